Source: an optimization exercise on an open RTL-to-GDS flow (aim: small area, a short achievable clock period and few clock cycles per item). Production flows keep margins and buffers that such runs may drop. RTL that was checked went through simulation tests only; none was proved equivalent to the original. Order is by start time. A run may have started before the one above it ended, and the first run may already hold edits. Not every run is shown, and edits may drop behaviour that the tests do not exercise. The RTL of runs 4, 5 and 8 was laid out without a check of its function.

File: design/flow/config.mk
export PLATFORM = sky130hd
export DESIGN_NAME = fm_keycode_to_fnum_block
export DESIGN_NICKNAME = fm_keycode_to_fnum_block
export VERILOG_FILES = /design/flow/design.v
export SDC_FILE = /design/flow/constraint.sdc
export NUM_CORES = 8
export LEC_CHECK = 0
export CAP_MARGIN = 20
export CORE_MARGIN = 2
export CORE_UTILIZATION = 40
export SLEW_MARGIN = 20
export SYNTH_MEMORY_MAX_BITS = 65536
File: design/flow/constraint.sdc
create_clock -name core_clock -period 12.0 [get_ports {clk}]
set_input_delay 2.4000 -clock core_clock [delete_from_list [all_inputs] [get_ports {clk}]]
set_output_delay 2.4000 -clock core_clock [all_outputs]
set_load 0.01 [all_outputs]
File: design/flow/design.v
package fkf_pkg;
	localparam int CLK_W       = 26;
	localparam int MANT_W      = 26;
	localparam int TABLE_LEN   = 768;
	localparam int TABLE_IDX_W = 10;
	localparam int EXP_W       = 4;
	localparam int QBITS       = 61;
	localparam int MANT_FRAC   = 24;
	localparam int Q_W         = 21;
	localparam int CSRC_W      = 42;
	localparam int DEN_W       = 48;
	localparam int QUEUE_DEPTH = 4;
	localparam logic [15:0] PITCH_SCALE = 16'd63360;
	localparam logic [21:0] SRC_STD     = 22'd3579545;
	localparam logic [10:0] FNUM_LO     = 11'd1024;
	localparam logic [10:0] FNUM_HI     = 11'd2047;
	localparam logic [0:0] REG_SOURCE_CLOCK = 1'b0;
	localparam logic [0:0] REG_TARGET_CLOCK = 1'b1;
	typedef struct packed {
		logic [EXP_W-1:0]       octave_exp;
		logic [TABLE_IDX_W-1:0] mant_idx;
	} item_t;
	typedef struct packed {
		logic [CLK_W-1:0] source_clock_hz;
		logic [CLK_W-1:0] target_clock_hz;
	} cfg_t;
	function automatic logic [3:0] note_semi(input logic [3:0] code);
		logic [3:0] s;
		case (code)
			4'd0:    s = 4'd0;
			4'd1:    s = 4'd1;
			4'd2:    s = 4'd2;
			4'd3:    s = 4'd2;
			4'd4:    s = 4'd3;
			4'd5:    s = 4'd4;
			4'd6:    s = 4'd5;
			4'd7:    s = 4'd5;
			4'd8:    s = 4'd6;
			4'd9:    s = 4'd7;
			4'd10:   s = 4'd8;
			4'd11:   s = 4'd8;
			4'd12:   s = 4'd9;
			4'd13:   s = 4'd10;
			4'd14:   s = 4'd11;
			default: s = 4'd11;
		endcase
		note_semi = s;
	endfunction
	function automatic logic [MANT_W-1:0] mant_rom(input logic [TABLE_IDX_W-1:0] idx);
		logic [MANT_W-1:0] v;
		case (idx)
			10'd0: v = 26'h1000000;
			10'd1: v = 26'h1003b2d;
			10'd2: v = 26'h1007667;
			10'd3: v = 26'h100b1b0;
			10'd4: v = 26'h100ed06;
			10'd5: v = 26'h1012869;
			10'd6: v = 26'h10163db;
			10'd7: v = 26'h1019f5a;
			10'd8: v = 26'h101dae7;
			10'd9: v = 26'h1021681;
			10'd10: v = 26'h102522a;
			10'd11: v = 26'h1028de0;
			10'd12: v = 26'h102c9a4;
			10'd13: v = 26'h1030576;
			10'd14: v = 26'h1034155;
			10'd15: v = 26'h1037d43;
			10'd16: v = 26'h103b93e;
			10'd17: v = 26'h103f547;
			10'd18: v = 26'h104315f;
			10'd19: v = 26'h1046d84;
			10'd20: v = 26'h104a9b6;
			10'd21: v = 26'h104e5f7;
			10'd22: v = 26'h1052246;
			10'd23: v = 26'h1055ea3;
			10'd24: v = 26'h1059b0d;
			10'd25: v = 26'h105d786;
			10'd26: v = 26'h106140c;
			10'd27: v = 26'h10650a1;
			10'd28: v = 26'h1068d43;
			10'd29: v = 26'h106c9f4;
			10'd30: v = 26'h10706b3;
			10'd31: v = 26'h107437f;
			10'd32: v = 26'h107805a;
			10'd33: v = 26'h107bd43;
			10'd34: v = 26'h107fa3a;
			10'd35: v = 26'h108373e;
			10'd36: v = 26'h1087452;
			10'd37: v = 26'h108b173;
			10'd38: v = 26'h108eea2;
			10'd39: v = 26'h1092bdf;
			10'd40: v = 26'h109692b;
			10'd41: v = 26'h109a685;
			10'd42: v = 26'h109e3ed;
			10'd43: v = 26'h10a2163;
			10'd44: v = 26'h10a5ee7;
			10'd45: v = 26'h10a9c7a;
			10'd46: v = 26'h10ada1a;
			10'd47: v = 26'h10b17ca;
			10'd48: v = 26'h10b5587;
			10'd49: v = 26'h10b9352;
			10'd50: v = 26'h10bd12c;
			10'd51: v = 26'h10c0f14;
			10'd52: v = 26'h10c4d0b;
			10'd53: v = 26'h10c8b10;
			10'd54: v = 26'h10cc923;
			10'd55: v = 26'h10d0744;
			10'd56: v = 26'h10d4574;
			10'd57: v = 26'h10d83b2;
			10'd58: v = 26'h10dc1ff;
			10'd59: v = 26'h10e005a;
			10'd60: v = 26'h10e3ec3;
			10'd61: v = 26'h10e7d3b;
			10'd62: v = 26'h10ebbc1;
			10'd63: v = 26'h10efa56;
			10'd64: v = 26'h10f38f9;
			10'd65: v = 26'h10f77ab;
			10'd66: v = 26'h10fb66b;
			10'd67: v = 26'h10ff53a;
			10'd68: v = 26'h1103417;
			10'd69: v = 26'h1107303;
			10'd70: v = 26'h110b1fd;
			10'd71: v = 26'h110f106;
			10'd72: v = 26'h111301d;
			10'd73: v = 26'h1116f43;
			10'd74: v = 26'h111ae78;
			10'd75: v = 26'h111edbb;
			10'd76: v = 26'h1122d0d;
			10'd77: v = 26'h1126c6d;
			10'd78: v = 26'h112abdc;
			10'd79: v = 26'h112eb5a;
			10'd80: v = 26'h1132ae6;
			10'd81: v = 26'h1136a81;
			10'd82: v = 26'h113aa2b;
			10'd83: v = 26'h113e9e4;
			10'd84: v = 26'h11429ab;
			10'd85: v = 26'h1146981;
			10'd86: v = 26'h114a966;
			10'd87: v = 26'h114e959;
			10'd88: v = 26'h115295c;
			10'd89: v = 26'h115696d;
			10'd90: v = 26'h115a98d;
			10'd91: v = 26'h115e9bb;
			10'd92: v = 26'h11629f9;
			10'd93: v = 26'h1166a45;
			10'd94: v = 26'h116aaa1;
			10'd95: v = 26'h116eb0b;
			10'd96: v = 26'h1172b84;
			10'd97: v = 26'h1176c0c;
			10'd98: v = 26'h117aca3;
			10'd99: v = 26'h117ed48;
			10'd100: v = 26'h1182dfd;
			10'd101: v = 26'h1186ec1;
			10'd102: v = 26'h118af94;
			10'd103: v = 26'h118f075;
			10'd104: v = 26'h1193166;
			10'd105: v = 26'h1197266;
			10'd106: v = 26'h119b374;
			10'd107: v = 26'h119f492;
			10'd108: v = 26'h11a35bf;
			10'd109: v = 26'h11a76fb;
			10'd110: v = 26'h11ab845;
			10'd111: v = 26'h11af9a0;
			10'd112: v = 26'h11b3b09;
			10'd113: v = 26'h11b7c81;
			10'd114: v = 26'h11bbe08;
			10'd115: v = 26'h11bff9f;
			10'd116: v = 26'h11c4144;
			10'd117: v = 26'h11c82f9;
			10'd118: v = 26'h11cc4bd;
			10'd119: v = 26'h11d0691;
			10'd120: v = 26'h11d4873;
			10'd121: v = 26'h11d8a65;
			10'd122: v = 26'h11dcc66;
			10'd123: v = 26'h11e0e76;
			10'd124: v = 26'h11e5095;
			10'd125: v = 26'h11e92c4;
			10'd126: v = 26'h11ed502;
			10'd127: v = 26'h11f1750;
			10'd128: v = 26'h11f59ac;
			10'd129: v = 26'h11f9c18;
			10'd130: v = 26'h11fde94;
			10'd131: v = 26'h120211e;
			10'd132: v = 26'h12063b9;
			10'd133: v = 26'h120a662;
			10'd134: v = 26'h120e91b;
			10'd135: v = 26'h1212be3;
			10'd136: v = 26'h1216ebb;
			10'd137: v = 26'h121b1a2;
			10'd138: v = 26'h121f499;
			10'd139: v = 26'h122379f;
			10'd140: v = 26'h1227ab5;
			10'd141: v = 26'h122bdda;
			10'd142: v = 26'h123010f;
			10'd143: v = 26'h1234453;
			10'd144: v = 26'h12387a7;
			10'd145: v = 26'h123cb0a;
			10'd146: v = 26'h1240e7d;
			10'd147: v = 26'h1245200;
			10'd148: v = 26'h1249592;
			10'd149: v = 26'h124d934;
			10'd150: v = 26'h1251ce5;
			10'd151: v = 26'h12560a6;
			10'd152: v = 26'h125a477;
			10'd153: v = 26'h125e857;
			10'd154: v = 26'h1262c47;
			10'd155: v = 26'h1267047;
			10'd156: v = 26'h126b456;
			10'd157: v = 26'h126f876;
			10'd158: v = 26'h1273ca5;
			10'd159: v = 26'h12780e3;
			10'd160: v = 26'h127c532;
			10'd161: v = 26'h1280990;
			10'd162: v = 26'h1284dfe;
			10'd163: v = 26'h128927c;
			10'd164: v = 26'h128d70a;
			10'd165: v = 26'h1291ba7;
			10'd166: v = 26'h1296055;
			10'd167: v = 26'h129a512;
			10'd168: v = 26'h129e9df;
			10'd169: v = 26'h12a2ebc;
			10'd170: v = 26'h12a73a9;
			10'd171: v = 26'h12ab8a6;
			10'd172: v = 26'h12afdb3;
			10'd173: v = 26'h12b42d0;
			10'd174: v = 26'h12b87fd;
			10'd175: v = 26'h12bcd3a;
			10'd176: v = 26'h12c1287;
			10'd177: v = 26'h12c57e4;
			10'd178: v = 26'h12c9d50;
			10'd179: v = 26'h12ce2cd;
			10'd180: v = 26'h12d285a;
			10'd181: v = 26'h12d6df8;
			10'd182: v = 26'h12db3a5;
			10'd183: v = 26'h12df962;
			10'd184: v = 26'h12e3f2f;
			10'd185: v = 26'h12e850d;
			10'd186: v = 26'h12ecafb;
			10'd187: v = 26'h12f10f8;
			10'd188: v = 26'h12f5706;
			10'd189: v = 26'h12f9d25;
			10'd190: v = 26'h12fe353;
			10'd191: v = 26'h1302992;
			10'd192: v = 26'h1306fe1;
			10'd193: v = 26'h130b640;
			10'd194: v = 26'h130fcaf;
			10'd195: v = 26'h131432f;
			10'd196: v = 26'h13189bf;
			10'd197: v = 26'h131d05f;
			10'd198: v = 26'h1321710;
			10'd199: v = 26'h1325dd1;
			10'd200: v = 26'h132a4a2;
			10'd201: v = 26'h132eb84;
			10'd202: v = 26'h1333276;
			10'd203: v = 26'h1337978;
			10'd204: v = 26'h133c08b;
			10'd205: v = 26'h13407ae;
			10'd206: v = 26'h1344ee2;
			10'd207: v = 26'h1349626;
			10'd208: v = 26'h134dd7b;
			10'd209: v = 26'h13524e0;
			10'd210: v = 26'h1356c56;
			10'd211: v = 26'h135b3dc;
			10'd212: v = 26'h135fb73;
			10'd213: v = 26'h136431a;
			10'd214: v = 26'h1368ad2;
			10'd215: v = 26'h136d29a;
			10'd216: v = 26'h1371a73;
			10'd217: v = 26'h137625d;
			10'd218: v = 26'h137aa57;
			10'd219: v = 26'h137f262;
			10'd220: v = 26'h1383a7e;
			10'd221: v = 26'h13882aa;
			10'd222: v = 26'h138cae7;
			10'd223: v = 26'h1391334;
			10'd224: v = 26'h1395b93;
			10'd225: v = 26'h139a402;
			10'd226: v = 26'h139ec81;
			10'd227: v = 26'h13a3512;
			10'd228: v = 26'h13a7db3;
			10'd229: v = 26'h13ac665;
			10'd230: v = 26'h13b0f28;
			10'd231: v = 26'h13b57fc;
			10'd232: v = 26'h13ba0e1;
			10'd233: v = 26'h13be9d6;
			10'd234: v = 26'h13c32dc;
			10'd235: v = 26'h13c7bf3;
			10'd236: v = 26'h13cc51b;
			10'd237: v = 26'h13d0e54;
			10'd238: v = 26'h13d579e;
			10'd239: v = 26'h13da0f9;
			10'd240: v = 26'h13dea65;
			10'd241: v = 26'h13e33e1;
			10'd242: v = 26'h13e7d6f;
			10'd243: v = 26'h13ec70e;
			10'd244: v = 26'h13f10be;
			10'd245: v = 26'h13f5a7e;
			10'd246: v = 26'h13fa450;
			10'd247: v = 26'h13fee33;
			10'd248: v = 26'h1403827;
			10'd249: v = 26'h140822c;
			10'd250: v = 26'h140cc42;
			10'd251: v = 26'h141166a;
			10'd252: v = 26'h14160a2;
			10'd253: v = 26'h141aaec;
			10'd254: v = 26'h141f546;
			10'd255: v = 26'h1423fb2;
			10'd256: v = 26'h1428a30;
			10'd257: v = 26'h142d4be;
			10'd258: v = 26'h1431f5e;
			10'd259: v = 26'h1436a0e;
			10'd260: v = 26'h143b4d1;
			10'd261: v = 26'h143ffa4;
			10'd262: v = 26'h1444a89;
			10'd263: v = 26'h144957f;
			10'd264: v = 26'h144e086;
			10'd265: v = 26'h1452b9f;
			10'd266: v = 26'h14576c9;
			10'd267: v = 26'h145c204;
			10'd268: v = 26'h1460d51;
			10'd269: v = 26'h14658af;
			10'd270: v = 26'h146a41f;
			10'd271: v = 26'h146efa0;
			10'd272: v = 26'h1473b32;
			10'd273: v = 26'h14786d6;
			10'd274: v = 26'h147d28c;
			10'd275: v = 26'h1481e53;
			10'd276: v = 26'h1486a2b;
			10'd277: v = 26'h148b615;
			10'd278: v = 26'h1490211;
			10'd279: v = 26'h1494e1e;
			10'd280: v = 26'h1499a3d;
			10'd281: v = 26'h149e66d;
			10'd282: v = 26'h14a32af;
			10'd283: v = 26'h14a7f03;
			10'd284: v = 26'h14acb68;
			10'd285: v = 26'h14b17df;
			10'd286: v = 26'h14b6467;
			10'd287: v = 26'h14bb101;
			10'd288: v = 26'h14bfdad;
			10'd289: v = 26'h14c4a6b;
			10'd290: v = 26'h14c973a;
			10'd291: v = 26'h14ce41c;
			10'd292: v = 26'h14d310e;
			10'd293: v = 26'h14d7e13;
			10'd294: v = 26'h14dcb2a;
			10'd295: v = 26'h14e1852;
			10'd296: v = 26'h14e658c;
			10'd297: v = 26'h14eb2d8;
			10'd298: v = 26'h14f0036;
			10'd299: v = 26'h14f4da6;
			10'd300: v = 26'h14f9b27;
			10'd301: v = 26'h14fe8bb;
			10'd302: v = 26'h1503660;
			10'd303: v = 26'h1508418;
			10'd304: v = 26'h150d1e1;
			10'd305: v = 26'h1511fbd;
			10'd306: v = 26'h1516daa;
			10'd307: v = 26'h151bbaa;
			10'd308: v = 26'h15209bb;
			10'd309: v = 26'h15257df;
			10'd310: v = 26'h152a614;
			10'd311: v = 26'h152f45c;
			10'd312: v = 26'h15342b5;
			10'd313: v = 26'h1539121;
			10'd314: v = 26'h153df9f;
			10'd315: v = 26'h1542e2f;
			10'd316: v = 26'h1547cd2;
			10'd317: v = 26'h154cb86;
			10'd318: v = 26'h1551a4d;
			10'd319: v = 26'h1556925;
			10'd320: v = 26'h155b811;
			10'd321: v = 26'h156070e;
			10'd322: v = 26'h156561d;
			10'd323: v = 26'h156a53f;
			10'd324: v = 26'h156f473;
			10'd325: v = 26'h15743ba;
			10'd326: v = 26'h1579313;
			10'd327: v = 26'h157e27e;
			10'd328: v = 26'h15831fb;
			10'd329: v = 26'h158818b;
			10'd330: v = 26'h158d12d;
			10'd331: v = 26'h15920e2;
			10'd332: v = 26'h15970a9;
			10'd333: v = 26'h159c082;
			10'd334: v = 26'h15a106e;
			10'd335: v = 26'h15a606d;
			10'd336: v = 26'h15ab07e;
			10'd337: v = 26'h15b00a1;
			10'd338: v = 26'h15b50d7;
			10'd339: v = 26'h15ba120;
			10'd340: v = 26'h15bf17b;
			10'd341: v = 26'h15c41e8;
			10'd342: v = 26'h15c9269;
			10'd343: v = 26'h15ce2fb;
			10'd344: v = 26'h15d33a1;
			10'd345: v = 26'h15d8459;
			10'd346: v = 26'h15dd524;
			10'd347: v = 26'h15e2601;
			10'd348: v = 26'h15e76f1;
			10'd349: v = 26'h15ec7f4;
			10'd350: v = 26'h15f190a;
			10'd351: v = 26'h15f6a32;
			10'd352: v = 26'h15fbb6d;
			10'd353: v = 26'h1600cbb;
			10'd354: v = 26'h1605e1c;
			10'd355: v = 26'h160af8f;
			10'd356: v = 26'h1610115;
			10'd357: v = 26'h16152ae;
			10'd358: v = 26'h161a45a;
			10'd359: v = 26'h161f619;
			10'd360: v = 26'h16247eb;
			10'd361: v = 26'h16299d0;
			10'd362: v = 26'h162ebc7;
			10'd363: v = 26'h1633dd2;
			10'd364: v = 26'h1638fef;
			10'd365: v = 26'h163e220;
			10'd366: v = 26'h1643463;
			10'd367: v = 26'h16486ba;
			10'd368: v = 26'h164d923;
			10'd369: v = 26'h1652ba0;
			10'd370: v = 26'h1657e30;
			10'd371: v = 26'h165d0d2;
			10'd372: v = 26'h1662388;
			10'd373: v = 26'h1667651;
			10'd374: v = 26'h166c92d;
			10'd375: v = 26'h1671c1c;
			10'd376: v = 26'h1676f1f;
			10'd377: v = 26'h167c234;
			10'd378: v = 26'h168155d;
			10'd379: v = 26'h1686899;
			10'd380: v = 26'h168bbe9;
			10'd381: v = 26'h1690f4b;
			10'd382: v = 26'h16962c1;
			10'd383: v = 26'h169b64a;
			10'd384: v = 26'h16a09e6;
			10'd385: v = 26'h16a5d96;
			10'd386: v = 26'h16ab159;
			10'd387: v = 26'h16b0530;
			10'd388: v = 26'h16b5919;
			10'd389: v = 26'h16bad17;
			10'd390: v = 26'h16c0127;
			10'd391: v = 26'h16c554b;
			10'd392: v = 26'h16ca983;
			10'd393: v = 26'h16cfdce;
			10'd394: v = 26'h16d522c;
			10'd395: v = 26'h16da69e;
			10'd396: v = 26'h16dfb24;
			10'd397: v = 26'h16e4fbd;
			10'd398: v = 26'h16ea469;
			10'd399: v = 26'h16ef92a;
			10'd400: v = 26'h16f4dfd;
			10'd401: v = 26'h16fa2e5;
			10'd402: v = 26'h16ff7e0;
			10'd403: v = 26'h1704cee;
			10'd404: v = 26'h170a210;
			10'd405: v = 26'h170f746;
			10'd406: v = 26'h1714c90;
			10'd407: v = 26'h171a1ed;
			10'd408: v = 26'h171f75f;
			10'd409: v = 26'h1724ce3;
			10'd410: v = 26'h172a27c;
			10'd411: v = 26'h172f828;
			10'd412: v = 26'h1734de9;
			10'd413: v = 26'h173a3bd;
			10'd414: v = 26'h173f9a5;
			10'd415: v = 26'h1744fa0;
			10'd416: v = 26'h174a5b0;
			10'd417: v = 26'h174fbd3;
			10'd418: v = 26'h175520b;
			10'd419: v = 26'h175a856;
			10'd420: v = 26'h175feb5;
			10'd421: v = 26'h1765529;
			10'd422: v = 26'h176abb0;
			10'd423: v = 26'h177024b;
			10'd424: v = 26'h17758fa;
			10'd425: v = 26'h177afbe;
			10'd426: v = 26'h1780695;
			10'd427: v = 26'h1785d80;
			10'd428: v = 26'h178b480;
			10'd429: v = 26'h1790b94;
			10'd430: v = 26'h17962bb;
			10'd431: v = 26'h179b9f7;
			10'd432: v = 26'h17a1147;
			10'd433: v = 26'h17a68ab;
			10'd434: v = 26'h17ac024;
			10'd435: v = 26'h17b17b1;
			10'd436: v = 26'h17b6f51;
			10'd437: v = 26'h17bc707;
			10'd438: v = 26'h17c1ed0;
			10'd439: v = 26'h17c76ae;
			10'd440: v = 26'h17ccea0;
			10'd441: v = 26'h17d26a6;
			10'd442: v = 26'h17d7ec1;
			10'd443: v = 26'h17dd6f0;
			10'd444: v = 26'h17e2f33;
			10'd445: v = 26'h17e878b;
			10'd446: v = 26'h17edff8;
			10'd447: v = 26'h17f3878;
			10'd448: v = 26'h17f910d;
			10'd449: v = 26'h17fe9b7;
			10'd450: v = 26'h1804275;
			10'd451: v = 26'h1809b48;
			10'd452: v = 26'h180f42f;
			10'd453: v = 26'h1814d2b;
			10'd454: v = 26'h181a63b;
			10'd455: v = 26'h181ff60;
			10'd456: v = 26'h182589a;
			10'd457: v = 26'h182b1e8;
			10'd458: v = 26'h1830b4a;
			10'd459: v = 26'h18364c2;
			10'd460: v = 26'h183be4e;
			10'd461: v = 26'h18417ef;
			10'd462: v = 26'h18471a4;
			10'd463: v = 26'h184cb6f;
			10'd464: v = 26'h185254e;
			10'd465: v = 26'h1857f41;
			10'd466: v = 26'h185d94a;
			10'd467: v = 26'h1863367;
			10'd468: v = 26'h1868d9a;
			10'd469: v = 26'h186e7e1;
			10'd470: v = 26'h187423d;
			10'd471: v = 26'h1879cae;
			10'd472: v = 26'h187f733;
			10'd473: v = 26'h18851ce;
			10'd474: v = 26'h188ac7e;
			10'd475: v = 26'h1890742;
			10'd476: v = 26'h189621c;
			10'd477: v = 26'h189bd0a;
			10'd478: v = 26'h18a180e;
			10'd479: v = 26'h18a7326;
			10'd480: v = 26'h18ace54;
			10'd481: v = 26'h18b2997;
			10'd482: v = 26'h18b84ef;
			10'd483: v = 26'h18be05c;
			10'd484: v = 26'h18c3bde;
			10'd485: v = 26'h18c9775;
			10'd486: v = 26'h18cf321;
			10'd487: v = 26'h18d4ee3;
			10'd488: v = 26'h18daaba;
			10'd489: v = 26'h18e06a6;
			10'd490: v = 26'h18e62a7;
			10'd491: v = 26'h18ebebe;
			10'd492: v = 26'h18f1aea;
			10'd493: v = 26'h18f772b;
			10'd494: v = 26'h18fd381;
			10'd495: v = 26'h1902fed;
			10'd496: v = 26'h1908c6e;
			10'd497: v = 26'h190e905;
			10'd498: v = 26'h19145b1;
			10'd499: v = 26'h191a272;
			10'd500: v = 26'h191ff49;
			10'd501: v = 26'h1925c35;
			10'd502: v = 26'h192b937;
			10'd503: v = 26'h193164e;
			10'd504: v = 26'h193737b;
			10'd505: v = 26'h193d0bd;
			10'd506: v = 26'h1942e15;
			10'd507: v = 26'h1948b83;
			10'd508: v = 26'h194e906;
			10'd509: v = 26'h195469e;
			10'd510: v = 26'h195a44d;
			10'd511: v = 26'h1960211;
			10'd512: v = 26'h1965fea;
			10'd513: v = 26'h196bdda;
			10'd514: v = 26'h1971bdf;
			10'd515: v = 26'h19779f9;
			10'd516: v = 26'h197d82a;
			10'd517: v = 26'h1983670;
			10'd518: v = 26'h19894cc;
			10'd519: v = 26'h198f33e;
			10'd520: v = 26'h19951c6;
			10'd521: v = 26'h199b064;
			10'd522: v = 26'h19a0f17;
			10'd523: v = 26'h19a6de0;
			10'd524: v = 26'h19accc0;
			10'd525: v = 26'h19b2bb5;
			10'd526: v = 26'h19b8ac0;
			10'd527: v = 26'h19be9e1;
			10'd528: v = 26'h19c4918;
			10'd529: v = 26'h19ca865;
			10'd530: v = 26'h19d07c8;
			10'd531: v = 26'h19d6742;
			10'd532: v = 26'h19dc6d1;
			10'd533: v = 26'h19e2676;
			10'd534: v = 26'h19e8632;
			10'd535: v = 26'h19ee603;
			10'd536: v = 26'h19f45eb;
			10'd537: v = 26'h19fa5e9;
			10'd538: v = 26'h1a005fd;
			10'd539: v = 26'h1a06627;
			10'd540: v = 26'h1a0c668;
			10'd541: v = 26'h1a126be;
			10'd542: v = 26'h1a1872c;
			10'd543: v = 26'h1a1e7af;
			10'd544: v = 26'h1a24848;
			10'd545: v = 26'h1a2a8f8;
			10'd546: v = 26'h1a309bf;
			10'd547: v = 26'h1a36a9b;
			10'd548: v = 26'h1a3cb8f;
			10'd549: v = 26'h1a42c98;
			10'd550: v = 26'h1a48db8;
			10'd551: v = 26'h1a4eeee;
			10'd552: v = 26'h1a5503b;
			10'd553: v = 26'h1a5b19e;
			10'd554: v = 26'h1a61318;
			10'd555: v = 26'h1a674a9;
			10'd556: v = 26'h1a6d650;
			10'd557: v = 26'h1a7380d;
			10'd558: v = 26'h1a799e1;
			10'd559: v = 26'h1a7fbcc;
			10'd560: v = 26'h1a85dcd;
			10'd561: v = 26'h1a8bfe5;
			10'd562: v = 26'h1a92214;
			10'd563: v = 26'h1a98459;
			10'd564: v = 26'h1a9e6b5;
			10'd565: v = 26'h1aa4928;
			10'd566: v = 26'h1aaabb2;
			10'd567: v = 26'h1ab0e52;
			10'd568: v = 26'h1ab7109;
			10'd569: v = 26'h1abd3d7;
			10'd570: v = 26'h1ac36bc;
			10'd571: v = 26'h1ac99b8;
			10'd572: v = 26'h1acfcca;
			10'd573: v = 26'h1ad5ff4;
			10'd574: v = 26'h1adc334;
			10'd575: v = 26'h1ae268b;
			10'd576: v = 26'h1ae89fa;
			10'd577: v = 26'h1aeed7f;
			10'd578: v = 26'h1af511b;
			10'd579: v = 26'h1afb4ce;
			10'd580: v = 26'h1b01899;
			10'd581: v = 26'h1b07c7a;
			10'd582: v = 26'h1b0e073;
			10'd583: v = 26'h1b14482;
			10'd584: v = 26'h1b1a8a9;
			10'd585: v = 26'h1b20ce7;
			10'd586: v = 26'h1b2713c;
			10'd587: v = 26'h1b2d5a8;
			10'd588: v = 26'h1b33a2c;
			10'd589: v = 26'h1b39ec6;
			10'd590: v = 26'h1b40378;
			10'd591: v = 26'h1b46841;
			10'd592: v = 26'h1b4cd22;
			10'd593: v = 26'h1b5321a;
			10'd594: v = 26'h1b59729;
			10'd595: v = 26'h1b5fc4f;
			10'd596: v = 26'h1b6618d;
			10'd597: v = 26'h1b6c6e3;
			10'd598: v = 26'h1b72c4f;
			10'd599: v = 26'h1b791d4;
			10'd600: v = 26'h1b7f76f;
			10'd601: v = 26'h1b85d22;
			10'd602: v = 26'h1b8c2ed;
			10'd603: v = 26'h1b928cf;
			10'd604: v = 26'h1b98ec9;
			10'd605: v = 26'h1b9f4da;
			10'd606: v = 26'h1ba5b03;
			10'd607: v = 26'h1bac144;
			10'd608: v = 26'h1bb279c;
			10'd609: v = 26'h1bb8e0b;
			10'd610: v = 26'h1bbf493;
			10'd611: v = 26'h1bc5b32;
			10'd612: v = 26'h1bcc1e9;
			10'd613: v = 26'h1bd28b8;
			10'd614: v = 26'h1bd8f9e;
			10'd615: v = 26'h1bdf69c;
			10'd616: v = 26'h1be5db2;
			10'd617: v = 26'h1bec4e0;
			10'd618: v = 26'h1bf2c26;
			10'd619: v = 26'h1bf9383;
			10'd620: v = 26'h1bffaf9;
			10'd621: v = 26'h1c06286;
			10'd622: v = 26'h1c0ca2b;
			10'd623: v = 26'h1c131e9;
			10'd624: v = 26'h1c199be;
			10'd625: v = 26'h1c201ab;
			10'd626: v = 26'h1c269b0;
			10'd627: v = 26'h1c2d1ce;
			10'd628: v = 26'h1c33a03;
			10'd629: v = 26'h1c3a250;
			10'd630: v = 26'h1c40ab6;
			10'd631: v = 26'h1c47334;
			10'd632: v = 26'h1c4dbca;
			10'd633: v = 26'h1c54478;
			10'd634: v = 26'h1c5ad3e;
			10'd635: v = 26'h1c6161c;
			10'd636: v = 26'h1c67f13;
			10'd637: v = 26'h1c6e822;
			10'd638: v = 26'h1c75149;
			10'd639: v = 26'h1c7ba89;
			10'd640: v = 26'h1c823e0;
			10'd641: v = 26'h1c88d51;
			10'd642: v = 26'h1c8f6d9;
			10'd643: v = 26'h1c9607a;
			10'd644: v = 26'h1c9ca34;
			10'd645: v = 26'h1ca3405;
			10'd646: v = 26'h1ca9df0;
			10'd647: v = 26'h1cb07f3;
			10'd648: v = 26'h1cb720e;
			10'd649: v = 26'h1cbdc42;
			10'd650: v = 26'h1cc468e;
			10'd651: v = 26'h1ccb0f3;
			10'd652: v = 26'h1cd1b70;
			10'd653: v = 26'h1cd8607;
			10'd654: v = 26'h1cdf0b5;
			10'd655: v = 26'h1ce5b7d;
			10'd656: v = 26'h1cec65d;
			10'd657: v = 26'h1cf3156;
			10'd658: v = 26'h1cf9c67;
			10'd659: v = 26'h1d00792;
			10'd660: v = 26'h1d072d5;
			10'd661: v = 26'h1d0de30;
			10'd662: v = 26'h1d149a5;
			10'd663: v = 26'h1d1b533;
			10'd664: v = 26'h1d220d9;
			10'd665: v = 26'h1d28c98;
			10'd666: v = 26'h1d2f871;
			10'd667: v = 26'h1d36462;
			10'd668: v = 26'h1d3d06c;
			10'd669: v = 26'h1d43c8f;
			10'd670: v = 26'h1d4a8cb;
			10'd671: v = 26'h1d51520;
			10'd672: v = 26'h1d5818e;
			10'd673: v = 26'h1d5ee15;
			10'd674: v = 26'h1d65ab5;
			10'd675: v = 26'h1d6c76f;
			10'd676: v = 26'h1d73441;
			10'd677: v = 26'h1d7a12d;
			10'd678: v = 26'h1d80e31;
			10'd679: v = 26'h1d87b4f;
			10'd680: v = 26'h1d8e887;
			10'd681: v = 26'h1d955d7;
			10'd682: v = 26'h1d9c341;
			10'd683: v = 26'h1da30c4;
			10'd684: v = 26'h1da9e60;
			10'd685: v = 26'h1db0c16;
			10'd686: v = 26'h1db79e5;
			10'd687: v = 26'h1dbe7cd;
			10'd688: v = 26'h1dc55cf;
			10'd689: v = 26'h1dcc3ea;
			10'd690: v = 26'h1dd321f;
			10'd691: v = 26'h1dda06d;
			10'd692: v = 26'h1de0ed5;
			10'd693: v = 26'h1de7d56;
			10'd694: v = 26'h1deebf1;
			10'd695: v = 26'h1df5aa5;
			10'd696: v = 26'h1dfc973;
			10'd697: v = 26'h1e0385b;
			10'd698: v = 26'h1e0a75c;
			10'd699: v = 26'h1e11677;
			10'd700: v = 26'h1e185ab;
			10'd701: v = 26'h1e1f4f9;
			10'd702: v = 26'h1e26461;
			10'd703: v = 26'h1e2d3e3;
			10'd704: v = 26'h1e3437e;
			10'd705: v = 26'h1e3b334;
			10'd706: v = 26'h1e42303;
			10'd707: v = 26'h1e492ec;
			10'd708: v = 26'h1e502ee;
			10'd709: v = 26'h1e5730b;
			10'd710: v = 26'h1e5e342;
			10'd711: v = 26'h1e65392;
			10'd712: v = 26'h1e6c3fd;
			10'd713: v = 26'h1e73481;
			10'd714: v = 26'h1e7a520;
			10'd715: v = 26'h1e815d8;
			10'd716: v = 26'h1e886ab;
			10'd717: v = 26'h1e8f797;
			10'd718: v = 26'h1e9689e;
			10'd719: v = 26'h1e9d9bf;
			10'd720: v = 26'h1ea4afa;
			10'd721: v = 26'h1eabc4f;
			10'd722: v = 26'h1eb2dbf;
			10'd723: v = 26'h1eb9f48;
			10'd724: v = 26'h1ec10ec;
			10'd725: v = 26'h1ec82aa;
			10'd726: v = 26'h1ecf483;
			10'd727: v = 26'h1ed6676;
			10'd728: v = 26'h1edd883;
			10'd729: v = 26'h1ee4aaa;
			10'd730: v = 26'h1eebcec;
			10'd731: v = 26'h1ef2f48;
			10'd732: v = 26'h1efa1bf;
			10'd733: v = 26'h1f01450;
			10'd734: v = 26'h1f086fc;
			10'd735: v = 26'h1f0f9c2;
			10'd736: v = 26'h1f16ca2;
			10'd737: v = 26'h1f1df9e;
			10'd738: v = 26'h1f252b3;
			10'd739: v = 26'h1f2c5e4;
			10'd740: v = 26'h1f3392f;
			10'd741: v = 26'h1f3ac95;
			10'd742: v = 26'h1f42015;
			10'd743: v = 26'h1f493b0;
			10'd744: v = 26'h1f50766;
			10'd745: v = 26'h1f57b36;
			10'd746: v = 26'h1f5ef22;
			10'd747: v = 26'h1f66328;
			10'd748: v = 26'h1f6d748;
			10'd749: v = 26'h1f74b84;
			10'd750: v = 26'h1f7bfdb;
			10'd751: v = 26'h1f8344c;
			10'd752: v = 26'h1f8a8d9;
			10'd753: v = 26'h1f91d80;
			10'd754: v = 26'h1f99242;
			10'd755: v = 26'h1fa0720;
			10'd756: v = 26'h1fa7c18;
			10'd757: v = 26'h1faf12b;
			10'd758: v = 26'h1fb665a;
			10'd759: v = 26'h1fbdba3;
			10'd760: v = 26'h1fc5108;
			10'd761: v = 26'h1fcc688;
			10'd762: v = 26'h1fd3c23;
			10'd763: v = 26'h1fdb1d9;
			10'd764: v = 26'h1fe27aa;
			10'd765: v = 26'h1fe9d97;
			10'd766: v = 26'h1ff139f;
			10'd767: v = 26'h1ff89c2;
			default: v = '0;
		endcase
		mant_rom = v;
	endfunction
endpackage
module fkf_front (
	input  logic       clk,
	input  logic       arst_n,
	input  logic       in_valid,
	output logic       in_stall,
	input  logic [7:0] key_code,
	input  logic [7:0] key_fraction,
	input  logic       queue_full,
	output logic       push,
	output fkf_pkg::item_t      push_item
);
	logic       valid_s1;
	fkf_pkg::item_t      item_s1;
	logic       accept;
	logic [3:0] semi;
	logic       wrap;
	logic [3:0] rel;
	assign in_stall  = valid_s1 && queue_full;
	assign accept    = in_valid && !in_stall;
	assign push      = valid_s1 && !queue_full;
	assign push_item = item_s1;
	assign semi = fkf_pkg::note_semi(key_code[3:0]);
	assign wrap = semi >= 4'd9;
	assign rel  = wrap ? semi - 4'd9 : semi + 4'd3;
	always_ff @(posedge clk or negedge arst_n) begin
		if (!arst_n) begin
			valid_s1 <= 1'b0;
		end else if (accept) begin
			valid_s1 <= 1'b1;
		end else if (push) begin
			valid_s1 <= 1'b0;
		end
	end
	always_ff @(posedge clk) begin
		if (accept) begin
			item_s1.octave_exp <= {1'b0, key_code[6:4]} + {3'd0, wrap};
			item_s1.mant_idx   <= {rel, key_fraction[7:2]};
		end
	end
endmodule
module fkf_queue (
	input  logic  clk,
	input  logic  arst_n,
	input  logic  push,
	input  fkf_pkg::item_t push_item,
	input  logic  pop,
	output logic  full,
	output logic  not_empty,
	output fkf_pkg::item_t head
);
	localparam int QUEUE_DEPTH = fkf_pkg::QUEUE_DEPTH;
	localparam int PTR_W = $clog2(QUEUE_DEPTH);
	logic [fkf_pkg::EXP_W+fkf_pkg::TABLE_IDX_W-1:0] entry_q [0:QUEUE_DEPTH-1];
	logic [PTR_W-1:0] wr_ptr_q;
	logic [PTR_W-1:0] rd_ptr_q;
	logic [PTR_W:0]   count_q;
	assign full      = count_q == (PTR_W + 1)'(fkf_pkg::QUEUE_DEPTH);
	assign not_empty = count_q != '0;
	assign head      = entry_q[rd_ptr_q];
	always_ff @(posedge clk or negedge arst_n) begin
		if (!arst_n) begin
			wr_ptr_q <= '0;
			rd_ptr_q <= '0;
			count_q  <= '0;
		end else begin
			if (push)
				wr_ptr_q <= wr_ptr_q + 1'b1;
			if (pop)
				rd_ptr_q <= rd_ptr_q + 1'b1;
			if (push && !pop)
				count_q <= count_q + 1'b1;
			else if (pop && !push)
				count_q <= count_q - 1'b1;
		end
	end
	always_ff @(posedge clk) begin
		if (push)
			entry_q[wr_ptr_q] <= push_item;
	end
endmodule
module fkf_back (
	input  logic        clk,
	input  logic        arst_n,
	input  fkf_pkg::cfg_t        cfg,
	input  logic        queue_not_empty,
	input  fkf_pkg::item_t       head,
	output logic        pop,
	output logic        out_valid,
	input  logic        out_stall,
	output logic [2:0]  block,
	output logic [10:0] freq_number
);
	localparam int DIV_STAGES = 7;
	localparam int DIV_BITS   = fkf_pkg::Q_W / DIV_STAGES;
	localparam int N_W        = fkf_pkg::CSRC_W + fkf_pkg::MANT_W;
	localparam int NP_W       = N_W + 10;
	localparam int DSH        = fkf_pkg::MANT_FRAC - 16;
	localparam int REM_W      = fkf_pkg::DEN_W + DSH + 1;
	logic                   en;
	logic [fkf_pkg::CSRC_W-1:0]      csrc_q;
	logic [fkf_pkg::DEN_W-1:0]       den_q;
	logic [fkf_pkg::CLK_W-1:0]       tgt_nz;
	logic [REM_W-1:0]       dsc;
	logic                   vld_s2, vld_s3, vld_s4, vld_s5;
	logic [fkf_pkg::MANT_W-1:0]      mant_s2;
	logic [fkf_pkg::EXP_W-1:0]       exp_s2, exp_s3, exp_s4;
	logic [46:0]            plo_s3, phi_s3;
	logic [N_W-1:0]         n_s4;
	logic                   ovf_s5;
	logic [REM_W-1:0]       rem_s5;
	logic [fkf_pkg::Q_W-1:0]         low_s5;
	logic                   div_vld_s [DIV_STAGES];
	logic                   div_ovf_s [DIV_STAGES];
	logic [REM_W-1:0]       div_rem_s [DIV_STAGES];
	logic [fkf_pkg::Q_W-1:0]         div_low_s [DIV_STAGES];
	logic [fkf_pkg::Q_W-1:0]         div_quo_s [DIV_STAGES];
	logic [fkf_pkg::MANT_W-1:0]      mant_rd [3];
	logic [fkf_pkg::MANT_W-1:0]      mant_sel;
	logic [NP_W-1:0]        np;
	logic [fkf_pkg::Q_W-1:0]         quo;
	logic [fkf_pkg::Q_W-1:0]         fnum [8];
	logic [2:0]             blk_sel;
	logic [10:0]            fnum_sel;
	logic                   found;
	assign en  = !(out_valid && out_stall);
	assign pop = en && queue_not_empty;
	assign tgt_nz = (cfg.target_clock_hz == '0) ? fkf_pkg::CLK_W'(1) : cfg.target_clock_hz;
	always_ff @(posedge clk) begin
		csrc_q <= fkf_pkg::CSRC_W'(fkf_pkg::PITCH_SCALE) * fkf_pkg::CSRC_W'(cfg.source_clock_hz);
		den_q  <= fkf_pkg::DEN_W'(fkf_pkg::SRC_STD) * fkf_pkg::DEN_W'(tgt_nz);
	end
	assign dsc = REM_W'({den_q, DSH'(0)});
	for (genvar g = 0; g < 3; g++) begin : g_bank
		assign mant_rd[g] = fkf_pkg::mant_rom({2'(g), head.mant_idx[7:0]});
	end
	always_comb begin
		case (head.mant_idx[9:8])
			2'd0:    mant_sel = mant_rd[0];
			2'd1:    mant_sel = mant_rd[1];
			default: mant_sel = mant_rd[2];
		endcase
	end
	assign np = NP_W'(n_s4) << (exp_s4 + 4'd1);
	always_ff @(posedge clk or negedge arst_n) begin
		if (!arst_n) begin
			vld_s2 <= 1'b0;
			vld_s3 <= 1'b0;
			vld_s4 <= 1'b0;
			vld_s5 <= 1'b0;
		end else if (en) begin
			vld_s2 <= pop;
			vld_s3 <= vld_s2;
			vld_s4 <= vld_s3;
			vld_s5 <= vld_s4;
		end
	end
	always_ff @(posedge clk) begin
		if (en) begin
			mant_s2 <= mant_sel;
			exp_s2  <= head.octave_exp;
			plo_s3  <= 47'(csrc_q[20:0]) * 47'(mant_s2);
			phi_s3  <= 47'(csrc_q[41:21]) * 47'(mant_s2);
			exp_s3  <= exp_s2;
			n_s4    <= N_W'({21'd0, plo_s3}) + N_W'({phi_s3, 21'd0});
			exp_s4  <= exp_s3;
			ovf_s5  <= np >= {dsc, fkf_pkg::Q_W'(0)};
			rem_s5  <= np[REM_W+fkf_pkg::Q_W-1:fkf_pkg::Q_W];
			low_s5  <= np[fkf_pkg::Q_W-1:0];
		end
	end
	for (genvar k = 0; k < DIV_STAGES; k++) begin : g_div
		logic [REM_W-1:0] r_in;
		logic [fkf_pkg::Q_W-1:0]   l_in;
		logic [fkf_pkg::Q_W-1:0]   q_in;
		logic             v_in;
		logic             o_in;
		logic [REM_W-1:0] r_out;
		logic [fkf_pkg::Q_W-1:0]   l_out;
		logic [fkf_pkg::Q_W-1:0]   q_out;
		if (k == 0) begin : g_first
			assign r_in = rem_s5;
			assign l_in = low_s5;
			assign q_in = '0;
			assign v_in = vld_s5;
			assign o_in = ovf_s5;
		end else begin : g_next
			assign r_in = div_rem_s[k-1];
			assign l_in = div_low_s[k-1];
			assign q_in = div_quo_s[k-1];
			assign v_in = div_vld_s[k-1];
			assign o_in = div_ovf_s[k-1];
		end
		always_comb begin
			r_out = r_in;
			l_out = l_in;
			q_out = q_in;
			for (int j = 0; j < DIV_BITS; j++) begin
				r_out = {r_out[REM_W-2:0], l_out[fkf_pkg::Q_W-1]};
				l_out = {l_out[fkf_pkg::Q_W-2:0], 1'b0};
				q_out = {q_out[fkf_pkg::Q_W-2:0], 1'b0};
				if (r_out >= dsc) begin
					r_out = r_out - dsc;
					q_out[0] = 1'b1;
				end
			end
		end
		always_ff @(posedge clk or negedge arst_n) begin
			if (!arst_n)
				div_vld_s[k] <= 1'b0;
			else if (en)
				div_vld_s[k] <= v_in;
		end
		always_ff @(posedge clk) begin
			if (en) begin
				div_rem_s[k] <= r_out;
				div_low_s[k] <= l_out;
				div_quo_s[k] <= q_out;
				div_ovf_s[k] <= o_in;
			end
		end
	end
	assign quo = div_ovf_s[DIV_STAGES-1] ? '1 : div_quo_s[DIV_STAGES-1];
	for (genvar b = 0; b < 8; b++) begin : g_blk
		assign fnum[b] = fkf_pkg::Q_W'(({1'b0, quo >> b} + (fkf_pkg::Q_W + 1)'(1)) >> 1);
	end
	always_comb begin
		found    = 1'b0;
		blk_sel  = 3'd0;
		fnum_sel = fnum[0][10:0];
		for (int b = 0; b < 8; b++) begin
			if (!found && fnum[b] >= fkf_pkg::Q_W'(fkf_pkg::FNUM_LO) && fnum[b] <= fkf_pkg::Q_W'(fkf_pkg::FNUM_HI)) begin
				found    = 1'b1;
				blk_sel  = 3'(b);
				fnum_sel = fnum[b][10:0];
			end
		end
		if (!found && fnum[0] >= fkf_pkg::Q_W'(fkf_pkg::FNUM_LO)) begin
			blk_sel  = 3'd7;
			fnum_sel = (fnum[7] > fkf_pkg::Q_W'(fkf_pkg::FNUM_HI)) ? fkf_pkg::FNUM_HI : fnum[7][10:0];
		end
	end
	always_ff @(posedge clk or negedge arst_n) begin
		if (!arst_n)
			out_valid <= 1'b0;
		else if (en)
			out_valid <= div_vld_s[DIV_STAGES-1];
	end
	always_ff @(posedge clk) begin
		if (en) begin
			block       <= blk_sel;
			freq_number <= fnum_sel;
		end
	end
endmodule
module fm_keycode_to_fnum_block (
	input  logic             clk,
	input  logic             arst_n,
	input  logic             cfg_we,
	input  logic [0:0]       cfg_index,
	input  logic [fkf_pkg::CLK_W-1:0] cfg_data,
	input  logic             in_valid,
	output logic             in_stall,
	input  logic [7:0]       key_code,
	input  logic [7:0]       key_fraction,
	output logic             out_valid,
	input  logic             out_stall,
	output logic [2:0]       block,
	output logic [10:0]      freq_number
);
	fkf_pkg::cfg_t  cfg_q;
	logic  queue_full;
	logic  queue_not_empty;
	logic  push;
	logic  pop;
	fkf_pkg::item_t push_item;
	fkf_pkg::item_t head;
	always_ff @(posedge clk or negedge arst_n) begin
		if (!arst_n) begin
			cfg_q.source_clock_hz <= fkf_pkg::CLK_W'(3579545);
			cfg_q.target_clock_hz <= fkf_pkg::CLK_W'(7670453);
		end else if (cfg_we) begin
			case (cfg_index)
				fkf_pkg::REG_SOURCE_CLOCK: cfg_q.source_clock_hz <= cfg_data;
				fkf_pkg::REG_TARGET_CLOCK: cfg_q.target_clock_hz <= cfg_data;
				default: ;
			endcase
		end
	end
	fkf_front u_front (
		.clk          (clk),
		.arst_n       (arst_n),
		.in_valid     (in_valid),
		.in_stall     (in_stall),
		.key_code     (key_code),
		.key_fraction (key_fraction),
		.queue_full   (queue_full),
		.push         (push),
		.push_item    (push_item)
	);
	fkf_queue u_queue (
		.clk       (clk),
		.arst_n    (arst_n),
		.push      (push),
		.push_item (push_item),
		.pop       (pop),
		.full      (queue_full),
		.not_empty (queue_not_empty),
		.head      (head)
	);
	fkf_back u_back (
		.clk             (clk),
		.arst_n          (arst_n),
		.cfg             (cfg_q),
		.queue_not_empty (queue_not_empty),
		.head            (head),
		.pop             (pop),
		.out_valid       (out_valid),
		.out_stall       (out_stall),
		.block           (block),
		.freq_number     (freq_number)
	);
endmodule
File: design/flow/run.sh
#!/bin/bash
# synth_recipe.tcl (not shown) runs the flow's synth.tcl, then flattens the netlist and writes it again
# the make line also repeats each setting of config.mk as NAME=value (left out here)
make -C /OpenROAD-flow-scripts/flow DESIGN_CONFIG=/design/flow/config.mk WORK_HOME=/design/flow/orfs CLKGATE_MAP_FILE= SYNTH_SCRIPT=/design/flow/synth_recipe.tcl finish
==> impl_metrics.env, run 1 <==
export IMPL_io_pins=64
export IMPL_port_buffer_count=60
export IMPL_worst_pin_slew_ns=1.40
export IMPL_syn_area_sq_um=157000
export IMPL_max_slew_margin_pct=6.02
export IMPL_timing_fmax_mhz=87.5
export IMPL_synth_edf_count=787
export IMPL_wl_per_cell_microns=28.1
export IMPL_drt_iter0_drc=15055
export IMPL_fillers=39088
export IMPL_grt_max_degree=145
export IMPL_track_usage_pct=32.9
export IMPL_wl_mm=669
export IMPL_finalSetupTns_ns=0
export IMPL_hold_depth=0
export IMPL_gp_congestion=1.10
export IMPL_r2r_setup_slack_ns=0.57
export IMPL_holdBufCountCts=0
export IMPL_grt_overflow=0
export IMPL_cts_tree="built"
export IMPL_r2r_cells=43
export IMPL_slowest_delay_ns=0.42
export IMPL_drc=0
export IMPL_drive_gt1_share_pct=10.2
export IMPL_antenna_found_initial=84
export IMPL_fin_nets=21312
export IMPL_cts_buffer_depth=4
export IMPL_hold_viol_final=0
export IMPL_cts_made_buffers=123
export IMPL_clk_latency_ns=0.93
export IMPL_min_period_ns=11.43
export IMPL_initial_utilization_pct=40.1
export IMPL_required_ns=12.64
export IMPL_num_vias=146889
export IMPL_dr_pass1_iters=10
export IMPL_status="no timing/DRC/antenna violations"
export IMPL_synth_cells=18451
export IMPL_cts_root_buffer_cell="clkbuf_16"
export IMPL_crit_arrival_ns=12.08
export IMPL_seq_area_frac_synth_pct=17.3
export IMPL_htreeDepth=3
export IMPL_fin_skew_ns=0.0613
export IMPL_grt_pass1_wl_mm=974
export IMPL_slew_viol_final=0
export IMPL_ys_ff_latch=942
export IMPL_die_h_microns=631
export IMPL_hp_class="flop to flop"
export IMPL_grt_pass1_vias=142519
export IMPL_syn2layout_area_growth_pct=8.93
export IMPL_synth_avg_cell_area_sq_um=8.51
export IMPL_synth_ff_type="edfxtp_1"
export IMPL_antenna_left=0
export IMPL_clk_pin_slew_ns=0.06
export IMPL_core_area_sq_um=392000
export IMPL_critical_path_peak_fanout=41
export IMPL_crit_top_cell="o31a_1"
export IMPL_pre_cts_slack_ns=0.505
export IMPL_synthArstFlopShare_pct=7.64
export IMPL_finalSetupViolCount=0
export IMPL_ys_warnings_count=11
export IMPL_die_w_microns=631
export IMPL_num_rows=230
export IMPL_die_area_sq_um=398000
export IMPL_crit_slowest_cell="ha_1"
export IMPL_period_share_pct=95.3
export IMPL_worst_setup_path_type="flop to flop"
export IMPL_fin_ws_ns=0.566
export IMPL_cts_sinks=942
export IMPL_avgViaCountPerCell=6.17
export IMPL_startpoint_type="flop"
export IMPL_maxCapViolCount=0
export IMPL_rsz0062_at_grt="no"
export IMPL_hpwlAfterDp_mm=508
export IMPL_end_kind="flop"
export IMPL_synth_cell_types=116
## per-layer routing
| layer | GRT usage (%) | vias to the layer above | share of wire [%] |
|---|---|---|---|
| li1 | - | 66180 | - |
| met1 | 41.4 | 71400 | 40 |
| met2 | 50.4 | 7043 | 43 |
| met3 | 9.14 | 2220 | 9.2 |
| met4 | 19.4 | 46 | 7.3 |
| met5 | 0 | - | 0.046 |
## metrics by stage
| step | cell area, sq um | hold slack [ns] | std cells | utilization [%] |
|---|---|---|---|---|
| finish | 171000 | 0.401 | 23791 | 43.7 |
| global route | 171000 | 0.395 | 23756 | 43.7 |
| CTS | 171000 | 0.389 | 23733 | 43.6 |
| detailed placement | 166000 | 0.405 | 23504 | 42.5 |
| global placement | 166000 | 0.401 | 23501 | 42.5 |
| floorplan | 157000 | 0.400 | 18451 | - |
## critical path: cells and delay by family, from the launching register on
family / cells / cell delay (ns)
AO/OA/AOI/OAI: 24 / 5.87
adder cells (fa/ha/maj): 3 / 1.11
buffers and inverters: 6 / 1.33
flip-flops: 1 / 0.32
multiplexers: 3 / 1.15
AND/OR/NAND/NOR: 7 / 1.29
## area by class of cell
type | count | area, sq um | share of cell area, %
repair buffers | 719 | 6000 | 3.51
multi-input cells | 14982 | 121000 | 70.7
clock inverters | 77 | 918 | 0.537
clock buffers | 152 | 3290 | 1.92
diodes | 42 | 105 | 0.0614
flip-flops and latches | 942 | 27100 | 15.9
well taps | 5220 | 6530 | 3.82
inverters | 1657 | 6230 | 3.64
## Yosys cell counts, types with 41 or more instances
| cell | n | area share (%) |
|---|---|---|
| a2111oi_0 | 71 | 0.40 |
| a211o_1 | 47 | 0.26 |
| a211oi_1 | 196 | 0.94 |
| a21boi_0 | 44 | 0.21 |
| a21o_1 | 656 | 3.1 |
| a21oi_1 | 1615 | 5.1 |
| a221oi_1 | 64 | 0.36 |
| a31oi_1 | 203 | 0.81 |
| and2_1 | 494 | 2.0 |
| and3_1 | 119 | 0.47 |
| buf_1 | 82 | 0.20 |
| buf_2 | 73 | 0.23 |
| clkbuf_1 | 689 | 1.6 |
| dfrtp_1 | 47 | 0.75 |
| dfxtp_1 | 83 | 1.1 |
| edfxtp_1 | 787 | 15 |
| fa_1 | 1094 | 14 |
| ha_1 | 1745 | 14 |
| inv_1 | 1645 | 3.9 |
| mux2_1 | 49 | 0.35 |
| mux2_2 | 654 | 4.7 |
| mux2i_1 | 98 | 0.62 |
| nand2_1 | 1567 | 3.7 |
| nand2b_1 | 146 | 0.58 |
| nand3_1 | 366 | 1.2 |
| nand4_1 | 260 | 1.0 |
| nor2_1 | 1176 | 2.8 |
| nor2b_1 | 175 | 0.70 |
| nor3_1 | 278 | 0.89 |
| nor4_1 | 167 | 0.67 |
| o211ai_1 | 103 | 0.49 |
| o21a_1 | 179 | 0.86 |
| o21ai_0 | 975 | 3.1 |
| o21bai_1 | 183 | 0.87 |
| o221ai_1 | 65 | 0.36 |
| o22ai_1 | 206 | 0.82 |
| o311ai_0 | 41 | 0.23 |
| o31ai_1 | 77 | 0.37 |
| or2_2 | 42 | 0.17 |
| or3_1 | 63 | 0.25 |
| xnor2_1 | 773 | 4.3 |
| xor2_1 | 347 | 1.9 |
## flip-flops by register name, summed over array words and instances (netlist names), 4 cells and up
register            count
cfg_q                  52
u_back.csrc_q          35
u_back.den_q           48
u_back.div_low_s       26
u_back.div_ovf_s        7
u_back.div_quo_s       84
u_back.div_rem_s      331
u_back.div_vld_s        7
u_back.exp_s2           4
u_back.exp_s3           4
u_back.exp_s4           4
u_back.freq_number     11
u_back.low_s5          14
u_back.mant_s2         24
u_back.n_s4            61
u_back.phi_s3          47
u_back.plo_s3          40
u_back.rem_s5          56
u_front.item_s1        14
u_queue.entry_q        56
## cell families (layout without fill, tap and decap cells)
family | Yosys count | after routing | synth area share, %
AO/OA/AOI/OAI | 5140 | 5140 | 20.8
XOR/XNOR | 1120 | 1120 | 6.24
adder cells (fa/ha/maj) | 2839 | 2839 | 27.8
buffers and inverters | 2527 | 2605 | 6.17
flip-flops | 942 | 942 | 17.3
multiplexers | 849 | 849 | 6.31
other | 0 | 42 | 0
AND/OR/NAND/NOR | 5034 | 5034 | 15.4
## final timing paths
| path | from | endpoint |
|---|---|---|
| setup / recovery | u_back.den_q[11] | u_back.div_rem_s[5][23] |
| hold / removal | u_back.div_low_s[1][14] | u_back.div_low_s[2][17] |
| setup reg to reg | u_back.den_q[11] | u_back.div_rem_s[5][23] |
| hold reg to reg | u_back.div_low_s[1][14] | u_back.div_low_s[2][17] |
| max in group asynchronous | arst_n | cfg_q[37] |
| min in group asynchronous | arst_n | u_queue.count_q[1] |
## placed cells by master, fill, tap and decap left out, types with 78 or more instances in the layout
cell | synthesis | layout
ha_1 | 1745 | 1744
a21oi_1 | 1615 | 1613
inv_1 | 1645 | 1602
nand2_1 | 1567 | 1549
nor2_1 | 1176 | 1154
fa_1 | 1094 | 1094
o21ai_0 | 975 | 965
edfxtp_1 | 787 | 787
xnor2_1 | 773 | 771
a21o_1 | 656 | 656
mux2_2 | 654 | 654
buf_4 | 18 | 619
and2_1 | 494 | 490
nand3_1 | 366 | 366
xor2_1 | 347 | 345
nor3_1 | 278 | 272
nand4_1 | 260 | 260
o22ai_1 | 206 | 206
a31oi_1 | 203 | 203
a211oi_1 | 196 | 192
o21bai_1 | 183 | 182
o21a_1 | 179 | 179
nor2b_1 | 175 | 167
nor4_1 | 167 | 159
nand2b_1 | 146 | 145
clkbuf_16 | 0 | 126
and3_1 | 119 | 119
o211ai_1 | 103 | 103
mux2i_1 | 98 | 97
dfxtp_1 | 83 | 78
## timing repair
action | 4_1_cts | 5_1_grt
setup buffers | 0 | 5
gates resized for setup | 0 | 17
endpoints found under the setup margin | 0 | 227
Testbench counts, summed over its fixed seeds: cycles 13,040, items 12,288.
Power of run 1 is left out: the tool's default activity adds up to more than one toggle a clock period on the data nets, which glitch-free logic cannot reach.
==> run 2, diff against run 1 <==
==> design/flow/design.v (replaced) <==
package fkf_pkg;
	localparam int CLK_W = 26;
	localparam logic [25:0] SRC_RESET = 26'd3579545;
	localparam logic [25:0] TGT_RESET = 26'd7670453;
	localparam logic [0:0] REG_SOURCE_CLOCK = 1'b0;
	localparam logic [0:0] REG_TARGET_CLOCK = 1'b1;
	localparam int Z_W   = 14;
	localparam int DIV_SPS = 2;
	localparam int DIV_STAGES = (Z_W + DIV_SPS - 1) / DIV_SPS;
	localparam int CAP = 14;
	function automatic logic [23:0] mant_lo(input logic [9:0] idx);
		logic [23:0] v;
		case (idx)
			10'd0: v = 24'h306fe1;
			10'd1: v = 24'h30b640;
			10'd2: v = 24'h30fcaf;
			10'd3: v = 24'h31432f;
			10'd4: v = 24'h3189bf;
			10'd5: v = 24'h31d05f;
			10'd6: v = 24'h321710;
			10'd7: v = 24'h325dd1;
			10'd8: v = 24'h32a4a2;
			10'd9: v = 24'h32eb84;
			10'd10: v = 24'h333276;
			10'd11: v = 24'h337978;
			10'd12: v = 24'h33c08b;
			10'd13: v = 24'h3407ae;
			10'd14: v = 24'h344ee2;
			10'd15: v = 24'h349626;
			10'd16: v = 24'h34dd7b;
			10'd17: v = 24'h3524e0;
			10'd18: v = 24'h356c56;
			10'd19: v = 24'h35b3dc;
			10'd20: v = 24'h35fb73;
			10'd21: v = 24'h36431a;
			10'd22: v = 24'h368ad2;
			10'd23: v = 24'h36d29a;
			10'd24: v = 24'h371a73;
			10'd25: v = 24'h37625d;
			10'd26: v = 24'h37aa57;
			10'd27: v = 24'h37f262;
			10'd28: v = 24'h383a7e;
			10'd29: v = 24'h3882aa;
			10'd30: v = 24'h38cae7;
			10'd31: v = 24'h391334;
			10'd32: v = 24'h395b93;
			10'd33: v = 24'h39a402;
			10'd34: v = 24'h39ec81;
			10'd35: v = 24'h3a3512;
			10'd36: v = 24'h3a7db3;
			10'd37: v = 24'h3ac665;
			10'd38: v = 24'h3b0f28;
			10'd39: v = 24'h3b57fc;
			10'd40: v = 24'h3ba0e1;
			10'd41: v = 24'h3be9d6;
			10'd42: v = 24'h3c32dc;
			10'd43: v = 24'h3c7bf3;
			10'd44: v = 24'h3cc51b;
			10'd45: v = 24'h3d0e54;
			10'd46: v = 24'h3d579e;
			10'd47: v = 24'h3da0f9;
			10'd48: v = 24'h3dea65;
			10'd49: v = 24'h3e33e1;
			10'd50: v = 24'h3e7d6f;
			10'd51: v = 24'h3ec70e;
			10'd52: v = 24'h3f10be;
			10'd53: v = 24'h3f5a7e;
			10'd54: v = 24'h3fa450;
			10'd55: v = 24'h3fee33;
			10'd56: v = 24'h403827;
			10'd57: v = 24'h40822c;
			10'd58: v = 24'h40cc42;
			10'd59: v = 24'h41166a;
			10'd60: v = 24'h4160a2;
			10'd61: v = 24'h41aaec;
			10'd62: v = 24'h41f546;
			10'd63: v = 24'h423fb2;
			10'd64: v = 24'h428a30;
			10'd65: v = 24'h42d4be;
			10'd66: v = 24'h431f5e;
			10'd67: v = 24'h436a0e;
			10'd68: v = 24'h43b4d1;
			10'd69: v = 24'h43ffa4;
			10'd70: v = 24'h444a89;
			10'd71: v = 24'h44957f;
			10'd72: v = 24'h44e086;
			10'd73: v = 24'h452b9f;
			10'd74: v = 24'h4576c9;
			10'd75: v = 24'h45c204;
			10'd76: v = 24'h460d51;
			10'd77: v = 24'h4658af;
			10'd78: v = 24'h46a41f;
			10'd79: v = 24'h46efa0;
			10'd80: v = 24'h473b32;
			10'd81: v = 24'h4786d6;
			10'd82: v = 24'h47d28c;
			10'd83: v = 24'h481e53;
			10'd84: v = 24'h486a2b;
			10'd85: v = 24'h48b615;
			10'd86: v = 24'h490211;
			10'd87: v = 24'h494e1e;
			10'd88: v = 24'h499a3d;
			10'd89: v = 24'h49e66d;
			10'd90: v = 24'h4a32af;
			10'd91: v = 24'h4a7f03;
			10'd92: v = 24'h4acb68;
			10'd93: v = 24'h4b17df;
			10'd94: v = 24'h4b6467;
			10'd95: v = 24'h4bb101;
			10'd96: v = 24'h4bfdad;
			10'd97: v = 24'h4c4a6b;
			10'd98: v = 24'h4c973a;
			10'd99: v = 24'h4ce41c;
			10'd100: v = 24'h4d310e;
			10'd101: v = 24'h4d7e13;
			10'd102: v = 24'h4dcb2a;
			10'd103: v = 24'h4e1852;
			10'd104: v = 24'h4e658c;
			10'd105: v = 24'h4eb2d8;
			10'd106: v = 24'h4f0036;
			10'd107: v = 24'h4f4da6;
			10'd108: v = 24'h4f9b27;
			10'd109: v = 24'h4fe8bb;
			10'd110: v = 24'h503660;
			10'd111: v = 24'h508418;
			10'd112: v = 24'h50d1e1;
			10'd113: v = 24'h511fbd;
			10'd114: v = 24'h516daa;
			10'd115: v = 24'h51bbaa;
			10'd116: v = 24'h5209bb;
			10'd117: v = 24'h5257df;
			10'd118: v = 24'h52a614;
			10'd119: v = 24'h52f45c;
			10'd120: v = 24'h5342b5;
			10'd121: v = 24'h539121;
			10'd122: v = 24'h53df9f;
			10'd123: v = 24'h542e2f;
			10'd124: v = 24'h547cd2;
			10'd125: v = 24'h54cb86;
			10'd126: v = 24'h551a4d;
			10'd127: v = 24'h556925;
			10'd128: v = 24'h55b811;
			10'd129: v = 24'h56070e;
			10'd130: v = 24'h56561d;
			10'd131: v = 24'h56a53f;
			10'd132: v = 24'h56f473;
			10'd133: v = 24'h5743ba;
			10'd134: v = 24'h579313;
			10'd135: v = 24'h57e27e;
			10'd136: v = 24'h5831fb;
			10'd137: v = 24'h58818b;
			10'd138: v = 24'h58d12d;
			10'd139: v = 24'h5920e2;
			10'd140: v = 24'h5970a9;
			10'd141: v = 24'h59c082;
			10'd142: v = 24'h5a106e;
			10'd143: v = 24'h5a606d;
			10'd144: v = 24'h5ab07e;
			10'd145: v = 24'h5b00a1;
			10'd146: v = 24'h5b50d7;
			10'd147: v = 24'h5ba120;
			10'd148: v = 24'h5bf17b;
			10'd149: v = 24'h5c41e8;
			10'd150: v = 24'h5c9269;
			10'd151: v = 24'h5ce2fb;
			10'd152: v = 24'h5d33a1;
			10'd153: v = 24'h5d8459;
			10'd154: v = 24'h5dd524;
			10'd155: v = 24'h5e2601;
			10'd156: v = 24'h5e76f1;
			10'd157: v = 24'h5ec7f4;
			10'd158: v = 24'h5f190a;
			10'd159: v = 24'h5f6a32;
			10'd160: v = 24'h5fbb6d;
			10'd161: v = 24'h600cbb;
			10'd162: v = 24'h605e1c;
			10'd163: v = 24'h60af8f;
			10'd164: v = 24'h610115;
			10'd165: v = 24'h6152ae;
			10'd166: v = 24'h61a45a;
			10'd167: v = 24'h61f619;
			10'd168: v = 24'h6247eb;
			10'd169: v = 24'h6299d0;
			10'd170: v = 24'h62ebc7;
			10'd171: v = 24'h633dd2;
			10'd172: v = 24'h638fef;
			10'd173: v = 24'h63e220;
			10'd174: v = 24'h643463;
			10'd175: v = 24'h6486ba;
			10'd176: v = 24'h64d923;
			10'd177: v = 24'h652ba0;
			10'd178: v = 24'h657e30;
			10'd179: v = 24'h65d0d2;
			10'd180: v = 24'h662388;
			10'd181: v = 24'h667651;
			10'd182: v = 24'h66c92d;
			10'd183: v = 24'h671c1c;
			10'd184: v = 24'h676f1f;
			10'd185: v = 24'h67c234;
			10'd186: v = 24'h68155d;
			10'd187: v = 24'h686899;
			10'd188: v = 24'h68bbe9;
			10'd189: v = 24'h690f4b;
			10'd190: v = 24'h6962c1;
			10'd191: v = 24'h69b64a;
			10'd192: v = 24'h55b811;
			10'd193: v = 24'h56070e;
			10'd194: v = 24'h56561d;
			10'd195: v = 24'h56a53f;
			10'd196: v = 24'h56f473;
			10'd197: v = 24'h5743ba;
			10'd198: v = 24'h579313;
			10'd199: v = 24'h57e27e;
			10'd200: v = 24'h5831fb;
			10'd201: v = 24'h58818b;
			10'd202: v = 24'h58d12d;
			10'd203: v = 24'h5920e2;
			10'd204: v = 24'h5970a9;
			10'd205: v = 24'h59c082;
			10'd206: v = 24'h5a106e;
			10'd207: v = 24'h5a606d;
			10'd208: v = 24'h5ab07e;
			10'd209: v = 24'h5b00a1;
			10'd210: v = 24'h5b50d7;
			10'd211: v = 24'h5ba120;
			10'd212: v = 24'h5bf17b;
			10'd213: v = 24'h5c41e8;
			10'd214: v = 24'h5c9269;
			10'd215: v = 24'h5ce2fb;
			10'd216: v = 24'h5d33a1;
			10'd217: v = 24'h5d8459;
			10'd218: v = 24'h5dd524;
			10'd219: v = 24'h5e2601;
			10'd220: v = 24'h5e76f1;
			10'd221: v = 24'h5ec7f4;
			10'd222: v = 24'h5f190a;
			10'd223: v = 24'h5f6a32;
			10'd224: v = 24'h5fbb6d;
			10'd225: v = 24'h600cbb;
			10'd226: v = 24'h605e1c;
			10'd227: v = 24'h60af8f;
			10'd228: v = 24'h610115;
			10'd229: v = 24'h6152ae;
			10'd230: v = 24'h61a45a;
			10'd231: v = 24'h61f619;
			10'd232: v = 24'h6247eb;
			10'd233: v = 24'h6299d0;
			10'd234: v = 24'h62ebc7;
			10'd235: v = 24'h633dd2;
			10'd236: v = 24'h638fef;
			10'd237: v = 24'h63e220;
			10'd238: v = 24'h643463;
			10'd239: v = 24'h6486ba;
			10'd240: v = 24'h64d923;
			10'd241: v = 24'h652ba0;
			10'd242: v = 24'h657e30;
			10'd243: v = 24'h65d0d2;
			10'd244: v = 24'h662388;
			10'd245: v = 24'h667651;
			10'd246: v = 24'h66c92d;
			10'd247: v = 24'h671c1c;
			10'd248: v = 24'h676f1f;
			10'd249: v = 24'h67c234;
			10'd250: v = 24'h68155d;
			10'd251: v = 24'h686899;
			10'd252: v = 24'h68bbe9;
			10'd253: v = 24'h690f4b;
			10'd254: v = 24'h6962c1;
			10'd255: v = 24'h69b64a;
			10'd256: v = 24'h6a09e6;
			10'd257: v = 24'h6a5d96;
			10'd258: v = 24'h6ab159;
			10'd259: v = 24'h6b0530;
			10'd260: v = 24'h6b5919;
			10'd261: v = 24'h6bad17;
			10'd262: v = 24'h6c0127;
			10'd263: v = 24'h6c554b;
			10'd264: v = 24'h6ca983;
			10'd265: v = 24'h6cfdce;
			10'd266: v = 24'h6d522c;
			10'd267: v = 24'h6da69e;
			10'd268: v = 24'h6dfb24;
			10'd269: v = 24'h6e4fbd;
			10'd270: v = 24'h6ea469;
			10'd271: v = 24'h6ef92a;
			10'd272: v = 24'h6f4dfd;
			10'd273: v = 24'h6fa2e5;
			10'd274: v = 24'h6ff7e0;
			10'd275: v = 24'h704cee;
			10'd276: v = 24'h70a210;
			10'd277: v = 24'h70f746;
			10'd278: v = 24'h714c90;
			10'd279: v = 24'h71a1ed;
			10'd280: v = 24'h71f75f;
			10'd281: v = 24'h724ce3;
			10'd282: v = 24'h72a27c;
			10'd283: v = 24'h72f828;
			10'd284: v = 24'h734de9;
			10'd285: v = 24'h73a3bd;
			10'd286: v = 24'h73f9a5;
			10'd287: v = 24'h744fa0;
			10'd288: v = 24'h74a5b0;
			10'd289: v = 24'h74fbd3;
			10'd290: v = 24'h75520b;
			10'd291: v = 24'h75a856;
			10'd292: v = 24'h75feb5;
			10'd293: v = 24'h765529;
			10'd294: v = 24'h76abb0;
			10'd295: v = 24'h77024b;
			10'd296: v = 24'h7758fa;
			10'd297: v = 24'h77afbe;
			10'd298: v = 24'h780695;
			10'd299: v = 24'h785d80;
			10'd300: v = 24'h78b480;
			10'd301: v = 24'h790b94;
			10'd302: v = 24'h7962bb;
			10'd303: v = 24'h79b9f7;
			10'd304: v = 24'h7a1147;
			10'd305: v = 24'h7a68ab;
			10'd306: v = 24'h7ac024;
			10'd307: v = 24'h7b17b1;
			10'd308: v = 24'h7b6f51;
			10'd309: v = 24'h7bc707;
			10'd310: v = 24'h7c1ed0;
			10'd311: v = 24'h7c76ae;
			10'd312: v = 24'h7ccea0;
			10'd313: v = 24'h7d26a6;
			10'd314: v = 24'h7d7ec1;
			10'd315: v = 24'h7dd6f0;
			10'd316: v = 24'h7e2f33;
			10'd317: v = 24'h7e878b;
			10'd318: v = 24'h7edff8;
			10'd319: v = 24'h7f3878;
			10'd320: v = 24'h7f910d;
			10'd321: v = 24'h7fe9b7;
			10'd322: v = 24'h804275;
			10'd323: v = 24'h809b48;
			10'd324: v = 24'h80f42f;
			10'd325: v = 24'h814d2b;
			10'd326: v = 24'h81a63b;
			10'd327: v = 24'h81ff60;
			10'd328: v = 24'h82589a;
			10'd329: v = 24'h82b1e8;
			10'd330: v = 24'h830b4a;
			10'd331: v = 24'h8364c2;
			10'd332: v = 24'h83be4e;
			10'd333: v = 24'h8417ef;
			10'd334: v = 24'h8471a4;
			10'd335: v = 24'h84cb6f;
			10'd336: v = 24'h85254e;
			10'd337: v = 24'h857f41;
			10'd338: v = 24'h85d94a;
			10'd339: v = 24'h863367;
			10'd340: v = 24'h868d9a;
			10'd341: v = 24'h86e7e1;
			10'd342: v = 24'h87423d;
			10'd343: v = 24'h879cae;
			10'd344: v = 24'h87f733;
			10'd345: v = 24'h8851ce;
			10'd346: v = 24'h88ac7e;
			10'd347: v = 24'h890742;
			10'd348: v = 24'h89621c;
			10'd349: v = 24'h89bd0a;
			10'd350: v = 24'h8a180e;
			10'd351: v = 24'h8a7326;
			10'd352: v = 24'h8ace54;
			10'd353: v = 24'h8b2997;
			10'd354: v = 24'h8b84ef;
			10'd355: v = 24'h8be05c;
			10'd356: v = 24'h8c3bde;
			10'd357: v = 24'h8c9775;
			10'd358: v = 24'h8cf321;
			10'd359: v = 24'h8d4ee3;
			10'd360: v = 24'h8daaba;
			10'd361: v = 24'h8e06a6;
			10'd362: v = 24'h8e62a7;
			10'd363: v = 24'h8ebebe;
			10'd364: v = 24'h8f1aea;
			10'd365: v = 24'h8f772b;
			10'd366: v = 24'h8fd381;
			10'd367: v = 24'h902fed;
			10'd368: v = 24'h908c6e;
			10'd369: v = 24'h90e905;
			10'd370: v = 24'h9145b1;
			10'd371: v = 24'h91a272;
			10'd372: v = 24'h91ff49;
			10'd373: v = 24'h925c35;
			10'd374: v = 24'h92b937;
			10'd375: v = 24'h93164e;
			10'd376: v = 24'h93737b;
			10'd377: v = 24'h93d0bd;
			10'd378: v = 24'h942e15;
			10'd379: v = 24'h948b83;
			10'd380: v = 24'h94e906;
			10'd381: v = 24'h95469e;
			10'd382: v = 24'h95a44d;
			10'd383: v = 24'h960211;
			10'd384: v = 24'h965fea;
			10'd385: v = 24'h96bdda;
			10'd386: v = 24'h971bdf;
			10'd387: v = 24'h9779f9;
			10'd388: v = 24'h97d82a;
			10'd389: v = 24'h983670;
			10'd390: v = 24'h9894cc;
			10'd391: v = 24'h98f33e;
			10'd392: v = 24'h9951c6;
			10'd393: v = 24'h99b064;
			10'd394: v = 24'h9a0f17;
			10'd395: v = 24'h9a6de0;
			10'd396: v = 24'h9accc0;
			10'd397: v = 24'h9b2bb5;
			10'd398: v = 24'h9b8ac0;
			10'd399: v = 24'h9be9e1;
			10'd400: v = 24'h9c4918;
			10'd401: v = 24'h9ca865;
			10'd402: v = 24'h9d07c8;
			10'd403: v = 24'h9d6742;
			10'd404: v = 24'h9dc6d1;
			10'd405: v = 24'h9e2676;
			10'd406: v = 24'h9e8632;
			10'd407: v = 24'h9ee603;
			10'd408: v = 24'h9f45eb;
			10'd409: v = 24'h9fa5e9;
			10'd410: v = 24'ha005fd;
			10'd411: v = 24'ha06627;
			10'd412: v = 24'ha0c668;
			10'd413: v = 24'ha126be;
			10'd414: v = 24'ha1872c;
			10'd415: v = 24'ha1e7af;
			10'd416: v = 24'ha24848;
			10'd417: v = 24'ha2a8f8;
			10'd418: v = 24'ha309bf;
			10'd419: v = 24'ha36a9b;
			10'd420: v = 24'ha3cb8f;
			10'd421: v = 24'ha42c98;
			10'd422: v = 24'ha48db8;
			10'd423: v = 24'ha4eeee;
			10'd424: v = 24'ha5503b;
			10'd425: v = 24'ha5b19e;
			10'd426: v = 24'ha61318;
			10'd427: v = 24'ha674a9;
			10'd428: v = 24'ha6d650;
			10'd429: v = 24'ha7380d;
			10'd430: v = 24'ha799e1;
			10'd431: v = 24'ha7fbcc;
			10'd432: v = 24'ha85dcd;
			10'd433: v = 24'ha8bfe5;
			10'd434: v = 24'ha92214;
			10'd435: v = 24'ha98459;
			10'd436: v = 24'ha9e6b5;
			10'd437: v = 24'haa4928;
			10'd438: v = 24'haaabb2;
			10'd439: v = 24'hab0e52;
			10'd440: v = 24'hab7109;
			10'd441: v = 24'habd3d7;
			10'd442: v = 24'hac36bc;
			10'd443: v = 24'hac99b8;
			10'd444: v = 24'hacfcca;
			10'd445: v = 24'had5ff4;
			10'd446: v = 24'hadc334;
			10'd447: v = 24'hae268b;
			10'd448: v = 24'h965fea;
			10'd449: v = 24'h96bdda;
			10'd450: v = 24'h971bdf;
			10'd451: v = 24'h9779f9;
			10'd452: v = 24'h97d82a;
			10'd453: v = 24'h983670;
			10'd454: v = 24'h9894cc;
			10'd455: v = 24'h98f33e;
			10'd456: v = 24'h9951c6;
			10'd457: v = 24'h99b064;
			10'd458: v = 24'h9a0f17;
			10'd459: v = 24'h9a6de0;
			10'd460: v = 24'h9accc0;
			10'd461: v = 24'h9b2bb5;
			10'd462: v = 24'h9b8ac0;
			10'd463: v = 24'h9be9e1;
			10'd464: v = 24'h9c4918;
			10'd465: v = 24'h9ca865;
			10'd466: v = 24'h9d07c8;
			10'd467: v = 24'h9d6742;
			10'd468: v = 24'h9dc6d1;
			10'd469: v = 24'h9e2676;
			10'd470: v = 24'h9e8632;
			10'd471: v = 24'h9ee603;
			10'd472: v = 24'h9f45eb;
			10'd473: v = 24'h9fa5e9;
			10'd474: v = 24'ha005fd;
			10'd475: v = 24'ha06627;
			10'd476: v = 24'ha0c668;
			10'd477: v = 24'ha126be;
			10'd478: v = 24'ha1872c;
			10'd479: v = 24'ha1e7af;
			10'd480: v = 24'ha24848;
			10'd481: v = 24'ha2a8f8;
			10'd482: v = 24'ha309bf;
			10'd483: v = 24'ha36a9b;
			10'd484: v = 24'ha3cb8f;
			10'd485: v = 24'ha42c98;
			10'd486: v = 24'ha48db8;
			10'd487: v = 24'ha4eeee;
			10'd488: v = 24'ha5503b;
			10'd489: v = 24'ha5b19e;
			10'd490: v = 24'ha61318;
			10'd491: v = 24'ha674a9;
			10'd492: v = 24'ha6d650;
			10'd493: v = 24'ha7380d;
			10'd494: v = 24'ha799e1;
			10'd495: v = 24'ha7fbcc;
			10'd496: v = 24'ha85dcd;
			10'd497: v = 24'ha8bfe5;
			10'd498: v = 24'ha92214;
			10'd499: v = 24'ha98459;
			10'd500: v = 24'ha9e6b5;
			10'd501: v = 24'haa4928;
			10'd502: v = 24'haaabb2;
			10'd503: v = 24'hab0e52;
			10'd504: v = 24'hab7109;
			10'd505: v = 24'habd3d7;
			10'd506: v = 24'hac36bc;
			10'd507: v = 24'hac99b8;
			10'd508: v = 24'hacfcca;
			10'd509: v = 24'had5ff4;
			10'd510: v = 24'hadc334;
			10'd511: v = 24'hae268b;
			10'd512: v = 24'hae89fa;
			10'd513: v = 24'haeed7f;
			10'd514: v = 24'haf511b;
			10'd515: v = 24'hafb4ce;
			10'd516: v = 24'hb01899;
			10'd517: v = 24'hb07c7a;
			10'd518: v = 24'hb0e073;
			10'd519: v = 24'hb14482;
			10'd520: v = 24'hb1a8a9;
			10'd521: v = 24'hb20ce7;
			10'd522: v = 24'hb2713c;
			10'd523: v = 24'hb2d5a8;
			10'd524: v = 24'hb33a2c;
			10'd525: v = 24'hb39ec6;
			10'd526: v = 24'hb40378;
			10'd527: v = 24'hb46841;
			10'd528: v = 24'hb4cd22;
			10'd529: v = 24'hb5321a;
			10'd530: v = 24'hb59729;
			10'd531: v = 24'hb5fc4f;
			10'd532: v = 24'hb6618d;
			10'd533: v = 24'hb6c6e3;
			10'd534: v = 24'hb72c4f;
			10'd535: v = 24'hb791d4;
			10'd536: v = 24'hb7f76f;
			10'd537: v = 24'hb85d22;
			10'd538: v = 24'hb8c2ed;
			10'd539: v = 24'hb928cf;
			10'd540: v = 24'hb98ec9;
			10'd541: v = 24'hb9f4da;
			10'd542: v = 24'hba5b03;
			10'd543: v = 24'hbac144;
			10'd544: v = 24'hbb279c;
			10'd545: v = 24'hbb8e0b;
			10'd546: v = 24'hbbf493;
			10'd547: v = 24'hbc5b32;
			10'd548: v = 24'hbcc1e9;
			10'd549: v = 24'hbd28b8;
			10'd550: v = 24'hbd8f9e;
			10'd551: v = 24'hbdf69c;
			10'd552: v = 24'hbe5db2;
			10'd553: v = 24'hbec4e0;
			10'd554: v = 24'hbf2c26;
			10'd555: v = 24'hbf9383;
			10'd556: v = 24'hbffaf9;
			10'd557: v = 24'hc06286;
			10'd558: v = 24'hc0ca2b;
			10'd559: v = 24'hc131e9;
			10'd560: v = 24'hc199be;
			10'd561: v = 24'hc201ab;
			10'd562: v = 24'hc269b0;
			10'd563: v = 24'hc2d1ce;
			10'd564: v = 24'hc33a03;
			10'd565: v = 24'hc3a250;
			10'd566: v = 24'hc40ab6;
			10'd567: v = 24'hc47334;
			10'd568: v = 24'hc4dbca;
			10'd569: v = 24'hc54478;
			10'd570: v = 24'hc5ad3e;
			10'd571: v = 24'hc6161c;
			10'd572: v = 24'hc67f13;
			10'd573: v = 24'hc6e822;
			10'd574: v = 24'hc75149;
			10'd575: v = 24'hc7ba89;
			10'd576: v = 24'hc823e0;
			10'd577: v = 24'hc88d51;
			10'd578: v = 24'hc8f6d9;
			10'd579: v = 24'hc9607a;
			10'd580: v = 24'hc9ca34;
			10'd581: v = 24'hca3405;
			10'd582: v = 24'hca9df0;
			10'd583: v = 24'hcb07f3;
			10'd584: v = 24'hcb720e;
			10'd585: v = 24'hcbdc42;
			10'd586: v = 24'hcc468e;
			10'd587: v = 24'hccb0f3;
			10'd588: v = 24'hcd1b70;
			10'd589: v = 24'hcd8607;
			10'd590: v = 24'hcdf0b5;
			10'd591: v = 24'hce5b7d;
			10'd592: v = 24'hcec65d;
			10'd593: v = 24'hcf3156;
			10'd594: v = 24'hcf9c67;
			10'd595: v = 24'hd00792;
			10'd596: v = 24'hd072d5;
			10'd597: v = 24'hd0de30;
			10'd598: v = 24'hd149a5;
			10'd599: v = 24'hd1b533;
			10'd600: v = 24'hd220d9;
			10'd601: v = 24'hd28c98;
			10'd602: v = 24'hd2f871;
			10'd603: v = 24'hd36462;
			10'd604: v = 24'hd3d06c;
			10'd605: v = 24'hd43c8f;
			10'd606: v = 24'hd4a8cb;
			10'd607: v = 24'hd51520;
			10'd608: v = 24'hd5818e;
			10'd609: v = 24'hd5ee15;
			10'd610: v = 24'hd65ab5;
			10'd611: v = 24'hd6c76f;
			10'd612: v = 24'hd73441;
			10'd613: v = 24'hd7a12d;
			10'd614: v = 24'hd80e31;
			10'd615: v = 24'hd87b4f;
			10'd616: v = 24'hd8e887;
			10'd617: v = 24'hd955d7;
			10'd618: v = 24'hd9c341;
			10'd619: v = 24'hda30c4;
			10'd620: v = 24'hda9e60;
			10'd621: v = 24'hdb0c16;
			10'd622: v = 24'hdb79e5;
			10'd623: v = 24'hdbe7cd;
			10'd624: v = 24'hdc55cf;
			10'd625: v = 24'hdcc3ea;
			10'd626: v = 24'hdd321f;
			10'd627: v = 24'hdda06d;
			10'd628: v = 24'hde0ed5;
			10'd629: v = 24'hde7d56;
			10'd630: v = 24'hdeebf1;
			10'd631: v = 24'hdf5aa5;
			10'd632: v = 24'hdfc973;
			10'd633: v = 24'he0385b;
			10'd634: v = 24'he0a75c;
			10'd635: v = 24'he11677;
			10'd636: v = 24'he185ab;
			10'd637: v = 24'he1f4f9;
			10'd638: v = 24'he26461;
			10'd639: v = 24'he2d3e3;
			10'd640: v = 24'he3437e;
			10'd641: v = 24'he3b334;
			10'd642: v = 24'he42303;
			10'd643: v = 24'he492ec;
			10'd644: v = 24'he502ee;
			10'd645: v = 24'he5730b;
			10'd646: v = 24'he5e342;
			10'd647: v = 24'he65392;
			10'd648: v = 24'he6c3fd;
			10'd649: v = 24'he73481;
			10'd650: v = 24'he7a520;
			10'd651: v = 24'he815d8;
			10'd652: v = 24'he886ab;
			10'd653: v = 24'he8f797;
			10'd654: v = 24'he9689e;
			10'd655: v = 24'he9d9bf;
			10'd656: v = 24'hea4afa;
			10'd657: v = 24'heabc4f;
			10'd658: v = 24'heb2dbf;
			10'd659: v = 24'heb9f48;
			10'd660: v = 24'hec10ec;
			10'd661: v = 24'hec82aa;
			10'd662: v = 24'hecf483;
			10'd663: v = 24'hed6676;
			10'd664: v = 24'hedd883;
			10'd665: v = 24'hee4aaa;
			10'd666: v = 24'heebcec;
			10'd667: v = 24'hef2f48;
			10'd668: v = 24'hefa1bf;
			10'd669: v = 24'hf01450;
			10'd670: v = 24'hf086fc;
			10'd671: v = 24'hf0f9c2;
			10'd672: v = 24'hf16ca2;
			10'd673: v = 24'hf1df9e;
			10'd674: v = 24'hf252b3;
			10'd675: v = 24'hf2c5e4;
			10'd676: v = 24'hf3392f;
			10'd677: v = 24'hf3ac95;
			10'd678: v = 24'hf42015;
			10'd679: v = 24'hf493b0;
			10'd680: v = 24'hf50766;
			10'd681: v = 24'hf57b36;
			10'd682: v = 24'hf5ef22;
			10'd683: v = 24'hf66328;
			10'd684: v = 24'hf6d748;
			10'd685: v = 24'hf74b84;
			10'd686: v = 24'hf7bfdb;
			10'd687: v = 24'hf8344c;
			10'd688: v = 24'hf8a8d9;
			10'd689: v = 24'hf91d80;
			10'd690: v = 24'hf99242;
			10'd691: v = 24'hfa0720;
			10'd692: v = 24'hfa7c18;
			10'd693: v = 24'hfaf12b;
			10'd694: v = 24'hfb665a;
			10'd695: v = 24'hfbdba3;
			10'd696: v = 24'hfc5108;
			10'd697: v = 24'hfcc688;
			10'd698: v = 24'hfd3c23;
			10'd699: v = 24'hfdb1d9;
			10'd700: v = 24'hfe27aa;
			10'd701: v = 24'hfe9d97;
			10'd702: v = 24'hff139f;
			10'd703: v = 24'hff89c2;
			10'd704: v = 24'he3437e;
			10'd705: v = 24'he3b334;
			10'd706: v = 24'he42303;
			10'd707: v = 24'he492ec;
			10'd708: v = 24'he502ee;
			10'd709: v = 24'he5730b;
			10'd710: v = 24'he5e342;
			10'd711: v = 24'he65392;
			10'd712: v = 24'he6c3fd;
			10'd713: v = 24'he73481;
			10'd714: v = 24'he7a520;
			10'd715: v = 24'he815d8;
			10'd716: v = 24'he886ab;
			10'd717: v = 24'he8f797;
			10'd718: v = 24'he9689e;
			10'd719: v = 24'he9d9bf;
			10'd720: v = 24'hea4afa;
			10'd721: v = 24'heabc4f;
			10'd722: v = 24'heb2dbf;
			10'd723: v = 24'heb9f48;
			10'd724: v = 24'hec10ec;
			10'd725: v = 24'hec82aa;
			10'd726: v = 24'hecf483;
			10'd727: v = 24'hed6676;
			10'd728: v = 24'hedd883;
			10'd729: v = 24'hee4aaa;
			10'd730: v = 24'heebcec;
			10'd731: v = 24'hef2f48;
			10'd732: v = 24'hefa1bf;
			10'd733: v = 24'hf01450;
			10'd734: v = 24'hf086fc;
			10'd735: v = 24'hf0f9c2;
			10'd736: v = 24'hf16ca2;
			10'd737: v = 24'hf1df9e;
			10'd738: v = 24'hf252b3;
			10'd739: v = 24'hf2c5e4;
			10'd740: v = 24'hf3392f;
			10'd741: v = 24'hf3ac95;
			10'd742: v = 24'hf42015;
			10'd743: v = 24'hf493b0;
			10'd744: v = 24'hf50766;
			10'd745: v = 24'hf57b36;
			10'd746: v = 24'hf5ef22;
			10'd747: v = 24'hf66328;
			10'd748: v = 24'hf6d748;
			10'd749: v = 24'hf74b84;
			10'd750: v = 24'hf7bfdb;
			10'd751: v = 24'hf8344c;
			10'd752: v = 24'hf8a8d9;
			10'd753: v = 24'hf91d80;
			10'd754: v = 24'hf99242;
			10'd755: v = 24'hfa0720;
			10'd756: v = 24'hfa7c18;
			10'd757: v = 24'hfaf12b;
			10'd758: v = 24'hfb665a;
			10'd759: v = 24'hfbdba3;
			10'd760: v = 24'hfc5108;
			10'd761: v = 24'hfcc688;
			10'd762: v = 24'hfd3c23;
			10'd763: v = 24'hfdb1d9;
			10'd764: v = 24'hfe27aa;
			10'd765: v = 24'hfe9d97;
			10'd766: v = 24'hff139f;
			10'd767: v = 24'hff89c2;
			10'd768: v = 24'h000000;
			10'd769: v = 24'h003b2d;
			10'd770: v = 24'h007667;
			10'd771: v = 24'h00b1b0;
			10'd772: v = 24'h00ed06;
			10'd773: v = 24'h012869;
			10'd774: v = 24'h0163db;
			10'd775: v = 24'h019f5a;
			10'd776: v = 24'h01dae7;
			10'd777: v = 24'h021681;
			10'd778: v = 24'h02522a;
			10'd779: v = 24'h028de0;
			10'd780: v = 24'h02c9a4;
			10'd781: v = 24'h030576;
			10'd782: v = 24'h034155;
			10'd783: v = 24'h037d43;
			10'd784: v = 24'h03b93e;
			10'd785: v = 24'h03f547;
			10'd786: v = 24'h04315f;
			10'd787: v = 24'h046d84;
			10'd788: v = 24'h04a9b6;
			10'd789: v = 24'h04e5f7;
			10'd790: v = 24'h052246;
			10'd791: v = 24'h055ea3;
			10'd792: v = 24'h059b0d;
			10'd793: v = 24'h05d786;
			10'd794: v = 24'h06140c;
			10'd795: v = 24'h0650a1;
			10'd796: v = 24'h068d43;
			10'd797: v = 24'h06c9f4;
			10'd798: v = 24'h0706b3;
			10'd799: v = 24'h07437f;
			10'd800: v = 24'h07805a;
			10'd801: v = 24'h07bd43;
			10'd802: v = 24'h07fa3a;
			10'd803: v = 24'h08373e;
			10'd804: v = 24'h087452;
			10'd805: v = 24'h08b173;
			10'd806: v = 24'h08eea2;
			10'd807: v = 24'h092bdf;
			10'd808: v = 24'h09692b;
			10'd809: v = 24'h09a685;
			10'd810: v = 24'h09e3ed;
			10'd811: v = 24'h0a2163;
			10'd812: v = 24'h0a5ee7;
			10'd813: v = 24'h0a9c7a;
			10'd814: v = 24'h0ada1a;
			10'd815: v = 24'h0b17ca;
			10'd816: v = 24'h0b5587;
			10'd817: v = 24'h0b9352;
			10'd818: v = 24'h0bd12c;
			10'd819: v = 24'h0c0f14;
			10'd820: v = 24'h0c4d0b;
			10'd821: v = 24'h0c8b10;
			10'd822: v = 24'h0cc923;
			10'd823: v = 24'h0d0744;
			10'd824: v = 24'h0d4574;
			10'd825: v = 24'h0d83b2;
			10'd826: v = 24'h0dc1ff;
			10'd827: v = 24'h0e005a;
			10'd828: v = 24'h0e3ec3;
			10'd829: v = 24'h0e7d3b;
			10'd830: v = 24'h0ebbc1;
			10'd831: v = 24'h0efa56;
			10'd832: v = 24'h0f38f9;
			10'd833: v = 24'h0f77ab;
			10'd834: v = 24'h0fb66b;
			10'd835: v = 24'h0ff53a;
			10'd836: v = 24'h103417;
			10'd837: v = 24'h107303;
			10'd838: v = 24'h10b1fd;
			10'd839: v = 24'h10f106;
			10'd840: v = 24'h11301d;
			10'd841: v = 24'h116f43;
			10'd842: v = 24'h11ae78;
			10'd843: v = 24'h11edbb;
			10'd844: v = 24'h122d0d;
			10'd845: v = 24'h126c6d;
			10'd846: v = 24'h12abdc;
			10'd847: v = 24'h12eb5a;
			10'd848: v = 24'h132ae6;
			10'd849: v = 24'h136a81;
			10'd850: v = 24'h13aa2b;
			10'd851: v = 24'h13e9e4;
			10'd852: v = 24'h1429ab;
			10'd853: v = 24'h146981;
			10'd854: v = 24'h14a966;
			10'd855: v = 24'h14e959;
			10'd856: v = 24'h15295c;
			10'd857: v = 24'h15696d;
			10'd858: v = 24'h15a98d;
			10'd859: v = 24'h15e9bb;
			10'd860: v = 24'h1629f9;
			10'd861: v = 24'h166a45;
			10'd862: v = 24'h16aaa1;
			10'd863: v = 24'h16eb0b;
			10'd864: v = 24'h172b84;
			10'd865: v = 24'h176c0c;
			10'd866: v = 24'h17aca3;
			10'd867: v = 24'h17ed48;
			10'd868: v = 24'h182dfd;
			10'd869: v = 24'h186ec1;
			10'd870: v = 24'h18af94;
			10'd871: v = 24'h18f075;
			10'd872: v = 24'h193166;
			10'd873: v = 24'h197266;
			10'd874: v = 24'h19b374;
			10'd875: v = 24'h19f492;
			10'd876: v = 24'h1a35bf;
			10'd877: v = 24'h1a76fb;
			10'd878: v = 24'h1ab845;
			10'd879: v = 24'h1af9a0;
			10'd880: v = 24'h1b3b09;
			10'd881: v = 24'h1b7c81;
			10'd882: v = 24'h1bbe08;
			10'd883: v = 24'h1bff9f;
			10'd884: v = 24'h1c4144;
			10'd885: v = 24'h1c82f9;
			10'd886: v = 24'h1cc4bd;
			10'd887: v = 24'h1d0691;
			10'd888: v = 24'h1d4873;
			10'd889: v = 24'h1d8a65;
			10'd890: v = 24'h1dcc66;
			10'd891: v = 24'h1e0e76;
			10'd892: v = 24'h1e5095;
			10'd893: v = 24'h1e92c4;
			10'd894: v = 24'h1ed502;
			10'd895: v = 24'h1f1750;
			10'd896: v = 24'h1f59ac;
			10'd897: v = 24'h1f9c18;
			10'd898: v = 24'h1fde94;
			10'd899: v = 24'h20211e;
			10'd900: v = 24'h2063b9;
			10'd901: v = 24'h20a662;
			10'd902: v = 24'h20e91b;
			10'd903: v = 24'h212be3;
			10'd904: v = 24'h216ebb;
			10'd905: v = 24'h21b1a2;
			10'd906: v = 24'h21f499;
			10'd907: v = 24'h22379f;
			10'd908: v = 24'h227ab5;
			10'd909: v = 24'h22bdda;
			10'd910: v = 24'h23010f;
			10'd911: v = 24'h234453;
			10'd912: v = 24'h2387a7;
			10'd913: v = 24'h23cb0a;
			10'd914: v = 24'h240e7d;
			10'd915: v = 24'h245200;
			10'd916: v = 24'h249592;
			10'd917: v = 24'h24d934;
			10'd918: v = 24'h251ce5;
			10'd919: v = 24'h2560a6;
			10'd920: v = 24'h25a477;
			10'd921: v = 24'h25e857;
			10'd922: v = 24'h262c47;
			10'd923: v = 24'h267047;
			10'd924: v = 24'h26b456;
			10'd925: v = 24'h26f876;
			10'd926: v = 24'h273ca5;
			10'd927: v = 24'h2780e3;
			10'd928: v = 24'h27c532;
			10'd929: v = 24'h280990;
			10'd930: v = 24'h284dfe;
			10'd931: v = 24'h28927c;
			10'd932: v = 24'h28d70a;
			10'd933: v = 24'h291ba7;
			10'd934: v = 24'h296055;
			10'd935: v = 24'h29a512;
			10'd936: v = 24'h29e9df;
			10'd937: v = 24'h2a2ebc;
			10'd938: v = 24'h2a73a9;
			10'd939: v = 24'h2ab8a6;
			10'd940: v = 24'h2afdb3;
			10'd941: v = 24'h2b42d0;
			10'd942: v = 24'h2b87fd;
			10'd943: v = 24'h2bcd3a;
			10'd944: v = 24'h2c1287;
			10'd945: v = 24'h2c57e4;
			10'd946: v = 24'h2c9d50;
			10'd947: v = 24'h2ce2cd;
			10'd948: v = 24'h2d285a;
			10'd949: v = 24'h2d6df8;
			10'd950: v = 24'h2db3a5;
			10'd951: v = 24'h2df962;
			10'd952: v = 24'h2e3f2f;
			10'd953: v = 24'h2e850d;
			10'd954: v = 24'h2ecafb;
			10'd955: v = 24'h2f10f8;
			10'd956: v = 24'h2f5706;
			10'd957: v = 24'h2f9d25;
			10'd958: v = 24'h2fe353;
			10'd959: v = 24'h302992;
			10'd960: v = 24'h1f59ac;
			10'd961: v = 24'h1f9c18;
			10'd962: v = 24'h1fde94;
			10'd963: v = 24'h20211e;
			10'd964: v = 24'h2063b9;
			10'd965: v = 24'h20a662;
			10'd966: v = 24'h20e91b;
			10'd967: v = 24'h212be3;
			10'd968: v = 24'h216ebb;
			10'd969: v = 24'h21b1a2;
			10'd970: v = 24'h21f499;
			10'd971: v = 24'h22379f;
			10'd972: v = 24'h227ab5;
			10'd973: v = 24'h22bdda;
			10'd974: v = 24'h23010f;
			10'd975: v = 24'h234453;
			10'd976: v = 24'h2387a7;
			10'd977: v = 24'h23cb0a;
			10'd978: v = 24'h240e7d;
			10'd979: v = 24'h245200;
			10'd980: v = 24'h249592;
			10'd981: v = 24'h24d934;
			10'd982: v = 24'h251ce5;
			10'd983: v = 24'h2560a6;
			10'd984: v = 24'h25a477;
			10'd985: v = 24'h25e857;
			10'd986: v = 24'h262c47;
			10'd987: v = 24'h267047;
			10'd988: v = 24'h26b456;
			10'd989: v = 24'h26f876;
			10'd990: v = 24'h273ca5;
			10'd991: v = 24'h2780e3;
			10'd992: v = 24'h27c532;
			10'd993: v = 24'h280990;
			10'd994: v = 24'h284dfe;
			10'd995: v = 24'h28927c;
			10'd996: v = 24'h28d70a;
			10'd997: v = 24'h291ba7;
			10'd998: v = 24'h296055;
			10'd999: v = 24'h29a512;
			10'd1000: v = 24'h29e9df;
			10'd1001: v = 24'h2a2ebc;
			10'd1002: v = 24'h2a73a9;
			10'd1003: v = 24'h2ab8a6;
			10'd1004: v = 24'h2afdb3;
			10'd1005: v = 24'h2b42d0;
			10'd1006: v = 24'h2b87fd;
			10'd1007: v = 24'h2bcd3a;
			10'd1008: v = 24'h2c1287;
			10'd1009: v = 24'h2c57e4;
			10'd1010: v = 24'h2c9d50;
			10'd1011: v = 24'h2ce2cd;
			10'd1012: v = 24'h2d285a;
			10'd1013: v = 24'h2d6df8;
			10'd1014: v = 24'h2db3a5;
			10'd1015: v = 24'h2df962;
			10'd1016: v = 24'h2e3f2f;
			10'd1017: v = 24'h2e850d;
			10'd1018: v = 24'h2ecafb;
			10'd1019: v = 24'h2f10f8;
			10'd1020: v = 24'h2f5706;
			10'd1021: v = 24'h2f9d25;
			10'd1022: v = 24'h2fe353;
			10'd1023: v = 24'h302992;
			default: v = '0;
		endcase
		mant_lo = v;
	endfunction
endpackage
module fkf_front (
	input  logic        clk,
	input  logic        arst_n,
	input  logic        accept,
	input  logic [7:0]  key_code,
	input  logic [7:0]  key_fraction,
	output logic        vld_s2,
	output logic [23:0] mlo_s2,
	output logic [3:0]  exp_s2
);
	logic       vld_s1;
	logic [6:0] kc_s1;
	logic [5:0] kf_s1;
	logic       wrap;
	assign wrap = kc_s1[3] && kc_s1[2];
	always_ff @(posedge clk or negedge arst_n) begin
		if (!arst_n) begin
			vld_s1 <= 1'b0;
			vld_s2 <= 1'b0;
		end else begin
			vld_s1 <= accept;
			vld_s2 <= vld_s1;
		end
	end
	always_ff @(posedge clk) begin
		kc_s1  <= key_code[6:0];
		kf_s1  <= key_fraction[7:2];
		mlo_s2 <= fkf_pkg::mant_lo({kc_s1[3:0], kf_s1});
		exp_s2 <= {1'b0, kc_s1[6:4]} + {3'd0, wrap};
	end
endmodule
module fkf_queue (
	input  logic        clk,
	input  logic        arst_n,
	input  logic        res_valid,
	input  logic [13:0] res,
	output logic        out_valid,
	input  logic        out_stall,
	output logic [2:0]  block,
	output logic [10:0] freq_number
);
	localparam int DEPTH = fkf_pkg::CAP - 1;
	localparam int PTR_W = $clog2(DEPTH);
	localparam int CNT_W = $clog2(DEPTH + 1);
	logic [13:0]      entry_q [0:DEPTH-1];
	logic [PTR_W-1:0] wr_q;
	logic [PTR_W-1:0] rd_q;
	logic [CNT_W-1:0] cnt_q;
	logic             load;
	logic             from_q;
	logic             push;
	logic             pop;
	assign load   = !out_valid || !out_stall;
	assign from_q = cnt_q != '0;
	assign pop    = load && from_q;
	assign push   = res_valid && !(load && !from_q);
	always_ff @(posedge clk or negedge arst_n) begin
		if (!arst_n) begin
			wr_q      <= '0;
			rd_q      <= '0;
			cnt_q     <= '0;
			out_valid <= 1'b0;
		end else begin
			if (push)
				wr_q <= (wr_q == PTR_W'(DEPTH - 1)) ? '0 : wr_q + 1'b1;
			if (pop)
				rd_q <= (rd_q == PTR_W'(DEPTH - 1)) ? '0 : rd_q + 1'b1;
			cnt_q <= cnt_q + CNT_W'(push) - CNT_W'(pop);
			if (load)
				out_valid <= from_q || res_valid;
		end
	end
	always_ff @(posedge clk) begin
		if (push)
			entry_q[wr_q] <= res;
		if (load)
			{block, freq_number} <= from_q ? entry_q[rd_q] : res;
	end
endmodule
module fkf_back (
	input  logic        clk,
	input  logic        arst_n,
	input  logic [25:0] src,
	input  logic [25:0] tgt,
	input  logic        accept,
	input  logic [7:0]  key_code,
	input  logic [7:0]  key_fraction,
	output logic        res_valid,
	output logic [13:0] res
);
	localparam int Z_W = fkf_pkg::Z_W;
	localparam int SPS = fkf_pkg::DIV_SPS;
	localparam int NST = fkf_pkg::DIV_STAGES;
	logic [25:0] tgt_nz;
	logic [4:0]  ps, pt;
	logic [25:0] sn, tn;
	logic [4:0]  ps_q, pt_q;
	logic [25:0] sn_q, tn_q;
	logic        src_zero_q, src_zero_c;
	logic [32:0] a_raw;
	logic [45:0] b_raw;
	logic [32:0] an_c;
	logic [45:0] bn_c;
	logic [5:0]  gc_c;
	logic [32:0] an_q;
	logic [45:0] bn_q;
	logic signed [5:0] gc_q;
	assign tgt_nz = (tgt == '0) ? 26'd1 : tgt;
	always_comb begin
		ps = '0;
		pt = '0;
		for (int i = 0; i < 26; i++) begin
			if (src[i])
				ps = 5'(i);
			if (tgt_nz[i])
				pt = 5'(i);
		end
	end
	assign sn = src << (5'd25 - ps);
	assign tn = tgt_nz << (5'd25 - pt);
	always_ff @(posedge clk) begin
		ps_q       <= ps;
		pt_q       <= pt;
		sn_q       <= sn;
		tn_q       <= tn;
		src_zero_q <= src == '0;
	end
	logic [45:0] b_lo_q, b_hi_q;
	logic [4:0]  pt_q2;
	logic [4:0]  ps_q2;
	logic        fa_q;
	always_ff @(posedge clk) begin
		b_lo_q <= 46'(tn_q) * 46'(715909 % 1024);
		b_hi_q <= 46'(tn_q) * 46'(715909 / 1024);
	end
	assign a_raw = 33'(sn_q) * 33'd99;
	assign b_raw = b_lo_q + {b_hi_q[35:0], 10'd0};
	assign an_c  = a_raw[32] ? a_raw : {a_raw[31:0], 1'b0};
	assign bn_c  = b_raw[45] ? b_raw : {b_raw[44:0], 1'b0};
	assign gc_c  = 6'({1'b0, ps_q2}) - 6'({1'b0, pt_q2}) + 6'(fa_q) - 6'(b_raw[45]);
	always_ff @(posedge clk) begin
		fa_q       <= a_raw[32];
		ps_q2      <= ps_q;
		pt_q2      <= pt_q;
		an_q       <= an_c;
		bn_q       <= bn_c;
		gc_q       <= gc_c;
		src_zero_c <= src_zero_q;
	end
	logic        vld_s2;
	logic [23:0] mlo_s2;
	logic [3:0]  exp_s2;
	fkf_front u_front (
		.clk          (clk),
		.arst_n       (arst_n),
		.accept       (accept),
		.key_code     (key_code),
		.key_fraction (key_fraction),
		.vld_s2       (vld_s2),
		.mlo_s2       (mlo_s2),
		.exp_s2       (exp_s2)
	);
	logic        vld_s3, vld_s4;
	logic [3:0]  exp_s3, exp_s4;
	logic [44:0] pl_s3, ph_s3;
	logic [57:0] p;
	logic [45:0] r_s4;
	logic [Z_W-1:0] l_s4;
	assign p = {1'b0, an_q, 24'd0} + {1'b0, ph_s3, 12'd0} + 58'(pl_s3);
	always_ff @(posedge clk or negedge arst_n) begin
		if (!arst_n) begin
			vld_s3 <= 1'b0;
			vld_s4 <= 1'b0;
		end else begin
			vld_s3 <= vld_s2;
			vld_s4 <= vld_s3;
		end
	end
	always_ff @(posedge clk) begin
		pl_s3  <= 45'(an_q) * 45'(mlo_s2[11:0]);
		ph_s3  <= 45'(an_q) * 45'(mlo_s2[23:12]);
		exp_s3 <= exp_s2;
		r_s4   <= {1'b0, p[57:13]};
		l_s4   <= {p[12:0], 1'b0};
		exp_s4 <= exp_s3;
	end
	logic           dv_vld [NST];
	logic [45:0]    dv_r   [NST];
	logic [Z_W-1:0] dv_l   [NST];
	logic [3:0]     dv_exp [NST];
	for (genvar k = 0; k < NST; k++) begin : g_div
		logic           v_in;
		logic [45:0]    r_in;
		logic [Z_W-1:0] l_in;
		logic [3:0]     e_in;
		logic [45:0]    r_out;
		logic [Z_W-1:0] l_out;
		if (k == 0) begin : g_first
			assign v_in = vld_s4;
			assign r_in = r_s4;
			assign l_in = l_s4;
			assign e_in = exp_s4;
		end else begin : g_next
			assign v_in = dv_vld[k-1];
			assign r_in = dv_r[k-1];
			assign l_in = dv_l[k-1];
			assign e_in = dv_exp[k-1];
		end
		always_comb begin
			logic [46:0] t;
			logic [47:0] d;
			r_out = r_in;
			l_out = l_in;
			for (int j = 0; j < SPS; j++) begin
				if (k * SPS + j < Z_W) begin
					t = {r_out, l_out[Z_W-1]};
					d = {1'b0, t} - {2'b0, bn_q};
					l_out = {l_out[Z_W-2:0], !d[47]};
					r_out = d[47] ? t[45:0] : d[45:0];
				end
			end
		end
		always_ff @(posedge clk or negedge arst_n) begin
			if (!arst_n)
				dv_vld[k] <= 1'b0;
			else
				dv_vld[k] <= v_in;
		end
		always_ff @(posedge clk) begin
			dv_r[k]   <= r_out;
			dv_l[k]   <= l_out;
			dv_exp[k] <= e_in;
		end
	end
	logic [Z_W-1:0]    z;
	logic signed [7:0] g;
	logic [1:0]        dd;
	logic [2:0]        kk;
	logic signed [7:0] braw;
	logic [Z_W-1:0]    w;
	logic [11:0]       f;
	logic [2:0]        blk;
	logic [10:0]       fn;
	logic [7:0]        sh0;
	assign z = dv_l[NST-1];
	assign g = 8'(dv_exp[NST-1]) + 8'(gc_q);
	always_comb begin
		dd = z[13] ? 2'd2 : (z[12] ? 2'd1 : 2'd0);
		kk = 3'(dd) + 3'((z >> dd) == 14'd4095);
		braw = g + 8'(kk) - 8'sd1;
		sh0 = 8'sd1 - g;
		if (braw <= 8'sd0) begin
			w   = (sh0 >= 8'd14) ? '0 : z >> sh0[3:0];
			blk = 3'd0;
		end else begin
			w   = z >> kk;
			blk = braw[2:0];
		end
		f  = 12'((13'(w) + 13'd1) >> 1);
		fn = f[10:0];
		if (src_zero_c) begin
			blk = 3'd0;
			fn  = 11'd0;
		end else if (braw > 8'sd7) begin
			blk = 3'd7;
			fn  = 11'd2047;
		end
	end
	always_ff @(posedge clk or negedge arst_n) begin
		if (!arst_n)
			res_valid <= 1'b0;
		else
			res_valid <= dv_vld[NST-1];
	end
	always_ff @(posedge clk) begin
		res <= {blk, fn};
	end
endmodule
module fm_keycode_to_fnum_block (
	input  logic             clk,
	input  logic             arst_n,
	input  logic             cfg_we,
	input  logic [0:0]       cfg_index,
	input  logic [fkf_pkg::CLK_W-1:0] cfg_data,
	input  logic             in_valid,
	output logic             in_stall,
	input  logic [7:0]       key_code,
	input  logic [7:0]       key_fraction,
	output logic             out_valid,
	input  logic             out_stall,
	output logic [2:0]       block,
	output logic [10:0]      freq_number
);
	localparam int CNT_W = $clog2(fkf_pkg::CAP + 1);
	logic [fkf_pkg::CLK_W-1:0] src_q;
	logic [fkf_pkg::CLK_W-1:0] tgt_q;
	logic              accept;
	logic              take;
	logic [CNT_W-1:0]  cnt_q;
	logic              cnt_full_q;
	logic              cnt_last_q;
	logic [CNT_W-1:0]  cnt_d;
	logic              res_valid;
	logic [13:0]       res;
	always_ff @(posedge clk or negedge arst_n) begin
		if (!arst_n) begin
			src_q <= fkf_pkg::SRC_RESET;
			tgt_q <= fkf_pkg::TGT_RESET;
		end else if (cfg_we) begin
			case (cfg_index)
				fkf_pkg::REG_SOURCE_CLOCK: src_q <= cfg_data;
				fkf_pkg::REG_TARGET_CLOCK: tgt_q <= cfg_data;
				default: ;
			endcase
		end
	end
	assign accept = in_valid && !in_stall;
	assign take   = out_valid && !out_stall;
	assign cnt_d  = cnt_q + CNT_W'(accept) - CNT_W'(take);
	always_ff @(posedge clk or negedge arst_n) begin
		if (!arst_n) begin
			cnt_q      <= '0;
			cnt_full_q <= 1'b0;
			cnt_last_q <= 1'b0;
			in_stall   <= 1'b0;
		end else begin
			cnt_q      <= cnt_d;
			cnt_full_q <= cnt_d == CNT_W'(fkf_pkg::CAP);
			cnt_last_q <= cnt_d == CNT_W'(fkf_pkg::CAP - 1);
			in_stall   <= (cnt_full_q && !take) || (cnt_last_q && in_valid && !take);
		end
	end
	fkf_back u_back (
		.clk          (clk),
		.arst_n       (arst_n),
		.src          (src_q),
		.tgt          (tgt_q),
		.accept       (accept),
		.key_code     (key_code),
		.key_fraction (key_fraction),
		.res_valid    (res_valid),
		.res          (res)
	);
	fkf_queue u_queue (
		.clk         (clk),
		.arst_n      (arst_n),
		.res_valid   (res_valid),
		.res         (res),
		.out_valid   (out_valid),
		.out_stall   (out_stall),
		.block       (block),
		.freq_number (freq_number)
	);
endmodule
==> run 2 against run 1 <==
Still clean; global-route usage fell by 2.8 points; worst hold slack got worse by 0.11 ns; critical path depth fell by 12; utilization rose by 0.093 points; design area fell by 22%.
==> impl_metrics.env, run 2 <==
export IMPL_largest_register_ffs=276
export IMPL_grt_pass1_wl_mm=703
export IMPL_fillers=30760
export IMPL_wl_per_cell_microns=25.6
export IMPL_core_area_sq_um=306000
export IMPL_cts_tree="built"
export IMPL_rsz0062_at_grt="no"
export IMPL_period_share_pct=78.5
export IMPL_top_layer="met5"
export IMPL_die_area_sq_um=312000
export IMPL_critical_path_peak_fanout=65
export IMPL_ys_warnings_count=8
export IMPL_cts_resized=0
export IMPL_r2r_setup_slack_ns=2.58
export IMPL_regMostFlops="u_back.dv_r"
export IMPL_synth_cells=14571
export IMPL_port_buffer_count=60
export IMPL_end_kind="flop"
export IMPL_worst_setup_path_type="flop to flop"
export IMPL_synth_most_common_cell="nand2_1"
export IMPL_clk_latency_ns=0.88
export IMPL_cts_made_buffers=148
export IMPL_synthArstFlopShare_pct=7.53
export IMPL_max_slew_margin_pct=4.34
export IMPL_synth_cell_types=107
export IMPL_grt_overflow=0
export IMPL_ys_ff_latch=1116
export IMPL_io_pins=64
export IMPL_wl_mm=479
export IMPL_holdBufCountCts=0
export IMPL_slew_viol_final=0
export IMPL_final_cell_mix="nand2_1, inv_1, ha_1, a21oi_1, o21ai_0"
export IMPL_hp_class="flop to flop"
export IMPL_drive_gt1_share_pct=8.98
export IMPL_hold_viol_final=0
export IMPL_num_vias=110696
export IMPL_finalSetupViolCount=0
export IMPL_maxCapViolCount=0
export IMPL_ys_top_cells_by_area="dfxtp_1, fa_1, ha_1, a21oi_1, nand2_1"
export IMPL_synth_edf_count=196
export IMPL_status="no timing/DRC/antenna violations"
export IMPL_min_period_ns=9.42
export IMPL_hpwlAfterDp_mm=365
export IMPL_drt_iter0_drc=10313
export IMPL_drt_met1_wl_mm=203
export IMPL_crit_slowest_cell="nor4bb_1"
export IMPL_antenna_found_initial=61
export IMPL_cts_sinks=1116
export IMPL_top_regs="u_back.dv_r: 276 flops, u_queue.entry_q: 182 flops, u_back.dv_l: 92 flops"
export IMPL_num_rows=203
export IMPL_clk_pin_slew_ns=0.06
export IMPL_synth_avg_cell_area_sq_um=8.44
export IMPL_startpoint_type="flop"
export IMPL_grt_pass1_vias=108342
export IMPL_finalSetupTns_ns=0
export IMPL_die_w_microns=558
export IMPL_wl_met2_mm=198
export IMPL_yosys_area_top_type="dfxtp_1"
export IMPL_initial_utilization_pct=40.2
export IMPL_drc=0
export IMPL_avgViaCountPerCell=5.92
export IMPL_multi_input_area_sq_um=90800
export IMPL_synth_ff_type="dfxtp_1"
export IMPL_yosys_top_cells_count="nand2_1, inv_1, ha_1"
export IMPL_syn2layout_area_growth_pct=8.90
export IMPL_cts_root_buffer_cell="clkbuf_16"
export IMPL_post_cts_buffers=0
export IMPL_htreeDepth=4
export IMPL_grt_max_degree=154
export IMPL_syn_area_sq_um=123000
export IMPL_cts_buffer_depth=4
export IMPL_required_ns=12.71
export IMPL_seqCellArea_sq_um=24800
export IMPL_timing_fmax_mhz=106
export IMPL_dr_pass1_iters=7
export IMPL_mostFrequentLayoutCell="nand2_1"
export IMPL_antenna_left=0
export IMPL_seq_area_frac_synth_pct=20.1
export IMPL_fin_skew_ns=0.0828
export IMPL_die_h_microns=558
export IMPL_gp_congestion=1.11
export IMPL_crit_arrival_ns=10.13
export IMPL_route_met3_wl_mm=50.4
export IMPL_track_usage_pct=30.1
export IMPL_fin_nets=16597
export IMPL_worst_pin_slew_ns=1.43
export IMPL_slowest_delay_ns=0.80
export IMPL_synth_top_cell_area_share_pct=13.6
run 2: worst paths after layout:
path | startpoint | endpoint | cells past startpoint
min | u_back.dv_l[3][2] | u_back.dv_l[4][4] | 0
max reg2reg | u_back.bn_q[8] | u_back.dv_r[4][3] | 31
min reg2reg | u_back.dv_l[3][2] | u_back.dv_l[4][4] | 0
max | u_back.bn_q[8] | u_back.dv_r[4][3] | 31
min in group asynchronous | arst_n | u_queue.wr_q[3] | 1
max in group asynchronous | arst_n | src_q[8] | 2
run 2: final cells by class:
| type | count | area share [%] |
|---|---|---|
| flip-flops and latches | 1116 | 18.5 |
| clock buffers | 180 | 2.98 |
| multi-input cells | 11441 | 67.8 |
| well taps | 4100 | 3.83 |
| clock inverters | 83 | 0.644 |
| diodes | 51 | 0.0953 |
| repair buffers | 372 | 2.27 |
| inverters | 1370 | 3.84 |
run 2: stage by stage:
stage	cells	hold slack, ns	instance area, sq um	setup WS, ns	util [%]
final	18713	0.295	134000	2.58	43.8
after floorplan	14571	0.310	123000	4.44	-
after global placement	18394	0.310	129000	2.60	42.1
after global routing	18683	0.302	134000	1.95	43.8
after CTS	18657	0.294	134000	2.58	43.7
after detailed placement	18394	0.312	129000	2.58	42.1
run 2: logic make-up (layout without fill, tap and decap cells):
family                     Yosys count  in the layout  synth area share [%]
AOI/OAI and AO/OA                 3985           3985                  20.5
xor gates and xnor gates           744            744                  5.32
adders and majority gates         2100           2100                  26.5
buffers and inverters             2014           2005                  6.25
DFF                               1116           1116                  20.1
muxes                              626            626                  6.59
other                                0             51                     0
and+or+nand+nor                   3986           3986                  14.7
run 2: metal layers:
layer	track usage (%)	up-vias
met2	44.6	4607
met4	14.8	42
met1	38.7	53848
li1	-	51010
met3	10.5	1189
met5	0.123	-
run 2: critical path: cells and delay by family (launching register included):
kind	cells	cell delay (ns)
buffers and inverters	6	1.22
adder cells (fa/ha/maj)	2	0.61
AO/OA/AOI/OAI	14	3.47
flip-flops	1	0.30
multiplexers	2	0.80
AND/OR/NAND/NOR	7	2.77
Testbench counts for the RTL of run 2, summed over its fixed seeds: cycles 12,992, items 12,288.
Power of run 2 is left out for the same reason.
==> run 3: too many edits to list; what changed since run 2 <==
design/flow/design.v: 1396 -> 3539 lines; modules unchanged: 0
  fkf_front: edited, 31 -> 47 lines
  fkf_mul: new, 1986 lines, shown in part
  fkf_queue: edited, 48 -> 46 lines
  fkf_cfg: new, 123 lines
  fkf_back: edited, 199 -> 150 lines
  fm_keycode_to_fnum_block: edited, 76 -> 106 lines
  code outside the modules changed too, not shown
==> module fkf_front as of run 3 <==
module fkf_front (
	input  logic        clk,
	input  logic        arst_n,
	input  logic        accept,
	input  logic [7:0]  key_code,
	input  logic [7:0]  key_fraction,
	input  logic [33:0] an,
	input  logic [35:0] a3,
	output logic        vld_s3,
	output logic [62:0] s_s3,
	output logic [62:0] c_s3,
	output logic [3:0]  exp_s3
);
	logic        vld_s1, vld_s2;
	logic [6:0]  kc_s1;
	logic [5:0]  kf_s1;
	logic [23:0] mlo_s2;
	logic [3:0]  exp_s2;
	logic [62:0] s, c;
	always_ff @(posedge clk or negedge arst_n) begin
		if (!arst_n) begin
			vld_s1 <= 1'b0;
			vld_s2 <= 1'b0;
			vld_s3 <= 1'b0;
		end else begin
			vld_s1 <= accept;
			vld_s2 <= vld_s1;
			vld_s3 <= vld_s2;
		end
	end
	fkf_mul u_mul (
		.mlo (mlo_s2),
		.an  (an),
		.a3  (a3),
		.s   (s),
		.c   (c)
	);
	always_ff @(posedge clk) begin
		kc_s1  <= key_code[6:0];
		kf_s1  <= key_fraction[7:2];
		mlo_s2 <= fkf_pkg::mant_lo({kc_s1[3:0], kf_s1});
		exp_s2 <= {1'b0, kc_s1[6:4]} + {3'd0, kc_s1[3] & kc_s1[2]};
		s_s3   <= s;
		c_s3   <= c;
		exp_s3 <= exp_s2;
	end
endmodule
==> module fkf_mul as of run 3, first 120 of 1986 lines <==
module fkf_mul (
	input  logic [23:0] mlo,
	input  logic [33:0] an,
	input  logic [35:0] a3,
	output logic [62:0] s,
	output logic [62:0] c
);
	logic [24:0] m;
	assign m = {1'b1, mlo};
	logic e1_0;
	logic e2_0;
	logic e3_0;
	logic e4_0;
	logic en_0;
	logic pp0_0;
	logic pp0_1;
	logic pp0_2;
	logic pp0_3;
	logic pp0_4;
	logic pp0_5;
	logic pp0_6;
	logic pp0_7;
	logic pp0_8;
	logic pp0_9;
	logic pp0_10;
	logic pp0_11;
	logic pp0_12;
	logic pp0_13;
	logic pp0_14;
	logic pp0_15;
	logic pp0_16;
	logic pp0_17;
	logic pp0_18;
	logic pp0_19;
	logic pp0_20;
	logic pp0_21;
	logic pp0_22;
	logic pp0_23;
	logic pp0_24;
	logic pp0_25;
	logic pp0_26;
	logic pp0_27;
	logic pp0_28;
	logic pp0_29;
	logic pp0_30;
	logic pp0_31;
	logic pp0_32;
	logic pp0_33;
	logic pp0_34;
	logic pp0_35;
	logic pp0_36;
	logic ens0;
	logic e1_1;
	logic e2_1;
	logic e3_1;
	logic e4_1;
	logic en_1;
	logic pp1_0;
	logic pp1_1;
	logic pp1_2;
	logic pp1_3;
	logic pp1_4;
	logic pp1_5;
	logic pp1_6;
	logic pp1_7;
	logic pp1_8;
	logic pp1_9;
	logic pp1_10;
	logic pp1_11;
	logic pp1_12;
	logic pp1_13;
	logic pp1_14;
	logic pp1_15;
	logic pp1_16;
	logic pp1_17;
	logic pp1_18;
	logic pp1_19;
	logic pp1_20;
	logic pp1_21;
	logic pp1_22;
	logic pp1_23;
	logic pp1_24;
	logic pp1_25;
	logic pp1_26;
	logic pp1_27;
	logic pp1_28;
	logic pp1_29;
	logic pp1_30;
	logic pp1_31;
	logic pp1_32;
	logic pp1_33;
	logic pp1_34;
	logic pp1_35;
	logic pp1_36;
	logic ens1;
	logic e1_2;
	logic e2_2;
	logic e3_2;
	logic e4_2;
	logic en_2;
	logic pp2_0;
	logic pp2_1;
	logic pp2_2;
	logic pp2_3;
	logic pp2_4;
	logic pp2_5;
	logic pp2_6;
	logic pp2_7;
	logic pp2_8;
	logic pp2_9;
	logic pp2_10;
	logic pp2_11;
	logic pp2_12;
	logic pp2_13;
	logic pp2_14;
	logic pp2_15;
	logic pp2_16;
	logic pp2_17;
	logic pp2_18;
	logic pp2_19;
==> module fkf_queue as of run 3 <==
module fkf_queue (
	input  logic        clk,
	input  logic        arst_n,
	input  logic        res_valid,
	input  logic [13:0] res,
	output logic        out_valid,
	input  logic        out_stall,
	output logic [2:0]  block,
	output logic [10:0] freq_number
);
	localparam int DEPTH = fkf_pkg::CAP - 1;
	localparam int PTR_W = $clog2(DEPTH);
	localparam int CNT_W = $clog2(DEPTH + 1);
	logic [13:0]      entry_q [0:DEPTH-1];
	logic [PTR_W-1:0] wr_q;
	logic [PTR_W-1:0] rd_q;
	logic [CNT_W-1:0] cnt_q;
	logic             held;
	logic             load;
	logic             pop;
	assign held = cnt_q != '0;
	assign load = !out_valid || !out_stall;
	assign pop  = load && (held || res_valid);
	always_ff @(posedge clk or negedge arst_n) begin
		if (!arst_n) begin
			wr_q      <= '0;
			rd_q      <= '0;
			cnt_q     <= '0;
			out_valid <= 1'b0;
		end else begin
			if (res_valid)
				wr_q <= (wr_q == PTR_W'(DEPTH - 1)) ? '0 : wr_q + 1'b1;
			if (pop)
				rd_q <= (rd_q == PTR_W'(DEPTH - 1)) ? '0 : rd_q + 1'b1;
			cnt_q <= cnt_q + CNT_W'(res_valid) - CNT_W'(pop);
			if (load)
				out_valid <= held || res_valid;
		end
	end
	always_ff @(posedge clk) begin
		if (res_valid)
			entry_q[wr_q] <= res;
		if (load)
			{block, freq_number} <= held ? entry_q[rd_q] : res;
	end
endmodule
==> module fkf_cfg as of run 3 <==
module fkf_cfg (
	input  logic        clk,
	input  logic        arst_n,
	input  logic        cfg_we,
	input  logic [0:0]  cfg_index,
	input  logic [25:0] cfg_data,
	output logic        busy,
	output logic [33:0] an,
	output logic [35:0] a3,
	output logic [45:0] bn,
	output logic [27:0] th,
	output logic [6:0]  gc,
	output logic        zero
);
	logic [25:0] src_q, tgt_q;
	logic [4:0]  ps_q, pt_q;
	logic [3:0]  step_q;
	logic        fa_q;
	logic [6:0]  gp_q;
	logic        sz;
	logic [25:0] t1;
	logic [4:0]  lzs, lzt;
	logic [25:0] sn, tn;
	assign sz = src_q == '0;
	assign t1 = (tgt_q == '0) ? 26'd1 : tgt_q;
	always_comb begin
		lzs = '0;
		lzt = '0;
		for (int i = 0; i < 26; i++) begin
			if (src_q[i])
				lzs = 5'(25 - i);
			if (t1[i])
				lzt = 5'(25 - i);
		end
	end
	assign sn = src_q << lzs;
	assign tn = t1 << lzt;
	logic [2:0]  bsh;
	logic        bneg;
	logic [45:0] bsum;
	logic [1:0]  ash;
	logic [32:0] asum;
	logic        nr;
	always_comb begin
		case (step_q)
			4'd2, 4'd3, 4'd5, 4'd8: bsh = 3'd2;
			4'd4:                   bsh = 3'd4;
			4'd6:                   bsh = 3'd3;
			default:                bsh = 3'd5;
		endcase
		bneg = step_q < 4'd6;
		ash  = (step_q == 4'd3) ? 2'd3 : 2'd0;
	end
	logic [45:0] tw;
	assign tw   = 46'(tgt_q) ^ {46{bneg}};
	assign bsum = (bn << bsh) + tw + 46'(bneg);
	assign asum = (an[32:0] << (3'(ash) + 3'd1)) + 33'(src_q);
	assign nr   = {an[32:0], 13'd0} < bn;
	always_ff @(posedge clk or negedge arst_n) begin
		if (!arst_n) begin
			src_q  <= fkf_pkg::SRC_N_RESET;
			ps_q   <= fkf_pkg::SRC_P_RESET;
			tgt_q  <= fkf_pkg::TGT_N_RESET;
			pt_q   <= fkf_pkg::TGT_P_RESET;
			step_q <= '0;
			an     <= fkf_pkg::AN_RESET;
			a3     <= fkf_pkg::A3_RESET;
			bn     <= fkf_pkg::BN_RESET;
			gc     <= fkf_pkg::GC_RESET;
			zero   <= 1'b0;
		end else if (cfg_we) begin
			case (cfg_index)
				fkf_pkg::REG_SOURCE_CLOCK: begin
					src_q <= cfg_data;
					ps_q  <= 5'd25;
				end
				fkf_pkg::REG_TARGET_CLOCK: begin
					tgt_q <= cfg_data;
					pt_q  <= 5'd25;
				end
				default: ;
			endcase
			step_q <= 4'd1;
		end else begin
			step_q <= (step_q == 4'd0 || step_q == 4'd10) ? 4'd0 : step_q + 4'd1;
			case (step_q)
				4'd1: begin
					src_q <= sn;
					ps_q  <= ps_q - lzs;
					tgt_q <= tn;
					pt_q  <= pt_q - lzt;
					zero  <= sz;
					an    <= 34'(sn);
					bn    <= 46'(tn);
				end
				4'd2, 4'd3: begin
					an <= 34'(asum);
					bn <= bsum;
				end
				4'd4: begin
					an <= asum[32] ? 34'(asum) : 34'({asum[31:0], 1'b0});
					bn <= bsum;
				end
				4'd5, 4'd6, 4'd7: bn <= bsum;
				4'd8: bn <= bsum[45] ? bsum : {bsum[44:0], 1'b0};
				4'd9: begin
					an <= nr ? {an[32:0], 1'b0} : an;
					gc <= gp_q - 7'(nr);
				end
				4'd10: a3 <= 36'(an) + {1'b0, an, 1'b0};
				default: ;
			endcase
		end
	end
	always_ff @(posedge clk) begin
		if (step_q == 4'd4)
			fa_q <= asum[32];
		if (step_q == 4'd8)
			gp_q <= 7'(ps_q) - 7'(pt_q) + 7'(fa_q) - 7'(bsum[45]);
	end
	assign th = fkf_pkg::srt_th(bn[44:42]);
	assign busy = cfg_we || (step_q != 4'd0 && step_q < 4'd8);
endmodule
==> module fkf_back as of run 3 <==
module fkf_back (
	input  logic        clk,
	input  logic        arst_n,
	input  logic [45:0] bn,
	input  logic [27:0] th,
	input  logic [6:0]  gc,
	input  logic        zero,
	input  logic        vld_s3,
	input  logic [62:0] s_s3,
	input  logic [62:0] c_s3,
	input  logic [3:0]  exp_s3,
	output logic        res_valid,
	output logic [13:0] res
);
	localparam int NST = 7;
	logic [48:0] d1, d2, nd1, nd2;
	logic signed [6:0] thv [4];
	assign d1  = {3'b0, bn};
	assign d2  = {2'b0, bn, 1'b0};
	assign nd1 = ~d1;
	assign nd2 = ~d2;
	assign {thv[3], thv[2], thv[1], thv[0]} = th;
	logic        dv_v  [NST];
	logic [48:0] dv_ws [NST];
	logic [48:0] dv_wc [NST];
	logic [13:0] dv_ls [NST];
	logic [13:0] dv_lc [NST];
	logic [13:0] dv_qp [NST];
	logic [13:0] dv_qn [NST];
	logic [3:0]  dv_e  [NST];
	for (genvar k = 0; k < NST; k++) begin : g_div
		logic        v_in;
		logic [48:0] ws_in, wc_in;
		logic [13:0] ls_in, lc_in, qp_in, qn_in;
		logic [3:0]  e_in;
		logic [48:0] ys, yc, op;
		logic signed [6:0] est;
		logic [3:0]  ge;
		logic        p2, p1, n1, n2;
		if (k == 0) begin : g_first
			assign v_in  = vld_s3;
			assign ws_in = s_s3[62:14];
			assign wc_in = c_s3[62:14];
			assign ls_in = s_s3[13:0];
			assign lc_in = c_s3[13:0];
			assign qp_in = '0;
			assign qn_in = '0;
			assign e_in  = exp_s3;
		end else begin : g_next
			assign v_in  = dv_v[k-1];
			assign ws_in = dv_ws[k-1];
			assign wc_in = dv_wc[k-1];
			assign ls_in = dv_ls[k-1];
			assign lc_in = dv_lc[k-1];
			assign qp_in = dv_qp[k-1];
			assign qn_in = dv_qn[k-1];
			assign e_in  = dv_e[k-1];
		end
		assign ys  = {ws_in[46:0], ls_in[13:12]};
		assign yc  = {wc_in[46:0], lc_in[13:12]};
		assign est = ys[48:42] + yc[48:42];
		always_comb begin
			for (int i = 0; i < 4; i++)
				ge[i] = est >= thv[i];
		end
		assign p2 = ge[3];
		assign p1 = ge[2] && !ge[3];
		assign n1 = ge[0] && !ge[1];
		assign n2 = !ge[0];
		assign op = ({49{p2}} & nd2) | ({49{p1}} & nd1) | ({49{n1}} & d1) | ({49{n2}} & d2);
		always_ff @(posedge clk or negedge arst_n) begin
			if (!arst_n)
				dv_v[k] <= 1'b0;
			else
				dv_v[k] <= v_in;
		end
		always_ff @(posedge clk) begin
			dv_ws[k] <= ys ^ yc ^ op;
			dv_wc[k] <= {(ys[47:0] & yc[47:0]) | (ys[47:0] & op[47:0]) | (yc[47:0] & op[47:0]), p2 || p1};
			dv_ls[k] <= {ls_in[11:0], 2'b0};
			dv_lc[k] <= {lc_in[11:0], 2'b0};
			dv_qp[k] <= {qp_in[11:0], p2, p1};
			dv_qn[k] <= {qn_in[11:0], n2, n1};
			dv_e[k]  <= e_in;
		end
	end
	logic        f1_v;
	logic [48:0] rsum;
	logic        f1_neg;
	logic [13:0] f1_zq, f1_zm;
	logic signed [7:0] f1_g;
	assign rsum = dv_ws[NST-1] + dv_wc[NST-1];
	always_ff @(posedge clk) begin
		f1_neg <= rsum[48];
		f1_zq  <= dv_qp[NST-1] - dv_qn[NST-1];
		f1_zm  <= dv_qp[NST-1] + ~dv_qn[NST-1];
		f1_g   <= 8'(dv_e[NST-1]) + {gc[6], gc};
	end
	logic              f2_v;
	logic [12:0]       z;
	logic              dd, fff;
	logic [1:0]        kk;
	logic signed [7:0] b;
	logic [7:0]        sh;
	logic [12:0]       f2_z;
	logic [3:0]        f2_sh;
	logic [2:0]        f2_blk;
	logic              f2_sat, f2_zero;
	assign z = f1_neg ? f1_zm[12:0] : f1_zq[12:0];
	always_comb begin
		dd  = z[12];
		fff = dd ? (z[12:1] == 12'hfff) : (z[11:0] == 12'hfff);
		kk  = 2'(dd) + 2'(fff);
		b   = f1_g + 8'(kk);
		sh  = (b <= 8'sd0) ? 8'(-f1_g) : 8'(kk);
	end
	always_ff @(posedge clk) begin
		f2_z    <= z;
		f2_sh   <= (sh > 8'd13) ? 4'd13 : sh[3:0];
		f2_blk  <= (b <= 8'sd0) ? 3'd0 : b[2:0];
		f2_sat  <= b > 8'sd7;
		f2_zero <= zero;
	end
	logic [12:0] w;
	logic [10:0] fn;
	logic [2:0]  blk;
	always_comb begin
		w   = f2_z >> f2_sh;
		fn  = 11'(w[12:1] + 12'(w[0]));
		blk = f2_blk;
		if (f2_zero) begin
			blk = 3'd0;
			fn  = 11'd0;
		end else if (f2_sat) begin
			blk = 3'd7;
			fn  = 11'd2047;
		end
	end
	always_ff @(posedge clk or negedge arst_n) begin
		if (!arst_n) begin
			f1_v <= 1'b0;
			f2_v <= 1'b0;
		end else begin
			f1_v <= dv_v[NST-1];
			f2_v <= f1_v;
		end
	end
	assign res_valid = f2_v;
	assign res       = {blk, fn};
endmodule
==> module fm_keycode_to_fnum_block as of run 3 <==
module fm_keycode_to_fnum_block (
	input  logic             clk,
	input  logic             arst_n,
	input  logic             cfg_we,
	input  logic [0:0]       cfg_index,
	input  logic [fkf_pkg::CLK_W-1:0] cfg_data,
	input  logic             in_valid,
	output logic             in_stall,
	input  logic [7:0]       key_code,
	input  logic [7:0]       key_fraction,
	output logic             out_valid,
	input  logic             out_stall,
	output logic [2:0]       block,
	output logic [10:0]      freq_number
);
	localparam int CAP   = fkf_pkg::CAP;
	localparam int CNT_W = $clog2(CAP + 1);
	logic              accept;
	logic              take;
	logic              inc, dec;
	logic [CNT_W-1:0]  cnt_q;
	logic              full_q, last_q;
	logic              busy;
	logic [33:0]       an;
	logic [35:0]       a3;
	logic [45:0]       bn;
	logic [27:0]       th;
	logic [6:0]        gc;
	logic              zero;
	logic              vld_s3;
	logic [62:0]       s_s3, c_s3;
	logic [3:0]        exp_s3;
	logic              res_valid;
	logic [13:0]       res;
	assign accept = in_valid && !in_stall;
	assign take   = out_valid && !out_stall;
	assign inc    = accept && !take;
	assign dec    = take && !accept;
	always_ff @(posedge clk or negedge arst_n) begin
		if (!arst_n) begin
			cnt_q    <= '0;
			full_q   <= 1'b0;
			last_q   <= 1'b0;
			in_stall <= 1'b0;
		end else begin
			if (inc)
				cnt_q <= cnt_q + 1'b1;
			else if (dec)
				cnt_q <= cnt_q - 1'b1;
			full_q   <= inc ? last_q : (!dec && full_q);
			last_q   <= inc ? (cnt_q == CNT_W'(CAP - 2)) : (dec ? full_q : last_q);
			in_stall <= (full_q && !take) || (last_q && inc) || busy;
		end
	end
	fkf_cfg u_cfg (
		.clk       (clk),
		.arst_n    (arst_n),
		.cfg_we    (cfg_we),
		.cfg_index (cfg_index),
		.cfg_data  (cfg_data),
		.busy      (busy),
		.an        (an),
		.a3        (a3),
		.bn        (bn),
		.th        (th),
		.gc        (gc),
		.zero      (zero)
	);
	fkf_front u_front (
		.clk          (clk),
		.arst_n       (arst_n),
		.accept       (accept),
		.key_code     (key_code),
		.key_fraction (key_fraction),
		.an           (an),
		.a3           (a3),
		.vld_s3       (vld_s3),
		.s_s3         (s_s3),
		.c_s3         (c_s3),
		.exp_s3       (exp_s3)
	);
	fkf_back u_back (
		.clk       (clk),
		.arst_n    (arst_n),
		.bn        (bn),
		.th        (th),
		.gc        (gc),
		.zero      (zero),
		.vld_s3    (vld_s3),
		.s_s3      (s_s3),
		.c_s3      (c_s3),
		.exp_s3    (exp_s3),
		.res_valid (res_valid),
		.res       (res)
	);
	fkf_queue u_queue (
		.clk         (clk),
		.arst_n      (arst_n),
		.res_valid   (res_valid),
		.res         (res),
		.out_valid   (out_valid),
		.out_stall   (out_stall),
		.block       (block),
		.freq_number (freq_number)
	);
endmodule
==> run 3 against run 2 <==
Die area fell by 13%; highest routed layer unchanged; worst hold slack got worse by 0.0033 ns; sequential share of layout area rose by 9.9 points; setup slack improved by 1.3 ns; critical endpoint is now u_cfg.gp_q[6]; synthesized cell count shrank 14%; maximum frequency up 15%; largest cell class unchanged; still clean; design area shrank 12%; clock skew up 0.011 ns; non-clock buffer count rose by 99; synthesized area fell by 13%.
==> impl_metrics.env, run 3 <==
export IMPL_status="no timing/DRC/antenna violations"
export IMPL_ys_ff_latch=1506
export IMPL_grt_pass1_vias=97201
export IMPL_io_pins=64
export IMPL_path_delay_family="compound AO/OA/AOI/OAI gates"
export IMPL_grt_pass1_wl_mm=790
export IMPL_r2r_start="u_cfg.step_q[0]"
export IMPL_seqCellArea_sq_um=33500
export IMPL_antenna_left=0
export IMPL_crit_top_cell="ha_1"
export IMPL_synthArstFlopShare_pct=14.7
export IMPL_synth_most_common_cell="inv_1"
export IMPL_syn2layout_area_growth_pct=10.3
export IMPL_hold_viol_final=0
export IMPL_grt_max_degree=115
export IMPL_cts_tree="built"
export IMPL_holdCritStartpoint="u_back.dv_e[0][0]"
export IMPL_cts_sinks=1506
export IMPL_path_buf_inv=4
export IMPL_cts_root_buffer_cell="clkbuf_16"
export IMPL_track_usage_pct=41.2
export IMPL_drc=0
export IMPL_die_area_sq_um=271000
export IMPL_hpwlAfterDp_mm=396
export IMPL_utilization_pct=44.4
export IMPL_crit_path_end="u_cfg.gp_q[6]"
export IMPL_r2r_cells=26
export IMPL_required_ns=12.67
export IMPL_clk_latency_ns=0.89
export IMPL_yosys_top_cells_count="inv_1, dfxtp_1, nand2_1"
export IMPL_synth_cell_types=115
export IMPL_maxCapViolCount=0
export IMPL_path_depth=26
export IMPL_ys_top_cells_by_area="dfxtp_1, fa_1, inv_1, ha_1, edfxtp_1"
export IMPL_grt_overflow=0
export IMPL_synthAdderAreaFrac_pct=16.6
export IMPL_port_buffer_count=60
export IMPL_finalSetupTns_ns=0
export IMPL_period_share_pct=68.0
export IMPL_seq_area_frac_synth_pct=31.3
export IMPL_hold_depth=0
export IMPL_worst_pin_slew_ns=1.35
export IMPL_synth_xor_area_share_pct=4.39
export IMPL_htreeDepth=4
export IMPL_fillers=25731
export IMPL_gp_congestion=1.07
export IMPL_cts_resized=0
export IMPL_drive_gt1_share_pct=9.93
export IMPL_multi_input_area_sq_um=63400
export IMPL_worst_setup_path_type="flop to flop"
export IMPL_drt_iter0_drc=13277
export IMPL_cts_buffer_depth=4
export IMPL_wl_mm=564
export IMPL_ys_warnings_count=15
export IMPL_holdBufCountCts=0
export IMPL_antenna_found_initial=60
export IMPL_avgViaCountPerCell=6.36
export IMPL_final_cell_mix="inv_1, dfxtp_1, nand2_1, o21ai_0, a21oi_1"
export IMPL_post_cts_buffers=0
export IMPL_cts_made_buffers=172
export IMPL_synth_ff_type="dfxtp_1"
export IMPL_hp_class="flop to flop"
export IMPL_synth_simple_area_share_pct=10.3
export IMPL_die_w_microns=520
export IMPL_rsz0062_at_grt="no"
export IMPL_finalSetupViolCount=0
export IMPL_slew_viol_final=0
export IMPL_critPathLaunch="u_cfg.step_q[0]"
export IMPL_fin_skew_ns=0.0935
export IMPL_timing_fmax_mhz=123
export IMPL_crit_arrival_ns=8.83
export IMPL_end_kind="flop"
export IMPL_synthMuxAreaShare_pct=4.25
export IMPL_min_period_ns=8.16
export IMPL_fin_nets=13250
export IMPL_synth_cells=12532
export IMPL_synth_avg_cell_area_sq_um=8.51
export IMPL_critical_path_peak_fanout=38
export IMPL_wl_per_cell_microns=35.5
export IMPL_slowest_delay_ns=0.79
export IMPL_mostFrequentLayoutCell="inv_1"
export IMPL_initial_utilization_pct=40.2
export IMPL_synth_edf_count=204
export IMPL_clk_pin_slew_ns=0.06
export IMPL_yosys_area_top_type="dfxtp_1"
export IMPL_core_area_sq_um=265000
export IMPL_crit_slowest_cell="a31o_2"
export IMPL_synth_compound_area_share_pct=23.1
export IMPL_num_vias=100921
export IMPL_r2r_setup_slack_ns=3.84
export IMPL_reg2reg_to="u_cfg.gp_q[6]"
export IMPL_synth_top_cell_area_share_pct=20.3
export IMPL_syn_area_sq_um=107000
export IMPL_synth_comb_area_leader="compound AO/OA/AOI/OAI gates"
export IMPL_num_rows=189
export IMPL_startpoint_type="flop"
export IMPL_max_slew_margin_pct=9.65
export IMPL_top_regs="u_back.dv_wc: 331 flops, u_back.dv_ws: 331 flops, u_queue.entry_q: 182 flops"
export IMPL_dr_pass1_iters=15
export IMPL_die_h_microns=520
==> run 3: cell count changes after synthesis, moves of 242 or more <==
cell / before / now
ha_1: 1265 / 492
nand2_1: 1629 / 977
inv_1: 1352 / 1729
clkbuf_1: 526 / 889
a21oi_1: 1228 / 882
mux2_2: 383 / 92
a22oi_1: 42 / 332
fa_1: 835 / 575
dfxtp_1: 836 / 1080
and2_1: 287 / 45
==> run 3: logic make-up (layout without fill, tap and decap cells) <==
logic type | count (synthesis) | after routing
AO/OA/AOI/OAI | 3728 | 3728
XOR/XNOR | 533 | 533
adder cells (fa/ha/maj) | 1067 | 1067
buffers and inverters | 2824 | 2561
flip-flops | 1506 | 1506
multiplexers | 355 | 355
other | 2 | 65
AND/OR/NAND/NOR | 2517 | 2517
==> run 3: per-layer routing <==
layer  track usage (%)  vias to the layer above  share of wire [%]
met3              12.4                     2129                9.6
li1                  -                    42472                  -
met4              33.8                       32                 10
met2              63.7                     6404                 44
met1              47.2                    49884                 36
met5                 0                        -              0.035
==> run 3: worst min-delay path by stage <==
stage,endpoint,slack [ns]
after floorplan,u_back.dv_e[0][0],0.31
after global placement,u_back.dv_lc[4][10],0.31
after detailed placement,u_back.dv_e[2][1],0.31
after CTS,u_back.dv_e[1][0],0.28
after global routing,u_back.dv_e[1][0],0.29
final,u_back.dv_e[1][0],0.29
==> run 3: stage by stage <==
stage	setup WS (ns)	hold WS, ns	instances	instance area, sq um
finish	3.84	0.291	15865	118000
global route	3.26	0.294	15816	117000
CTS	3.96	0.284	15789	117000
detailed placement	4.00	0.312	15480	111000
global placement	3.97	0.310	15480	111000
floorplan	6.07	0.310	12533	107000
==> run 3: area by class of cell <==
cell class | count | share of cell area, %
flip-flops and latches | 1506 | 28.5
diodes | 62 | 0.132
inverters | 1781 | 5.69
multi-input cells | 8203 | 53.9
clock buffers | 222 | 4.03
well taps | 3533 | 3.76
clock inverters | 87 | 0.742
repair buffers | 471 | 3.31
==> run 3: worst register-to-register path, stage by stage (launching register included) <==
cell and delay, ns:
dfrtp_1 0.46, inv_1 0.09, ha_1 0.29, o21ai_1 0.45
a31o_2 0.79, buf_4 0.52, mux2i_1 0.35, nand2_1 0.11
nand3_1 0.11, o21ai_0 0.14, ha_1 0.42, nand3_1 0.15
or2_2 0.33, o211ai_1 0.48, a31oi_1 0.46, o31a_1 0.45
xnor2_2 0.48, inv_1 0.29, ha_1 0.35, inv_1 0.04
ha_1 0.22, fa_1 0.46, a21oi_1 0.16, nor2_1 0.05
nor2_1 0.15, o21bai_1 0.08, a21oi_1 0.15
Testbench counts for the RTL of run 3, summed over its fixed seeds: cycles 13,312, items 12,288.
Power of run 3 is left out for the same reason.
==> run 4, diff against run 3 <==
--- a/design/flow/design.v
+++ b/design/flow/design.v
@@ -3147,5 +3147,8 @@
 			if (pop)
 				rd_q <= (rd_q == PTR_W'(DEPTH - 1)) ? '0 : rd_q + 1'b1;
-			cnt_q <= cnt_q + CNT_W'(res_valid) - CNT_W'(pop);
+			if (load)
+				cnt_q <= (held && !res_valid) ? cnt_q - 1'b1 : cnt_q;
+			else
+				cnt_q <= res_valid ? cnt_q + 1'b1 : cnt_q;
 			if (load)
 				out_valid <= held || res_valid;
--- a/design/flow/config.mk
+++ b/design/flow/config.mk
@@ -8,5 +8,6 @@
 export CAP_MARGIN = 20
 export CORE_MARGIN = 2
-export CORE_UTILIZATION = 40
+export CORE_UTILIZATION = 60
+export SETUP_SLACK_MARGIN = 5
 export SLEW_MARGIN = 20
-export SYNTH_MEMORY_MAX_BITS = 65536
+export TNS_END_PERCENT = 100
==> run 4 against run 3 <==
The run now fails in synthesis (1_2_yosys).
==> impl_metrics.env, run 4 <==
export IMPL_status="aborted with a tool error"
export IMPL_haltStage="synthesis (1_2_yosys)"
export IMPL_error="ERROR: TCL interpreter returned an error: Source files actually used in the design:"
export IMPL_ys_warnings_count=15
==> run 5, diff against run 4 <==
--- a/design/flow/design.v
+++ b/design/flow/design.v
@@ -7,8 +7,4 @@
 	localparam logic [25:0] TGT_N_RESET = 26'h3a855a8;
 	localparam logic [4:0]  TGT_P_RESET = 5'd22;
-	localparam logic [33:0] AN_RESET = 34'h151f552b0;
-	localparam logic [35:0] A3_RESET = 36'h3f5dff810;
-	localparam logic [45:0] BN_RESET = 46'h27f46dfb6048;
-	localparam logic [6:0]  GC_RESET = -7'sd1;
 	localparam int CAP = 14;
 	function automatic logic [27:0] srt_th(input logic [2:0] dtop);
@@ -3179,5 +3175,5 @@
 	logic [4:0]  ps_q, pt_q;
 	logic [3:0]  step_q;
-	logic        fa_q;
+	logic        fa_q, fb_q, nr_q;
 	logic [6:0]  gp_q;
 	logic        sz;
@@ -3201,4 +3197,5 @@
 	logic [2:0]  bsh;
 	logic        bneg;
+	logic [45:0] tw;
 	logic [45:0] bsum;
 	logic [1:0]  ash;
@@ -3215,5 +3212,4 @@
 		ash  = (step_q == 4'd3) ? 2'd3 : 2'd0;
 	end
-	logic [45:0] tw;
 	assign tw   = 46'(tgt_q) ^ {46{bneg}};
 	assign bsum = (bn << bsh) + tw + 46'(bneg);
@@ -3226,10 +3222,5 @@
 			tgt_q  <= fkf_pkg::TGT_N_RESET;
 			pt_q   <= fkf_pkg::TGT_P_RESET;
-			step_q <= '0;
-			an     <= fkf_pkg::AN_RESET;
-			a3     <= fkf_pkg::A3_RESET;
-			bn     <= fkf_pkg::BN_RESET;
-			gc     <= fkf_pkg::GC_RESET;
-			zero   <= 1'b0;
+			step_q <= 4'd1;
 		end else if (cfg_we) begin
 			case (cfg_index)
@@ -3247,40 +3238,46 @@
 		end else begin
 			step_q <= (step_q == 4'd0 || step_q == 4'd10) ? 4'd0 : step_q + 4'd1;
-			case (step_q)
-				4'd1: begin
-					src_q <= sn;
-					ps_q  <= ps_q - lzs;
-					tgt_q <= tn;
-					pt_q  <= pt_q - lzt;
-					zero  <= sz;
-					an    <= 34'(sn);
-					bn    <= 46'(tn);
-				end
-				4'd2, 4'd3: begin
-					an <= 34'(asum);
-					bn <= bsum;
-				end
-				4'd4: begin
-					an <= asum[32] ? 34'(asum) : 34'({asum[31:0], 1'b0});
-					bn <= bsum;
-				end
-				4'd5, 4'd6, 4'd7: bn <= bsum;
-				4'd8: bn <= bsum[45] ? bsum : {bsum[44:0], 1'b0};
-				4'd9: begin
-					an <= nr ? {an[32:0], 1'b0} : an;
-					gc <= gp_q - 7'(nr);
-				end
-				4'd10: a3 <= 36'(an) + {1'b0, an, 1'b0};
-				default: ;
-			endcase
+			if (step_q == 4'd1) begin
+				src_q <= sn;
+				ps_q  <= ps_q - lzs;
+				tgt_q <= tn;
+				pt_q  <= pt_q - lzt;
+			end
 		end
 	end
 	always_ff @(posedge clk) begin
-		if (step_q == 4'd4)
-			fa_q <= asum[32];
-		if (step_q == 4'd8)
-			gp_q <= 7'(ps_q) - 7'(pt_q) + 7'(fa_q) - 7'(bsum[45]);
+		case (step_q)
+			4'd1: begin
+				zero <= sz;
+				an   <= 34'(sn);
+				bn   <= 46'(tn);
+			end
+			4'd2, 4'd3: begin
+				an <= 34'(asum);
+				bn <= bsum;
+			end
+			4'd4: begin
+				an   <= asum[32] ? 34'(asum) : 34'({asum[31:0], 1'b0});
+				fa_q <= asum[32];
+				bn   <= bsum;
+			end
+			4'd5, 4'd6, 4'd7: bn <= bsum;
+			4'd8: begin
+				bn   <= bsum[45] ? bsum : {bsum[44:0], 1'b0};
+				fb_q <= bsum[45];
+			end
+			4'd9: begin
+				an   <= nr ? {an[32:0], 1'b0} : an;
+				nr_q <= nr;
+				gp_q <= 7'(ps_q) - 7'(pt_q) + 7'(fa_q) - 7'(fb_q);
+				th   <= fkf_pkg::srt_th(bn[44:42]);
+			end
+			4'd10: begin
+				gc <= gp_q - 7'(nr_q);
+				a3 <= 36'(an) + {1'b0, an, 1'b0};
+			end
+			default: ;
+		endcase
 	end
-	assign th = fkf_pkg::srt_th(bn[44:42]);
 	assign busy = cfg_we || (step_q != 4'd0 && step_q < 4'd8);
 endmodule
@@ -3371,47 +3368,65 @@
 		end
 	end
-	logic        f1_v;
+	logic        f1_v, f2_v;
 	logic [48:0] rsum;
+	logic [13:0] zq, zm;
+	logic signed [7:0] g;
+	logic signed [7:0] gk [3];
 	logic        f1_neg;
-	logic [13:0] f1_zq, f1_zm;
-	logic signed [7:0] f1_g;
+	logic [12:0] f1_zq, f1_zm;
+	logic [1:0]  f1_kq, f1_km;
+	logic [2:0]  f1_le0, f1_gt7;
+	logic [2:0]  f1_blk [3];
+	logic [3:0]  f1_shg;
+	logic        f1_zero;
 	assign rsum = dv_ws[NST-1] + dv_wc[NST-1];
+	assign zq   = dv_qp[NST-1] - dv_qn[NST-1];
+	assign zm   = dv_qp[NST-1] + ~dv_qn[NST-1];
+	assign g    = 8'(dv_e[NST-1]) + {gc[6], gc};
+	assign gk[0] = g;
+	assign gk[1] = g + 8'sd1;
+	assign gk[2] = g + 8'sd2;
+	function automatic logic [1:0] kof(input logic [12:0] z);
+		logic fff;
+		fff = z[12] ? (z[12:1] == 12'hfff) : (z[11:0] == 12'hfff);
+		kof = 2'(z[12]) + 2'(fff);
+	endfunction
 	always_ff @(posedge clk) begin
-		f1_neg <= rsum[48];
-		f1_zq  <= dv_qp[NST-1] - dv_qn[NST-1];
-		f1_zm  <= dv_qp[NST-1] + ~dv_qn[NST-1];
-		f1_g   <= 8'(dv_e[NST-1]) + {gc[6], gc};
-	end
-	logic              f2_v;
-	logic [12:0]       z;
-	logic              dd, fff;
-	logic [1:0]        kk;
-	logic signed [7:0] b;
-	logic [7:0]        sh;
-	logic [12:0]       f2_z;
-	logic [3:0]        f2_sh;
-	logic [2:0]        f2_blk;
-	logic              f2_sat, f2_zero;
-	assign z = f1_neg ? f1_zm[12:0] : f1_zq[12:0];
-	always_comb begin
-		dd  = z[12];
-		fff = dd ? (z[12:1] == 12'hfff) : (z[11:0] == 12'hfff);
-		kk  = 2'(dd) + 2'(fff);
-		b   = f1_g + 8'(kk);
-		sh  = (b <= 8'sd0) ? 8'(-f1_g) : 8'(kk);
+		f1_neg  <= rsum[48];
+		f1_zq   <= zq[12:0];
+		f1_zm   <= zm[12:0];
+		f1_kq   <= kof(zq[12:0]);
+		f1_km   <= kof(zm[12:0]);
+		for (int k = 0; k < 3; k++) begin
+			f1_le0[k] <= gk[k] <= 8'sd0;
+			f1_gt7[k] <= gk[k] > 8'sd7;
+			f1_blk[k] <= gk[k][2:0];
+		end
+		f1_shg  <= (g < -8'sd13) ? 4'd13 : 4'(-g);
+		f1_zero <= zero;
 	end
+	logic [12:0] z;
+	logic [1:0]  kk;
+	logic        le0;
+	logic [3:0]  sh;
+	logic [13:0] f2_zr;
+	logic [3:0]  f2_sh1;
+	logic [2:0]  f2_blk;
+	logic        f2_sat, f2_zero;
+	assign z   = f1_neg ? f1_zm : f1_zq;
+	assign kk  = f1_neg ? f1_km : f1_kq;
+	assign le0 = f1_le0[kk];
+	assign sh  = le0 ? f1_shg : 4'(kk);
 	always_ff @(posedge clk) begin
-		f2_z    <= z;
-		f2_sh   <= (sh > 8'd13) ? 4'd13 : sh[3:0];
-		f2_blk  <= (b <= 8'sd0) ? 3'd0 : b[2:0];
-		f2_sat  <= b > 8'sd7;
-		f2_zero <= zero;
+		f2_zr   <= 14'(z) + (14'd1 << sh);
+		f2_sh1  <= sh + 4'd1;
+		f2_blk  <= le0 ? 3'd0 : f1_blk[kk];
+		f2_sat  <= f1_gt7[kk];
+		f2_zero <= f1_zero;
 	end
-	logic [12:0] w;
 	logic [10:0] fn;
 	logic [2:0]  blk;
 	always_comb begin
-		w   = f2_z >> f2_sh;
-		fn  = 11'(w[12:1] + 12'(w[0]));
+		fn  = 11'(f2_zr >> f2_sh1);
 		blk = f2_blk;
 		if (f2_zero) begin
@@ -3478,5 +3493,5 @@
 			full_q   <= 1'b0;
 			last_q   <= 1'b0;
-			in_stall <= 1'b0;
+			in_stall <= 1'b1;
 		end else begin
 			if (inc)
==> design/flow/flow/run.sh (new file) <==
#!/bin/bash
set -euo pipefail
export SETUP_SLACK_MARGIN=7.5
export TNS_END_PERCENT=100
bash standard.sh > standard.log 2>&1
==> design/flow/standard.sh (new file) <==
#!/bin/bash
# synth_recipe.tcl (not shown) runs the flow's synth.tcl, then flattens the netlist and writes it again
# the make line also repeats each setting of config.mk as NAME=value (left out here)
make -C /OpenROAD-flow-scripts/flow DESIGN_CONFIG=/design/flow/config.mk WORK_HOME=/design/flow/orfs CLKGATE_MAP_FILE= SYNTH_SCRIPT=/design/flow/synth_recipe.tcl "${@:-finish}"
--- a/design/flow/config.mk
+++ b/design/flow/config.mk
@@ -6,8 +6,7 @@
 export NUM_CORES = 8
 export LEC_CHECK = 0
-export CAP_MARGIN = 20
+export CAP_MARGIN = 70
 export CORE_MARGIN = 2
 export CORE_UTILIZATION = 60
-export SETUP_SLACK_MARGIN = 5
-export SLEW_MARGIN = 20
-export TNS_END_PERCENT = 100
+export SLEW_MARGIN = 70
+export SYNTH_MEMORY_MAX_BITS = 65536
removed: design/flow/run.sh
==> run 5 against run 4 <==
The run fails in global routing (5_1_grt).
==> impl_metrics.env, run 5 <==
export IMPL_synth_edf_count=345
export IMPL_synth_ff_type="dfxtp_1"
export IMPL_cts_sinks=1539
export IMPL_haltStage="global routing (5_1_grt)"
export IMPL_die_h_microns=429
export IMPL_initial_utilization_pct=60.5
export IMPL_ys_ff_latch=1539
export IMPL_synth_top_cell_area_share_pct=20.3
export IMPL_ys_warnings_count=17
export IMPL_gp_congestion=1.15
export IMPL_status="aborted with a tool error"
export IMPL_seq_area_frac_synth_pct=32.1
export IMPL_track_usage_pct=79.0
export IMPL_synth_most_common_cell="inv_1"
export IMPL_cts_buffer_depth=3
export IMPL_syn_area_sq_um=108000
export IMPL_synthArstFlopShare_pct=6.37
export IMPL_grt_max_degree=74
export IMPL_grt_overflow=587
export IMPL_pre_cts_slack_ns=5.50
export IMPL_error="[ERROR GRT-0232] Routing congestion too high. Check the congestion heatmap in the GUI."
export IMPL_cts_root_buffer_cell="clkbuf_16"
export IMPL_yosys_top_cells_count="inv_1, dfxtp_1, clkbuf_1"
export IMPL_synth_avg_cell_area_sq_um=8.64
export IMPL_num_rows=155
export IMPL_port_buffer_count=60
export IMPL_holdBufCountCts=0
export IMPL_synth_cell_types=99
export IMPL_die_w_microns=429
export IMPL_synth_cells=12531
export IMPL_ys_top_cells_by_area="dfxtp_1, fa_1, edfxtp_1, inv_1, ha_1"
export IMPL_htreeDepth=4
export IMPL_io_pins=64
export IMPL_hpwlAfterDp_mm=374
export IMPL_cts_made_buffers=159
export IMPL_post_dp_cell_area_sq_um=116000
export IMPL_yosys_area_top_type="dfxtp_1"
==> run 5: worst min path at each step <==
stage	start	endpoint	slack (ns)	depth (start not counted)
after floorplan	u_front.exp_s3[0]	u_back.dv_e[0][0]	0.31	0
after detailed placement	u_back.dv_e[1][1]	u_back.dv_e[2][1]	0.31	0
after global placement	u_back.dv_ls[2][10]	u_back.dv_ls[3][12]	0.31	0
after CTS	u_back.dv_ls[0][4]	u_back.dv_ls[1][6]	0.28	0
==> run 5: logic make-up after synthesis <==
group / share of synthesized area [%]
fa+ha+maj: 16.5
compound gates: 23.2
flops: 32.1
xor+xnor: 4.27
buf+inv: 9.94
mux: 3.99
simple gates: 9.90
other cells: 0.00693
==> run 5: repair_timing <==
action                                  CTS
gates resized for setup                 342
setup buffers                           182
pin swaps                               102
endpoints found under the setup margin  267
endpoints found under the hold margin     0
gates cloned                             13
==> run 5: through the flow <==
stage               std cells  utilization [%]
CTS                     14950             70.1
detailed placement      14459             65.0
global placement        14222             62.1
floorplan               12532                -
==> run 5: per-layer routing <==
layer / overflow / GRT usage, %
met5: 10 / 47.2
met4: 244 / 74.1
met3: 63 / 67.6
met2: 239 / 91.4
met1: 31 / 80.4
==> run 6, diff against run 5 <==
--- a/design/flow/design.v
+++ b/design/flow/design.v
@@ -3195,5 +3195,4 @@
 	assign sn = src_q << lzs;
 	assign tn = t1 << lzt;
-	logic [2:0]  bsh;
 	logic        bneg;
 	logic [45:0] tw;
@@ -3202,16 +3201,23 @@
 	logic [32:0] asum;
 	logic        nr;
+	logic [3:0]  bsh_q;
+	logic [3:0]  bsh_d;
+	logic [45:0] bsv;
 	always_comb begin
 		case (step_q)
-			4'd2, 4'd3, 4'd5, 4'd8: bsh = 3'd2;
-			4'd4:                   bsh = 3'd4;
-			4'd6:                   bsh = 3'd3;
-			default:                bsh = 3'd5;
+			4'd1, 4'd2, 4'd4, 4'd7: bsh_d = 4'b0001;
+			4'd3:                   bsh_d = 4'b0100;
+			4'd5:                   bsh_d = 4'b0010;
+			default:                bsh_d = 4'b1000;
 		endcase
 		bneg = step_q < 4'd6;
 		ash  = (step_q == 4'd3) ? 2'd3 : 2'd0;
 	end
+	always_ff @(posedge clk)
+		bsh_q <= bsh_d;
+	assign bsv  = ({46{bsh_q[0]}} & (bn << 2)) | ({46{bsh_q[1]}} & (bn << 3)) |
+	              ({46{bsh_q[2]}} & (bn << 4)) | ({46{bsh_q[3]}} & (bn << 5));
 	assign tw   = 46'(tgt_q) ^ {46{bneg}};
-	assign bsum = (bn << bsh) + tw + 46'(bneg);
+	assign bsum = bsv + tw + 46'(bneg);
 	assign asum = (an[32:0] << (3'(ash) + 3'd1)) + 33'(src_q);
 	assign nr   = {an[32:0], 13'd0} < bn;
@@ -3237,5 +3243,5 @@
 			step_q <= 4'd1;
 		end else begin
-			step_q <= (step_q == 4'd0 || step_q == 4'd10) ? 4'd0 : step_q + 4'd1;
+			step_q <= (step_q == 4'd0 || step_q == 4'd11) ? 4'd0 : step_q + 4'd1;
 			if (step_q == 4'd1) begin
 				src_q <= sn;
@@ -3253,19 +3259,19 @@
 				bn   <= 46'(tn);
 			end
-			4'd2, 4'd3: begin
+			4'd2, 4'd3, 4'd4: begin
 				an <= 34'(asum);
 				bn <= bsum;
 			end
-			4'd4: begin
-				an   <= asum[32] ? 34'(asum) : 34'({asum[31:0], 1'b0});
-				fa_q <= asum[32];
+			4'd5: begin
+				an   <= an[32] ? an : {an[32:0], 1'b0};
+				fa_q <= an[32];
 				bn   <= bsum;
 			end
-			4'd5, 4'd6, 4'd7: bn <= bsum;
-			4'd8: begin
-				bn   <= bsum[45] ? bsum : {bsum[44:0], 1'b0};
-				fb_q <= bsum[45];
-			end
+			4'd6, 4'd7, 4'd8: bn <= bsum;
 			4'd9: begin
+				bn   <= bn[45] ? bn : {bn[44:0], 1'b0};
+				fb_q <= bn[45];
+			end
+			4'd10: begin
 				an   <= nr ? {an[32:0], 1'b0} : an;
 				nr_q <= nr;
@@ -3273,5 +3279,5 @@
 				th   <= fkf_pkg::srt_th(bn[44:42]);
 			end
-			4'd10: begin
+			4'd11: begin
 				gc <= gp_q - 7'(nr_q);
 				a3 <= 36'(an) + {1'b0, an, 1'b0};
@@ -3280,5 +3286,5 @@
 		endcase
 	end
-	assign busy = cfg_we || (step_q != 4'd0 && step_q < 4'd8);
+	assign busy = cfg_we || (step_q != 4'd0 && step_q < 4'd9);
 endmodule
 module fkf_back (
@@ -3409,7 +3415,6 @@
 	logic [1:0]  kk;
 	logic        le0;
-	logic [3:0]  sh;
-	logic [13:0] f2_zr;
-	logic [3:0]  f2_sh1;
+	logic [12:0] f2_z;
+	logic [3:0]  f2_sh;
 	logic [2:0]  f2_blk;
 	logic        f2_sat, f2_zero;
@@ -3417,16 +3422,17 @@
 	assign kk  = f1_neg ? f1_km : f1_kq;
 	assign le0 = f1_le0[kk];
-	assign sh  = le0 ? f1_shg : 4'(kk);
 	always_ff @(posedge clk) begin
-		f2_zr   <= 14'(z) + (14'd1 << sh);
-		f2_sh1  <= sh + 4'd1;
+		f2_z    <= z;
+		f2_sh   <= le0 ? f1_shg : 4'(kk);
 		f2_blk  <= le0 ? 3'd0 : f1_blk[kk];
 		f2_sat  <= f1_gt7[kk];
 		f2_zero <= f1_zero;
 	end
+	logic [12:0] w;
 	logic [10:0] fn;
 	logic [2:0]  blk;
 	always_comb begin
-		fn  = 11'(f2_zr >> f2_sh1);
+		w   = f2_z >> f2_sh;
+		fn  = 11'(w[12:1] + 12'(w[0]));
 		blk = f2_blk;
 		if (f2_zero) begin
==> design/flow/flow/run.sh (replaced) <==
#!/bin/bash
set -euo pipefail
export SETUP_SLACK_MARGIN=7.3
export TNS_END_PERCENT=100
export BUFFER_PORTS_ARGS="-buffer_cell sky130_fd_sc_hd__buf_4"
bash standard.sh > standard.log 2>&1
--- a/design/flow/config.mk
+++ b/design/flow/config.mk
@@ -8,5 +8,5 @@
 export CAP_MARGIN = 70
 export CORE_MARGIN = 2
-export CORE_UTILIZATION = 60
+export CORE_UTILIZATION = 50
 export SLEW_MARGIN = 70
 export SYNTH_MEMORY_MAX_BITS = 65536
==> run 6 against run 5 <==
Now clean on timing, DRC and antenna; synthesized area shrank 0.83%; synthesized cell count fell by 0.77%.
==> impl_metrics.env, run 6 <==
export IMPL_status="no timing/DRC/antenna violations"
export IMPL_mostFrequentLayoutCell="inv_1"
export IMPL_track_usage_pct=46.0
export IMPL_drive_gt1_share_pct=14.3
export IMPL_clk_pin_slew_ns=0.06
export IMPL_startpoint_type="flop"
export IMPL_worst_pin_slew_ns=0.517
export IMPL_antenna_found_initial=56
export IMPL_reg2reg_to="u_front.mlo_s2[13]"
export IMPL_fillers=18487
export IMPL_hold_end="u_back.dv_lc[2][12]"
export IMPL_grt_pass1_vias=97381
export IMPL_critical_path_peak_fanout=15
export IMPL_worst_setup_path_type="flop to flop"
export IMPL_seq_area_frac_synth_pct=32.4
export IMPL_num_rows=170
export IMPL_finalSetupTns_ns=0
export IMPL_io_pins=64
export IMPL_hp_class="flop to flop"
export IMPL_end_kind="flop"
export IMPL_ys_ff_latch=1542
export IMPL_slew_viol_final=0
export IMPL_avgViaCountPerCell=6.71
export IMPL_top_regs="u_back.dv_wc: 331 flops, u_back.dv_ws: 331 flops, u_queue.entry_q: 182 flops"
export IMPL_clk_latency_ns=0.92
export IMPL_drt_iter0_drc=16589
export IMPL_cts_root_buffer_cell="clkbuf_16"
export IMPL_cts_made_buffers=168
export IMPL_synth_top_cell_area_share_pct=20.5
export IMPL_synth_cells=12435
export IMPL_grt_max_degree=73
export IMPL_synth_most_common_cell="inv_1"
export IMPL_grt_pass1_wl_mm=721
export IMPL_holdBufCountCts=0
export IMPL_num_vias=102155
export IMPL_cts_buffer_depth=3
export IMPL_htreeDepth=4
export IMPL_syn2layout_area_growth_pct=14.8
export IMPL_fin_skew_ns=0.0995
export IMPL_max_slew_margin_pct=65.2
export IMPL_finalSetupViolCount=0
export IMPL_final_cell_mix="inv_1, dfxtp_1, nand2_1, o21ai_0, a21oi_1"
export IMPL_synthArstFlopShare_pct=6.36
export IMPL_die_w_microns=468
export IMPL_die_area_sq_um=219000
export IMPL_hpwlAfterDp_mm=364
export IMPL_required_ns=12.65
export IMPL_crit_arrival_ns=5.44
export IMPL_wl_mm=514
export IMPL_ys_warnings_count=17
export IMPL_synth_ff_type="dfxtp_1"
export IMPL_period_share_pct=39.9
export IMPL_yosys_top_cells_count="inv_1, dfxtp_1, nand2_1"
export IMPL_initial_utilization_pct=50.2
export IMPL_die_h_microns=468
export IMPL_cts_sinks=1542
export IMPL_syn_area_sq_um=107000
export IMPL_synth_avg_cell_area_sq_um=8.64
export IMPL_hold_depth=0
export IMPL_rsz0062_at_grt="yes"
export IMPL_wl_per_cell_microns=33.7
export IMPL_r2r_cells=17
export IMPL_min_period_ns=4.79
export IMPL_core_area_sq_um=214000
export IMPL_antenna_left=0
export IMPL_hold_viol_final=0
export IMPL_cts_tree="built"
export IMPL_r2r_start="u_front.kf_s1[1]"
export IMPL_yosys_area_top_type="dfxtp_1"
export IMPL_ys_top_cells_by_area="dfxtp_1, fa_1, edfxtp_1, inv_1, ha_1"
export IMPL_timing_fmax_mhz=209
export IMPL_port_buffer_count=60
export IMPL_grt_overflow=0
export IMPL_holdCritStartpoint="u_back.dv_lc[1][10]"
export IMPL_synth_cell_types=110
export IMPL_r2r_setup_slack_ns=7.21
export IMPL_dr_pass1_iters=14
export IMPL_drc=0
export IMPL_fin_nets=13336
export IMPL_gp_congestion=1.11
export IMPL_synth_edf_count=345
export IMPL_maxCapViolCount=0
## run 6: kinds of logic (layout without fill, tap and decap cells)
family | after synthesis | in the layout | synth area share (%)
and+or+nand+nor | 2504 | 2504 | 10.2
adders and majority gates | 1069 | 1069 | 16.5
AOI/OAI and AO/OA | 3676 | 3676 | 23.0
DFF | 1542 | 1542 | 32.4
other | 1 | 31 | 0.00349
buffers and inverters | 2847 | 2775 | 10.0
muxes | 271 | 271 | 3.57
xor gates and xnor gates | 525 | 525 | 4.28
## run 6: per-layer routing
layer  part of all wire [%]  vias to the layer above  track usage [%]
met2                     41                     7914             65.2
met4                    8.4                       46             30.1
li1                       -                    42572                -
met1                     37                    49544             57.4
met3                     14                     2079             18.5
met5                   0.11                        -            0.988
## run 6: area by class of cell
type / instances / area, sq um / area share, %
Antenna cell: 30 / 75.1 / 0.0609
Clock buffer: 234 / 4820 / 3.91
Clock inverter: 80 / 1200 / 0.977
Inverter: 1791 / 6790 / 5.50
Multi-Input combinational cell: 8046 / 65100 / 52.8
Sequential cell: 1542 / 34900 / 28.3
Tap cell: 2838 / 3550 / 2.88
Timing Repair Buffer: 670 / 6840 / 5.55
## run 6: through the flow
step	hold WS, ns	cell area, sq um	util (%)	worst slack (ns)	std cells
floorplan	0.310	107000	-	7.32	12435
global placement	0.311	111000	51.8	6.38	14649
detailed placement	0.312	116000	54.1	7.03	14837
CTS	0.313	122000	57.0	7.31	15151
global route	0.315	123000	57.6	7.24	15207
finish	0.314	123000	57.6	7.21	15231
## run 6: worst max path at each step
stage | slack (ns) | cells after the start | start | endpoint
after global routing | 7.24 | 18 | u_cfg.step_q[1] | u_cfg.an[30]
after CTS | 7.31 | 17 | u_front.kf_s1[1] | u_front.mlo_s2[5]
after global placement | 6.38 | 17 | u_front.kf_s1[1] | u_front.mlo_s2[15]
after detailed placement | 7.03 | 16 | u_front.kf_s1[1] | u_front.mlo_s2[7]
final | 7.21 | 17 | u_front.kf_s1[1] | u_front.mlo_s2[13]
after floorplan | 7.32 | 20 | u_cfg.step_q[0] | u_cfg.an[30]
## run 6: worst max-delay path, cell delays in order, from the launching register on
cell,delay [ns]
dfxtp_1,0.34
buf_8,0.29
clkinvlp_4,0.29
buf_4,0.30
ha_4,0.33
buf_12,0.19
buf_4,0.20
and2_1,0.23
buf_4,0.24
nor2_2,0.44
nor2_1,0.07
buf_4,0.23
nor3_1,0.20
a311oi_1,0.08
a211oi_2,0.35
a21oi_1,0.16
o221ai_1,0.28
o2111ai_2,0.29
## run 6: repair_timing
action / CTS / global route
resized for setup: 8 / 22
pin swaps: 0 / 2
endpoints found under the setup margin: 26 / 33
setup buffers: 0 / 10
Testbench counts for the RTL of run 6, summed over its fixed seeds: cycles 13,416, items 12,288.
Power of run 6 is left out for the same reason.
==> run 7, diff against run 6 <==
==> design/flow/run.sh (new file) <==
#!/bin/bash
# synth_recipe.tcl (not shown) runs the flow's synth.tcl, then flattens the netlist and writes it again
# the make line also repeats each setting of config.mk as NAME=value (left out here)
make -C /OpenROAD-flow-scripts/flow DESIGN_CONFIG=/design/flow/config.mk WORK_HOME=/design/flow/orfs CLKGATE_MAP_FILE= SYNTH_SCRIPT=/design/flow/synth_recipe.tcl finish
--- a/design/flow/config.mk
+++ b/design/flow/config.mk
@@ -8,5 +8,6 @@
 export CAP_MARGIN = 70
 export CORE_MARGIN = 2
-export CORE_UTILIZATION = 50
+export CORE_UTILIZATION = 45
+export SETUP_SLACK_MARGIN = 5
 export SLEW_MARGIN = 70
 export SYNTH_MEMORY_MAX_BITS = 65536
removed: design/flow/flow/run.sh
removed: design/flow/standard.sh
==> run 7 against run 6 <==
Critical path depth down 1; synthesized cell count unchanged; clock-buffer cell count down 8; largest cell class unchanged; still clean; clock skew up 0.024 ns; non-clock buffer count up 39; design area up 0.66%.
==> impl_metrics.env, run 7 <==
export IMPL_r2r_cells=16
export IMPL_die_area_sq_um=243000
export IMPL_hold_depth=0
export IMPL_rsz0062_at_grt="no"
export IMPL_drive_gt1_share_pct=14.4
export IMPL_antenna_found_initial=51
export IMPL_synthArstFlopShare_pct=6.36
export IMPL_wl_mm=536
export IMPL_max_slew_margin_pct=64.5
export IMPL_worst_setup_path_type="flop to flop"
export IMPL_synth_most_common_cell="inv_1"
export IMPL_initial_utilization_pct=45.2
export IMPL_synth_cells=12435
export IMPL_holdWs_ns=0.278
export IMPL_num_rows=179
export IMPL_clk_pin_slew_ns=0.07
export IMPL_track_usage_pct=43.0
export IMPL_cts_buffer_depth=3
export IMPL_drc=0
export IMPL_slew_viol_final=0
export IMPL_ys_ff_latch=1542
export IMPL_fin_skew_ns=0.124
export IMPL_cts_sinks=1542
export IMPL_cts_root_buffer_cell="clkbuf_16"
export IMPL_cts_resized=0
export IMPL_seq_area_frac_synth_pct=32.4
export IMPL_holdBufCountCts=0
export IMPL_synth_edf_count=345
export IMPL_num_vias=101963
export IMPL_htreeDepth=4
export IMPL_status="no timing/DRC/antenna violations"
export IMPL_maxCapViolCount=0
export IMPL_timing_fmax_mhz=188
export IMPL_avgViaCountPerCell=6.53
export IMPL_dr_pass1_iters=15
export IMPL_mostFrequentLayoutCell="inv_1"
export IMPL_drt_iter0_drc=15788
export IMPL_required_ns=12.71
export IMPL_finalSetupTns_ns=0
export IMPL_yosys_top_cells_count="inv_1, dfxtp_1, nand2_1"
export IMPL_grt_pass1_vias=97397
export IMPL_final_cell_mix="inv_1, dfxtp_1, nand2_1, o21ai_0, a21oi_1"
export IMPL_core_area_sq_um=238000
export IMPL_synth_top_cell_area_share_pct=20.5
export IMPL_die_w_microns=493
export IMPL_yosys_area_top_type="dfxtp_1"
export IMPL_synth_ff_type="dfxtp_1"
export IMPL_syn2layout_area_growth_pct=15.6
export IMPL_hp_class="flop to flop"
export IMPL_die_h_microns=493
export IMPL_antenna_left=0
export IMPL_hold_viol_final=0
export IMPL_period_share_pct=44.4
export IMPL_cts_made_buffers=169
export IMPL_hpwlAfterDp_mm=391
export IMPL_syn_area_sq_um=107000
export IMPL_startpoint_type="flop"
export IMPL_worst_pin_slew_ns=0.529
export IMPL_clk_latency_ns=0.92
export IMPL_finalSetupViolCount=0
export IMPL_gp_congestion=1.10
export IMPL_io_pins=64
export IMPL_crit_arrival_ns=6.04
export IMPL_grt_max_degree=63
export IMPL_top_regs="u_back.dv_wc: 331 flops, u_back.dv_ws: 331 flops, u_queue.entry_q: 182 flops"
export IMPL_post_cts_buffers=0
export IMPL_port_buffer_count=60
export IMPL_synth_cell_types=110
export IMPL_fin_nets=13376
export IMPL_grt_pass1_wl_mm=748
export IMPL_cts_tree="built"
export IMPL_grt_overflow=0
export IMPL_ys_warnings_count=17
export IMPL_min_period_ns=5.33
export IMPL_end_kind="flop"
export IMPL_synth_avg_cell_area_sq_um=8.64
export IMPL_critical_path_peak_fanout=14
export IMPL_wl_per_cell_microns=34.4
export IMPL_ys_top_cells_by_area="dfxtp_1, fa_1, edfxtp_1, inv_1, ha_1"
run 7: cell counts after synthesis:
Identical to the previous run, type by type.
run 7: cells by family (layout without fill, tap and decap cells):
family | count (synthesis) | in the layout | synth area share [%]
AOI/OAI and AO/OA | 3676 | 3676 | 23.0
xor gates and xnor gates | 525 | 525 | 4.28
adders and majority gates | 1069 | 1069 | 16.5
buffers and inverters | 2847 | 2815 | 10.0
DFF | 1542 | 1542 | 32.4
muxes | 271 | 271 | 3.57
other | 1 | 35 | 0.00349
and+or+nand+nor | 2504 | 2504 | 10.2
run 7: stage by stage:
stage	util (%)	instance area (sq um)	setup slack, ns	cells
5_1_grt	52.2	124000	6.71	15575
2_1_floorplan	-	107000	6.39	12435
3_5_place_dp	49.2	117000	7.10	15225
6_report	52.3	124000	6.67	15604
3_3_place_gp	47.0	112000	6.38	15008
4_1_cts	51.8	123000	7.01	15540
run 7: cell type report:
cell class	instances	area, sq um
fillers	21384	113000
multi-input cells	8046	65400
flip-flops and latches	1542	34900
repair buffers	709	7000
inverters	1791	6790
clock buffers	226	4670
well taps	3167	3960
clock inverters	89	1380
diodes	34	85.1
run 7: routing by layer:
metal	routed length [microns]	global-route usage [%]	up-vias
met4	41600	26.6	32
met2	220000	62.0	7485
met1	206000	55.2	49968
li1	-	-	42667
met3	68400	14.8	1811
met5	265	0.196	-
run 7: final timing paths:
kind,startpoint,endpoint,slack (ns)
hold / removal,u_back.dv_ls[0][10],u_back.dv_ls[1][12],0.28
setup reg to reg,u_front.kf_s1[1],u_front.mlo_s2[15],6.67
setup / recovery,u_front.kf_s1[1],u_front.mlo_s2[15],6.67
hold reg to reg,u_back.dv_ls[0][10],u_back.dv_ls[1][12],0.28
max in group asynchronous,arst_n,u_cfg.tgt_q[19],9.65
min in group asynchronous,arst_n,u_cfg.src_q[0],1.44
run 7: critical path, stage by stage (launching register included):
cell     delay (ns)
dfxtp_1        0.31
buf_4          0.31
inv_2          0.27
buf_4          0.34
ha_4           0.57
buf_4          0.38
nor2b_4        0.26
buf_6          0.36
nor2_4         0.18
buf_4          0.26
nand2_2        0.22
nand2_1        0.08
mux4_2         0.56
mux4_2         0.53
nand2_1        0.08
o21ai_0        0.09
buf_4          0.23
Power of run 7 is left out for the same reason.
==> run 8, diff against run 7 <==
--- a/design/flow/design.v
+++ b/design/flow/design.v
@@ -3272,19 +3272,18 @@
 				bn   <= bn[45] ? bn : {bn[44:0], 1'b0};
 				fb_q <= bn[45];
+				a3   <= 36'(an) + {1'b0, an, 1'b0};
 			end
 			4'd10: begin
 				an   <= nr ? {an[32:0], 1'b0} : an;
+				a3   <= nr ? {a3[34:0], 1'b0} : a3;
 				nr_q <= nr;
 				gp_q <= 7'(ps_q) - 7'(pt_q) + 7'(fa_q) - 7'(fb_q);
 				th   <= fkf_pkg::srt_th(bn[44:42]);
 			end
-			4'd11: begin
-				gc <= gp_q - 7'(nr_q);
-				a3 <= 36'(an) + {1'b0, an, 1'b0};
-			end
+			4'd11: gc <= gp_q - 7'(nr_q);
 			default: ;
 		endcase
 	end
-	assign busy = cfg_we || (step_q != 4'd0 && step_q < 4'd9);
+	assign busy = cfg_we || (step_q != 4'd0 && step_q < 4'd8);
 endmodule
 module fkf_back (
==> design/flow/flow/run.sh (new file) <==
#!/bin/bash
set -euo pipefail
export SETUP_SLACK_MARGIN=8.0
export TNS_END_PERCENT=100
export BUFFER_PORTS_ARGS="-buffer_cell sky130_fd_sc_hd__buf_4"
bash standard.sh > standard.log 2>&1
==> design/flow/standard.sh (new file) <==
#!/bin/bash
# synth_recipe.tcl (not shown) runs the flow's synth.tcl, then flattens the netlist and writes it again
# the make line also repeats each setting of config.mk as NAME=value (left out here)
make -C /OpenROAD-flow-scripts/flow DESIGN_CONFIG=/design/flow/config.mk WORK_HOME=/design/flow/orfs CLKGATE_MAP_FILE= SYNTH_SCRIPT=/design/flow/synth_recipe.tcl "${@:-finish}"
--- a/design/flow/config.mk
+++ b/design/flow/config.mk
@@ -9,5 +9,4 @@
 export CORE_MARGIN = 2
 export CORE_UTILIZATION = 45
-export SETUP_SLACK_MARGIN = 5
 export SLEW_MARGIN = 70
 export SYNTH_MEMORY_MAX_BITS = 65536
removed: design/flow/run.sh
==> run 8 against run 7 <==
Still clean on timing, DRC and antenna; critical path depth is 3 higher; flip-flop and latch count is the same; non-clock buffer count increased by 254; maximum frequency rose by 24%; utilization is 2.3 points higher; clock-buffer cell count down 4; synthesized cell count increased by 1.6%; largest cell class unchanged; highest routed layer unchanged.
==> impl_metrics.env, run 8 <==
export IMPL_fin_nets=13784
export IMPL_slew_viol_final=0
export IMPL_num_vias=107806
export IMPL_slowest_delay_ns=0.44
export IMPL_initial_utilization_pct=45.1
export IMPL_synth_top_cell_area_share_pct=20.3
export IMPL_avgViaCountPerCell=6.72
export IMPL_mostFrequentLayoutCell="inv_1"
export IMPL_end_kind="flop"
export IMPL_maxCapViolCount=0
export IMPL_ys_ff_latch=1542
export IMPL_fillers=21228
export IMPL_htreeDepth=4
export IMPL_gp_congestion=1.11
export IMPL_hpwlAfterDp_mm=402
export IMPL_status="no timing/DRC/antenna violations"
export IMPL_synth_edf_count=345
export IMPL_ys_top_cells_by_area="dfxtp_1, fa_1, edfxtp_1, inv_1, ha_1"
export IMPL_drc=0
export IMPL_clk_pin_slew_ns=0.06
export IMPL_yosys_top_cells_count="inv_1, dfxtp_1, nand2_1"
export IMPL_die_area_sq_um=245000
export IMPL_holdBufCountCts=0
export IMPL_utilization_pct=54.6
export IMPL_multi_input_area_sq_um=68500
export IMPL_synth_most_common_cell="inv_1"
export IMPL_seq_area_frac_synth_pct=32.2
export IMPL_top_regs="u_back.dv_wc: 331 flops, u_back.dv_ws: 331 flops, u_queue.entry_q: 182 flops"
export IMPL_port_buffer_count=60
export IMPL_dr_pass1_iters=17
export IMPL_synth_avg_cell_area_sq_um=8.58
export IMPL_met3_usage_pct=16.5
export IMPL_min_period_ns=4.29
export IMPL_seqCellArea_sq_um=35000
export IMPL_syn_area_sq_um=108000
export IMPL_cts_made_buffers=168
export IMPL_path_cells="buf_12, a21oi_4, buf_6, buf_12, xor2_2, ha_1, buf_4, nor4bb_4, a221oi_2, o211ai_1, a211oi_2, buf_4, o311ai_4, buf_6, a221oi_4, nor3_2, o21ai_2, a21oi_2, o31ai_4"
export IMPL_holdWs_ns=0.270
export IMPL_worst_pin_slew_ns=0.545
export IMPL_antenna_found_initial=59
export IMPL_cts_sinks=1542
export IMPL_die_h_microns=495
export IMPL_required_ns=12.56
export IMPL_finalSetupViolCount=0
export IMPL_finalSetupTns_ns=0
export IMPL_core_area_sq_um=240000
export IMPL_hp_class="flop to flop"
export IMPL_synthArstFlopShare_pct=6.36
export IMPL_grt_pass1_vias=101373
export IMPL_die_w_microns=495
export IMPL_wl_mm=584
export IMPL_pre_cts_slack_ns=7.12
export IMPL_antenna_left=0
export IMPL_hold_viol_final=0
export IMPL_wl_per_cell_microns=36.4
export IMPL_drive_gt1_share_pct=20.1
export IMPL_cts_buffer_depth=3
export IMPL_worst_setup_path_type="flop to flop"
export IMPL_grt_pass1_wl_mm=792
export IMPL_grt_overflow=0
export IMPL_crit_slowest_cell="dfrtp_2"
export IMPL_crit_arrival_ns=4.85
export IMPL_synth_cell_types=104
export IMPL_fin_ws_ns=7.71
export IMPL_max_slew_margin_pct=63.4
export IMPL_yosys_area_top_type="dfxtp_1"
export IMPL_synth_cells=12634
export IMPL_syn2layout_area_growth_pct=21.0
export IMPL_use_met2_pct=65.8
export IMPL_track_usage_pct=45.6
export IMPL_num_rows=180
export IMPL_top_usage_layer="met2"
export IMPL_grt_util_met1_pct=57.6
export IMPL_synth_ff_type="dfxtp_1"
export IMPL_cts_tree="built"
export IMPL_rsz0062_at_grt="yes"
export IMPL_period_share_pct=35.7
export IMPL_grt_max_degree=60
export IMPL_clk_latency_ns=0.89
export IMPL_cts_root_buffer_cell="clkbuf_16"
export IMPL_fin_skew_ns=0.127
export IMPL_final_cell_mix="inv_1, dfxtp_1, nand2_1, o21ai_0, a21oi_1"
export IMPL_drt_iter0_drc=17695
export IMPL_ys_warnings_count=17
export IMPL_io_pins=64
export IMPL_startpoint_type="flop"
export IMPL_timing_fmax_mhz=233
export IMPL_critical_path_peak_fanout=6
[run 8: cell count changes in the layout (fill, tap and decap cells not counted), sizes merged, moves of 35 or more]
| cell | before | now |
|---|---|---|
| o22ai | 156 | 101 |
| o21ai | 836 | 948 |
| nand3 | 136 | 177 |
| a22o | 238 | 195 |
| clkdlybuf4s50 | 53 | 0 |
| a21oi | 765 | 844 |
| a22oi | 322 | 363 |
| inv | 1785 | 1750 |
| buf | 633 | 909 |
[run 8: cell families (layout without fill, tap and decap cells)]
family | after synthesis | count (layout) | synth area share (%)
buffers and inverters | 2880 | 3059 | 10.1
AND/OR/NAND/NOR | 2520 | 2522 | 10.3
multiplexers | 275 | 275 | 3.51
XOR/XNOR | 524 | 524 | 4.24
AO/OA/AOI/OAI | 3823 | 3823 | 23.5
other | 1 | 53 | 0.00346
adder cells (fa/ha/maj) | 1069 | 1069 | 16.3
flip-flops | 1542 | 1542 | 32.2
[run 8: per-layer routing]
metal / share of wire, % / up-vias
met5: 0.071 / -
met4: 8.3 / 34
met3: 14 / 2369
met2: 41 / 8889
met1: 37 / 52578
li1: - / 43936
[run 8: worst paths after layout]
path,start,end,cells after the start,slack [ns]
worst max register to register,u_cfg.step_q[1],u_cfg.bn[45],19,7.71
worst min register to register,u_back.dv_qp[3][2],u_back.dv_qp[4][4],0,0.27
worst min-delay path,u_back.dv_qp[3][2],u_back.dv_qp[4][4],0,0.27
worst max-delay path,u_cfg.step_q[1],u_cfg.bn[45],19,7.71
min in group asynchronous,arst_n,u_cfg.src_q[23],1,1.38
max in group asynchronous,arst_n,u_cfg.src_q[7],4,9.59
[run 8: per-stage QoR]
step | cell area (sq um) | std cells
after floorplan | 109000 | 12634
after global placement | 113000 | 15195
after detailed placement | 118000 | 15419
after CTS | 127000 | 15849
after global routing | 131000 | 16007
final | 131000 | 16052
[run 8: cell type report]
cell class / count / share of cell area, %
Sequential cell: 1542 / 26.7
Antenna cell: 52 / 0.0993
Inverter: 1778 / 5.20
Tap cell: 3185 / 3.04
Clock buffer: 222 / 3.63
Clock inverter: 96 / 1.00
Multi-Input combinational cell: 8214 / 52.3
Timing Repair Buffer: 963 / 8.06
[run 8: what timing repair did]
action / 4_1_cts / 5_1_grt
setup buffers: 89 / 96
pin swaps: 107 / 219
endpoints found under the setup margin: 586 / 478
cloned: 23 / 19
gates resized for setup: 339 / 421
[run 8: worst max-delay path: cells and delay by family (launching register included)]
family | cells | cell delay (ns)
buf+inv | 6 | 0.88
compound gates | 9 | 1.98
fa+ha+maj | 1 | 0.29
flops | 1 | 0.44
simple gates | 2 | 0.24
xor+xnor | 1 | 0.15
Power of run 8 is left out for the same reason.
==> run 9, diff against run 8 <==
--- a/design/flow/design.v
+++ b/design/flow/design.v
@@ -3221,5 +3221,7 @@
 	assign bsum = bsv + tw + 46'(bneg);
 	assign asum = (an[32:0] << (3'(ash) + 3'd1)) + 33'(src_q);
-	assign nr   = {an[32:0], 13'd0} < bn;
+	logic [45:0] bnn;
+	assign bnn  = bn[45] ? bn : {bn[44:0], 1'b0};
+	assign nr   = {an[32:0], 13'd0} < bnn;
 	always_ff @(posedge clk or negedge arst_n) begin
 		if (!arst_n) begin
@@ -3270,14 +3272,14 @@
 			4'd6, 4'd7, 4'd8: bn <= bsum;
 			4'd9: begin
-				bn   <= bn[45] ? bn : {bn[44:0], 1'b0};
+				bn   <= bnn;
 				fb_q <= bn[45];
 				a3   <= 36'(an) + {1'b0, an, 1'b0};
+				nr_q <= nr;
+				th   <= fkf_pkg::srt_th(bnn[44:42]);
 			end
 			4'd10: begin
-				an   <= nr ? {an[32:0], 1'b0} : an;
-				a3   <= nr ? {a3[34:0], 1'b0} : a3;
-				nr_q <= nr;
+				an   <= nr_q ? {an[32:0], 1'b0} : an;
+				a3   <= nr_q ? {a3[34:0], 1'b0} : a3;
 				gp_q <= 7'(ps_q) - 7'(pt_q) + 7'(fa_q) - 7'(fb_q);
-				th   <= fkf_pkg::srt_th(bn[44:42]);
 			end
 			4'd11: gc <= gp_q - 7'(nr_q);
==> design/flow/flow/run.sh (replaced) <==
#!/bin/bash
set -euo pipefail
export SETUP_SLACK_MARGIN=7.5
export TNS_END_PERCENT=100
export BUFFER_PORTS_ARGS="-buffer_cell sky130_fd_sc_hd__buf_4"
bash standard.sh > standard.log 2>&1
--- a/design/flow/config.mk
+++ b/design/flow/config.mk
@@ -8,5 +8,5 @@
 export CAP_MARGIN = 70
 export CORE_MARGIN = 2
-export CORE_UTILIZATION = 45
+export CORE_UTILIZATION = 50
 export SLEW_MARGIN = 70
 export SYNTH_MEMORY_MAX_BITS = 65536
==> run 9 against run 8 <==
Clock skew decreased by 0.043 ns; clock-buffer cell count increased by 6; non-clock buffer count decreased by 257; sequential share of layout area increased by 1.3 points; critical path type unchanged; final cell count decreased by 3.5%; setup slack got worse by 0.38 ns; design area decreased by 4.8%; via count decreased by 2.6%; maximum frequency decreased by 8.1%.
==> impl_metrics.env, run 9 <==
export IMPL_status="no timing/DRC/antenna violations"
export IMPL_ys_ff_latch=1542
export IMPL_crit_arrival_ns=5.39
export IMPL_crit_slowest_cell="ha_1"
export IMPL_wl_per_cell_microns=34.3
export IMPL_drive_gt1_share_pct=14.5
export IMPL_timing_fmax_mhz=214
export IMPL_period_share_pct=38.9
export IMPL_num_vias=105034
export IMPL_worst_pin_slew_ns=0.525
export IMPL_ys_warnings_count=17
export IMPL_holdCritStartpoint="u_front.exp_s2[2]"
export IMPL_finalSetupTns_ns=0
export IMPL_maxCapViolCount=0
export IMPL_final_cell_mix="inv_1, dfxtp_1, nor2_1, nand2_1, o21ai_0"
export IMPL_synth_most_common_cell="inv_1"
export IMPL_min_period_ns=4.67
export IMPL_startpoint_type="flop"
export IMPL_dr_pass1_iters=17
export IMPL_track_usage_pct=46.7
export IMPL_top_regs="u_back.dv_wc: 331 flops, u_back.dv_ws: 331 flops, u_queue.entry_q: 182 flops"
export IMPL_ys_top_cells_by_area="dfxtp_1, fa_1, edfxtp_1, inv_1, ha_1"
export IMPL_drc=0
export IMPL_hpwlAfterDp_mm=374
export IMPL_path_buf_inv=6
export IMPL_avgViaCountPerCell=6.78
export IMPL_clk_latency_ns=0.86
export IMPL_synth_avg_cell_area_sq_um=8.51
export IMPL_seq_area_frac_synth_pct=32.2
export IMPL_grt_max_degree=70
export IMPL_yosys_area_top_type="dfxtp_1"
export IMPL_critical_path_peak_fanout=17
export IMPL_syn2layout_area_growth_pct=15.2
export IMPL_r2r_start="u_front.kf_s1[0]"
export IMPL_core_area_sq_um=215000
export IMPL_required_ns=12.73
export IMPL_hold_depth=0
export IMPL_drt_iter0_drc=17022
export IMPL_mostFrequentLayoutCell="inv_1"
export IMPL_die_h_microns=469
export IMPL_rsz0062_at_grt="yes"
export IMPL_path_cells="buf_8, inv_1, buf_6, ha_1, buf_4, nand2b_2, nand2_1, buf_4, nor2_1, buf_4, a21oi_1, nor2_1, a2111oi_2, a41oi_1, a211o_1, a21oi_1, a21oi_4"
export IMPL_antenna_found_initial=54
export IMPL_synth_top_cell_area_share_pct=20.3
export IMPL_yosys_top_cells_count="inv_1, nor2_1, dfxtp_1"
export IMPL_cts_root_buffer_cell="clkbuf_16"
export IMPL_num_rows=170
export IMPL_synth_cell_types=104
export IMPL_path_depth=17
export IMPL_synth_cells=12727
export IMPL_die_w_microns=469
export IMPL_grt_overflow=0
export IMPL_clk_pin_slew_ns=0.07
export IMPL_r2r_cells=17
export IMPL_cts_made_buffers=164
export IMPL_finalSetupViolCount=0
export IMPL_die_area_sq_um=220000
export IMPL_cts_buffer_depth=3
export IMPL_hold_viol_final=0
export IMPL_reg2reg_to="u_front.mlo_s2[3]"
export IMPL_fin_nets=13611
export IMPL_worst_setup_path_type="flop to flop"
export IMPL_crit_top_cell="buf_4"
export IMPL_cts_sinks=1542
export IMPL_grt_pass1_wl_mm=749
export IMPL_grt_pass1_vias=101743
export IMPL_wl_mm=531
export IMPL_synth_edf_count=345
export IMPL_synthArstFlopShare_pct=6.36
export IMPL_syn_area_sq_um=108000
export IMPL_slew_viol_final=0
export IMPL_initial_utilization_pct=50.4
export IMPL_hold_end="u_front.exp_s3[2]"
export IMPL_synth_ff_type="dfxtp_1"
export IMPL_port_buffer_count=60
export IMPL_slowest_delay_ns=0.39
export IMPL_r2r_setup_slack_ns=7.33
export IMPL_gp_congestion=1.10
export IMPL_fin_skew_ns=0.0840
export IMPL_cts_tree="built"
export IMPL_antenna_left=0
export IMPL_hp_class="flop to flop"
export IMPL_fillers=18034
export IMPL_io_pins=64
export IMPL_path_delay_family="buffers and inverters"
export IMPL_end_kind="flop"
export IMPL_max_slew_margin_pct=64.6
export IMPL_htreeDepth=4
run 9: worst max-delay path by stage:
| stage | start | to | slack (ns) |
|---|---|---|---|
| 3_5_place_dp | u_front.kf_s1[1] | u_front.mlo_s2[5] | 6.89 |
| 2_1_floorplan | u_cfg.step_q[1] | u_cfg.bn[39] | 7.56 |
| 5_1_grt | u_front.kf_s1[0] | u_front.mlo_s2[3] | 7.45 |
| 3_3_place_gp | u_front.kf_s1[1] | u_front.mlo_s2[1] | 6.40 |
| 4_1_cts | u_front.kf_s1[1] | u_front.mlo_s2[5] | 7.47 |
| 6_report | u_front.kf_s1[0] | u_front.mlo_s2[3] | 7.33 |
run 9: cell families after synthesis:
kind of cell             count (synthesis)  synth area share, %
AO/OA/AOI/OAI                         3607                 22.3
XOR/XNOR                               524                 4.24
adder cells (fa/ha/maj)               1069                 16.3
buffers and inverters                 2851                 9.95
flip-flops                            1542                 32.2
multiplexers                           292                 3.64
other                                    1              0.00346
AND/OR/NAND/NOR                       2841                 11.3
run 9: what timing repair did:
action / 4_1_cts / 5_1_grt
resized for setup: 26 / 42
gates cloned: 1 / 1
pin swaps: 2 / 12
endpoints found under the hold margin: 0 / 0
setup endpoints to repair: 54 / 81
setup buffers: 3 / 15
hold buffers: 0 / 0
run 9: metrics by stage:
stage / instances / setup WS, ns / hold WS [ns] / utilization [%] / instance area (sq um)
global route: 15477 / 7.45 / 0.325 / 58.0 / 125000
global placement: 14894 / 6.40 / 0.312 / 52.0 / 112000
floorplan: 12727 / 7.56 / 0.310 / - / 108000
CTS: 15421 / 7.47 / 0.324 / 57.3 / 123000
detailed placement: 15113 / 6.89 / 0.312 / 54.5 / 117000
finish: 15494 / 7.33 / 0.322 / 58.0 / 125000
run 9: per-layer routing:
metal | share of wire, % | track usage [%] | vias to the layer above
met3 | 13 | 16.2 | 2336
met5 | 0.061 | 0.108 | -
li1 | - | - | 43325
met1 | 36 | 57.8 | 50997
met2 | 42 | 68.0 | 8340
met4 | 8.9 | 33.1 | 36
run 9: layout make-up:
| type | count | area, sq um | share of cell area (%) |
|---|---|---|---|
| clock inverter | 76 | 1190 | 0.954 |
| timing repair buffer | 706 | 7260 | 5.82 |
| antenna | 24 | 60.1 | 0.0481 |
| tap | 2838 | 3550 | 2.85 |
| clock buffer | 228 | 4780 | 3.83 |
| sequential | 1542 | 35000 | 28.0 |
| inverter | 1746 | 6610 | 5.29 |
| multi-input combinational | 8334 | 66400 | 53.2 |
Testbench counts for the RTL of run 9, summed over its fixed seeds: cycles 13,368, items 12,288.
Power of run 9 is left out for the same reason.
--- run 10: outline of the changes from run 9 ---
design/flow/design.v: 3564 -> 3374 lines; modules unchanged: 2
  fkf_front: edited, 47 -> 60 lines
  fkf_mul: edited, 1986 -> 1930 lines, shown in part
  fkf_cfg: edited, 131 -> 157 lines
  fkf_back: edited, 168 -> 156 lines
  code outside the modules changed too, not shown
==> module fkf_front as of run 10 <==
module fkf_front (
	input  logic        clk,
	input  logic        arst_n,
	input  logic        accept,
	input  logic [7:0]  key_code,
	input  logic [7:0]  key_fraction,
	input  logic [33:0] an,
	input  logic [35:0] a3,
	output logic        vld_s3,
	output logic [62:0] s_s3,
	output logic [62:0] c_s3,
	output logic [3:0]  exp_s3
);
	logic        vld_s1, vld_s2;
	logic [2:0]  oct_s1;
	logic [15:0] oc_s1;
	logic [7:0]  oa_s1, ob_s1;
	logic [24:0] m;
	logic [44:0] bd;
	logic [44:0] bd_s2;
	logic [3:0]  exp_s2;
	logic [62:0] s, c;
	always_ff @(posedge clk or negedge arst_n) begin
		if (!arst_n) begin
			vld_s1 <= 1'b0;
			vld_s2 <= 1'b0;
			vld_s3 <= 1'b0;
		end else begin
			vld_s1 <= accept;
			vld_s2 <= vld_s1;
			vld_s3 <= vld_s2;
		end
	end
	assign m = {1'b1, fkf_pkg::mant_oh(oc_s1, oa_s1, ob_s1)};
	always_comb begin
		for (int i = 0; i < 9; i++)
			bd[5*i +: 5] = fkf_pkg::booth8({(3*i+2 <= 24) ? m[3*i+2] : 1'b0,
			                                (3*i+1 <= 24) ? m[3*i+1] : 1'b0,
			                                m[3*i],
			                                (i > 0) ? m[3*i-1] : 1'b0});
	end
	fkf_mul u_mul (
		.bd  (bd_s2),
		.an  (an),
		.a3  (a3),
		.s   (s),
		.c   (c)
	);
	always_ff @(posedge clk) begin
		oct_s1 <= key_code[6:4];
		oc_s1  <= 16'(1) << key_code[3:0];
		oa_s1  <= 8'(1) << key_fraction[7:5];
		ob_s1  <= 8'(1) << key_fraction[4:2];
		bd_s2  <= bd;
		exp_s2 <= {1'b0, oct_s1} + {3'd0, |oc_s1[15:12]};
		s_s3   <= s;
		c_s3   <= c;
		exp_s3 <= exp_s2;
	end
endmodule
==> module fkf_mul as of run 10, first 119 of 1930 lines <==
module fkf_mul (
	input  logic [44:0] bd,
	input  logic [33:0] an,
	input  logic [35:0] a3,
	output logic [62:0] s,
	output logic [62:0] c
);
	logic pp0_0;
	logic pp0_1;
	logic pp0_2;
	logic pp0_3;
	logic pp0_4;
	logic pp0_5;
	logic pp0_6;
	logic pp0_7;
	logic pp0_8;
	logic pp0_9;
	logic pp0_10;
	logic pp0_11;
	logic pp0_12;
	logic pp0_13;
	logic pp0_14;
	logic pp0_15;
	logic pp0_16;
	logic pp0_17;
	logic pp0_18;
	logic pp0_19;
	logic pp0_20;
	logic pp0_21;
	logic pp0_22;
	logic pp0_23;
	logic pp0_24;
	logic pp0_25;
	logic pp0_26;
	logic pp0_27;
	logic pp0_28;
	logic pp0_29;
	logic pp0_30;
	logic pp0_31;
	logic pp0_32;
	logic pp0_33;
	logic pp0_34;
	logic pp0_35;
	logic pp0_36;
	logic ens0;
	logic pp1_0;
	logic pp1_1;
	logic pp1_2;
	logic pp1_3;
	logic pp1_4;
	logic pp1_5;
	logic pp1_6;
	logic pp1_7;
	logic pp1_8;
	logic pp1_9;
	logic pp1_10;
	logic pp1_11;
	logic pp1_12;
	logic pp1_13;
	logic pp1_14;
	logic pp1_15;
	logic pp1_16;
	logic pp1_17;
	logic pp1_18;
	logic pp1_19;
	logic pp1_20;
	logic pp1_21;
	logic pp1_22;
	logic pp1_23;
	logic pp1_24;
	logic pp1_25;
	logic pp1_26;
	logic pp1_27;
	logic pp1_28;
	logic pp1_29;
	logic pp1_30;
	logic pp1_31;
	logic pp1_32;
	logic pp1_33;
	logic pp1_34;
	logic pp1_35;
	logic pp1_36;
	logic ens1;
	logic pp2_0;
	logic pp2_1;
	logic pp2_2;
	logic pp2_3;
	logic pp2_4;
	logic pp2_5;
	logic pp2_6;
	logic pp2_7;
	logic pp2_8;
	logic pp2_9;
	logic pp2_10;
	logic pp2_11;
	logic pp2_12;
	logic pp2_13;
	logic pp2_14;
	logic pp2_15;
	logic pp2_16;
	logic pp2_17;
	logic pp2_18;
	logic pp2_19;
	logic pp2_20;
	logic pp2_21;
	logic pp2_22;
	logic pp2_23;
	logic pp2_24;
	logic pp2_25;
	logic pp2_26;
	logic pp2_27;
	logic pp2_28;
	logic pp2_29;
	logic pp2_30;
	logic pp2_31;
	logic pp2_32;
	logic pp2_33;
	logic pp2_34;
	logic pp2_35;
==> module fkf_cfg as of run 10 <==
module fkf_cfg (
	input  logic        clk,
	input  logic        arst_n,
	input  logic        cfg_we,
	input  logic [0:0]  cfg_index,
	input  logic [25:0] cfg_data,
	output logic        busy,
	output logic [33:0] an,
	output logic [35:0] a3,
	output logic [45:0] bn,
	output logic [27:0] th,
	output logic [6:0]  gc,
	output logic        zero
);
	logic [25:0] src_q, tgt_q;
	logic [4:0]  ps_q, pt_q;
	logic [11:1] st;
	logic        fa_q, fb_q, nr_q, a3c_q;
	logic [6:0]  gp_q;
	logic        sz;
	logic [25:0] t1;
	logic [4:0]  lzs, lzt;
	logic [25:0] sn, tn;
	assign sz = src_q == '0;
	assign t1 = (tgt_q == '0) ? 26'd1 : tgt_q;
	always_comb begin
		lzs = '0;
		lzt = '0;
		for (int i = 0; i < 26; i++) begin
			if (src_q[i])
				lzs = 5'(25 - i);
			if (t1[i])
				lzt = 5'(25 - i);
		end
	end
	assign sn = src_q << lzs;
	assign tn = t1 << lzt;
	logic        bneg;
	logic [45:0] bsv;
	logic [26:0] blo;
	logic [19:0] bhi;
	logic [45:0] bsum;
	logic [32:0] asv;
	logic [26:0] alo;
	logic [32:0] asum;
	logic [4:0] bsel_q;
	always_ff @(posedge clk) begin
		bsel_q[0] <= st[1] | st[2] | st[3] | st[4];
		bsel_q[1] <= st[1] | st[2] | st[4] | st[7];
		bsel_q[2] <= st[5];
		bsel_q[3] <= st[3];
		bsel_q[4] <= st[6];
	end
	assign bneg = bsel_q[0];
	assign bsv  = ({46{bsel_q[1]}} & (bn << 2)) |
	              ({46{bsel_q[2]}} & (bn << 3)) |
	              ({46{bsel_q[3]}} & (bn << 4)) |
	              ({46{bsel_q[4]}} & (bn << 5));
	logic [25:0] tx;
	logic [13:0] bl0;
	logic [13:0] bm0, bm1;
	assign tx   = tgt_q ^ {26{bneg}};
	assign bl0  = {1'b0, bsv[12:0]} + {1'b0, tx[12:0]} + 14'(bneg);
	assign bm0  = {1'b0, bsv[25:13]} + {1'b0, tx[25:13]};
	assign bm1  = {1'b0, bsv[25:13]} + {1'b0, tx[25:13]} + 14'd1;
	assign blo  = bl0[13] ? {bm1, bl0[12:0]} : {bm0, bl0[12:0]};
	assign bhi  = bneg ? (blo[26] ? bsv[45:26] : bsv[45:26] - 20'd1)
	                   : (blo[26] ? bsv[45:26] + 20'd1 : bsv[45:26]);
	assign bsum = {bhi, blo[25:0]};
	logic [13:0] al0;
	logic [13:0] am0, am1;
	logic asel_q;
	always_ff @(posedge clk)
		asel_q <= st[2];
	assign asv  = asel_q ? {an[28:0], 4'd0} : {an[31:0], 1'b0};
	assign al0  = {1'b0, asv[12:0]} + {1'b0, src_q[12:0]};
	assign am0  = {1'b0, asv[25:13]} + {1'b0, src_q[25:13]};
	assign am1  = {1'b0, asv[25:13]} + {1'b0, src_q[25:13]} + 14'd1;
	assign alo  = al0[13] ? {am1, al0[12:0]} : {am0, al0[12:0]};
	assign asum = {alo[26] ? asv[32:26] + 7'd1 : asv[32:26], alo[25:0]};
	logic [45:0] bnn;
	logic        nr;
	logic [18:0] a3lo;
	logic [17:0] a3hi;
	assign bnn  = bn[45] ? bn : {bn[44:0], 1'b0};
	assign nr   = {an[32:0], 13'd0} < bnn;
	assign a3lo = 19'(an[17:0]) + 19'({an[16:0], 1'b0});
	assign a3hi = 18'({2'b0, an[33:18]}) + 18'({1'b0, an[33:17]}) + 18'(a3c_q);
	always_ff @(posedge clk or negedge arst_n) begin
		if (!arst_n) begin
			src_q <= fkf_pkg::SRC_N_RESET;
			ps_q  <= fkf_pkg::SRC_P_RESET;
			tgt_q <= fkf_pkg::TGT_N_RESET;
			pt_q  <= fkf_pkg::TGT_P_RESET;
			st    <= 11'd1;
		end else if (cfg_we) begin
			case (cfg_index)
				fkf_pkg::REG_SOURCE_CLOCK: begin
					src_q <= cfg_data;
					ps_q  <= 5'd25;
				end
				fkf_pkg::REG_TARGET_CLOCK: begin
					tgt_q <= cfg_data;
					pt_q  <= 5'd25;
				end
				default: ;
			endcase
			st <= 11'd1;
		end else begin
			st <= {st[10:1], 1'b0};
			if (st[1]) begin
				src_q <= sn;
				ps_q  <= ps_q - lzs;
				tgt_q <= tn;
				pt_q  <= pt_q - lzt;
			end
		end
	end
	always_ff @(posedge clk) begin
		if (st[1]) begin
			zero <= sz;
			bn   <= 46'(tn);
		end else if (st[9]) begin
			bn   <= bnn;
		end else if (|st[8:2]) begin
			bn   <= bsum;
		end
		if (st[1])
			an <= 34'(sn);
		else if (st[2] | st[3] | st[4])
			an <= 34'(asum);
		else if (st[5])
			an <= an[32] ? an : {an[32:0], 1'b0};
		else if (st[10])
			an <= nr_q ? {an[32:0], 1'b0} : an;
		if (st[5])
			fa_q <= an[32];
		if (st[6]) begin
			a3[17:0] <= a3lo[17:0];
			a3c_q    <= a3lo[18];
		end
		if (st[7])
			a3[35:18] <= a3hi;
		if (st[9]) begin
			fb_q <= bn[45];
			nr_q <= nr;
			th   <= fkf_pkg::srt_th(bnn[44:42]);
		end
		if (st[10]) begin
			a3   <= nr_q ? {a3[34:0], 1'b0} : a3;
			gp_q <= 7'(ps_q) - 7'(pt_q) + 7'(fa_q) - 7'(fb_q);
		end
		if (st[11])
			gc <= gp_q - 7'(nr_q);
	end
	assign busy = cfg_we || (|st[7:1]);
endmodule
==> module fkf_back, changes in run 10 <==
@@ -66,6 +66,6 @@
 		assign p2 = ge[3];
 		assign p1 = ge[2] && !ge[3];
-		assign n1 = ge[0] && !ge[1];
-		assign n2 = !ge[0];
+		assign n1 = (k != 0) && ge[0] && !ge[1];
+		assign n2 = (k != 0) && !ge[0];
 		assign op = ({49{p2}} & nd2) | ({49{p1}} & nd1) | ({49{n1}} & d1) | ({49{n2}} & d2);
 		always_ff @(posedge clk or negedge arst_n) begin
@@ -85,5 +85,5 @@
 		end
 	end
-	logic        f1_v, f2_v;
+	logic        f1_v;
 	logic [48:0] rsum;
 	logic [13:0] zq, zm;
@@ -123,46 +123,34 @@
 		f1_zero <= zero;
 	end
-	logic [12:0] z;
-	logic [1:0]  kk;
-	logic        le0;
-	logic [12:0] f2_z;
-	logic [3:0]  f2_sh;
-	logic [2:0]  f2_blk;
-	logic        f2_sat, f2_zero;
-	assign z   = f1_neg ? f1_zm : f1_zq;
-	assign kk  = f1_neg ? f1_km : f1_kq;
-	assign le0 = f1_le0[kk];
-	always_ff @(posedge clk) begin
-		f2_z    <= z;
-		f2_sh   <= le0 ? f1_shg : 4'(kk);
-		f2_blk  <= le0 ? 3'd0 : f1_blk[kk];
-		f2_sat  <= f1_gt7[kk];
-		f2_zero <= f1_zero;
-	end
-	logic [12:0] w;
-	logic [10:0] fn;
-	logic [2:0]  blk;
-	always_comb begin
-		w   = f2_z >> f2_sh;
+	function automatic logic [13:0] pick(input logic [12:0] z, input logic [1:0] k,
+			input logic [2:0] le0, input logic [2:0] gt7, input logic [8:0] blks,
+			input logic [3:0] shg, input logic zr);
+		logic [3:0]  sh;
+		logic [12:0] w;
+		logic [10:0] fn;
+		logic [2:0]  blk;
+		sh  = le0[k] ? shg : 4'(k);
+		w   = z >> sh;
 		fn  = 11'(w[12:1] + 12'(w[0]));
-		blk = f2_blk;
-		if (f2_zero) begin
+		blk = le0[k] ? 3'd0 : blks[3*k +: 3];
+		if (zr) begin
 			blk = 3'd0;
 			fn  = 11'd0;
-		end else if (f2_sat) begin
+		end else if (gt7[k]) begin
 			blk = 3'd7;
 			fn  = 11'd2047;
 		end
+		pick = {blk, fn};
+	endfunction
+	logic [13:0] res_q, res_m;
+	assign res_q = pick(f1_zq, f1_kq, f1_le0, f1_gt7, {f1_blk[2], f1_blk[1], f1_blk[0]}, f1_shg, f1_zero);
+	assign res_m = pick(f1_zm, f1_km, f1_le0, f1_gt7, {f1_blk[2], f1_blk[1], f1_blk[0]}, f1_shg, f1_zero);
+	always_ff @(posedge clk or negedge arst_n) begin
+		if (!arst_n)
+			f1_v <= 1'b0;
+		else
+			f1_v <= dv_v[NST-1];
 	end
-	always_ff @(posedge clk or negedge arst_n) begin
-		if (!arst_n) begin
-			f1_v <= 1'b0;
-			f2_v <= 1'b0;
-		end else begin
-			f1_v <= dv_v[NST-1];
-			f2_v <= f1_v;
-		end
-	end
-	assign res_valid = f2_v;
-	assign res       = {blk, fn};
+	assign res_valid = f1_v;
+	assign res       = f1_neg ? res_m : res_q;
 endmodule
==> design/flow/flow/run.sh (replaced) <==
#!/bin/bash
set -euo pipefail
export SETUP_SLACK_MARGIN=8.0
export TNS_END_PERCENT=100
export BUFFER_PORTS_ARGS="-buffer_cell sky130_fd_sc_hd__buf_4"
bash standard.sh > standard.log 2>&1
--- a/design/flow/config.mk
+++ b/design/flow/config.mk
@@ -8,5 +8,5 @@
 export CAP_MARGIN = 70
 export CORE_MARGIN = 2
-export CORE_UTILIZATION = 50
+export CORE_UTILIZATION = 45
 export SLEW_MARGIN = 70
 export SYNTH_MEMORY_MAX_BITS = 65536
==> run 10 against run 9 <==
Still clean on timing, DRC and antenna; synthesized area decreased by 2.4%; utilization decreased by 3.6 points; non-clock buffer count increased by 245; critical endpoint is now u_cfg.bn[38]; highest routed layer unchanged.
==> impl_metrics.env, run 10 <==
export IMPL_io_pins=64
export IMPL_ys_warnings_count=16
export IMPL_synth_most_common_cell="inv_1"
export IMPL_synth_xor_area_share_pct=4.42
export IMPL_wl_per_cell_microns=37.8
export IMPL_cts_buffer_depth=3
export IMPL_critical_path_peak_fanout=5
export IMPL_dr_pass1_iters=14
export IMPL_synthAdderAreaFrac_pct=16.2
export IMPL_seq_area_frac_synth_pct=32.7
export IMPL_r2r_setup_slack_ns=7.60
export IMPL_synth_ff_type="dfxtp_1"
export IMPL_synth_edf_count=304
export IMPL_cts_made_buffers=167
export IMPL_synth_avg_cell_area_sq_um=8.72
export IMPL_period_share_pct=36.6
export IMPL_utilization_pct=54.4
export IMPL_post_dp_cell_area_sq_um=116000
export IMPL_timing_fmax_mhz=227
export IMPL_dp_cells=14966
export IMPL_grt_pass1_vias=100860
export IMPL_slew_viol_final=0
export IMPL_synth_comb_area_leader="compound AO/OA/AOI/OAI gates"
export IMPL_grt_pass1_wl_mm=799
export IMPL_gp_congestion=1.14
export IMPL_port_buffer_count=60
export IMPL_synthArstFlopShare_pct=6.72
export IMPL_num_rows=177
export IMPL_die_w_microns=489
export IMPL_synth_simple_area_share_pct=11.3
export IMPL_end_kind="flop"
export IMPL_worst_setup_path_type="flop to flop"
export IMPL_startpoint_type="flop"
export IMPL_htreeDepth=4
export IMPL_final_cell_mix="inv_1, dfxtp_1, nor2_1, a21oi_1, fa_1"
export IMPL_crit_arrival_ns=5.12
export IMPL_clk_latency_ns=0.88
export IMPL_antenna_left=0
export IMPL_hold_viol_final=0
export IMPL_die_h_microns=489
export IMPL_syn_area_sq_um=106000
export IMPL_finalSetupTns_ns=0
export IMPL_initial_utilization_pct=45.4
export IMPL_ys_top_cells_by_area="dfxtp_1, fa_1, edfxtp_1, inv_1, ha_1"
export IMPL_status="no timing/DRC/antenna violations"
export IMPL_cts_root_buffer_cell="clkbuf_16"
export IMPL_rsz0062_at_grt="yes"
export IMPL_syn2layout_area_growth_pct=19.9
export IMPL_yosys_top_cells_count="inv_1, dfxtp_1, nor2_1"
export IMPL_max_slew_margin_pct=63.1
export IMPL_num_vias=106964
export IMPL_holdBufCountCts=0
export IMPL_antenna_found_initial=62
export IMPL_min_period_ns=4.40
export IMPL_synth_cells=12125
export IMPL_core_area_sq_um=233000
export IMPL_synth_compound_area_share_pct=22.2
export IMPL_die_area_sq_um=239000
export IMPL_hp_class="flop to flop"
export IMPL_fin_skew_ns=0.124
export IMPL_grt_max_degree=69
export IMPL_fin_area_sq_um=127000
export IMPL_worst_pin_slew_ns=0.553
export IMPL_yosys_area_top_type="dfxtp_1"
export IMPL_wl_mm=587
export IMPL_cts_sinks=1548
export IMPL_mostFrequentLayoutCell="inv_1"
export IMPL_drt_iter0_drc=15571
export IMPL_synth_cell_types=108
export IMPL_track_usage_pct=47.4
export IMPL_synth_top_cell_area_share_pct=21.6
export IMPL_fin_nets=13271
export IMPL_clk_pin_slew_ns=0.07
export IMPL_fillers=20370
export IMPL_finalSetupViolCount=0
export IMPL_fin_cells=15548
export IMPL_hpwlAfterDp_mm=398
export IMPL_ys_ff_latch=1548
export IMPL_grt_overflow=0
export IMPL_drc=0
export IMPL_required_ns=12.72
export IMPL_maxCapViolCount=0
export IMPL_avgViaCountPerCell=6.88
export IMPL_cts_tree="built"
export IMPL_drive_gt1_share_pct=18.3
export IMPL_top_regs="u_back.dv_wc: 331 flops, u_back.dv_ws: 331 flops, u_queue.entry_q: 168 flops"
export IMPL_synthMuxAreaShare_pct=3.02
run 10: cell types whose count changed in the layout (fill, tap and decap cells not counted), moves of 88 or more:
cell	change
a22o_1	+180
o21ai_0	-331
a221oi_1	+130
nor2_1	-198
o22ai_1	+251
buf_4	+164
nand2_1	-403
a211oi_1	-88
run 10: worst paths after layout:
path                                    start            endpoint  depth (start not counted)
setup / recovery                 u_cfg.bn[10]        u_cfg.bn[38]                         17
hold / removal             u_back.dv_ls[1][7]  u_back.dv_ls[2][9]                          0
setup reg to reg                 u_cfg.bn[10]        u_cfg.bn[38]                         17
hold reg to reg            u_back.dv_ls[1][7]  u_back.dv_ls[2][9]                          0
max in group asynchronous              arst_n         u_cfg.st[9]                          5
min in group asynchronous              arst_n      u_back.dv_v[4]                          1
run 10: kinds of logic (layout without fill, tap and decap cells):
group,after synthesis,after routing
AO/OA/AOI/OAI,3388,3389
multiplexers,244,244
other,0,74
adder cells (fa/ha/maj),1024,1024
AND/OR/NAND/NOR,2568,2571
XOR/XNOR,532,532
flip-flops,1548,1548
buffers and inverters,2821,3034
run 10: area by class of cell:
| class | count | area [sq um] | area share, % |
|---|---|---|---|
| multi-input cells | 7760 | 65300 | 51.5 |
| clock buffers | 226 | 4810 | 3.80 |
| clock inverters | 86 | 1210 | 0.952 |
| inverters | 1771 | 6710 | 5.29 |
| flip-flops and latches | 1548 | 34800 | 27.5 |
| diodes | 74 | 185 | 0.146 |
| repair buffers | 951 | 9840 | 7.76 |
| well taps | 3132 | 3920 | 3.09 |
run 10: worst max-delay path, cell delays in order, from the launching register on:
cell and delay (ns):
edfxtp_1 0.43, buf_12 0.16, buf_4 0.13, a22oi_1 0.17, nand2_1 0.12, fa_2 0.38, a211o_4 0.38, a21o_4 0.25
a2111o_1 0.37, o21ai_2 0.21, o2111ai_4 0.16, nor4_4 0.38, buf_4 0.20, xnor2_4 0.12, buf_6 0.17, mux2i_1 0.22
xor2_1 0.28, o221ai_1 0.15
run 10: through the flow:
step                setup WS (ns)  hold slack [ns]
floorplan                    7.52            0.310
global placement             6.51            0.310
detailed placement           7.22            0.312
CTS                          7.68            0.297
global route                 7.53            0.314
finish                       7.60            0.297
run 10: timing repair:
action	CTS	global route
gates resized for setup	161	197
setup endpoints to repair	416	408
setup buffers	55	89
pin swaps	47	71
gates cloned	15	11
run 10: per-layer routing:
layer	vias up	GRT usage, %	wire (microns)
met3	2852	21.8	83800
li1	42506	-	-
met5	-	1.78	961
met4	46	31.6	51500
met2	9086	67.0	236000
met1	52474	57.3	215000
Testbench counts for the RTL of run 10, summed over its fixed seeds: cycles 13,320, items 12,288.
Power of run 10 is left out for the same reason.
==> run 11, diff against run 10 <==
--- a/design/flow/design.v
+++ b/design/flow/design.v
@@ -2991,53 +2991,57 @@
 	assign sn = src_q << lzs;
 	assign tn = t1 << lzt;
-	logic        bneg;
-	logic [45:0] bsv;
-	logic [26:0] blo;
-	logic [19:0] bhi;
-	logic [45:0] bsum;
-	logic [32:0] asv;
-	logic [26:0] alo;
-	logic [32:0] asum;
-	logic [4:0] bsel_q;
+	localparam logic [25:0] TB = 26'd49146431;
+	localparam logic [25:0] TA = 26'd43383509;
+	logic [5:0]  bsel_q;
+	logic [3:0]  asel_q;
 	always_ff @(posedge clk) begin
 		bsel_q[0] <= st[1] | st[2] | st[3] | st[4];
-		bsel_q[1] <= st[1] | st[2] | st[4] | st[7];
-		bsel_q[2] <= st[5];
+		bsel_q[1] <= st[1] | st[2] | st[4] | (st[7] & fb_q);
+		bsel_q[2] <= st[5] | (st[7] & !fb_q);
 		bsel_q[3] <= st[3];
 		bsel_q[4] <= st[6];
+		bsel_q[5] <= st[7] & !fb_q;
+		asel_q[0] <= st[1] | (st[3] & fa_q);
+		asel_q[1] <= st[3] & !fa_q;
+		asel_q[2] <= st[2];
+		asel_q[3] <= st[3] & !fa_q;
 	end
-	assign bneg = bsel_q[0];
-	assign bsv  = ({46{bsel_q[1]}} & (bn << 2)) |
-	              ({46{bsel_q[2]}} & (bn << 3)) |
-	              ({46{bsel_q[3]}} & (bn << 4)) |
-	              ({46{bsel_q[4]}} & (bn << 5));
-	logic [25:0] tx;
+	logic        bneg;
+	logic [45:0] bsv;
+	logic [26:0] bt;
 	logic [13:0] bl0;
-	logic [13:0] bm0, bm1;
-	assign tx   = tgt_q ^ {26{bneg}};
-	assign bl0  = {1'b0, bsv[12:0]} + {1'b0, tx[12:0]} + 14'(bneg);
-	assign bm0  = {1'b0, bsv[25:13]} + {1'b0, tx[25:13]};
-	assign bm1  = {1'b0, bsv[25:13]} + {1'b0, tx[25:13]} + 14'd1;
+	logic [14:0] bm0, bm1;
+	logic [27:0] blo;
+	logic [18:0] bhi;
+	logic [45:0] bsum;
+	assign bneg = bsel_q[0];
+	assign bsv  = ({46{bsel_q[1]}} & (bn << 2)) | ({46{bsel_q[2]}} & (bn << 3)) |
+	              ({46{bsel_q[3]}} & (bn << 4)) | ({46{bsel_q[4]}} & (bn << 5));
+	assign bt   = (bsel_q[5] ? {tgt_q, 1'b0} : {1'b0, tgt_q}) ^ {27{bneg}};
+	assign bl0  = {1'b0, bsv[12:0]} + {1'b0, bt[12:0]} + 14'(bneg);
+	assign bm0  = {1'b0, bsv[26:13]} + {1'b0, bt[26:13]};
+	assign bm1  = {1'b0, bsv[26:13]} + {1'b0, bt[26:13]} + 15'd1;
 	assign blo  = bl0[13] ? {bm1, bl0[12:0]} : {bm0, bl0[12:0]};
-	assign bhi  = bneg ? (blo[26] ? bsv[45:26] : bsv[45:26] - 20'd1)
-	                   : (blo[26] ? bsv[45:26] + 20'd1 : bsv[45:26]);
-	assign bsum = {bhi, blo[25:0]};
+	assign bhi  = bneg ? (blo[27] ? bsv[45:27] : bsv[45:27] - 19'd1)
+	                   : (blo[27] ? bsv[45:27] + 19'd1 : bsv[45:27]);
+	assign bsum = {bhi, blo[26:0]};
+	logic [32:0] asv;
+	logic [26:0] at;
 	logic [13:0] al0;
-	logic [13:0] am0, am1;
-	logic asel_q;
-	always_ff @(posedge clk)
-		asel_q <= st[2];
-	assign asv  = asel_q ? {an[28:0], 4'd0} : {an[31:0], 1'b0};
-	assign al0  = {1'b0, asv[12:0]} + {1'b0, src_q[12:0]};
-	assign am0  = {1'b0, asv[25:13]} + {1'b0, src_q[25:13]};
-	assign am1  = {1'b0, asv[25:13]} + {1'b0, src_q[25:13]} + 14'd1;
+	logic [14:0] am0, am1;
+	logic [27:0] alo;
+	logic [32:0] asum;
+	assign asv  = ({33{asel_q[0]}} & {an[31:0], 1'b0}) | ({33{asel_q[1]}} & {an[30:0], 2'b0}) |
+	              ({33{asel_q[2]}} & {an[28:0], 4'b0});
+	assign at   = asel_q[3] ? {src_q, 1'b0} : {1'b0, src_q};
+	assign al0  = {1'b0, asv[12:0]} + {1'b0, at[12:0]};
+	assign am0  = {1'b0, asv[26:13]} + {1'b0, at[26:13]};
+	assign am1  = {1'b0, asv[26:13]} + {1'b0, at[26:13]} + 15'd1;
 	assign alo  = al0[13] ? {am1, al0[12:0]} : {am0, al0[12:0]};
-	assign asum = {alo[26] ? asv[32:26] + 7'd1 : asv[32:26], alo[25:0]};
-	logic [45:0] bnn;
+	assign asum = {alo[27] ? asv[32:27] + 6'd1 : asv[32:27], alo[26:0]};
 	logic        nr;
 	logic [18:0] a3lo;
 	logic [17:0] a3hi;
-	assign bnn  = bn[45] ? bn : {bn[44:0], 1'b0};
-	assign nr   = {an[32:0], 13'd0} < bnn;
+	assign nr   = {an[32:0], 13'd0} < bn;
 	assign a3lo = 19'(an[17:0]) + 19'({an[16:0], 1'b0});
 	assign a3hi = 18'({2'b0, an[33:18]}) + 18'({1'b0, an[33:17]}) + 18'(a3c_q);
@@ -3076,29 +3080,26 @@
 			zero <= sz;
 			bn   <= 46'(tn);
-		end else if (st[9]) begin
-			bn   <= bnn;
-		end else if (|st[8:2]) begin
-			bn   <= bsum;
+			an   <= 34'(sn);
+		end else begin
+			if (|st[8:2])
+				bn <= bsum;
+			if (st[2] | st[3] | st[4])
+				an <= 34'(asum);
+			else if (st[10])
+				an <= nr_q ? {an[32:0], 1'b0} : an;
+		end
+		if (st[2]) begin
+			fa_q <= src_q >= TA;
+			fb_q <= tgt_q >= TB;
 		end
-		if (st[1])
-			an <= 34'(sn);
-		else if (st[2] | st[3] | st[4])
-			an <= 34'(asum);
-		else if (st[5])
-			an <= an[32] ? an : {an[32:0], 1'b0};
-		else if (st[10])
-			an <= nr_q ? {an[32:0], 1'b0} : an;
-		if (st[5])
-			fa_q <= an[32];
-		if (st[6]) begin
+		if (st[5]) begin
 			a3[17:0] <= a3lo[17:0];
 			a3c_q    <= a3lo[18];
 		end
-		if (st[7])
+		if (st[6])
 			a3[35:18] <= a3hi;
 		if (st[9]) begin
-			fb_q <= bn[45];
 			nr_q <= nr;
-			th   <= fkf_pkg::srt_th(bnn[44:42]);
+			th   <= fkf_pkg::srt_th(bn[44:42]);
 		end
 		if (st[10]) begin
==> run 11 against run 10 <==
Still clean on timing, DRC and antenna; register-to-register slack worse by 0.07 ns; worst hold slack better by 0.010 ns; die area down 0.38%; first-iteration DRC count up 3.4%; clock skew down 0.0079 ns; maximum frequency down 1.5%; design area up 0.88%; critical endpoint is now u_cfg.bn[41]; highest routed layer unchanged.
==> impl_metrics.env, run 11 <==
export IMPL_status="no timing/DRC/antenna violations"
export IMPL_required_ns=12.70
export IMPL_synth_cell_types=103
export IMPL_htreeDepth=4
export IMPL_syn2layout_area_growth_pct=21.4
export IMPL_io_pins=64
export IMPL_cts_made_buffers=166
export IMPL_track_usage_pct=46.1
export IMPL_fin_nets=13312
export IMPL_syn_area_sq_um=105000
export IMPL_path_delay_family="compound AO/OA/AOI/OAI gates"
export IMPL_drc=0
export IMPL_grt_pass1_wl_mm=777
export IMPL_grt_pass1_vias=99258
export IMPL_finalSetupTns_ns=0
export IMPL_min_period_ns=4.46
export IMPL_drt_met1_wl_mm=212
export IMPL_wl_per_cell_microns=37.2
export IMPL_clk_pin_slew_ns=0.07
export IMPL_wl_met2_mm=227
export IMPL_seq_area_frac_synth_pct=32.9
export IMPL_drive_gt1_share_pct=19.1
export IMPL_top_regs="u_back.dv_wc: 331 flops, u_back.dv_ws: 331 flops, u_queue.entry_q: 168 flops"
export IMPL_worst_setup_path_type="flop to flop"
export IMPL_gp_congestion=1.12
export IMPL_cts_root_buffer_cell="clkbuf_16"
export IMPL_die_area_sq_um=238000
export IMPL_synth_avg_cell_area_sq_um=8.71
export IMPL_hp_class="flop to flop"
export IMPL_ys_ff_latch=1551
export IMPL_top_layer="met5"
export IMPL_drt_iter0_drc=16095
export IMPL_synthArstFlopShare_pct=6.71
export IMPL_route_met3_wl_mm=84.6
export IMPL_synth_ff_type="dfxtp_1"
export IMPL_path_buf_inv=2
export IMPL_cts_tree="built"
export IMPL_synth_cells=12093
export IMPL_final_cell_mix="inv_1, dfxtp_1, nor2_1, a21oi_1, fa_1"
export IMPL_num_rows=177
export IMPL_path_cells="buf_8, a22oi_2, nand2_2, ha_4, fa_2, a211oi_4, o21a_2, nor3_2, o311ai_1, a21bo_2, or3_4, and4bb_4, xnor2_4, buf_6, or3_4, o2111a_1, a2111oi_2"
export IMPL_synth_edf_count=304
export IMPL_port_buffer_count=60
export IMPL_rsz0062_at_grt="yes"
export IMPL_timing_fmax_mhz=224
export IMPL_startpoint_type="flop"
export IMPL_cts_sinks=1551
export IMPL_hpwlAfterDp_mm=377
export IMPL_clk_latency_ns=0.91
export IMPL_grt_max_degree=68
export IMPL_yosys_area_top_type="dfxtp_1"
export IMPL_antenna_found_initial=77
export IMPL_dr_pass1_iters=13
export IMPL_crit_slowest_cell="and4bb_4"
export IMPL_hold_viol_final=0
export IMPL_yosys_top_cells_count="inv_1, dfxtp_1, clkbuf_1"
export IMPL_die_w_microns=488
export IMPL_finalSetupViolCount=0
export IMPL_critical_path_peak_fanout=42
export IMPL_end_kind="flop"
export IMPL_grt_overflow=0
export IMPL_die_h_microns=488
export IMPL_crit_top_cell="or3_4"
export IMPL_fin_skew_ns=0.116
export IMPL_avgViaCountPerCell=6.84
export IMPL_crit_arrival_ns=5.16
export IMPL_core_area_sq_um=233000
export IMPL_holdBufCountCts=0
export IMPL_initial_utilization_pct=45.3
export IMPL_synth_most_common_cell="inv_1"
export IMPL_ys_top_cells_by_area="dfxtp_1, fa_1, edfxtp_1, inv_1, ha_1"
export IMPL_synth_top_cell_area_share_pct=21.7
export IMPL_cts_buffer_depth=3
export IMPL_slowest_delay_ns=0.40
export IMPL_slew_viol_final=0
export IMPL_ys_warnings_count=16
export IMPL_mostFrequentLayoutCell="inv_1"
export IMPL_maxCapViolCount=0
export IMPL_antenna_left=0
export IMPL_num_vias=105918
export IMPL_period_share_pct=37.2
export IMPL_max_slew_margin_pct=62.8
export IMPL_worst_pin_slew_ns=0.558
export IMPL_wl_mm=576
run 11: repair_timing:
action / 4_1_cts / 5_1_grt
gates resized for setup: 330 / 267
setup buffers: 132 / 110
gates cloned: 12 / 22
pin swaps: 104 / 111
hold endpoints to repair: 0 / 0
setup endpoints to repair: 483 / 454
run 11: layout make-up:
class,count,area [sq um]
fill,20284,105000
multi-input combinational,7667,64800
clock inverter,79,1080
clock buffer,228,4760
tap,3043,3810
antenna,59,148
sequential,1551,34900
timing repair buffer,1039,11500
inverter,1815,6870
run 11: path summary, 6_finish.rpt:
kind                                    from                 to  slack, ns  depth (start not counted)
min reg2reg                u_back.dv_e[3][1]  u_back.dv_e[4][1]       0.31                          0
min                        u_back.dv_e[3][1]  u_back.dv_e[4][1]       0.31                          0
max in group asynchronous             arst_n    u_cfg.tgt_q[19]       9.80                          3
max                          u_cfg.bsel_q[3]       u_cfg.bn[41]       7.54                         17
min in group asynchronous             arst_n             full_q       1.40                          1
max reg2reg                  u_cfg.bsel_q[3]       u_cfg.bn[41]       7.54                         17
run 11: metrics by stage:
stage	worst slack (ns)	std cells	utilization, %	hold slack, ns	area [sq um]
floorplan	7.63	12093	-	0.310	106000
detailed placement	6.61	14798	49.5	0.312	115000
CTS	7.54	15249	53.3	0.293	124000
global placement	6.34	14578	47.2	0.310	110000
finish	7.54	15481	55.0	0.308	128000
global route	7.29	15432	54.9	0.298	128000
run 11: metal layers:
metal / global-route usage, % / up-vias
met2: 64.2 / 8939
met4: 31.4 / 54
met1: 56.5 / 51752
met3: 20.9 / 2809
li1: - / 42364
met5: 0.592 / -
run 11: worst register-to-register path: stages, from the launching register on:
cell and delay (ns):
dfxtp_1 0.31, buf_8 0.20, a22oi_2 0.30, nand2_2 0.11
ha_4 0.18, fa_2 0.37, a211oi_4 0.32, o21a_2 0.21
nor3_2 0.05, o311ai_1 0.22, a21bo_2 0.27, or3_4 0.39
and4bb_4 0.40, xnor2_4 0.09, buf_6 0.14, or3_4 0.34
o2111a_1 0.25, a2111oi_2 0.19
run 11: kinds of logic (layout without fill, tap and decap cells):
group	Yosys count	in the layout	share of synthesized area, %
buffers and inverters	2876	3161	10.3
muxes	225	225	2.84
adders and majority gates	1024	1024	16.3
xor gates and xnor gates	534	534	4.46
DFF	1551	1551	32.9
other	0	59	0
and+or+nand+nor	2522	2523	11.3
AOI/OAI and AO/OA	3361	3361	22.0
Testbench counts for the RTL of run 11, summed over its fixed seeds: cycles 13,320, items 12,288.
Power of run 11 is not shown: the default activity estimate is doubtful for this run.
==> run 12, diff against run 11 <==
--- a/design/flow/config.mk
+++ b/design/flow/config.mk
@@ -9,4 +9,6 @@
 export CORE_MARGIN = 2
 export CORE_UTILIZATION = 45
+export CTS_CLUSTER_DIAMETER = 100
+export CTS_CLUSTER_SIZE = 30
 export SLEW_MARGIN = 70
 export SYNTH_MEMORY_MAX_BITS = 65536
==> run 12 against run 11 <==
Still clean on timing, DRC and antenna; global-route usage shrank 0.29 points; clock skew shrank 0.037 ns; critical path depth grew 3; synthesized area did not move; worst hold slack worse by 0.060 ns; clock-buffer cell count down 136; routed wire length is 0.86% lower; setup slack got worse by 0.11 ns; design area down 2.2%; non-clock buffer count increased by 28; final cell count decreased by 1.0%; largest cell class unchanged.
==> impl_metrics.env, run 12 <==
export IMPL_status="no timing/DRC/antenna violations"
export IMPL_seq_area_frac_synth_pct=32.9
export IMPL_synth_cells=12093
export IMPL_die_w_microns=488
export IMPL_yosys_area_top_type="dfxtp_1"
export IMPL_antenna_left=0
export IMPL_fin_area_sq_um=125000
export IMPL_synthMuxAreaShare_pct=2.84
export IMPL_die_h_microns=488
export IMPL_antenna_found_initial=81
export IMPL_cts_sinks=1551
export IMPL_cts_buffer_depth=3
export IMPL_rsz0062_at_grt="yes"
export IMPL_synth_ff_type="dfxtp_1"
export IMPL_pre_cts_slack_ns=6.61
export IMPL_timing_fmax_mhz=219
export IMPL_slew_viol_final=0
export IMPL_ys_top_cells_by_area="dfxtp_1, fa_1, edfxtp_1, inv_1, ha_1"
export IMPL_slowest_delay_ns=0.38
export IMPL_cts_made_buffers=77
export IMPL_critical_path_peak_fanout=42
export IMPL_cts_tree="built"
export IMPL_ys_ff_latch=1551
export IMPL_min_period_ns=4.57
export IMPL_crit_top_cell="buf_4"
export IMPL_drive_gt1_share_pct=18.3
export IMPL_cts_root_buffer_cell="clkbuf_16"
export IMPL_num_rows=177
export IMPL_synth_simple_area_share_pct=11.3
export IMPL_synth_top_cell_area_share_pct=21.7
export IMPL_synth_compound_area_share_pct=22.0
export IMPL_grt_max_degree=68
export IMPL_hp_class="flop to flop"
export IMPL_wl_mm=571
export IMPL_synth_cell_types=103
export IMPL_fin_ws_ns=7.43
export IMPL_maxCapViolCount=0
export IMPL_synth_avg_cell_area_sq_um=8.71
export IMPL_htreeDepth=3
export IMPL_wl_per_cell_microns=37.3
export IMPL_die_area_sq_um=238000
export IMPL_ys_warnings_count=16
export IMPL_crit_arrival_ns=5.28
export IMPL_synth_most_common_cell="inv_1"
export IMPL_synth_comb_area_leader="compound AO/OA/AOI/OAI gates"
export IMPL_holdBufCountCts=0
export IMPL_syn_area_sq_um=105000
export IMPL_synth_xor_area_share_pct=4.46
export IMPL_clk_latency_ns=0.82
export IMPL_crit_slowest_cell="fa_2"
export IMPL_grt_pass1_wl_mm=772
export IMPL_post_dp_cell_area_sq_um=115000
export IMPL_fin_nets=13251
export IMPL_period_share_pct=38.1
export IMPL_synthArstFlopShare_pct=6.71
export IMPL_path_cells="buf_8, a22oi_2, nand2_2, ha_4, fa_2, a211oi_4, buf_4, o21ai_4, a221oi_2, o21ai_1, a21bo_2, or3_4, and4bb_4, buf_4, buf_12, mux2i_4, buf_4, o22ai_4, xnor2_1, a211oi_1"
export IMPL_startpoint_type="flop"
export IMPL_grt_overflow=0
export IMPL_yosys_top_cells_count="inv_1, dfxtp_1, clkbuf_1"
export IMPL_dr_pass1_iters=11
export IMPL_synthAdderAreaFrac_pct=16.3
export IMPL_top_regs="u_back.dv_wc: 331 flops, u_back.dv_ws: 331 flops, u_queue.entry_q: 168 flops"
export IMPL_end_kind="flop"
export IMPL_max_slew_margin_pct=62.2
export IMPL_io_pins=64
export IMPL_worst_pin_slew_ns=0.564
export IMPL_grt_pass1_vias=98220
export IMPL_drc=0
export IMPL_required_ns=12.71
export IMPL_avgViaCountPerCell=6.85
export IMPL_r2r_setup_slack_ns=7.43
export IMPL_fin_skew_ns=0.0795
export IMPL_num_vias=105038
export IMPL_path_delay_family="compound AO/OA/AOI/OAI gates"
export IMPL_final_cell_mix="inv_1, dfxtp_1, nor2_1, a21oi_1, fa_1"
export IMPL_hold_viol_final=0
export IMPL_hpwlAfterDp_mm=377
export IMPL_gp_congestion=1.12
export IMPL_clk_pin_slew_ns=0.11
export IMPL_finalSetupViolCount=0
export IMPL_worst_setup_path_type="flop to flop"
export IMPL_core_area_sq_um=233000
export IMPL_synth_edf_count=304
export IMPL_port_buffer_count=60
export IMPL_path_buf_inv=5
export IMPL_mostFrequentLayoutCell="inv_1"
export IMPL_drt_iter0_drc=16195
export IMPL_finalSetupTns_ns=0
export IMPL_syn2layout_area_growth_pct=18.7
export IMPL_track_usage_pct=45.8
export IMPL_initial_utilization_pct=45.3
## run 12: cell counts after synthesis
Identical to the previous run, type by type.
## run 12: final cells by class
cell class,instances,area [sq um]
well taps,3043,3810
flip-flops and latches,1551,34900
fillers,20691,108000
clock inverters,37,626
repair buffers,1067,11700
inverters,1815,6870
diodes,54,135
multi-input cells,7667,65000
clock buffers,92,2050
## run 12: cell families (layout without fill, tap and decap cells)
| family | after synthesis | after routing |
|---|---|---|
| fa+ha+maj | 1024 | 1024 |
| buf+inv | 2876 | 3011 |
| compound gates | 3361 | 3361 |
| xor+xnor | 534 | 534 |
| other cells | 0 | 54 |
| flops | 1551 | 1551 |
| simple gates | 2522 | 2523 |
| mux | 225 | 225 |
## run 12: stage by stage
| stage | std cells | util, % | hold slack (ns) |
|---|---|---|---|
| final | 15326 | 53.8 | 0.248 |
| after global routing | 15279 | 53.7 | 0.270 |
| after CTS | 15064 | 51.9 | 0.280 |
| after detailed placement | 14798 | 49.5 | 0.312 |
| after global placement | 14578 | 47.2 | 0.310 |
| after floorplan | 12093 | - | 0.310 |
## run 12: what timing repair did
action                                  CTS  global route
cloned                                   11            21
resized for setup                       333           310
pin swaps                               105           139
setup buffers                           126           145
endpoints found under the setup margin  462           448
## run 12: metal layers
metal | wire [microns] | track usage (%) | vias to the layer above
met4 | 49900 | 30.7 | 56
met2 | 227000 | 63.8 | 8843
met1 | 212000 | 56.6 | 51297
li1 | - | - | 42140
met3 | 81900 | 20.2 | 2702
met5 | 813 | 0.469 | -
## run 12: final timing paths
kind                            startpoint                  to  cells past startpoint
setup / recovery           u_cfg.bsel_q[3]        u_cfg.bn[38]                     20
hold / removal             u_front.s_s3[1]  u_back.dv_ls[0][3]                      0
setup reg to reg           u_cfg.bsel_q[3]        u_cfg.bn[38]                     20
hold reg to reg            u_front.s_s3[1]  u_back.dv_ls[0][3]                      0
max in group asynchronous           arst_n     u_cfg.src_q[24]                      3
min in group asynchronous           arst_n            cnt_q[2]                      1
Power of run 12 is not shown: the default activity estimate is doubtful for this run.
==> run 13, diff against run 12 <==
--- a/design/flow/design.v
+++ b/design/flow/design.v
@@ -2970,5 +2970,5 @@
 	logic [25:0] src_q, tgt_q;
 	logic [4:0]  ps_q, pt_q;
-	logic [11:1] st;
+	logic [12:1] st;
 	logic        fa_q, fb_q, nr_q, a3c_q;
 	logic [6:0]  gp_q;
@@ -3008,36 +3008,46 @@
 	end
 	logic        bneg;
-	logic [45:0] bsv;
+	logic [26:0] bxl;
 	logic [26:0] bt;
 	logic [13:0] bl0;
 	logic [14:0] bm0, bm1;
 	logic [27:0] blo;
-	logic [18:0] bhi;
-	logic [45:0] bsum;
 	assign bneg = bsel_q[0];
-	assign bsv  = ({46{bsel_q[1]}} & (bn << 2)) | ({46{bsel_q[2]}} & (bn << 3)) |
-	              ({46{bsel_q[3]}} & (bn << 4)) | ({46{bsel_q[4]}} & (bn << 5));
+	assign bxl  = ({27{bsel_q[1]}} & {bn[24:0], 2'b0}) | ({27{bsel_q[2]}} & {bn[23:0], 3'b0}) |
+	              ({27{bsel_q[3]}} & {bn[22:0], 4'b0}) | ({27{bsel_q[4]}} & {bn[21:0], 5'b0});
 	assign bt   = (bsel_q[5] ? {tgt_q, 1'b0} : {1'b0, tgt_q}) ^ {27{bneg}};
-	assign bl0  = {1'b0, bsv[12:0]} + {1'b0, bt[12:0]} + 14'(bneg);
-	assign bm0  = {1'b0, bsv[26:13]} + {1'b0, bt[26:13]};
-	assign bm1  = {1'b0, bsv[26:13]} + {1'b0, bt[26:13]} + 15'd1;
+	assign bl0  = {1'b0, bxl[12:0]} + {1'b0, bt[12:0]} + 14'(bneg);
+	assign bm0  = {1'b0, bxl[26:13]} + {1'b0, bt[26:13]};
+	assign bm1  = {1'b0, bxl[26:13]} + {1'b0, bt[26:13]} + 15'd1;
 	assign blo  = bl0[13] ? {bm1, bl0[12:0]} : {bm0, bl0[12:0]};
-	assign bhi  = bneg ? (blo[27] ? bsv[45:27] : bsv[45:27] - 19'd1)
-	                   : (blo[27] ? bsv[45:27] + 19'd1 : bsv[45:27]);
-	assign bsum = {bhi, blo[26:0]};
-	logic [32:0] asv;
+	logic [3:0]  bhs_q;
+	logic        bhn_q, bcy_q;
+	logic [4:0]  bsave_q;
+	logic [23:0] by;
+	logic [18:0] bxh;
+	logic [18:0] bhi;
+	assign by   = {bn[45:27], bsave_q};
+	assign bxh  = ({19{bhs_q[0]}} & by[21:3]) | ({19{bhs_q[1]}} & by[20:2]) |
+	              ({19{bhs_q[2]}} & by[19:1]) | ({19{bhs_q[3]}} & by[18:0]);
+	assign bhi  = bhn_q ? (bcy_q ? bxh : bxh - 19'd1) : (bcy_q ? bxh + 19'd1 : bxh);
+	logic [26:0] axl;
 	logic [26:0] at;
 	logic [13:0] al0;
 	logic [14:0] am0, am1;
 	logic [27:0] alo;
-	logic [32:0] asum;
-	assign asv  = ({33{asel_q[0]}} & {an[31:0], 1'b0}) | ({33{asel_q[1]}} & {an[30:0], 2'b0}) |
-	              ({33{asel_q[2]}} & {an[28:0], 4'b0});
+	logic [2:0]  ahs_q;
+	logic        acy_q;
+	logic [3:0]  asave_q;
+	logic [9:0]  ay;
+	logic [5:0]  axh;
+	assign axl  = ({27{asel_q[0]}} & {an[25:0], 1'b0}) | ({27{asel_q[1]}} & {an[24:0], 2'b0}) |
+	              ({27{asel_q[2]}} & {an[22:0], 4'b0});
 	assign at   = asel_q[3] ? {src_q, 1'b0} : {1'b0, src_q};
-	assign al0  = {1'b0, asv[12:0]} + {1'b0, at[12:0]};
-	assign am0  = {1'b0, asv[26:13]} + {1'b0, at[26:13]};
-	assign am1  = {1'b0, asv[26:13]} + {1'b0, at[26:13]} + 15'd1;
+	assign al0  = {1'b0, axl[12:0]} + {1'b0, at[12:0]};
+	assign am0  = {1'b0, axl[26:13]} + {1'b0, at[26:13]};
+	assign am1  = {1'b0, axl[26:13]} + {1'b0, at[26:13]} + 15'd1;
 	assign alo  = al0[13] ? {am1, al0[12:0]} : {am0, al0[12:0]};
-	assign asum = {alo[27] ? asv[32:27] + 6'd1 : asv[32:27], alo[26:0]};
+	assign ay   = {an[32:27], asave_q};
+	assign axh  = ({6{ahs_q[0]}} & ay[8:3]) | ({6{ahs_q[1]}} & ay[7:2]) | ({6{ahs_q[2]}} & ay[5:0]);
 	logic        nr;
 	logic [18:0] a3lo;
@@ -3052,5 +3062,5 @@
 			tgt_q <= fkf_pkg::TGT_N_RESET;
 			pt_q  <= fkf_pkg::TGT_P_RESET;
-			st    <= 11'd1;
+			st    <= 12'd1;
 		end else if (cfg_we) begin
 			case (cfg_index)
@@ -3065,7 +3075,7 @@
 				default: ;
 			endcase
-			st <= 11'd1;
+			st <= 12'd1;
 		end else begin
-			st <= {st[10:1], 1'b0};
+			st <= {st[11:1], 1'b0};
 			if (st[1]) begin
 				src_q <= sn;
@@ -3082,10 +3092,25 @@
 			an   <= 34'(sn);
 		end else begin
-			if (|st[8:2])
-				bn <= bsum;
-			if (st[2] | st[3] | st[4])
-				an <= 34'(asum);
-			else if (st[10])
+			if (|st[8:2]) begin
+				bn[26:0] <= blo[26:0];
+				bcy_q    <= blo[27];
+				bsave_q  <= bn[26:22];
+				bhs_q    <= bsel_q[4:1];
+				bhn_q    <= bneg;
+			end
+			if (|st[9:3])
+				bn[45:27] <= bhi;
+			if (st[2] | st[3] | st[4]) begin
+				an[26:0] <= alo[26:0];
+				acy_q    <= alo[27];
+				asave_q  <= an[26:23];
+				ahs_q    <= asel_q[2:0];
+			end
+			if (st[3] | st[4] | st[5])
+				an[32:27] <= acy_q ? axh + 6'd1 : axh;
+			if (st[11]) begin
 				an <= nr_q ? {an[32:0], 1'b0} : an;
+				a3 <= nr_q ? {a3[34:0], 1'b0} : a3;
+			end
 		end
 		if (st[2]) begin
@@ -3093,22 +3118,19 @@
 			fb_q <= tgt_q >= TB;
 		end
-		if (st[5]) begin
+		if (st[6]) begin
 			a3[17:0] <= a3lo[17:0];
 			a3c_q    <= a3lo[18];
 		end
-		if (st[6])
+		if (st[7])
 			a3[35:18] <= a3hi;
-		if (st[9]) begin
+		if (st[10]) begin
 			nr_q <= nr;
 			th   <= fkf_pkg::srt_th(bn[44:42]);
-		end
-		if (st[10]) begin
-			a3   <= nr_q ? {a3[34:0], 1'b0} : a3;
 			gp_q <= 7'(ps_q) - 7'(pt_q) + 7'(fa_q) - 7'(fb_q);
 		end
-		if (st[11])
+		if (st[12])
 			gc <= gp_q - 7'(nr_q);
 	end
-	assign busy = cfg_we || (|st[7:1]);
+	assign busy = cfg_we || (|st[8:1]);
 endmodule
 module fkf_back (
--- a/design/flow/config.mk
+++ b/design/flow/config.mk
@@ -9,6 +9,4 @@
 export CORE_MARGIN = 2
 export CORE_UTILIZATION = 45
-export CTS_CLUSTER_DIAMETER = 100
-export CTS_CLUSTER_SIZE = 30
 export SLEW_MARGIN = 70
 export SYNTH_MEMORY_MAX_BITS = 65536
==> run 13 against run 12 <==
Still clean on timing, DRC and antenna; clock-buffer cell count is 150 higher; first-iteration DRC count increased by 6.2%; final cell count up 1.5%; sequential share of layout area is essentially flat; flip-flop and latch count increased by 20; clock skew increased by 0.0034 ns; critical path type unchanged.
==> impl_metrics.env, run 13 <==
export IMPL_hpwlAfterDp_mm=401
export IMPL_synth_most_common_cell="inv_1"
export IMPL_status="no timing/DRC/antenna violations"
export IMPL_die_area_sq_um=240000
export IMPL_path_cells="buf_12, buf_16, buf_4, or2_4, nor2_2, buf_4, nand2_1, a221oi_1, nand4_1, or4_4, xor2_1, and2_1"
export IMPL_synth_edf_count=323
export IMPL_cts_made_buffers=169
export IMPL_avgViaCountPerCell=6.88
export IMPL_gp_congestion=1.15
export IMPL_cts_sinks=1571
export IMPL_period_share_pct=34.5
export IMPL_die_w_microns=490
export IMPL_hp_class="flop to flop"
export IMPL_drc=0
export IMPL_synth_top_cell_area_share_pct=21.5
export IMPL_r2r_setup_slack_ns=7.86
export IMPL_crit_arrival_ns=4.89
export IMPL_synth_cells=12108
export IMPL_grt_max_degree=64
export IMPL_yosys_top_cells_count="inv_1, dfxtp_1, clkbuf_1"
export IMPL_path_delay_family="simple AND/OR/NAND/NOR gates"
export IMPL_synth_compound_area_share_pct=22.5
export IMPL_cts_root_buffer_cell="clkbuf_16"
export IMPL_syn_area_sq_um=106000
export IMPL_required_ns=12.75
export IMPL_synth_comb_area_leader="compound AO/OA/AOI/OAI gates"
export IMPL_min_period_ns=4.14
export IMPL_slew_viol_final=0
export IMPL_ys_ff_latch=1571
export IMPL_drive_gt1_share_pct=18.3
export IMPL_io_pins=64
export IMPL_hold_end="u_back.dv_e[2][3]"
export IMPL_synth_simple_area_share_pct=10.5
export IMPL_synth_ff_type="dfxtp_1"
export IMPL_holdWs_ns=0.289
export IMPL_cts_tree="built"
export IMPL_finalSetupTns_ns=0
export IMPL_crit_slowest_cell="or4_4"
export IMPL_clk_latency_ns=0.88
export IMPL_cts_buffer_depth=3
export IMPL_synthAdderAreaFrac_pct=16.1
export IMPL_antenna_left=0
export IMPL_grt_pass1_vias=101168
export IMPL_grt_overflow=0
export IMPL_synth_xor_area_share_pct=4.48
export IMPL_synth_avg_cell_area_sq_um=8.77
export IMPL_hold_viol_final=0
export IMPL_drt_iter0_drc=17201
export IMPL_worst_setup_path_type="flop to flop"
export IMPL_max_slew_margin_pct=57.5
export IMPL_antenna_found_initial=67
export IMPL_critical_path_peak_fanout=13
export IMPL_wl_per_cell_microns=38.1
export IMPL_num_vias=107121
export IMPL_port_buffer_count=60
export IMPL_finalSetupViolCount=0
export IMPL_fin_nets=13278
export IMPL_holdCritStartpoint="u_back.dv_e[1][3]"
export IMPL_synth_cell_types=110
export IMPL_final_cell_mix="inv_1, dfxtp_1, a21oi_1, nor2_1"
export IMPL_mostFrequentLayoutCell="inv_1"
export IMPL_synthMuxAreaShare_pct=3.06
export IMPL_syn2layout_area_growth_pct=19.4
export IMPL_reg2reg_to="u_front.bd_s2[7]"
export IMPL_fin_skew_ns=0.0829
export IMPL_r2r_cells=12
export IMPL_htreeDepth=4
export IMPL_fillers=20659
export IMPL_initial_utilization_pct=45.2
export IMPL_rsz0062_at_grt="yes"
export IMPL_clk_pin_slew_ns=0.07
export IMPL_seq_area_frac_synth_pct=33.2
export IMPL_core_area_sq_um=235000
export IMPL_synthArstFlopShare_pct=6.68
export IMPL_crit_top_cell="buf_4"
export IMPL_top_regs="u_back.dv_wc: 331 flops, u_back.dv_ws: 331 flops, u_queue.entry_q: 168 flops"
export IMPL_timing_fmax_mhz=242
export IMPL_startpoint_type="flop"
export IMPL_grt_pass1_wl_mm=799
export IMPL_end_kind="flop"
export IMPL_die_h_microns=490
export IMPL_maxCapViolCount=0
export IMPL_hold_depth=0
export IMPL_ys_top_cells_by_area="dfxtp_1, fa_1, edfxtp_1, inv_1, ha_1"
export IMPL_track_usage_pct=47.5
export IMPL_dr_pass1_iters=12
export IMPL_r2r_start="u_front.ob_s1[4]"
export IMPL_worst_pin_slew_ns=0.633
export IMPL_slowest_delay_ns=0.81
export IMPL_num_rows=178
export IMPL_path_buf_inv=4
export IMPL_wl_mm=593
export IMPL_ys_warnings_count=16
export IMPL_yosys_area_top_type="dfxtp_1"
==> run 13: final cells by class <==
class / instances / area, sq um / share of cell area (%)
multi-input combinational: 7675 / 64600 / 50.9
sequential: 1571 / 35500 / 28.0
timing repair buffer: 977 / 10000 / 7.89
inverter: 1812 / 6860 / 5.41
clock buffer: 242 / 4920 / 3.88
tap: 3150 / 3940 / 3.11
clock inverter: 74 / 941 / 0.742
antenna: 62 / 155 / 0.122
==> run 13: timing repair <==
| item | CTS | global route |
|---|---|---|
| hold buffers | 0 | 0 |
| gates cloned | 9 | 21 |
| setup buffers | 56 | 97 |
| resized for setup | 220 | 229 |
| endpoints found under the setup margin | 543 | 524 |
| pin swaps | 39 | 71 |
==> run 13: cells by family (layout without fill, tap and decap cells) <==
kind of cell / after synthesis / count (layout)
adders and majority gates: 1024 / 1024
and+or+nand+nor: 2340 / 2343
AOI/OAI and AO/OA: 3507 / 3507
buffers and inverters: 2865 / 3105
DFF: 1571 / 1571
other: 0 / 62
muxes: 258 / 258
xor gates and xnor gates: 543 / 543
==> run 13: how the worst max path moves through the flow <==
stage,start,depth (start not counted),endpoint
finish,u_front.ob_s1[4],12,u_front.bd_s2[7]
global route,u_back.dv_wc[1][40],14,u_back.dv_ws[2][39]
CTS,u_front.ob_s1[5],14,u_front.bd_s2[16]
detailed placement,u_front.ob_s1[3],14,u_front.bd_s2[16]
global placement,u_front.ob_s1[3],10,u_front.bd_s2[12]
floorplan,u_cfg.bsel_q[5],16,u_cfg.bn[21]
==> run 13: per-stage QoR <==
stage | instance area (sq um) | instances | setup slack [ns] | util, %
global route | 127000 | 15510 | 7.92 | 53.9
detailed placement | 116000 | 14972 | 7.29 | 49.4
CTS | 124000 | 15353 | 7.92 | 52.6
global placement | 111000 | 14758 | 5.56 | 47.3
floorplan | 106000 | 12108 | 7.98 | -
finish | 127000 | 15563 | 7.86 | 54.0
==> run 13: routing by layer <==
metal | GRT usage [%] | wire length (microns) | share of wire, % | vias up
met5 | 1.37 | 754 | 0.13 | -
met2 | 66.5 | 236000 | 40 | 9443
met1 | 57.8 | 216000 | 36 | 52480
li1 | - | - | - | 42347
met3 | 22.5 | 90200 | 15 | 2813
met4 | 30.8 | 50100 | 8.4 | 38
Testbench counts for the RTL of run 13, summed over its fixed seeds: cycles 13,368, items 12,288.
Power of run 13 is not shown: default switching activity piles up to over one toggle a cycle in this logic, so the estimate is an artifact.
==> run 14, diff against run 13 <==
--- a/design/flow/design.v
+++ b/design/flow/design.v
@@ -44,5 +44,27 @@
 		booth8 = v;
 	endfunction
-	function automatic logic [23:0] mant_oh(input logic [15:0] oc, input logic [7:0] oa, input logic [7:0] ob);
+	function automatic logic [11:0] note_row(input logic [3:0] code);
+		logic [11:0] r;
+		case (code)
+			4'd0:    r = 12'h008;
+			4'd1:    r = 12'h010;
+			4'd2:    r = 12'h020;
+			4'd3:    r = 12'h020;
+			4'd4:    r = 12'h040;
+			4'd5:    r = 12'h080;
+			4'd6:    r = 12'h100;
+			4'd7:    r = 12'h100;
+			4'd8:    r = 12'h200;
+			4'd9:    r = 12'h400;
+			4'd10:   r = 12'h800;
+			4'd11:   r = 12'h800;
+			4'd12:   r = 12'h001;
+			4'd13:   r = 12'h002;
+			4'd14:   r = 12'h004;
+			default: r = 12'h004;
+		endcase
+		note_row = r;
+	endfunction
+	function automatic logic [23:0] mant_oh(input logic [11:0] orl, input logic [7:0] oa, input logic [7:0] ob);
 		logic [23:0] m;
 		logic [23:0] r;
@@ -56,5 +78,5 @@
 		    ({24{ob[6]}} & 24'h0163db) |
 		    ({24{ob[7]}} & 24'h019f5a);
-		m = m | ({24{(oc[12]) & oa[0]}} & r);
+		m = m | ({24{orl[0] & oa[0]}} & r);
 		r = ({24{ob[0]}} & 24'h01dae7) |
 		    ({24{ob[1]}} & 24'h021681) |
@@ -65,5 +87,5 @@
 		    ({24{ob[6]}} & 24'h034155) |
 		    ({24{ob[7]}} & 24'h037d43);
-		m = m | ({24{(oc[12]) & oa[1]}} & r);
+		m = m | ({24{orl[0] & oa[1]}} & r);
 		r = ({24{ob[0]}} & 24'h03b93e) |
 		    ({24{ob[1]}} & 24'h03f547) |
@@ -74,5 +96,5 @@
 		    ({24{ob[6]}} & 24'h052246) |
 		    ({24{ob[7]}} & 24'h055ea3);
-		m = m | ({24{(oc[12]) & oa[2]}} & r);
+		m = m | ({24{orl[0] & oa[2]}} & r);
 		r = ({24{ob[0]}} & 24'h059b0d) |
 		    ({24{ob[1]}} & 24'h05d786) |
@@ -83,5 +105,5 @@
 		    ({24{ob[6]}} & 24'h0706b3) |
 		    ({24{ob[7]}} & 24'h07437f);
-		m = m | ({24{(oc[12]) & oa[3]}} & r);
+		m = m | ({24{orl[0] & oa[3]}} & r);
 		r = ({24{ob[0]}} & 24'h07805a) |
 		    ({24{ob[1]}} & 24'h07bd43) |
@@ -92,5 +114,5 @@
 		    ({24{ob[6]}} & 24'h08eea2) |
 		    ({24{ob[7]}} & 24'h092bdf);
-		m = m | ({24{(oc[12]) & oa[4]}} & r);
+		m = m | ({24{orl[0] & oa[4]}} & r);
 		r = ({24{ob[0]}} & 24'h09692b) |
 		    ({24{ob[1]}} & 24'h09a685) |
@@ -101,5 +123,5 @@
 		    ({24{ob[6]}} & 24'h0ada1a) |
 		    ({24{ob[7]}} & 24'h0b17ca);
-		m = m | ({24{(oc[12]) & oa[5]}} & r);
+		m = m | ({24{orl[0] & oa[5]}} & r);
 		r = ({24{ob[0]}} & 24'h0b5587) |
 		    ({24{ob[1]}} & 24'h0b9352) |
@@ -110,5 +132,5 @@
 		    ({24{ob[6]}} & 24'h0cc923) |
 		    ({24{ob[7]}} & 24'h0d0744);
-		m = m | ({24{(oc[12]) & oa[6]}} & r);
+		m = m | ({24{orl[0] & oa[6]}} & r);
 		r = ({24{ob[0]}} & 24'h0d4574) |
 		    ({24{ob[1]}} & 24'h0d83b2) |
@@ -119,5 +141,5 @@
 		    ({24{ob[6]}} & 24'h0ebbc1) |
 		    ({24{ob[7]}} & 24'h0efa56);
-		m = m | ({24{(oc[12]) & oa[7]}} & r);
+		m = m | ({24{orl[0] & oa[7]}} & r);
 		r = ({24{ob[0]}} & 24'h0f38f9) |
 		    ({24{ob[1]}} & 24'h0f77ab) |
@@ -128,5 +150,5 @@
 		    ({24{ob[6]}} & 24'h10b1fd) |
 		    ({24{ob[7]}} & 24'h10f106);
-		m = m | ({24{(oc[13]) & oa[0]}} & r);
+		m = m | ({24{orl[1] & oa[0]}} & r);
 		r = ({24{ob[0]}} & 24'h11301d) |
 		    ({24{ob[1]}} & 24'h116f43) |
@@ -137,5 +159,5 @@
 		    ({24{ob[6]}} & 24'h12abdc) |
 		    ({24{ob[7]}} & 24'h12eb5a);
-		m = m | ({24{(oc[13]) & oa[1]}} & r);
+		m = m | ({24{orl[1] & oa[1]}} & r);
 		r = ({24{ob[0]}} & 24'h132ae6) |
 		    ({24{ob[1]}} & 24'h136a81) |
@@ -146,5 +168,5 @@
 		    ({24{ob[6]}} & 24'h14a966) |
 		    ({24{ob[7]}} & 24'h14e959);
-		m = m | ({24{(oc[13]) & oa[2]}} & r);
+		m = m | ({24{orl[1] & oa[2]}} & r);
 		r = ({24{ob[0]}} & 24'h15295c) |
 		    ({24{ob[1]}} & 24'h15696d) |
@@ -155,5 +177,5 @@
 		    ({24{ob[6]}} & 24'h16aaa1) |
 		    ({24{ob[7]}} & 24'h16eb0b);
-		m = m | ({24{(oc[13]) & oa[3]}} & r);
+		m = m | ({24{orl[1] & oa[3]}} & r);
 		r = ({24{ob[0]}} & 24'h172b84) |
 		    ({24{ob[1]}} & 24'h176c0c) |
@@ -164,5 +186,5 @@
 		    ({24{ob[6]}} & 24'h18af94) |
 		    ({24{ob[7]}} & 24'h18f075);
-		m = m | ({24{(oc[13]) & oa[4]}} & r);
+		m = m | ({24{orl[1] & oa[4]}} & r);
 		r = ({24{ob[0]}} & 24'h193166) |
 		    ({24{ob[1]}} & 24'h197266) |
@@ -173,5 +195,5 @@
 		    ({24{ob[6]}} & 24'h1ab845) |
 		    ({24{ob[7]}} & 24'h1af9a0);
-		m = m | ({24{(oc[13]) & oa[5]}} & r);
+		m = m | ({24{orl[1] & oa[5]}} & r);
 		r = ({24{ob[0]}} & 24'h1b3b09) |
 		    ({24{ob[1]}} & 24'h1b7c81) |
@@ -182,5 +204,5 @@
 		    ({24{ob[6]}} & 24'h1cc4bd) |
 		    ({24{ob[7]}} & 24'h1d0691);
-		m = m | ({24{(oc[13]) & oa[6]}} & r);
+		m = m | ({24{orl[1] & oa[6]}} & r);
 		r = ({24{ob[0]}} & 24'h1d4873) |
 		    ({24{ob[1]}} & 24'h1d8a65) |
@@ -191,5 +213,5 @@
 		    ({24{ob[6]}} & 24'h1ed502) |
 		    ({24{ob[7]}} & 24'h1f1750);
-		m = m | ({24{(oc[13]) & oa[7]}} & r);
+		m = m | ({24{orl[1] & oa[7]}} & r);
 		r = ({24{ob[0]}} & 24'h1f59ac) |
 		    ({24{ob[1]}} & 24'h1f9c18) |
@@ -200,5 +222,5 @@
 		    ({24{ob[6]}} & 24'h20e91b) |
 		    ({24{ob[7]}} & 24'h212be3);
-		m = m | ({24{(oc[14] | oc[15]) & oa[0]}} & r);
+		m = m | ({24{orl[2] & oa[0]}} & r);
 		r = ({24{ob[0]}} & 24'h216ebb) |
 		    ({24{ob[1]}} & 24'h21b1a2) |
@@ -209,5 +231,5 @@
 		    ({24{ob[6]}} & 24'h23010f) |
 		    ({24{ob[7]}} & 24'h234453);
-		m = m | ({24{(oc[14] | oc[15]) & oa[1]}} & r);
+		m = m | ({24{orl[2] & oa[1]}} & r);
 		r = ({24{ob[0]}} & 24'h2387a7) |
 		    ({24{ob[1]}} & 24'h23cb0a) |
@@ -218,5 +240,5 @@
 		    ({24{ob[6]}} & 24'h251ce5) |
 		    ({24{ob[7]}} & 24'h2560a6);
-		m = m | ({24{(oc[14] | oc[15]) & oa[2]}} & r);
+		m = m | ({24{orl[2] & oa[2]}} & r);
 		r = ({24{ob[0]}} & 24'h25a477) |
 		    ({24{ob[1]}} & 24'h25e857) |
@@ -227,5 +249,5 @@
 		    ({24{ob[6]}} & 24'h273ca5) |
 		    ({24{ob[7]}} & 24'h2780e3);
-		m = m | ({24{(oc[14] | oc[15]) & oa[3]}} & r);
+		m = m | ({24{orl[2] & oa[3]}} & r);
 		r = ({24{ob[0]}} & 24'h27c532) |
 		    ({24{ob[1]}} & 24'h280990) |
@@ -236,5 +258,5 @@
 		    ({24{ob[6]}} & 24'h296055) |
 		    ({24{ob[7]}} & 24'h29a512);
-		m = m | ({24{(oc[14] | oc[15]) & oa[4]}} & r);
+		m = m | ({24{orl[2] & oa[4]}} & r);
 		r = ({24{ob[0]}} & 24'h29e9df) |
 		    ({24{ob[1]}} & 24'h2a2ebc) |
@@ -245,5 +267,5 @@
 		    ({24{ob[6]}} & 24'h2b87fd) |
 		    ({24{ob[7]}} & 24'h2bcd3a);
-		m = m | ({24{(oc[14] | oc[15]) & oa[5]}} & r);
+		m = m | ({24{orl[2] & oa[5]}} & r);
 		r = ({24{ob[0]}} & 24'h2c1287) |
 		    ({24{ob[1]}} & 24'h2c57e4) |
@@ -254,5 +276,5 @@
 		    ({24{ob[6]}} & 24'h2db3a5) |
 		    ({24{ob[7]}} & 24'h2df962);
-		m = m | ({24{(oc[14] | oc[15]) & oa[6]}} & r);
+		m = m | ({24{orl[2] & oa[6]}} & r);
 		r = ({24{ob[0]}} & 24'h2e3f2f) |
 		    ({24{ob[1]}} & 24'h2e850d) |
@@ -263,5 +285,5 @@
 		    ({24{ob[6]}} & 24'h2fe353) |
 		    ({24{ob[7]}} & 24'h302992);
-		m = m | ({24{(oc[14] | oc[15]) & oa[7]}} & r);
+		m = m | ({24{orl[2] & oa[7]}} & r);
 		r = ({24{ob[0]}} & 24'h306fe1) |
 		    ({24{ob[1]}} & 24'h30b640) |
@@ -272,5 +294,5 @@
 		    ({24{ob[6]}} & 24'h321710) |
 		    ({24{ob[7]}} & 24'h325dd1);
-		m = m | ({24{(oc[0]) & oa[0]}} & r);
+		m = m | ({24{orl[3] & oa[0]}} & r);
 		r = ({24{ob[0]}} & 24'h32a4a2) |
 		    ({24{ob[1]}} & 24'h32eb84) |
@@ -281,5 +303,5 @@
 		    ({24{ob[6]}} & 24'h344ee2) |
 		    ({24{ob[7]}} & 24'h349626);
-		m = m | ({24{(oc[0]) & oa[1]}} & r);
+		m = m | ({24{orl[3] & oa[1]}} & r);
 		r = ({24{ob[0]}} & 24'h34dd7b) |
 		    ({24{ob[1]}} & 24'h3524e0) |
@@ -290,5 +312,5 @@
 		    ({24{ob[6]}} & 24'h368ad2) |
 		    ({24{ob[7]}} & 24'h36d29a);
-		m = m | ({24{(oc[0]) & oa[2]}} & r);
+		m = m | ({24{orl[3] & oa[2]}} & r);
 		r = ({24{ob[0]}} & 24'h371a73) |
 		    ({24{ob[1]}} & 24'h37625d) |
@@ -299,5 +321,5 @@
 		    ({24{ob[6]}} & 24'h38cae7) |
 		    ({24{ob[7]}} & 24'h391334);
-		m = m | ({24{(oc[0]) & oa[3]}} & r);
+		m = m | ({24{orl[3] & oa[3]}} & r);
 		r = ({24{ob[0]}} & 24'h395b93) |
 		    ({24{ob[1]}} & 24'h39a402) |
@@ -308,5 +330,5 @@
 		    ({24{ob[6]}} & 24'h3b0f28) |
 		    ({24{ob[7]}} & 24'h3b57fc);
-		m = m | ({24{(oc[0]) & oa[4]}} & r);
+		m = m | ({24{orl[3] & oa[4]}} & r);
 		r = ({24{ob[0]}} & 24'h3ba0e1) |
 		    ({24{ob[1]}} & 24'h3be9d6) |
@@ -317,5 +339,5 @@
 		    ({24{ob[6]}} & 24'h3d579e) |
 		    ({24{ob[7]}} & 24'h3da0f9);
-		m = m | ({24{(oc[0]) & oa[5]}} & r);
+		m = m | ({24{orl[3] & oa[5]}} & r);
 		r = ({24{ob[0]}} & 24'h3dea65) |
 		    ({24{ob[1]}} & 24'h3e33e1) |
@@ -326,5 +348,5 @@
 		    ({24{ob[6]}} & 24'h3fa450) |
 		    ({24{ob[7]}} & 24'h3fee33);
-		m = m | ({24{(oc[0]) & oa[6]}} & r);
+		m = m | ({24{orl[3] & oa[6]}} & r);
 		r = ({24{ob[0]}} & 24'h403827) |
 		    ({24{ob[1]}} & 24'h40822c) |
@@ -335,5 +357,5 @@
 		    ({24{ob[6]}} & 24'h41f546) |
 		    ({24{ob[7]}} & 24'h423fb2);
-		m = m | ({24{(oc[0]) & oa[7]}} & r);
+		m = m | ({24{orl[3] & oa[7]}} & r);
 		r = ({24{ob[0]}} & 24'h428a30) |
 		    ({24{ob[1]}} & 24'h42d4be) |
@@ -344,5 +366,5 @@
 		    ({24{ob[6]}} & 24'h444a89) |
 		    ({24{ob[7]}} & 24'h44957f);
-		m = m | ({24{(oc[1]) & oa[0]}} & r);
+		m = m | ({24{orl[4] & oa[0]}} & r);
 		r = ({24{ob[0]}} & 24'h44e086) |
 		    ({24{ob[1]}} & 24'h452b9f) |
@@ -353,5 +375,5 @@
 		    ({24{ob[6]}} & 24'h46a41f) |
 		    ({24{ob[7]}} & 24'h46efa0);
-		m = m | ({24{(oc[1]) & oa[1]}} & r);
+		m = m | ({24{orl[4] & oa[1]}} & r);
 		r = ({24{ob[0]}} & 24'h473b32) |
 		    ({24{ob[1]}} & 24'h4786d6) |
@@ -362,5 +384,5 @@
 		    ({24{ob[6]}} & 24'h490211) |
 		    ({24{ob[7]}} & 24'h494e1e);
-		m = m | ({24{(oc[1]) & oa[2]}} & r);
+		m = m | ({24{orl[4] & oa[2]}} & r);
 		r = ({24{ob[0]}} & 24'h499a3d) |
 		    ({24{ob[1]}} & 24'h49e66d) |
@@ -371,5 +393,5 @@
 		    ({24{ob[6]}} & 24'h4b6467) |
 		    ({24{ob[7]}} & 24'h4bb101);
-		m = m | ({24{(oc[1]) & oa[3]}} & r);
+		m = m | ({24{orl[4] & oa[3]}} & r);
 		r = ({24{ob[0]}} & 24'h4bfdad) |
 		    ({24{ob[1]}} & 24'h4c4a6b) |
@@ -380,5 +402,5 @@
 		    ({24{ob[6]}} & 24'h4dcb2a) |
 		    ({24{ob[7]}} & 24'h4e1852);
-		m = m | ({24{(oc[1]) & oa[4]}} & r);
+		m = m | ({24{orl[4] & oa[4]}} & r);
 		r = ({24{ob[0]}} & 24'h4e658c) |
 		    ({24{ob[1]}} & 24'h4eb2d8) |
@@ -389,5 +411,5 @@
 		    ({24{ob[6]}} & 24'h503660) |
 		    ({24{ob[7]}} & 24'h508418);
-		m = m | ({24{(oc[1]) & oa[5]}} & r);
+		m = m | ({24{orl[4] & oa[5]}} & r);
 		r = ({24{ob[0]}} & 24'h50d1e1) |
 		    ({24{ob[1]}} & 24'h511fbd) |
@@ -398,5 +420,5 @@
 		    ({24{ob[6]}} & 24'h52a614) |
 		    ({24{ob[7]}} & 24'h52f45c);
-		m = m | ({24{(oc[1]) & oa[6]}} & r);
+		m = m | ({24{orl[4] & oa[6]}} & r);
 		r = ({24{ob[0]}} & 24'h5342b5) |
 		    ({24{ob[1]}} & 24'h539121) |
@@ -407,5 +429,5 @@
 		    ({24{ob[6]}} & 24'h551a4d) |
 		    ({24{ob[7]}} & 24'h556925);
-		m = m | ({24{(oc[1]) & oa[7]}} & r);
+		m = m | ({24{orl[4] & oa[7]}} & r);
 		r = ({24{ob[0]}} & 24'h55b811) |
 		    ({24{ob[1]}} & 24'h56070e) |
@@ -416,5 +438,5 @@
 		    ({24{ob[6]}} & 24'h579313) |
 		    ({24{ob[7]}} & 24'h57e27e);
-		m = m | ({24{(oc[2] | oc[3]) & oa[0]}} & r);
+		m = m | ({24{orl[5] & oa[0]}} & r);
 		r = ({24{ob[0]}} & 24'h5831fb) |
 		    ({24{ob[1]}} & 24'h58818b) |
@@ -425,5 +447,5 @@
 		    ({24{ob[6]}} & 24'h5a106e) |
 		    ({24{ob[7]}} & 24'h5a606d);
-		m = m | ({24{(oc[2] | oc[3]) & oa[1]}} & r);
+		m = m | ({24{orl[5] & oa[1]}} & r);
 		r = ({24{ob[0]}} & 24'h5ab07e) |
 		    ({24{ob[1]}} & 24'h5b00a1) |
@@ -434,5 +456,5 @@
 		    ({24{ob[6]}} & 24'h5c9269) |
 		    ({24{ob[7]}} & 24'h5ce2fb);
-		m = m | ({24{(oc[2] | oc[3]) & oa[2]}} & r);
+		m = m | ({24{orl[5] & oa[2]}} & r);
 		r = ({24{ob[0]}} & 24'h5d33a1) |
 		    ({24{ob[1]}} & 24'h5d8459) |
@@ -443,5 +465,5 @@
 		    ({24{ob[6]}} & 24'h5f190a) |
 		    ({24{ob[7]}} & 24'h5f6a32);
-		m = m | ({24{(oc[2] | oc[3]) & oa[3]}} & r);
+		m = m | ({24{orl[5] & oa[3]}} & r);
 		r = ({24{ob[0]}} & 24'h5fbb6d) |
 		    ({24{ob[1]}} & 24'h600cbb) |
@@ -452,5 +474,5 @@
 		    ({24{ob[6]}} & 24'h61a45a) |
 		    ({24{ob[7]}} & 24'h61f619);
-		m = m | ({24{(oc[2] | oc[3]) & oa[4]}} & r);
+		m = m | ({24{orl[5] & oa[4]}} & r);
 		r = ({24{ob[0]}} & 24'h6247eb) |
 		    ({24{ob[1]}} & 24'h6299d0) |
@@ -461,5 +483,5 @@
 		    ({24{ob[6]}} & 24'h643463) |
 		    ({24{ob[7]}} & 24'h6486ba);
-		m = m | ({24{(oc[2] | oc[3]) & oa[5]}} & r);
+		m = m | ({24{orl[5] & oa[5]}} & r);
 		r = ({24{ob[0]}} & 24'h64d923) |
 		    ({24{ob[1]}} & 24'h652ba0) |
@@ -470,5 +492,5 @@
 		    ({24{ob[6]}} & 24'h66c92d) |
 		    ({24{ob[7]}} & 24'h671c1c);
-		m = m | ({24{(oc[2] | oc[3]) & oa[6]}} & r);
+		m = m | ({24{orl[5] & oa[6]}} & r);
 		r = ({24{ob[0]}} & 24'h676f1f) |
 		    ({24{ob[1]}} & 24'h67c234) |
@@ -479,5 +501,5 @@
 		    ({24{ob[6]}} & 24'h6962c1) |
 		    ({24{ob[7]}} & 24'h69b64a);
-		m = m | ({24{(oc[2] | oc[3]) & oa[7]}} & r);
+		m = m | ({24{orl[5] & oa[7]}} & r);
 		r = ({24{ob[0]}} & 24'h6a09e6) |
 		    ({24{ob[1]}} & 24'h6a5d96) |
@@ -488,5 +510,5 @@
 		    ({24{ob[6]}} & 24'h6c0127) |
 		    ({24{ob[7]}} & 24'h6c554b);
-		m = m | ({24{(oc[4]) & oa[0]}} & r);
+		m = m | ({24{orl[6] & oa[0]}} & r);
 		r = ({24{ob[0]}} & 24'h6ca983) |
 		    ({24{ob[1]}} & 24'h6cfdce) |
@@ -497,5 +519,5 @@
 		    ({24{ob[6]}} & 24'h6ea469) |
 		    ({24{ob[7]}} & 24'h6ef92a);
-		m = m | ({24{(oc[4]) & oa[1]}} & r);
+		m = m | ({24{orl[6] & oa[1]}} & r);
 		r = ({24{ob[0]}} & 24'h6f4dfd) |
 		    ({24{ob[1]}} & 24'h6fa2e5) |
@@ -506,5 +528,5 @@
 		    ({24{ob[6]}} & 24'h714c90) |
 		    ({24{ob[7]}} & 24'h71a1ed);
-		m = m | ({24{(oc[4]) & oa[2]}} & r);
+		m = m | ({24{orl[6] & oa[2]}} & r);
 		r = ({24{ob[0]}} & 24'h71f75f) |
 		    ({24{ob[1]}} & 24'h724ce3) |
@@ -515,5 +537,5 @@
 		    ({24{ob[6]}} & 24'h73f9a5) |
 		    ({24{ob[7]}} & 24'h744fa0);
-		m = m | ({24{(oc[4]) & oa[3]}} & r);
+		m = m | ({24{orl[6] & oa[3]}} & r);
 		r = ({24{ob[0]}} & 24'h74a5b0) |
 		    ({24{ob[1]}} & 24'h74fbd3) |
@@ -524,5 +546,5 @@
 		    ({24{ob[6]}} & 24'h76abb0) |
 		    ({24{ob[7]}} & 24'h77024b);
-		m = m | ({24{(oc[4]) & oa[4]}} & r);
+		m = m | ({24{orl[6] & oa[4]}} & r);
 		r = ({24{ob[0]}} & 24'h7758fa) |
 		    ({24{ob[1]}} & 24'h77afbe) |
@@ -533,5 +555,5 @@
 		    ({24{ob[6]}} & 24'h7962bb) |
 		    ({24{ob[7]}} & 24'h79b9f7);
-		m = m | ({24{(oc[4]) & oa[5]}} & r);
+		m = m | ({24{orl[6] & oa[5]}} & r);
 		r = ({24{ob[0]}} & 24'h7a1147) |
 		    ({24{ob[1]}} & 24'h7a68ab) |
@@ -542,5 +564,5 @@
 		    ({24{ob[6]}} & 24'h7c1ed0) |
 		    ({24{ob[7]}} & 24'h7c76ae);
-		m = m | ({24{(oc[4]) & oa[6]}} & r);
+		m = m | ({24{orl[6] & oa[6]}} & r);
 		r = ({24{ob[0]}} & 24'h7ccea0) |
 		    ({24{ob[1]}} & 24'h7d26a6) |
@@ -551,5 +573,5 @@
 		    ({24{ob[6]}} & 24'h7edff8) |
 		    ({24{ob[7]}} & 24'h7f3878);
-		m = m | ({24{(oc[4]) & oa[7]}} & r);
+		m = m | ({24{orl[6] & oa[7]}} & r);
 		r = ({24{ob[0]}} & 24'h7f910d) |
 		    ({24{ob[1]}} & 24'h7fe9b7) |
@@ -560,5 +582,5 @@
 		    ({24{ob[6]}} & 24'h81a63b) |
 		    ({24{ob[7]}} & 24'h81ff60);
-		m = m | ({24{(oc[5]) & oa[0]}} & r);
+		m = m | ({24{orl[7] & oa[0]}} & r);
 		r = ({24{ob[0]}} & 24'h82589a) |
 		    ({24{ob[1]}} & 24'h82b1e8) |
@@ -569,5 +591,5 @@
 		    ({24{ob[6]}} & 24'h8471a4) |
 		    ({24{ob[7]}} & 24'h84cb6f);
-		m = m | ({24{(oc[5]) & oa[1]}} & r);
+		m = m | ({24{orl[7] & oa[1]}} & r);
 		r = ({24{ob[0]}} & 24'h85254e) |
 		    ({24{ob[1]}} & 24'h857f41) |
@@ -578,5 +600,5 @@
 		    ({24{ob[6]}} & 24'h87423d) |
 		    ({24{ob[7]}} & 24'h879cae);
-		m = m | ({24{(oc[5]) & oa[2]}} & r);
+		m = m | ({24{orl[7] & oa[2]}} & r);
 		r = ({24{ob[0]}} & 24'h87f733) |
 		    ({24{ob[1]}} & 24'h8851ce) |
@@ -587,5 +609,5 @@
 		    ({24{ob[6]}} & 24'h8a180e) |
 		    ({24{ob[7]}} & 24'h8a7326);
-		m = m | ({24{(oc[5]) & oa[3]}} & r);
+		m = m | ({24{orl[7] & oa[3]}} & r);
 		r = ({24{ob[0]}} & 24'h8ace54) |
 		    ({24{ob[1]}} & 24'h8b2997) |
@@ -596,5 +618,5 @@
 		    ({24{ob[6]}} & 24'h8cf321) |
 		    ({24{ob[7]}} & 24'h8d4ee3);
-		m = m | ({24{(oc[5]) & oa[4]}} & r);
+		m = m | ({24{orl[7] & oa[4]}} & r);
 		r = ({24{ob[0]}} & 24'h8daaba) |
 		    ({24{ob[1]}} & 24'h8e06a6) |
@@ -605,5 +627,5 @@
 		    ({24{ob[6]}} & 24'h8fd381) |
 		    ({24{ob[7]}} & 24'h902fed);
-		m = m | ({24{(oc[5]) & oa[5]}} & r);
+		m = m | ({24{orl[7] & oa[5]}} & r);
 		r = ({24{ob[0]}} & 24'h908c6e) |
 		    ({24{ob[1]}} & 24'h90e905) |
@@ -614,5 +636,5 @@
 		    ({24{ob[6]}} & 24'h92b937) |
 		    ({24{ob[7]}} & 24'h93164e);
-		m = m | ({24{(oc[5]) & oa[6]}} & r);
+		m = m | ({24{orl[7] & oa[6]}} & r);
 		r = ({24{ob[0]}} & 24'h93737b) |
 		    ({24{ob[1]}} & 24'h93d0bd) |
@@ -623,5 +645,5 @@
 		    ({24{ob[6]}} & 24'h95a44d) |
 		    ({24{ob[7]}} & 24'h960211);
-		m = m | ({24{(oc[5]) & oa[7]}} & r);
+		m = m | ({24{orl[7] & oa[7]}} & r);
 		r = ({24{ob[0]}} & 24'h965fea) |
 		    ({24{ob[1]}} & 24'h96bdda) |
@@ -632,5 +654,5 @@
 		    ({24{ob[6]}} & 24'h9894cc) |
 		    ({24{ob[7]}} & 24'h98f33e);
-		m = m | ({24{(oc[6] | oc[7]) & oa[0]}} & r);
+		m = m | ({24{orl[8] & oa[0]}} & r);
 		r = ({24{ob[0]}} & 24'h9951c6) |
 		    ({24{ob[1]}} & 24'h99b064) |
@@ -641,5 +663,5 @@
 		    ({24{ob[6]}} & 24'h9b8ac0) |
 		    ({24{ob[7]}} & 24'h9be9e1);
-		m = m | ({24{(oc[6] | oc[7]) & oa[1]}} & r);
+		m = m | ({24{orl[8] & oa[1]}} & r);
 		r = ({24{ob[0]}} & 24'h9c4918) |
 		    ({24{ob[1]}} & 24'h9ca865) |
@@ -650,5 +672,5 @@
 		    ({24{ob[6]}} & 24'h9e8632) |
 		    ({24{ob[7]}} & 24'h9ee603);
-		m = m | ({24{(oc[6] | oc[7]) & oa[2]}} & r);
+		m = m | ({24{orl[8] & oa[2]}} & r);
 		r = ({24{ob[0]}} & 24'h9f45eb) |
 		    ({24{ob[1]}} & 24'h9fa5e9) |
@@ -659,5 +681,5 @@
 		    ({24{ob[6]}} & 24'ha1872c) |
 		    ({24{ob[7]}} & 24'ha1e7af);
-		m = m | ({24{(oc[6] | oc[7]) & oa[3]}} & r);
+		m = m | ({24{orl[8] & oa[3]}} & r);
 		r = ({24{ob[0]}} & 24'ha24848) |
 		    ({24{ob[1]}} & 24'ha2a8f8) |
@@ -668,5 +690,5 @@
 		    ({24{ob[6]}} & 24'ha48db8) |
 		    ({24{ob[7]}} & 24'ha4eeee);
-		m = m | ({24{(oc[6] | oc[7]) & oa[4]}} & r);
+		m = m | ({24{orl[8] & oa[4]}} & r);
 		r = ({24{ob[0]}} & 24'ha5503b) |
 		    ({24{ob[1]}} & 24'ha5b19e) |
@@ -677,5 +699,5 @@
 		    ({24{ob[6]}} & 24'ha799e1) |
 		    ({24{ob[7]}} & 24'ha7fbcc);
-		m = m | ({24{(oc[6] | oc[7]) & oa[5]}} & r);
+		m = m | ({24{orl[8] & oa[5]}} & r);
 		r = ({24{ob[0]}} & 24'ha85dcd) |
 		    ({24{ob[1]}} & 24'ha8bfe5) |
@@ -686,5 +708,5 @@
 		    ({24{ob[6]}} & 24'haaabb2) |
 		    ({24{ob[7]}} & 24'hab0e52);
-		m = m | ({24{(oc[6] | oc[7]) & oa[6]}} & r);
+		m = m | ({24{orl[8] & oa[6]}} & r);
 		r = ({24{ob[0]}} & 24'hab7109) |
 		    ({24{ob[1]}} & 24'habd3d7) |
@@ -695,5 +717,5 @@
 		    ({24{ob[6]}} & 24'hadc334) |
 		    ({24{ob[7]}} & 24'hae268b);
-		m = m | ({24{(oc[6] | oc[7]) & oa[7]}} & r);
+		m = m | ({24{orl[8] & oa[7]}} & r);
 		r = ({24{ob[0]}} & 24'hae89fa) |
 		    ({24{ob[1]}} & 24'haeed7f) |
@@ -704,5 +726,5 @@
 		    ({24{ob[6]}} & 24'hb0e073) |
 		    ({24{ob[7]}} & 24'hb14482);
-		m = m | ({24{(oc[8]) & oa[0]}} & r);
+		m = m | ({24{orl[9] & oa[0]}} & r);
 		r = ({24{ob[0]}} & 24'hb1a8a9) |
 		    ({24{ob[1]}} & 24'hb20ce7) |
@@ -713,5 +735,5 @@
 		    ({24{ob[6]}} & 24'hb40378) |
 		    ({24{ob[7]}} & 24'hb46841);
-		m = m | ({24{(oc[8]) & oa[1]}} & r);
+		m = m | ({24{orl[9] & oa[1]}} & r);
 		r = ({24{ob[0]}} & 24'hb4cd22) |
 		    ({24{ob[1]}} & 24'hb5321a) |
@@ -722,5 +744,5 @@
 		    ({24{ob[6]}} & 24'hb72c4f) |
 		    ({24{ob[7]}} & 24'hb791d4);
-		m = m | ({24{(oc[8]) & oa[2]}} & r);
+		m = m | ({24{orl[9] & oa[2]}} & r);
 		r = ({24{ob[0]}} & 24'hb7f76f) |
 		    ({24{ob[1]}} & 24'hb85d22) |
@@ -731,5 +753,5 @@
 		    ({24{ob[6]}} & 24'hba5b03) |
 		    ({24{ob[7]}} & 24'hbac144);
-		m = m | ({24{(oc[8]) & oa[3]}} & r);
+		m = m | ({24{orl[9] & oa[3]}} & r);
 		r = ({24{ob[0]}} & 24'hbb279c) |
 		    ({24{ob[1]}} & 24'hbb8e0b) |
@@ -740,5 +762,5 @@
 		    ({24{ob[6]}} & 24'hbd8f9e) |
 		    ({24{ob[7]}} & 24'hbdf69c);
-		m = m | ({24{(oc[8]) & oa[4]}} & r);
+		m = m | ({24{orl[9] & oa[4]}} & r);
 		r = ({24{ob[0]}} & 24'hbe5db2) |
 		    ({24{ob[1]}} & 24'hbec4e0) |
@@ -749,5 +771,5 @@
 		    ({24{ob[6]}} & 24'hc0ca2b) |
 		    ({24{ob[7]}} & 24'hc131e9);
-		m = m | ({24{(oc[8]) & oa[5]}} & r);
+		m = m | ({24{orl[9] & oa[5]}} & r);
 		r = ({24{ob[0]}} & 24'hc199be) |
 		    ({24{ob[1]}} & 24'hc201ab) |
@@ -758,5 +780,5 @@
 		    ({24{ob[6]}} & 24'hc40ab6) |
 		    ({24{ob[7]}} & 24'hc47334);
-		m = m | ({24{(oc[8]) & oa[6]}} & r);
+		m = m | ({24{orl[9] & oa[6]}} & r);
 		r = ({24{ob[0]}} & 24'hc4dbca) |
 		    ({24{ob[1]}} & 24'hc54478) |
@@ -767,5 +789,5 @@
 		    ({24{ob[6]}} & 24'hc75149) |
 		    ({24{ob[7]}} & 24'hc7ba89);
-		m = m | ({24{(oc[8]) & oa[7]}} & r);
+		m = m | ({24{orl[9] & oa[7]}} & r);
 		r = ({24{ob[0]}} & 24'hc823e0) |
 		    ({24{ob[1]}} & 24'hc88d51) |
@@ -776,5 +798,5 @@
 		    ({24{ob[6]}} & 24'hca9df0) |
 		    ({24{ob[7]}} & 24'hcb07f3);
-		m = m | ({24{(oc[9]) & oa[0]}} & r);
+		m = m | ({24{orl[10] & oa[0]}} & r);
 		r = ({24{ob[0]}} & 24'hcb720e) |
 		    ({24{ob[1]}} & 24'hcbdc42) |
@@ -785,5 +807,5 @@
 		    ({24{ob[6]}} & 24'hcdf0b5) |
 		    ({24{ob[7]}} & 24'hce5b7d);
-		m = m | ({24{(oc[9]) & oa[1]}} & r);
+		m = m | ({24{orl[10] & oa[1]}} & r);
 		r = ({24{ob[0]}} & 24'hcec65d) |
 		    ({24{ob[1]}} & 24'hcf3156) |
@@ -794,5 +816,5 @@
 		    ({24{ob[6]}} & 24'hd149a5) |
 		    ({24{ob[7]}} & 24'hd1b533);
-		m = m | ({24{(oc[9]) & oa[2]}} & r);
+		m = m | ({24{orl[10] & oa[2]}} & r);
 		r = ({24{ob[0]}} & 24'hd220d9) |
 		    ({24{ob[1]}} & 24'hd28c98) |
@@ -803,5 +825,5 @@
 		    ({24{ob[6]}} & 24'hd4a8cb) |
 		    ({24{ob[7]}} & 24'hd51520);
-		m = m | ({24{(oc[9]) & oa[3]}} & r);
+		m = m | ({24{orl[10] & oa[3]}} & r);
 		r = ({24{ob[0]}} & 24'hd5818e) |
 		    ({24{ob[1]}} & 24'hd5ee15) |
@@ -812,5 +834,5 @@
 		    ({24{ob[6]}} & 24'hd80e31) |
 		    ({24{ob[7]}} & 24'hd87b4f);
-		m = m | ({24{(oc[9]) & oa[4]}} & r);
+		m = m | ({24{orl[10] & oa[4]}} & r);
 		r = ({24{ob[0]}} & 24'hd8e887) |
 		    ({24{ob[1]}} & 24'hd955d7) |
@@ -821,5 +843,5 @@
 		    ({24{ob[6]}} & 24'hdb79e5) |
 		    ({24{ob[7]}} & 24'hdbe7cd);
-		m = m | ({24{(oc[9]) & oa[5]}} & r);
+		m = m | ({24{orl[10] & oa[5]}} & r);
 		r = ({24{ob[0]}} & 24'hdc55cf) |
 		    ({24{ob[1]}} & 24'hdcc3ea) |
@@ -830,5 +852,5 @@
 		    ({24{ob[6]}} & 24'hdeebf1) |
 		    ({24{ob[7]}} & 24'hdf5aa5);
-		m = m | ({24{(oc[9]) & oa[6]}} & r);
+		m = m | ({24{orl[10] & oa[6]}} & r);
 		r = ({24{ob[0]}} & 24'hdfc973) |
 		    ({24{ob[1]}} & 24'he0385b) |
@@ -839,5 +861,5 @@
 		    ({24{ob[6]}} & 24'he26461) |
 		    ({24{ob[7]}} & 24'he2d3e3);
-		m = m | ({24{(oc[9]) & oa[7]}} & r);
+		m = m | ({24{orl[10] & oa[7]}} & r);
 		r = ({24{ob[0]}} & 24'he3437e) |
 		    ({24{ob[1]}} & 24'he3b334) |
@@ -848,5 +870,5 @@
 		    ({24{ob[6]}} & 24'he5e342) |
 		    ({24{ob[7]}} & 24'he65392);
-		m = m | ({24{(oc[10] | oc[11]) & oa[0]}} & r);
+		m = m | ({24{orl[11] & oa[0]}} & r);
 		r = ({24{ob[0]}} & 24'he6c3fd) |
 		    ({24{ob[1]}} & 24'he73481) |
@@ -857,5 +879,5 @@
 		    ({24{ob[6]}} & 24'he9689e) |
 		    ({24{ob[7]}} & 24'he9d9bf);
-		m = m | ({24{(oc[10] | oc[11]) & oa[1]}} & r);
+		m = m | ({24{orl[11] & oa[1]}} & r);
 		r = ({24{ob[0]}} & 24'hea4afa) |
 		    ({24{ob[1]}} & 24'heabc4f) |
@@ -866,5 +888,5 @@
 		    ({24{ob[6]}} & 24'hecf483) |
 		    ({24{ob[7]}} & 24'hed6676);
-		m = m | ({24{(oc[10] | oc[11]) & oa[2]}} & r);
+		m = m | ({24{orl[11] & oa[2]}} & r);
 		r = ({24{ob[0]}} & 24'hedd883) |
 		    ({24{ob[1]}} & 24'hee4aaa) |
@@ -875,5 +897,5 @@
 		    ({24{ob[6]}} & 24'hf086fc) |
 		    ({24{ob[7]}} & 24'hf0f9c2);
-		m = m | ({24{(oc[10] | oc[11]) & oa[3]}} & r);
+		m = m | ({24{orl[11] & oa[3]}} & r);
 		r = ({24{ob[0]}} & 24'hf16ca2) |
 		    ({24{ob[1]}} & 24'hf1df9e) |
@@ -884,5 +906,5 @@
 		    ({24{ob[6]}} & 24'hf42015) |
 		    ({24{ob[7]}} & 24'hf493b0);
-		m = m | ({24{(oc[10] | oc[11]) & oa[4]}} & r);
+		m = m | ({24{orl[11] & oa[4]}} & r);
 		r = ({24{ob[0]}} & 24'hf50766) |
 		    ({24{ob[1]}} & 24'hf57b36) |
@@ -893,5 +915,5 @@
 		    ({24{ob[6]}} & 24'hf7bfdb) |
 		    ({24{ob[7]}} & 24'hf8344c);
-		m = m | ({24{(oc[10] | oc[11]) & oa[5]}} & r);
+		m = m | ({24{orl[11] & oa[5]}} & r);
 		r = ({24{ob[0]}} & 24'hf8a8d9) |
 		    ({24{ob[1]}} & 24'hf91d80) |
@@ -902,5 +924,5 @@
 		    ({24{ob[6]}} & 24'hfb665a) |
 		    ({24{ob[7]}} & 24'hfbdba3);
-		m = m | ({24{(oc[10] | oc[11]) & oa[6]}} & r);
+		m = m | ({24{orl[11] & oa[6]}} & r);
 		r = ({24{ob[0]}} & 24'hfc5108) |
 		    ({24{ob[1]}} & 24'hfcc688) |
@@ -911,5 +933,5 @@
 		    ({24{ob[6]}} & 24'hff139f) |
 		    ({24{ob[7]}} & 24'hff89c2);
-		m = m | ({24{(oc[10] | oc[11]) & oa[7]}} & r);
+		m = m | ({24{orl[11] & oa[7]}} & r);
 		mant_oh = m;
 	endfunction
@@ -930,5 +952,5 @@
 	logic        vld_s1, vld_s2;
 	logic [2:0]  oct_s1;
-	logic [15:0] oc_s1;
+	logic [11:0] orl_s1;
 	logic [7:0]  oa_s1, ob_s1;
 	logic [24:0] m;
@@ -948,5 +970,5 @@
 		end
 	end
-	assign m = {1'b1, fkf_pkg::mant_oh(oc_s1, oa_s1, ob_s1)};
+	assign m = {1'b1, fkf_pkg::mant_oh(orl_s1, oa_s1, ob_s1)};
 	always_comb begin
 		for (int i = 0; i < 9; i++)
@@ -965,9 +987,9 @@
 	always_ff @(posedge clk) begin
 		oct_s1 <= key_code[6:4];
-		oc_s1  <= 16'(1) << key_code[3:0];
+		orl_s1 <= fkf_pkg::note_row(key_code[3:0]);
 		oa_s1  <= 8'(1) << key_fraction[7:5];
 		ob_s1  <= 8'(1) << key_fraction[4:2];
 		bd_s2  <= bd;
-		exp_s2 <= {1'b0, oct_s1} + {3'd0, |oc_s1[15:12]};
+		exp_s2 <= {1'b0, oct_s1} + {3'd0, |orl_s1[2:0]};
 		s_s3   <= s;
 		c_s3   <= c;
--- a/design/flow/config.mk
+++ b/design/flow/config.mk
@@ -9,4 +9,6 @@
 export CORE_MARGIN = 2
 export CORE_UTILIZATION = 45
+export CTS_CLUSTER_DIAMETER = 90
+export CTS_CLUSTER_SIZE = 25
 export SLEW_MARGIN = 70
 export SYNTH_MEMORY_MAX_BITS = 65536
==> run 14 against run 13 <==
Largest cell class unchanged; maximum frequency down 0.96%; global-route usage down 2.5 points; setup slack worse by 0.040 ns; clock skew up 0.025 ns; non-clock buffer count down 8; critical endpoint unchanged; synthesized area down 0.23%; sequential share of layout area up 0.75 points; design area down 2.9%; utilization down 1.5 points; still clean; routed wire length down 5.1%; final cell count down 1.3%; clock-buffer cell count down 136.
==> impl_metrics.env, run 14 <==
export IMPL_status="no timing/DRC/antenna violations"
export IMPL_dp_cells=14951
export IMPL_drc=0
export IMPL_rsz0062_at_grt="yes"
export IMPL_r2r_start="u_front.ob_s1[3]"
export IMPL_drive_gt1_share_pct=16.9
export IMPL_fin_nets=13178
export IMPL_synth_edf_count=323
export IMPL_port_buffer_count=60
export IMPL_ys_warnings_count=16
export IMPL_wl_per_cell_microns=36.7
export IMPL_final_cell_mix="inv_1, dfxtp_1, a21oi_1, nor2_1, fa_1"
export IMPL_slowest_delay_ns=0.79
export IMPL_cts_buffer_depth=3
export IMPL_syn_area_sq_um=106000
export IMPL_wl_mm=563
export IMPL_maxCapViolCount=0
export IMPL_die_h_microns=489
export IMPL_fin_cells=15355
export IMPL_startpoint_type="flop"
export IMPL_ys_ff_latch=1567
export IMPL_crit_slowest_cell="or4_4"
export IMPL_hp_class="flop to flop"
export IMPL_grt_overflow=0
export IMPL_worst_setup_path_type="flop to flop"
export IMPL_synth_cell_types=111
export IMPL_critPathLaunch="u_front.ob_s1[3]"
export IMPL_crit_top_cell="buf_6"
export IMPL_cts_root_buffer_cell="clkbuf_16"
export IMPL_yosys_top_cells_count="inv_1, dfxtp_1, clkbuf_1"
export IMPL_synth_ff_type="dfxtp_1"
export IMPL_seq_area_frac_synth_pct=33.2
export IMPL_required_ns=12.69
export IMPL_fillers=21355
export IMPL_hpwlAfterDp_mm=383
export IMPL_holdBufCountCts=0
export IMPL_die_area_sq_um=239000
export IMPL_avgViaCountPerCell=6.75
export IMPL_synth_most_common_cell="inv_1"
export IMPL_path_cells="buf_6, nor2_4, buf_6, nand2_2, a31oi_2, a21oi_1, a2111oi_1, nand4_1, or4_4, xor2_1, and2_1"
export IMPL_finalSetupViolCount=0
export IMPL_max_slew_margin_pct=62.5
export IMPL_period_share_pct=34.8
export IMPL_hold_viol_final=0
export IMPL_finalSetupTns_ns=0
export IMPL_io_pins=64
export IMPL_path_buf_inv=2
export IMPL_yosys_area_top_type="dfxtp_1"
export IMPL_worst_pin_slew_ns=0.562
export IMPL_synth_top_cell_area_share_pct=21.5
export IMPL_htreeDepth=3
export IMPL_pre_cts_slack_ns=7.15
export IMPL_grt_max_degree=65
export IMPL_cts_made_buffers=87
export IMPL_core_area_sq_um=235000
export IMPL_slew_viol_final=0
export IMPL_timing_fmax_mhz=240
export IMPL_crit_arrival_ns=4.87
export IMPL_num_rows=178
export IMPL_fin_ws_ns=7.82
export IMPL_synth_cells=12110
export IMPL_top_regs="u_back.dv_wc: 331 flops, u_back.dv_ws: 331 flops, u_queue.entry_q: 168 flops"
export IMPL_cts_tree="built"
export IMPL_clk_latency_ns=0.85
export IMPL_antenna_left=0
export IMPL_antenna_found_initial=72
export IMPL_clk_pin_slew_ns=0.09
export IMPL_end_kind="flop"
export IMPL_gp_congestion=1.11
export IMPL_mostFrequentLayoutCell="inv_1"
export IMPL_syn2layout_area_growth_pct=16.2
export IMPL_min_period_ns=4.18
export IMPL_cts_sinks=1567
export IMPL_initial_utilization_pct=45.2
export IMPL_critical_path_peak_fanout=19
export IMPL_num_vias=103698
export IMPL_path_delay_family="simple AND/OR/NAND/NOR gates"
export IMPL_synth_avg_cell_area_sq_um=8.75
export IMPL_drt_iter0_drc=15430
export IMPL_dr_pass1_iters=9
export IMPL_holdCritStartpoint="u_back.dv_ls[0][4]"
export IMPL_utilization_pct=52.4
export IMPL_track_usage_pct=44.9
export IMPL_ys_top_cells_by_area="dfxtp_1, fa_1, edfxtp_1, inv_1, ha_1"
export IMPL_fin_skew_ns=0.108
export IMPL_grt_pass1_vias=96799
export IMPL_synthArstFlopShare_pct=6.70
export IMPL_die_w_microns=489
export IMPL_grt_pass1_wl_mm=762
run 14: layer usage:
metal	track usage, %	share of wire, %	vias up
met2	62.3	39	8473
met5	0.845	0.22	-
met1	57.3	38	50861
li1	-	-	41918
met4	28.3	8.2	62
met3	18.6	14	2384
run 14: logic make-up (layout without fill, tap and decap cells):
family          Yosys count  in the layout  share of synthesized area (%)
buf+inv                2869           2916                           10.2
fa+ha+maj              1024           1024                           16.2
mux                     250            250                           3.04
xor+xnor                552            552                           4.56
flops                  1567           1567                           33.2
other cells               0             47                              0
simple gates           2375           2376                           10.7
compound gates         3473           3473                           22.1
run 14: final timing paths:
path | end | cells past startpoint | slack (ns)
max in group asynchronous | u_cfg.tgt_q[19] | 4 | 9.66
min in group asynchronous | u_queue.out_valid | 1 | 1.40
max | u_front.bd_s2[7] | 11 | 7.82
min | u_back.dv_ls[1][6] | 0 | 0.29
max reg2reg | u_front.bd_s2[7] | 11 | 7.82
min reg2reg | u_back.dv_ls[1][6] | 0 | 0.29
run 14: what timing repair did:
item,in CTS,in global routing
setup buffers,53,100
resized for setup,150,198
endpoints found under the setup margin,450,554
cloned,4,20
pin swaps,37,70
run 14: area by class of cell:
class	instances	area (sq um)	share of cell area [%]
diodes	47	118	0.0955
repair buffers	969	10100	8.24
inverters	1806	6820	5.54
flip-flops and latches	1567	35300	28.7
multi-input cells	7675	63900	51.9
well taps	3150	3940	3.20
clock inverters	35	586	0.476
clock buffers	106	2270	1.84
run 14: stage by stage:
step / hold slack, ns / instance area (sq um)
4_1_cts: 0.276 / 120000
3_5_place_dp: 0.312 / 116000
6_report: 0.290 / 123000
2_1_floorplan: 0.310 / 106000
3_3_place_gp: 0.310 / 111000
5_1_grt: 0.282 / 123000
Testbench counts for the RTL of run 14, summed over its fixed seeds: cycles 13,368, items 12,288.
Power of run 14 is left out for the same reason.
==> run 15, diff against run 14 <==
--- a/design/flow/config.mk
+++ b/design/flow/config.mk
@@ -6,9 +6,9 @@
 export NUM_CORES = 8
 export LEC_CHECK = 0
-export CAP_MARGIN = 70
+export CAP_MARGIN = 30
 export CORE_MARGIN = 2
-export CORE_UTILIZATION = 45
+export CORE_UTILIZATION = 50
 export CTS_CLUSTER_DIAMETER = 90
 export CTS_CLUSTER_SIZE = 25
-export SLEW_MARGIN = 70
+export SLEW_MARGIN = 30
 export SYNTH_MEMORY_MAX_BITS = 65536
==> run 15 against run 14 <==
Still clean on timing, DRC and antenna; clock skew decreased by 0.035 ns; worst hold slack got worse by 0.0084 ns; synthesized cell count unchanged; critical endpoint is now u_front.bd_s2[16].
==> impl_metrics.env, run 15 <==
export IMPL_htreeDepth=3
export IMPL_seq_area_frac_synth_pct=33.2
export IMPL_finalSetupTns_ns=0
export IMPL_dp_cells=14357
export IMPL_synthArstFlopShare_pct=6.70
export IMPL_worst_pin_slew_ns=1.21
export IMPL_cts_sinks=1567
export IMPL_grt_max_degree=72
export IMPL_r2r_setup_slack_ns=7.80
export IMPL_num_rows=169
export IMPL_worst_setup_path_type="flop to flop"
export IMPL_holdCritStartpoint="u_back.dv_qn[3][0]"
export IMPL_min_period_ns=4.20
export IMPL_timing_fmax_mhz=238
export IMPL_syn_area_sq_um=106000
export IMPL_mostFrequentLayoutCell="inv_1"
export IMPL_port_buffer_count=60
export IMPL_die_area_sq_um=216000
export IMPL_utilization_pct=55.9
export IMPL_synth_top_cell_area_share_pct=21.5
export IMPL_synth_ff_type="dfxtp_1"
export IMPL_finalSetupViolCount=0
export IMPL_grt_pass1_vias=97722
export IMPL_reg2reg_to="u_front.bd_s2[16]"
export IMPL_clk_pin_slew_ns=0.10
export IMPL_dr_pass1_iters=13
export IMPL_num_vias=105212
export IMPL_ys_ff_latch=1567
export IMPL_yosys_area_top_type="dfxtp_1"
export IMPL_rsz0062_at_grt="yes"
export IMPL_io_pins=64
export IMPL_drt_iter0_drc=17429
export IMPL_end_kind="flop"
export IMPL_fin_nets=12924
export IMPL_grt_overflow=0
export IMPL_hpwlAfterDp_mm=347
export IMPL_cts_made_buffers=87
export IMPL_synth_most_common_cell="inv_1"
export IMPL_pre_cts_slack_ns=5.73
export IMPL_slowest_delay_ns=0.51
export IMPL_period_share_pct=35.0
export IMPL_slew_viol_final=0
export IMPL_die_h_microns=464
export IMPL_antenna_left=0
export IMPL_track_usage_pct=48.1
export IMPL_initial_utilization_pct=50.1
export IMPL_r2r_cells=11
export IMPL_synth_cells=12110
export IMPL_drive_gt1_share_pct=13.7
export IMPL_fin_skew_ns=0.0730
export IMPL_hp_class="flop to flop"
export IMPL_cts_tree="built"
export IMPL_drc=0
export IMPL_path_cells="buf_4, nand2_4, buf_4, nand2_1, o31a_1, nor4_2, nand3_1, nor4_4, inv_1, ha_1, mux2_2"
export IMPL_fillers=18715
export IMPL_startpoint_type="flop"
export IMPL_cts_root_buffer_cell="clkbuf_16"
export IMPL_hold_end="u_back.dv_qn[4][2]"
export IMPL_yosys_top_cells_count="inv_1, dfxtp_1, clkbuf_1"
export IMPL_final_cell_mix="inv_1, dfxtp_1, a21oi_1, nor2_1, fa_1"
export IMPL_maxCapViolCount=0
export IMPL_grt_pass1_wl_mm=742
export IMPL_critical_path_peak_fanout=28
export IMPL_status="no timing/DRC/antenna violations"
export IMPL_avgViaCountPerCell=7.11
export IMPL_synth_edf_count=323
export IMPL_route_met3_wl_mm=87.4
export IMPL_required_ns=12.69
export IMPL_crit_top_cell="buf_4"
export IMPL_hold_viol_final=0
export IMPL_crit_slowest_cell="nor4_2"
export IMPL_cts_buffer_depth=3
export IMPL_clk_latency_ns=0.81
export IMPL_antenna_found_initial=73
export IMPL_wl_per_cell_microns=36.8
export IMPL_multi_input_area_sq_um=63000
export IMPL_synth_avg_cell_area_sq_um=8.75
export IMPL_core_area_sq_um=211000
export IMPL_max_slew_margin_pct=19.0
export IMPL_wl_met2_mm=211
export IMPL_hold_depth=0
export IMPL_die_w_microns=464
export IMPL_synth_cell_types=111
export IMPL_seqCellArea_sq_um=35300
export IMPL_wl_mm=545
export IMPL_holdBufCountCts=0
export IMPL_ys_warnings_count=16
export IMPL_drt_met1_wl_mm=195
export IMPL_crit_arrival_ns=4.89
export IMPL_r2r_start="u_front.oa_s1[4]"
export IMPL_gp_congestion=1.13
export IMPL_fin_ws_ns=7.80
export IMPL_fin_cells=14800
export IMPL_ys_top_cells_by_area="dfxtp_1, fa_1, edfxtp_1, inv_1, ha_1"
export IMPL_top_layer="met5"
export IMPL_top_regs="u_back.dv_wc: 331 flops, u_back.dv_ws: 331 flops, u_queue.entry_q: 168 flops"
export IMPL_syn2layout_area_growth_pct=11.4
## run 15: worst max-delay path by stage
| stage | startpoint | end | depth (start not counted) |
|---|---|---|---|
| floorplan | u_back.f1_km[1] | u_queue.freq_number[8] | 16 |
| global placement | cfg_we | u_cfg.tgt_q[13] | 8 |
| detailed placement | cfg_we | u_cfg.tgt_q[13] | 8 |
| CTS | u_cfg.src_q[5] | u_cfg.an[24] | 13 |
| global route | u_back.dv_wc[4][41] | u_back.dv_ws[5][39] | 15 |
| finish | u_front.oa_s1[4] | u_front.bd_s2[16] | 11 |
## run 15: logic make-up after synthesis
logic type               after synthesis  synth area share (%)
AO/OA/AOI/OAI                       3473                  22.1
XOR/XNOR                             552                  4.56
adder cells (fa/ha/maj)             1024                  16.2
buffers and inverters               2869                  10.2
flip-flops                          1567                  33.2
multiplexers                         250                  3.04
AND/OR/NAND/NOR                     2375                  10.7
## run 15: what timing repair did
action | 4_1_cts | 5_1_grt
pin swaps | 43 | 73
resized for setup | 317 | 364
setup buffers | 54 | 135
cloned | 13 | 22
setup endpoints to repair | 909 | 675
## run 15: metal layers
metal / vias to the layer above / track usage (%)
met5: - / 2.92
met4: 68 / 32.3
met3: 3129 / 23.8
met2: 9800 / 65.8
met1: 50741 / 58.7
li1: 41474 / -
## run 15: area by class of cell
cell class	count	share of cell area [%]
clock buffer	106	1.94
sequential	1567	29.9
tap	2821	2.99
timing repair inverter	2	0.00848
multi-input combinational	7691	53.3
inverter	1806	5.77
clock inverter	38	0.490
antenna	72	0.153
timing repair buffer	697	5.44
## run 15: per-stage QoR
step                      instance area [sq um]  hold WS (ns)
after floorplan                          106000         0.310
after global placement                   110000         0.311
after detailed placement                 110000         0.312
after CTS                                115000         0.306
after global routing                     118000         0.319
final                                    118000         0.281
## run 15: critical path, delay by kind of cell (launching register included)
kind / cells / cell delay (ns)
AO/OA/AOI/OAI: 1 / 0.47
adder cells (fa/ha/maj): 1 / 0.26
buffers and inverters: 3 / 0.94
flip-flops: 1 / 0.32
multiplexers: 1 / 0.26
AND/OR/NAND/NOR: 5 / 1.76
Power of run 15 is left out for the same reason.
==> run 16, diff against run 15 <==
--- a/design/flow/config.mk
+++ b/design/flow/config.mk
@@ -6,9 +6,9 @@
 export NUM_CORES = 8
 export LEC_CHECK = 0
-export CAP_MARGIN = 30
+export CAP_MARGIN = 70
 export CORE_MARGIN = 2
 export CORE_UTILIZATION = 50
 export CTS_CLUSTER_DIAMETER = 90
 export CTS_CLUSTER_SIZE = 25
-export SLEW_MARGIN = 30
+export SLEW_MARGIN = 70
 export SYNTH_MEMORY_MAX_BITS = 65536
==> run 16 against run 15 <==
First-iteration DRC count down 0.99%; utilization up 1.6 points; still clean on timing, DRC and antenna; synthesized area unchanged; final cell count up 0.97%; critical path depth up 4; register-to-register slack better by 0.05 ns; via count down 0.37%; non-clock buffer count up 170; largest cell class unchanged; clock-buffer cell count up 5; global-route usage about the same; routed wire length down 0.56%; sequential share of layout area down 0.72 points.
==> impl_metrics.env, run 16 <==
export IMPL_antenna_left=0
export IMPL_avgViaCountPerCell=7.01
export IMPL_synthMuxAreaShare_pct=3.04
export IMPL_syn2layout_area_growth_pct=14.5
export IMPL_grt_overflow=0
export IMPL_gp_congestion=1.13
export IMPL_ys_ff_latch=1567
export IMPL_hp_class="flop to flop"
export IMPL_drt_iter0_drc=17256
export IMPL_mostFrequentLayoutCell="inv_1"
export IMPL_multi_input_area_sq_um=63600
export IMPL_maxCapViolCount=0
export IMPL_synth_edf_count=323
export IMPL_crit_arrival_ns=4.86
export IMPL_track_usage_pct=48.1
export IMPL_period_share_pct=34.6
export IMPL_htreeDepth=3
export IMPL_worst_pin_slew_ns=0.585
export IMPL_synth_ff_type="dfxtp_1"
export IMPL_cts_buffer_depth=3
export IMPL_top_layer="met5"
export IMPL_finalSetupTns_ns=0
export IMPL_die_w_microns=464
export IMPL_max_slew_margin_pct=60.8
export IMPL_wl_per_cell_microns=36.3
export IMPL_timing_fmax_mhz=241
export IMPL_required_ns=12.71
export IMPL_clk_latency_ns=0.82
export IMPL_ys_warnings_count=16
export IMPL_r2r_cells=15
export IMPL_drc=0
export IMPL_syn_area_sq_um=106000
export IMPL_worst_setup_path_type="flop to flop"
export IMPL_drive_gt1_share_pct=15.7
export IMPL_end_kind="flop"
export IMPL_ys_top_cells_by_area="dfxtp_1, fa_1, edfxtp_1, inv_1, ha_1"
export IMPL_synth_avg_cell_area_sq_um=8.75
export IMPL_cts_made_buffers=84
export IMPL_synth_most_common_cell="inv_1"
export IMPL_synth_cells=12110
export IMPL_port_buffer_count=60
export IMPL_yosys_top_cells_count="inv_1, dfxtp_1, clkbuf_1"
export IMPL_cts_root_buffer_cell="clkbuf_16"
export IMPL_grt_pass1_wl_mm=745
export IMPL_slew_viol_final=0
export IMPL_grt_max_degree=65
export IMPL_startpoint_type="flop"
export IMPL_holdBufCountCts=0
export IMPL_status="no timing/DRC/antenna violations"
export IMPL_rsz0062_at_grt="yes"
export IMPL_drt_met1_wl_mm=196
export IMPL_synth_simple_area_share_pct=10.7
export IMPL_min_period_ns=4.15
export IMPL_die_area_sq_um=216000
export IMPL_route_met3_wl_mm=84.2
export IMPL_fin_skew_ns=0.0494
export IMPL_finalSetupViolCount=0
export IMPL_critical_path_peak_fanout=30
export IMPL_fin_nets=13073
export IMPL_fillers=18147
export IMPL_seqCellArea_sq_um=35400
export IMPL_synth_cell_types=111
export IMPL_num_vias=104820
export IMPL_synthAdderAreaFrac_pct=16.2
export IMPL_hpwlAfterDp_mm=362
export IMPL_synth_compound_area_share_pct=22.1
export IMPL_antenna_found_initial=57
export IMPL_final_cell_mix="inv_1, dfxtp_1, a21oi_1, nor2_1, fa_1"
export IMPL_cts_tree="built"
export IMPL_die_h_microns=464
export IMPL_synth_top_cell_area_share_pct=21.5
export IMPL_synth_xor_area_share_pct=4.56
export IMPL_dr_pass1_iters=13
export IMPL_top_regs="u_back.dv_wc: 331 flops, u_back.dv_ws: 331 flops, u_queue.entry_q: 168 flops"
export IMPL_seq_area_frac_synth_pct=33.2
export IMPL_clk_pin_slew_ns=0.09
export IMPL_num_rows=169
export IMPL_io_pins=64
export IMPL_synth_comb_area_leader="compound AO/OA/AOI/OAI gates"
export IMPL_core_area_sq_um=211000
export IMPL_wl_mm=542
export IMPL_hold_depth=0
export IMPL_grt_pass1_vias=98896
export IMPL_cts_sinks=1567
export IMPL_hold_viol_final=0
export IMPL_yosys_area_top_type="dfxtp_1"
export IMPL_initial_utilization_pct=50.1
export IMPL_wl_met2_mm=215
export IMPL_synthArstFlopShare_pct=6.70
## run 16: changes by cell type in the layout (fill, tap and decap cells not counted), moves of 23 or more
cell and delta:
dfxtp_4 +30, dfxtp_2 -23, buf_4 -130, buf_8 +38, o21ai_1 +24, buf_6 +87, buf_16 +54, o21ai_0 -29
buf_2 +76
## run 16: timing repair
item	4_1_cts	5_1_grt
setup endpoints to repair	403	510
gates resized for setup	100	187
pin swaps	30	60
gates cloned	6	14
setup buffers	29	66
## run 16: area by class of cell
class | instances | area share [%]
multi-input combinational | 7675 | 52.4
sequential | 1567 | 29.2
timing repair buffer | 867 | 7.55
inverter | 1806 | 5.63
tap | 2821 | 2.91
clock buffer | 111 | 1.84
clock inverter | 34 | 0.410
antenna | 63 | 0.130
## run 16: critical path, cell delays in order, from the launching register on
cell,delay [ns]
dfxtp_4,0.44
buf_8,0.24
or3_4,0.45
nor2_4,0.10
buf_8,0.22
nand2_4,0.19
nor2_4,0.22
buf_4,0.16
o21ai_1,0.13
a2111oi_1,0.39
nand4_1,0.35
nor4_4,0.46
buf_6,0.21
nor2b_2,0.17
nor2_1,0.07
and2_1,0.16
## run 16: kinds of logic after synthesis
group | after synthesis
adders and majority gates | 1024
AOI/OAI and AO/OA | 3473
xor gates and xnor gates | 552
buffers and inverters | 2869
DFF | 1567
and+or+nand+nor | 2375
muxes | 250
## run 16: per-layer routing
metal  up-vias  track usage [%]
met1     50903             59.0
met4        32             31.3
met5         -             1.58
met3      2772             23.6
li1      41757                -
met2      9356             66.4
## run 16: worst paths after layout
path | startpoint | to | slack, ns
worst min register to register | u_back.dv_qn[3][0] | u_back.dv_qn[4][2] | 0.29
min in group asynchronous | arst_n | cnt_q[3] | 1.38
worst min-delay path | u_back.dv_qn[3][0] | u_back.dv_qn[4][2] | 0.29
worst max register to register | u_front.ob_s1[0] | u_front.bd_s2[15] | 7.85
worst max-delay path | u_front.ob_s1[0] | u_front.bd_s2[15] | 7.85
max in group asynchronous | arst_n | u_cfg.tgt_q[23] | 9.82
## run 16: through the flow
stage	area (sq um)	util, %	hold slack (ns)	setup slack (ns)	instances
6_report	121000	57.4	0.288	7.85	14944
5_1_grt	121000	57.3	0.321	7.94	14884
4_1_cts	119000	56.1	0.299	7.97	14763
3_5_place_dp	115000	54.4	0.312	7.38	14583
3_3_place_gp	110000	51.9	0.311	5.76	14355
2_1_floorplan	106000	-	0.310	8.03	12110
Power of run 16 is left out for the same reason.
==> run 17, diff against run 16 <==
--- a/design/flow/config.mk
+++ b/design/flow/config.mk
@@ -6,9 +6,9 @@
 export NUM_CORES = 8
 export LEC_CHECK = 0
-export CAP_MARGIN = 70
+export CAP_MARGIN = 15
 export CORE_MARGIN = 2
 export CORE_UTILIZATION = 50
 export CTS_CLUSTER_DIAMETER = 90
 export CTS_CLUSTER_SIZE = 25
-export SLEW_MARGIN = 70
+export SLEW_MARGIN = 15
 export SYNTH_MEMORY_MAX_BITS = 65536
==> run 17 against run 16 <==
Synthesized cell count stayed put; clock skew is 0.022 ns higher; still clean; synthesized area stayed put; die area stayed put; design area is 3.1% lower.
==> impl_metrics.env, run 17 <==
export IMPL_mostFrequentLayoutCell="inv_1"
export IMPL_rsz0062_at_grt="yes"
export IMPL_clk_latency_ns=0.81
export IMPL_yosys_top_cells_count="inv_1, dfxtp_1, clkbuf_1"
export IMPL_num_rows=169
export IMPL_post_dp_cell_area_sq_um=110000
export IMPL_seq_area_frac_synth_pct=33.2
export IMPL_slew_viol_final=0
export IMPL_worst_setup_path_type="flop to flop"
export IMPL_die_w_microns=464
export IMPL_top_regs="u_back.dv_wc: 331 flops, u_back.dv_ws: 331 flops, u_queue.entry_q: 168 flops"
export IMPL_crit_slowest_cell="nor4_1"
export IMPL_startpoint_type="flop"
export IMPL_cts_root_buffer_cell="clkbuf_16"
export IMPL_max_slew_margin_pct=9.23
export IMPL_timing_fmax_mhz=234
export IMPL_drt_iter0_drc=17199
export IMPL_synth_edf_count=323
export IMPL_cts_buffer_depth=3
export IMPL_cts_made_buffers=86
export IMPL_wl_per_cell_microns=36.9
export IMPL_antenna_left=0
export IMPL_hold_viol_final=0
export IMPL_grt_pass1_vias=97770
export IMPL_final_cell_mix="inv_1, dfxtp_1, a21oi_1, nor2_1, fa_1"
export IMPL_antenna_found_initial=59
export IMPL_io_pins=64
export IMPL_synth_cells=12110
export IMPL_synth_cell_types=111
export IMPL_die_area_sq_um=216000
export IMPL_hpwlAfterDp_mm=347
export IMPL_synth_compound_area_share_pct=22.1
export IMPL_avgViaCountPerCell=7.05
export IMPL_grt_overflow=0
export IMPL_synth_comb_area_leader="compound AO/OA/AOI/OAI gates"
export IMPL_synthAdderAreaFrac_pct=16.2
export IMPL_yosys_area_top_type="dfxtp_1"
export IMPL_critical_path_peak_fanout=19
export IMPL_port_buffer_count=60
export IMPL_syn2layout_area_growth_pct=10.9
export IMPL_grt_max_degree=72
export IMPL_die_h_microns=464
export IMPL_synth_avg_cell_area_sq_um=8.75
export IMPL_synth_simple_area_share_pct=10.7
export IMPL_finalSetupViolCount=0
export IMPL_crit_top_cell="buf_4"
export IMPL_synthMuxAreaShare_pct=3.04
export IMPL_worst_pin_slew_ns=1.36
export IMPL_fin_skew_ns=0.0716
export IMPL_path_buf_inv=4
export IMPL_crit_arrival_ns=4.96
export IMPL_path_delay_family="simple AND/OR/NAND/NOR gates"
export IMPL_required_ns=12.70
export IMPL_grt_pass1_wl_mm=744
export IMPL_fin_area_sq_um=118000
export IMPL_clk_pin_slew_ns=0.09
export IMPL_synth_ff_type="dfxtp_1"
export IMPL_synthArstFlopShare_pct=6.70
export IMPL_min_period_ns=4.27
export IMPL_synth_xor_area_share_pct=4.56
export IMPL_wl_mm=544
export IMPL_track_usage_pct=48.2
export IMPL_end_kind="flop"
export IMPL_drc=0
export IMPL_dr_pass1_iters=13
export IMPL_period_share_pct=35.5
export IMPL_cts_tree="built"
export IMPL_cts_sinks=1567
export IMPL_maxCapViolCount=0
export IMPL_ys_ff_latch=1567
export IMPL_initial_utilization_pct=50.1
export IMPL_drive_gt1_share_pct=13.2
export IMPL_htreeDepth=3
export IMPL_gp_congestion=1.13
export IMPL_syn_area_sq_um=106000
export IMPL_ys_warnings_count=16
export IMPL_core_area_sq_um=211000
export IMPL_ys_top_cells_by_area="dfxtp_1, fa_1, edfxtp_1, inv_1, ha_1"
export IMPL_slowest_delay_ns=0.83
export IMPL_status="no timing/DRC/antenna violations"
export IMPL_num_vias=104065
export IMPL_utilization_pct=55.6
export IMPL_synth_most_common_cell="inv_1"
export IMPL_fin_nets=12903
export IMPL_path_cells="buf_8, or2_2, buf_4, nor2_2, buf_4, o22ai_1, nor4_1, nand3_1, nor3_4, buf_4, nor2b_1, nor2_1, and2_1"
export IMPL_finalSetupTns_ns=0
export IMPL_hp_class="flop to flop"
export IMPL_synth_top_cell_area_share_pct=21.5
## run 17: cell counts after synthesis
Identical to the previous run, type by type.
## run 17: timing repair
item                       in CTS  in global routing
cloned                         15                 19
setup endpoints to repair     915                683
setup buffers                  65                108
hold buffers                    0                  0
gates resized for setup       332                302
pin swaps                      42                 65
## run 17: cells by family (layout without fill, tap and decap cells)
kind of cell / Yosys count / after routing
AOI/OAI and AO/OA: 3473 / 3474
buffers and inverters: 2869 / 2630
and+or+nand+nor: 2375 / 2387
DFF: 1567 / 1567
adders and majority gates: 1024 / 1024
xor gates and xnor gates: 552 / 552
muxes: 250 / 250
other: 0 / 63
## run 17: worst paths after layout
kind	from	cells past startpoint	slack, ns	end
max	u_front.ob_s1[1]	13	7.73	u_front.bd_s2[15]
min	u_back.dv_qn[3][0]	0	0.30	u_back.dv_qn[4][2]
max reg2reg	u_front.ob_s1[1]	13	7.73	u_front.bd_s2[15]
min reg2reg	u_back.dv_qn[3][0]	0	0.30	u_back.dv_qn[4][2]
max in group asynchronous	arst_n	2	8.95	u_cfg.tgt_q[4]
min in group asynchronous	arst_n	1	1.61	last_q
## run 17: per-layer routing
metal | vias to the layer above | GRT usage (%) | routed length, microns
li1 | 41393 | - | -
met1 | 50237 | 58.5 | 196000
met2 | 9503 | 66.0 | 212000
met3 | 2879 | 24.6 | 87200
met4 | 53 | 31.9 | 48500
met5 | - | 3.41 | 892
## run 17: through the flow
stage,worst slack [ns],hold slack (ns),std cells
3_3_place_gp,5.76,0.311,14355
3_5_place_dp,5.66,0.312,14356
5_1_grt,7.85,0.314,14712
6_report,7.73,0.303,14768
2_1_floorplan,8.03,0.310,12110
4_1_cts,7.99,0.317,14577
## run 17: worst reg2reg max path, delay by kind of cell, from the launching register on
kind	cells	cell delay (ns)
simple gates	8	2.45
compound gates	1	0.15
buf+inv	4	1.11
flops	1	0.46
## run 17: layout make-up
type                            instances  area [sq um]
Clock buffer                          105          2240
Fill cell                           18667         93900
Timing Repair Buffer                  680          6290
Timing Repair inverter                  3          17.5
Inverter                             1806          6810
Tap cell                             2821          3530
Sequential cell                      1567         35300
Multi-Input combinational cell       7687         62600
Antenna cell                           63           158
Clock inverter                         36           578
Power of run 17 is left out for the same reason.
==> run 18, diff against run 17 <==
--- a/design/flow/config.mk
+++ b/design/flow/config.mk
@@ -6,9 +6,9 @@
 export NUM_CORES = 8
 export LEC_CHECK = 0
-export CAP_MARGIN = 15
+export CAP_MARGIN = 30
 export CORE_MARGIN = 2
-export CORE_UTILIZATION = 50
+export CORE_UTILIZATION = 55
 export CTS_CLUSTER_DIAMETER = 90
 export CTS_CLUSTER_SIZE = 25
-export SLEW_MARGIN = 15
+export SLEW_MARGIN = 30
 export SYNTH_MEMORY_MAX_BITS = 65536
==> run 18 against run 17 <==
Die area fell by 9.0%; setup slack worse by 0.060 ns; non-clock buffer count up 87; design area is 0.99% higher; critical endpoint is now u_back.dv_ws[3][0].
==> impl_metrics.env, run 18 <==
export IMPL_period_share_pct=36.0
export IMPL_synth_cells=12110
export IMPL_num_rows=161
export IMPL_io_pins=64
export IMPL_synth_cell_types=111
export IMPL_antenna_left=0
export IMPL_crit_arrival_ns=5.12
export IMPL_grt_overflow=0
export IMPL_cts_buffer_depth=3
export IMPL_top_regs="u_back.dv_wc: 331 flops, u_back.dv_ws: 331 flops, u_queue.entry_q: 168 flops"
export IMPL_r2r_start="u_back.dv_wc[2][40]"
export IMPL_ys_warnings_count=16
export IMPL_maxCapViolCount=0
export IMPL_grt_pass1_vias=103033
export IMPL_track_usage_pct=55.1
export IMPL_hold_viol_final=0
export IMPL_drt_met1_wl_mm=189
export IMPL_gp_congestion=1.15
export IMPL_wl_per_cell_microns=39.7
export IMPL_yosys_area_top_type="dfxtp_1"
export IMPL_avgViaCountPerCell=7.67
export IMPL_synthArstFlopShare_pct=6.70
export IMPL_yosys_top_cells_count="inv_1, dfxtp_1, clkbuf_1"
export IMPL_grt_pass1_wl_mm=772
export IMPL_mostFrequentLayoutCell="inv_1"
export IMPL_synth_avg_cell_area_sq_um=8.75
export IMPL_initial_utilization_pct=55.2
export IMPL_cts_root_buffer_cell="clkbuf_16"
export IMPL_hpwlAfterDp_mm=354
export IMPL_top_layer="met5"
export IMPL_dr_pass1_iters=15
export IMPL_final_cell_mix="inv_1, dfxtp_1, a21oi_1, nor2_1, buf_4"
export IMPL_slew_viol_final=0
export IMPL_cts_tree="built"
export IMPL_clk_pin_slew_ns=0.11
export IMPL_synth_ff_type="dfxtp_1"
export IMPL_grt_max_degree=81
export IMPL_syn2layout_area_growth_pct=12.0
export IMPL_max_slew_margin_pct=15.0
export IMPL_synth_most_common_cell="inv_1"
export IMPL_end_kind="flop"
export IMPL_synth_edf_count=323
export IMPL_worst_setup_path_type="flop to flop"
export IMPL_worst_pin_slew_ns=1.27
export IMPL_min_period_ns=4.33
export IMPL_route_met3_wl_mm=105
export IMPL_required_ns=12.79
export IMPL_fin_nets=12991
export IMPL_wl_met2_mm=220
export IMPL_port_buffer_count=60
export IMPL_wl_mm=581
export IMPL_core_area_sq_um=192000
export IMPL_hp_class="flop to flop"
export IMPL_holdBufCountCts=0
export IMPL_pre_cts_slack_ns=6.00
export IMPL_holdWs_ns=0.276
export IMPL_drt_iter0_drc=22043
export IMPL_critPathLaunch="u_back.dv_wc[2][40]"
export IMPL_dp_cells=14067
export IMPL_finalSetupViolCount=0
export IMPL_synth_top_cell_area_share_pct=21.5
export IMPL_cts_sinks=1567
export IMPL_critical_path_peak_fanout=23
export IMPL_startpoint_type="flop"
export IMPL_status="no timing/DRC/antenna violations"
export IMPL_clk_latency_ns=0.86
export IMPL_die_area_sq_um=196000
export IMPL_antenna_found_initial=90
export IMPL_ys_top_cells_by_area="dfxtp_1, fa_1, edfxtp_1, inv_1, ha_1"
export IMPL_finalSetupTns_ns=0
export IMPL_htreeDepth=3
export IMPL_drc=0
export IMPL_rsz0062_at_grt="yes"
export IMPL_holdCritStartpoint="u_back.dv_qp[2][1]"
export IMPL_ys_ff_latch=1567
export IMPL_fillers=14784
export IMPL_die_h_microns=443
export IMPL_timing_fmax_mhz=231
export IMPL_syn_area_sq_um=106000
export IMPL_fin_ws_ns=7.67
export IMPL_die_w_microns=443
export IMPL_fin_skew_ns=0.0944
export IMPL_drive_gt1_share_pct=14.2
export IMPL_seq_area_frac_synth_pct=33.2
export IMPL_cts_made_buffers=85
export IMPL_fin_cells=14621
export IMPL_num_vias=112185
run 18: worst paths after layout:
path	slack (ns)	cells past startpoint	end
min	0.28	0	u_back.dv_qp[3][3]
max reg2reg	7.67	15	u_back.dv_ws[3][0]
max	7.67	15	u_back.dv_ws[3][0]
min in group asynchronous	1.59	1	cnt_q[2]
min reg2reg	0.28	0	u_back.dv_qp[3][3]
max in group asynchronous	9.02	2	u_cfg.tgt_q[16]
run 18: through the flow:
| stage | instance area [sq um] | util (%) |
|---|---|---|
| after detailed placement | 110000 | 57.1 |
| after global placement | 109000 | 57.0 |
| after CTS | 115000 | 59.8 |
| after global routing | 118000 | 61.7 |
| after floorplan | 106000 | - |
| final | 119000 | 61.9 |
run 18: cells by family (layout without fill, tap and decap cells):
| family | after synthesis | count (layout) | synth area share, % |
|---|---|---|---|
| other | 0 | 128 | 0 |
| xor gates and xnor gates | 552 | 552 | 4.56 |
| DFF | 1567 | 1567 | 33.2 |
| muxes | 250 | 250 | 3.04 |
| adders and majority gates | 1024 | 1024 | 16.2 |
| and+or+nand+nor | 2375 | 2391 | 10.7 |
| AOI/OAI and AO/OA | 3473 | 3474 | 22.1 |
| buffers and inverters | 2869 | 2709 | 10.2 |
run 18: layout make-up:
cell class                 instances  area, sq um  share of cell area, %
antenna                          128          320                  0.270
clock buffer                     102         2220                   1.87
clock inverter                    33          489                  0.412
inverter                        1806         6810                   5.74
multi-input combinational       7691        63100                   53.2
sequential                      1567        35300                   29.7
tap                             2526         3160                   2.66
timing repair buffer             767         7310                   6.16
timing repair inverter             1         5.00                0.00421
run 18: metal layers:
layer,vias to the layer above,global-route usage [%]
met5,-,6.01
met4,84,40.2
met3,4760,33.0
met2,12711,74.5
met1,52979,62.9
li1,41651,-
run 18: repair_timing:
action	CTS	global route
gates cloned	15	25
setup buffers	71	175
resized for setup	369	414
pin swaps	45	95
setup endpoints to repair	888	762
run 18: worst max-delay path: stages, from the launching register on:
cell and delay [ns]:
dfxtp_1 0.34, ha_1 0.23, fa_2 0.39, a21oi_2 0.16, nor2_1 0.08, nor2_2 0.33
xnor2_4 0.25, ha_1 0.34, nor2b_1 0.16, o31ai_2 0.33, buf_6 0.24, clkinv_4 0.18
buf_4 0.31, a211oi_1 0.33, fa_1 0.50, inv_1 0.07
Power of run 18 is left out for the same reason.

-- re-timing with driven ports --
The results above use ideal ports. As a check the final layouts listed here were re-extracted and re-timed, cells and wires unchanged. Step 1, drivers: a clkbuf_16 drives clk and a buf_2 each remaining input, both assumed. Step 2 also shifts input and output timing later by t, the mid clock arrival at the registers, as if the neighbouring blocks saw the same clock. a / b / c = no drivers / after step 1 / after step 2; a / b = the first two.
| run | t, ns | setup slack, ns | worst setup path after step 2 |
|---|---|---|---|
| run 1 | 1.010 | 0.566 / 0.566 / 0.566 | register to register |
| run 2 | 0.945 | 2.576 / 2.576 / 2.576 | register to register |
| run 3 | 0.942 | 3.839 / 3.839 / 3.839 | register to register |
| run 6 | 0.952 | 7.214 / 7.214 / 7.214 | register to register |
| run 7 | 0.972 | 6.670 / 6.670 / 6.670 | register to register |
| run 8 | 0.942 | 7.711 / 7.711 / 7.532 | input to register |
| run 9 | 0.919 | 7.333 / 7.333 / 7.333 | register to register |
| run 10 | 0.933 | 7.604 / 7.604 / 7.496 | input to register |
| run 11 | 0.964 | 7.537 / 7.537 / 7.537 | register to register |
| run 12 | 0.892 | 7.429 / 7.429 / 7.429 | register to register |
| run 13 | 0.939 | 7.865 / 7.865 / 7.576 | input to register |
| run 14 | 0.884 | 7.825 / 7.825 / 7.256 | input to register |
| run 15 | 0.864 | 7.797 / 7.797 / 7.435 | input to register |
| run 16 | 0.869 | 7.846 / 7.846 / 7.481 | input to register |
| run 17 | 0.869 | 7.734 / 7.734 / 7.269 | input to register |
| run 18 | 0.893 | 7.675 / 7.675 / 7.329 | input to register |
After both steps every run listed still meets setup and hold. For run 14, which loses most, drivers alone change the setup slack by 0.000 ns; drivers and shift together by -0.569 ns.
